This design comes from an exercise in tuning for small area on the open sky130 flow, not from production work.
RTL that was checked went through simulation tests only; none was proved equivalent to the original.
Runs are listed by start time; runs that overlapped did not see each other's results, and the first one shown may already differ from the original design.
Some runs may be left out. An edit can pass the tests and still lose a function that they never use.
The RTL of runs 18 to 20 was laid out without a check of its function.
The clock port is modelled as an ideal driver; clocking choices that lean on that would not hold on a real chip.
Power and IR drop assume default switching activity.

$ cat flow/run.sh
#!/bin/bash
# synth_recipe.tcl (not shown) runs the flow's synth.tcl, then flattens the netlist and writes it again
# the make line also repeats each setting of config.mk as NAME=value (left out here)
make -C /OpenROAD-flow-scripts/flow DESIGN_CONFIG=/design/flow/config.mk WORK_HOME=/design/flow/orfs CLKGATE_MAP_FILE= SYNTH_SCRIPT=/design/flow/synth_recipe.tcl finish
$ cat flow/config.mk
export PLATFORM = sky130hd
export DESIGN_NAME = button_debounce_auto_repeat
export DESIGN_NICKNAME = button_debounce_auto_repeat
export VERILOG_FILES = /design/flow/design.v
export SDC_FILE = /design/flow/constraint.sdc
export NUM_CORES = 4
export LEC_CHECK = 0
export CAP_MARGIN = 20
export CORE_MARGIN = 2
export CORE_UTILIZATION = 40
export SLEW_MARGIN = 20
$ cat flow/constraint.sdc
create_clock -name core_clock -period 8.0 [get_ports {clk_i}]
set_input_delay 1.6000 -clock core_clock [delete_from_list [all_inputs] [get_ports {clk_i}]]
set_output_delay 1.6000 -clock core_clock [all_outputs]
set_load 0.01 [all_outputs]
$ cat flow/design.v
`default_nettype none
package bdar_pkg;
  localparam int NUM_BUTTONS_DEF = 6;
  localparam int CNT_W           = 16;
  localparam int CFG_W           = 16;
  localparam int CFG_IDX_W       = 2;
  localparam logic [CNT_W-1:0] DEBOUNCE_RST = 16'd50;
  localparam logic [CNT_W-1:0] DELAY_RST    = 16'd300;
  localparam logic [CNT_W-1:0] INTERVAL_RST = 16'd300;
  typedef enum logic [CFG_IDX_W-1:0] {
    CFG_DEBOUNCE = 2'd0,
    CFG_DELAY    = 2'd1,
    CFG_INTERVAL = 2'd2
  } cfg_reg_e;
  typedef struct packed {
    logic [CNT_W-1:0] debounce;
    logic [CNT_W-1:0] delay;
    logic [CNT_W-1:0] interval;
  } cfg_t;
  typedef struct packed {
    logic ev;
    logic kind;
  } lane_res_t;
endpackage
`default_nettype wire
`default_nettype none
module bdar_lane (
  input  wire logic              clk_i,
  input  wire logic              rst_ni,
  input  wire logic              tick_i,
  input  wire logic              raw_i,
  input  bdar_pkg::cfg_t  cfg_i,
  output bdar_pkg::lane_res_t res_o
);
  logic             stable_q, stable_d;
  logic             rep_q, rep_d;
  logic [bdar_pkg::CNT_W-1:0] cnt_q, cnt_d;
  logic             chg;
  logic             rpt;
  logic             rep_a;
  logic [bdar_pkg::CNT_W-1:0] cnt_inc;
  logic [bdar_pkg::CNT_W-1:0] cnt_a;
  always_comb begin
    cnt_inc  = (&cnt_q) ? cnt_q : cnt_q + 1'b1;
    chg      = (raw_i != stable_q) && (cnt_inc >= cfg_i.debounce);
    stable_d = chg ? raw_i : stable_q;
    rep_a    = (chg && raw_i) ? 1'b0 : rep_q;
    cnt_a    = chg ? '0 : cnt_inc;
    rep_d    = rep_a;
    cnt_d    = cnt_a;
    rpt      = 1'b0;
    if (!stable_d) begin
      if (!rep_a) begin
        if (cnt_a >= cfg_i.delay) begin
          rep_d = 1'b1;
          cnt_d = '0;
        end
      end else if (cnt_a >= cfg_i.interval) begin
        rpt   = 1'b1;
        cnt_d = '0;
      end
    end
    res_o.ev   = chg | rpt;
    res_o.kind = chg & raw_i;
  end
  always_ff @(posedge clk_i or negedge rst_ni) begin
    if (!rst_ni) begin
      stable_q <= 1'b1;
      rep_q    <= 1'b0;
      cnt_q    <= '0;
    end else if (tick_i) begin
      stable_q <= stable_d;
      rep_q    <= rep_d;
      cnt_q    <= cnt_d;
    end
  end
endmodule
`default_nettype wire
`default_nettype none
module bdar_merge #(
  parameter int NUM_BUTTONS = 6,
  parameter int IDX_W       = 3
) (
  input  wire logic                   clk_i,
  input  wire logic                   rst_ni,
  input  wire logic                   in_valid_i,
  output logic                        in_ready_o,
  input  wire logic [NUM_BUTTONS-1:0] ev_i,
  input  wire logic [NUM_BUTTONS-1:0] kind_i,
  output logic                        evt_valid_o,
  input  wire logic                   evt_ready_i,
  output logic [IDX_W-1:0]            evt_button_index_o,
  output logic                        evt_event_kind_o,
  output logic                        evt_last_event_o
);
  logic [NUM_BUTTONS-1:0] pend_q, pend_d;
  logic [NUM_BUTTONS-1:0] kind_q;
  logic [NUM_BUTTONS-1:0] ev_mask;
  logic [NUM_BUTTONS-1:0] kind_mask;
  logic [NUM_BUTTONS-1:0] low_bit;
  logic [NUM_BUTTONS-1:0] rest;
  logic [IDX_W-1:0]       sel_idx;
  logic                   found;
  logic                   out_valid_q;
  logic [IDX_W-1:0]       out_idx_q;
  logic                   out_kind_q;
  logic                   out_last_q;
  logic                   out_load;
  logic                   in_acc;
  always_comb begin
    ev_mask   = ev_i;
    kind_mask = kind_i;
    sel_idx = '0;
    found   = 1'b0;
    for (int i = 0; i < NUM_BUTTONS; i++) begin
      if (pend_q[i] && !found) begin
        sel_idx = IDX_W'(i);
        found   = 1'b1;
      end
    end
    low_bit  = pend_q & (~pend_q + 1'b1);
    rest     = pend_q & ~low_bit;
    out_load = (pend_q != '0) && (!out_valid_q || evt_ready_i);
    in_ready_o = (pend_q == '0) || (out_load && (rest == '0));
    in_acc     = in_valid_i && in_ready_o;
    pend_d     = pend_q;
    if (out_load) begin
      pend_d = rest;
    end
    if (in_acc) begin
      pend_d = ev_mask;
    end
  end
  always_ff @(posedge clk_i or negedge rst_ni) begin
    if (!rst_ni) begin
      pend_q      <= '0;
      out_valid_q <= 1'b0;
    end else begin
      pend_q <= pend_d;
      if (out_load) begin
        out_valid_q <= 1'b1;
      end else if (evt_ready_i) begin
        out_valid_q <= 1'b0;
      end
    end
  end
  always_ff @(posedge clk_i) begin
    if (in_acc) begin
      kind_q <= kind_mask;
    end
    if (out_load) begin
      out_idx_q  <= sel_idx;
      out_kind_q <= kind_q[sel_idx];
      out_last_q <= (rest == '0);
    end
  end
  assign evt_valid_o        = out_valid_q;
  assign evt_button_index_o = out_idx_q;
  assign evt_event_kind_o   = out_kind_q;
  assign evt_last_event_o   = out_last_q;
endmodule
`default_nettype wire
`default_nettype none
module button_debounce_auto_repeat (
  input  wire logic        clk_i,
  input  wire logic        rst_ni,
  input  wire logic        cfg_we_i,
  input  wire logic [1:0]  cfg_idx_i,
  input  wire logic [15:0] cfg_data_i,
  input  wire logic        tick_valid_i,
  output logic             tick_ready_o,
  input  wire logic [5:0]  tick_raw_buttons_i,
  output logic             evt_valid_o,
  input  wire logic        evt_ready_i,
  output logic [2:0]       evt_button_index_o,
  output logic             evt_event_kind_o,
  output logic             evt_last_event_o
);
  localparam int NUM_BUTTONS = bdar_pkg::NUM_BUTTONS_DEF;
  localparam int IdxW = (NUM_BUTTONS > 1) ? $clog2(NUM_BUTTONS) : 1;
  bdar_pkg::cfg_t         cfg_q;
  logic [NUM_BUTTONS-1:0] res_ev;
  logic [NUM_BUTTONS-1:0] res_kind;
  logic                   tick_acc;
  always_ff @(posedge clk_i or negedge rst_ni) begin
    if (!rst_ni) begin
      cfg_q.debounce <= bdar_pkg::DEBOUNCE_RST;
      cfg_q.delay    <= bdar_pkg::DELAY_RST;
      cfg_q.interval <= bdar_pkg::INTERVAL_RST;
    end else if (cfg_we_i) begin
      case (cfg_idx_i)
        bdar_pkg::CFG_DEBOUNCE: cfg_q.debounce <= cfg_data_i;
        bdar_pkg::CFG_DELAY:    cfg_q.delay    <= cfg_data_i;
        bdar_pkg::CFG_INTERVAL: cfg_q.interval <= cfg_data_i;
        default: ;
      endcase
    end
  end
  assign tick_acc = tick_valid_i && tick_ready_o;
  for (genvar g = 0; g < NUM_BUTTONS; g++) begin : g_lane
    bdar_pkg::lane_res_t res;
    bdar_lane u_lane (
      .clk_i  (clk_i),
      .rst_ni (rst_ni),
      .tick_i (tick_acc),
      .raw_i  (tick_raw_buttons_i[g]),
      .cfg_i  (cfg_q),
      .res_o  (res)
    );
    assign res_ev[g]   = res.ev;
    assign res_kind[g] = res.kind;
  end
  bdar_merge #(
    .NUM_BUTTONS (NUM_BUTTONS),
    .IDX_W       (IdxW)
  ) u_merge (
    .clk_i              (clk_i),
    .rst_ni             (rst_ni),
    .in_valid_i         (tick_valid_i),
    .in_ready_o         (tick_ready_o),
    .ev_i               (res_ev),
    .kind_i             (res_kind),
    .evt_valid_o        (evt_valid_o),
    .evt_ready_i        (evt_ready_i),
    .evt_button_index_o (evt_button_index_o),
    .evt_event_kind_o   (evt_event_kind_o),
    .evt_last_event_o   (evt_last_event_o)
  );
endmodule
`default_nettype wire
==> impl_metrics.prom, run 1 <==
# TYPE chip_impl_metric gauge
chip_impl_metric{name="detailed_place.area",unit="mm2"} 0.0169
chip_impl_metric{name="routedLengthMet1",unit="um"} 22000
chip_impl_info{name="critical_path_type",value="flop to flop"} 1
chip_impl_metric{name="mappedNetlistNets",unit=""} 2161
chip_impl_metric{name="syn2layout_area_growth",unit="%"} 9.20
chip_impl_metric{name="detail_route.vias_per_cell",unit=""} 5.84
chip_impl_metric{name="ant_nets",unit=""} 0
chip_impl_metric{name="met2_wirelength",unit="um"} 22000
chip_impl_metric{name="detailroute.wirelength.met3",unit="um"} 2690
chip_impl_metric{name="synth_enable_flop_cells",unit=""} 11
chip_impl_metric{name="routed_via_count",unit=""} 13923
chip_impl_metric{name="cpPeakStageDelay",unit="ps"} 460
chip_impl_info{name="synth.top_cells.by_area",value="ha_1 23%, dfrtp_1 23%, nand2_1 4.3%"} 1
chip_impl_metric{name="floorplan.io_pins",unit=""} 36
chip_impl_metric{name="power_density",unit="mW/mm2"} 228
chip_impl_info{name="route.top_layer_used",value="met4"} 1
chip_impl_info{name="cp_endpoint",value="g_lane[1].u_lane.cnt_q[10]"} 1
chip_impl_metric{name="hold-path-cell-count",unit=""} 1
chip_impl_metric{name="rows",unit=""} 73
chip_impl_metric{name="r2r_setup_slack",unit="ps"} 1140
chip_impl_metric{name="cts_sinks",unit=""} 174
chip_impl_metric{name="cts-buffers-inserted",unit=""} 17
chip_impl_metric{name="clk_path_buf_depth",unit=""} 2
chip_impl_metric{name="clock_insertion_delay_worst_skew",unit="ps"} 480
chip_impl_metric{name="final.setup.tns",unit="ps"} 0
chip_impl_metric{name="routabilityCongestion",unit=""} 0.921
chip_impl_metric{name="register_bit_count_reported_by_yosys",unit=""} 174
chip_impl_metric{name="num-nets-final",unit=""} 2170
chip_impl_info{name="synth.cells.most_frequent",value="294 x ha_1, 182 x nand2_1, 146 x dfrtp_1"} 1
chip_impl_metric{name="timing.max_slew.rel_slack",unit="%"} 35.8
chip_impl_metric{name="grt_remaining_overflow",unit=""} 0
chip_impl_metric{name="cts_setup_buffers",unit=""} 0
chip_impl_metric{name="synth_seq_area_share",unit="%"} 27.6
chip_impl_info{name="post-synth-top-area-cell",value="ha_1"} 1
chip_impl_metric{name="arrival_worst_endpoint",unit="ps"} 7260
chip_impl_metric{name="cts.repair.resized",unit=""} 0
chip_impl_info{name="unrepaired_setup_endpoints_after_global_routing",value="false"} 1
chip_impl_metric{name="drt-total-wl",unit="um"} 48500
chip_impl_metric{name="drt_first_iter_violations",unit=""} 1164
chip_impl_metric{name="grt_first_pass_wirelength",unit="um"} 75900
chip_impl_metric{name="filler_cell_count",unit=""} 3961
chip_impl_metric{name="via_count_of_the_first_global_routing_pass",unit=""} 13327
chip_impl_metric{name="maxSlewViolCount",unit=""} 0
chip_impl_metric{name="crit_required",unit="ps"} 8400
chip_impl_info{name="setup.worst_path.start",value="g_lane[1].u_lane.cnt_q[0]"} 1
chip_impl_info{name="run_status",value="timing/DRC/antenna clean"} 1
chip_impl_metric{name="maxCapViolCount",unit=""} 0
chip_impl_metric{name="crit_path_max_fanout",unit=""} 25
chip_impl_metric{name="synth_area",unit="mm2"} 0.0161
chip_impl_metric{name="setup-violations-final",unit=""} 0
chip_impl_info{name="critPathSlowestCell",value="a221o_1"} 1
chip_impl_metric{name="ctsHtreeMaxLevel",unit=""} 4
chip_impl_metric{name="final_design_area_no_fill",unit="mm2"} 0.0175
chip_impl_metric{name="detailedRoute.firstPassIterationCount",unit=""} 5
chip_impl_metric{name="pin_count_of_the_biggest_net_entering_global_routing",unit=""} 92
chip_impl_metric{name="synth-warning-count",unit=""} 3
chip_impl_info{name="critPathCaptureType",value="flop"} 1
chip_impl_metric{name="power.ir.vdd_worst",unit="V"} 0.000194
chip_impl_metric{name="synth_top_area_share",unit="%"} 22.9
chip_impl_metric{name="gr-usage-all-layers",unit="%"} 23.9
chip_impl_metric{name="maxClockFrequency",unit="MHz"} 146
chip_impl_metric{name="period_minus_slack",unit="ps"} 6860
chip_impl_metric{name="die_height",unit="um"} 204
chip_impl_info{name="critical_path.startpoint_type",value="flop"} 1
chip_impl_metric{name="port_buffers",unit=""} 35
chip_impl_metric{name="layout_worst_path_cycle_share",unit="%"} 85.7
chip_impl_metric{name="initial_core_util",unit="%"} 40.5
chip_impl_metric{name="area_enclosed_by_the_die_boundary",unit="mm2"} 0.0417
chip_impl_metric{name="dp_hpwl",unit="um"} 35200
chip_impl_metric{name="totalPowerFinal",unit="mW"} 4.00
chip_impl_metric{name="post_synth_num_cell_types",unit=""} 75
chip_impl_metric{name="post_synth_inst_count",unit=""} 1838
chip_impl_metric{name="placeableCoreArea",unit="mm2"} 0.0396
chip_impl_metric{name="tightestPinTransition",unit="ps"} 963
chip_impl_metric{name="postCtsHoldBufs",unit=""} 0
chip_impl_info{name="post-synth-top-count-cell",value="ha_1"} 1
chip_impl_metric{name="drcViolationCount",unit=""} 0
chip_impl_metric{name="post_synth.cell_area_avg",unit="um2"} 8.73
chip_impl_metric{name="pleak",unit="nW"} 8.87
chip_impl_metric{name="finalHoldViolations",unit=""} 0
chip_impl_info{name="reg2reg_launch_point",value="g_lane[1].u_lane.cnt_q[0]"} 1
chip_impl_metric{name="number_of_antenna_violations_at_the_first_check_in_global_routing",unit=""} 0
chip_impl_info{name="r2r_end",value="g_lane[1].u_lane.cnt_q[10]"} 1
chip_impl_metric{name="clock-skew-final",unit="ps"} 17.5
chip_impl_metric{name="postSynth.asyncResetShare",unit="%"} 93.7
chip_impl_info{name="timing.hold.worst.class",value="flop to flop"} 1
chip_impl_info{name="yosys_most_used_dff",value="dfrtp_1"} 1
chip_impl_metric{name="clk_pin_slew_worst_paths",unit="ps"} 70
chip_impl_metric{name="die_width",unit="um"} 204
chip_impl_metric{name="wl_per_cell",unit="um"} 20.4
chip_impl_info{name="cts_root_buffer",value="clkbuf_16"} 1
chip_impl_metric{name="place_worst_setup_slack",unit="ps"} 1180
chip_impl_metric{name="r2r.worst_path.cells",unit=""} 27
chip_impl_info{name="cts_tree",value="built"} 1
chip_impl_metric{name="timing.final.ws_setup",unit="ps"} 1140
chip_impl_metric{name="num_antenna_cells",unit=""} 0
chip_impl_metric{name="fraction_of_layout_cells_with_a_size_suffix_above_1",unit="%"} 7.26
-- worst max-delay path: cells and delay by family, from the launching register on --
| family | cells | cell delay [ps] |
|---|---|---|
| flops | 1 | 440 |
| xor+xnor | 1 | 250 |
| fa+ha+maj | 3 | 810 |
| compound gates | 10 | 2530 |
| simple gates | 11 | 2330 |
| buf+inv | 2 | 380 |
-- layer usage --
metal  up-vias  global-route usage [%]
li1       6744                       -
met1      6681                    32.2
met2       413                    37.8
met3        85                    3.51
met4         0                    10.8
met5         -                       0
-- sequential cells by signal, summed over array words and instances, names as in the netlist --
name,flops
g_lane.u_lane.rep_q,6
u_merge.pend_q,6
u_merge.out_kind_q,1
u_merge.out_idx_q,3
u_merge.kind_q,6
u_merge.out_valid_q,1
u_merge.out_last_q,1
g_lane.u_lane.cnt_q,96
g_lane.u_lane.stable_q,6
cfg_q,48
-- power by group --
part	internal [mW]	switching, mW	leakage, nW
registers	1.05	0.170	2.18
logic	0.760	1.16	6.40
clock network	0.466	0.398	0.293
total	2.27	1.72	8.87
-- how the worst min path moves through the flow --
| stage | slack, ps | endpoint | startpoint |
|---|---|---|---|
| 2_1_floorplan | 470 | g_lane[4].u_lane.cnt_q[12] | g_lane[4].u_lane.cnt_q[12] |
| 3_3_place_gp | 490 | cfg_q[6] | cfg_q[6] |
| 3_5_place_dp | 490 | cfg_q[20] | cfg_q[20] |
| 4_1_cts | 510 | cfg_q[20] | cfg_q[20] |
| 5_1_grt | 530 | cfg_q[7] | cfg_q[7] |
| 6_report | 510 | cfg_q[14] | cfg_q[14] |
-- final cells by class --
type	instances	area [um2]	share of cell area (%)
Clock inverter	14	155	0.885
Timing Repair Buffer	46	434	2.48
Clock buffer	18	429	2.45
Tap cell	525	657	3.75
Inverter	117	439	2.51
Multi-Input combinational cell	1491	11000	62.7
Sequential cell	174	4430	25.3
-- through the flow --
step,hold WS (ps),utilization [%],std cells
finish,508,44.2,2385
global route,530,44.2,2385
CTS,509,44.2,2385
detailed placement,493,42.7,2353
global placement,487,42.7,2353
floorplan,466,-,1838
-- cells in the final DEF (no fill, tap or decap), types with 12 or more instances in the layout --
cell and n:
a21o_1 66, a31oi_1 12, xor2_1 35, xnor2_1 36, a21oi_1 99, o21a_1 17
a211oi_1 17, nor3_1 30, dfstp_2 17, nand2_1 181, mux2_2 38, and3_1 34
o31ai_1 38, a32oi_1 16, clkbuf_16 17, ha_1 294, nand2b_1 23, mux2i_1 18
inv_1 116, nor2_1 127, clkdlybuf4s50_1 34, nand3_1 62, nor2b_1 38, nand4_1 44
o21ai_0 112, dfrtp_1 146
-- logic make-up after synthesis --
kind of cell	Yosys count	share of synthesized area, %
AOI/OAI and AO/OA	463	19.1
DFF	174	27.6
adders and majority gates	295	23.0
buffers and inverters	173	4.18
xor gates and xnor gates	71	3.87
and+or+nand+nor	606	18.5
muxes	56	3.79
==> run 2: changes to the inputs <==
==> flow/design.v (replaced) <==
`default_nettype none
package bdar_pkg;
  localparam int NUM_BUTTONS_DEF = 6;
  localparam int CNT_W           = 16;
  localparam int CFG_W           = 16;
  localparam int CFG_IDX_W       = 2;
  localparam logic [CNT_W-1:0] DEBOUNCE_RST = 16'd50;
  localparam logic [CNT_W-1:0] DELAY_RST    = 16'd300;
  localparam logic [CNT_W-1:0] INTERVAL_RST = 16'd300;
  typedef enum logic [CFG_IDX_W-1:0] {
    CFG_DEBOUNCE = 2'd0,
    CFG_DELAY    = 2'd1,
    CFG_INTERVAL = 2'd2
  } cfg_reg_e;
endpackage
`default_nettype wire
`default_nettype none
module bdar_lane (
  input  wire logic        clk_i,
  input  wire logic        rst_ni,
  input  wire logic        tick_i,
  input  wire logic        raw_i,
  input  wire logic [15:0] deb_n_i,
  input  wire logic [15:0] del_n_i,
  input  wire logic [15:0] int_n_i,
  input  wire logic        del_zero_i,
  output logic             ev_o,
  output logic             stable_o
);
  logic        stable_q, rep_q;
  logic [15:0] s_q, s_sum;
  logic [16:0] c_deb, c_del, c_int;
  logic        ge_deb, ge_del, ge_int;
  logic        chg, rel, pressed, arm, rpt, clr, sat, step, tclr;
  assign c_deb[1] = s_q[0] | deb_n_i[0];
  assign c_del[1] = s_q[0] | del_n_i[0];
  assign c_int[1] = s_q[0] | int_n_i[0];
  for (genvar i = 1; i < 16; i++) begin : g_cmp
    bdar_maj u_deb (.a_i(s_q[i]), .b_i(deb_n_i[i]), .c_i(c_deb[i]), .y_o(c_deb[i+1]));
    bdar_maj u_del (.a_i(s_q[i]), .b_i(del_n_i[i]), .c_i(c_del[i]), .y_o(c_del[i+1]));
    bdar_maj u_int (.a_i(s_q[i]), .b_i(int_n_i[i]), .c_i(c_int[i]), .y_o(c_int[i+1]));
  end
  assign ge_deb = c_deb[16];
  assign ge_del = c_del[16];
  assign ge_int = c_int[16];
  always_comb begin
    chg     = (raw_i ^ stable_q) & ge_deb;
    rel     = chg & raw_i;
    pressed = ~(stable_q ^ chg);
    arm     = pressed & ~rep_q & (chg ? del_zero_i : ge_del);
    rpt     = pressed & rep_q & ~chg & ge_int;
    clr     = chg | arm | rpt;
    sat     = &s_q;
    step    = tick_i & ~sat;
    tclr    = tick_i & clr;
    s_sum   = s_q + {15'd0, step};
    ev_o    = chg | rpt;
  end
  assign stable_o = stable_q;
  always_ff @(posedge clk_i or negedge rst_ni) begin
    if (!rst_ni) begin
      stable_q <= 1'b1;
      rep_q    <= 1'b0;
    end else if (tick_i) begin
      stable_q <= stable_q ^ chg;
      rep_q    <= (rep_q | arm) & ~rel;
    end
  end
  always_ff @(posedge clk_i or negedge rst_ni) begin
    if (!rst_ni) begin
      s_q <= 16'd1;
    end else begin
      s_q <= tclr ? 16'd1 : s_sum;
    end
  end
endmodule
module bdar_maj (
  input  wire logic a_i,
  input  wire logic b_i,
  input  wire logic c_i,
  output logic      y_o
);
  assign y_o = (a_i & b_i) | (c_i & (a_i | b_i));
endmodule
`default_nettype wire
`default_nettype none
module bdar_merge #(
  parameter int NUM_BUTTONS = 6,
  parameter int IDX_W       = 3
) (
  input  wire logic                   clk_i,
  input  wire logic                   rst_ni,
  input  wire logic                   in_valid_i,
  output logic                        in_ready_o,
  output logic                        in_acc_o,
  input  wire logic [NUM_BUTTONS-1:0] ev_i,
  input  wire logic [NUM_BUTTONS-1:0] stable_i,
  output logic                        evt_valid_o,
  input  wire logic                   evt_ready_i,
  output logic [IDX_W-1:0]            evt_button_index_o,
  output logic                        evt_event_kind_o,
  output logic                        evt_last_event_o
);
  logic [NUM_BUTTONS-1:0] pend_q, pend_d;
  logic [NUM_BUTTONS-1:0] rest;
  logic [IDX_W-1:0]       sel_idx;
  logic                   sel_kind;
  logic                   found;
  logic                   out_valid_q;
  logic [IDX_W-1:0]       out_idx_q;
  logic                   out_kind_q;
  logic                   out_last_q;
  logic                   out_load;
  logic                   any;
  always_comb begin
    sel_idx  = '0;
    sel_kind = 1'b0;
    found    = 1'b0;
    rest     = pend_q;
    for (int i = 0; i < NUM_BUTTONS; i++) begin
      if (pend_q[i] && !found) begin
        sel_idx  = IDX_W'(i);
        sel_kind = stable_i[i];
        rest[i]  = 1'b0;
        found    = 1'b1;
      end
    end
    any        = |pend_q;
    out_load   = any && (!out_valid_q || evt_ready_i);
    in_ready_o = !any || (out_load && (rest == '0));
    in_acc_o   = in_valid_i && in_ready_o;
    pend_d     = in_acc_o ? ev_i : (out_load ? rest : pend_q);
  end
  always_ff @(posedge clk_i or negedge rst_ni) begin
    if (!rst_ni) begin
      pend_q      <= '0;
      out_valid_q <= 1'b0;
    end else begin
      pend_q      <= pend_d;
      out_valid_q <= out_load | (out_valid_q & ~evt_ready_i);
    end
  end
  always_ff @(posedge clk_i) begin
    if (out_load) begin
      out_idx_q  <= sel_idx;
      out_kind_q <= sel_kind;
      out_last_q <= (rest == '0);
    end
  end
  assign evt_valid_o        = out_valid_q;
  assign evt_button_index_o = out_idx_q;
  assign evt_event_kind_o   = out_kind_q;
  assign evt_last_event_o   = out_last_q;
endmodule
`default_nettype wire
`default_nettype none
module button_debounce_auto_repeat (
  input  wire logic        clk_i,
  input  wire logic        rst_ni,
  input  wire logic        cfg_we_i,
  input  wire logic [1:0]  cfg_idx_i,
  input  wire logic [15:0] cfg_data_i,
  input  wire logic        tick_valid_i,
  output logic             tick_ready_o,
  input  wire logic [5:0]  tick_raw_buttons_i,
  output logic             evt_valid_o,
  input  wire logic        evt_ready_i,
  output logic [2:0]       evt_button_index_o,
  output logic             evt_event_kind_o,
  output logic             evt_last_event_o
);
  localparam int NUM_BUTTONS = bdar_pkg::NUM_BUTTONS_DEF;
  localparam int IdxW = (NUM_BUTTONS > 1) ? $clog2(NUM_BUTTONS) : 1;
  logic [15:0]            deb_n_q, del_n_q, int_n_q;
  logic                   del_zero;
  logic [NUM_BUTTONS-1:0] res_ev;
  logic [NUM_BUTTONS-1:0] stable;
  logic                   tick_acc;
  always_ff @(posedge clk_i or negedge rst_ni) begin
    if (!rst_ni) begin
      deb_n_q <= ~bdar_pkg::DEBOUNCE_RST;
      del_n_q <= ~bdar_pkg::DELAY_RST;
      int_n_q <= ~bdar_pkg::INTERVAL_RST;
    end else if (cfg_we_i) begin
      case (cfg_idx_i)
        bdar_pkg::CFG_DEBOUNCE: deb_n_q <= ~cfg_data_i;
        bdar_pkg::CFG_DELAY:    del_n_q <= ~cfg_data_i;
        bdar_pkg::CFG_INTERVAL: int_n_q <= ~cfg_data_i;
        default: ;
      endcase
    end
  end
  assign del_zero = &del_n_q;
  for (genvar g = 0; g < NUM_BUTTONS; g++) begin : g_lane
    bdar_lane u_lane (
      .clk_i      (clk_i),
      .rst_ni     (rst_ni),
      .tick_i     (tick_acc),
      .raw_i      (tick_raw_buttons_i[g]),
      .deb_n_i    (deb_n_q),
      .del_n_i    (del_n_q),
      .int_n_i    (int_n_q),
      .del_zero_i (del_zero),
      .ev_o       (res_ev[g]),
      .stable_o   (stable[g])
    );
  end
  bdar_merge #(
    .NUM_BUTTONS (NUM_BUTTONS),
    .IDX_W       (IdxW)
  ) u_merge (
    .clk_i              (clk_i),
    .rst_ni             (rst_ni),
    .in_valid_i         (tick_valid_i),
    .in_ready_o         (tick_ready_o),
    .in_acc_o           (tick_acc),
    .ev_i               (res_ev),
    .stable_i           (stable),
    .evt_valid_o        (evt_valid_o),
    .evt_ready_i        (evt_ready_i),
    .evt_button_index_o (evt_button_index_o),
    .evt_event_kind_o   (evt_event_kind_o),
    .evt_last_event_o   (evt_last_event_o)
  );
endmodule
`default_nettype wire
--- a/flow/config.mk
+++ b/flow/config.mk
@@ -11 +11,2 @@
 export SLEW_MARGIN = 20
+export SYNTH_HIERARCHICAL = 1
==> impl_metrics.prom, run 2 <==
# TYPE chip_impl_metric gauge
chip_impl_metric{name="cpPeakStageDelay",unit="ps"} 420
chip_impl_metric{name="drt_first_iter_violations",unit=""} 530
chip_impl_info{name="critical_path_type",value="flop to flop"} 1
chip_impl_metric{name="crit_path_max_fanout",unit=""} 16
chip_impl_info{name="most_numerous_cell_on_the_critical_path",value="maj3_2"} 1
chip_impl_metric{name="cts_setup_buffers",unit=""} 0
chip_impl_info{name="run_status",value="timing/DRC/antenna clean"} 1
chip_impl_metric{name="largest_register_ffs",unit=""} 96
chip_impl_metric{name="grt_first_pass_wirelength",unit="um"} 49700
chip_impl_metric{name="ant_nets",unit=""} 0
chip_impl_metric{name="finalHoldViolations",unit=""} 0
chip_impl_metric{name="power_density",unit="mW/mm2"} 249
chip_impl_metric{name="dp_hpwl",unit="um"} 21400
chip_impl_info{name="final_common_cell",value="maj3_2"} 1
chip_impl_metric{name="die_width",unit="um"} 175
chip_impl_metric{name="clk_pin_slew_worst_paths",unit="ps"} 80
chip_impl_info{name="reg2reg_launch_point",value="g_lane[3].u_lane.s_q[0]"} 1
chip_impl_metric{name="wl_per_cell",unit="um"} 20.8
chip_impl_info{name="mostFrequentLayoutCells",value="270 x maj3_2, 114 x dfrtp_1, 78 x nor2_1, 72 x xor2_1, 62 x inv_1"} 1
chip_impl_metric{name="placed_cells_incl_taps",unit=""} 1481
chip_impl_metric{name="detail_route.vias_per_cell",unit=""} 5.56
chip_impl_metric{name="totalPowerFinal",unit="mW"} 3.22
chip_impl_metric{name="layout_worst_path_cycle_share",unit="%"} 83.3
chip_impl_info{name="setup.worst_path.start",value="g_lane[3].u_lane.s_q[0]"} 1
chip_impl_metric{name="drt-total-wl",unit="um"} 31500
chip_impl_metric{name="postSynth.asyncResetShare",unit="%"} 97.0
chip_impl_info{name="critical_path.startpoint_type",value="flop"} 1
chip_impl_metric{name="routabilityCongestion",unit=""} 0.784
chip_impl_metric{name="cp_num_cells",unit=""} 20
chip_impl_info{name="cts_tree",value="built"} 1
chip_impl_metric{name="crit_required",unit="ps"} 8370
chip_impl_metric{name="maxCapViolCount",unit=""} 0
chip_impl_metric{name="r2r_setup_slack",unit="ps"} 1340
chip_impl_metric{name="grt_use_met2",unit="%"} 34.5
chip_impl_metric{name="mappedNetlistNets",unit=""} 1132
chip_impl_metric{name="number_of_antenna_violations_at_the_first_check_in_global_routing",unit=""} 0
chip_impl_info{name="cp_cell_sequence",value="or2_2 -> maj3_2 -> maj3_2 -> maj3_2 -> maj3_2 -> maj3_2 -> maj3_2 -> maj3_2 -> maj3_2 -> maj3_2 -> maj3_2 -> maj3_2 -> maj3_2 -> maj3_2 -> maj3_2 -> maj3_2 -> a22oi_1 -> a21oi_1 -> o21a_1 -> or2_2"} 1
chip_impl_metric{name="arrival_worst_endpoint",unit="ps"} 7030
chip_impl_info{name="cp_endpoint",value="g_lane[3].u_lane.s_q[0]"} 1
chip_impl_metric{name="area_enclosed_by_the_die_boundary",unit="mm2"} 0.0306
chip_impl_metric{name="register_bit_count_reported_by_yosys",unit=""} 168
chip_impl_metric{name="initial_core_util",unit="%"} 40.6
chip_impl_info{name="r2r_end",value="g_lane[3].u_lane.s_q[0]"} 1
chip_impl_metric{name="die_height",unit="um"} 175
chip_impl_metric{name="drcViolationCount",unit=""} 0
chip_impl_metric{name="final.setup.tns",unit="ps"} 0
chip_impl_metric{name="port_buffers",unit=""} 35
chip_impl_metric{name="cts.repair.resized",unit=""} 0
chip_impl_metric{name="gr-usage-all-layers",unit="%"} 21.2
chip_impl_info{name="top_usage_layer",value="met2"} 1
chip_impl_metric{name="post_layout_nonfiller_instances",unit=""} 1513
chip_impl_metric{name="cts_sinks",unit=""} 168
chip_impl_info{name="post-synth-top-count-cell",value="maj3_2"} 1
chip_impl_info{name="synth.top_cells.by_area",value="maj3_2 26%, dfrtp_1 24%, dfstp_2 11%"} 1
chip_impl_metric{name="synth_area",unit="mm2"} 0.0117
chip_impl_info{name="top_register",value="g_lane.u_lane.s_q"} 1
chip_impl_info{name="synth.cells.most_frequent",value="270 x maj3_2, 114 x dfrtp_1, 78 x nor2_1"} 1
chip_impl_metric{name="setup-violations-final",unit=""} 0
chip_impl_metric{name="clk_path_buf_depth",unit=""} 2
chip_impl_metric{name="pin_count_of_the_biggest_net_entering_global_routing",unit=""} 60
chip_impl_metric{name="final_design_area_no_fill",unit="mm2"} 0.0129
chip_impl_metric{name="post_synth_num_cell_types",unit=""} 48
chip_impl_metric{name="power.ir.vdd_worst",unit="V"} 0.000138
chip_impl_metric{name="postCtsHoldBufs",unit=""} 0
chip_impl_info{name="post-synth-top-area-cell",value="maj3_2"} 1
chip_impl_metric{name="via_count_of_the_first_global_routing_pass",unit=""} 8190
chip_impl_metric{name="maxClockFrequency",unit="MHz"} 150
chip_impl_metric{name="synth_top_area_share",unit="%"} 26.0
chip_impl_metric{name="gr-usage-met1",unit="%"} 29.6
chip_impl_metric{name="ctsHtreeMaxLevel",unit=""} 4
chip_impl_metric{name="grtUsageMet3",unit="%"} 3.44
chip_impl_metric{name="pleak",unit="nW"} 5.52
chip_impl_info{name="critPathCaptureType",value="flop"} 1
chip_impl_metric{name="fraction_of_layout_cells_with_a_size_suffix_above_1",unit="%"} 36.3
chip_impl_info{name="yosys_most_used_dff",value="dfrtp_1"} 1
chip_impl_metric{name="num-nets-final",unit=""} 1157
chip_impl_metric{name="clock_insertion_delay_worst_skew",unit="ps"} 450
chip_impl_info{name="cp_top_family",value="adder cells"} 1
chip_impl_metric{name="synth_seq_area_share",unit="%"} 36.7
chip_impl_metric{name="synth_enable_flop_cells",unit=""} 5
chip_impl_metric{name="placeableCoreArea",unit="mm2"} 0.0288
chip_impl_metric{name="hold-worst-slack",unit="ps"} 539
chip_impl_info{name="timing.hold.worst.class",value="flop to flop"} 1
chip_impl_metric{name="rows",unit=""} 62
chip_impl_metric{name="r2r.worst_path.cells",unit=""} 20
chip_impl_metric{name="critical_path.n_buffers_inverters",unit=""} 0
chip_impl_metric{name="tightestPinTransition",unit="ps"} 856
chip_impl_metric{name="floorplan.io_pins",unit=""} 36
chip_impl_metric{name="detailedRoute.firstPassIterationCount",unit=""} 5
chip_impl_metric{name="filler_cell_count",unit=""} 2704
chip_impl_info{name="cts_root_buffer",value="clkbuf_16"} 1
chip_impl_metric{name="period_minus_slack",unit="ps"} 6660
chip_impl_metric{name="post_synth.cell_area_avg",unit="um2"} 10.7
chip_impl_metric{name="detailed_place.area",unit="mm2"} 0.0123
chip_impl_metric{name="grt_remaining_overflow",unit=""} 0
chip_impl_metric{name="clock-skew-final",unit="ps"} 11.1
chip_impl_info{name="critPathSlowestCell",value="dfstp_2"} 1
chip_impl_metric{name="cts-buffers-inserted",unit=""} 17
chip_impl_metric{name="post_synth_inst_count",unit=""} 1091
chip_impl_metric{name="routed_via_count",unit=""} 8415
chip_impl_info{name="unrepaired_setup_endpoints_after_global_routing",value="false"} 1
chip_impl_metric{name="timing.max_slew.rel_slack",unit="%"} 43.0
chip_impl_metric{name="maxSlewViolCount",unit=""} 0
chip_impl_metric{name="synth-warning-count",unit=""} 9
chip_impl_metric{name="num_antenna_cells",unit=""} 0
chip_impl_metric{name="syn2layout_area_growth",unit="%"} 10.6
[run 2: final cells by class]
class / instances / area [um2] / area share, %
inverters: 62 / 233 / 1.80
repair buffers: 41 / 397 / 3.07
multi-input cells: 826 / 6930 / 53.6
clock buffers: 17 / 425 / 3.29
clock inverters: 15 / 178 / 1.37
well taps: 384 / 480 / 3.72
flip-flops and latches: 168 / 4290 / 33.2
[run 2: kinds of logic (layout without fill, tap and decap cells)]
group	Yosys count	after routing	synth area share (%)
simple gates	303	303	14.7
fa+ha+maj	282	282	27.3
flops	168	168	36.7
compound gates	109	109	6.70
buf+inv	97	135	4.04
xor+xnor	78	78	5.84
mux	54	54	4.69
[run 2: worst reg2reg max path, cell delays in order, from the launching register on]
cell and delay, ps:
dfstp_2 420, or2_2 310, maj3_2 310, maj3_2 310, maj3_2 310, maj3_2 310
maj3_2 310, maj3_2 310, maj3_2 320, maj3_2 310, maj3_2 310, maj3_2 310
maj3_2 310, maj3_2 310, maj3_2 310, maj3_2 310, maj3_2 360, a22oi_1 250
a21oi_1 100, o21a_1 410, or2_2 390
[run 2: worst min path at each step]
stage | startpoint | end | slack [ps] | depth (start not counted)
2_1_floorplan | deb_n_q[0] | deb_n_q[0] | 470 | 2
3_3_place_gp | deb_n_q[0] | deb_n_q[0] | 520 | 2
3_5_place_dp | deb_n_q[0] | deb_n_q[0] | 520 | 2
4_1_cts | deb_n_q[0] | deb_n_q[0] | 540 | 2
5_1_grt | int_n_q[0] | int_n_q[0] | 560 | 2
6_report | deb_n_q[0] | deb_n_q[0] | 540 | 2
[run 2: Yosys stat by module (local to each module, per instance), excerpt]
module	flip-flops and latches	cells inside	times used
bdar_lane	18	100	6
bdar_maj	0	1	270
button_debounce_auto_repeat	48	158	1
[run 2: where the power goes]
part           internal, mW  switching (mW)  total, mW
Clock                 0.423           0.430      0.854
Combinational         0.528           0.352      0.880
Sequential             1.05           0.436       1.48
Total                  2.00            1.22       3.22
[run 2: routing by layer]
metal / share of wire [%] / wire [um] / up-vias
met5: 0 / 0 / -
met4: 1.6 / 504 / 0
met3: 3.9 / 1240 / 37
met2: 46 / 14400 / 188
met1: 49 / 15300 / 4166
li1: - / - / 4024
[run 2: per-stage QoR]
step	worst slack, ps	util [%]
detailed placement	1360	42.8
CTS	1350	44.9
floorplan	1830	-
global placement	1380	42.8
global route	1140	44.9
finish	1340	44.9
==> run 3: changes to the inputs <==
--- a/flow/config.mk
+++ b/flow/config.mk
@@ -9,3 +9,3 @@
 export CORE_MARGIN = 2
-export CORE_UTILIZATION = 40
+export CORE_UTILIZATION = 65
 export SLEW_MARGIN = 20
==> impl_metrics.prom, run 3 <==
# TYPE chip_impl_metric gauge
chip_impl_info{name="cts_tree",value="built"} 1
chip_impl_metric{name="wl_per_cell",unit="um"} 20.8
chip_impl_info{name="run_status",value="timing/DRC/antenna clean"} 1
chip_impl_info{name="critical_path.startpoint_type",value="flop"} 1
chip_impl_metric{name="cts_sinks",unit=""} 168
chip_impl_metric{name="power_density",unit="mW/mm2"} 250
chip_impl_metric{name="pin_count_of_the_biggest_net_entering_global_routing",unit=""} 85
chip_impl_metric{name="maxClockFrequency",unit="MHz"} 150
chip_impl_metric{name="post_synth_inst_count",unit=""} 1091
chip_impl_info{name="synth.top_cells.by_area",value="maj3_2 26%, dfrtp_1 24%, dfstp_2 11%"} 1
chip_impl_metric{name="post_synth_num_cell_types",unit=""} 48
chip_impl_metric{name="synth_area",unit="mm2"} 0.0117
chip_impl_info{name="mostFrequentLayoutCells",value="270 x maj3_2, 114 x dfrtp_1, 78 x nor2_1, 72 x xor2_1, 62 x inv_1"} 1
chip_impl_metric{name="final.setup.tns",unit="ps"} 0
chip_impl_metric{name="port_buffers",unit=""} 35
chip_impl_metric{name="crit_required",unit="ps"} 8360
chip_impl_metric{name="clk_path_buf_depth",unit=""} 2
chip_impl_metric{name="maxCapViolCount",unit=""} 0
chip_impl_metric{name="die_width",unit="um"} 138
chip_impl_metric{name="post_synth.cell_area_avg",unit="um2"} 10.7
chip_impl_metric{name="grt_remaining_overflow",unit=""} 0
chip_impl_metric{name="ctsHtreeMaxLevel",unit=""} 4
chip_impl_metric{name="num_antenna_cells",unit=""} 0
chip_impl_metric{name="maxSlewViolCount",unit=""} 0
chip_impl_metric{name="crit_path_max_fanout",unit=""} 16
chip_impl_metric{name="timing.max_slew.rel_slack",unit="%"} 28.0
chip_impl_metric{name="place_worst_setup_slack",unit="ps"} 1390
chip_impl_metric{name="gr-usage-all-layers",unit="%"} 30.1
chip_impl_metric{name="grt_first_pass_wirelength",unit="um"} 45600
chip_impl_metric{name="routabilityCongestion",unit=""} 0.908
chip_impl_metric{name="drt_first_iter_violations",unit=""} 538
chip_impl_metric{name="area_enclosed_by_the_die_boundary",unit="mm2"} 0.0191
chip_impl_metric{name="synth_enable_flop_cells",unit=""} 5
chip_impl_info{name="cts_root_buffer",value="clkbuf_16"} 1
chip_impl_info{name="yosys_most_used_dff",value="dfrtp_1"} 1
chip_impl_metric{name="floorplan.io_pins",unit=""} 36
chip_impl_metric{name="syn2layout_area_growth",unit="%"} 8.92
chip_impl_metric{name="die_height",unit="um"} 138
chip_impl_metric{name="cts-buffers-inserted",unit=""} 17
chip_impl_info{name="timing.hold.worst.class",value="flop to flop"} 1
chip_impl_metric{name="layout_worst_path_cycle_share",unit="%"} 83.2
chip_impl_info{name="unrepaired_setup_endpoints_after_global_routing",value="false"} 1
chip_impl_info{name="final_common_cell",value="maj3_2"} 1
chip_impl_metric{name="register_bit_count_reported_by_yosys",unit=""} 168
chip_impl_metric{name="largest_register_ffs",unit=""} 96
chip_impl_metric{name="detailedRoute.firstPassIterationCount",unit=""} 5
chip_impl_info{name="critical_path_type",value="flop to flop"} 1
chip_impl_metric{name="num-nets-final",unit=""} 1156
chip_impl_metric{name="arrival_worst_endpoint",unit="ps"} 7020
chip_impl_info{name="top_register",value="g_lane.u_lane.s_q"} 1
chip_impl_metric{name="timing.final.ws_setup",unit="ps"} 1340
chip_impl_metric{name="drt-total-wl",unit="um"} 28200
chip_impl_metric{name="tightestPinTransition",unit="ps"} 1080
chip_impl_metric{name="detail_route.vias_per_cell",unit=""} 6.21
chip_impl_metric{name="placeableCoreArea",unit="mm2"} 0.0178
chip_impl_metric{name="rows",unit=""} 49
chip_impl_info{name="critPathCaptureType",value="flop"} 1
chip_impl_metric{name="via_count_of_the_first_global_routing_pass",unit=""} 8204
chip_impl_metric{name="clk_pin_slew_worst_paths",unit="ps"} 60
chip_impl_info{name="synth.cells.most_frequent",value="270 x maj3_2, 114 x dfrtp_1, 78 x nor2_1"} 1
chip_impl_metric{name="pleak",unit="nW"} 5.51
chip_impl_info{name="post-synth-top-count-cell",value="maj3_2"} 1
chip_impl_metric{name="fraction_of_layout_cells_with_a_size_suffix_above_1",unit="%"} 36.1
chip_impl_metric{name="dp_hpwl",unit="um"} 20400
chip_impl_metric{name="setup-violations-final",unit=""} 0
chip_impl_metric{name="initial_core_util",unit="%"} 65.8
chip_impl_metric{name="synth_top_area_share",unit="%"} 26.0
chip_impl_metric{name="number_of_antenna_violations_at_the_first_check_in_global_routing",unit=""} 0
chip_impl_metric{name="synth_seq_area_share",unit="%"} 36.7
chip_impl_metric{name="mappedNetlistNets",unit=""} 1132
chip_impl_metric{name="drcViolationCount",unit=""} 0
chip_impl_metric{name="synth-warning-count",unit=""} 9
chip_impl_metric{name="cts_setup_buffers",unit=""} 0
chip_impl_metric{name="clock_insertion_delay_worst_skew",unit="ps"} 440
chip_impl_metric{name="finalHoldViolations",unit=""} 0
chip_impl_metric{name="power.ir.vdd_worst",unit="V"} 0.000235
chip_impl_metric{name="period_minus_slack",unit="ps"} 6660
chip_impl_metric{name="routed_via_count",unit=""} 8429
chip_impl_metric{name="postCtsHoldBufs",unit=""} 0
chip_impl_metric{name="postSynth.asyncResetShare",unit="%"} 97.0
chip_impl_metric{name="clock-skew-final",unit="ps"} 11.2
chip_impl_metric{name="ant_nets",unit=""} 0
chip_impl_metric{name="cts.repair.resized",unit=""} 0
chip_impl_metric{name="filler_cell_count",unit=""} 1347
chip_impl_info{name="post-synth-top-area-cell",value="maj3_2"} 1
## run 3: metal layers
layer / track usage (%) / vias up / routed length, um
met4: 9.77 / 0 / 745
met5: 0 / - / 0
met1: 41.2 / 4122 / 12700
li1: - / 4032 / -
met3: 5.47 / 50 / 1510
met2: 49.0 / 225 / 13300
## run 3: where the power goes
| group | total, mW | internal, mW | switching, mW |
|---|---|---|---|
| Clock | 0.855 | 0.494 | 0.362 |
| Sequential | 1.43 | 1.05 | 0.386 |
| Combinational | 0.899 | 0.529 | 0.370 |
| Total | 3.19 | 2.07 | 1.12 |
## run 3: critical path: stages (launching register included)
cell and delay, ps:
dfstp_2 400, or2_2 300, maj3_2 310, maj3_2 310
maj3_2 310, maj3_2 310, maj3_2 310, maj3_2 310
maj3_2 310, maj3_2 310, maj3_2 310, maj3_2 310
maj3_2 310, maj3_2 320, maj3_2 320, maj3_2 310
maj3_2 360, a22oi_1 250, a21oi_1 110, o21a_1 410
or2_2 390
## run 3: path summary, 6_finish.rpt
check / cells after the start / slack, ps / endpoint / start
worst min-delay path: 2 / 520 / deb_n_q[0] / deb_n_q[0]
worst max-delay path: 20 / 1340 / g_lane[3].u_lane.s_q[0] / g_lane[3].u_lane.s_q[0]
worst min register to register: 2 / 520 / deb_n_q[0] / deb_n_q[0]
min in group asynchronous: 1 / 1200 / g_lane[2].u_lane.rep_q / rst_ni
max in group asynchronous: 2 / 5620 / deb_n_q[1] / rst_ni
worst max register to register: 20 / 1340 / g_lane[3].u_lane.s_q[0] / g_lane[3].u_lane.s_q[0]
## run 3: Yosys stat by module (local to each module, per instance), a selection
module                       cells  times used
button_debounce_auto_repeat    158           1
bdar_maj                         1         270
bdar_lane                      100           6
## run 3: through the flow
stage                     cell area [um2]  hold slack [ps]  power (mW)  instances  utilization (%)
after CTS                           12700              524        3.20       1357             71.6
after floorplan                     11700              467        2.07       1091                -
after detailed placement            12100              514        2.35       1325             68.2
final                               12700              523        3.19       1357             71.6
after global placement              12100              513        2.32       1325             68.2
after global routing                12700              561        3.36       1357             71.6
## run 3: cell families (layout without fill, tap and decap cells)
logic type / after synthesis / in the layout / share of synthesized area [%]
and+or+nand+nor: 303 / 303 / 14.7
adders and majority gates: 282 / 282 / 27.3
AOI/OAI and AO/OA: 109 / 109 / 6.70
muxes: 54 / 54 / 4.69
buffers and inverters: 97 / 134 / 4.04
DFF: 168 / 168 / 36.7
xor gates and xnor gates: 78 / 78 / 5.84
## run 3: area by class of cell
type | count | area, um2 | share of cell area (%)
clock inverters | 14 | 175 | 1.38
well taps | 229 | 287 | 2.25
repair buffers | 40 | 393 | 3.08
clock buffers | 18 | 429 | 3.37
inverters | 62 | 233 | 1.83
multi-input cells | 826 | 6930 | 54.4
flip-flops and latches | 168 | 4290 | 33.7
==> run 4: changes to the inputs <==
--- a/flow/config.mk
+++ b/flow/config.mk
@@ -9,3 +9,6 @@
 export CORE_MARGIN = 2
-export CORE_UTILIZATION = 65
+export CORE_UTILIZATION = 40
+export CTS_BUF_LIST = sky130_fd_sc_hd__clkbuf_8
+export CTS_CLUSTER_DIAMETER = 100
+export CTS_CLUSTER_SIZE = 50
 export SLEW_MARGIN = 20
==> impl_metrics.prom, run 4 <==
# TYPE chip_impl_metric gauge
chip_impl_metric{name="area_enclosed_by_the_die_boundary",unit="mm2"} 0.0306
chip_impl_metric{name="ant_nets",unit=""} 0
chip_impl_metric{name="postCtsHoldBufs",unit=""} 0
chip_impl_info{name="cts_root_buffer",value="clkbuf_8"} 1
chip_impl_metric{name="seq_power_share",unit="%"} 49.4
chip_impl_metric{name="final_design_area_no_fill",unit="mm2"} 0.0127
chip_impl_metric{name="grt_first_pass_wirelength",unit="um"} 49500
chip_impl_metric{name="layout_worst_path_cycle_share",unit="%"} 83.3
chip_impl_metric{name="clk_path_buf_depth",unit=""} 2
chip_impl_metric{name="placeableCoreArea",unit="mm2"} 0.0288
chip_impl_info{name="timing.hold.worst.class",value="flop to flop"} 1
chip_impl_metric{name="timing.max_slew.rel_slack",unit="%"} 44.3
chip_impl_metric{name="maxClockFrequency",unit="MHz"} 150
chip_impl_metric{name="cts-buffers-inserted",unit=""} 17
chip_impl_metric{name="synth_xor_area_share",unit="%"} 5.84
chip_impl_metric{name="rows",unit=""} 62
chip_impl_metric{name="clock_power_share",unit="%"} 21.3
chip_impl_info{name="hold_path_startpoint",value="deb_n_q[0]"} 1
chip_impl_metric{name="post_synth_fa_ha_maj_area_fraction",unit="%"} 27.3
chip_impl_metric{name="tightestPinTransition",unit="ps"} 836
chip_impl_info{name="top_register",value="g_lane.u_lane.s_q"} 1
chip_impl_metric{name="period_minus_slack",unit="ps"} 6660
chip_impl_info{name="final_common_cell",value="maj3_2"} 1
chip_impl_metric{name="detail_route.vias_per_cell",unit=""} 5.56
chip_impl_metric{name="die_height",unit="um"} 175
chip_impl_metric{name="power_density",unit="mW/mm2"} 236
chip_impl_metric{name="port_buffers",unit=""} 35
chip_impl_metric{name="post_synth.cell_area_avg",unit="um2"} 10.7
chip_impl_metric{name="synth_compound_area_share",unit="%"} 6.70
chip_impl_metric{name="share_comb_of_total_power",unit="%"} 29.3
chip_impl_metric{name="via_count_of_the_first_global_routing_pass",unit=""} 8212
chip_impl_metric{name="num_antenna_cells",unit=""} 0
chip_impl_info{name="reg2reg_launch_point",value="g_lane[3].u_lane.s_q[0]"} 1
chip_impl_metric{name="postSynth.asyncResetShare",unit="%"} 97.0
chip_impl_info{name="run_status",value="timing/DRC/antenna clean"} 1
chip_impl_metric{name="post_synth_num_cell_types",unit=""} 48
chip_impl_metric{name="power.ir.vdd_worst",unit="V"} 0.000112
chip_impl_metric{name="pleak",unit="nW"} 5.43
chip_impl_metric{name="arrival_worst_endpoint",unit="ps"} 7060
chip_impl_metric{name="drt_first_iter_violations",unit=""} 507
chip_impl_metric{name="synth_area",unit="mm2"} 0.0117
chip_impl_metric{name="final.setup.tns",unit="ps"} 0
chip_impl_metric{name="detailed_place.area",unit="mm2"} 0.0123
chip_impl_info{name="setup.worst_path.start",value="g_lane[3].u_lane.s_q[0]"} 1
chip_impl_metric{name="register_bit_count_reported_by_yosys",unit=""} 168
chip_impl_metric{name="fraction_of_layout_cells_with_a_size_suffix_above_1",unit="%"} 36.3
chip_impl_metric{name="placed_cells_incl_taps",unit=""} 1481
chip_impl_metric{name="routed_via_count",unit=""} 8418
chip_impl_metric{name="initial_core_util",unit="%"} 40.6
chip_impl_metric{name="syn2layout_area_growth",unit="%"} 8.97
chip_impl_metric{name="synth_top_area_share",unit="%"} 26.0
chip_impl_metric{name="timing.final.ws_setup",unit="ps"} 1340
chip_impl_metric{name="synth_simple_gate_area_share",unit="%"} 14.7
chip_impl_metric{name="floorplan.io_pins",unit=""} 36
chip_impl_metric{name="totalPowerFinal",unit="mW"} 3.00
chip_impl_metric{name="mappedNetlistNets",unit=""} 1132
chip_impl_metric{name="post_layout_nonfiller_instances",unit=""} 1513
chip_impl_metric{name="routabilityCongestion",unit=""} 0.784
chip_impl_metric{name="crit_path_max_fanout",unit=""} 16
chip_impl_info{name="synth.cells.most_frequent",value="270 x maj3_2, 114 x dfrtp_1, 78 x nor2_1"} 1
chip_impl_metric{name="gr-usage-all-layers",unit="%"} 21.1
chip_impl_metric{name="setup-violations-final",unit=""} 0
chip_impl_info{name="post-synth-top-count-cell",value="maj3_2"} 1
chip_impl_metric{name="clock_insertion_delay_worst_skew",unit="ps"} 480
chip_impl_info{name="synth.top_cells.by_area",value="maj3_2 26%, dfrtp_1 24%, dfstp_2 11%"} 1
chip_impl_metric{name="cts_sinks",unit=""} 168
chip_impl_metric{name="largest_register_ffs",unit=""} 96
chip_impl_metric{name="pin_count_of_the_biggest_net_entering_global_routing",unit=""} 60
chip_impl_metric{name="dp_hpwl",unit="um"} 21400
chip_impl_metric{name="drt-total-wl",unit="um"} 31400
chip_impl_info{name="critical_path.startpoint_type",value="flop"} 1
chip_impl_metric{name="synth_enable_flop_cells",unit=""} 5
chip_impl_metric{name="ctsHtreeMaxLevel",unit=""} 4
chip_impl_metric{name="cts.repair.resized",unit=""} 0
chip_impl_metric{name="drcViolationCount",unit=""} 0
chip_impl_metric{name="clock-skew-final",unit="ps"} 20.1
chip_impl_metric{name="swShare",unit="%"} 39.6
chip_impl_metric{name="grt_remaining_overflow",unit=""} 0
chip_impl_info{name="post-synth-top-area-cell",value="maj3_2"} 1
chip_impl_info{name="critical_path_type",value="flop to flop"} 1
chip_impl_info{name="critPathCaptureType",value="flop"} 1
chip_impl_metric{name="wl_per_cell",unit="um"} 20.7
chip_impl_info{name="dominant_combinational_cell_family_by_area_after_synthesis",value="adder cells"} 1
chip_impl_metric{name="synth_seq_area_share",unit="%"} 36.7
chip_impl_metric{name="num-nets-final",unit=""} 1157
chip_impl_metric{name="die_width",unit="um"} 175
chip_impl_info{name="yosys_most_used_dff",value="dfrtp_1"} 1
chip_impl_info{name="mostFrequentLayoutCells",value="270 x maj3_2, 114 x dfrtp_1, 78 x nor2_1, 72 x xor2_1, 62 x inv_1"} 1
chip_impl_metric{name="power_switching",unit="mW"} 1.19
chip_impl_metric{name="clk_pin_slew_worst_paths",unit="ps"} 120
chip_impl_metric{name="synth-warning-count",unit=""} 9
chip_impl_metric{name="proportion_of_synthesized_area_in_mux_cells",unit="%"} 4.69
chip_impl_metric{name="hold-worst-slack",unit="ps"} 548
chip_impl_metric{name="place_worst_setup_slack",unit="ps"} 1360
chip_impl_metric{name="crit_required",unit="ps"} 8400
chip_impl_info{name="unrepaired_setup_endpoints_after_global_routing",value="false"} 1
chip_impl_metric{name="detailedRoute.firstPassIterationCount",unit=""} 5
chip_impl_metric{name="cts_setup_buffers",unit=""} 0
chip_impl_metric{name="final_core_util",unit="%"} 44.3
chip_impl_info{name="cts_tree",value="built"} 1
chip_impl_metric{name="finalHoldViolations",unit=""} 0
chip_impl_metric{name="number_of_antenna_violations_at_the_first_check_in_global_routing",unit=""} 0
chip_impl_metric{name="maxSlewViolCount",unit=""} 0
chip_impl_metric{name="post_synth_inst_count",unit=""} 1091
chip_impl_metric{name="maxCapViolCount",unit=""} 0
chip_impl_metric{name="power_report.internal_total",unit="mW"} 1.82
[run 4: kinds of logic after synthesis]
| group | count (synthesis) |
|---|---|
| flops | 168 |
| compound gates | 109 |
| xor+xnor | 78 |
| mux | 54 |
| simple gates | 303 |
| fa+ha+maj | 282 |
| buf+inv | 97 |
[run 4: metal layers]
| metal | vias to the layer above | wire length [um] | GRT usage (%) |
|---|---|---|---|
| li1 | 4015 | - | - |
| met1 | 4174 | 15300 | 29.6 |
| met2 | 200 | 14300 | 34.0 |
| met3 | 29 | 1220 | 3.33 |
| met4 | 0 | 547 | 5.56 |
| met5 | - | 0 | 0 |
[run 4: path summary, 6_finish.rpt]
check | endpoint | slack (ps) | cells past startpoint
max in group asynchronous | g_lane[2].u_lane.rep_q | 5700 | 2
max | g_lane[3].u_lane.s_q[0] | 1340 | 20
min | deb_n_q[0] | 550 | 2
min in group asynchronous | g_lane[4].u_lane.s_q[2] | 1080 | 1
max reg2reg | g_lane[3].u_lane.s_q[0] | 1340 | 20
min reg2reg | deb_n_q[0] | 550 | 2
[run 4: layout make-up]
class / instances / area [um2]
clock buffers: 17 / 234
clock inverters: 15 / 178
fillers: 2731 / 16000
inverters: 62 / 233
multi-input cells: 826 / 6930
flip-flops and latches: 168 / 4290
well taps: 384 / 480
repair buffers: 41 / 397
[run 4: per-module statistics from Yosys (local to each module, per instance), a selection]
module,cells,times used,cell area [um2],flops+latches
bdar_lane,100,6,998,18
bdar_maj,1,270,11.3,0
button_debounce_auto_repeat,158,1,2020,48
[run 4: power groups by stage]
stage,combinational (mW),sequential [mW],clock [mW]
floorplan,0.763,1.30,0
global placement,0.875,1.49,0
detailed placement,0.886,1.50,0
CTS,0.892,1.48,0.659
global route,0.982,1.52,0.695
finish,0.881,1.48,0.641
[run 4: worst max-delay path, stage by stage (launching register included)]
cell and delay (ps):
dfstp_2 430, or2_2 310, maj3_2 310, maj3_2 310
maj3_2 310, maj3_2 310, maj3_2 310, maj3_2 310
maj3_2 320, maj3_2 310, maj3_2 310, maj3_2 310
maj3_2 310, maj3_2 310, maj3_2 310, maj3_2 310
maj3_2 360, a22oi_1 250, a21oi_1 100, o21a_1 410
or2_2 380
==> run 5: changes to the inputs <==
--- a/flow/design.v
+++ b/flow/design.v
@@ -30,17 +30,18 @@
   logic        stable_q, rep_q;
-  logic [15:0] s_q, s_sum;
-  logic [16:0] c_deb, c_del, c_int;
+  logic [15:0] s_q, s_d;
+  logic [16:0] k;
+  logic [8:1]  c_deb, c_del, c_int;
   logic        ge_deb, ge_del, ge_int;
-  logic        chg, rel, pressed, arm, rpt, clr, sat, step, tclr;
-  assign c_deb[1] = s_q[0] | deb_n_i[0];
-  assign c_del[1] = s_q[0] | del_n_i[0];
-  assign c_int[1] = s_q[0] | int_n_i[0];
-  for (genvar i = 1; i < 16; i++) begin : g_cmp
-    bdar_maj u_deb (.a_i(s_q[i]), .b_i(deb_n_i[i]), .c_i(c_deb[i]), .y_o(c_deb[i+1]));
-    bdar_maj u_del (.a_i(s_q[i]), .b_i(del_n_i[i]), .c_i(c_del[i]), .y_o(c_del[i+1]));
-    bdar_maj u_int (.a_i(s_q[i]), .b_i(int_n_i[i]), .c_i(c_int[i]), .y_o(c_int[i+1]));
-  end
-  assign ge_deb = c_deb[16];
-  assign ge_del = c_del[16];
-  assign ge_int = c_int[16];
+  logic        chg, rel, pressed, arm, rpt, clr, sat, tclr;
+  bdar_cmp_lo u_deb0 (.a_i(s_q[1:0]), .b_i(deb_n_i[1:0]), .y_o(c_deb[1]));
+  bdar_cmp_lo u_del0 (.a_i(s_q[1:0]), .b_i(del_n_i[1:0]), .y_o(c_del[1]));
+  bdar_cmp_lo u_int0 (.a_i(s_q[1:0]), .b_i(int_n_i[1:0]), .y_o(c_int[1]));
+  for (genvar i = 1; i < 8; i++) begin : g_cmp
+    bdar_cmp2 u_deb (.a_i(s_q[2*i+1:2*i]), .b_i(deb_n_i[2*i+1:2*i]), .c_i(c_deb[i]), .y_o(c_deb[i+1]));
+    bdar_cmp2 u_del (.a_i(s_q[2*i+1:2*i]), .b_i(del_n_i[2*i+1:2*i]), .c_i(c_del[i]), .y_o(c_del[i+1]));
+    bdar_cmp2 u_int (.a_i(s_q[2*i+1:2*i]), .b_i(int_n_i[2*i+1:2*i]), .c_i(c_int[i]), .y_o(c_int[i+1]));
+  end
+  assign ge_deb = c_deb[8];
+  assign ge_del = c_del[8];
+  assign ge_int = c_int[8];
   always_comb begin
@@ -53,6 +54,14 @@
     sat     = &s_q;
-    step    = tick_i & ~sat;
     tclr    = tick_i & clr;
-    s_sum   = s_q + {15'd0, step};
     ev_o    = chg | rpt;
+  end
+  assign k[0] = tick_i & ~sat;
+  for (genvar i = 0; i < 16; i++) begin : g_cnt
+    bdar_cnt_bit #(.ONE(i == 0)) u_bit (
+      .s_i   (s_q[i]),
+      .k_i   (k[i]),
+      .clr_i (tclr),
+      .d_o   (s_d[i]),
+      .k_o   (k[i+1])
+    );
   end
@@ -72,13 +81,37 @@
     end else begin
-      s_q <= tclr ? 16'd1 : s_sum;
-    end
-  end
-endmodule
-module bdar_maj (
-  input  wire logic a_i,
-  input  wire logic b_i,
-  input  wire logic c_i,
-  output logic      y_o
-);
-  assign y_o = (a_i & b_i) | (c_i & (a_i | b_i));
+      s_q <= s_d;
+    end
+  end
+endmodule
+module bdar_cmp2 (
+  input  wire logic [1:0] a_i,
+  input  wire logic [1:0] b_i,
+  input  wire logic       c_i,
+  output logic            y_o
+);
+  logic c1;
+  assign c1  = (a_i[0] & b_i[0]) | (c_i & (a_i[0] | b_i[0]));
+  assign y_o = (a_i[1] & b_i[1]) | (c1 & (a_i[1] | b_i[1]));
+endmodule
+module bdar_cmp_lo (
+  input  wire logic [1:0] a_i,
+  input  wire logic [1:0] b_i,
+  output logic            y_o
+);
+  logic c1;
+  assign c1  = a_i[0] | b_i[0];
+  assign y_o = (a_i[1] & b_i[1]) | (c1 & (a_i[1] | b_i[1]));
+endmodule
+module bdar_cnt_bit #(
+  parameter bit ONE = 1'b0
+) (
+  input  wire logic s_i,
+  input  wire logic k_i,
+  input  wire logic clr_i,
+  output logic      d_o,
+  output logic      k_o
+);
+  logic sum;
+  assign {k_o, sum} = {1'b0, s_i} + {1'b0, k_i};
+  assign d_o = clr_i ? ONE : sum;
 endmodule
--- a/flow/config.mk
+++ b/flow/config.mk
@@ -9,3 +9,3 @@
 export CORE_MARGIN = 2
-export CORE_UTILIZATION = 40
+export CORE_UTILIZATION = 60
 export CTS_BUF_LIST = sky130_fd_sc_hd__clkbuf_8
==> impl_metrics.prom, run 5 <==
# TYPE chip_impl_metric gauge
chip_impl_metric{name="initial_core_util",unit="%"} 61.4
chip_impl_metric{name="crit_path_max_fanout",unit=""} 8
chip_impl_metric{name="crit_required",unit="ps"} 8340
chip_impl_metric{name="routabilityCongestion",unit=""} 0.888
chip_impl_metric{name="floorplan.io_pins",unit=""} 36
chip_impl_info{name="timing.hold.worst.class",value="flop to flop"} 1
chip_impl_info{name="synth.top_cells.by_area",value="dfrtp_1 25%, dfstp_2 11%, nor2b_4 11%"} 1
chip_impl_metric{name="synth_top_area_share",unit="%"} 24.7
chip_impl_metric{name="port_buffers",unit=""} 35
chip_impl_metric{name="synth_enable_flop_cells",unit=""} 5
chip_impl_metric{name="area_enclosed_by_the_die_boundary",unit="mm2"} 0.0203
chip_impl_info{name="run_status",value="timing/DRC/antenna clean"} 1
chip_impl_metric{name="cts.repair.resized",unit=""} 0
chip_impl_info{name="cts_tree",value="built"} 1
chip_impl_metric{name="timing.final.ws_setup",unit="ps"} 1760
chip_impl_info{name="unrepaired_setup_endpoints_after_global_routing",value="false"} 1
chip_impl_metric{name="period_minus_slack",unit="ps"} 6240
chip_impl_metric{name="clk_pin_slew_worst_paths",unit="ps"} 100
chip_impl_info{name="synth.cells.most_frequent",value="162 x nand2_1, 130 x a21oi_1, 126 x o21ai_1, 126 x o22ai_1, 114 x dfrtp_1"} 1
chip_impl_metric{name="synth_area",unit="mm2"} 0.0115
chip_impl_metric{name="proportion_of_synthesized_area_in_mux_cells",unit="%"} 5.54
chip_impl_metric{name="arrival_worst_endpoint",unit="ps"} 6580
chip_impl_metric{name="number_of_antenna_violations_at_the_first_check_in_global_routing",unit=""} 0
chip_impl_metric{name="maxSlewViolCount",unit=""} 0
chip_impl_metric{name="clock-skew-final",unit="ps"} 13.1
chip_impl_metric{name="layout_worst_path_cycle_share",unit="%"} 78.0
chip_impl_metric{name="drcViolationCount",unit=""} 0
chip_impl_metric{name="synth_xor_area_share",unit="%"} 0
chip_impl_metric{name="gr-usage-all-layers",unit="%"} 30.4
chip_impl_metric{name="post_synth.cell_area_avg",unit="um2"} 9.57
chip_impl_metric{name="pin_count_of_the_biggest_net_entering_global_routing",unit=""} 89
chip_impl_metric{name="ctsHtreeMaxLevel",unit=""} 4
chip_impl_metric{name="register_bit_count_reported_by_yosys",unit=""} 168
chip_impl_metric{name="timing.max_slew.rel_slack",unit="%"} 28.2
chip_impl_metric{name="placed_cells_incl_taps",unit=""} 1467
chip_impl_metric{name="critical_path.n_buffers_inverters",unit=""} 2
chip_impl_metric{name="rows",unit=""} 50
chip_impl_metric{name="fraction_of_layout_cells_with_a_size_suffix_above_1",unit="%"} 16.1
chip_impl_info{name="critical_path.startpoint_type",value="input port"} 1
chip_impl_metric{name="cpPeakStageDelay",unit="ps"} 400
chip_impl_metric{name="cts_sinks",unit=""} 168
chip_impl_metric{name="maxClockFrequency",unit="MHz"} 160
chip_impl_metric{name="detail_route.vias_per_cell",unit=""} 6.36
chip_impl_metric{name="synth-warning-count",unit=""} 9
chip_impl_metric{name="cts-buffers-inserted",unit=""} 17
chip_impl_metric{name="hold-worst-slack",unit="ps"} 542
chip_impl_metric{name="maxCapViolCount",unit=""} 0
chip_impl_metric{name="ant_nets",unit=""} 0
chip_impl_metric{name="via_count_of_the_first_global_routing_pass",unit=""} 8736
chip_impl_info{name="critical_path_type",value="input port to flop"} 1
chip_impl_metric{name="cp_num_cells",unit=""} 24
chip_impl_metric{name="r2r.worst_path.cells",unit=""} 23
chip_impl_metric{name="syn2layout_area_growth",unit="%"} 8.80
chip_impl_metric{name="synth_compound_area_share",unit="%"} 23.9
chip_impl_metric{name="mappedNetlistNets",unit=""} 1330
chip_impl_metric{name="die_height",unit="um"} 143
chip_impl_info{name="cp_cell_sequence",value="clkdlybuf4s50_1 -> nor2b_1 -> o21ai_0 -> a32o_1 -> and2_1 -> inv_1 -> nor2_1 -> ha_1 -> ha_1 -> ha_1 -> ha_1 -> ha_1 -> ha_1 -> ha_1 -> ha_1 -> ha_1 -> ha_1 -> ha_1 -> ha_1 -> ha_1 -> ha_1 -> ha_1 -> ha_1 -> nor2b_4"} 1
chip_impl_metric{name="placeableCoreArea",unit="mm2"} 0.0188
chip_impl_info{name="top_register",value="g_lane.u_lane.s_q"} 1
chip_impl_metric{name="post_synth_num_cell_types",unit=""} 43
chip_impl_metric{name="drt_first_iter_violations",unit=""} 835
chip_impl_metric{name="wl_per_cell",unit="um"} 19.9
chip_impl_metric{name="post_layout_nonfiller_instances",unit=""} 1499
chip_impl_metric{name="synth_seq_area_share",unit="%"} 37.2
chip_impl_metric{name="largest_register_ffs",unit=""} 96
chip_impl_info{name="dominant_combinational_cell_family_by_area_after_synthesis",value="compound AO/OA/AOI/OAI gates"} 1
chip_impl_metric{name="pleak",unit="nW"} 5.62
chip_impl_metric{name="detailedRoute.firstPassIterationCount",unit=""} 5
chip_impl_info{name="cts_root_buffer",value="clkbuf_8"} 1
chip_impl_info{name="mostFrequentLayoutCells",value="162 x nand2_1, 130 x a21oi_1, 126 x o22ai_1, 126 x o21ai_1, 114 x dfrtp_1"} 1
chip_impl_metric{name="hold-path-cell-count",unit=""} 2
chip_impl_info{name="final_common_cell",value="nand2_1"} 1
chip_impl_info{name="critPathCaptureType",value="flop"} 1
chip_impl_info{name="post-synth-top-area-cell",value="dfrtp_1"} 1
chip_impl_metric{name="grt_remaining_overflow",unit=""} 0
chip_impl_metric{name="post_synth_inst_count",unit=""} 1205
chip_impl_metric{name="area.sequential",unit="mm2"} 0.00429
chip_impl_metric{name="clk_path_buf_depth",unit=""} 2
chip_impl_metric{name="clock_insertion_delay_worst_skew",unit="ps"} 470
chip_impl_metric{name="num-nets-final",unit=""} 1377
chip_impl_info{name="most_numerous_cell_on_the_critical_path",value="ha_1"} 1
chip_impl_metric{name="dp_hpwl",unit="um"} 21400
chip_impl_metric{name="setup-violations-final",unit=""} 0
chip_impl_metric{name="totalPowerFinal",unit="mW"} 3.14
chip_impl_info{name="critPathSlowestCell",value="clkdlybuf4s50_1"} 1
chip_impl_metric{name="postCtsHoldBufs",unit=""} 0
chip_impl_metric{name="tightestPinTransition",unit="ps"} 1080
chip_impl_metric{name="multi_input_combinational_cell_area",unit="mm2"} 0.00691
chip_impl_info{name="cp_top_family",value="adder cells"} 1
chip_impl_metric{name="final.setup.tns",unit="ps"} 0
chip_impl_metric{name="filler_cell_count",unit=""} 1555
chip_impl_metric{name="power.ir.vdd_worst",unit="V"} 0.000219
chip_impl_metric{name="num_antenna_cells",unit=""} 0
chip_impl_metric{name="die_width",unit="um"} 143
chip_impl_metric{name="finalHoldViolations",unit=""} 0
chip_impl_metric{name="drt-total-wl",unit="um"} 29800
chip_impl_info{name="yosys_most_used_dff",value="dfrtp_1"} 1
chip_impl_metric{name="synth_simple_gate_area_share",unit="%"} 20.1
chip_impl_metric{name="cts_setup_buffers",unit=""} 0
chip_impl_metric{name="postSynth.asyncResetShare",unit="%"} 97.0
chip_impl_metric{name="routed_via_count",unit=""} 9541
chip_impl_metric{name="grt_first_pass_wirelength",unit="um"} 48100
chip_impl_metric{name="post_synth_fa_ha_maj_area_fraction",unit="%"} 10.4
chip_impl_metric{name="power_density",unit="mW/mm2"} 251
chip_impl_metric{name="place_worst_setup_slack",unit="ps"} 1300
chip_impl_info{name="post-synth-top-count-cell",value="nand2_1"} 1
==> run 5: routing by layer <==
metal	vias to the layer above	GRT usage (%)	part of all wire, %
met4	0	7.45	1.5
met2	300	48.3	46
met5	-	0	0
met3	51	5.08	5.7
met1	4587	43.7	47
li1	4603	-	-
==> run 5: area by class of cell <==
cell class,count,area share (%)
Multi-Input combinational cell,964,55.1
Timing Repair Buffer,39,3.04
Inverter,62,1.86
Sequential cell,168,34.2
Clock buffer,18,1.98
Clock inverter,14,1.47
Tap cell,234,2.33
==> run 5: cell families (layout without fill, tap and decap cells) <==
family          count (synthesis)  count (layout)
compound gates                475             475
fa+ha+maj                      96              96
buf+inv                        73             133
flops                         168             168
mux                            60              60
simple gates                  333             333
==> run 5: worst paths after layout <==
path / startpoint / endpoint / slack [ps]
worst max-delay path: evt_ready_i / g_lane[3].u_lane.s_q[15] / 1760
worst min-delay path: int_n_q[1] / int_n_q[1] / 540
worst max register to register: u_merge.pend_q[0] / g_lane[3].u_lane.s_q[15] / 2890
worst min register to register: int_n_q[1] / int_n_q[1] / 540
max in group asynchronous: rst_ni / del_n_q[2] / 5370
min in group asynchronous: rst_ni / g_lane[5].u_lane.rep_q / 1190
==> run 5: through the flow <==
step / instance area [um2] / utilization (%)
3_5_place_dp: 12100 / 64.5
2_1_floorplan: 11500 / -
6_report: 12500 / 66.8
3_3_place_gp: 12100 / 64.5
5_1_grt: 12500 / 66.8
4_1_cts: 12500 / 66.8
==> run 5: modules after synthesis, one instance, submodules excluded, excerpt <==
module / cells inside / cell area (um2)
bdar_cmp_lo: 3 / 16.3
bdar_cmp2: 4 / 20.0
bdar_lane: 39 / 596
button_debounce_auto_repeat: 158 / 2020
==> run 5: worst reg2reg max path, delay by kind of cell (launching register included) <==
family                     cells  cell delay, ps
and+or+nand+nor                4             640
adders and majority gates     16            3010
DFF                            1             550
buffers and inverters          1             180
AOI/OAI and AO/OA              2             630
==> run 5: report_power, final <==
group          total [mW]  internal [mW]  switching (mW)
logic               0.944          0.503           0.441
registers            1.52           1.07           0.449
clock network       0.680          0.325           0.355
==> run 6: changes to the inputs <==
==> flow/flow/run.sh (new file) <==
#!/bin/bash
# The standard layout, with three changes: every cell goes to its smallest
# drive strength after floorplanning (downsize.tcl), the ports get buf_1
# buffers, and CTS uses clkbuf_8 in large clusters without dummy loads.
set -euo pipefail
here=$(pwd)
export POST_FLOORPLAN_TCL="$here/flow/downsize.tcl"
export BUFFER_PORTS_ARGS="-buffer_cell sky130_fd_sc_hd__buf_1"
export CTS_ARGS="-sink_clustering_enable -repair_clock_nets -buf_list sky130_fd_sc_hd__clkbuf_8 -sink_clustering_size 50 -sink_clustering_max_diameter 100 -dont_use_dummy_load"
bash standard.sh finish > "$here/standard_flow.log" 2>&1
==> flow/flow/downsize.tcl (new file) <==
# Put every cell on the smallest drive strength of its own function (same
# name up to the _N suffix), skipping cells on the don't-use list. The
# placement's repair_design then buffers or sizes up what needs it.
set db [ord::get_db]
set block [ord::get_db_block]
set dont_use {}
if { [info exists ::env(DONT_USE_CELLS)] } {
  set dont_use $::env(DONT_USE_CELLS)
}
proc my_is_dont_use { name pats } {
  foreach p $pats {
    if { [string match $p $name] } { return 1 }
  }
  return 0
}
set swapped 0
set saved 0
foreach inst [$block getInsts] {
  set m [$inst getMaster]
  set name [$m getName]
  if { ![regexp {^(sky130_fd_sc_hd__[a-z0-9]+)_([0-9]+)$} $name -> base sz] } { continue }
  set best $m
  set best_area [expr { [$m getWidth] * [$m getHeight] }]
  foreach n {0 1 2 3 4 6 8 12 16} {
    set cand [$db findMaster "${base}_$n"]
    if { $cand == "NULL" || $cand == "" } { continue }
    if { [my_is_dont_use "${base}_$n" $dont_use] } { continue }
    set a [expr { [$cand getWidth] * [$cand getHeight] }]
    if { $a < $best_area } {
      set best $cand
      set best_area $a
    }
  }
  if { $best != $m } {
    set saved [expr { $saved + [$m getWidth] * [$m getHeight] - $best_area }]
    $inst swapMaster $best
    incr swapped
  }
}
puts "downsize: swapped $swapped cells, saved [expr { $saved / 1.0e6 }] um^2"
==> flow/standard.sh (new file) <==
#!/bin/bash
# synth_recipe.tcl (not shown) runs the flow's synth.tcl, then flattens the netlist and writes it again
# the make line also repeats each setting of config.mk as NAME=value (left out here)
make -C /OpenROAD-flow-scripts/flow DESIGN_CONFIG=/design/flow/config.mk WORK_HOME=/design/flow/orfs CLKGATE_MAP_FILE= SYNTH_SCRIPT=/design/flow/synth_recipe.tcl "${@:-finish}"
--- a/flow/config.mk
+++ b/flow/config.mk
@@ -10,5 +10,2 @@
 export CORE_UTILIZATION = 60
-export CTS_BUF_LIST = sky130_fd_sc_hd__clkbuf_8
-export CTS_CLUSTER_DIAMETER = 100
-export CTS_CLUSTER_SIZE = 50
 export SLEW_MARGIN = 20
removed: flow/run.sh
==> impl_metrics.prom, run 6 <==
# TYPE chip_impl_metric gauge
chip_impl_info{name="run_status",value="timing/DRC/antenna clean"} 1
chip_impl_metric{name="port_buffers",unit=""} 35
chip_impl_metric{name="number_of_antenna_violations_at_the_first_check_in_global_routing",unit=""} 0
chip_impl_metric{name="postSynth.asyncResetShare",unit="%"} 97.0
chip_impl_info{name="reg2reg_launch_point",value="u_merge.pend_q[0]"} 1
chip_impl_metric{name="detail_route.vias_per_cell",unit=""} 6.31
chip_impl_metric{name="num-nets-final",unit=""} 1378
chip_impl_metric{name="final_design_area_no_fill",unit="mm2"} 0.0114
chip_impl_metric{name="synth_top_area_share",unit="%"} 24.7
chip_impl_metric{name="placed_cells_incl_taps",unit=""} 1468
chip_impl_metric{name="gr-usage-all-layers",unit="%"} 29.2
chip_impl_metric{name="grt_remaining_overflow",unit=""} 0
chip_impl_metric{name="largest_register_ffs",unit=""} 96
chip_impl_info{name="post-synth-top-area-cell",value="dfrtp_1"} 1
chip_impl_metric{name="critical_path.n_buffers_inverters",unit=""} 3
chip_impl_metric{name="area_enclosed_by_the_die_boundary",unit="mm2"} 0.0203
chip_impl_metric{name="post_layout_nonfiller_instances",unit=""} 1485
chip_impl_info{name="post-synth-top-count-cell",value="nand2_1"} 1
chip_impl_metric{name="register_bit_count_reported_by_yosys",unit=""} 168
chip_impl_metric{name="maxClockFrequency",unit="MHz"} 168
chip_impl_info{name="top_register",value="g_lane.u_lane.s_q"} 1
chip_impl_metric{name="synth_area",unit="mm2"} 0.0115
chip_impl_metric{name="detailed_place.area",unit="mm2"} 0.0112
chip_impl_metric{name="die_width",unit="um"} 143
chip_impl_metric{name="synth-warning-count",unit=""} 9
chip_impl_metric{name="mappedNetlistNets",unit=""} 1330
chip_impl_metric{name="finalHoldViolations",unit=""} 0
chip_impl_metric{name="clk_path_buf_depth",unit=""} 2
chip_impl_metric{name="grt_first_pass_wirelength",unit="um"} 46300
chip_impl_info{name="mostFrequentLayoutCells",value="162 x nand2_1, 136 x a21oi_1, 126 x o22ai_1, 126 x o21ai_1, 114 x dfrtp_1"} 1
chip_impl_metric{name="initial_core_util",unit="%"} 61.4
chip_impl_metric{name="clock_power_share",unit="%"} 17.0
chip_impl_metric{name="power_switching",unit="mW"} 1.14
chip_impl_metric{name="timing.max_slew.rel_slack",unit="%"} 30.2
chip_impl_metric{name="power_report.internal_total",unit="mW"} 1.64
chip_impl_info{name="hold_end",value="int_n_q[1]"} 1
chip_impl_metric{name="share_comb_of_total_power",unit="%"} 28.8
chip_impl_info{name="cp_top_family",value="adder cells"} 1
chip_impl_metric{name="setup-violations-final",unit=""} 0
chip_impl_metric{name="floorplan.io_pins",unit=""} 36
chip_impl_metric{name="arrival_worst_endpoint",unit="ps"} 6250
chip_impl_metric{name="cts_setup_buffers",unit=""} 0
chip_impl_metric{name="period_minus_slack",unit="ps"} 5960
chip_impl_info{name="synth.top_cells.by_area",value="dfrtp_1 25%, dfstp_2 11%, nor2b_4 11%"} 1
chip_impl_metric{name="r2r_setup_slack",unit="ps"} 2810
chip_impl_metric{name="swShare",unit="%"} 40.9
chip_impl_metric{name="layout_worst_path_cycle_share",unit="%"} 74.5
chip_impl_info{name="unrepaired_setup_endpoints_after_global_routing",value="false"} 1
chip_impl_metric{name="wl_per_cell",unit="um"} 19.4
chip_impl_metric{name="num_antenna_cells",unit=""} 0
chip_impl_metric{name="ctsHtreeMaxLevel",unit=""} 4
chip_impl_info{name="critical_path.startpoint_type",value="input port"} 1
chip_impl_metric{name="cts_sinks",unit=""} 168
chip_impl_metric{name="die_height",unit="um"} 143
chip_impl_metric{name="maxSlewViolCount",unit=""} 0
chip_impl_info{name="critical_path_type",value="input port to flop"} 1
chip_impl_metric{name="seq_power_share",unit="%"} 54.3
chip_impl_metric{name="power.ir.vdd_worst",unit="V"} 0.000224
chip_impl_metric{name="tightestPinTransition",unit="ps"} 1050
chip_impl_info{name="most_numerous_cell_on_the_critical_path",value="ha_1"} 1
chip_impl_metric{name="r2r.worst_path.cells",unit=""} 24
chip_impl_metric{name="ant_nets",unit=""} 0
chip_impl_info{name="critPathSlowestCell",value="a32o_1"} 1
chip_impl_metric{name="crit_path_max_fanout",unit=""} 24
chip_impl_info{name="yosys_most_used_dff",value="dfrtp_1"} 1
chip_impl_metric{name="drcViolationCount",unit=""} 0
chip_impl_info{name="synth.cells.most_frequent",value="162 x nand2_1, 130 x a21oi_1, 126 x o21ai_1, 126 x o22ai_1, 114 x dfrtp_1"} 1
chip_impl_metric{name="cpPeakStageDelay",unit="ps"} 370
chip_impl_metric{name="routed_via_count",unit=""} 9375
chip_impl_info{name="final_common_cell",value="nand2_1"} 1
chip_impl_metric{name="cts-buffers-inserted",unit=""} 17
chip_impl_metric{name="power_density",unit="mW/mm2"} 244
chip_impl_metric{name="syn2layout_area_growth",unit="%"} -1.02
chip_impl_metric{name="post_synth_inst_count",unit=""} 1205
chip_impl_metric{name="rows",unit=""} 50
chip_impl_metric{name="pin_count_of_the_biggest_net_entering_global_routing",unit=""} 74
chip_impl_metric{name="detailedRoute.firstPassIterationCount",unit=""} 5
chip_impl_metric{name="fraction_of_layout_cells_with_a_size_suffix_above_1",unit="%"} 6.47
chip_impl_metric{name="hold-path-cell-count",unit=""} 2
chip_impl_metric{name="postCtsHoldBufs",unit=""} 0
chip_impl_metric{name="pleak",unit="nW"} 5.33
chip_impl_metric{name="dp_hpwl",unit="um"} 21200
chip_impl_info{name="cts_root_buffer",value="clkbuf_8"} 1
chip_impl_metric{name="final.setup.tns",unit="ps"} 0
chip_impl_metric{name="drt_first_iter_violations",unit=""} 697
chip_impl_metric{name="drt-total-wl",unit="um"} 28800
chip_impl_info{name="r2r_end",value="g_lane[2].u_lane.s_q[15]"} 1
chip_impl_metric{name="cts.repair.resized",unit=""} 0
chip_impl_metric{name="routabilityCongestion",unit=""} 0.850
chip_impl_metric{name="synth_enable_flop_cells",unit=""} 5
chip_impl_metric{name="via_count_of_the_first_global_routing_pass",unit=""} 8358
chip_impl_info{name="timing.hold.worst.class",value="flop to flop"} 1
chip_impl_info{name="cts_tree",value="built"} 1
chip_impl_metric{name="totalPowerFinal",unit="mW"} 2.78
chip_impl_metric{name="post_synth.cell_area_avg",unit="um2"} 9.57
chip_impl_metric{name="synth_seq_area_share",unit="%"} 37.2
chip_impl_metric{name="clock_insertion_delay_worst_skew",unit="ps"} 460
chip_impl_metric{name="crit_required",unit="ps"} 8290
chip_impl_metric{name="post_synth_num_cell_types",unit=""} 43
chip_impl_metric{name="placeableCoreArea",unit="mm2"} 0.0188
chip_impl_metric{name="maxCapViolCount",unit=""} 0
chip_impl_info{name="critPathCaptureType",value="flop"} 1
chip_impl_metric{name="clk_pin_slew_worst_paths",unit="ps"} 70
chip_impl_metric{name="clock-skew-final",unit="ps"} 37.3
chip_impl_info{name="hold_path_startpoint",value="int_n_q[1]"} 1
-- run 6: cell counts after synthesis --
Identical to the previous run, type by type.
-- run 6: per-module statistics from Yosys, one instance, submodules excluded, excerpt --
module / times used / cells inside
bdar_lane: 6 / 39
button_debounce_auto_repeat: 1 / 158
bdar_cmp2: 126 / 4
bdar_cmp_lo: 18 / 3
-- run 6: stage by stage --
step	util (%)	setup slack [ps]	hold WS, ps
floorplan	-	1960	468
global placement	59.5	1750	519
detailed placement	59.5	1620	525
CTS	60.8	2080	534
global route	60.8	1850	553
finish	60.8	2040	532
-- run 6: layer usage --
layer  global-route usage, %  wire length, um
met1                    41.8            13700
met2                    46.7            13100
met5                       0                0
met3                    4.74             1580
met4                    6.67              394
-- run 6: logic make-up (layout without fill, tap and decap cells) --
group | Yosys count | in the layout | share of synthesized area [%]
multiplexers | 60 | 60 | 5.54
AND/OR/NAND/NOR | 333 | 333 | 20.1
buffers and inverters | 73 | 119 | 2.87
adder cells (fa/ha/maj) | 96 | 96 | 10.4
AO/OA/AOI/OAI | 475 | 475 | 23.9
flip-flops | 168 | 168 | 37.2
-- run 6: worst max-delay path by stage --
stage                      startpoint                       end  slack [ps]  cells after the start
after floorplan           evt_ready_i  g_lane[0].u_lane.s_q[15]        1960                     24
after detailed placement  evt_ready_i  g_lane[5].u_lane.s_q[15]        1620                     25
after global routing      evt_ready_i  g_lane[3].u_lane.s_q[15]        1850                     25
final                     evt_ready_i  g_lane[2].u_lane.s_q[15]        2040                     25
after CTS                 evt_ready_i  g_lane[5].u_lane.s_q[15]        2080                     25
after global placement    evt_ready_i  g_lane[5].u_lane.s_q[15]        1750                     25
-- run 6: layout make-up --
type                    instances  area [um2]
clock buffers                  17         234
fillers                      1644        7360
inverters                      62         233
multi-input cells             964        6180
flip-flops and latches        168        4290
well taps                     234         293
repair buffers                 40         176
-- run 6: power groups by stage --
stage          clock network [mW]  registers [mW]  logic [mW]
3_5_place_dp                    0            1.51       0.787
5_1_grt                     0.515            1.55       0.923
2_1_floorplan                   0            1.35       0.754
4_1_cts                     0.484            1.50       0.798
6_report                    0.471            1.51       0.799
3_3_place_gp                    0            1.51       0.778
-- run 6: tightest hold or removal path: stages, from the launching register on --
cell and delay [ps]:
dfstp_2 410, inv_1 60, mux2i_1 60
==> run 7: changes to the inputs <==
--- a/flow/design.v
+++ b/flow/design.v
@@ -34,3 +34,3 @@
   logic        ge_deb, ge_del, ge_int;
-  logic        chg, rel, pressed, arm, rpt, clr, sat, tclr;
+  logic        chg, rep_d, clr, sat, tclr;
   bdar_cmp_lo u_deb0 (.a_i(s_q[1:0]), .b_i(deb_n_i[1:0]), .y_o(c_deb[1]));
@@ -48,10 +48,13 @@
     chg     = (raw_i ^ stable_q) & ge_deb;
-    rel     = chg & raw_i;
-    pressed = ~(stable_q ^ chg);
-    arm     = pressed & ~rep_q & (chg ? del_zero_i : ge_del);
-    rpt     = pressed & rep_q & ~chg & ge_int;
-    clr     = chg | arm | rpt;
+    if (stable_q) begin
+      rep_d = chg & del_zero_i;
+      clr   = chg;
+      ev_o  = chg;
+    end else begin
+      rep_d = ~chg & (rep_q | ge_del);
+      clr   = chg | (rep_q ? ge_int : ge_del);
+      ev_o  = chg | (rep_q & ge_int);
+    end
     sat     = &s_q;
     tclr    = tick_i & clr;
-    ev_o    = chg | rpt;
   end
@@ -74,3 +77,3 @@
       stable_q <= stable_q ^ chg;
-      rep_q    <= (rep_q | arm) & ~rel;
+      rep_q    <= rep_d;
     end
@@ -207,2 +210,3 @@
   logic [15:0]            deb_n_q, del_n_q, int_n_q;
+  logic [15:0]            deb_n_d, del_n_d, int_n_d;
   logic                   del_zero;
@@ -211,2 +215,13 @@
   logic                   tick_acc;
+  logic [15:0]            data_n;
+  logic                   we_deb, we_del, we_int;
+  assign data_n = ~cfg_data_i;
+  assign we_deb = cfg_we_i && (cfg_idx_i == bdar_pkg::CFG_DEBOUNCE);
+  assign we_del = cfg_we_i && (cfg_idx_i == bdar_pkg::CFG_DELAY);
+  assign we_int = cfg_we_i && (cfg_idx_i == bdar_pkg::CFG_INTERVAL);
+  for (genvar i = 0; i < 16; i++) begin : g_cfg
+    bdar_mux2 u_deb (.s_i(we_deb), .a_i(data_n[i]), .b_i(deb_n_q[i]), .y_o(deb_n_d[i]));
+    bdar_mux2 u_del (.s_i(we_del), .a_i(data_n[i]), .b_i(del_n_q[i]), .y_o(del_n_d[i]));
+    bdar_mux2 u_int (.s_i(we_int), .a_i(data_n[i]), .b_i(int_n_q[i]), .y_o(int_n_d[i]));
+  end
   always_ff @(posedge clk_i or negedge rst_ni) begin
@@ -216,9 +231,6 @@
       int_n_q <= ~bdar_pkg::INTERVAL_RST;
-    end else if (cfg_we_i) begin
-      case (cfg_idx_i)
-        bdar_pkg::CFG_DEBOUNCE: deb_n_q <= ~cfg_data_i;
-        bdar_pkg::CFG_DELAY:    del_n_q <= ~cfg_data_i;
-        bdar_pkg::CFG_INTERVAL: int_n_q <= ~cfg_data_i;
-        default: ;
-      endcase
+    end else begin
+      deb_n_q <= deb_n_d;
+      del_n_q <= del_n_d;
+      int_n_q <= int_n_d;
     end
@@ -258,2 +270,10 @@
 endmodule
-`default_nettype wire
+module bdar_mux2 (
+  input  wire logic s_i,
+  input  wire logic a_i,
+  input  wire logic b_i,
+  output logic      y_o
+);
+  assign y_o = s_i ? a_i : b_i;
+endmodule
+`default_nettype wire
==> impl_metrics.prom, run 7 <==
# TYPE chip_impl_metric gauge
chip_impl_metric{name="area.sequential",unit="mm2"} 0.00429
chip_impl_metric{name="register_bit_count_reported_by_yosys",unit=""} 168
chip_impl_metric{name="syn2layout_area_growth",unit="%"} -1.75
chip_impl_info{name="most_numerous_cell_on_the_critical_path",value="ha_1"} 1
chip_impl_info{name="final_common_cell",value="nand2_1"} 1
chip_impl_info{name="cts_root_buffer",value="clkbuf_8"} 1
chip_impl_metric{name="multi_input_combinational_cell_area",unit="mm2"} 0.00628
chip_impl_metric{name="num_antenna_cells",unit=""} 0
chip_impl_metric{name="cpPeakStageDelay",unit="ps"} 370
chip_impl_metric{name="power.ir.vdd_worst",unit="V"} 0.000176
chip_impl_metric{name="pin_count_of_the_biggest_net_entering_global_routing",unit=""} 69
chip_impl_metric{name="final.setup.tns",unit="ps"} 0
chip_impl_metric{name="maxClockFrequency",unit="MHz"} 171
chip_impl_metric{name="share_comb_of_total_power",unit="%"} 25.8
chip_impl_metric{name="arrival_worst_endpoint",unit="ps"} 6170
chip_impl_info{name="critical_path.startpoint_type",value="input port"} 1
chip_impl_metric{name="cts_setup_buffers",unit=""} 0
chip_impl_metric{name="ctsHtreeMaxLevel",unit=""} 4
chip_impl_metric{name="setup-violations-final",unit=""} 0
chip_impl_info{name="hold_path_startpoint",value="g_lane[2].u_lane.rep_q"} 1
chip_impl_metric{name="seq_power_share",unit="%"} 56.4
chip_impl_metric{name="number_of_antenna_violations_at_the_first_check_in_global_routing",unit=""} 0
chip_impl_info{name="cts_tree",value="built"} 1
chip_impl_metric{name="synth_top_area_share",unit="%"} 24.7
chip_impl_metric{name="post_synth_num_cell_types",unit=""} 42
chip_impl_metric{name="via_count_of_the_first_global_routing_pass",unit=""} 8097
chip_impl_metric{name="clk_pin_slew_worst_paths",unit="ps"} 80
chip_impl_metric{name="synth_enable_flop_cells",unit=""} 5
chip_impl_metric{name="power_density",unit="mW/mm2"} 231
chip_impl_info{name="critPathCaptureType",value="flop"} 1
chip_impl_metric{name="dp_hpwl",unit="um"} 19900
chip_impl_metric{name="cts.repair.resized",unit=""} 0
chip_impl_metric{name="post_synth.cell_area_avg",unit="um2"} 9.98
chip_impl_metric{name="cts_sinks",unit=""} 168
chip_impl_metric{name="synth_area",unit="mm2"} 0.0115
chip_impl_metric{name="cts-buffers-inserted",unit=""} 17
chip_impl_metric{name="synth-warning-count",unit=""} 9
chip_impl_metric{name="initial_core_util",unit="%"} 61.4
chip_impl_metric{name="detail_route.vias_per_cell",unit=""} 6.22
chip_impl_metric{name="clk_path_buf_depth",unit=""} 2
chip_impl_metric{name="detailedRoute.firstPassIterationCount",unit=""} 7
chip_impl_info{name="unrepaired_setup_endpoints_after_global_routing",value="false"} 1
chip_impl_info{name="setup.worst_path.start",value="evt_ready_i"} 1
chip_impl_metric{name="power_report.internal_total",unit="mW"} 1.59
chip_impl_info{name="timing.hold.worst.class",value="flop to flop"} 1
chip_impl_metric{name="layout_worst_path_cycle_share",unit="%"} 73.2
chip_impl_metric{name="post_synth_inst_count",unit=""} 1155
chip_impl_metric{name="clock_insertion_delay_worst_skew",unit="ps"} 460
chip_impl_metric{name="largest_register_ffs",unit=""} 96
chip_impl_metric{name="maxSlewViolCount",unit=""} 0
chip_impl_info{name="cp_cell_sequence",value="buf_1 -> nor2b_1 -> o21ai_0 -> a32o_1 -> and2_1 -> o41a_1 -> ha_1 -> ha_1 -> ha_1 -> ha_1 -> ha_1 -> ha_1 -> ha_1 -> ha_1 -> ha_1 -> ha_1 -> ha_1 -> ha_1 -> ha_1 -> ha_1 -> ha_1 -> ha_1 -> nor2b_1"} 1
chip_impl_metric{name="drt_first_iter_violations",unit=""} 725
chip_impl_metric{name="drt-total-wl",unit="um"} 27400
chip_impl_metric{name="timing.max_slew.rel_slack",unit="%"} 29.0
chip_impl_metric{name="gr-usage-all-layers",unit="%"} 27.9
chip_impl_metric{name="area_enclosed_by_the_die_boundary",unit="mm2"} 0.0203
chip_impl_metric{name="swShare",unit="%"} 39.2
chip_impl_metric{name="placeableCoreArea",unit="mm2"} 0.0188
chip_impl_metric{name="grt_first_pass_wirelength",unit="um"} 44300
chip_impl_metric{name="power_switching",unit="mW"} 1.02
chip_impl_metric{name="tightestPinTransition",unit="ps"} 1070
chip_impl_metric{name="postSynth.asyncResetShare",unit="%"} 97.0
chip_impl_info{name="synth.cells.most_frequent",value="168 x nand2_1, 142 x a21oi_1, 132 x o22ai_1"} 1
chip_impl_metric{name="num-nets-final",unit=""} 1333
chip_impl_metric{name="period_minus_slack",unit="ps"} 5860
chip_impl_metric{name="final_core_util",unit="%"} 60.4
chip_impl_metric{name="critical_path.n_buffers_inverters",unit=""} 1
chip_impl_info{name="top_register",value="g_lane.u_lane.s_q"} 1
chip_impl_metric{name="crit_path_max_fanout",unit=""} 8
chip_impl_metric{name="grt_remaining_overflow",unit=""} 0
chip_impl_info{name="cp_top_family",value="adder cells"} 1
chip_impl_metric{name="finalHoldViolations",unit=""} 0
chip_impl_metric{name="floorplan.io_pins",unit=""} 36
chip_impl_metric{name="crit_required",unit="ps"} 8310
chip_impl_metric{name="clock-skew-final",unit="ps"} 33.0
chip_impl_info{name="yosys_most_used_dff",value="dfrtp_1"} 1
chip_impl_metric{name="mappedNetlistNets",unit=""} 1280
chip_impl_metric{name="postCtsHoldBufs",unit=""} 0
chip_impl_metric{name="die_height",unit="um"} 143
chip_impl_metric{name="routabilityCongestion",unit=""} 0.872
chip_impl_metric{name="port_buffers",unit=""} 35
chip_impl_metric{name="synth_seq_area_share",unit="%"} 37.2
chip_impl_metric{name="drcViolationCount",unit=""} 0
chip_impl_metric{name="rows",unit=""} 50
chip_impl_info{name="reg2reg_launch_point",value="u_merge.pend_q[0]"} 1
chip_impl_metric{name="fraction_of_layout_cells_with_a_size_suffix_above_1",unit="%"} 6.72
chip_impl_metric{name="routed_via_count",unit=""} 8962
chip_impl_info{name="synth.top_cells.by_area",value="dfrtp_1 25%, dfstp_2 11%, nor2b_4 11%"} 1
chip_impl_metric{name="clock_power_share",unit="%"} 17.8
chip_impl_metric{name="wl_per_cell",unit="um"} 19.0
chip_impl_metric{name="maxCapViolCount",unit=""} 0
chip_impl_info{name="mostFrequentLayoutCells",value="168 x nand2_1, 142 x a21oi_1, 132 x o22ai_1, 126 x o21ai_1, 114 x dfrtp_1"} 1
chip_impl_info{name="run_status",value="timing/DRC/antenna clean"} 1
chip_impl_metric{name="ant_nets",unit=""} 0
chip_impl_info{name="critPathSlowestCell",value="and2_1"} 1
chip_impl_info{name="post-synth-top-count-cell",value="nand2_1"} 1
chip_impl_metric{name="pleak",unit="nW"} 4.81
chip_impl_info{name="critical_path_type",value="input port to flop"} 1
chip_impl_metric{name="filler_cell_count",unit=""} 1652
chip_impl_metric{name="die_width",unit="um"} 143
chip_impl_info{name="post-synth-top-area-cell",value="dfrtp_1"} 1
[run 7: cell count changes after synthesis, moves of 7 or more]
cell / delta
inv_1: -44
mux2_4: +42
mux2i_1: -42
a21oi_1: +12
o21ai_0: -12
nor4_1: -7
[run 7: Yosys stat by module, one instance, submodules excluded, a selection]
module | flops+latches | cell area [um2]
bdar_mux2 | 0 | 15.0
bdar_lane | 18 | 584
bdar_cmp2 | 0 | 20.0
button_debounce_auto_repeat | 48 | 1370
bdar_cmp_lo | 0 | 16.3
[run 7: through the flow]
step | cells | total power [mW] | hold slack, ps | setup WS (ps) | area [um2]
after global routing | 1440 | 2.81 | 639 | 1880 | 11300
final | 1440 | 2.62 | 609 | 2140 | 11300
after floorplan | 1155 | 2.03 | 468 | 1900 | 11500
after global placement | 1423 | 2.13 | 575 | 1770 | 11100
after CTS | 1440 | 2.62 | 610 | 2160 | 11300
after detailed placement | 1423 | 2.15 | 593 | 1690 | 11100
[run 7: metal layers]
layer | up-vias | global-route usage, % | wire (um)
met1 | 4229 | 38.1 | 12800
met4 | 0 | 7.30 | 473
met2 | 210 | 46.4 | 13100
li1 | 4495 | - | -
met5 | - | 0 | 0
met3 | 28 | 4.53 | 1090
[run 7: path summary, 6_finish.rpt]
kind                                                 end  slack (ps)  cells after the start
worst max-delay path            g_lane[1].u_lane.s_q[15]        2140                     23
worst min-delay path              g_lane[2].u_lane.rep_q         610                      2
worst max register to register  g_lane[1].u_lane.s_q[15]        2950                     22
worst min register to register    g_lane[2].u_lane.rep_q         610                      2
max in group asynchronous        g_lane[1].u_lane.s_q[1]        5520                      2
min in group asynchronous       g_lane[3].u_lane.s_q[14]        1170                      1
[run 7: cell type report]
| class | instances | area share (%) |
|---|---|---|
| clock buffer | 17 | 2.07 |
| inverter | 18 | 0.596 |
| timing repair buffer | 39 | 1.46 |
| sequential | 168 | 37.9 |
| tap | 234 | 2.58 |
| multi-input combinational | 964 | 55.4 |
[run 7: cell families (layout without fill, tap and decap cells)]
logic type | Yosys count | after routing | synth area share, %
AOI/OAI and AO/OA | 475 | 475 | 23.7
and+or+nand+nor | 327 | 327 | 19.9
muxes | 60 | 60 | 7.36
DFF | 168 | 168 | 37.2
buffers and inverters | 23 | 74 | 0.944
xor gates and xnor gates | 6 | 6 | 0.456
adders and majority gates | 96 | 96 | 10.4
[run 7: worst reg2reg max path: cells and delay by family, from the launching register on]
family / cells / cell delay [ps]
AND/OR/NAND/NOR: 3 / 600
AO/OA/AOI/OAI: 3 / 830
flip-flops: 1 / 520
adder cells (fa/ha/maj): 16 / 2980
[run 7: power by group through the flow]
stage               combinational [mW]  sequential (mW)  clock, mW
CTS                              0.677             1.47      0.480
floorplan                        0.703             1.33          0
global route                     0.787             1.51      0.514
global placement                 0.659             1.48          0
finish                           0.676             1.47      0.465
detailed placement               0.671             1.48          0
==> run 8: changes to the inputs <==
--- a/flow/config.mk
+++ b/flow/config.mk
@@ -9,3 +9,3 @@
 export CORE_MARGIN = 2
-export CORE_UTILIZATION = 60
+export CORE_UTILIZATION = 75
 export SLEW_MARGIN = 20
==> impl_metrics.prom, run 8 <==
# TYPE chip_impl_metric gauge
chip_impl_metric{name="clk_path_buf_depth",unit=""} 2
chip_impl_metric{name="timing.max_slew.rel_slack",unit="%"} 31.7
chip_impl_metric{name="drt_first_iter_violations",unit=""} 769
chip_impl_metric{name="totalPowerFinal",unit="mW"} 2.61
chip_impl_info{name="most_numerous_cell_on_the_critical_path",value="ha_1"} 1
chip_impl_metric{name="swShare",unit="%"} 39.0
chip_impl_metric{name="postCtsHoldBufs",unit=""} 0
chip_impl_info{name="route.top_layer_used",value="met4"} 1
chip_impl_metric{name="placeableCoreArea",unit="mm2"} 0.0151
chip_impl_metric{name="setup-violations-final",unit=""} 0
chip_impl_metric{name="num-nets-final",unit=""} 1333
chip_impl_metric{name="cts.repair.resized",unit=""} 0
chip_impl_metric{name="cts-buffers-inserted",unit=""} 17
chip_impl_metric{name="maxSlewViolCount",unit=""} 0
chip_impl_metric{name="cts_setup_buffers",unit=""} 0
chip_impl_metric{name="post_layout_nonfiller_instances",unit=""} 1394
chip_impl_metric{name="via_count_of_the_first_global_routing_pass",unit=""} 8264
chip_impl_metric{name="clock-skew-final",unit="ps"} 32.3
chip_impl_metric{name="die_width",unit="um"} 128
chip_impl_metric{name="postSynth.asyncResetShare",unit="%"} 97.0
chip_impl_metric{name="final.setup.tns",unit="ps"} 0
chip_impl_metric{name="final_design_area_no_fill",unit="mm2"} 0.0113
chip_impl_metric{name="pin_count_of_the_biggest_net_entering_global_routing",unit=""} 61
chip_impl_metric{name="critical_path.n_buffers_inverters",unit=""} 1
chip_impl_info{name="run_status",value="timing/DRC/antenna clean"} 1
chip_impl_info{name="reg2reg_launch_point",value="u_merge.pend_q[0]"} 1
chip_impl_metric{name="wl_per_cell",unit="um"} 18.8
chip_impl_info{name="cts_tree",value="built"} 1
chip_impl_info{name="post-synth-top-count-cell",value="nand2_1"} 1
chip_impl_metric{name="crit_path_max_fanout",unit=""} 17
chip_impl_metric{name="detailedRoute.firstPassIterationCount",unit=""} 5
chip_impl_metric{name="power.ir.vdd_worst",unit="V"} 0.000204
chip_impl_info{name="cp_cell_sequence",value="buf_1 -> nor2b_1 -> o21ai_0 -> a32o_1 -> and2_1 -> o41a_1 -> ha_1 -> ha_1 -> ha_1 -> ha_1 -> ha_1 -> ha_1 -> ha_1 -> ha_1 -> ha_1 -> ha_1 -> ha_1 -> ha_1 -> ha_1 -> ha_1 -> ha_1 -> ha_1 -> nor2b_1"} 1
chip_impl_metric{name="initial_core_util",unit="%"} 76.4
chip_impl_info{name="top_register",value="g_lane.u_lane.s_q"} 1
chip_impl_info{name="cp_top_family",value="adder cells"} 1
chip_impl_metric{name="routedLengthMet1",unit="um"} 11600
chip_impl_info{name="post-synth-top-area-cell",value="dfrtp_1"} 1
chip_impl_info{name="mostFrequentLayoutCells",value="168 x nand2_1, 142 x a21oi_1, 132 x o22ai_1, 126 x o21ai_1, 114 x dfrtp_1"} 1
chip_impl_metric{name="ant_nets",unit=""} 0
chip_impl_metric{name="synth_xor_area_share",unit="%"} 0.456
chip_impl_metric{name="detailroute.wirelength.met3",unit="um"} 1310
chip_impl_metric{name="clock_power_share",unit="%"} 17.7
chip_impl_metric{name="seq_power_share",unit="%"} 56.2
chip_impl_info{name="cts_root_buffer",value="clkbuf_8"} 1
chip_impl_metric{name="crit_required",unit="ps"} 8310
chip_impl_metric{name="synth_seq_area_share",unit="%"} 37.2
chip_impl_metric{name="synth_compound_area_share",unit="%"} 23.7
chip_impl_metric{name="post_synth_fa_ha_maj_area_fraction",unit="%"} 10.4
chip_impl_info{name="timing.hold.worst.class",value="flop to flop"} 1
chip_impl_metric{name="mappedNetlistNets",unit=""} 1280
chip_impl_metric{name="area_enclosed_by_the_die_boundary",unit="mm2"} 0.0164
chip_impl_info{name="setup.worst_path.start",value="evt_ready_i"} 1
chip_impl_metric{name="placed_cells_incl_taps",unit=""} 1377
chip_impl_metric{name="arrival_worst_endpoint",unit="ps"} 6360
chip_impl_info{name="dominant_combinational_cell_family_by_area_after_synthesis",value="compound AO/OA/AOI/OAI gates"} 1
chip_impl_info{name="unrepaired_setup_endpoints_after_global_routing",value="false"} 1
chip_impl_info{name="critPathSlowestCell",value="and2_1"} 1
chip_impl_info{name="yosys_most_used_dff",value="dfrtp_1"} 1
chip_impl_metric{name="cts_sinks",unit=""} 168
chip_impl_info{name="synth.top_cells.by_area",value="dfrtp_1 25%, dfstp_2 11%, nor2b_4 11%"} 1
chip_impl_info{name="critPathCaptureType",value="flop"} 1
chip_impl_metric{name="period_minus_slack",unit="ps"} 6050
chip_impl_metric{name="dp_hpwl",unit="um"} 18900
chip_impl_metric{name="grt_remaining_overflow",unit=""} 0
chip_impl_metric{name="r2r.worst_path.cells",unit=""} 22
chip_impl_metric{name="floorplan.io_pins",unit=""} 36
chip_impl_metric{name="post_synth_inst_count",unit=""} 1155
chip_impl_metric{name="maxClockFrequency",unit="MHz"} 165
chip_impl_metric{name="synth-warning-count",unit=""} 9
chip_impl_metric{name="rows",unit=""} 45
chip_impl_metric{name="proportion_of_synthesized_area_in_mux_cells",unit="%"} 7.36
chip_impl_metric{name="clock_insertion_delay_worst_skew",unit="ps"} 460
chip_impl_metric{name="fraction_of_layout_cells_with_a_size_suffix_above_1",unit="%"} 6.72
chip_impl_metric{name="routed_via_count",unit=""} 9169
chip_impl_info{name="cp_endpoint",value="g_lane[3].u_lane.s_q[15]"} 1
chip_impl_metric{name="drcViolationCount",unit=""} 0
chip_impl_info{name="r2r_end",value="g_lane[3].u_lane.s_q[15]"} 1
chip_impl_metric{name="synth_top_area_share",unit="%"} 24.7
chip_impl_metric{name="pleak",unit="nW"} 4.81
chip_impl_metric{name="detail_route.vias_per_cell",unit=""} 6.58
chip_impl_metric{name="post_synth.cell_area_avg",unit="um2"} 9.98
chip_impl_metric{name="synth_simple_gate_area_share",unit="%"} 19.9
chip_impl_metric{name="synth_enable_flop_cells",unit=""} 5
chip_impl_info{name="critical_path.startpoint_type",value="input port"} 1
chip_impl_metric{name="tightestPinTransition",unit="ps"} 1020
chip_impl_metric{name="syn2layout_area_growth",unit="%"} -2.25
chip_impl_metric{name="maxCapViolCount",unit=""} 0
chip_impl_metric{name="r2r_setup_slack",unit="ps"} 2770
chip_impl_metric{name="finalHoldViolations",unit=""} 0
chip_impl_metric{name="register_bit_count_reported_by_yosys",unit=""} 168
chip_impl_info{name="critical_path_type",value="input port to flop"} 1
chip_impl_metric{name="power_switching",unit="mW"} 1.02
chip_impl_metric{name="hold-worst-slack",unit="ps"} 599
chip_impl_metric{name="die_height",unit="um"} 128
chip_impl_metric{name="port_buffers",unit=""} 35
chip_impl_metric{name="clk_pin_slew_worst_paths",unit="ps"} 70
chip_impl_metric{name="share_comb_of_total_power",unit="%"} 26.1
chip_impl_metric{name="gr-usage-all-layers",unit="%"} 33.1
chip_impl_metric{name="drt-total-wl",unit="um"} 26200
chip_impl_metric{name="number_of_antenna_violations_at_the_first_check_in_global_routing",unit=""} 0
chip_impl_metric{name="grt_first_pass_wirelength",unit="um"} 42700
chip_impl_metric{name="num_antenna_cells",unit=""} 0
chip_impl_metric{name="met2_wirelength",unit="um"} 12700
chip_impl_metric{name="largest_register_ffs",unit=""} 96
chip_impl_metric{name="ctsHtreeMaxLevel",unit=""} 4
chip_impl_info{name="final_common_cell",value="nand2_1"} 1
chip_impl_metric{name="cp_num_cells",unit=""} 23
chip_impl_metric{name="layout_worst_path_cycle_share",unit="%"} 75.7
chip_impl_metric{name="synth_area",unit="mm2"} 0.0115
chip_impl_metric{name="hold-path-cell-count",unit=""} 2
chip_impl_metric{name="routabilityCongestion",unit=""} 0.865
chip_impl_metric{name="detailed_place.area",unit="mm2"} 0.0110
chip_impl_info{name="synth.cells.most_frequent",value="168 x nand2_1, 142 x a21oi_1, 132 x o22ai_1"} 1
chip_impl_metric{name="cpPeakStageDelay",unit="ps"} 480
chip_impl_metric{name="power_report.internal_total",unit="mW"} 1.59
chip_impl_metric{name="post_synth_num_cell_types",unit=""} 42
chip_impl_metric{name="power_density",unit="mW/mm2"} 232
## run 8: cell counts after synthesis
No cell type changed its count.
## run 8: kinds of logic after synthesis
group	count (synthesis)
flip-flops	168
AO/OA/AOI/OAI	475
adder cells (fa/ha/maj)	96
multiplexers	60
XOR/XNOR	6
buffers and inverters	23
AND/OR/NAND/NOR	327
## run 8: worst min path at each step
stage                      startpoint                     end  slack (ps)
2_1_floorplan       u_merge.pend_q[2]     u_merge.out_valid_q         470
3_5_place_dp   g_lane[5].u_lane.rep_q  g_lane[5].u_lane.rep_q         590
6_report       g_lane[5].u_lane.rep_q  g_lane[5].u_lane.rep_q         600
4_1_cts        g_lane[5].u_lane.rep_q  g_lane[5].u_lane.rep_q         600
3_3_place_gp   g_lane[0].u_lane.rep_q  g_lane[0].u_lane.rep_q         580
5_1_grt             u_merge.pend_q[5]       u_merge.pend_q[5]         650
## run 8: layout make-up
class	count	area [um2]
Multi-Input combinational cell	964	6280
Inverter	18	67.6
Fill cell	1153	3820
Timing Repair Buffer	39	165
Tap cell	188	235
Clock buffer	17	234
Sequential cell	168	4290
## run 8: power groups by stage
stage	Clock (mW)	Sequential, mW	Combinational, mW
floorplan	0	1.33	0.703
global placement	0	1.47	0.651
detailed placement	0	1.47	0.670
CTS	0.472	1.46	0.678
global route	0.503	1.51	0.792
finish	0.461	1.47	0.682
## run 8: per-module statistics from Yosys (local to each module, per instance), excerpt
module	flops+latches	copies in the design	cell area, um2	cells inside
bdar_cmp2	0	126	20.0	4
bdar_mux2	0	48	15.0	1
bdar_lane	18	6	584	37
button_debounce_auto_repeat	48	1	1370	72
bdar_cmp_lo	0	18	16.3	3
## run 8: through the flow
stage	worst slack (ps)	utilization, %
6_report	1950	74.7
3_3_place_gp	1680	73.2
2_1_floorplan	1900	-
3_5_place_dp	1530	73.2
4_1_cts	2000	74.7
5_1_grt	1700	74.7
## run 8: per-layer routing
metal	global-route usage (%)	vias up
li1	-	4492
met2	54.2	293
met1	44.7	4343
met5	0	-
met3	5.51	41
met4	12.3	0
## run 8: tightest hold or removal path, delay by kind of cell, from the launching register on
kind               cells  cell delay (ps)
DFF                    1              390
AOI/OAI and AO/OA      2              160
==> run 9: changes to the inputs <==
--- a/flow/config.mk
+++ b/flow/config.mk
@@ -9,3 +9,3 @@
 export CORE_MARGIN = 2
-export CORE_UTILIZATION = 75
+export CORE_UTILIZATION = 85
 export SLEW_MARGIN = 20
==> impl_metrics.prom, run 9 <==
# TYPE chip_impl_metric gauge
chip_impl_metric{name="ctsHtreeMaxLevel",unit=""} 4
chip_impl_metric{name="drt-total-wl",unit="um"} 27700
chip_impl_metric{name="number_of_antenna_violations_at_the_first_check_in_global_routing",unit=""} 0
chip_impl_metric{name="crit_required",unit="ps"} 8320
chip_impl_metric{name="post_synth_num_cell_types",unit=""} 42
chip_impl_metric{name="final.setup.tns",unit="ps"} 0
chip_impl_metric{name="filler_cell_count",unit=""} 795
chip_impl_metric{name="wl_per_cell",unit="um"} 20.0
chip_impl_info{name="reg2reg_launch_point",value="u_merge.out_valid_q"} 1
chip_impl_metric{name="maxSlewViolCount",unit=""} 0
chip_impl_metric{name="mappedNetlistNets",unit=""} 1280
chip_impl_info{name="critPathCaptureType",value="flop"} 1
chip_impl_metric{name="synth_top_area_share",unit="%"} 24.7
chip_impl_metric{name="port_buffers",unit=""} 35
chip_impl_info{name="cts_tree",value="built"} 1
chip_impl_metric{name="r2r.worst_path.cells",unit=""} 23
chip_impl_metric{name="post_layout_nonfiller_instances",unit=""} 1384
chip_impl_metric{name="largest_register_ffs",unit=""} 96
chip_impl_metric{name="floorplan.io_pins",unit=""} 36
chip_impl_metric{name="clock-skew-final",unit="ps"} 27.0
chip_impl_metric{name="pin_count_of_the_biggest_net_entering_global_routing",unit=""} 88
chip_impl_info{name="hold_end",value="g_lane[1].u_lane.rep_q"} 1
chip_impl_metric{name="postSynth.asyncResetShare",unit="%"} 97.0
chip_impl_info{name="r2r_end",value="g_lane[0].u_lane.s_q[15]"} 1
chip_impl_metric{name="setup-violations-final",unit=""} 0
chip_impl_info{name="top_register",value="g_lane.u_lane.s_q"} 1
chip_impl_info{name="critical_path_type",value="input port to flop"} 1
chip_impl_metric{name="arrival_worst_endpoint",unit="ps"} 6580
chip_impl_metric{name="register_bit_count_reported_by_yosys",unit=""} 168
chip_impl_metric{name="detail_route.vias_per_cell",unit=""} 7.04
chip_impl_metric{name="drt_first_iter_violations",unit=""} 1215
chip_impl_metric{name="r2r_setup_slack",unit="ps"} 2590
chip_impl_metric{name="clk_path_buf_depth",unit=""} 2
chip_impl_metric{name="maxClockFrequency",unit="MHz"} 160
chip_impl_info{name="final_common_cell",value="nand2_1"} 1
chip_impl_info{name="unrepaired_setup_endpoints_after_global_routing",value="false"} 1
chip_impl_metric{name="synth-warning-count",unit=""} 9
chip_impl_info{name="synth.cells.most_frequent",value="168 x nand2_1, 142 x a21oi_1, 132 x o22ai_1"} 1
chip_impl_metric{name="finalHoldViolations",unit=""} 0
chip_impl_metric{name="grt_remaining_overflow",unit=""} 0
chip_impl_metric{name="synth_enable_flop_cells",unit=""} 5
chip_impl_metric{name="postCtsHoldBufs",unit=""} 0
chip_impl_metric{name="routed_via_count",unit=""} 9743
chip_impl_metric{name="clock_insertion_delay_worst_skew",unit="ps"} 470
chip_impl_metric{name="ant_nets",unit=""} 0
chip_impl_metric{name="cts_sinks",unit=""} 168
chip_impl_metric{name="post_synth_inst_count",unit=""} 1155
chip_impl_metric{name="placeableCoreArea",unit="mm2"} 0.0132
chip_impl_metric{name="initial_core_util",unit="%"} 87.1
chip_impl_metric{name="cts-buffers-inserted",unit=""} 17
chip_impl_metric{name="post_synth.cell_area_avg",unit="um2"} 9.98
chip_impl_metric{name="gr-usage-all-layers",unit="%"} 38.9
chip_impl_metric{name="clk_pin_slew_worst_paths",unit="ps"} 80
chip_impl_metric{name="fraction_of_layout_cells_with_a_size_suffix_above_1",unit="%"} 6.79
chip_impl_metric{name="rows",unit=""} 42
chip_impl_metric{name="cts_setup_buffers",unit=""} 0
chip_impl_metric{name="area_enclosed_by_the_die_boundary",unit="mm2"} 0.0145
chip_impl_info{name="critical_path.startpoint_type",value="input port"} 1
chip_impl_metric{name="die_height",unit="um"} 120
chip_impl_info{name="timing.hold.worst.class",value="flop to flop"} 1
chip_impl_metric{name="layout_worst_path_cycle_share",unit="%"} 78.2
chip_impl_info{name="post-synth-top-count-cell",value="nand2_1"} 1
chip_impl_info{name="run_status",value="timing/DRC/antenna clean"} 1
chip_impl_metric{name="detailedRoute.firstPassIterationCount",unit=""} 9
chip_impl_metric{name="syn2layout_area_growth",unit="%"} -2.27
chip_impl_metric{name="power.ir.vdd_worst",unit="V"} 0.000244
chip_impl_info{name="synth.top_cells.by_area",value="dfrtp_1 25%, dfstp_2 11%, nor2b_4 11%"} 1
chip_impl_metric{name="maxCapViolCount",unit=""} 0
chip_impl_metric{name="pleak",unit="nW"} 4.82
chip_impl_metric{name="drcViolationCount",unit=""} 0
chip_impl_metric{name="num-nets-final",unit=""} 1335
chip_impl_metric{name="period_minus_slack",unit="ps"} 6250
chip_impl_metric{name="hold-path-cell-count",unit=""} 2
chip_impl_metric{name="die_width",unit="um"} 120
chip_impl_info{name="yosys_most_used_dff",value="dfrtp_1"} 1
chip_impl_metric{name="routabilityCongestion",unit=""} 0.860
chip_impl_metric{name="crit_path_max_fanout",unit=""} 12
chip_impl_metric{name="timing.max_slew.rel_slack",unit="%"} 31.9
chip_impl_info{name="cts_root_buffer",value="clkbuf_8"} 1
chip_impl_metric{name="tightestPinTransition",unit="ps"} 1020
chip_impl_metric{name="via_count_of_the_first_global_routing_pass",unit=""} 8958
chip_impl_metric{name="synth_seq_area_share",unit="%"} 37.2
chip_impl_info{name="mostFrequentLayoutCells",value="168 x nand2_1, 142 x a21oi_1, 132 x o22ai_1, 126 x o21ai_1, 114 x dfrtp_1"} 1
chip_impl_metric{name="synth_area",unit="mm2"} 0.0115
chip_impl_metric{name="cts.repair.resized",unit=""} 0
chip_impl_metric{name="grt_first_pass_wirelength",unit="um"} 44600
chip_impl_metric{name="power_density",unit="mW/mm2"} 233
chip_impl_metric{name="placed_cells_incl_taps",unit=""} 1367
chip_impl_metric{name="num_antenna_cells",unit=""} 0
chip_impl_metric{name="dp_hpwl",unit="um"} 19400
chip_impl_info{name="post-synth-top-area-cell",value="dfrtp_1"} 1
## run 9: layout make-up
| cell class | instances | area [um2] | share of cell area [%] |
|---|---|---|---|
| clock buffer | 17 | 234 | 2.08 |
| tap | 176 | 220 | 1.95 |
| multi-input combinational | 964 | 6270 | 55.7 |
| sequential | 168 | 4290 | 38.1 |
| timing repair buffer | 41 | 184 | 1.63 |
| inverter | 18 | 67.6 | 0.600 |
## run 9: where the power goes
part	internal [mW]	leakage, nW	switching, mW
logic	0.365	2.62	0.337
clock network	0.187	0.122	0.264
registers	1.04	2.08	0.433
## run 9: through the flow
step	cell area (um2)	power, mW	util [%]	setup slack, ps	hold WS (ps)
after floorplan	11500	2.03	-	1900	468
after global placement	11000	2.10	83.3	1690	571
after detailed placement	11000	2.15	83.3	1400	596
after CTS	11300	2.60	85.1	1820	613
after global routing	11300	2.79	85.1	1600	632
final	11300	2.63	85.1	1750	615
## run 9: worst max path at each step
stage	cells after the start	endpoint	start	slack, ps
after floorplan	23	g_lane[0].u_lane.s_q[15]	evt_ready_i	1900
after global placement	24	g_lane[4].u_lane.s_q[15]	evt_ready_i	1690
after detailed placement	24	g_lane[0].u_lane.s_q[15]	evt_ready_i	1400
after CTS	24	g_lane[0].u_lane.s_q[15]	evt_ready_i	1820
after global routing	24	g_lane[0].u_lane.s_q[15]	evt_ready_i	1600
final	24	g_lane[0].u_lane.s_q[15]	evt_ready_i	1750
## run 9: kinds of logic (layout without fill, tap and decap cells)
family                     Yosys count  after routing  share of synthesized area (%)
DFF                                168            168                           37.2
and+or+nand+nor                    327            327                           19.9
AOI/OAI and AO/OA                  475            475                           23.7
muxes                               60             60                           7.36
adders and majority gates           96             96                           10.4
xor gates and xnor gates             6              6                          0.456
buffers and inverters               23             76                          0.944
## run 9: worst max-delay path, cell delays in order
cell and delay (ps):
buf_1 80, nor2b_1 380, o21ai_0 170, a32o_1 380, and2_1 320, buf_4 260, o41a_1 140, ha_1 190
ha_1 180, ha_1 180, ha_1 180, ha_1 180, ha_1 180, ha_1 180, ha_1 210, ha_1 220
ha_1 190, ha_1 200, ha_1 210, ha_1 200, ha_1 180, ha_1 190, ha_1 270, nor2b_1 130
## run 9: modules after synthesis (local to each module, per instance), excerpt
module	cells inside	flip-flops and latches	cell area, um2
button_debounce_auto_repeat	72	48	1370
bdar_lane	37	18	584
bdar_cmp2	4	0	20.0
bdar_cmp_lo	3	0	16.3
bdar_mux2	1	0	15.0
## run 9: routing by layer
layer	wire (um)	track usage [%]	share of wire [%]	vias to the layer above
met5	0	0	0	-
met4	1020	17.3	3.7	0
met3	2500	7.88	9.0	123
met2	13400	65.1	48	590
met1	10800	48.9	39	4539
li1	-	-	-	4491
==> run 10: changes to the inputs <==
==> flow/design.v (replaced) <==
`default_nettype none
package bdar_pkg;
  localparam int NUM_BUTTONS_DEF = 6;
  localparam int CNT_W           = 16;
  localparam int CFG_W           = 16;
  localparam int CFG_IDX_W       = 2;
  localparam logic [CNT_W-1:0] DEBOUNCE_RST = 16'd50;
  localparam logic [CNT_W-1:0] DELAY_RST    = 16'd300;
  localparam logic [CNT_W-1:0] INTERVAL_RST = 16'd300;
  typedef enum logic [CFG_IDX_W-1:0] {
    CFG_DEBOUNCE = 2'd0,
    CFG_DELAY    = 2'd1,
    CFG_INTERVAL = 2'd2
  } cfg_reg_e;
endpackage
`default_nettype wire
`default_nettype none
module bdar_cmp2 (
  input  wire logic [1:0] a_i,
  input  wire logic [1:0] b_i,
  input  wire logic       c_i,
  output logic            y_o
);
  logic c1;
  assign c1  = (a_i[0] & b_i[0]) | (c_i & (a_i[0] | b_i[0]));
  assign y_o = (a_i[1] & b_i[1]) | (c1 & (a_i[1] | b_i[1]));
endmodule
module bdar_cmp_lo (
  input  wire logic [1:0] a_i,
  input  wire logic [1:0] b_i,
  output logic            y_o
);
  logic c1;
  assign c1  = a_i[0] | b_i[0];
  assign y_o = (a_i[1] & b_i[1]) | (c1 & (a_i[1] | b_i[1]));
endmodule
module bdar_cnt_bit #(
  parameter bit ONE = 1'b0
) (
  input  wire logic s_i,
  input  wire logic k_i,
  input  wire logic clr_i,
  output logic      d_o,
  output logic      k_o
);
  logic sum;
  assign {k_o, sum} = {1'b0, s_i} + {1'b0, k_i};
  assign d_o = clr_i ? ONE : sum;
endmodule
`default_nettype wire
`default_nettype none
module bdar_mux2 (
  input  wire logic s_i,
  input  wire logic a_i,
  input  wire logic b_i,
  output logic      y_o
);
  assign y_o = s_i ? a_i : b_i;
endmodule
`default_nettype wire
`default_nettype none
module button_debounce_auto_repeat (
  input  wire logic        clk_i,
  input  wire logic        rst_ni,
  input  wire logic        cfg_we_i,
  input  wire logic [1:0]  cfg_idx_i,
  input  wire logic [15:0] cfg_data_i,
  input  wire logic        tick_valid_i,
  output logic             tick_ready_o,
  input  wire logic [5:0]  tick_raw_buttons_i,
  output logic             evt_valid_o,
  input  wire logic        evt_ready_i,
  output logic [2:0]       evt_button_index_o,
  output logic             evt_event_kind_o,
  output logic             evt_last_event_o
);
  localparam int NUM_BUTTONS = bdar_pkg::NUM_BUTTONS_DEF;
  localparam int IDX_W = (NUM_BUTTONS > 1) ? $clog2(NUM_BUTTONS) : 1;
  logic [15:0]            deb_n_q, del_n_q, int_n_q;
  logic [15:0]            deb_n_d, del_n_d, int_n_d;
  logic [15:0]            data_n;
  logic                   we_deb, we_del, we_int;
  logic                   del_zero;
  assign data_n = ~cfg_data_i;
  assign we_deb = cfg_we_i && (cfg_idx_i == bdar_pkg::CFG_DEBOUNCE);
  assign we_del = cfg_we_i && (cfg_idx_i == bdar_pkg::CFG_DELAY);
  assign we_int = cfg_we_i && (cfg_idx_i == bdar_pkg::CFG_INTERVAL);
  for (genvar i = 0; i < 16; i++) begin : g_cfg
    bdar_mux2 u_deb (.s_i(we_deb), .a_i(data_n[i]), .b_i(deb_n_q[i]), .y_o(deb_n_d[i]));
    bdar_mux2 u_del (.s_i(we_del), .a_i(data_n[i]), .b_i(del_n_q[i]), .y_o(del_n_d[i]));
    bdar_mux2 u_int (.s_i(we_int), .a_i(data_n[i]), .b_i(int_n_q[i]), .y_o(int_n_d[i]));
  end
  always_ff @(posedge clk_i or negedge rst_ni) begin
    if (!rst_ni) begin
      deb_n_q <= ~bdar_pkg::DEBOUNCE_RST;
      del_n_q <= ~bdar_pkg::DELAY_RST;
      int_n_q <= ~bdar_pkg::INTERVAL_RST;
    end else begin
      deb_n_q <= deb_n_d;
      del_n_q <= del_n_d;
      int_n_q <= int_n_d;
    end
  end
  assign del_zero = &del_n_q;
  logic                   tick_acc;
  logic [NUM_BUTTONS-1:0] ev;
  logic [NUM_BUTTONS-1:0] stable;
  for (genvar g = 0; g < NUM_BUTTONS; g++) begin : g_lane
    logic        stable_q, rep_q, rep_d;
    logic [15:0] s_q, s_d;
    logic [16:0] k;
    logic [8:1]  c_deb, c_del, c_int;
    logic        ge_deb, ge_del, ge_int;
    logic        chg, clr, sat, tclr;
    bdar_cmp_lo u_deb0 (.a_i(s_q[1:0]), .b_i(deb_n_q[1:0]), .y_o(c_deb[1]));
    bdar_cmp_lo u_del0 (.a_i(s_q[1:0]), .b_i(del_n_q[1:0]), .y_o(c_del[1]));
    bdar_cmp_lo u_int0 (.a_i(s_q[1:0]), .b_i(int_n_q[1:0]), .y_o(c_int[1]));
    for (genvar i = 1; i < 8; i++) begin : g_cmp
      bdar_cmp2 u_deb (.a_i(s_q[2*i+1:2*i]), .b_i(deb_n_q[2*i+1:2*i]), .c_i(c_deb[i]), .y_o(c_deb[i+1]));
      bdar_cmp2 u_del (.a_i(s_q[2*i+1:2*i]), .b_i(del_n_q[2*i+1:2*i]), .c_i(c_del[i]), .y_o(c_del[i+1]));
      bdar_cmp2 u_int (.a_i(s_q[2*i+1:2*i]), .b_i(int_n_q[2*i+1:2*i]), .c_i(c_int[i]), .y_o(c_int[i+1]));
    end
    assign ge_deb = c_deb[8];
    assign ge_del = c_del[8];
    assign ge_int = c_int[8];
    always_comb begin
      chg = (tick_raw_buttons_i[g] ^ stable_q) & ge_deb;
      if (stable_q) begin
        rep_d = chg & del_zero;
        clr   = chg;
        ev[g] = chg;
      end else begin
        rep_d = ~chg & (rep_q | ge_del);
        clr   = chg | (rep_q ? ge_int : ge_del);
        ev[g] = chg | (rep_q & ge_int);
      end
      sat  = &s_q;
      tclr = tick_acc & clr;
    end
    assign k[0] = tick_acc & ~sat;
    for (genvar i = 0; i < 16; i++) begin : g_cnt
      bdar_cnt_bit #(.ONE(i == 0)) u_bit (
        .s_i   (s_q[i]),
        .k_i   (k[i]),
        .clr_i (tclr),
        .d_o   (s_d[i]),
        .k_o   (k[i+1])
      );
    end
    always_ff @(posedge clk_i or negedge rst_ni) begin
      if (!rst_ni) begin
        stable_q <= 1'b1;
        rep_q    <= 1'b0;
      end else if (tick_acc) begin
        stable_q <= stable_q ^ chg;
        rep_q    <= rep_d;
      end
    end
    always_ff @(posedge clk_i or negedge rst_ni) begin
      if (!rst_ni) begin
        s_q <= 16'd1;
      end else begin
        s_q <= s_d;
      end
    end
    assign stable[g] = stable_q;
  end
  logic [NUM_BUTTONS-1:0] pend_q, pend_d;
  logic [NUM_BUTTONS-1:0] rest;
  logic [IDX_W-1:0]       sel_idx;
  logic                   sel_kind;
  logic                   found;
  logic                   out_valid_q;
  logic [IDX_W-1:0]       out_idx_q;
  logic                   out_kind_q;
  logic                   out_last_q;
  logic                   out_load;
  logic                   any;
  always_comb begin
    sel_idx  = '0;
    sel_kind = 1'b0;
    found    = 1'b0;
    rest     = pend_q;
    for (int i = 0; i < NUM_BUTTONS; i++) begin
      if (pend_q[i] && !found) begin
        sel_idx  = IDX_W'(i);
        sel_kind = stable[i];
        rest[i]  = 1'b0;
        found    = 1'b1;
      end
    end
    any          = |pend_q;
    out_load     = any && (!out_valid_q || evt_ready_i);
    tick_ready_o = !any || (out_load && (rest == '0));
    tick_acc     = tick_valid_i && tick_ready_o;
    pend_d       = tick_acc ? ev : (out_load ? rest : pend_q);
  end
  always_ff @(posedge clk_i or negedge rst_ni) begin
    if (!rst_ni) begin
      pend_q      <= '0;
      out_valid_q <= 1'b0;
    end else begin
      pend_q      <= pend_d;
      out_valid_q <= out_load | (out_valid_q & ~evt_ready_i);
    end
  end
  always_ff @(posedge clk_i) begin
    if (out_load) begin
      out_idx_q  <= sel_idx;
      out_kind_q <= sel_kind;
      out_last_q <= (rest == '0);
    end
  end
  assign evt_valid_o        = out_valid_q;
  assign evt_button_index_o = out_idx_q;
  assign evt_event_kind_o   = out_kind_q;
  assign evt_last_event_o   = out_last_q;
endmodule
`default_nettype wire
--- a/flow/config.mk
+++ b/flow/config.mk
@@ -9,3 +9,3 @@
 export CORE_MARGIN = 2
-export CORE_UTILIZATION = 85
+export CORE_UTILIZATION = 60
 export SLEW_MARGIN = 20
==> impl_metrics.prom, run 10 <==
# TYPE chip_impl_metric gauge
chip_impl_metric{name="drt-total-wl",unit="um"} 27100
chip_impl_metric{name="drt_first_iter_violations",unit=""} 611
chip_impl_metric{name="die_width",unit="um"} 142
chip_impl_metric{name="post_layout_nonfiller_instances",unit=""} 1443
chip_impl_metric{name="port_buffers",unit=""} 35
chip_impl_metric{name="wl_per_cell",unit="um"} 18.8
chip_impl_info{name="top_register",value="g_lane.s_q"} 1
chip_impl_metric{name="place_worst_setup_slack",unit="ps"} 1600
chip_impl_metric{name="r2r_setup_slack",unit="ps"} 2930
chip_impl_info{name="mostFrequentLayoutCells",value="159 x nand2_1, 143 x a21oi_1, 128 x o22ai_1, 126 x o21ai_1, 114 x dfrtp_1"} 1
chip_impl_metric{name="postSynth.asyncResetShare",unit="%"} 97.0
chip_impl_info{name="hold_path_startpoint",value="g_lane[4].rep_q"} 1
chip_impl_metric{name="cts_setup_buffers",unit=""} 0
chip_impl_info{name="critical_path.startpoint_type",value="input port"} 1
chip_impl_metric{name="postCtsHoldBufs",unit=""} 0
chip_impl_metric{name="ant_nets",unit=""} 0
chip_impl_metric{name="syn2layout_area_growth",unit="%"} -2.20
chip_impl_metric{name="finalHoldViolations",unit=""} 0
chip_impl_metric{name="floorplan.io_pins",unit=""} 36
chip_impl_metric{name="detail_route.vias_per_cell",unit=""} 6.19
chip_impl_metric{name="detailedRoute.firstPassIterationCount",unit=""} 5
chip_impl_metric{name="pleak",unit="nW"} 4.83
chip_impl_metric{name="cts.repair.resized",unit=""} 0
chip_impl_metric{name="cts_sinks",unit=""} 168
chip_impl_info{name="dominant_combinational_cell_family_by_area_after_synthesis",value="compound AO/OA/AOI/OAI gates"} 1
chip_impl_info{name="cts_root_buffer",value="clkbuf_8"} 1
chip_impl_metric{name="gr-usage-all-layers",unit="%"} 27.8
chip_impl_metric{name="synth_enable_flop_cells",unit=""} 5
chip_impl_metric{name="grt_first_pass_wirelength",unit="um"} 44500
chip_impl_metric{name="synth_xor_area_share",unit="%"} 0
chip_impl_metric{name="power_density",unit="mW/mm2"} 230
chip_impl_info{name="unrepaired_setup_endpoints_after_global_routing",value="false"} 1
chip_impl_metric{name="register_bit_count_reported_by_yosys",unit=""} 168
chip_impl_metric{name="cpPeakStageDelay",unit="ps"} 480
chip_impl_metric{name="critical_path.n_buffers_inverters",unit=""} 1
chip_impl_info{name="critPathCaptureType",value="flop"} 1
chip_impl_info{name="post-synth-top-area-cell",value="dfrtp_1"} 1
chip_impl_metric{name="drcViolationCount",unit=""} 0
chip_impl_info{name="final_common_cell",value="nand2_1"} 1
chip_impl_metric{name="grt_remaining_overflow",unit=""} 0
chip_impl_metric{name="area_enclosed_by_the_die_boundary",unit="mm2"} 0.0203
chip_impl_info{name="critPathSlowestCell",value="nor2b_1"} 1
chip_impl_info{name="cp_top_family",value="adder cells"} 1
chip_impl_metric{name="routed_via_count",unit=""} 8928
chip_impl_metric{name="proportion_of_synthesized_area_in_mux_cells",unit="%"} 6.93
chip_impl_metric{name="post_synth.cell_area_avg",unit="um2"} 9.89
chip_impl_metric{name="tightestPinTransition",unit="ps"} 1030
chip_impl_metric{name="filler_cell_count",unit=""} 1709
chip_impl_metric{name="post_synth_fa_ha_maj_area_fraction",unit="%"} 10.6
chip_impl_metric{name="rows",unit=""} 50
chip_impl_info{name="critical_path_type",value="input port to flop"} 1
chip_impl_info{name="timing.hold.worst.class",value="flop to flop"} 1
chip_impl_metric{name="timing.max_slew.rel_slack",unit="%"} 31.0
chip_impl_metric{name="number_of_antenna_violations_at_the_first_check_in_global_routing",unit=""} 0
chip_impl_metric{name="clk_path_buf_depth",unit=""} 2
chip_impl_metric{name="clock-skew-final",unit="ps"} 30.2
chip_impl_metric{name="largest_register_ffs",unit=""} 96
chip_impl_metric{name="layout_worst_path_cycle_share",unit="%"} 74.1
chip_impl_info{name="post-synth-top-count-cell",value="nand2_1"} 1
chip_impl_metric{name="synth_seq_area_share",unit="%"} 37.3
chip_impl_metric{name="synth_top_area_share",unit="%"} 24.8
chip_impl_metric{name="routabilityCongestion",unit=""} 0.864
chip_impl_info{name="cp_cell_sequence",value="buf_1 -> nor2b_1 -> maj3_1 -> o2bb2ai_1 -> nand2_1 -> nor2_1 -> ha_1 -> ha_1 -> ha_1 -> ha_1 -> ha_1 -> ha_1 -> ha_1 -> ha_1 -> ha_1 -> ha_1 -> ha_1 -> ha_1 -> ha_1 -> ha_1 -> ha_1 -> ha_1 -> nor2b_1"} 1
chip_impl_metric{name="synth_simple_gate_area_share",unit="%"} 20.6
chip_impl_metric{name="clock_insertion_delay_worst_skew",unit="ps"} 460
chip_impl_metric{name="clk_pin_slew_worst_paths",unit="ps"} 70
chip_impl_info{name="setup.worst_path.start",value="evt_ready_i"} 1
chip_impl_info{name="yosys_most_used_dff",value="dfrtp_1"} 1
chip_impl_metric{name="via_count_of_the_first_global_routing_pass",unit=""} 8067
chip_impl_metric{name="cts-buffers-inserted",unit=""} 17
chip_impl_metric{name="num_antenna_cells",unit=""} 0
chip_impl_metric{name="setup-violations-final",unit=""} 0
chip_impl_metric{name="maxCapViolCount",unit=""} 0
chip_impl_info{name="run_status",value="timing/DRC/antenna clean"} 1
chip_impl_metric{name="maxClockFrequency",unit="MHz"} 169
chip_impl_info{name="synth.top_cells.by_area",value="dfrtp_1 25%, dfstp_2 11%, nor2b_4 11%"} 1
chip_impl_metric{name="initial_core_util",unit="%"} 61.2
chip_impl_info{name="reg2reg_launch_point",value="out_valid_q"} 1
chip_impl_metric{name="dp_hpwl",unit="um"} 19600
chip_impl_metric{name="hold-worst-slack",unit="ps"} 542
chip_impl_metric{name="synth_compound_area_share",unit="%"} 23.4
chip_impl_metric{name="crit_required",unit="ps"} 8300
chip_impl_metric{name="pin_count_of_the_biggest_net_entering_global_routing",unit=""} 67
chip_impl_metric{name="num-nets-final",unit=""} 1336
chip_impl_metric{name="placeableCoreArea",unit="mm2"} 0.0188
chip_impl_metric{name="crit_path_max_fanout",unit=""} 10
chip_impl_metric{name="ctsHtreeMaxLevel",unit=""} 4
chip_impl_info{name="synth.cells.most_frequent",value="156 x nand2_1, 143 x a21oi_1, 128 x o22ai_1"} 1
chip_impl_info{name="most_numerous_cell_on_the_critical_path",value="ha_1"} 1
chip_impl_metric{name="mappedNetlistNets",unit=""} 1287
chip_impl_metric{name="timing.final.ws_setup",unit="ps"} 2070
chip_impl_metric{name="synth_area",unit="mm2"} 0.0115
chip_impl_metric{name="power.ir.vdd_worst",unit="V"} 0.000194
chip_impl_metric{name="maxSlewViolCount",unit=""} 0
chip_impl_metric{name="post_synth_num_cell_types",unit=""} 44
chip_impl_info{name="cts_tree",value="built"} 1
chip_impl_metric{name="fraction_of_layout_cells_with_a_size_suffix_above_1",unit="%"} 6.53
chip_impl_metric{name="die_height",unit="um"} 142
chip_impl_metric{name="period_minus_slack",unit="ps"} 5930
chip_impl_metric{name="synth-warning-count",unit=""} 7
chip_impl_metric{name="final.setup.tns",unit="ps"} 0
chip_impl_metric{name="post_synth_inst_count",unit=""} 1162
chip_impl_metric{name="placed_cells_incl_taps",unit=""} 1425
chip_impl_metric{name="arrival_worst_endpoint",unit="ps"} 6230
run 10: cell count changes after synthesis, sizes merged, moves of 6 or more:
cell | previous run | this run
nor2 | 6 | 32
nand2 | 168 | 159
o21ai | 147 | 155
a32o | 6 | 0
and2 | 7 | 1
mux2i | 6 | 0
nand3b | 0 | 6
nor2b | 98 | 92
o21a | 1 | 7
o32a | 0 | 6
o32ai | 6 | 0
o41a | 6 | 0
xor2 | 6 | 0
run 10: kinds of logic (layout without fill, tap and decap cells):
| family | count (synthesis) | count (layout) |
|---|---|---|
| AOI/OAI and AO/OA | 472 | 472 |
| and+or+nand+nor | 342 | 342 |
| DFF | 168 | 168 |
| adders and majority gates | 98 | 98 |
| muxes | 53 | 53 |
| buffers and inverters | 29 | 76 |
run 10: where the power goes:
group	internal, mW	total, mW	switching [mW]
clock network	0.188	0.465	0.277
logic	0.352	0.662	0.310
registers	1.04	1.46	0.419
run 10: modules after synthesis (local to each module, per instance), excerpt:
| module | area, um2 | cells |
|---|---|---|
| button_debounce_auto_repeat | 5480 | 364 |
| bdar_mux2 | 15.0 | 1 |
| bdar_cmp_lo | 16.3 | 3 |
| bdar_cmp2 | 20.0 | 4 |
run 10: cell type report:
cell class                      count  area, um2  share of cell area (%)
Clock buffer                       17        234                    2.08
Inverter                           19       71.3                   0.635
Multi-Input combinational cell    965       6180                    55.0
Sequential cell                   168       4290                    38.2
Tap cell                          234        293                    2.61
Timing Repair Buffer               40        173                    1.54
run 10: through the flow:
| step | instance area [um2] | util [%] | power, mW |
|---|---|---|---|
| after detailed placement | 11000 | 58.5 | 2.13 |
| after global routing | 11200 | 59.9 | 2.79 |
| final | 11200 | 59.9 | 2.59 |
| after floorplan | 11500 | - | 2.01 |
| after CTS | 11200 | 59.8 | 2.60 |
| after global placement | 11000 | 58.5 | 2.11 |
run 10: path summary, 6_finish.rpt:
| kind | end | cells past startpoint |
|---|---|---|
| worst max-delay path | g_lane[1].s_q[15] | 23 |
| worst min-delay path | g_lane[4].rep_q | 1 |
| worst max register to register | g_lane[1].s_q[15] | 22 |
| worst min register to register | g_lane[4].rep_q | 1 |
| max in group asynchronous | out_valid_q | 2 |
| min in group asynchronous | g_lane[5].rep_q | 1 |
run 10: routing by layer:
| layer | wire length, um | share of wire (%) | track usage, % |
|---|---|---|---|
| met1 | 12900 | 48 | 38.9 |
| met2 | 12600 | 47 | 45.2 |
| met3 | 1190 | 4.4 | 4.27 |
| met4 | 402 | 1.5 | 7.87 |
| met5 | 0 | 0 | 0 |
==> run 11: changes to the inputs <==
--- a/flow/design.v
+++ b/flow/design.v
@@ -108,3 +108,3 @@
   for (genvar g = 0; g < NUM_BUTTONS; g++) begin : g_lane
-    logic        stable_q, rep_q, rep_d;
+    logic        press_q, rep_q, rep_d;
     logic [15:0] s_q, s_d;
@@ -126,4 +126,4 @@
     always_comb begin
-      chg = (tick_raw_buttons_i[g] ^ stable_q) & ge_deb;
-      if (stable_q) begin
+      chg = (tick_raw_buttons_i[g] ~^ press_q) & ge_deb;
+      if (!press_q) begin
         rep_d = chg & del_zero;
@@ -151,6 +151,6 @@
       if (!rst_ni) begin
-        stable_q <= 1'b1;
+        press_q  <= 1'b0;
         rep_q    <= 1'b0;
       end else if (tick_acc) begin
-        stable_q <= stable_q ^ chg;
+        press_q  <= press_q ^ chg;
         rep_q    <= rep_d;
@@ -165,3 +165,3 @@
     end
-    assign stable[g] = stable_q;
+    assign stable[g] = ~press_q;
   end
==> impl_metrics.prom, run 11 <==
# TYPE chip_impl_metric gauge
chip_impl_metric{name="area_enclosed_by_the_die_boundary",unit="mm2"} 0.0203
chip_impl_metric{name="via_count_of_the_first_global_routing_pass",unit=""} 7968
chip_impl_metric{name="final.setup.tns",unit="ps"} 0
chip_impl_metric{name="largest_register_ffs",unit=""} 96
chip_impl_metric{name="crit_required",unit="ps"} 8320
chip_impl_metric{name="arrival_worst_endpoint",unit="ps"} 6300
chip_impl_metric{name="post_synth_inst_count",unit=""} 1163
chip_impl_metric{name="port_buffers",unit=""} 35
chip_impl_metric{name="wl_per_cell",unit="um"} 18.4
chip_impl_info{name="post-synth-top-area-cell",value="dfrtp_1"} 1
chip_impl_metric{name="synth_seq_area_share",unit="%"} 37.2
chip_impl_metric{name="post_synth.cell_area_avg",unit="um2"} 9.90
chip_impl_metric{name="syn2layout_area_growth",unit="%"} -2.50
chip_impl_metric{name="share_comb_of_total_power",unit="%"} 27.7
chip_impl_metric{name="drcViolationCount",unit=""} 0
chip_impl_metric{name="power_switching",unit="mW"} 1.08
chip_impl_metric{name="power_report.internal_total",unit="mW"} 1.65
chip_impl_metric{name="pleak",unit="nW"} 4.87
chip_impl_metric{name="number_of_antenna_violations_at_the_first_check_in_global_routing",unit=""} 0
chip_impl_info{name="cts_root_buffer",value="clkbuf_8"} 1
chip_impl_metric{name="totalPowerFinal",unit="mW"} 2.73
chip_impl_metric{name="synth_enable_flop_cells",unit=""} 5
chip_impl_info{name="critPathCaptureType",value="flop"} 1
chip_impl_metric{name="maxCapViolCount",unit=""} 0
chip_impl_metric{name="ctsHtreeMaxLevel",unit=""} 4
chip_impl_metric{name="seq_power_share",unit="%"} 55.2
chip_impl_metric{name="maxClockFrequency",unit="MHz"} 167
chip_impl_info{name="critical_path_type",value="input port to flop"} 1
chip_impl_metric{name="power.ir.vdd_worst",unit="V"} 0.000198
chip_impl_metric{name="period_minus_slack",unit="ps"} 5980
chip_impl_metric{name="postCtsHoldBufs",unit=""} 0
chip_impl_info{name="top_register",value="g_lane.s_q"} 1
chip_impl_info{name="unrepaired_setup_endpoints_after_global_routing",value="false"} 1
chip_impl_metric{name="initial_core_util",unit="%"} 61.4
chip_impl_metric{name="grt_remaining_overflow",unit=""} 0
chip_impl_metric{name="layout_worst_path_cycle_share",unit="%"} 74.8
chip_impl_metric{name="clock_power_share",unit="%"} 17.1
chip_impl_metric{name="die_width",unit="um"} 143
chip_impl_metric{name="placeableCoreArea",unit="mm2"} 0.0188
chip_impl_metric{name="synth_area",unit="mm2"} 0.0115
chip_impl_metric{name="cts-buffers-inserted",unit=""} 17
chip_impl_metric{name="clk_pin_slew_worst_paths",unit="ps"} 80
chip_impl_info{name="mostFrequentLayoutCells",value="166 x nand2_1, 138 x a21oi_1, 127 x o22ai_1, 126 x o21ai_1, 120 x dfrtp_1"} 1
chip_impl_info{name="post-synth-top-count-cell",value="nand2_1"} 1
chip_impl_info{name="run_status",value="timing/DRC/antenna clean"} 1
chip_impl_metric{name="tightestPinTransition",unit="ps"} 999
chip_impl_metric{name="grt_first_pass_wirelength",unit="um"} 43600
chip_impl_metric{name="cts_setup_buffers",unit=""} 0
chip_impl_metric{name="floorplan.io_pins",unit=""} 36
chip_impl_metric{name="post_synth_num_cell_types",unit=""} 52
chip_impl_metric{name="timing.max_slew.rel_slack",unit="%"} 33.4
chip_impl_metric{name="routed_via_count",unit=""} 8834
chip_impl_metric{name="drt_first_iter_violations",unit=""} 598
chip_impl_metric{name="finalHoldViolations",unit=""} 0
chip_impl_metric{name="final_core_util",unit="%"} 59.8
chip_impl_metric{name="synth_top_area_share",unit="%"} 26.1
chip_impl_metric{name="num_antenna_cells",unit=""} 0
chip_impl_metric{name="fraction_of_layout_cells_with_a_size_suffix_above_1",unit="%"} 6.44
chip_impl_metric{name="num-nets-final",unit=""} 1338
chip_impl_info{name="final_common_cell",value="nand2_1"} 1
chip_impl_metric{name="pin_count_of_the_biggest_net_entering_global_routing",unit=""} 80
chip_impl_metric{name="clk_path_buf_depth",unit=""} 2
chip_impl_metric{name="die_height",unit="um"} 143
chip_impl_metric{name="clock-skew-final",unit="ps"} 34.3
chip_impl_metric{name="ant_nets",unit=""} 0
chip_impl_metric{name="synth-warning-count",unit=""} 7
chip_impl_metric{name="gr-usage-all-layers",unit="%"} 27.4
chip_impl_metric{name="filler_cell_count",unit=""} 1659
chip_impl_info{name="cts_tree",value="built"} 1
chip_impl_metric{name="rows",unit=""} 50
chip_impl_metric{name="crit_path_max_fanout",unit=""} 11
chip_impl_metric{name="clock_insertion_delay_worst_skew",unit="ps"} 460
chip_impl_metric{name="maxSlewViolCount",unit=""} 0
chip_impl_metric{name="cts.repair.resized",unit=""} 0
chip_impl_info{name="synth.top_cells.by_area",value="dfrtp_1 26%, nor2b_4 11%, ha_1 10%"} 1
chip_impl_metric{name="setup-violations-final",unit=""} 0
chip_impl_metric{name="postSynth.asyncResetShare",unit="%"} 97.0
chip_impl_metric{name="hold-worst-slack",unit="ps"} 545
chip_impl_metric{name="drt-total-wl",unit="um"} 26600
chip_impl_metric{name="routabilityCongestion",unit=""} 0.882
chip_impl_metric{name="register_bit_count_reported_by_yosys",unit=""} 168
chip_impl_metric{name="cts_sinks",unit=""} 168
chip_impl_metric{name="swShare",unit="%"} 39.6
chip_impl_metric{name="detailedRoute.firstPassIterationCount",unit=""} 5
chip_impl_metric{name="dp_hpwl",unit="um"} 19400
chip_impl_info{name="critical_path.startpoint_type",value="input port"} 1
chip_impl_metric{name="mappedNetlistNets",unit=""} 1288
chip_impl_metric{name="detail_route.vias_per_cell",unit=""} 6.11
chip_impl_info{name="timing.hold.worst.class",value="flop to flop"} 1
chip_impl_info{name="synth.cells.most_frequent",value="165 x nand2_1, 139 x a21oi_1, 127 x o22ai_1"} 1
chip_impl_metric{name="power_density",unit="mW/mm2"} 243
chip_impl_info{name="yosys_most_used_dff",value="dfrtp_1"} 1
## run 11: cell types whose count changed after synthesis, moves of 6 or more
cell	before	now
nor2_1	32	23
a22oi_1	7	1
nand2_1	156	165
xnor2_1	0	6
dfrtp_1	114	120
dfstp_2	49	43
o21a_1	7	0
## run 11: cell families after synthesis
kind of cell    Yosys count  synth area share, %
compound gates          460                 23.0
simple gates            347                 20.8
flops                   168                 37.2
fa+ha+maj                96                 10.4
mux                      48                 6.26
buf+inv                  34                 1.52
xor+xnor                 10                0.760
## run 11: final timing paths
path / startpoint / to / slack, ps / cells after the start
hold / removal: g_lane[3].rep_q / g_lane[3].rep_q / 540 / 1
setup reg to reg: pend_q[1] / g_lane[1].s_q[15] / 2810 / 22
hold reg to reg: g_lane[3].rep_q / g_lane[3].rep_q / 540 / 1
setup / recovery: evt_ready_i / g_lane[1].s_q[15] / 2020 / 23
min in group asynchronous: rst_ni / g_lane[5].rep_q / 1080 / 1
max in group asynchronous: rst_ni / g_lane[5].s_q[7] / 5600 / 2
## run 11: Yosys stat by module, one instance, submodules excluded, excerpt
module                       flip-flops and latches  cell area [um2]  times used
bdar_cmp2                                         0             20.0         126
button_debounce_auto_repeat                     168             5500           1
bdar_cmp_lo                                       0             16.3          18
bdar_mux2                                         0             15.0          48
## run 11: through the flow
stage	cell area (um2)	std cells	setup slack, ps
after floorplan	11500	1163	2080
after global placement	11000	1427	1710
after detailed placement	11000	1427	1600
after CTS	11200	1444	2070
after global routing	11200	1445	1680
final	11200	1445	2020
## run 11: critical path: stages
cell and delay, ps:
buf_1 80, nor2b_1 290, a2111oi_0 150, nor3_2 660, buf_4 350, nor2_1 80, ha_1 190, ha_1 180
ha_1 180, ha_1 180, ha_1 180, ha_1 180, ha_1 180, ha_1 180, ha_1 180, ha_1 180
ha_1 180, ha_1 180, ha_1 180, ha_1 180, ha_1 180, ha_1 260, nor2b_1 120
## run 11: layout make-up
| class | instances | area, um2 | area share (%) |
|---|---|---|---|
| clock buffers | 17 | 234 | 2.08 |
| inverters | 22 | 82.6 | 0.735 |
| multi-input cells | 961 | 6140 | 54.7 |
| flip-flops and latches | 168 | 4280 | 38.1 |
| well taps | 234 | 293 | 2.61 |
| repair buffers | 43 | 195 | 1.74 |
## run 11: power by group through the flow
stage	clock, mW	sequential (mW)	combinational (mW)
floorplan	0	1.36	0.808
global placement	0	1.52	0.739
finish	0.466	1.51	0.757
CTS	0.483	1.50	0.758
global route	0.515	1.56	0.883
detailed placement	0	1.52	0.751
## run 11: routing by layer
metal	vias up	track usage, %	share of wire [%]
li1	4476	-	-
met1	4153	38.4	48
met2	183	44.9	47
met3	22	4.44	3.7
met4	0	5.99	1.1
met5	-	0	0
==> run 12: changes to the inputs <==
--- a/flow/flow/run.sh
+++ b/flow/flow/run.sh
@@ -1,5 +1,7 @@
 #!/bin/bash
-# The standard layout, with three changes: every cell goes to its smallest
+# The standard layout, with four changes: every cell goes to its smallest
 # drive strength after floorplanning (downsize.tcl), the ports get buf_1
-# buffers, and CTS uses clkbuf_8 in large clusters without dummy loads.
+# buffers, CTS uses clkbuf_8 without dummy loads, and after CTS each clock
+# buffer goes to the smallest clkbuf that keeps the register clock-pin slew
+# under 112 ps (clkdown.tcl).
 set -euo pipefail
@@ -7,2 +9,3 @@
 export POST_FLOORPLAN_TCL="$here/flow/downsize.tcl"
+export POST_CTS_TCL="$here/flow/clkdown.tcl"
 export BUFFER_PORTS_ARGS="-buffer_cell sky130_fd_sc_hd__buf_1"
==> flow/flow/clkdown.tcl (new file) <==
# Run after CTS (POST_CTS_TCL). Give each clock buffer the smallest of the clkbuf cells that keeps the
# slew at every register clock pin under the limit (placement estimate).
proc my_clk_pin_slew { } {
  set worst 0.0
  foreach p [get_pins -hierarchical */CLK] {
    set s [get_property $p slew_max]
    if { $s > $worst } { set worst $s }
  }
  return $worst
}
proc my_downsize_clock { limit sizes } {
  set db [ord::get_db]
  set block [ord::get_db_block]
  set n 0
  foreach inst [$block getInsts] {
    if { ![string match "clkbuf_*" [$inst getName]] } { continue }
    set orig [$inst getMaster]
    foreach sz $sizes {
      set m [$db findMaster "sky130_fd_sc_hd__clkbuf_$sz"]
      if { [$m getWidth] >= [[$inst getMaster] getWidth] } { continue }
      $inst swapMaster $m
      estimate_parasitics -placement
      if { [my_clk_pin_slew] > $limit } {
        $inst swapMaster $orig
        estimate_parasitics -placement
      } else {
        set orig $m
        incr n
      }
    }
  }
  puts "downsize_clock: $n swaps, worst clock pin slew [my_clk_pin_slew]"
}

estimate_parasitics -placement
my_downsize_clock 0.112 {4 2 1}
==> impl_metrics.prom, run 12 <==
# TYPE chip_impl_metric gauge
chip_impl_metric{name="post_synth_num_cell_types",unit=""} 52
chip_impl_metric{name="area.sequential",unit="mm2"} 0.00428
chip_impl_metric{name="gr-usage-all-layers",unit="%"} 27.4
chip_impl_metric{name="synth_seq_area_share",unit="%"} 37.2
chip_impl_metric{name="timing.max_slew.rel_slack",unit="%"} 33.1
chip_impl_metric{name="via_count_of_the_first_global_routing_pass",unit=""} 7968
chip_impl_metric{name="arrival_worst_endpoint",unit="ps"} 6300
chip_impl_metric{name="die_width",unit="um"} 143
chip_impl_info{name="critical_path.startpoint_type",value="input port"} 1
chip_impl_metric{name="synth_enable_flop_cells",unit=""} 5
chip_impl_metric{name="power_density",unit="mW/mm2"} 240
chip_impl_metric{name="power.ir.vdd_worst",unit="V"} 0.000197
chip_impl_metric{name="ant_nets",unit=""} 0
chip_impl_metric{name="synth_area",unit="mm2"} 0.0115
chip_impl_metric{name="routed_via_count",unit=""} 8836
chip_impl_metric{name="totalPowerFinal",unit="mW"} 2.69
chip_impl_metric{name="crit_path_max_fanout",unit=""} 11
chip_impl_metric{name="post_synth.cell_area_avg",unit="um2"} 9.90
chip_impl_metric{name="placed_cells_incl_taps",unit=""} 1427
chip_impl_metric{name="synth-warning-count",unit=""} 7
chip_impl_metric{name="grt_first_pass_wirelength",unit="um"} 43700
chip_impl_metric{name="maxClockFrequency",unit="MHz"} 176
chip_impl_metric{name="placeableCoreArea",unit="mm2"} 0.0188
chip_impl_metric{name="die_height",unit="um"} 143
chip_impl_metric{name="drt_first_iter_violations",unit=""} 578
chip_impl_metric{name="area_enclosed_by_the_die_boundary",unit="mm2"} 0.0203
chip_impl_metric{name="clock-skew-final",unit="ps"} 39.4
chip_impl_info{name="critPathCaptureType",value="flop"} 1
chip_impl_metric{name="clk_pin_slew_worst_paths",unit="ps"} 90
chip_impl_metric{name="port_buffers",unit=""} 35
chip_impl_metric{name="initial_core_util",unit="%"} 61.4
chip_impl_info{name="cts_tree",value="built"} 1
chip_impl_metric{name="multi_input_combinational_cell_area",unit="mm2"} 0.00614
chip_impl_metric{name="setup-violations-final",unit=""} 0
chip_impl_info{name="synth.top_cells.by_area",value="dfrtp_1 26%, nor2b_4 11%, ha_1 10%"} 1
chip_impl_info{name="unrepaired_setup_endpoints_after_global_routing",value="false"} 1
chip_impl_info{name="run_status",value="timing/DRC/antenna clean"} 1
chip_impl_metric{name="mappedNetlistNets",unit=""} 1288
chip_impl_metric{name="pin_count_of_the_biggest_net_entering_global_routing",unit=""} 80
chip_impl_metric{name="rows",unit=""} 50
chip_impl_metric{name="period_minus_slack",unit="ps"} 5680
chip_impl_metric{name="crit_required",unit="ps"} 8630
chip_impl_metric{name="largest_register_ffs",unit=""} 96
chip_impl_metric{name="dp_hpwl",unit="um"} 19400
chip_impl_metric{name="detailedRoute.firstPassIterationCount",unit=""} 5
chip_impl_metric{name="register_bit_count_reported_by_yosys",unit=""} 168
chip_impl_metric{name="routabilityCongestion",unit=""} 0.882
chip_impl_info{name="timing.hold.worst.class",value="flop to flop"} 1
chip_impl_metric{name="fraction_of_layout_cells_with_a_size_suffix_above_1",unit="%"} 6.44
chip_impl_info{name="post-synth-top-count-cell",value="nand2_1"} 1
chip_impl_info{name="synth.cells.most_frequent",value="165 x nand2_1, 139 x a21oi_1, 127 x o22ai_1"} 1
chip_impl_info{name="critical_path_type",value="input port to flop"} 1
chip_impl_metric{name="drcViolationCount",unit=""} 0
chip_impl_metric{name="grt_remaining_overflow",unit=""} 0
chip_impl_metric{name="synth_top_area_share",unit="%"} 26.1
chip_impl_metric{name="floorplan.io_pins",unit=""} 36
chip_impl_metric{name="post_layout_nonfiller_instances",unit=""} 1446
chip_impl_metric{name="drt-total-wl",unit="um"} 26700
chip_impl_metric{name="layout_worst_path_cycle_share",unit="%"} 70.9
chip_impl_metric{name="filler_cell_count",unit=""} 1670
chip_impl_metric{name="tightestPinTransition",unit="ps"} 1000
chip_impl_metric{name="num-nets-final",unit=""} 1338
chip_impl_metric{name="finalHoldViolations",unit=""} 0
chip_impl_info{name="yosys_most_used_dff",value="dfrtp_1"} 1
chip_impl_metric{name="maxCapViolCount",unit=""} 0
chip_impl_metric{name="cts_sinks",unit=""} 168
chip_impl_metric{name="final.setup.tns",unit="ps"} 0
chip_impl_metric{name="postSynth.asyncResetShare",unit="%"} 97.0
chip_impl_info{name="mostFrequentLayoutCells",value="166 x nand2_1, 138 x a21oi_1, 127 x o22ai_1, 126 x o21ai_1, 120 x dfrtp_1"} 1
chip_impl_metric{name="detail_route.vias_per_cell",unit=""} 6.11
chip_impl_metric{name="maxSlewViolCount",unit=""} 0
chip_impl_info{name="post-synth-top-area-cell",value="dfrtp_1"} 1
chip_impl_info{name="top_register",value="g_lane.s_q"} 1
chip_impl_metric{name="post_synth_inst_count",unit=""} 1163
chip_impl_metric{name="clock_insertion_delay_worst_skew",unit="ps"} 790
chip_impl_metric{name="syn2layout_area_growth",unit="%"} -2.82
chip_impl_metric{name="wl_per_cell",unit="um"} 18.4
chip_impl_metric{name="number_of_antenna_violations_at_the_first_check_in_global_routing",unit=""} 1
chip_impl_metric{name="pleak",unit="nW"} 4.86
chip_impl_info{name="final_common_cell",value="nand2_1"} 1
[run 12: changes by cell type in the layout (fill, tap and decap cells not counted), sizes merged]
cell   delta
diode     +1
[run 12: final cells by class]
type | count | area share [%]
timing repair buffer | 43 | 1.74
tap | 234 | 2.62
multi-input combinational | 961 | 54.9
inverter | 22 | 0.738
clock buffer | 17 | 1.73
sequential | 168 | 38.3
antenna | 1 | 0.0224
[run 12: path summary, 6_finish.rpt]
kind	startpoint	endpoint	slack, ps	depth (start not counted)
max in group asynchronous	rst_ni	g_lane[3].s_q[2]	5910	2
worst max-delay path	evt_ready_i	g_lane[1].s_q[15]	2320	23
worst min register to register	g_lane[3].rep_q	g_lane[3].rep_q	540	1
min in group asynchronous	rst_ni	out_valid_q	740	1
worst max register to register	pend_q[0]	g_lane[1].s_q[15]	2770	22
worst min-delay path	g_lane[3].rep_q	g_lane[3].rep_q	540	1
[run 12: Yosys stat by module, one instance, submodules excluded, excerpt]
module	copies in the design	cells inside
bdar_cmp_lo	18	3
button_debounce_auto_repeat	1	365
bdar_cmp2	126	4
bdar_mux2	48	1
[run 12: power breakdown]
part,internal (mW),total (mW),switching (mW)
clock network,0.153,0.426,0.273
logic,0.404,0.758,0.354
registers,1.06,1.51,0.450
total,1.61,2.69,1.08
[run 12: worst max-delay path, cell delays in order]
cell       delay [ps]
buf_1              80
nor2b_1           290
a2111oi_0         150
nor3_2            670
buf_4             350
nor2_1             80
ha_1              190
ha_1              180
ha_1              180
ha_1              180
ha_1              180
ha_1              180
ha_1              180
ha_1              180
ha_1              180
ha_1              180
ha_1              180
ha_1              180
ha_1              180
ha_1              180
ha_1              180
ha_1              260
nor2b_1           120
[run 12: through the flow]
stage / cell area [um2] / setup slack (ps) / hold WS, ps / util, %
final: 11200 / 2320 / 535 / 59.6
after global routing: 11200 / 2030 / 561 / 59.6
after floorplan: 11500 / 2080 / 474 / -
after detailed placement: 11000 / 1600 / 513 / 58.5
after global placement: 11000 / 1710 / 498 / 58.5
[run 12: per-layer routing]
metal  track usage, %  part of all wire (%)
met5                0                     0
met1             38.4                    48
met3             4.41                   3.6
met2             45.2                    47
met4             5.52                  0.93
[run 12: logic make-up after synthesis]
kind of cell	count (synthesis)	share of synthesized area [%]
buffers and inverters	34	1.52
xor gates and xnor gates	10	0.760
DFF	168	37.2
and+or+nand+nor	347	20.8
adders and majority gates	96	10.4
AOI/OAI and AO/OA	460	23.0
muxes	48	6.26
==> run 13: changes to the inputs <==
--- a/flow/config.mk
+++ b/flow/config.mk
@@ -7,6 +7,7 @@
 export LEC_CHECK = 0
-export CAP_MARGIN = 20
+export CAP_MARGIN = 5
 export CORE_MARGIN = 2
 export CORE_UTILIZATION = 60
-export SLEW_MARGIN = 20
+export GPL_TIMING_DRIVEN = 0
+export SLEW_MARGIN = 5
 export SYNTH_HIERARCHICAL = 1
==> impl_metrics.prom, run 13 <==
# TYPE chip_impl_metric gauge
chip_impl_metric{name="drcViolationCount",unit=""} 0
chip_impl_metric{name="pin_count_of_the_biggest_net_entering_global_routing",unit=""} 39
chip_impl_metric{name="totalPowerFinal",unit="mW"} 2.72
chip_impl_metric{name="detailed_place.area",unit="mm2"} 0.0111
chip_impl_info{name="post-synth-top-count-cell",value="nand2_1"} 1
chip_impl_metric{name="multi_input_combinational_cell_area",unit="mm2"} 0.00614
chip_impl_metric{name="maxSlewViolCount",unit=""} 0
chip_impl_metric{name="drt_first_iter_violations",unit=""} 624
chip_impl_metric{name="placeableCoreArea",unit="mm2"} 0.0188
chip_impl_metric{name="die_width",unit="um"} 143
chip_impl_metric{name="tightestPinTransition",unit="ps"} 1210
chip_impl_metric{name="post_layout_nonfiller_instances",unit=""} 1454
chip_impl_metric{name="maxCapViolCount",unit=""} 0
chip_impl_metric{name="filler_cell_count",unit=""} 1678
chip_impl_metric{name="post_synth_num_cell_types",unit=""} 52
chip_impl_info{name="hold_path_startpoint",value="g_lane[3].rep_q"} 1
chip_impl_metric{name="setup-violations-final",unit=""} 0
chip_impl_metric{name="gr-usage-all-layers",unit="%"} 27.5
chip_impl_metric{name="postSynth.asyncResetShare",unit="%"} 97.0
chip_impl_metric{name="placed_cells_incl_taps",unit=""} 1437
chip_impl_metric{name="layout_worst_path_cycle_share",unit="%"} 84.2
chip_impl_metric{name="detailedRoute.firstPassIterationCount",unit=""} 5
chip_impl_metric{name="rows",unit=""} 50
chip_impl_metric{name="num-nets-final",unit=""} 1347
chip_impl_metric{name="detail_route.vias_per_cell",unit=""} 6.06
chip_impl_metric{name="finalHoldViolations",unit=""} 0
chip_impl_info{name="reg2reg_launch_point",value="pend_q[2]"} 1
chip_impl_metric{name="drt-total-wl",unit="um"} 26800
chip_impl_metric{name="area_enclosed_by_the_die_boundary",unit="mm2"} 0.0203
chip_impl_metric{name="post_synth.cell_area_avg",unit="um2"} 9.90
chip_impl_metric{name="syn2layout_area_growth",unit="%"} -1.90
chip_impl_info{name="synth.cells.most_frequent",value="165 x nand2_1, 139 x a21oi_1, 127 x o22ai_1"} 1
chip_impl_metric{name="die_height",unit="um"} 143
chip_impl_metric{name="number_of_antenna_violations_at_the_first_check_in_global_routing",unit=""} 0
chip_impl_info{name="final_common_cell",value="nand2_1"} 1
chip_impl_metric{name="via_count_of_the_first_global_routing_pass",unit=""} 7980
chip_impl_metric{name="dp_hpwl",unit="um"} 19600
chip_impl_metric{name="power.ir.vdd_worst",unit="V"} 0.000162
chip_impl_metric{name="clock_insertion_delay_worst_skew",unit="ps"} 470
chip_impl_metric{name="routed_via_count",unit=""} 8813
chip_impl_metric{name="grt_remaining_overflow",unit=""} 0
chip_impl_metric{name="port_buffers",unit=""} 35
chip_impl_metric{name="power_density",unit="mW/mm2"} 240
chip_impl_metric{name="clk_pin_slew_worst_paths",unit="ps"} 80
chip_impl_metric{name="register_bit_count_reported_by_yosys",unit=""} 168
chip_impl_metric{name="timing.final.ws_setup",unit="ps"} 1260
chip_impl_info{name="setup.worst_path.start",value="evt_ready_i"} 1
chip_impl_metric{name="floorplan.io_pins",unit=""} 36
chip_impl_metric{name="synth-warning-count",unit=""} 7
chip_impl_info{name="critical_path.startpoint_type",value="input port"} 1
chip_impl_metric{name="num_antenna_cells",unit=""} 0
chip_impl_metric{name="wl_per_cell",unit="um"} 18.4
chip_impl_info{name="cts_tree",value="built"} 1
chip_impl_metric{name="synth_top_area_share",unit="%"} 26.1
chip_impl_metric{name="post_synth_inst_count",unit=""} 1163
chip_impl_info{name="synth.top_cells.by_area",value="dfrtp_1 26%, nor2b_4 11%, ha_1 10%"} 1
chip_impl_metric{name="mappedNetlistNets",unit=""} 1288
chip_impl_info{name="top_register",value="g_lane.s_q"} 1
chip_impl_metric{name="synth_enable_flop_cells",unit=""} 5
chip_impl_metric{name="routabilityCongestion",unit=""} 0.847
chip_impl_metric{name="crit_required",unit="ps"} 8280
chip_impl_metric{name="final_core_util",unit="%"} 60.2
chip_impl_info{name="critPathCaptureType",value="flop"} 1
chip_impl_info{name="yosys_most_used_dff",value="dfrtp_1"} 1
chip_impl_info{name="mostFrequentLayoutCells",value="166 x nand2_1, 137 x a21oi_1, 127 x o22ai_1, 126 x o21ai_1, 120 x dfrtp_1"} 1
chip_impl_metric{name="hold-worst-slack",unit="ps"} 510
chip_impl_metric{name="clock-skew-final",unit="ps"} 43.8
chip_impl_metric{name="ant_nets",unit=""} 0
chip_impl_info{name="post-synth-top-area-cell",value="dfrtp_1"} 1
chip_impl_metric{name="grt_first_pass_wirelength",unit="um"} 43900
chip_impl_metric{name="area.sequential",unit="mm2"} 0.00428
chip_impl_metric{name="place_worst_setup_slack",unit="ps"} 435
chip_impl_metric{name="pleak",unit="nW"} 4.89
chip_impl_metric{name="synth_seq_area_share",unit="%"} 37.2
chip_impl_metric{name="period_minus_slack",unit="ps"} 6740
chip_impl_metric{name="largest_register_ffs",unit=""} 96
chip_impl_metric{name="initial_core_util",unit="%"} 61.4
chip_impl_metric{name="crit_path_max_fanout",unit=""} 10
chip_impl_info{name="critical_path_type",value="input port to flop"} 1
chip_impl_metric{name="arrival_worst_endpoint",unit="ps"} 7020
chip_impl_metric{name="final.setup.tns",unit="ps"} 0
chip_impl_metric{name="synth_area",unit="mm2"} 0.0115
chip_impl_info{name="timing.hold.worst.class",value="flop to flop"} 1
chip_impl_metric{name="fraction_of_layout_cells_with_a_size_suffix_above_1",unit="%"} 6.07
chip_impl_metric{name="timing.max_slew.rel_slack",unit="%"} 19.4
chip_impl_metric{name="maxClockFrequency",unit="MHz"} 148
chip_impl_metric{name="final_design_area_no_fill",unit="mm2"} 0.0113
chip_impl_info{name="unrepaired_setup_endpoints_after_global_routing",value="false"} 1
chip_impl_metric{name="cts_sinks",unit=""} 168
chip_impl_info{name="run_status",value="timing/DRC/antenna clean"} 1
## run 13: cell types whose count changed in the layout (fill, tap and decap cells not counted)
cell	delta
diode_2	-1
buf_2	+1
buf_1	+6
a21oi_1	-1
clkbuf_1	+6
a21oi_2	+1
buf_12	+4
clkbuf_4	-6
clkbuf_2	-1
nor2_1	+2
clkbuf_8	+6
buf_4	-7
nor2_2	-2
## run 13: power breakdown
part           internal, mW  switching [mW]
Combinational         0.404           0.347
Clock                 0.188           0.282
Sequential             1.06           0.437
## run 13: cell type report
type | count | share of cell area (%)
timing repair buffer | 40 | 1.95
sequential | 168 | 37.9
multi-input combinational | 961 | 54.4
inverter | 22 | 0.731
tap | 234 | 2.59
clock buffer | 17 | 2.07
buffer | 12 | 0.399
## run 13: path summary, 6_finish.rpt
check / endpoint / slack (ps) / depth (start not counted)
min in group asynchronous: g_lane[2].s_q[5] / 1240 / 1
max in group asynchronous: g_lane[3].s_q[0] / 5760 / 3
hold reg to reg: g_lane[3].rep_q / 510 / 1
setup reg to reg: g_lane[4].s_q[15] / 1970 / 23
hold / removal: g_lane[3].rep_q / 510 / 1
setup / recovery: g_lane[4].s_q[15] / 1260 / 23
## run 13: logic make-up after synthesis
| family | Yosys count | synth area share [%] |
|---|---|---|
| DFF | 168 | 37.2 |
| buffers and inverters | 34 | 1.52 |
| xor gates and xnor gates | 10 | 0.760 |
| and+or+nand+nor | 347 | 20.8 |
| adders and majority gates | 96 | 10.4 |
| AOI/OAI and AO/OA | 460 | 23.0 |
| muxes | 48 | 6.26 |
## run 13: modules after synthesis (local to each module, per instance), a selection
module | cells | flops+latches | area, um2
button_debounce_auto_repeat | 365 | 168 | 5500
bdar_cmp2 | 4 | 0 | 20.0
bdar_cmp_lo | 3 | 0 | 16.3
bdar_mux2 | 1 | 0 | 15.0
## run 13: layer usage
layer	share of wire, %	track usage [%]	vias up
met2	46	44.8	191
met3	3.7	4.21	28
met4	1.7	6.67	0
met5	0	0	-
met1	48	38.9	4103
li1	-	-	4491
## run 13: worst max-delay path: stages
cell	delay (ps)
buf_1	80
nor2b_1	340
a2111oi_0	180
nor3_2	690
buf_1	740
nor2_1	190
ha_1	240
ha_1	170
ha_1	180
ha_1	180
ha_1	190
ha_1	190
ha_1	180
ha_1	180
ha_1	180
ha_1	180
ha_1	180
ha_1	180
ha_1	180
ha_1	190
ha_1	200
ha_1	260
nor2b_1	120
==> run 14: changes to the inputs <==
--- a/flow/design.v
+++ b/flow/design.v
@@ -36,24 +36,51 @@
 endmodule
-module bdar_cnt_bit #(
+module bdar_cnt_carry_e (
+  input  wire logic s_i,
+  input  wire logic k_i,
+  output logic      nk_o
+);
+  assign nk_o = ~(s_i & k_i);
+endmodule
+module bdar_cnt_carry_o (
+  input  wire logic s_i,
+  input  wire logic nk_i,
+  output logic      k_o
+);
+  assign k_o = s_i & ~nk_i;
+endmodule
+module bdar_cnt_xn_e (
+  input  wire logic s_i,
+  input  wire logic k_i,
+  input  wire logic nk_o_i,
+  output logic      xn_o
+);
+  assign xn_o = ~((s_i | k_i) & nk_o_i);
+endmodule
+module bdar_cnt_d_e #(
   parameter bit ONE = 1'b0
 ) (
-  input  wire logic s_i,
-  input  wire logic k_i,
+  input  wire logic xn_i,
   input  wire logic clr_i,
-  output logic      d_o,
-  output logic      k_o
-);
-  logic sum;
-  assign {k_o, sum} = {1'b0, s_i} + {1'b0, k_i};
-  assign d_o = clr_i ? ONE : sum;
-endmodule
-`default_nettype wire
-`default_nettype none
-module bdar_mux2 (
-  input  wire logic s_i,
-  input  wire logic a_i,
-  input  wire logic b_i,
+  output logic      d_o
+);
+  assign d_o = clr_i ? ONE : ~xn_i;
+endmodule
+module bdar_cnt_sum_o (
+  input  wire logic s_i,
+  input  wire logic nk_i,
+  input  wire logic k_o_i,
+  input  wire logic clr_i,
+  output logic      d_o
+);
+  assign d_o = ~clr_i & (s_i | ~nk_i) & ~k_o_i;
+endmodule
+`default_nettype wire
+`default_nettype none
+module bdar_cfg_bit (
+  input  wire logic nwe_i,
+  input  wire logic d_i,
+  input  wire logic q_i,
   output logic      y_o
 );
-  assign y_o = s_i ? a_i : b_i;
+  assign y_o = nwe_i ? q_i : ~d_i;
 endmodule
@@ -80,13 +107,11 @@
   logic [15:0]            deb_n_d, del_n_d, int_n_d;
-  logic [15:0]            data_n;
-  logic                   we_deb, we_del, we_int;
+  logic                   nwe_deb, nwe_del, nwe_int;
   logic                   del_zero;
-  assign data_n = ~cfg_data_i;
-  assign we_deb = cfg_we_i && (cfg_idx_i == bdar_pkg::CFG_DEBOUNCE);
-  assign we_del = cfg_we_i && (cfg_idx_i == bdar_pkg::CFG_DELAY);
-  assign we_int = cfg_we_i && (cfg_idx_i == bdar_pkg::CFG_INTERVAL);
+  assign nwe_deb = !(cfg_we_i && (cfg_idx_i == bdar_pkg::CFG_DEBOUNCE));
+  assign nwe_del = !(cfg_we_i && (cfg_idx_i == bdar_pkg::CFG_DELAY));
+  assign nwe_int = !(cfg_we_i && (cfg_idx_i == bdar_pkg::CFG_INTERVAL));
   for (genvar i = 0; i < 16; i++) begin : g_cfg
-    bdar_mux2 u_deb (.s_i(we_deb), .a_i(data_n[i]), .b_i(deb_n_q[i]), .y_o(deb_n_d[i]));
-    bdar_mux2 u_del (.s_i(we_del), .a_i(data_n[i]), .b_i(del_n_q[i]), .y_o(del_n_d[i]));
-    bdar_mux2 u_int (.s_i(we_int), .a_i(data_n[i]), .b_i(int_n_q[i]), .y_o(int_n_d[i]));
+    bdar_cfg_bit u_deb (.nwe_i(nwe_deb), .d_i(cfg_data_i[i]), .q_i(deb_n_q[i]), .y_o(deb_n_d[i]));
+    bdar_cfg_bit u_del (.nwe_i(nwe_del), .d_i(cfg_data_i[i]), .q_i(del_n_q[i]), .y_o(del_n_d[i]));
+    bdar_cfg_bit u_int (.nwe_i(nwe_int), .d_i(cfg_data_i[i]), .q_i(int_n_q[i]), .y_o(int_n_d[i]));
   end
@@ -110,3 +135,4 @@
     logic [15:0] s_q, s_d;
-    logic [16:0] k;
+    logic [16:0] k;   
+    logic [7:0]  xn;  
     logic [8:1]  c_deb, c_del, c_int;
@@ -140,9 +166,13 @@
     assign k[0] = tick_acc & ~sat;
-    for (genvar i = 0; i < 16; i++) begin : g_cnt
-      bdar_cnt_bit #(.ONE(i == 0)) u_bit (
-        .s_i   (s_q[i]),
-        .k_i   (k[i]),
-        .clr_i (tclr),
-        .d_o   (s_d[i]),
-        .k_o   (k[i+1])
+    for (genvar i = 0; i < 16; i += 2) begin : g_cnt
+      bdar_cnt_carry_e u_ce (.s_i(s_q[i]), .k_i(k[i]), .nk_o(k[i+1]));
+      bdar_cnt_xn_e u_xe (.s_i(s_q[i]), .k_i(k[i]), .nk_o_i(k[i+1]), .xn_o(xn[i/2]));
+      bdar_cnt_d_e #(.ONE(i == 0)) u_de (.xn_i(xn[i/2]), .clr_i(tclr), .d_o(s_d[i]));
+      bdar_cnt_carry_o u_co (.s_i(s_q[i+1]), .nk_i(k[i+1]), .k_o(k[i+2]));
+      bdar_cnt_sum_o u_so (
+        .s_i    (s_q[i+1]),
+        .nk_i   (k[i+1]),
+        .k_o_i  (k[i+2]),
+        .clr_i  (tclr),
+        .d_o    (s_d[i+1])
       );
--- a/flow/config.mk
+++ b/flow/config.mk
@@ -7,7 +7,6 @@
 export LEC_CHECK = 0
-export CAP_MARGIN = 5
+export CAP_MARGIN = 20
 export CORE_MARGIN = 2
 export CORE_UTILIZATION = 60
-export GPL_TIMING_DRIVEN = 0
-export SLEW_MARGIN = 5
+export SLEW_MARGIN = 20
 export SYNTH_HIERARCHICAL = 1
==> impl_metrics.prom, run 14 <==
# TYPE chip_impl_metric gauge
chip_impl_info{name="run_status",value="timing/DRC/antenna clean"} 1
chip_impl_metric{name="hold-path-cell-count",unit=""} 1
chip_impl_metric{name="num-nets-final",unit=""} 1372
chip_impl_info{name="hold_end",value="g_lane[3].rep_q"} 1
chip_impl_info{name="cts_tree",value="built"} 1
chip_impl_metric{name="largest_register_ffs",unit=""} 96
chip_impl_metric{name="number_of_antenna_violations_at_the_first_check_in_global_routing",unit=""} 0
chip_impl_info{name="r2r_end",value="g_lane[0].s_q[15]"} 1
chip_impl_info{name="synth.cells.most_frequent",value="258 x nand2_1, 222 x o21ai_1, 146 x a21oi_1"} 1
chip_impl_metric{name="drt-total-wl",unit="um"} 27600
chip_impl_metric{name="port_buffers",unit=""} 35
chip_impl_metric{name="setup-violations-final",unit=""} 0
chip_impl_metric{name="synth_seq_area_share",unit="%"} 39.9
chip_impl_metric{name="clock-skew-final",unit="ps"} 46.6
chip_impl_metric{name="via_count_of_the_first_global_routing_pass",unit=""} 8795
chip_impl_metric{name="final.setup.tns",unit="ps"} 0
chip_impl_metric{name="floorplan.io_pins",unit=""} 36
chip_impl_metric{name="post_synth_inst_count",unit=""} 1295
chip_impl_info{name="final_common_cell",value="nand2_1"} 1
chip_impl_metric{name="post_synth.cell_area_avg",unit="um2"} 8.28
chip_impl_metric{name="fraction_of_layout_cells_with_a_size_suffix_above_1",unit="%"} 6.04
chip_impl_info{name="synth.top_cells.by_area",value="dfrtp_1 28%, dfstp_2 11%, o21ai_1 10%"} 1
chip_impl_metric{name="filler_cell_count",unit=""} 1623
chip_impl_info{name="post-synth-top-count-cell",value="nand2_1"} 1
chip_impl_metric{name="gr-usage-all-layers",unit="%"} 29.9
chip_impl_info{name="critical_path_type",value="input port to flop"} 1
chip_impl_info{name="top_register",value="g_lane.s_q"} 1
chip_impl_metric{name="ant_nets",unit=""} 0
chip_impl_metric{name="routed_via_count",unit=""} 10018
chip_impl_metric{name="num_antenna_cells",unit=""} 0
chip_impl_metric{name="mappedNetlistNets",unit=""} 1324
chip_impl_metric{name="cts_sinks",unit=""} 168
chip_impl_info{name="mostFrequentLayoutCells",value="259 x nand2_1, 222 x o21ai_1, 143 x a21oi_1, 129 x o22ai_1, 120 x dfrtp_1"} 1
chip_impl_info{name="critPathCaptureType",value="flop"} 1
chip_impl_metric{name="clk_pin_slew_worst_paths",unit="ps"} 90
chip_impl_metric{name="maxSlewViolCount",unit=""} 0
chip_impl_metric{name="drt_first_iter_violations",unit=""} 938
chip_impl_metric{name="area_enclosed_by_the_die_boundary",unit="mm2"} 0.0190
chip_impl_metric{name="die_width",unit="um"} 138
chip_impl_metric{name="routabilityCongestion",unit=""} 0.852
chip_impl_metric{name="post_layout_nonfiller_instances",unit=""} 1566
chip_impl_metric{name="power.ir.vdd_worst",unit="V"} 0.000242
chip_impl_metric{name="drcViolationCount",unit=""} 0
chip_impl_metric{name="clock_insertion_delay_worst_skew",unit="ps"} 480
chip_impl_metric{name="initial_core_util",unit="%"} 61.6
chip_impl_info{name="reg2reg_launch_point",value="pend_q[1]"} 1
chip_impl_metric{name="pleak",unit="nW"} 3.83
chip_impl_metric{name="grt_use_met2",unit="%"} 47.4
chip_impl_metric{name="synth_enable_flop_cells",unit=""} 5
chip_impl_metric{name="dp_hpwl",unit="um"} 19800
chip_impl_metric{name="syn2layout_area_growth",unit="%"} -0.000354
chip_impl_info{name="top_usage_layer",value="met2"} 1
chip_impl_metric{name="maxClockFrequency",unit="MHz"} 182
chip_impl_metric{name="crit_path_max_fanout",unit=""} 29
chip_impl_metric{name="grt_remaining_overflow",unit=""} 0
chip_impl_metric{name="synth_area",unit="mm2"} 0.0107
chip_impl_metric{name="power_density",unit="mW/mm2"} 303
chip_impl_info{name="yosys_most_used_dff",value="dfrtp_1"} 1
chip_impl_metric{name="crit_required",unit="ps"} 8330
chip_impl_metric{name="pin_count_of_the_biggest_net_entering_global_routing",unit=""} 62
chip_impl_metric{name="die_height",unit="um"} 138
chip_impl_metric{name="grtUsageMet3",unit="%"} 4.30
chip_impl_metric{name="post_synth_num_cell_types",unit=""} 49
chip_impl_metric{name="wl_per_cell",unit="um"} 17.6
chip_impl_metric{name="placeableCoreArea",unit="mm2"} 0.0174
chip_impl_metric{name="synth_top_area_share",unit="%"} 28.0
chip_impl_metric{name="r2r_setup_slack",unit="ps"} 2880
chip_impl_info{name="unrepaired_setup_endpoints_after_global_routing",value="false"} 1
chip_impl_metric{name="arrival_worst_endpoint",unit="ps"} 5840
chip_impl_metric{name="r2r.worst_path.cells",unit=""} 22
chip_impl_metric{name="tightestPinTransition",unit="ps"} 951
chip_impl_metric{name="hold-worst-slack",unit="ps"} 533
chip_impl_metric{name="synth-warning-count",unit=""} 7
chip_impl_metric{name="detailedRoute.firstPassIterationCount",unit=""} 6
chip_impl_metric{name="placed_cells_incl_taps",unit=""} 1549
chip_impl_metric{name="rows",unit=""} 48
chip_impl_metric{name="timing.max_slew.rel_slack",unit="%"} 35.0
chip_impl_metric{name="finalHoldViolations",unit=""} 0
chip_impl_metric{name="detail_route.vias_per_cell",unit=""} 6.40
chip_impl_metric{name="postSynth.asyncResetShare",unit="%"} 97.0
chip_impl_info{name="hold_path_startpoint",value="g_lane[3].rep_q"} 1
chip_impl_info{name="timing.hold.worst.class",value="flop to flop"} 1
chip_impl_metric{name="maxCapViolCount",unit=""} 0
chip_impl_metric{name="grt_first_pass_wirelength",unit="um"} 44300
chip_impl_metric{name="register_bit_count_reported_by_yosys",unit=""} 168
chip_impl_metric{name="period_minus_slack",unit="ps"} 5510
chip_impl_info{name="post-synth-top-area-cell",value="dfrtp_1"} 1
chip_impl_metric{name="gr-usage-met1",unit="%"} 43.4
chip_impl_metric{name="layout_worst_path_cycle_share",unit="%"} 68.9
chip_impl_info{name="critical_path.startpoint_type",value="input port"} 1
run 14: cell types whose count changed in the layout (fill, tap and decap cells not counted), moves of 6 or more:
cell	previous run	this run
or2_1	6	0
nand2b_1	1	8
inv_1	22	52
nor2_1	23	61
buf_4	1	8
mux2_1	48	0
buf_1	40	34
a21oi_1	137	143
clkbuf_1	6	0
a211oi_1	1	48
o21ai_1	126	222
ha_1	96	0
nand2_1	166	259
nor2b_1	92	50
run 14: per-layer routing:
metal  share of wire (%)  routed length, um
met1                  47              12900
met2                  46              12700
met3                 6.1               1680
met4                 1.4                392
met5                   0                  0
run 14: per-module statistics from Yosys (local to each module, per instance), excerpt:
module	flip-flops and latches	cells inside
bdar_cnt_carry_e	0	1
bdar_cnt_sum_o	0	2
bdar_cmp2	0	4
button_debounce_auto_repeat	168	353
bdar_cmp_lo	0	3
bdar_cfg_bit	0	2
bdar_cnt_carry_o	0	1
bdar_cnt_xn_e	0	1
run 14: cells by family after synthesis:
kind of cell | count (synthesis) | share of synthesized area [%]
XOR/XNOR | 10 | 0.816
adder cells (fa/ha/maj) | 1 | 0.0933
AND/OR/NAND/NOR | 437 | 21.7
buffers and inverters | 66 | 2.65
flip-flops | 168 | 39.9
multiplexers | 1 | 0.0933
AO/OA/AOI/OAI | 612 | 34.7
run 14: layout make-up:
type / count / area (um2) / share of cell area, %
flip-flops and latches: 168 / 4280 / 39.9
inverters: 52 / 195 / 1.82
clock buffers: 17 / 234 / 2.18
repair buffers: 43 / 195 / 1.82
multi-input cells: 1061 / 5540 / 51.6
well taps: 225 / 282 / 2.62
run 14: report_power, final:
group          leakage (nW)  total, mW  internal [mW]  switching, mW
Clock                 0.122      0.457          0.188          0.269
Combinational          1.65       1.05          0.493          0.553
Sequential             2.06       1.74           1.13          0.615
Total                  3.83       3.25           1.81           1.44
run 14: through the flow:
stage	setup WS, ps	instance area (um2)	power [mW]	util [%]
floorplan	3140	10700	2.57	-
global placement	2280	10500	2.73	60.2
detailed placement	2080	10500	2.77	60.2
global route	1930	10700	3.50	61.6
finish	2490	10700	3.25	61.6
run 14: worst max path at each step:
stage / depth (start not counted) / from / to
floorplan: 23 / evt_ready_i / g_lane[4].s_q[15]
global route: 22 / evt_ready_i / g_lane[0].s_q[15]
detailed placement: 23 / evt_ready_i / g_lane[2].s_q[15]
global placement: 23 / evt_ready_i / g_lane[2].s_q[15]
finish: 23 / evt_ready_i / g_lane[0].s_q[15]
run 14: critical path: stages:
cell and delay [ps]:
buf_1 90, nor2b_1 120, a2111oi_0 760, a211oi_4 110, buf_4 300, nor2_1 180, nand2_1 100, nor2b_1 190
nand2_1 120, nor2b_1 210, nand2_1 130, nor2b_1 230, nand2_1 150, nor2b_1 210, nand2_1 120, nor2b_1 210
nand2_1 120, nor2b_1 230, nand2_1 130, nor2b_1 220, nand2_1 120, nor2b_1 130, a211oi_1 60
==> run 15: changes to the inputs <==
--- a/flow/config.mk
+++ b/flow/config.mk
@@ -7,6 +7,6 @@
 export LEC_CHECK = 0
-export CAP_MARGIN = 20
+export CAP_MARGIN = 5
 export CORE_MARGIN = 2
 export CORE_UTILIZATION = 60
-export SLEW_MARGIN = 20
+export SLEW_MARGIN = 5
 export SYNTH_HIERARCHICAL = 1
==> impl_metrics.prom, run 15 <==
# TYPE chip_impl_metric gauge
chip_impl_metric{name="seq_power_share",unit="%"} 53.6
chip_impl_metric{name="power.ir.vdd_worst",unit="V"} 0.000212
chip_impl_metric{name="power_report.internal_total",unit="mW"} 1.81
chip_impl_metric{name="share_comb_of_total_power",unit="%"} 32.2
chip_impl_metric{name="drcViolationCount",unit=""} 0
chip_impl_metric{name="clock_power_share",unit="%"} 14.2
chip_impl_info{name="top_register",value="g_lane.s_q"} 1
chip_impl_info{name="synth.cells.most_frequent",value="258 x nand2_1, 222 x o21ai_1, 146 x a21oi_1"} 1
chip_impl_metric{name="wl_per_cell",unit="um"} 17.6
chip_impl_metric{name="mappedNetlistNets",unit=""} 1324
chip_impl_metric{name="drt_first_iter_violations",unit=""} 971
chip_impl_metric{name="setup-violations-final",unit=""} 0
chip_impl_metric{name="routabilityCongestion",unit=""} 0.852
chip_impl_info{name="final_common_cell",value="nand2_1"} 1
chip_impl_metric{name="placeableCoreArea",unit="mm2"} 0.0174
chip_impl_metric{name="register_bit_count_reported_by_yosys",unit=""} 168
chip_impl_info{name="cts_tree",value="built"} 1
chip_impl_info{name="timing.hold.worst.class",value="flop to flop"} 1
chip_impl_metric{name="fraction_of_layout_cells_with_a_size_suffix_above_1",unit="%"} 5.89
chip_impl_metric{name="drt-total-wl",unit="um"} 27600
chip_impl_metric{name="detail_route.vias_per_cell",unit=""} 6.40
chip_impl_metric{name="met2_wirelength",unit="um"} 12600
chip_impl_metric{name="synth_simple_gate_area_share",unit="%"} 21.7
chip_impl_metric{name="clock-skew-final",unit="ps"} 44.1
chip_impl_metric{name="post_synth_inst_count",unit=""} 1295
chip_impl_metric{name="synth_enable_flop_cells",unit=""} 5
chip_impl_info{name="post-synth-top-count-cell",value="nand2_1"} 1
chip_impl_metric{name="ant_nets",unit=""} 0
chip_impl_metric{name="rows",unit=""} 48
chip_impl_metric{name="tightestPinTransition",unit="ps"} 1200
chip_impl_metric{name="port_buffers",unit=""} 35
chip_impl_metric{name="maxClockFrequency",unit="MHz"} 181
chip_impl_metric{name="clock_insertion_delay_worst_skew",unit="ps"} 480
chip_impl_metric{name="synth_area",unit="mm2"} 0.0107
chip_impl_metric{name="gr-usage-all-layers",unit="%"} 30.1
chip_impl_metric{name="grt_first_pass_wirelength",unit="um"} 44400
chip_impl_metric{name="detailroute.wirelength.met3",unit="um"} 1500
chip_impl_metric{name="arrival_worst_endpoint",unit="ps"} 5800
chip_impl_metric{name="pleak",unit="nW"} 3.83
chip_impl_metric{name="timing.max_slew.rel_slack",unit="%"} 19.8
chip_impl_metric{name="pin_count_of_the_biggest_net_entering_global_routing",unit=""} 62
chip_impl_metric{name="post_synth_num_cell_types",unit=""} 49
chip_impl_metric{name="r2r_setup_slack",unit="ps"} 2750
chip_impl_metric{name="synth_seq_area_share",unit="%"} 39.9
chip_impl_info{name="yosys_most_used_dff",value="dfrtp_1"} 1
chip_impl_metric{name="power_density",unit="mW/mm2"} 303
chip_impl_metric{name="layout_worst_path_cycle_share",unit="%"} 69.0
chip_impl_metric{name="grt_remaining_overflow",unit=""} 0
chip_impl_metric{name="maxSlewViolCount",unit=""} 0
chip_impl_info{name="mostFrequentLayoutCells",value="259 x nand2_1, 222 x o21ai_1, 145 x a21oi_1, 129 x o22ai_1, 120 x dfrtp_1"} 1
chip_impl_info{name="critical_path.startpoint_type",value="input port"} 1
chip_impl_info{name="run_status",value="timing/DRC/antenna clean"} 1
chip_impl_info{name="post-synth-top-area-cell",value="dfrtp_1"} 1
chip_impl_metric{name="area_enclosed_by_the_die_boundary",unit="mm2"} 0.0190
chip_impl_metric{name="die_width",unit="um"} 138
chip_impl_metric{name="dp_hpwl",unit="um"} 19800
chip_impl_metric{name="final_core_util",unit="%"} 61.5
chip_impl_metric{name="final.setup.tns",unit="ps"} 0
chip_impl_metric{name="synth_top_area_share",unit="%"} 28.0
chip_impl_metric{name="crit_required",unit="ps"} 8280
chip_impl_metric{name="floorplan.io_pins",unit=""} 36
chip_impl_metric{name="routedLengthMet1",unit="um"} 13000
chip_impl_metric{name="power_switching",unit="mW"} 1.44
chip_impl_metric{name="postSynth.asyncResetShare",unit="%"} 97.0
chip_impl_metric{name="post_synth.cell_area_avg",unit="um2"} 8.28
chip_impl_metric{name="period_minus_slack",unit="ps"} 5520
chip_impl_metric{name="area.sequential",unit="mm2"} 0.00428
chip_impl_info{name="dominant_combinational_cell_family_by_area_after_synthesis",value="compound AO/OA/AOI/OAI gates"} 1
chip_impl_metric{name="detailedRoute.firstPassIterationCount",unit=""} 5
chip_impl_metric{name="synth-warning-count",unit=""} 7
chip_impl_info{name="critPathCaptureType",value="flop"} 1
chip_impl_info{name="unrepaired_setup_endpoints_after_global_routing",value="false"} 1
chip_impl_metric{name="die_height",unit="um"} 138
chip_impl_metric{name="finalHoldViolations",unit=""} 0
chip_impl_metric{name="num_antenna_cells",unit=""} 0
chip_impl_metric{name="syn2layout_area_growth",unit="%"} -0.0815
chip_impl_metric{name="num-nets-final",unit=""} 1372
chip_impl_metric{name="filler_cell_count",unit=""} 1619
chip_impl_metric{name="post_synth_fa_ha_maj_area_fraction",unit="%"} 0.0933
chip_impl_info{name="route.top_layer_used",value="met4"} 1
chip_impl_metric{name="proportion_of_synthesized_area_in_mux_cells",unit="%"} 0.0933
chip_impl_metric{name="synth_compound_area_share",unit="%"} 34.7
chip_impl_metric{name="multi_input_combinational_cell_area",unit="mm2"} 0.00553
chip_impl_metric{name="clk_pin_slew_worst_paths",unit="ps"} 90
chip_impl_metric{name="maxCapViolCount",unit=""} 0
chip_impl_info{name="critical_path_type",value="input port to flop"} 1
chip_impl_metric{name="cts_sinks",unit=""} 168
chip_impl_metric{name="largest_register_ffs",unit=""} 96
chip_impl_metric{name="number_of_antenna_violations_at_the_first_check_in_global_routing",unit=""} 0
chip_impl_metric{name="initial_core_util",unit="%"} 61.6
chip_impl_metric{name="swShare",unit="%"} 44.3
chip_impl_info{name="synth.top_cells.by_area",value="dfrtp_1 28%, dfstp_2 11%, o21ai_1 10%"} 1
chip_impl_metric{name="crit_path_max_fanout",unit=""} 29
chip_impl_metric{name="routed_via_count",unit=""} 10022
chip_impl_metric{name="synth_xor_area_share",unit="%"} 0.817
chip_impl_metric{name="via_count_of_the_first_global_routing_pass",unit=""} 8767
## run 15: changes by cell type in the layout (fill, tap and decap cells not counted)
| cell | before | now |
|---|---|---|
| a21oi_1 | 143 | 145 |
| a2111oi_0 | 1 | 2 |
| a21oi_2 | 3 | 1 |
| a2111oi_1 | 1 | 0 |
## run 15: worst paths after layout
kind	from	end	cells after the start
min in group asynchronous	rst_ni	g_lane[0].s_q[2]	1
worst max register to register	pend_q[1]	g_lane[4].s_q[15]	22
worst min-delay path	g_lane[3].rep_q	g_lane[3].rep_q	1
max in group asynchronous	rst_ni	pend_q[4]	2
worst min register to register	g_lane[3].rep_q	g_lane[3].rep_q	1
worst max-delay path	evt_ready_i	g_lane[4].s_q[15]	23
## run 15: metrics by stage
step	total power [mW]	cell area, um2	setup WS (ps)	cells	hold slack [ps]
after global placement	2.73	10500	2280	1549	490
after floorplan	2.57	10700	3140	1295	474
final	3.25	10700	2480	1566	529
after detailed placement	2.77	10500	2050	1549	513
after global routing	3.50	10700	1720	1566	562
## run 15: worst max-delay path: stages
cell	delay (ps)
buf_1	90
nor2b_1	120
a2111oi_0	830
a211oi_4	50
buf_4	300
nor2_1	190
nand2_1	110
nor2b_1	190
nand2_1	120
nor2b_1	210
nand2_1	110
nor2b_1	190
nand2_1	110
nor2b_1	210
nand2_1	120
nor2b_1	220
nand2_1	130
nor2b_1	220
nand2_1	130
nor2b_1	210
nand2_1	120
nor2b_1	140
a211oi_1	70
## run 15: final cells by class
cell class,instances,share of cell area (%)
inverters,52,1.82
clock buffers,17,2.18
repair buffers,43,1.82
flip-flops and latches,168,40.0
well taps,225,2.63
multi-input cells,1061,51.6
## run 15: per-module statistics from Yosys (local to each module, per instance), a selection
| module | copies in the design | flip-flops and latches |
|---|---|---|
| button_debounce_auto_repeat | 1 | 168 |
| bdar_cnt_sum_o | 48 | 0 |
| bdar_cfg_bit | 48 | 0 |
| bdar_cmp_lo | 18 | 0 |
| bdar_cnt_xn_e | 48 | 0 |
| bdar_cnt_carry_o | 48 | 0 |
## run 15: cell families after synthesis
| logic type | after synthesis |
|---|---|
| xor gates and xnor gates | 10 |
| buffers and inverters | 66 |
| AOI/OAI and AO/OA | 612 |
| DFF | 168 |
| muxes | 1 |
| and+or+nand+nor | 437 |
| adders and majority gates | 1 |
## run 15: layer usage
layer | global-route usage (%) | vias up
li1 | - | 4928
met1 | 43.9 | 4786
met2 | 46.5 | 272
met3 | 3.94 | 36
met4 | 9.41 | 0
met5 | 0 | -
## run 15: power groups by stage
stage	Combinational [mW]	Clock (mW)	Sequential, mW
2_1_floorplan	1.05	0	1.52
3_3_place_gp	1.01	0	1.72
3_5_place_dp	1.04	0	1.73
5_1_grt	1.20	0.502	1.80
6_report	1.05	0.462	1.74
==> run 16: changes to the inputs <==
==> flow/flow/run.sh (replaced) <==
#!/bin/bash
# The standard layout, with four changes: every cell goes to its smallest
# drive strength after floorplanning (downsize.tcl), the ports get buf_1
# buffers, CTS uses clkbuf_16 without dummy loads, and after CTS each clock
# buffer goes to the smallest clkbuf that keeps the register clock-pin slew
# under 110 ps (clkdown.tcl).
set -euo pipefail
here=$(pwd)
export POST_FLOORPLAN_TCL="$here/flow/downsize.tcl"
export POST_CTS_TCL="$here/flow/clkdown.tcl"
export BUFFER_PORTS_ARGS="-buffer_cell sky130_fd_sc_hd__buf_1"
export CTS_ARGS="-sink_clustering_enable -repair_clock_nets -buf_list sky130_fd_sc_hd__clkbuf_16 -dont_use_dummy_load"
bash standard.sh finish > "$here/standard_flow.log" 2>&1
--- a/flow/flow/clkdown.tcl
+++ b/flow/flow/clkdown.tcl
@@ -1,3 +1,4 @@
-# Run after CTS (POST_CTS_TCL). Give each clock buffer the smallest of the clkbuf cells that keeps the
-# slew at every register clock pin under the limit (placement estimate).
+# Run after CTS (POST_CTS_TCL). Give each clock buffer the smallest of the
+# clkbuf cells that keeps the slew at every register clock pin under the
+# limit (placement estimate), the leaf buffers first, then the ones above.
 proc my_clk_pin_slew { } {
@@ -14,4 +15,14 @@
   set n 0
+  # leaves first (their output drives registers), the rest after
+  set leaves {}
+  set others {}
   foreach inst [$block getInsts] {
     if { ![string match "clkbuf_*" [$inst getName]] } { continue }
+    set drives_reg 0
+    foreach it [[[$inst findITerm X] getNet] getITerms] {
+      if { [[$it getMTerm] getName] == "CLK" } { set drives_reg 1; break }
+    }
+    if { $drives_reg } { lappend leaves $inst } else { lappend others $inst }
+  }
+  foreach inst [concat $leaves $others] {
     set orig [$inst getMaster]
@@ -35,2 +46,2 @@
 estimate_parasitics -placement
-my_downsize_clock 0.112 {4 2 1}
+my_downsize_clock 0.110 {8 4 2 1}
--- a/flow/config.mk
+++ b/flow/config.mk
@@ -7,6 +7,6 @@
 export LEC_CHECK = 0
-export CAP_MARGIN = 5
+export CAP_MARGIN = 20
 export CORE_MARGIN = 2
 export CORE_UTILIZATION = 60
-export SLEW_MARGIN = 5
+export SLEW_MARGIN = 20
 export SYNTH_HIERARCHICAL = 1
==> impl_metrics.prom, run 16 <==
# TYPE chip_impl_metric gauge
chip_impl_info{name="critical_path.startpoint_type",value="input port"} 1
chip_impl_metric{name="drcViolationCount",unit=""} 0
chip_impl_metric{name="routabilityCongestion",unit=""} 0.852
chip_impl_metric{name="clock-skew-final",unit="ps"} 40.6
chip_impl_metric{name="fraction_of_layout_cells_with_a_size_suffix_above_1",unit="%"} 6.04
chip_impl_metric{name="port_buffers",unit=""} 35
chip_impl_metric{name="detail_route.vias_per_cell",unit=""} 6.40
chip_impl_info{name="unrepaired_setup_endpoints_after_global_routing",value="false"} 1
chip_impl_metric{name="maxSlewViolCount",unit=""} 0
chip_impl_metric{name="post_synth_num_cell_types",unit=""} 49
chip_impl_metric{name="synth_seq_area_share",unit="%"} 39.9
chip_impl_metric{name="synth_enable_flop_cells",unit=""} 5
chip_impl_metric{name="multi_input_combinational_cell_area",unit="mm2"} 0.00554
chip_impl_metric{name="ant_nets",unit=""} 0
chip_impl_metric{name="final_core_util",unit="%"} 61.3
chip_impl_metric{name="totalPowerFinal",unit="mW"} 3.19
chip_impl_metric{name="cpPeakStageDelay",unit="ps"} 760
chip_impl_metric{name="setup-violations-final",unit=""} 0
chip_impl_metric{name="seq_power_share",unit="%"} 54.6
chip_impl_metric{name="power_switching",unit="mW"} 1.43
chip_impl_info{name="timing.hold.worst.class",value="flop to flop"} 1
chip_impl_metric{name="mappedNetlistNets",unit=""} 1324
chip_impl_metric{name="synth_area",unit="mm2"} 0.0107
chip_impl_metric{name="dp_hpwl",unit="um"} 19800
chip_impl_info{name="final_common_cell",value="nand2_1"} 1
chip_impl_metric{name="pin_count_of_the_biggest_net_entering_global_routing",unit=""} 62
chip_impl_metric{name="timing.max_slew.rel_slack",unit="%"} 35.0
chip_impl_metric{name="period_minus_slack",unit="ps"} 5450
chip_impl_metric{name="die_height",unit="um"} 138
chip_impl_metric{name="clock_insertion_delay_worst_skew",unit="ps"} 580
chip_impl_info{name="critPathSlowestCell",value="a2111oi_0"} 1
chip_impl_metric{name="gr-usage-all-layers",unit="%"} 30.3
chip_impl_info{name="post-synth-top-count-cell",value="nand2_1"} 1
chip_impl_metric{name="post_synth.cell_area_avg",unit="um2"} 8.28
chip_impl_metric{name="swShare",unit="%"} 44.9
chip_impl_metric{name="hold-worst-slack",unit="ps"} 533
chip_impl_metric{name="postSynth.asyncResetShare",unit="%"} 97.0
chip_impl_info{name="synth.cells.most_frequent",value="258 x nand2_1, 222 x o21ai_1, 146 x a21oi_1"} 1
chip_impl_info{name="yosys_most_used_dff",value="dfrtp_1"} 1
chip_impl_metric{name="area_enclosed_by_the_die_boundary",unit="mm2"} 0.0190
chip_impl_metric{name="arrival_worst_endpoint",unit="ps"} 5880
chip_impl_metric{name="wl_per_cell",unit="um"} 17.7
chip_impl_metric{name="share_comb_of_total_power",unit="%"} 32.8
chip_impl_metric{name="tightestPinTransition",unit="ps"} 951
chip_impl_metric{name="power.ir.vdd_worst",unit="V"} 0.000243
chip_impl_metric{name="via_count_of_the_first_global_routing_pass",unit=""} 8843
chip_impl_info{name="critPathCaptureType",value="flop"} 1
chip_impl_metric{name="rows",unit=""} 48
chip_impl_metric{name="maxClockFrequency",unit="MHz"} 183
chip_impl_metric{name="routed_via_count",unit=""} 10038
chip_impl_metric{name="maxCapViolCount",unit=""} 0
chip_impl_metric{name="post_synth_inst_count",unit=""} 1295
chip_impl_metric{name="syn2layout_area_growth",unit="%"} -0.455
chip_impl_metric{name="floorplan.io_pins",unit=""} 36
chip_impl_info{name="most_numerous_cell_on_the_critical_path",value="nor2b_1"} 1
chip_impl_info{name="synth.top_cells.by_area",value="dfrtp_1 28%, dfstp_2 11%, o21ai_1 10%"} 1
chip_impl_metric{name="final.setup.tns",unit="ps"} 0
chip_impl_metric{name="grt_remaining_overflow",unit=""} 0
chip_impl_metric{name="die_width",unit="um"} 138
chip_impl_metric{name="crit_path_max_fanout",unit=""} 29
chip_impl_metric{name="area.sequential",unit="mm2"} 0.00428
chip_impl_info{name="critical_path_type",value="input port to flop"} 1
chip_impl_metric{name="detailedRoute.firstPassIterationCount",unit=""} 5
chip_impl_metric{name="placeableCoreArea",unit="mm2"} 0.0174
chip_impl_info{name="post-synth-top-area-cell",value="dfrtp_1"} 1
chip_impl_info{name="run_status",value="timing/DRC/antenna clean"} 1
chip_impl_metric{name="clock_power_share",unit="%"} 12.6
chip_impl_metric{name="cts_sinks",unit=""} 168
chip_impl_metric{name="finalHoldViolations",unit=""} 0
chip_impl_metric{name="layout_worst_path_cycle_share",unit="%"} 68.2
chip_impl_metric{name="power_report.internal_total",unit="mW"} 1.76
chip_impl_metric{name="power_density",unit="mW/mm2"} 299
chip_impl_info{name="top_register",value="g_lane.s_q"} 1
chip_impl_metric{name="synth-warning-count",unit=""} 7
chip_impl_metric{name="num-nets-final",unit=""} 1372
chip_impl_metric{name="clk_pin_slew_worst_paths",unit="ps"} 110
chip_impl_info{name="cts_tree",value="built"} 1
chip_impl_metric{name="synth_top_area_share",unit="%"} 28.0
chip_impl_metric{name="drt_first_iter_violations",unit=""} 899
chip_impl_metric{name="drt-total-wl",unit="um"} 27800
chip_impl_metric{name="number_of_antenna_violations_at_the_first_check_in_global_routing",unit=""} 1
chip_impl_metric{name="filler_cell_count",unit=""} 1634
chip_impl_metric{name="register_bit_count_reported_by_yosys",unit=""} 168
chip_impl_metric{name="pleak",unit="nW"} 3.81
chip_impl_metric{name="crit_required",unit="ps"} 8430
chip_impl_metric{name="initial_core_util",unit="%"} 61.6
chip_impl_metric{name="grt_first_pass_wirelength",unit="um"} 44600
chip_impl_metric{name="largest_register_ffs",unit=""} 96
chip_impl_info{name="cp_cell_sequence",value="buf_1 -> nor2b_1 -> a2111oi_0 -> a211oi_4 -> buf_4 -> nor2_1 -> nand2_1 -> nor2b_1 -> nand2_1 -> nor2b_1 -> nand2_1 -> nor2b_1 -> nand2_1 -> nor2b_1 -> nand2_1 -> nor2b_1 -> nand2_1 -> nor2b_1 -> nand2_1 -> nor2b_1 -> nand2_1 -> nor2b_1 -> a211oi_1"} 1
chip_impl_info{name="mostFrequentLayoutCells",value="259 x nand2_1, 222 x o21ai_1, 143 x a21oi_1, 129 x o22ai_1, 120 x dfrtp_1"} 1
[run 16: path summary, 6_finish.rpt]
path	endpoint	depth (start not counted)	slack [ps]	start
max reg2reg	g_lane[2].s_q[15]	22	2790	pend_q[1]
max in group asynchronous	g_lane[3].s_q[1]	2	5650	rst_ni
min reg2reg	g_lane[3].rep_q	1	530	g_lane[3].rep_q
min in group asynchronous	g_lane[5].s_q[2]	1	1140	rst_ni
min	g_lane[3].rep_q	1	530	g_lane[3].rep_q
max	g_lane[2].s_q[15]	23	2550	evt_ready_i
[run 16: power groups by stage]
stage               Sequential (mW)  Clock [mW]  Combinational [mW]
floorplan                      1.52           0                1.05
global placement               1.72           0                1.01
detailed placement             1.73           0                1.04
global route                   1.80       0.446                1.20
finish                         1.74       0.402                1.05
[run 16: cell families (layout without fill, tap and decap cells)]
group,after synthesis,after routing,share of synthesized area [%]
AOI/OAI and AO/OA,612,612,34.7
and+or+nand+nor,437,437,21.7
DFF,168,168,39.9
buffers and inverters,66,112,2.65
xor gates and xnor gates,10,10,0.816
adders and majority gates,1,1,0.0933
muxes,1,1,0.0933
other,0,3,0
[run 16: metal layers]
layer	track usage [%]	wire length (um)
met3	4.75	1590
met1	43.6	13200
met5	0	0
met4	7.65	411
met2	47.9	12700
[run 16: layout make-up]
cell class,count,share of cell area [%]
tap,225,2.64
inverter,52,1.83
multi-input combinational,1061,51.9
timing repair buffer,43,1.83
sequential,168,40.1
antenna,3,0.0703
clock buffer,17,1.66
[run 16: Yosys stat by module (local to each module, per instance), excerpt]
module	flip-flops and latches	times used
button_debounce_auto_repeat	168	1
bdar_cmp2	0	126
bdar_cmp_lo	0	18
bdar_cnt_sum_o	0	48
bdar_cnt_carry_o	0	48
bdar_cfg_bit	0	48
bdar_cnt_xn_e	0	48
bdar_cnt_carry_e	0	48
[run 16: metrics by stage]
step,worst slack (ps),instances,cell area [um2]
final,2550,1569,10700
after global routing,2090,1569,10700
after detailed placement,2080,1549,10500
after floorplan,3140,1295,10700
after global placement,2280,1549,10500
[run 16: worst max-delay path, delay by kind of cell]
family                 cells  cell delay, ps
AND/OR/NAND/NOR           18            2970
buffers and inverters      2             390
AO/OA/AOI/OAI              3             930
==> run 17: changes to the inputs <==
--- a/flow/flow/run.sh
+++ b/flow/flow/run.sh
@@ -1,3 +1,3 @@
 #!/bin/bash
-# The standard layout, with four changes: every cell goes to its smallest
+# The standard layout, with these changes: every cell goes to its smallest
 # drive strength after floorplanning (downsize.tcl), the ports get buf_1
@@ -5,3 +5,4 @@
 # buffer goes to the smallest clkbuf that keeps the register clock-pin slew
-# under 110 ps (clkdown.tcl).
+# under 110 ps, after which the resizer sizes down cells with slack to spare
+# (clkdown.tcl).
 set -euo pipefail
--- a/flow/flow/clkdown.tcl
+++ b/flow/flow/clkdown.tcl
@@ -2,3 +2,4 @@
 # clkbuf cells that keeps the slew at every register clock pin under the
-# limit (placement estimate), the leaf buffers first, then the ones above.
+# limit (placement estimate), the leaf buffers first, then the ones above;
+# then recover area on the other cells.
 proc my_clk_pin_slew { } {
@@ -47 +48,5 @@
 my_downsize_clock 0.110 {8 4 2 1}
+
+# Then size down the other cells that have slack to spare (the resizer's
+# power recovery, which keeps timing, slew and capacitance limits).
+repair_timing -recover_power 100
==> impl_metrics.prom, run 17 <==
# TYPE chip_impl_metric gauge
chip_impl_info{name="run_status",value="timing/DRC/antenna clean"} 1
chip_impl_metric{name="synth_area",unit="mm2"} 0.0107
chip_impl_metric{name="placeableCoreArea",unit="mm2"} 0.0174
chip_impl_metric{name="synth-warning-count",unit=""} 7
chip_impl_metric{name="power.ir.vdd_worst",unit="V"} 0.000220
chip_impl_metric{name="die_height",unit="um"} 138
chip_impl_metric{name="totalPowerFinal",unit="mW"} 3.17
chip_impl_metric{name="period_minus_slack",unit="ps"} 5710
chip_impl_metric{name="maxCapViolCount",unit=""} 0
chip_impl_metric{name="number_of_antenna_violations_at_the_first_check_in_global_routing",unit=""} 1
chip_impl_metric{name="final_design_area_no_fill",unit="mm2"} 0.0107
chip_impl_metric{name="post_synth_num_cell_types",unit=""} 49
chip_impl_metric{name="placed_cells_incl_taps",unit=""} 1549
chip_impl_info{name="critPathCaptureType",value="flop"} 1
chip_impl_metric{name="grt_remaining_overflow",unit=""} 0
chip_impl_metric{name="maxSlewViolCount",unit=""} 0
chip_impl_metric{name="fraction_of_layout_cells_with_a_size_suffix_above_1",unit="%"} 5.74
chip_impl_info{name="critical_path.startpoint_type",value="input port"} 1
chip_impl_metric{name="register_bit_count_reported_by_yosys",unit=""} 168
chip_impl_info{name="cts_tree",value="built"} 1
chip_impl_info{name="yosys_most_used_dff",value="dfrtp_1"} 1
chip_impl_metric{name="detailed_place.area",unit="mm2"} 0.0105
chip_impl_metric{name="post_synth.cell_area_avg",unit="um2"} 8.28
chip_impl_info{name="top_register",value="g_lane.s_q"} 1
chip_impl_metric{name="hold-worst-slack",unit="ps"} 535
chip_impl_metric{name="timing.max_slew.rel_slack",unit="%"} 35.1
chip_impl_metric{name="r2r_setup_slack",unit="ps"} 2530
chip_impl_metric{name="port_buffers",unit=""} 35
chip_impl_metric{name="die_width",unit="um"} 138
chip_impl_info{name="setup.worst_path.start",value="evt_ready_i"} 1
chip_impl_metric{name="crit_path_max_fanout",unit=""} 29
chip_impl_metric{name="mappedNetlistNets",unit=""} 1324
chip_impl_metric{name="gr-usage-all-layers",unit="%"} 30.3
chip_impl_info{name="reg2reg_launch_point",value="pend_q[1]"} 1
chip_impl_metric{name="layout_worst_path_cycle_share",unit="%"} 71.4
chip_impl_metric{name="synth_seq_area_share",unit="%"} 39.9
chip_impl_metric{name="synth_enable_flop_cells",unit=""} 5
chip_impl_metric{name="setup-violations-final",unit=""} 0
chip_impl_metric{name="tightestPinTransition",unit="ps"} 949
chip_impl_metric{name="grt_first_pass_wirelength",unit="um"} 44700
chip_impl_metric{name="final.setup.tns",unit="ps"} 0
chip_impl_metric{name="arrival_worst_endpoint",unit="ps"} 6140
chip_impl_metric{name="rows",unit=""} 48
chip_impl_info{name="timing.hold.worst.class",value="flop to flop"} 1
chip_impl_metric{name="detailedRoute.firstPassIterationCount",unit=""} 5
chip_impl_metric{name="drcViolationCount",unit=""} 0
chip_impl_metric{name="clk_pin_slew_worst_paths",unit="ps"} 100
chip_impl_metric{name="num-nets-final",unit=""} 1373
chip_impl_metric{name="routed_via_count",unit=""} 10076
chip_impl_metric{name="synth_top_area_share",unit="%"} 28.0
chip_impl_metric{name="initial_core_util",unit="%"} 61.6
chip_impl_metric{name="area_enclosed_by_the_die_boundary",unit="mm2"} 0.0190
chip_impl_info{name="unrepaired_setup_endpoints_after_global_routing",value="false"} 1
chip_impl_metric{name="final_core_util",unit="%"} 61.4
chip_impl_metric{name="place_worst_setup_slack",unit="ps"} 2080
chip_impl_metric{name="maxClockFrequency",unit="MHz"} 175
chip_impl_metric{name="cts_sinks",unit=""} 168
chip_impl_metric{name="drt-total-wl",unit="um"} 27800
chip_impl_metric{name="detailroute.wirelength.met3",unit="um"} 1720
chip_impl_metric{name="detail_route.vias_per_cell",unit=""} 6.42
chip_impl_metric{name="post_synth_inst_count",unit=""} 1295
chip_impl_info{name="synth.top_cells.by_area",value="dfrtp_1 28%, dfstp_2 11%, o21ai_1 10%"} 1
chip_impl_metric{name="pin_count_of_the_biggest_net_entering_global_routing",unit=""} 62
chip_impl_info{name="post-synth-top-area-cell",value="dfrtp_1"} 1
chip_impl_metric{name="floorplan.io_pins",unit=""} 36
chip_impl_info{name="cp_endpoint",value="g_lane[2].s_q[15]"} 1
chip_impl_metric{name="postSynth.asyncResetShare",unit="%"} 97.0
chip_impl_metric{name="dp_hpwl",unit="um"} 19800
chip_impl_metric{name="r2r.worst_path.cells",unit=""} 22
chip_impl_info{name="final_common_cell",value="nand2_1"} 1
chip_impl_metric{name="crit_required",unit="ps"} 8430
chip_impl_info{name="synth.cells.most_frequent",value="258 x nand2_1, 222 x o21ai_1, 146 x a21oi_1"} 1
chip_impl_metric{name="timing.final.ws_setup",unit="ps"} 2290
chip_impl_info{name="route.top_layer_used",value="met4"} 1
chip_impl_info{name="r2r_end",value="g_lane[2].s_q[15]"} 1
chip_impl_metric{name="post_layout_nonfiller_instances",unit=""} 1570
chip_impl_metric{name="routedLengthMet1",unit="um"} 12900
chip_impl_info{name="post-synth-top-count-cell",value="nand2_1"} 1
chip_impl_info{name="critical_path_type",value="input port to flop"} 1
chip_impl_metric{name="clock-skew-final",unit="ps"} 41.9
chip_impl_metric{name="met2_wirelength",unit="um"} 12800
chip_impl_metric{name="largest_register_ffs",unit=""} 96
chip_impl_metric{name="via_count_of_the_first_global_routing_pass",unit=""} 8846
chip_impl_metric{name="pleak",unit="nW"} 3.82
chip_impl_metric{name="ant_nets",unit=""} 0
chip_impl_metric{name="clock_insertion_delay_worst_skew",unit="ps"} 590
chip_impl_metric{name="syn2layout_area_growth",unit="%"} -0.373
chip_impl_info{name="mostFrequentLayoutCells",value="259 x nand2_1, 143 x a21oi_1, 140 x o21ai_0, 129 x o22ai_1, 120 x dfrtp_1"} 1
chip_impl_metric{name="drt_first_iter_violations",unit=""} 969
chip_impl_metric{name="finalHoldViolations",unit=""} 0
chip_impl_metric{name="wl_per_cell",unit="um"} 17.7
chip_impl_metric{name="routabilityCongestion",unit=""} 0.852
chip_impl_metric{name="power_density",unit="mW/mm2"} 297
## run 17: cell counts after synthesis
No cell type changed its count.
## run 17: layout make-up
cell class | instances | area (um2)
Clock buffer | 17 | 178
Tap cell | 225 | 282
Sequential cell | 168 | 4280
Antenna cell | 3 | 7.51
Fill cell | 1639 | 6730
Timing Repair Buffer | 44 | 204
Inverter | 52 | 195
Multi-Input combinational cell | 1061 | 5540
## run 17: how the worst min path moves through the flow
stage / start / end / slack [ps] / depth (start not counted)
6_report: g_lane[3].rep_q / g_lane[3].rep_q / 530 / 1
3_5_place_dp: g_lane[3].rep_q / g_lane[3].rep_q / 510 / 1
2_1_floorplan: g_lane[3].rep_q / g_lane[3].rep_q / 470 / 1
5_1_grt: g_lane[3].rep_q / g_lane[3].rep_q / 580 / 1
3_3_place_gp: g_lane[3].rep_q / g_lane[3].rep_q / 490 / 1
## run 17: per-module statistics from Yosys, one instance, submodules excluded, excerpt
| module | flip-flops and latches | times used | cells inside | area, um2 |
|---|---|---|---|---|
| bdar_cnt_carry_e | 0 | 48 | 1 | 3.75 |
| button_debounce_auto_repeat | 168 | 1 | 353 | 5430 |
| bdar_cnt_carry_o | 0 | 48 | 1 | 13.8 |
| bdar_cmp_lo | 0 | 18 | 3 | 16.3 |
| bdar_cnt_xn_e | 0 | 48 | 1 | 5.00 |
| bdar_cmp2 | 0 | 126 | 4 | 20.0 |
| bdar_cnt_sum_o | 0 | 48 | 2 | 16.3 |
| bdar_cfg_bit | 0 | 48 | 2 | 8.76 |
## run 17: critical path, stage by stage
cell,delay (ps)
buf_1,80
nor2b_1,120
a2111oi_0,760
a211oi_4,110
clkbuf_2,510
nor2_1,290
nand2_1,120
nor2b_1,230
nand2_1,130
nor2b_1,220
nand2_1,120
nor2b_1,210
nand2_1,120
nor2b_1,210
nand2_1,120
nor2b_1,210
nand2_1,120
nor2b_1,190
nand2_1,130
nor2b_1,210
nand2_1,120
nor2b_1,140
a211oi_1,60
## run 17: layer usage
layer	global-route usage (%)	vias to the layer above
met5	0	-
met2	48.0	326
li1	-	4916
met1	43.6	4811
met4	7.43	0
met3	4.82	23
## run 17: logic make-up after synthesis
family | Yosys count | synth area share, %
AO/OA/AOI/OAI | 612 | 34.7
AND/OR/NAND/NOR | 437 | 21.7
flip-flops | 168 | 39.9
buffers and inverters | 66 | 2.65
XOR/XNOR | 10 | 0.816
multiplexers | 1 | 0.0933
adder cells (fa/ha/maj) | 1 | 0.0933
## run 17: power by group
group          switching (mW)  internal [mW]
Sequential              0.615           1.13
Combinational           0.546          0.483
Clock                   0.263          0.139
==> run 18: changes to the inputs <==
--- a/flow/design.v
+++ b/flow/design.v
@@ -67,5 +67,12 @@
 endmodule
-module bdar_cnt_sum_o (
-  input  wire logic s_i,
-  input  wire logic nk_i,
+module bdar_cnt_nor_o (
+  input  wire logic s_i,
+  input  wire logic s_lo_i,
+  input  wire logic k_lo_i,
+  output logic      y_o
+);
+  assign y_o = ~(s_i | (s_lo_i & k_lo_i));
+endmodule
+module bdar_cnt_d_o (
+  input  wire logic nor_i,
   input  wire logic k_o_i,
@@ -74,3 +81,3 @@
 );
-  assign d_o = ~clr_i & (s_i | ~nk_i) & ~k_o_i;
+  assign d_o = ~(clr_i | k_o_i | nor_i);
 endmodule
@@ -137,2 +144,3 @@
     logic [7:0]  xn;  
+    logic [7:0]  no;  
     logic [8:1]  c_deb, c_del, c_int;
@@ -171,9 +179,4 @@
       bdar_cnt_carry_o u_co (.s_i(s_q[i+1]), .nk_i(k[i+1]), .k_o(k[i+2]));
-      bdar_cnt_sum_o u_so (
-        .s_i    (s_q[i+1]),
-        .nk_i   (k[i+1]),
-        .k_o_i  (k[i+2]),
-        .clr_i  (tclr),
-        .d_o    (s_d[i+1])
-      );
+      bdar_cnt_nor_o u_no (.s_i(s_q[i+1]), .s_lo_i(s_q[i]), .k_lo_i(k[i]), .y_o(no[i/2]));
+      bdar_cnt_d_o u_do (.nor_i(no[i/2]), .k_o_i(k[i+2]), .clr_i(tclr), .d_o(s_d[i+1]));
     end
--- a/flow/flow/run.sh
+++ b/flow/flow/run.sh
@@ -1,3 +1,3 @@
 #!/bin/bash
-# The standard layout, with these changes: every cell goes to its smallest
+# The standard layout, with four changes: every cell goes to its smallest
 # drive strength after floorplanning (downsize.tcl), the ports get buf_1
@@ -5,4 +5,3 @@
 # buffer goes to the smallest clkbuf that keeps the register clock-pin slew
-# under 110 ps, after which the resizer sizes down cells with slack to spare
-# (clkdown.tcl).
+# under 110 ps (clkdown.tcl).
 set -euo pipefail
--- a/flow/flow/clkdown.tcl
+++ b/flow/flow/clkdown.tcl
@@ -2,4 +2,3 @@
 # clkbuf cells that keeps the slew at every register clock pin under the
-# limit (placement estimate), the leaf buffers first, then the ones above;
-# then recover area on the other cells.
+# limit (placement estimate), the leaf buffers first, then the ones above.
 proc my_clk_pin_slew { } {
@@ -48,5 +47 @@
 my_downsize_clock 0.110 {8 4 2 1}
-
-# Then size down the other cells that have slack to spare (the resizer's
-# power recovery, which keeps timing, slew and capacitance limits).
-repair_timing -recover_power 100
==> impl_metrics.prom, run 18 <==
# TYPE chip_impl_metric gauge
chip_impl_info{name="run_status",value="timing/DRC/antenna clean"} 1
chip_impl_info{name="critPathCaptureType",value="flop"} 1
chip_impl_metric{name="pin_count_of_the_biggest_net_entering_global_routing",unit=""} 67
chip_impl_info{name="synth.cells.most_frequent",value="258 x nand2_1, 222 x o21ai_1, 146 x a21oi_1"} 1
chip_impl_metric{name="drt_first_iter_violations",unit=""} 895
chip_impl_metric{name="seq_power_share",unit="%"} 56.6
chip_impl_metric{name="finalHoldViolations",unit=""} 0
chip_impl_metric{name="gr-usage-all-layers",unit="%"} 29.2
chip_impl_metric{name="die_height",unit="um"} 138
chip_impl_metric{name="dp_hpwl",unit="um"} 19500
chip_impl_info{name="top_register",value="g_lane.s_q"} 1
chip_impl_metric{name="rows",unit=""} 49
chip_impl_metric{name="grt_remaining_overflow",unit=""} 0
chip_impl_metric{name="routed_via_count",unit=""} 10053
chip_impl_metric{name="syn2layout_area_growth",unit="%"} -1.85
chip_impl_metric{name="register_bit_count_reported_by_yosys",unit=""} 168
chip_impl_metric{name="clock_power_share",unit="%"} 16.3
chip_impl_info{name="timing.hold.worst.class",value="flop to flop"} 1
chip_impl_metric{name="floorplan.io_pins",unit=""} 36
chip_impl_metric{name="multi_input_combinational_cell_area",unit="mm2"} 0.00565
chip_impl_metric{name="initial_core_util",unit="%"} 60.8
chip_impl_metric{name="pleak",unit="nW"} 3.80
chip_impl_metric{name="routabilityCongestion",unit=""} 0.865
chip_impl_metric{name="post_synth_num_cell_types",unit=""} 50
chip_impl_metric{name="layout_worst_path_cycle_share",unit="%"} 70.9
chip_impl_metric{name="final.setup.tns",unit="ps"} 0
chip_impl_metric{name="power.ir.vdd_worst",unit="V"} 0.000192
chip_impl_metric{name="maxClockFrequency",unit="MHz"} 176
chip_impl_metric{name="arrival_worst_endpoint",unit="ps"} 5990
chip_impl_metric{name="number_of_antenna_violations_at_the_first_check_in_global_routing",unit=""} 0
chip_impl_info{name="final_common_cell",value="nand2_1"} 1
chip_impl_metric{name="wl_per_cell",unit="um"} 17.7
chip_impl_metric{name="largest_register_ffs",unit=""} 96
chip_impl_metric{name="period_minus_slack",unit="ps"} 5670
chip_impl_metric{name="power_switching",unit="mW"} 1.13
chip_impl_info{name="critical_path.startpoint_type",value="input port"} 1
chip_impl_metric{name="synth_enable_flop_cells",unit=""} 5
chip_impl_info{name="post-synth-top-count-cell",value="nand2_1"} 1
chip_impl_metric{name="crit_path_max_fanout",unit=""} 29
chip_impl_metric{name="maxSlewViolCount",unit=""} 0
chip_impl_metric{name="clock_insertion_delay_worst_skew",unit="ps"} 460
chip_impl_metric{name="filler_cell_count",unit=""} 1646
chip_impl_metric{name="detailedRoute.firstPassIterationCount",unit=""} 6
chip_impl_info{name="critical_path_type",value="input port to flop"} 1
chip_impl_info{name="mostFrequentLayoutCells",value="259 x nand2_1, 222 x o21ai_1, 192 x a21oi_1, 129 x o22ai_1, 120 x dfrtp_1"} 1
chip_impl_metric{name="fraction_of_layout_cells_with_a_size_suffix_above_1",unit="%"} 6.04
chip_impl_metric{name="timing.max_slew.rel_slack",unit="%"} 35.0
chip_impl_info{name="cts_tree",value="built"} 1
chip_impl_metric{name="tightestPinTransition",unit="ps"} 950
chip_impl_metric{name="post_synth_inst_count",unit=""} 1295
chip_impl_metric{name="ant_nets",unit=""} 0
chip_impl_metric{name="num_antenna_cells",unit=""} 0
chip_impl_info{name="unrepaired_setup_endpoints_after_global_routing",value="false"} 1
chip_impl_metric{name="post_synth.cell_area_avg",unit="um2"} 8.38
chip_impl_metric{name="clock-skew-final",unit="ps"} 34.6
chip_impl_metric{name="synth_area",unit="mm2"} 0.0108
chip_impl_metric{name="postSynth.asyncResetShare",unit="%"} 97.0
chip_impl_info{name="post-synth-top-area-cell",value="dfrtp_1"} 1
chip_impl_metric{name="drcViolationCount",unit=""} 0
chip_impl_metric{name="synth-warning-count",unit=""} 7
chip_impl_metric{name="die_width",unit="um"} 138
chip_impl_metric{name="port_buffers",unit=""} 35
chip_impl_metric{name="synth_top_area_share",unit="%"} 27.7
chip_impl_metric{name="power_report.internal_total",unit="mW"} 1.56
chip_impl_metric{name="setup-violations-final",unit=""} 0
chip_impl_metric{name="num-nets-final",unit=""} 1373
chip_impl_metric{name="area_enclosed_by_the_die_boundary",unit="mm2"} 0.0192
chip_impl_metric{name="grt_first_pass_wirelength",unit="um"} 45400
chip_impl_metric{name="drt-total-wl",unit="um"} 27800
chip_impl_info{name="synth.top_cells.by_area",value="dfrtp_1 28%, dfstp_2 10%, o21ai_1 10%"} 1
chip_impl_metric{name="mappedNetlistNets",unit=""} 1324
chip_impl_info{name="yosys_most_used_dff",value="dfrtp_1"} 1
chip_impl_metric{name="crit_required",unit="ps"} 8310
chip_impl_metric{name="area.sequential",unit="mm2"} 0.00428
chip_impl_metric{name="share_comb_of_total_power",unit="%"} 27.1
chip_impl_metric{name="synth_seq_area_share",unit="%"} 39.5
chip_impl_metric{name="detail_route.vias_per_cell",unit=""} 6.40
chip_impl_metric{name="cts_sinks",unit=""} 168
chip_impl_metric{name="placeableCoreArea",unit="mm2"} 0.0178
chip_impl_metric{name="maxCapViolCount",unit=""} 0
chip_impl_metric{name="power_density",unit="mW/mm2"} 253
chip_impl_metric{name="hold-worst-slack",unit="ps"} 520
chip_impl_metric{name="swShare",unit="%"} 42.0
chip_impl_metric{name="via_count_of_the_first_global_routing_pass",unit=""} 8828
chip_impl_metric{name="clk_pin_slew_worst_paths",unit="ps"} 90
==> run 18: cell count changes after synthesis, sizes merged <==
cell / previous run / this run
a21oi: 146 / 194
inv: 52 / 4
nor3: 1 / 49
a211oi: 49 / 1
==> run 18: cell families (layout without fill, tap and decap cells) <==
logic type                 count (synthesis)  in the layout  share of synthesized area, %
AOI/OAI and AO/OA                        612            612                          32.7
and+or+nand+nor                          485            485                          25.9
DFF                                      168            168                          39.5
buffers and inverters                     18             65                         0.957
xor gates and xnor gates                  10             10                         0.807
adders and majority gates                  1              1                        0.0923
muxes                                      1              1                        0.0923
==> run 18: per-module statistics from Yosys, one instance, submodules excluded, excerpt <==
module	flip-flops and latches	times used	area, um2
bdar_cfg_bit	0	48	8.76
bdar_cmp2	0	126	20.0
bdar_cmp_lo	0	18	16.3
bdar_cnt_carry_o	0	48	13.8
bdar_cnt_d_o	0	48	10.0
bdar_cnt_xn_e	0	48	5.00
button_debounce_auto_repeat	168	1	5430
==> run 18: per-stage QoR <==
| step | utilization, % | cell area [um2] | power, mW | setup slack (ps) | cells |
|---|---|---|---|---|---|
| 2_1_floorplan | - | 10800 | 2.09 | 3100 | 1295 |
| 5_1_grt | 59.7 | 10600 | 2.90 | 1560 | 1571 |
| 3_5_place_dp | 58.5 | 10400 | 2.25 | 1900 | 1554 |
| 3_3_place_gp | 58.5 | 10400 | 2.22 | 2140 | 1554 |
| 6_report | 59.7 | 10600 | 2.70 | 2330 | 1571 |
==> run 18: routing by layer <==
layer  share of wire [%]  up-vias  global-route usage, %
met1                  46     4753                   41.5
met3                 5.7       36                   4.99
met2                  46      281                   46.1
met4                 1.7        0                   8.70
li1                    -     4983                      -
met5                   0        -                      0
==> run 18: final cells by class <==
cell class | instances | area share [%]
Clock buffer | 17 | 1.93
Inverter | 4 | 0.141
Multi-Input combinational cell | 1109 | 53.1
Sequential cell | 168 | 40.2
Tap cell | 229 | 2.69
Timing Repair Buffer | 44 | 1.90
==> run 18: critical path: stages <==
cell,delay (ps)
buf_1,80
nor2b_1,120
a2111oi_0,760
a211oi_4,110
buf_4,300
nor2_1,210
nand2_1,90
nor2b_1,220
nand2_1,100
nor2b_1,240
nand2_1,100
nor2b_1,250
nand2_1,120
nor2b_1,300
nand2_1,110
nor2b_1,250
nand2_1,100
nor2b_1,270
nand2_1,110
nor2b_1,240
nand2_1,110
nor2b_1,120
nor3_1,60
==> run 18: worst paths after layout <==
check                           startpoint           endpoint  slack, ps  depth (start not counted)
hold reg to reg            g_lane[3].rep_q    g_lane[3].rep_q        520                          1
max in group asynchronous           rst_ni    g_lane[4].rep_q       5580                          2
setup reg to reg                 pend_q[1]  g_lane[0].s_q[15]       2630                         22
min in group asynchronous           rst_ni         deb_n_q[1]       1190                          1
setup / recovery               evt_ready_i  g_lane[0].s_q[15]       2330                         23
hold / removal             g_lane[3].rep_q    g_lane[3].rep_q        520                          1
==> run 18: power groups by stage <==
stage	clock (mW)	combinational (mW)	sequential (mW)
global route	0.481	0.851	1.57
detailed placement	0	0.727	1.52
finish	0.438	0.732	1.53
floorplan	0	0.702	1.39
global placement	0	0.709	1.51
==> run 19: changes to the inputs <==
--- a/flow/design.v
+++ b/flow/design.v
@@ -32,5 +32,22 @@
 );
-  logic c1;
-  assign c1  = a_i[0] | b_i[0];
-  assign y_o = (a_i[1] & b_i[1]) | (c1 & (a_i[1] | b_i[1]));
+  logic t1, t2;
+  bdar_nand2 u_t1 (.a_i(a_i[1]), .b_i(b_i[1]), .y_o(t1));
+  bdar_oai22 u_t2 (.a_i(a_i[1]), .b_i(b_i[1]), .c_i(a_i[0]), .d_i(b_i[0]), .y_o(t2));
+  bdar_nand2 u_y  (.a_i(t1), .b_i(t2), .y_o(y_o));
+endmodule
+module bdar_nand2 (
+  input  wire logic a_i,
+  input  wire logic b_i,
+  output logic      y_o
+);
+  assign y_o = ~(a_i & b_i);
+endmodule
+module bdar_oai22 (
+  input  wire logic a_i,
+  input  wire logic b_i,
+  input  wire logic c_i,
+  input  wire logic d_i,
+  output logic      y_o
+);
+  assign y_o = ~((a_i | b_i) & (c_i | d_i));
 endmodule
==> impl_metrics.prom, run 19 <==
# TYPE chip_impl_metric gauge
chip_impl_info{name="most_numerous_cell_on_the_critical_path",value="nor2b_1"} 1
chip_impl_info{name="critical_path_type",value="input port to flop"} 1
chip_impl_metric{name="port_buffers",unit=""} 35
chip_impl_metric{name="timing.max_slew.rel_slack",unit="%"} 24.8
chip_impl_metric{name="tightestPinTransition",unit="ps"} 1100
chip_impl_metric{name="totalPowerFinal",unit="mW"} 2.71
chip_impl_metric{name="routed_via_count",unit=""} 10172
chip_impl_metric{name="hold-worst-slack",unit="ps"} 525
chip_impl_metric{name="post_synth_fa_ha_maj_area_fraction",unit="%"} 0.0927
chip_impl_metric{name="die_width",unit="um"} 138
chip_impl_info{name="unrepaired_setup_endpoints_after_global_routing",value="false"} 1
chip_impl_metric{name="synth_area",unit="mm2"} 0.0108
chip_impl_metric{name="synth_seq_area_share",unit="%"} 39.7
chip_impl_info{name="critical_path.startpoint_type",value="input port"} 1
chip_impl_metric{name="drt-total-wl",unit="um"} 28200
chip_impl_metric{name="arrival_worst_endpoint",unit="ps"} 6140
chip_impl_metric{name="detailed_place.area",unit="mm2"} 0.0104
chip_impl_info{name="top_register",value="g_lane.s_q"} 1
chip_impl_metric{name="gr-usage-all-layers",unit="%"} 29.5
chip_impl_metric{name="maxSlewViolCount",unit=""} 0
chip_impl_info{name="post-synth-top-count-cell",value="nand2_1"} 1
chip_impl_metric{name="synth_compound_area_share",unit="%"} 31.8
chip_impl_metric{name="pleak",unit="nW"} 3.80
chip_impl_metric{name="final_design_area_no_fill",unit="mm2"} 0.0106
chip_impl_metric{name="cts_sinks",unit=""} 168
chip_impl_metric{name="register_bit_count_reported_by_yosys",unit=""} 168
chip_impl_metric{name="clock-skew-final",unit="ps"} 32.1
chip_impl_metric{name="post_synth.cell_area_avg",unit="um2"} 8.34
chip_impl_metric{name="wl_per_cell",unit="um"} 17.9
chip_impl_metric{name="rows",unit=""} 49
chip_impl_metric{name="grt_first_pass_wirelength",unit="um"} 46100
chip_impl_info{name="yosys_most_used_dff",value="dfrtp_1"} 1
chip_impl_info{name="cts_tree",value="built"} 1
chip_impl_metric{name="finalHoldViolations",unit=""} 0
chip_impl_metric{name="detail_route.vias_per_cell",unit=""} 6.47
chip_impl_metric{name="postSynth.asyncResetShare",unit="%"} 97.0
chip_impl_info{name="synth.cells.most_frequent",value="276 x nand2_1, 222 x o21ai_1, 147 x o22ai_1"} 1
chip_impl_metric{name="grt_remaining_overflow",unit=""} 0
chip_impl_metric{name="via_count_of_the_first_global_routing_pass",unit=""} 9150
chip_impl_metric{name="floorplan.io_pins",unit=""} 36
chip_impl_info{name="reg2reg_launch_point",value="pend_q[0]"} 1
chip_impl_metric{name="initial_core_util",unit="%"} 60.5
chip_impl_metric{name="setup-violations-final",unit=""} 0
chip_impl_metric{name="power.ir.vdd_worst",unit="V"} 0.000221
chip_impl_metric{name="drcViolationCount",unit=""} 0
chip_impl_metric{name="largest_register_ffs",unit=""} 96
chip_impl_metric{name="pin_count_of_the_biggest_net_entering_global_routing",unit=""} 66
chip_impl_info{name="mostFrequentLayoutCells",value="277 x nand2_1, 222 x o21ai_1, 192 x a21oi_1, 147 x o22ai_1, 120 x dfrtp_1"} 1
chip_impl_metric{name="cpPeakStageDelay",unit="ps"} 880
chip_impl_metric{name="num-nets-final",unit=""} 1374
chip_impl_info{name="dominant_combinational_cell_family_by_area_after_synthesis",value="compound AO/OA/AOI/OAI gates"} 1
chip_impl_metric{name="placeableCoreArea",unit="mm2"} 0.0178
chip_impl_info{name="synth.top_cells.by_area",value="dfrtp_1 28%, dfstp_2 10%, o21ai_1 10%"} 1
chip_impl_metric{name="final_core_util",unit="%"} 59.5
chip_impl_metric{name="post_layout_nonfiller_instances",unit=""} 1573
chip_impl_info{name="cp_top_family",value="simple AND/OR/NAND/NOR gates"} 1
chip_impl_info{name="run_status",value="timing/DRC/antenna clean"} 1
chip_impl_info{name="cp_cell_sequence",value="buf_1 -> nor2b_1 -> a2111oi_0 -> a211oi_4 -> buf_4 -> nor2_1 -> nand2_1 -> nor2b_1 -> nand2_1 -> nor2b_1 -> nand2_1 -> nor2b_1 -> nand2_1 -> nor2b_1 -> nand2_1 -> nor2b_1 -> nand2_1 -> nor2b_1 -> nand2_1 -> nor2b_1 -> nand2_1 -> nor2b_1 -> nor3_1"} 1
chip_impl_metric{name="dp_hpwl",unit="um"} 19700
chip_impl_metric{name="final.setup.tns",unit="ps"} 0
chip_impl_metric{name="timing.final.ws_setup",unit="ps"} 2310
chip_impl_metric{name="critical_path.n_buffers_inverters",unit=""} 2
chip_impl_metric{name="ant_nets",unit=""} 0
chip_impl_metric{name="number_of_antenna_violations_at_the_first_check_in_global_routing",unit=""} 1
chip_impl_metric{name="clk_pin_slew_worst_paths",unit="ps"} 80
chip_impl_metric{name="die_height",unit="um"} 138
chip_impl_metric{name="crit_path_max_fanout",unit=""} 29
chip_impl_info{name="timing.hold.worst.class",value="flop to flop"} 1
chip_impl_metric{name="power_density",unit="mW/mm2"} 256
chip_impl_info{name="post-synth-top-area-cell",value="dfrtp_1"} 1
chip_impl_metric{name="drt_first_iter_violations",unit=""} 913
chip_impl_metric{name="routabilityCongestion",unit=""} 0.844
chip_impl_metric{name="post_synth_inst_count",unit=""} 1295
chip_impl_metric{name="synth-warning-count",unit=""} 7
chip_impl_metric{name="maxCapViolCount",unit=""} 0
chip_impl_metric{name="detailedRoute.firstPassIterationCount",unit=""} 7
chip_impl_info{name="final_common_cell",value="nand2_1"} 1
chip_impl_info{name="setup.worst_path.start",value="evt_ready_i"} 1
chip_impl_metric{name="area_enclosed_by_the_die_boundary",unit="mm2"} 0.0191
chip_impl_metric{name="synth_xor_area_share",unit="%"} 0.811
chip_impl_metric{name="layout_worst_path_cycle_share",unit="%"} 71.1
chip_impl_metric{name="synth_top_area_share",unit="%"} 27.8
chip_impl_metric{name="proportion_of_synthesized_area_in_mux_cells",unit="%"} 0.0927
chip_impl_metric{name="syn2layout_area_growth",unit="%"} -1.81
chip_impl_metric{name="post_synth_num_cell_types",unit=""} 50
chip_impl_info{name="hold_path_startpoint",value="int_n_q[0]"} 1
chip_impl_metric{name="mappedNetlistNets",unit=""} 1324
chip_impl_metric{name="clock_insertion_delay_worst_skew",unit="ps"} 600
chip_impl_metric{name="synth_simple_gate_area_share",unit="%"} 26.6
chip_impl_metric{name="filler_cell_count",unit=""} 1695
chip_impl_metric{name="maxClockFrequency",unit="MHz"} 176
chip_impl_metric{name="place_worst_setup_slack",unit="ps"} 1760
chip_impl_metric{name="crit_required",unit="ps"} 8460
chip_impl_metric{name="synth_enable_flop_cells",unit=""} 5
chip_impl_info{name="critPathCaptureType",value="flop"} 1
chip_impl_metric{name="fraction_of_layout_cells_with_a_size_suffix_above_1",unit="%"} 6.11
chip_impl_info{name="critPathSlowestCell",value="a2111oi_0"} 1
chip_impl_metric{name="placed_cells_incl_taps",unit=""} 1555
chip_impl_metric{name="period_minus_slack",unit="ps"} 5690
run 19: cell count changes after synthesis, sizes merged:
cell,delta
o22ai,+18
o21ai,-18
nand2,+18
o31ai,-18
run 19: cell type report:
type                       instances  area [um2]  area share [%]
antenna                            1        2.50          0.0236
clock buffer                      17         200            1.89
inverter                           4        15.0           0.142
multi-input combinational       1109        5610            52.9
sequential                       168        4280            40.4
tap                              229         287            2.70
timing repair buffer              45         210            1.98
run 19: power breakdown:
group / leakage [nW] / total, mW / internal [mW] / switching (mW)
Combinational: 1.64 / 0.753 / 0.363 / 0.389
Sequential: 2.05 / 1.53 / 1.04 / 0.486
Clock: 0.109 / 0.432 / 0.160 / 0.271
run 19: kinds of logic after synthesis:
| family | after synthesis |
|---|---|
| XOR/XNOR | 10 |
| AND/OR/NAND/NOR | 503 |
| flip-flops | 168 |
| buffers and inverters | 18 |
| AO/OA/AOI/OAI | 594 |
| multiplexers | 1 |
| adder cells (fa/ha/maj) | 1 |
run 19: per-layer routing:
metal	vias up	GRT usage, %	wire [um]
met5	-	0	0
met2	311	45.9	12700
met1	4867	43.1	13200
met3	44	3.91	1540
li1	4950	-	-
met4	0	9.40	677
run 19: worst paths after layout:
path	cells past startpoint	slack, ps	to
min	2	520	int_n_q[0]
max reg2reg	22	2540	g_lane[0].s_q[15]
min reg2reg	2	520	int_n_q[0]
max in group asynchronous	2	5560	g_lane[2].s_q[8]
min in group asynchronous	1	1080	g_lane[0].s_q[7]
max	23	2310	g_lane[0].s_q[15]
run 19: worst reg2reg max path: stages, from the launching register on:
cell	delay, ps
dfrtp_1	500
maj3_1	410
a2111oi_0	960
a211oi_4	110
buf_4	320
nor2_1	240
nand2_1	90
nor2b_1	230
nand2_1	110
nor2b_1	240
nand2_1	100
nor2b_1	250
nand2_1	100
nor2b_1	290
nand2_1	110
nor2b_1	250
nand2_1	110
nor2b_1	260
nand2_1	110
nor2b_1	230
nand2_1	100
nor2b_1	120
nor3_1	60
run 19: modules after synthesis, one instance, submodules excluded, excerpt:
| module | cells inside | area [um2] | flip-flops and latches | times used |
|---|---|---|---|---|
| button_debounce_auto_repeat | 353 | 5430 | 168 | 1 |
| bdar_cmp2 | 4 | 20.0 | 0 | 126 |
| bdar_cnt_carry_o | 1 | 13.8 | 0 | 48 |
| bdar_cnt_d_o | 1 | 10.0 | 0 | 48 |
| bdar_cfg_bit | 2 | 8.76 | 0 | 48 |
| bdar_cnt_nor_o | 1 | 8.76 | 0 | 48 |
| bdar_oai22 | 1 | 6.26 | 0 | 18 |
| bdar_cnt_xn_e | 1 | 5.00 | 0 | 48 |
| bdar_cnt_carry_e | 1 | 3.75 | 0 | 48 |
| bdar_nand2 | 1 | 3.75 | 0 | 36 |
==> run 20: changes to the inputs <==
--- a/flow/design.v
+++ b/flow/design.v
@@ -110,2 +110,26 @@
 endmodule
+module bdar_xor2 (input wire logic a_i, input wire logic b_i, output logic y_o);
+  assign y_o = a_i ^ b_i;
+endmodule
+module bdar_xnor2 (input wire logic a_i, input wire logic b_i, output logic y_o);
+  assign y_o = ~(a_i ^ b_i);
+endmodule
+module bdar_and2 (input wire logic a_i, input wire logic b_i, output logic y_o);
+  assign y_o = a_i & b_i;
+endmodule
+module bdar_andn (input wire logic a_i, input wire logic b_i, output logic y_o);
+  assign y_o = a_i & ~b_i;
+endmodule
+module bdar_ao21 (input wire logic a_i, input wire logic b_i, input wire logic c_i, output logic y_o);
+  assign y_o = (a_i & b_i) | c_i;
+endmodule
+module bdar_oa21 (input wire logic a_i, input wire logic b_i, input wire logic c_i, output logic y_o);
+  assign y_o = (a_i | b_i) & c_i;
+endmodule
+module bdar_and3n (input wire logic a_n_i, input wire logic b_i, input wire logic c_i, output logic y_o);
+  assign y_o = ~a_n_i & b_i & c_i;
+endmodule
+module bdar_mux2 (input wire logic s_i, input wire logic a_i, input wire logic b_i, output logic y_o);
+  assign y_o = s_i ? a_i : b_i;
+endmodule
 `default_nettype wire
@@ -164,3 +188,3 @@
     logic        ge_deb, ge_del, ge_int;
-    logic        chg, clr, sat, tclr;
+    logic        chg, sat, tclr;
     bdar_cmp_lo u_deb0 (.a_i(s_q[1:0]), .b_i(deb_n_q[1:0]), .y_o(c_deb[1]));
@@ -176,16 +200,14 @@
     assign ge_int = c_int[8];
-    always_comb begin
-      chg = (tick_raw_buttons_i[g] ~^ press_q) & ge_deb;
-      if (!press_q) begin
-        rep_d = chg & del_zero;
-        clr   = chg;
-        ev[g] = chg;
-      end else begin
-        rep_d = ~chg & (rep_q | ge_del);
-        clr   = chg | (rep_q ? ge_int : ge_del);
-        ev[g] = chg | (rep_q & ge_int);
-      end
-      sat  = &s_q;
-      tclr = tick_acc & clr;
-    end
+    logic x, ntchg, press_d, arm, sel_thr, rep_or;
+    bdar_xor2  u_x    (.a_i(tick_raw_buttons_i[g]), .b_i(press_q), .y_o(x));
+    bdar_andn  u_chg  (.a_i(ge_deb), .b_i(x), .y_o(chg));
+    bdar_nand2 u_tchg (.a_i(tick_acc), .b_i(chg), .y_o(ntchg));
+    bdar_xnor2 u_pd   (.a_i(press_q), .b_i(ntchg), .y_o(press_d));
+    bdar_ao21  u_ev   (.a_i(rep_q), .b_i(ge_int), .c_i(chg), .y_o(ev[g]));
+    bdar_and3n u_arm  (.a_n_i(rep_q), .b_i(press_q), .c_i(ge_del), .y_o(arm));
+    bdar_oa21  u_tclr (.a_i(ev[g]), .b_i(arm), .c_i(tick_acc), .y_o(tclr));
+    bdar_mux2  u_thr  (.s_i(press_q), .a_i(ge_del), .b_i(del_zero), .y_o(sel_thr));
+    bdar_ao21  u_rep  (.a_i(tick_acc), .b_i(sel_thr), .c_i(rep_q), .y_o(rep_or));
+    bdar_and2  u_repd (.a_i(press_d), .b_i(rep_or), .y_o(rep_d));
+    assign sat = &s_q;
     assign k[0] = tick_acc & ~sat;
@@ -201,7 +223,7 @@
       if (!rst_ni) begin
-        press_q  <= 1'b0;
-        rep_q    <= 1'b0;
-      end else if (tick_acc) begin
-        press_q  <= press_q ^ chg;
-        rep_q    <= rep_d;
+        press_q <= 1'b0;
+        rep_q   <= 1'b0;
+      end else begin
+        press_q <= press_d;
+        rep_q   <= rep_d;
       end
==> impl_metrics.prom, run 20 <==
# TYPE chip_impl_metric gauge
chip_impl_info{name="run_status",value="timing/DRC/antenna clean"} 1
chip_impl_metric{name="number_of_antenna_violations_at_the_first_check_in_global_routing",unit=""} 1
chip_impl_info{name="hold_end",value="deb_n_q[0]"} 1
chip_impl_metric{name="power_report.internal_total",unit="mW"} 1.48
chip_impl_metric{name="postSynth.asyncResetShare",unit="%"} 97.0
chip_impl_metric{name="num-nets-final",unit=""} 1354
chip_impl_metric{name="arrival_worst_endpoint",unit="ps"} 5490
chip_impl_metric{name="post_synth_fa_ha_maj_area_fraction",unit="%"} 0
chip_impl_metric{name="die_height",unit="um"} 138
chip_impl_metric{name="dp_hpwl",unit="um"} 19400
chip_impl_metric{name="clk_pin_slew_worst_paths",unit="ps"} 90
chip_impl_metric{name="timing.max_slew.rel_slack",unit="%"} 34.9
chip_impl_info{name="final_common_cell",value="nand2_1"} 1
chip_impl_metric{name="grt_first_pass_wirelength",unit="um"} 44400
chip_impl_metric{name="detailedRoute.firstPassIterationCount",unit=""} 5
chip_impl_metric{name="maxCapViolCount",unit=""} 0
chip_impl_info{name="critPathCaptureType",value="flop"} 1
chip_impl_info{name="timing.hold.worst.class",value="flop to flop"} 1
chip_impl_metric{name="largest_register_ffs",unit=""} 96
chip_impl_info{name="cp_cell_sequence",value="or4_1 -> nor3_1 -> o31ai_1 -> buf_4 -> nor2_1 -> nand2_1 -> nor2b_1 -> nand2_1 -> nor2b_1 -> nand2_1 -> nor2b_1 -> nand2_1 -> nor2b_1 -> nand2_1 -> nor2b_1 -> nand2_1 -> nor2b_1 -> nand2_1 -> nor2b_1 -> nand2_1 -> nor2b_1 -> nor3_1"} 1
chip_impl_metric{name="post_synth.cell_area_avg",unit="um2"} 8.50
chip_impl_metric{name="rows",unit=""} 49
chip_impl_metric{name="floorplan.io_pins",unit=""} 36
chip_impl_metric{name="routed_via_count",unit=""} 9984
chip_impl_info{name="synth.cells.most_frequent",value="268 x nand2_1, 225 x o21ai_1, 144 x o22ai_1"} 1
chip_impl_metric{name="clock-skew-final",unit="ps"} 33.5
chip_impl_info{name="reg2reg_launch_point",value="pend_q[1]"} 1
chip_impl_info{name="unrepaired_setup_endpoints_after_global_routing",value="false"} 1
chip_impl_metric{name="synth_enable_flop_cells",unit=""} 5
chip_impl_metric{name="register_bit_count_reported_by_yosys",unit=""} 168
chip_impl_metric{name="grt_remaining_overflow",unit=""} 0
chip_impl_metric{name="initial_core_util",unit="%"} 60.6
chip_impl_metric{name="tightestPinTransition",unit="ps"} 976
chip_impl_metric{name="gr-usage-all-layers",unit="%"} 28.5
chip_impl_metric{name="place_worst_setup_slack",unit="ps"} 2500
chip_impl_metric{name="setup-violations-final",unit=""} 0
chip_impl_metric{name="synth_xor_area_share",unit="%"} 0.972
chip_impl_metric{name="r2r.worst_path.cells",unit=""} 22
chip_impl_metric{name="die_width",unit="um"} 138
chip_impl_info{name="post-synth-top-count-cell",value="nand2_1"} 1
chip_impl_metric{name="port_buffers",unit=""} 35
chip_impl_metric{name="pleak",unit="nW"} 3.93
chip_impl_metric{name="maxSlewViolCount",unit=""} 0
chip_impl_metric{name="drt_first_iter_violations",unit=""} 971
chip_impl_metric{name="share_comb_of_total_power",unit="%"} 24.7
chip_impl_metric{name="synth_simple_gate_area_share",unit="%"} 26.8
chip_impl_metric{name="mappedNetlistNets",unit=""} 1300
chip_impl_info{name="synth.top_cells.by_area",value="dfrtp_1 28%, dfstp_2 10%, o21ai_1 10%"} 1
chip_impl_info{name="mostFrequentLayoutCells",value="268 x nand2_1, 225 x o21ai_1, 176 x a21oi_1, 144 x o22ai_1, 120 x dfrtp_1"} 1
chip_impl_metric{name="via_count_of_the_first_global_routing_pass",unit=""} 8819
chip_impl_info{name="critPathSlowestCell",value="or4_1"} 1
chip_impl_metric{name="detail_route.vias_per_cell",unit=""} 6.43
chip_impl_metric{name="synth_area",unit="mm2"} 0.0108
chip_impl_metric{name="hold-path-cell-count",unit=""} 2
chip_impl_metric{name="ant_nets",unit=""} 0
chip_impl_metric{name="finalHoldViolations",unit=""} 0
chip_impl_metric{name="synth-warning-count",unit=""} 7
chip_impl_metric{name="synth_top_area_share",unit="%"} 27.8
chip_impl_metric{name="crit_path_max_fanout",unit=""} 10
chip_impl_info{name="r2r_end",value="g_lane[0].s_q[15]"} 1
chip_impl_metric{name="final.setup.tns",unit="ps"} 0
chip_impl_metric{name="maxClockFrequency",unit="MHz"} 198
chip_impl_metric{name="r2r_setup_slack",unit="ps"} 2940
chip_impl_metric{name="timing.final.ws_setup",unit="ps"} 2940
chip_impl_metric{name="seq_power_share",unit="%"} 58.2
chip_impl_metric{name="crit_required",unit="ps"} 8420
chip_impl_metric{name="multi_input_combinational_cell_area",unit="mm2"} 0.00558
chip_impl_info{name="top_register",value="g_lane.s_q"} 1
chip_impl_metric{name="pin_count_of_the_biggest_net_entering_global_routing",unit=""} 79
chip_impl_metric{name="routabilityCongestion",unit=""} 0.849
chip_impl_metric{name="synth_seq_area_share",unit="%"} 39.6
chip_impl_metric{name="clock_insertion_delay_worst_skew",unit="ps"} 600
chip_impl_metric{name="drcViolationCount",unit=""} 0
chip_impl_metric{name="power_density",unit="mW/mm2"} 237
chip_impl_metric{name="cts_sinks",unit=""} 168
chip_impl_metric{name="post_synth_num_cell_types",unit=""} 45
chip_impl_metric{name="filler_cell_count",unit=""} 1629
chip_impl_metric{name="power.ir.vdd_worst",unit="V"} 0.000210
chip_impl_metric{name="synth_compound_area_share",unit="%"} 31.1
chip_impl_metric{name="fraction_of_layout_cells_with_a_size_suffix_above_1",unit="%"} 5.22
chip_impl_metric{name="area_enclosed_by_the_die_boundary",unit="mm2"} 0.0191
chip_impl_metric{name="power_switching",unit="mW"} 1.03
chip_impl_metric{name="period_minus_slack",unit="ps"} 5060
chip_impl_info{name="yosys_most_used_dff",value="dfrtp_1"} 1
chip_impl_metric{name="area.sequential",unit="mm2"} 0.00428
chip_impl_metric{name="critical_path.n_buffers_inverters",unit=""} 1
chip_impl_metric{name="clock_power_share",unit="%"} 17.1
chip_impl_metric{name="cpPeakStageDelay",unit="ps"} 700
chip_impl_metric{name="syn2layout_area_growth",unit="%"} -2.36
chip_impl_metric{name="drt-total-wl",unit="um"} 27400
chip_impl_metric{name="wl_per_cell",unit="um"} 17.6
chip_impl_metric{name="layout_worst_path_cycle_share",unit="%"} 63.3
chip_impl_metric{name="swShare",unit="%"} 40.9
chip_impl_info{name="cp_top_family",value="simple AND/OR/NAND/NOR gates"} 1
chip_impl_info{name="critical_path.startpoint_type",value="flop"} 1
chip_impl_info{name="critical_path_type",value="flop to flop"} 1
chip_impl_info{name="setup.worst_path.start",value="pend_q[1]"} 1
chip_impl_metric{name="proportion_of_synthesized_area_in_mux_cells",unit="%"} 0.834
chip_impl_info{name="dominant_combinational_cell_family_by_area_after_synthesis",value="compound AO/OA/AOI/OAI gates"} 1
chip_impl_metric{name="placeableCoreArea",unit="mm2"} 0.0178
chip_impl_info{name="cts_tree",value="built"} 1
chip_impl_metric{name="post_synth_inst_count",unit=""} 1271
chip_impl_info{name="hold_path_startpoint",value="deb_n_q[0]"} 1
chip_impl_info{name="post-synth-top-area-cell",value="dfrtp_1"} 1
==> run 20: cell types whose count changed after synthesis, moves of 6 or more <==
cell	delta
a21oi_1	-18
a21o_1	+12
nand2_1	-8
o21ai_0	-7
and3b_1	+6
clkbuf_1	-6
mux2_4	+6
nand3b_1	-6
nor2b_4	+6
o21a_1	+6
==> run 20: worst reg2reg max path, stage by stage (launching register included) <==
cell,delay (ps)
dfrtp_1,480
or4_1,700
nor3_1,380
o31ai_1,140
buf_4,210
nor2_1,210
nand2_1,100
nor2b_1,240
nand2_1,110
nor2b_1,230
nand2_1,100
nor2b_1,240
nand2_1,110
nor2b_1,240
nand2_1,110
nor2b_1,250
nand2_1,100
nor2b_1,260
nand2_1,110
nor2b_1,290
nand2_1,110
nor2b_1,130
nor3_1,70
==> run 20: cells by family after synthesis <==
kind of cell | count (synthesis)
AOI/OAI and AO/OA | 580
xor gates and xnor gates | 12
DFF | 168
muxes | 6
buffers and inverters | 12
and+or+nand+nor | 493
==> run 20: area by class of cell <==
cell class	instances	share of cell area, %
multi-input combinational	1091	52.9
sequential	168	40.6
tap	229	2.72
inverter	6	0.213
timing repair buffer	41	1.71
clock buffer	17	1.85
antenna	1	0.0237
==> run 20: per-layer routing <==
metal  track usage (%)  share of wire (%)  vias up
met5                 0                  0        -
met4              5.75                1.3        0
met3              4.36                6.2       23
met2              46.2                 47      313
met1              41.1                 45     4769
li1                  -                  -     4879
==> run 20: stage by stage <==
stage / utilization, % / hold WS, ps / area [um2] / total power, mW / cells
finish: 59.1 / 544 / 10600 / 2.51 / 1553
global route: 59.1 / 559 / 10600 / 2.68 / 1553
detailed placement: 58.0 / 528 / 10400 / 2.08 / 1535
global placement: 58.0 / 527 / 10400 / 2.05 / 1535
floorplan: - / 482 / 10800 / 1.91 / 1271
==> run 20: worst max path at each step <==
stage / endpoint / slack (ps) / cells after the start
after floorplan: g_lane[0].s_q[15] / 3240 / 22
after global placement: g_lane[4].s_q[15] / 2750 / 23
after detailed placement: g_lane[4].s_q[15] / 2500 / 23
after global routing: g_lane[0].s_q[15] / 2260 / 22
final: g_lane[0].s_q[15] / 2940 / 22
==> run 20: modules after synthesis, one instance, submodules excluded, a selection <==
module,area (um2),cells inside
bdar_and3n,8.76,1
bdar_cnt_d_o,10.0,1
bdar_cnt_xn_e,5.00,1
bdar_xor2,8.76,1
bdar_cnt_carry_e,3.75,1
bdar_andn,13.8,1
bdar_and2,6.26,1
bdar_oai22,6.26,1
bdar_oa21,7.51,1
bdar_xnor2,8.76,1
bdar_nand2,3.75,1
bdar_mux2,15.0,1
bdar_cfg_bit,8.76,2
bdar_cmp2,20.0,4
button_debounce_auto_repeat,4910,269
bdar_ao21,7.51,1
==> run 20: power groups by stage <==
stage               clock network [mW]  logic, mW  registers, mW
floorplan                            0      0.577           1.33
detailed placement                   0      0.619           1.46
finish                           0.428      0.620           1.46
global placement                     0      0.604           1.45
global route                     0.472      0.710           1.50
==> run 21: changes to the inputs <==
--- a/flow/design.v
+++ b/flow/design.v
@@ -131,2 +131,8 @@
 endmodule
+module bdar_aoi21 (input wire logic a_i, input wire logic b_i, input wire logic c_i, output logic y_o);
+  assign y_o = ~((a_i & b_i) | c_i);
+endmodule
+module bdar_nand3n (input wire logic a_n_i, input wire logic b_i, input wire logic c_i, output logic y_o);
+  assign y_o = ~(~a_n_i & b_i & c_i);
+endmodule
 module bdar_mux2 (input wire logic s_i, input wire logic a_i, input wire logic b_i, output logic y_o);
@@ -177,4 +183,4 @@
   assign del_zero = &del_n_q;
-  logic                   tick_acc;
-  logic [NUM_BUTTONS-1:0] ev;
+  logic                   tick_acc, ntick_acc;
+  logic [NUM_BUTTONS-1:0] nev;     
   logic [NUM_BUTTONS-1:0] stable;
@@ -200,3 +206,3 @@
     assign ge_int = c_int[8];
-    logic x, ntchg, press_d, arm, sel_thr, rep_or;
+    logic x, ntchg, press_d, narm, sel_thr, rep_or;
     bdar_xor2  u_x    (.a_i(tick_raw_buttons_i[g]), .b_i(press_q), .y_o(x));
@@ -205,5 +211,5 @@
     bdar_xnor2 u_pd   (.a_i(press_q), .b_i(ntchg), .y_o(press_d));
-    bdar_ao21  u_ev   (.a_i(rep_q), .b_i(ge_int), .c_i(chg), .y_o(ev[g]));
-    bdar_and3n u_arm  (.a_n_i(rep_q), .b_i(press_q), .c_i(ge_del), .y_o(arm));
-    bdar_oa21  u_tclr (.a_i(ev[g]), .b_i(arm), .c_i(tick_acc), .y_o(tclr));
+    bdar_aoi21  u_ev   (.a_i(rep_q), .b_i(ge_int), .c_i(chg), .y_o(nev[g]));
+    bdar_nand3n u_arm  (.a_n_i(rep_q), .b_i(press_q), .c_i(ge_del), .y_o(narm));
+    bdar_aoi21  u_tclr (.a_i(nev[g]), .b_i(narm), .c_i(ntick_acc), .y_o(tclr));
     bdar_mux2  u_thr  (.s_i(press_q), .a_i(ge_del), .b_i(del_zero), .y_o(sel_thr));
@@ -239,3 +245,3 @@
   end
-  logic [NUM_BUTTONS-1:0] pend_q, pend_d;
+  logic [NUM_BUTTONS-1:0] pend_q, pend_d, keep;
   logic [NUM_BUTTONS-1:0] rest;
@@ -266,4 +272,8 @@
     tick_ready_o = !any || (out_load && (rest == '0));
-    tick_acc     = tick_valid_i && tick_ready_o;
-    pend_d       = tick_acc ? ev : (out_load ? rest : pend_q);
+    ntick_acc    = !(tick_valid_i && tick_ready_o);
+    tick_acc     = !ntick_acc;
+    keep         = out_load ? rest : pend_q;
+  end
+  for (genvar i = 0; i < NUM_BUTTONS; i++) begin : g_pend
+    bdar_cfg_bit u_pend (.nwe_i(ntick_acc), .d_i(nev[i]), .q_i(keep[i]), .y_o(pend_d[i]));
   end
==> impl_metrics.prom, run 21 <==
# TYPE chip_impl_metric gauge
chip_impl_metric{name="power.ir.vdd_worst",unit="V"} 0.000231
chip_impl_metric{name="hold-path-cell-count",unit=""} 2
chip_impl_metric{name="register_bit_count_reported_by_yosys",unit=""} 168
chip_impl_metric{name="maxSlewViolCount",unit=""} 0
chip_impl_metric{name="routabilityCongestion",unit=""} 0.915
chip_impl_metric{name="grt_first_pass_wirelength",unit="um"} 45700
chip_impl_metric{name="num-nets-final",unit=""} 1361
chip_impl_metric{name="detailed_place.area",unit="mm2"} 0.0104
chip_impl_metric{name="critical_path.n_buffers_inverters",unit=""} 2
chip_impl_info{name="critical_path_type",value="input port to flop"} 1
chip_impl_metric{name="final.setup.tns",unit="ps"} 0
chip_impl_metric{name="crit_path_max_fanout",unit=""} 25
chip_impl_metric{name="post_synth.cell_area_avg",unit="um2"} 8.50
chip_impl_metric{name="die_width",unit="um"} 138
chip_impl_metric{name="power_density",unit="mW/mm2"} 252
chip_impl_metric{name="timing.max_slew.rel_slack",unit="%"} 39.9
chip_impl_metric{name="placeableCoreArea",unit="mm2"} 0.0178
chip_impl_metric{name="maxCapViolCount",unit=""} 0
chip_impl_metric{name="clock_insertion_delay_worst_skew",unit="ps"} 450
chip_impl_info{name="cts_tree",value="built"} 1
chip_impl_metric{name="grt_remaining_overflow",unit=""} 0
chip_impl_metric{name="r2r_setup_slack",unit="ps"} 3360
chip_impl_info{name="post-synth-top-area-cell",value="dfrtp_1"} 1
chip_impl_info{name="mostFrequentLayoutCells",value="274 x nand2_1, 228 x o21ai_1, 187 x a21oi_1, 145 x o22ai_1, 120 x dfrtp_1"} 1
chip_impl_metric{name="drt-total-wl",unit="um"} 27900
chip_impl_info{name="cp_cell_sequence",value="buf_1 -> nor2b_1 -> maj3_1 -> o22a_1 -> buf_4 -> nor2_1 -> nand2_1 -> nor2b_1 -> nand2_1 -> nor2b_1 -> nand2_1 -> nor2b_1 -> nand2_1 -> nor2b_1 -> nand2_1 -> nor2b_1 -> nand2_1 -> nor2b_1 -> nand2_1 -> nor2b_1 -> nand2_1 -> nor2b_1 -> nor3_1"} 1
chip_impl_metric{name="finalHoldViolations",unit=""} 0
chip_impl_metric{name="layout_worst_path_cycle_share",unit="%"} 66.8
chip_impl_metric{name="ant_nets",unit=""} 0
chip_impl_metric{name="dp_hpwl",unit="um"} 19500
chip_impl_metric{name="drcViolationCount",unit=""} 0
chip_impl_info{name="post-synth-top-count-cell",value="nand2_1"} 1
chip_impl_metric{name="clock-skew-final",unit="ps"} 33.5
chip_impl_metric{name="arrival_worst_endpoint",unit="ps"} 5650
chip_impl_metric{name="area_enclosed_by_the_die_boundary",unit="mm2"} 0.0191
chip_impl_info{name="r2r_end",value="g_lane[3].s_q[15]"} 1
chip_impl_info{name="synth.cells.most_frequent",value="274 x nand2_1, 228 x o21ai_1, 145 x o22ai_1"} 1
chip_impl_info{name="synth.top_cells.by_area",value="dfrtp_1 28%, o21ai_1 11%, dfstp_2 10%"} 1
chip_impl_metric{name="largest_register_ffs",unit=""} 96
chip_impl_metric{name="detailedRoute.firstPassIterationCount",unit=""} 6
chip_impl_metric{name="period_minus_slack",unit="ps"} 5340
chip_impl_metric{name="num_antenna_cells",unit=""} 0
chip_impl_metric{name="detail_route.vias_per_cell",unit=""} 6.26
chip_impl_info{name="final_common_cell",value="nand2_1"} 1
chip_impl_info{name="critical_path.startpoint_type",value="input port"} 1
chip_impl_metric{name="final_core_util",unit="%"} 59.1
chip_impl_metric{name="port_buffers",unit=""} 35
chip_impl_metric{name="floorplan.io_pins",unit=""} 36
chip_impl_info{name="most_numerous_cell_on_the_critical_path",value="nor2b_1"} 1
chip_impl_metric{name="die_height",unit="um"} 138
chip_impl_metric{name="fraction_of_layout_cells_with_a_size_suffix_above_1",unit="%"} 5.56
chip_impl_metric{name="via_count_of_the_first_global_routing_pass",unit=""} 8652
chip_impl_metric{name="number_of_antenna_violations_at_the_first_check_in_global_routing",unit=""} 0
chip_impl_metric{name="wl_per_cell",unit="um"} 17.9
chip_impl_metric{name="rows",unit=""} 49
chip_impl_metric{name="totalPowerFinal",unit="mW"} 2.66
chip_impl_metric{name="tightestPinTransition",unit="ps"} 902
chip_impl_metric{name="synth_top_area_share",unit="%"} 27.8
chip_impl_info{name="critPathCaptureType",value="flop"} 1
chip_impl_metric{name="synth_area",unit="mm2"} 0.0108
chip_impl_info{name="timing.hold.worst.class",value="flop to flop"} 1
chip_impl_metric{name="initial_core_util",unit="%"} 60.6
chip_impl_metric{name="setup-violations-final",unit=""} 0
chip_impl_info{name="hold_end",value="int_n_q[0]"} 1
chip_impl_metric{name="pleak",unit="nW"} 3.86
chip_impl_metric{name="drt_first_iter_violations",unit=""} 746
chip_impl_info{name="top_register",value="g_lane.s_q"} 1
chip_impl_metric{name="syn2layout_area_growth",unit="%"} -2.47
chip_impl_info{name="run_status",value="timing/DRC/antenna clean"} 1
chip_impl_info{name="unrepaired_setup_endpoints_after_global_routing",value="false"} 1
chip_impl_metric{name="post_synth_num_cell_types",unit=""} 41
chip_impl_metric{name="mappedNetlistNets",unit=""} 1302
chip_impl_metric{name="r2r.worst_path.cells",unit=""} 22
chip_impl_metric{name="maxClockFrequency",unit="MHz"} 187
chip_impl_info{name="hold_path_startpoint",value="int_n_q[0]"} 1
chip_impl_info{name="cp_top_family",value="simple AND/OR/NAND/NOR gates"} 1
chip_impl_metric{name="synth_enable_flop_cells",unit=""} 5
chip_impl_metric{name="clk_pin_slew_worst_paths",unit="ps"} 70
chip_impl_metric{name="cts_sinks",unit=""} 168
chip_impl_info{name="yosys_most_used_dff",value="dfrtp_1"} 1
chip_impl_metric{name="post_synth_inst_count",unit=""} 1273
chip_impl_metric{name="postSynth.asyncResetShare",unit="%"} 97.0
chip_impl_metric{name="pin_count_of_the_biggest_net_entering_global_routing",unit=""} 74
chip_impl_metric{name="routed_via_count",unit=""} 9752
chip_impl_metric{name="synth-warning-count",unit=""} 7
chip_impl_info{name="critPathSlowestCell",value="maj3_1"} 1
chip_impl_metric{name="final_design_area_no_fill",unit="mm2"} 0.0106
chip_impl_metric{name="gr-usage-all-layers",unit="%"} 29.5
chip_impl_metric{name="cpPeakStageDelay",unit="ps"} 380
chip_impl_metric{name="synth_seq_area_share",unit="%"} 39.6
chip_impl_metric{name="crit_required",unit="ps"} 8310
chip_impl_info{name="reg2reg_launch_point",value="pend_q[4]"} 1
==> run 21: changes by cell type in the layout (fill, tap and decap cells not counted), sizes merged, moves of 2 or more <==
cell / before / now
nand3b: 2 / 8
and2: 6 / 8
and3b: 6 / 0
or3: 2 / 0
inv: 6 / 4
a21o: 12 / 6
o31ai: 3 / 1
o21a: 7 / 2
nand2: 268 / 274
a21oi: 176 / 190
buf: 40 / 43
a2111o: 2 / 0
nand3: 0 / 2
a32o: 2 / 0
==> run 21: cells by family after synthesis <==
| logic type | Yosys count | share of synthesized area (%) |
|---|---|---|
| compound gates | 580 | 31.0 |
| xor+xnor | 12 | 0.971 |
| flops | 168 | 39.6 |
| fa+ha+maj | 1 | 0.104 |
| mux | 6 | 0.833 |
| simple gates | 498 | 27.0 |
| buf+inv | 8 | 0.497 |
==> run 21: worst max-delay path by stage <==
| stage | from | to | slack (ps) | depth (start not counted) |
|---|---|---|---|---|
| 2_1_floorplan | evt_ready_i | g_lane[1].s_q[15] | 3120 | 23 |
| 3_3_place_gp | evt_ready_i | g_lane[1].s_q[15] | 2490 | 23 |
| 3_5_place_dp | evt_ready_i | g_lane[4].s_q[15] | 2280 | 23 |
| 5_1_grt | evt_ready_i | g_lane[1].s_q[15] | 2000 | 23 |
| 6_report | evt_ready_i | g_lane[3].s_q[15] | 2660 | 23 |
==> run 21: area by class of cell <==
cell class                      instances  area (um2)
Sequential cell                       168        4280
Inverter                                4        15.0
Clock buffer                           17         196
Fill cell                            1666        7290
Tap cell                              229         287
Timing Repair Buffer                   44         203
Multi-Input combinational cell       1097        5570
==> run 21: layer usage <==
| layer | track usage, % | part of all wire [%] |
|---|---|---|
| met5 | 0 | 0 |
| met4 | 7.52 | 1.4 |
| met3 | 4.71 | 5.5 |
| met2 | 47.8 | 47 |
| met1 | 41.7 | 46 |
==> run 21: through the flow <==
| stage | instances | setup slack (ps) | hold slack (ps) |
|---|---|---|---|
| floorplan | 1273 | 3120 | 482 |
| global placement | 1542 | 2490 | 537 |
| detailed placement | 1542 | 2280 | 551 |
| global route | 1559 | 2000 | 591 |
| finish | 1559 | 2660 | 560 |
==> run 21: modules after synthesis (local to each module, per instance), a selection <==
module / times used / flops+latches
bdar_oai22: 18 / 0
bdar_nand2: 42 / 0
bdar_cnt_nor_o: 48 / 0
bdar_cnt_d_o: 48 / 0
bdar_mux2: 6 / 0
bdar_cfg_bit: 54 / 0
bdar_cnt_xn_e: 48 / 0
bdar_cnt_carry_o: 48 / 0
bdar_xor2: 6 / 0
bdar_nand3n: 6 / 0
bdar_cmp2: 126 / 0
bdar_ao21: 6 / 0
bdar_andn: 6 / 0
bdar_cnt_carry_e: 48 / 0
==> run 21: where the power goes <==
group / leakage (nW) / internal (mW) / switching [mW]
clock network: 0.107 / 0.157 / 0.271
logic: 1.69 / 0.352 / 0.364
registers: 2.06 / 1.04 / 0.476
total: 3.86 / 1.54 / 1.11
==> run 21: worst register-to-register path: cells and delay by family, from the launching register on <==
family	cells	cell delay, ps
AO/OA/AOI/OAI	2	390
buffers and inverters	1	250
flip-flops	1	460
AND/OR/NAND/NOR	19	3390
==> run 22: changes to the inputs <==
--- a/flow/flow/downsize.tcl
+++ b/flow/flow/downsize.tcl
@@ -1,3 +1,4 @@
 # Put every cell on the smallest drive strength of its own function (same
-# name up to the _N suffix), skipping cells on the don't-use list. The
+# name up to the _N suffix), skipping cells on the don't-use list; a cell
+# that drives 8 or more inputs keeps at least drive strength 2. The
 # placement's repair_design then buffers or sizes up what needs it.
@@ -23,3 +24,13 @@
   set best_area [expr { [$m getWidth] * [$m getHeight] }]
-  foreach n {0 1 2 3 4 6 8 12 16} {
+  set fanout 0
+  foreach it [$inst getITerms] {
+    if { [$it isOutputSignal] && [$it getNet] != "NULL" } {
+      foreach load [[$it getNet] getITerms] {
+        if { [$load isInputSignal] } { incr fanout }
+      }
+    }
+  }
+  set sizes {0 1 2 3 4 6 8 12 16}
+  if { $fanout >= 8 } { set sizes {2 3 4 6 8 12 16} }
+  foreach n $sizes {
     set cand [$db findMaster "${base}_$n"]
==> impl_metrics.prom, run 22 <==
# TYPE chip_impl_metric gauge
chip_impl_metric{name="clk_pin_slew_worst_paths",unit="ps"} 100
chip_impl_metric{name="maxCapViolCount",unit=""} 0
chip_impl_info{name="final_common_cell",value="nand2_1"} 1
chip_impl_metric{name="num-nets-final",unit=""} 1358
chip_impl_metric{name="port_buffers",unit=""} 35
chip_impl_metric{name="power.ir.vdd_worst",unit="V"} 0.000212
chip_impl_info{name="hold_path_startpoint",value="int_n_q[0]"} 1
chip_impl_metric{name="detailedRoute.firstPassIterationCount",unit=""} 6
chip_impl_info{name="most_numerous_cell_on_the_critical_path",value="nor2b_1"} 1
chip_impl_info{name="unrepaired_setup_endpoints_after_global_routing",value="false"} 1
chip_impl_metric{name="floorplan.io_pins",unit=""} 36
chip_impl_metric{name="drt_first_iter_violations",unit=""} 942
chip_impl_metric{name="ant_nets",unit=""} 0
chip_impl_metric{name="layout_worst_path_cycle_share",unit="%"} 68.0
chip_impl_info{name="critPathCaptureType",value="flop"} 1
chip_impl_info{name="cts_tree",value="built"} 1
chip_impl_info{name="hold_end",value="int_n_q[0]"} 1
chip_impl_metric{name="register_bit_count_reported_by_yosys",unit=""} 168
chip_impl_metric{name="gr-usage-all-layers",unit="%"} 28.7
chip_impl_metric{name="wl_per_cell",unit="um"} 17.7
chip_impl_metric{name="synth_area",unit="mm2"} 0.0108
chip_impl_metric{name="grt_remaining_overflow",unit=""} 0
chip_impl_info{name="run_status",value="timing/DRC/antenna clean"} 1
chip_impl_metric{name="final.setup.tns",unit="ps"} 0
chip_impl_metric{name="cts_sinks",unit=""} 168
chip_impl_metric{name="placeableCoreArea",unit="mm2"} 0.0178
chip_impl_metric{name="setup-violations-final",unit=""} 0
chip_impl_info{name="synth.cells.most_frequent",value="274 x nand2_1, 228 x o21ai_1, 145 x o22ai_1"} 1
chip_impl_metric{name="drcViolationCount",unit=""} 0
chip_impl_info{name="cp_cell_sequence",value="buf_1 -> nor2b_1 -> maj3_1 -> o22a_1 -> buf_4 -> nor2_1 -> nand2_1 -> nor2b_1 -> nand2_1 -> nor2b_1 -> nand2_1 -> nor2b_1 -> nand2_1 -> nor2b_1 -> nand2_1 -> nor2b_1 -> nand2_1 -> nor2b_1 -> nand2_1 -> nor2b_1 -> nand2_1 -> nor2b_1 -> nor3_1"} 1
chip_impl_metric{name="pleak",unit="nW"} 3.85
chip_impl_metric{name="post_synth_inst_count",unit=""} 1273
chip_impl_metric{name="clock_insertion_delay_worst_skew",unit="ps"} 450
chip_impl_metric{name="final_design_area_no_fill",unit="mm2"} 0.0105
chip_impl_info{name="critical_path.startpoint_type",value="input port"} 1
chip_impl_metric{name="dp_hpwl",unit="um"} 19400
chip_impl_metric{name="routed_via_count",unit=""} 9965
chip_impl_metric{name="final_core_util",unit="%"} 59.1
chip_impl_metric{name="maxClockFrequency",unit="MHz"} 184
chip_impl_metric{name="synth_enable_flop_cells",unit=""} 5
chip_impl_metric{name="die_width",unit="um"} 138
chip_impl_metric{name="area.sequential",unit="mm2"} 0.00428
chip_impl_metric{name="filler_cell_count",unit=""} 1686
chip_impl_metric{name="tightestPinTransition",unit="ps"} 857
chip_impl_metric{name="period_minus_slack",unit="ps"} 5440
chip_impl_info{name="synth.top_cells.by_area",value="dfrtp_1 28%, o21ai_1 11%, dfstp_2 10%"} 1
chip_impl_metric{name="routabilityCongestion",unit=""} 0.856
chip_impl_metric{name="number_of_antenna_violations_at_the_first_check_in_global_routing",unit=""} 0
chip_impl_metric{name="finalHoldViolations",unit=""} 0
chip_impl_metric{name="synth_top_area_share",unit="%"} 27.8
chip_impl_metric{name="num_antenna_cells",unit=""} 0
chip_impl_metric{name="die_height",unit="um"} 138
chip_impl_metric{name="post_layout_nonfiller_instances",unit=""} 1556
chip_impl_metric{name="detailed_place.area",unit="mm2"} 0.0103
chip_impl_info{name="mostFrequentLayoutCells",value="274 x nand2_1, 228 x o21ai_1, 184 x a21oi_1, 145 x o22ai_1, 120 x dfrtp_1"} 1
chip_impl_info{name="post-synth-top-area-cell",value="dfrtp_1"} 1
chip_impl_metric{name="post_synth.cell_area_avg",unit="um2"} 8.50
chip_impl_info{name="cp_top_family",value="simple AND/OR/NAND/NOR gates"} 1
chip_impl_metric{name="fraction_of_layout_cells_with_a_size_suffix_above_1",unit="%"} 5.58
chip_impl_metric{name="mappedNetlistNets",unit=""} 1302
chip_impl_metric{name="syn2layout_area_growth",unit="%"} -2.53
chip_impl_metric{name="crit_required",unit="ps"} 8280
chip_impl_metric{name="detail_route.vias_per_cell",unit=""} 6.40
chip_impl_metric{name="arrival_worst_endpoint",unit="ps"} 5720
chip_impl_info{name="reg2reg_launch_point",value="pend_q[0]"} 1
chip_impl_metric{name="via_count_of_the_first_global_routing_pass",unit=""} 8941
chip_impl_metric{name="drt-total-wl",unit="um"} 27600
chip_impl_info{name="timing.hold.worst.class",value="flop to flop"} 1
chip_impl_metric{name="cpPeakStageDelay",unit="ps"} 400
chip_impl_metric{name="r2r.worst_path.cells",unit=""} 22
chip_impl_metric{name="crit_path_max_fanout",unit=""} 25
chip_impl_info{name="yosys_most_used_dff",value="dfrtp_1"} 1
chip_impl_metric{name="multi_input_combinational_cell_area",unit="mm2"} 0.00558
chip_impl_metric{name="area_enclosed_by_the_die_boundary",unit="mm2"} 0.0191
chip_impl_metric{name="postSynth.asyncResetShare",unit="%"} 97.0
chip_impl_metric{name="pin_count_of_the_biggest_net_entering_global_routing",unit=""} 67
chip_impl_info{name="r2r_end",value="g_lane[3].s_q[15]"} 1
chip_impl_info{name="critPathSlowestCell",value="maj3_1"} 1
chip_impl_metric{name="synth_seq_area_share",unit="%"} 39.6
chip_impl_info{name="critical_path_type",value="input port to flop"} 1
chip_impl_metric{name="rows",unit=""} 49
chip_impl_metric{name="hold-path-cell-count",unit=""} 2
chip_impl_metric{name="clock-skew-final",unit="ps"} 29.8
chip_impl_metric{name="power_density",unit="mW/mm2"} 252
chip_impl_metric{name="post_synth_num_cell_types",unit=""} 41
chip_impl_info{name="post-synth-top-count-cell",value="nand2_1"} 1
chip_impl_metric{name="synth-warning-count",unit=""} 7
chip_impl_metric{name="maxSlewViolCount",unit=""} 0
chip_impl_metric{name="critical_path.n_buffers_inverters",unit=""} 2
chip_impl_metric{name="placed_cells_incl_taps",unit=""} 1539
chip_impl_metric{name="largest_register_ffs",unit=""} 96
chip_impl_metric{name="initial_core_util",unit="%"} 60.6
chip_impl_metric{name="timing.max_slew.rel_slack",unit="%"} 42.8
chip_impl_metric{name="r2r_setup_slack",unit="ps"} 3270
chip_impl_metric{name="grt_first_pass_wirelength",unit="um"} 44700
chip_impl_info{name="top_register",value="g_lane.s_q"} 1
==> run 22: final cells by class <==
type                       instances  share of cell area (%)
timing repair buffer              41                    1.71
inverter                           4                   0.142
multi-input combinational       1097                    52.9
tap                              229                    2.72
clock buffer                      17                    1.91
sequential                       168                    40.6
==> run 22: kinds of logic (layout without fill, tap and decap cells) <==
group / count (synthesis) / count (layout) / share of synthesized area, %
AOI/OAI and AO/OA: 580 / 580 / 31.0
xor gates and xnor gates: 12 / 12 / 0.971
adders and majority gates: 1 / 1 / 0.104
buffers and inverters: 8 / 62 / 0.497
DFF: 168 / 168 / 39.6
muxes: 6 / 6 / 0.833
and+or+nand+nor: 498 / 498 / 27.0
==> run 22: per-module statistics from Yosys (local to each module, per instance), a selection <==
module	cells	flip-flops and latches	copies in the design
button_debounce_auto_repeat	259	168	1
bdar_xor2	1	0	6
bdar_oai22	1	0	18
bdar_cfg_bit	2	0	54
bdar_cnt_nor_o	1	0	48
bdar_cnt_carry_o	1	0	48
bdar_nand3n	1	0	6
bdar_nand2	1	0	42
==> run 22: through the flow <==
step	hold WS, ps	total power, mW	setup slack [ps]
after global placement	515	2.20	2410
after detailed placement	520	2.22	2180
after floorplan	482	2.06	3120
final	542	2.66	2560
after global routing	569	2.85	2010
==> run 22: how the worst max path moves through the flow <==
stage,start,to,slack [ps],cells past startpoint
finish,evt_ready_i,g_lane[3].s_q[15],2560,23
global route,evt_ready_i,g_lane[2].s_q[15],2010,23
detailed placement,evt_ready_i,g_lane[1].s_q[15],2180,23
global placement,evt_ready_i,g_lane[1].s_q[15],2410,23
floorplan,evt_ready_i,g_lane[1].s_q[15],3120,23
==> run 22: tightest hold or removal path, delay by kind of cell (launching register included) <==
family	cells	cell delay, ps
flip-flops	1	420
AND/OR/NAND/NOR	1	60
AO/OA/AOI/OAI	1	60
==> run 22: per-layer routing <==
metal	part of all wire (%)	GRT usage, %	vias to the layer above	wire [um]
met5	0	0	-	0
met4	1.3	7.20	0	357
met3	4.7	4.09	28	1310
met2	47	46.8	279	12900
met1	47	40.6	4787	13000
li1	-	-	4871	-
==> run 22: power breakdown <==
part	total (mW)	leakage, nW	internal [mW]	switching, mW
Combinational	0.725	1.68	0.352	0.373
Clock	0.427	0.109	0.162	0.265
Sequential	1.51	2.06	1.04	0.473
Total	2.66	3.85	1.55	1.11

afterwards: timing with drivers on the ports:
No port has a modelled driver above. Below, the same layouts with a new extraction and two added sets of constraints. Step 1 sets driving cells, clkbuf_16 on the clock port and buf_2 on the other inputs (assumed; they add their load-dependent delay and slew). Step 2, shift: input delay + t, output delay - t, t = (earliest + latest rising clock arrival at the registers) / 2. This alone moves slack from input paths to output paths. Slacks: ideal / step 1 / step 2; pairs: ideal / step 1.
| run | t (ns) | setup WS [ns] | slew at the worst register clock pin (ns) | pins driven straight from the clock port |
|---|---|---|---|---|
| run 1 | 0.524 | 1.140 / 1.140 / 1.140 | 0.08 / 0.08 | 1 |
| run 2 | 0.492 | 1.340 / 1.340 / 1.340 | 0.08 / 0.08 | 1 |
| run 3 | 0.479 | 1.344 / 1.344 / 1.344 | 0.07 / 0.07 | 1 |
| run 4 | 0.515 | 1.338 / 1.338 / 1.338 | 0.12 / 0.12 | 1 |
| run 5 | 0.506 | 1.763 / 1.781 / 1.275 | 0.10 / 0.10 | 1 |
| run 6 | 0.486 | 2.042 / 2.061 / 1.575 | 0.10 / 0.10 | 1 |
| run 7 | 0.489 | 2.141 / 2.164 / 1.674 | 0.10 / 0.10 | 1 |
| run 8 | 0.484 | 1.947 / 1.967 / 1.483 | 0.10 / 0.10 | 1 |
| run 9 | 0.494 | 1.746 / 1.763 / 1.268 | 0.09 / 0.09 | 1 |
| run 10 | 0.487 | 2.068 / 2.087 / 1.600 | 0.10 / 0.10 | 1 |
| run 11 | 0.487 | 2.018 / 2.039 / 1.551 | 0.10 / 0.10 | 1 |
| run 12 | 0.808 | 2.325 / 2.343 / 1.535 | 0.11 / 0.11 | 1 |
| run 13 | 0.485 | 1.260 / 1.279 / 0.794 | 0.11 / 0.11 | 1 |
| run 14 | 0.501 | 2.491 / 2.508 / 2.007 | 0.11 / 0.11 | 1 |
| run 15 | 0.501 | 2.479 / 2.497 / 1.996 | 0.11 / 0.11 | 1 |
| run 16 | 0.603 | 2.545 / 2.561 / 1.958 | 0.11 / 0.11 | 1 |
| run 17 | 0.607 | 2.290 / 2.307 / 1.700 | 0.11 / 0.11 | 1 |
| run 18 | 0.487 | 2.326 / 2.349 / 1.862 | 0.10 / 0.10 | 1 |
| run 19 | 0.627 | 2.315 / 2.337 / 1.710 | 0.10 / 0.10 | 1 |
| run 20 | 0.619 | 2.938 / 2.938 / 2.402 | 0.11 / 0.11 | 1 |
| run 21 | 0.480 | 2.658 / 2.680 / 2.200 | 0.10 / 0.10 | 1 |
| run 22 | 0.483 | 2.557 / 2.576 / 2.093 | 0.10 / 0.10 | 1 |
After both steps setup and hold are still met in every run listed. For run 12, which loses most, drivers alone change the setup slack by +0.018 ns; drivers and shift together by -0.790 ns.
